This is an optimization exercise on Yosys and OpenROAD, whose aim is small area and a short achievable clock period, not a production implementation. Where RTL was checked, it was by simulation tests only, not by an equivalence proof against the original. Order is by start time. A run may have started before the one above it ended, and the first run may already hold edits. The series may have gaps, and a smaller design here may also do less where the tests do not look. The RTL of runs 11, 12, 21 and 36 was laid out without a check of its function.

**flow/run.sh**
```bash
#!/bin/bash
# synth_recipe.tcl (not shown) runs the flow's synth.tcl, then flattens the netlist and writes it again
# the make line also repeats each setting of config.mk as NAME=value (left out here)
make -C /OpenROAD-flow-scripts/flow DESIGN_CONFIG=/design/flow/config.mk WORK_HOME=/design/flow/orfs CLKGATE_MAP_FILE= SYNTH_SCRIPT=/design/flow/synth_recipe.tcl finish
```
**flow/config.mk**
```make
export PLATFORM = sky130hd
export DESIGN_NAME = iir_filter
export DESIGN_NICKNAME = iir_filter
export VERILOG_FILES = /design/flow/design.v
export SDC_FILE = /design/flow/constraint.sdc
export NUM_CORES = 4
export LEC_CHECK = 0
export CAP_MARGIN = 20
export CORE_MARGIN = 2
export CORE_UTILIZATION = 50
export SLEW_MARGIN = 20
```
**flow/design.v**
```verilog
package iir_filter_pkg;
	localparam int sample_w = 15;
	localparam int gain_w = 25;
	localparam int frac_bits = 6;
	localparam int filter_order = 3;
	localparam int wb_addr_w = 3;
	localparam int wb_data_w = 32;
	typedef enum logic [wb_addr_w-1:0] {
		b0 = 3'd0,
		b1 = 3'd1,
		b2 = 3'd2,
		b3 = 3'd3,
		a1 = 3'd4,
		a2 = 3'd5,
		a3 = 3'd6
	} coef_index_e;
	localparam logic [(filter_order+1)*gain_w-1:0] default_num_gains = {
		gain_w'(662),
		gain_w'(-650),
		gain_w'(-221),
		gain_w'(216)
	};
	localparam logic [filter_order*gain_w-1:0] default_den_gains = {
		gain_w'(-39),
		gain_w'(-316),
		gain_w'(28)
	};
	function automatic logic signed [sample_w-1:0] scale_product(
		input logic signed [sample_w-1:0] sample,
		input logic signed [gain_w-1:0] gain
	);
		logic signed [sample_w+gain_w-1:0] product;
		product = sample * gain;
		scale_product = product[frac_bits +: sample_w];
	endfunction
endpackage
`timescale 1ns/1ps
module coefficient_regs (
	input  logic clk,
	input  logic rst,
	input  logic wb_cyc,
	input  logic wb_stb,
	input  logic wb_we,
	input  logic [iir_filter_pkg::wb_addr_w-1:0] wb_adr,
	input  logic [iir_filter_pkg::wb_data_w-1:0] wb_dat_i,
	output logic [iir_filter_pkg::wb_data_w-1:0] wb_dat_o,
	output logic wb_ack,
	output logic [(iir_filter_pkg::filter_order+1)*iir_filter_pkg::gain_w-1:0] num_gains,
	output logic [iir_filter_pkg::filter_order*iir_filter_pkg::gain_w-1:0] den_gains
);
	logic signed [iir_filter_pkg::gain_w-1:0] gains [2*iir_filter_pkg::filter_order+1];
	iir_filter_pkg::coef_index_e coef_sel;
	logic adr_valid;
	logic access;
	logic ack_q;
	assign coef_sel = iir_filter_pkg::coef_index_e'(wb_adr);
	assign adr_valid = (wb_adr <= iir_filter_pkg::a3);
	assign access = wb_cyc && wb_stb && !ack_q;
	always_ff @(posedge clk or posedge rst) begin
		if (rst) begin
			ack_q <= 1'b0;
		end else begin
			ack_q <= access;
		end
	end
	assign wb_ack = ack_q && wb_stb;
	always_ff @(posedge clk or posedge rst) begin
		if (rst) begin
			for (int i = 0; i <= iir_filter_pkg::filter_order; i++) begin
				gains[int'(iir_filter_pkg::b0) + i] <=
					iir_filter_pkg::default_num_gains[i*iir_filter_pkg::gain_w +: iir_filter_pkg::gain_w];
			end
			for (int i = 0; i < iir_filter_pkg::filter_order; i++) begin
				gains[int'(iir_filter_pkg::a1) + i] <=
					iir_filter_pkg::default_den_gains[i*iir_filter_pkg::gain_w +: iir_filter_pkg::gain_w];
			end
		end else if (access && wb_we && adr_valid) begin
			gains[coef_sel] <= wb_dat_i[iir_filter_pkg::gain_w-1:0];
		end
	end
	always_comb begin
		if (adr_valid) begin
			wb_dat_o = {
				{(iir_filter_pkg::wb_data_w-iir_filter_pkg::gain_w)
					{gains[coef_sel][iir_filter_pkg::gain_w-1]}},
				gains[coef_sel]
			};
		end else begin
			wb_dat_o = '0;
		end
	end
	for (genvar k = 0; k <= iir_filter_pkg::filter_order; k++) begin : g_num
		assign num_gains[k*iir_filter_pkg::gain_w +: iir_filter_pkg::gain_w] =
			gains[int'(iir_filter_pkg::b0) + k];
	end
	for (genvar k = 0; k < iir_filter_pkg::filter_order; k++) begin : g_den
		assign den_gains[k*iir_filter_pkg::gain_w +: iir_filter_pkg::gain_w] =
			gains[int'(iir_filter_pkg::a1) + k];
	end
endmodule
`timescale 1ns/1ps
module state_chain (
	input  logic clk,
	input  logic rst,
	input  logic signed [iir_filter_pkg::sample_w-1:0] data,
	input  logic data_en,
	input  logic signed [iir_filter_pkg::sample_w-1:0] den_sum,
	output logic signed [iir_filter_pkg::sample_w-1:0] state_now,
	output logic state_en,
	output logic [iir_filter_pkg::filter_order*iir_filter_pkg::sample_w-1:0] past_states
);
	logic signed [iir_filter_pkg::sample_w-1:0] error;
	assign error = data - den_sum;
	always_ff @(posedge clk or posedge rst) begin
		if (rst) begin
			state_now <= '0;
			state_en <= 1'b0;
		end else begin
			state_en <= data_en;
			if (data_en) begin
				state_now <= error;
			end
		end
	end
	always_ff @(posedge clk or posedge rst) begin
		if (rst) begin
			past_states <= '0;
		end else if (state_en) begin
			past_states <= {
				past_states[(iir_filter_pkg::filter_order-1)*iir_filter_pkg::sample_w-1:0],
				state_now
			};
		end
	end
endmodule
`timescale 1ns/1ps
module denominator_feedback (
	input  logic clk,
	input  logic rst,
	input  logic [iir_filter_pkg::filter_order*iir_filter_pkg::sample_w-1:0] past_states,
	input  logic [iir_filter_pkg::filter_order*iir_filter_pkg::gain_w-1:0] den_gains,
	output logic signed [iir_filter_pkg::sample_w-1:0] den_sum
);
	logic signed [iir_filter_pkg::sample_w-1:0] prod_q [iir_filter_pkg::filter_order];
	logic signed [iir_filter_pkg::sample_w-1:0] sum_next;
	always_ff @(posedge clk or posedge rst) begin
		if (rst) begin
			for (int k = 0; k < iir_filter_pkg::filter_order; k++) begin
				prod_q[k] <= '0;
			end
		end else begin
			for (int k = 0; k < iir_filter_pkg::filter_order; k++) begin
				prod_q[k] <= iir_filter_pkg::scale_product(
					past_states[k*iir_filter_pkg::sample_w +: iir_filter_pkg::sample_w],
					den_gains[k*iir_filter_pkg::gain_w +: iir_filter_pkg::gain_w]);
			end
		end
	end
	always_comb begin
		sum_next = '0;
		for (int k = 0; k < iir_filter_pkg::filter_order; k++) begin
			sum_next = sum_next + prod_q[k];
		end
	end
	always_ff @(posedge clk or posedge rst) begin
		if (rst) begin
			den_sum <= '0;
		end else begin
			den_sum <= sum_next;
		end
	end
endmodule
`timescale 1ns/1ps
module numerator_feedforward (
	input  logic clk,
	input  logic rst,
	input  logic signed [iir_filter_pkg::sample_w-1:0] state_now,
	input  logic state_en,
	input  logic [iir_filter_pkg::filter_order*iir_filter_pkg::sample_w-1:0] past_states,
	input  logic [(iir_filter_pkg::filter_order+1)*iir_filter_pkg::gain_w-1:0] num_gains,
	output logic signed [iir_filter_pkg::sample_w-1:0] data_out,
	output logic data_out_en
);
	logic signed [iir_filter_pkg::sample_w-1:0] prod_q [iir_filter_pkg::filter_order+1];
	logic prod_en;
	logic signed [iir_filter_pkg::sample_w-1:0] sum_next;
	always_ff @(posedge clk or posedge rst) begin
		if (rst) begin
			prod_en <= 1'b0;
			for (int k = 0; k <= iir_filter_pkg::filter_order; k++) begin
				prod_q[k] <= '0;
			end
		end else begin
			prod_en <= state_en;
			if (state_en) begin
				prod_q[0] <= iir_filter_pkg::scale_product(state_now,
					num_gains[0 +: iir_filter_pkg::gain_w]);
				for (int k = 1; k <= iir_filter_pkg::filter_order; k++) begin
					prod_q[k] <= iir_filter_pkg::scale_product(
						past_states[(k-1)*iir_filter_pkg::sample_w +: iir_filter_pkg::sample_w],
						num_gains[k*iir_filter_pkg::gain_w +: iir_filter_pkg::gain_w]);
				end
			end
		end
	end
	always_comb begin
		sum_next = '0;
		for (int k = 0; k <= iir_filter_pkg::filter_order; k++) begin
			sum_next = sum_next + prod_q[k];
		end
	end
	always_ff @(posedge clk or posedge rst) begin
		if (rst) begin
			data_out <= '0;
			data_out_en <= 1'b0;
		end else begin
			data_out_en <= prod_en;
			if (prod_en) begin
				data_out <= sum_next;
			end
		end
	end
endmodule
`timescale 1ns/1ps
module iir_filter (
	input  logic clk,
	input  logic rst,
	input  logic signed [iir_filter_pkg::sample_w-1:0] data,
	input  logic data_en,
	input  logic wb_cyc,
	input  logic wb_stb,
	input  logic wb_we,
	input  logic [iir_filter_pkg::wb_addr_w-1:0] wb_adr,
	input  logic [iir_filter_pkg::wb_data_w-1:0] wb_dat_i,
	output logic [iir_filter_pkg::wb_data_w-1:0] wb_dat_o,
	output logic wb_ack,
	output logic signed [iir_filter_pkg::sample_w-1:0] data_out,
	output logic data_out_en
);
	logic [(iir_filter_pkg::filter_order+1)*iir_filter_pkg::gain_w-1:0] num_gains;
	logic [iir_filter_pkg::filter_order*iir_filter_pkg::gain_w-1:0] den_gains;
	logic signed [iir_filter_pkg::sample_w-1:0] state_now;
	logic state_en;
	logic [iir_filter_pkg::filter_order*iir_filter_pkg::sample_w-1:0] past_states;
	logic signed [iir_filter_pkg::sample_w-1:0] den_sum;
	coefficient_regs i_coefficient_regs (
		.clk       (clk),
		.rst       (rst),
		.wb_cyc    (wb_cyc),
		.wb_stb    (wb_stb),
		.wb_we     (wb_we),
		.wb_adr    (wb_adr),
		.wb_dat_i  (wb_dat_i),
		.wb_dat_o  (wb_dat_o),
		.wb_ack    (wb_ack),
		.num_gains (num_gains),
		.den_gains (den_gains)
	);
	state_chain i_state_chain (
		.clk         (clk),
		.rst         (rst),
		.data        (data),
		.data_en     (data_en),
		.den_sum     (den_sum),
		.state_now   (state_now),
		.state_en    (state_en),
		.past_states (past_states)
	);
	denominator_feedback i_denominator_feedback (
		.clk         (clk),
		.rst         (rst),
		.past_states (past_states),
		.den_gains   (den_gains),
		.den_sum     (den_sum)
	);
	numerator_feedforward i_numerator_feedforward (
		.clk         (clk),
		.rst         (rst),
		.state_now   (state_now),
		.state_en    (state_en),
		.past_states (past_states),
		.num_gains   (num_gains),
		.data_out    (data_out),
		.data_out_en (data_out_en)
	);
endmodule
```
**flow/constraint.sdc**
```tcl
create_clock -name core_clock -period 8.0 [get_ports {clk}]
set_input_delay 1.6000 -clock core_clock [delete_from_list [all_inputs] [get_ports {clk}]]
set_output_delay 1.6000 -clock core_clock [all_outputs]
set_load 0.01 [all_outputs]
```
==> results of run 1 <==
==> sequential cells by signal (all words and copies together), names as in the netlist <==
name                                 count
i_coefficient_regs.gains               175
i_numerator_feedforward.prod_q          60
i_denominator_feedback.prod_q           45
i_state_chain.past_states               45
i_denominator_feedback.den_sum          15
i_numerator_feedforward.data_out        15
i_state_chain.state_now                 15
i_coefficient_regs.ack_q                 1
i_numerator_feedforward.data_out_en      1
i_numerator_feedforward.prod_en          1
i_state_chain.state_en                   1
==> cell families (layout without fill, tap and decap cells) <==
group | Yosys count | in the layout | share of synthesized area, %
compound gates | 282 | 282 | 3.225
xor+xnor | 325 | 325 | 4.749
fa+ha+maj | 1520 | 1520 | 45.08
buf+inv | 1706 | 1657 | 10.75
flops | 374 | 374 | 15.81
mux | 336 | 336 | 6.327
other cells | 0 | 1 | 0
simple gates | 1773 | 1773 | 14.07
==> worst register-to-register path, cell delays in order, from the launching register on <==
cell      delay, ps
dfrtp_1         980
nand2_1         190
fa_1            590
fa_1            560
inv_1            50
fa_1            500
inv_1            60
fa_1            520
inv_1            50
fa_1            510
inv_1            60
fa_1            480
inv_1            40
ha_1            220
or4_1           560
a21oi_2         200
o41ai_4         130
a21oi_4         250
o211ai_2        150
a31oi_2         240
xnor2_1         130
mux2_2          270
==> Yosys cell counts (all sizes together), types with 8 or more instances <==
library cell  count
ha              454
xnor2           278
a22oi            22
xor2             47
o22ai             8
a211oi            8
nor3             32
mux2i            23
a221oi           10
dfrtp           280
nor2            159
and2            556
fa             1066
clkbuf          290
o21a             12
a21oi            86
a21o             19
dfstp            94
nand2b           35
mux2            310
a31oi            10
o21ai            54
buf              22
and3             13
nand3            18
nand2           896
nor2b            27
inv            1393
==> final timing paths <==
kind                       cells past startpoint                            startpoint  slack [ps]                               endpoint
max in group asynchronous                      4                                   rst        5090    i_numerator_feedforward.data_out[0]
setup / recovery                              21            i_state_chain.state_now[1]        1160  i_numerator_feedforward.prod_q[0][14]
min in group asynchronous                      2                                   rst        1330      i_denominator_feedback.den_sum[0]
hold reg to reg                                1  i_numerator_feedforward.data_out[12]         510   i_numerator_feedforward.data_out[12]
hold / removal                                 1  i_numerator_feedforward.data_out[12]         510   i_numerator_feedforward.data_out[12]
setup reg to reg                              21            i_state_chain.state_now[1]        1160  i_numerator_feedforward.prod_q[0][14]
==> metrics by stage <==
| stage | std cells | setup WS (ps) | util, % | hold WS, ps |
|---|---|---|---|---|
| 4_1_cts | 7879 | 1154 | 53.64 | 509.0 |
| 3_5_place_dp | 7793 | 1160 | 52.21 | 494.8 |
| 2_1_floorplan | 6316 | 1455 | - | 351.9 |
| 5_1_grt | 7879 | 841.2 | 53.64 | 527.0 |
| 6_report | 7880 | 1155 | 53.64 | 507.3 |
| 3_3_place_gp | 7793 | 1167 | 52.21 | 486.0 |
==> final cells by class <==
type / count / area (sq um)
antenna: 1 / 2.502
clock buffer: 59 / 1300
clock inverter: 27 / 406.6
fill: 10997 / 55390
inverter: 1394 / 5236
multi-input combinational: 4236 / 44040
sequential: 374 / 9484
tap: 1612 / 2017
timing repair buffer: 177 / 1612
==> routing by layer <==
metal  global-route usage, %  routed length, microns  vias to the layer above
met1                   40.33                   74110                    22009
met3                   5.180                   12170                      238
met2                   44.89                   74890                     1274
li1                        -                       -                    18563
met5                       0                     105                        -
met4                   7.322                    4300                       14
==> run_results.csv, run 1 <==
group,metric,value,unit
timing,tns,0,ps
setup_path,start_kind,"flip-flop",
yosys,synthTopCellsByArea,"fa_1, dfrtp_1, ha_1",
global_routing,grt_overflow,0,
timing,clock_skew,41.36,ps
die,num_io_pins,105,
global_routing,antenna_found_initial,16,
final_layout,design_area,0.06410,sq mm
global_routing,grt_pass1_vias,45310,
setup_path,slowest_stage,"dfrtp_1",
setup_path,path_delay_family,"adder cells",
timing,finalCritPeriodShare,85.56,%
timing,setup_violations,0,
clocking,cts_hold_buf,0,
timing,period_minus_slack,6845,ps
die,dieArea,0.1227,sq mm
die,core_area,0.1195,sq mm
clocking,cts_setup_buffers,0,
route,drtIter0Drc,2844,
yosys,ys.flop_type,"dfrtp_1",
yosys,syn_area,0.05994,sq mm
run_status,outcome,"finished clean",
placement,post_dp_cell_area,0.06239,sq mm
setup_path,path_class,"flip-flop to flip-flop",
die,start_util,50.16,%
global_routing,grt_use_total,28.37,%
route,first_pass_iters,6,
yosys,syn_inst,6316,
yosys,avgSynthCellArea,9.491,sq um
timing,timing.fmax,146.1,MHz
clocking,clock_sinks,374,
placement,port_buffers,97,
hold_path,hp-class,"flip-flop to flip-flop",
route,via_per_inst,5.342,
setup_path,max_stage_delay,980,ps
setup_path,crit_chain,"nand2_1, fa_1, fa_1, inv_1, fa_1, inv_1, fa_1, inv_1, fa_1, inv_1, fa_1, inv_1, ha_1, or4_1, a21oi_2, o41ai_4, a21oi_4, o211ai_2, a31oi_2, xnor2_1, mux2_2",
clocking,clk_path_buf_depth,3,
clocking,cts_inserted_buffers,46,
timing,final_max_slew_viol_count,0,
timing,tightest_slew,1162,ps
global_routing,grt_pass1_wl,265.3,mm
global_routing,grt_max_degree,111,
final_layout,area_growth_syn_to_layout,6.936,%
final_layout,layout_common_cells,"inv_1, fa_1, nand2_1",
setup_path,worstPathArrival,7370,ps
clocking,clock_insertion_delay_worst_skew,660,ps
setup_path,crit_top_cell,"fa_1",
timing,hold_violations,0,
route,final_antenna_net_count,0,
yosys,synth-edff-count,0,
timing,rsz0062_at_grt,"false",
setup_path,cp.required,8520,ps
yosys,synthArstFlopShare,100.0,%
die,die_w,350.2,microns
setup_path,crit_buf_inv,5,
route,via_count,42098,
clocking,cts_tree,"done",
route,wl,165.6,mm
timing,relSlewSlack,22.51,%
placement,place_congestion,0.9300,
final_layout,drive_gt1_share,9.670,%
yosys,synth_area_leader_cell,"fa_1",
setup_path,critPathMaxFanout,22,
clocking,clkSlewWorstSetupHoldPaths,70,ps
clocking,clockRootBuffer,"clkbuf_16",
route,wire_per_inst,21.01,microns
yosys,syn_nets,7892,
die,rows,127,
setup_path,worstSetupEndpointType,"flip-flop",
route,route.detailed.drc,0,
yosys,synth_cell_types,74,
job,maxCapViolations,0,
final_layout,layout.cells.most_common,"inv_1",
clocking,htreeDepth,2,
yosys,ys_ff_latch,374,
yosys,ys_warn_count,7,
yosys,synth-seq-area-share,15.81,%
clocking,ctsResizeCount,0,
die,fp.dieH,350.2,microns
final_layout,fin_nets,7805,
yosys,synth_top_cell_area_share,35.60,%
placement,place_hpwl,130.4,mm
Power of run 1 is left out: the tool's default activity adds up to more than one toggle a clock period on the data nets, which glitch-free logic cannot reach.
==> run 2, diff against run 1 <==
==> flow/design.v (replaced) <==
package iir_filter_pkg;
	localparam int sample_w = 15;
	localparam int gain_w = 25;
	localparam int frac_bits = 6;
	localparam int wb_addr_w = 3;
	localparam int wb_data_w = 32;
	localparam logic [gain_w-1:0] rst_b0 = gain_w'(216);
	localparam logic [gain_w-1:0] rst_b1 = gain_w'(-221);
	localparam logic [gain_w-1:0] rst_b2 = gain_w'(-650);
	localparam logic [gain_w-1:0] rst_b3 = gain_w'(662);
	localparam logic [gain_w-1:0] rst_a1 = gain_w'(28);
	localparam logic [gain_w-1:0] rst_a2 = gain_w'(-316);
	localparam logic [gain_w-1:0] rst_a3 = gain_w'(-39);
endpackage
`timescale 1ns/1ps
module coefficient_regs (
	input  logic clk,
	input  logic rst,
	input  logic wb_cyc,
	input  logic wb_stb,
	input  logic wb_we,
	input  logic [2:0] wb_adr,
	input  logic [31:0] wb_dat_i,
	output logic [31:0] wb_dat_o,
	output logic wb_ack,
	output logic wr,
	output logic [24:0] g_b0, g_b1, g_b2, g_b3, g_a1, g_a2, g_a3
);
	logic ack_q;
	logic access;
	logic [24:0] rd_q;
	logic [24:0] rd_d;
	assign access = wb_cyc && wb_stb && !ack_q;
	assign wr = access && wb_we;
	always_ff @(posedge clk or posedge rst) begin
		if (rst) ack_q <= 1'b0;
		else ack_q <= access;
	end
	assign wb_ack = ack_q;
	always_ff @(posedge clk or posedge rst) begin
		if (rst) begin
			g_b0 <= iir_filter_pkg::rst_b0;
			g_b1 <= iir_filter_pkg::rst_b1;
			g_b2 <= iir_filter_pkg::rst_b2;
			g_b3 <= iir_filter_pkg::rst_b3;
			g_a1 <= iir_filter_pkg::rst_a1;
			g_a2 <= iir_filter_pkg::rst_a2;
			g_a3 <= iir_filter_pkg::rst_a3;
		end else if (wr) begin
			case (wb_adr)
				3'd0: g_b0 <= wb_dat_i[24:0];
				3'd1: g_b1 <= wb_dat_i[24:0];
				3'd2: g_b2 <= wb_dat_i[24:0];
				3'd3: g_b3 <= wb_dat_i[24:0];
				3'd4: g_a1 <= wb_dat_i[24:0];
				3'd5: g_a2 <= wb_dat_i[24:0];
				3'd6: g_a3 <= wb_dat_i[24:0];
				default: ;
			endcase
		end
	end
	always_comb begin
		case (wb_adr)
			3'd0: rd_d = g_b0;
			3'd1: rd_d = g_b1;
			3'd2: rd_d = g_b2;
			3'd3: rd_d = g_b3;
			3'd4: rd_d = g_a1;
			3'd5: rd_d = g_a2;
			3'd6: rd_d = g_a3;
			default: rd_d = '0;
		endcase
		if (wb_we && wb_adr != 3'd7) rd_d = wb_dat_i[24:0];
	end
	always_ff @(posedge clk) begin
		rd_q <= rd_d;
	end
	assign wb_dat_o = {{7{rd_q[24]}}, rd_q};
endmodule
`timescale 1ns/1ps
module state_chain (
	input  logic clk,
	input  logic rst,
	input  logic [14:0] data,
	input  logic data_en,
	input  logic [14:0] den_sum,
	output logic [14:0] w1,
	output logic [14:0] w2,
	output logic [14:0] w3
);
	always_ff @(posedge clk or posedge rst) begin
		if (rst) begin
			w1 <= '0;
			w2 <= '0;
			w3 <= '0;
		end else if (data_en) begin
			w1 <= data - den_sum;
			w2 <= w1;
			w3 <= w2;
		end
	end
endmodule
`timescale 1ns/1ps
module stage2_a (
	input  logic [14:0] hs,
	input  logic [14:0] hc,
	input  logic cy,
	input  logic [14:0] add0,
	output logic [14:0] y
);
	assign y = hs + hc + add0 + {14'd0, cy};
endmodule
module stage2_b (
	input  logic [14:0] hs,
	input  logic [14:0] hc,
	input  logic cy,
	input  logic [14:0] hs2,
	input  logic [14:0] hc2,
	input  logic cy2,
	input  logic [14:0] add0,
	output logic [14:0] y
);
	assign y = hs + hc + hs2 + hc2 + add0 + {14'd0, cy} + {14'd0, cy2};
endmodule
`timescale 1ns/1ps
module mul_cs (
	input  logic [14:0] w,
	input  logic [20:0] g,
	output logic [14:0] hs,
	output logic [14:0] hc,
	output logic cy
);
	logic [15:0] we;
	assign we = {w[14], w};
	logic [7:0] one, two, neg;
	assign one[0] = we[0] ^ 1'b0;
	assign two[0] = (we[1] & ~we[0] & ~1'b0) | (~we[1] & we[0] & 1'b0);
	assign neg[0] = we[1];
	wire p1;
	assign p1 = (one[0] & g[0]) ^ neg[0];
	wire p2;
	assign p2 = ((one[0] & g[1]) | (two[0] & g[0])) ^ neg[0];
	wire p3;
	assign p3 = ((one[0] & g[2]) | (two[0] & g[1])) ^ neg[0];
	wire p4;
	assign p4 = ((one[0] & g[3]) | (two[0] & g[2])) ^ neg[0];
	wire p5;
	assign p5 = ((one[0] & g[4]) | (two[0] & g[3])) ^ neg[0];
	wire p6;
	assign p6 = ((one[0] & g[5]) | (two[0] & g[4])) ^ neg[0];
	wire p7;
	assign p7 = ((one[0] & g[6]) | (two[0] & g[5])) ^ neg[0];
	wire p8;
	assign p8 = ((one[0] & g[7]) | (two[0] & g[6])) ^ neg[0];
	wire p9;
	assign p9 = ((one[0] & g[8]) | (two[0] & g[7])) ^ neg[0];
	wire p10;
	assign p10 = ((one[0] & g[9]) | (two[0] & g[8])) ^ neg[0];
	wire p11;
	assign p11 = ((one[0] & g[10]) | (two[0] & g[9])) ^ neg[0];
	wire p12;
	assign p12 = ((one[0] & g[11]) | (two[0] & g[10])) ^ neg[0];
	wire p13;
	assign p13 = ((one[0] & g[12]) | (two[0] & g[11])) ^ neg[0];
	wire p14;
	assign p14 = ((one[0] & g[13]) | (two[0] & g[12])) ^ neg[0];
	wire p15;
	assign p15 = ((one[0] & g[14]) | (two[0] & g[13])) ^ neg[0];
	wire p16;
	assign p16 = ((one[0] & g[15]) | (two[0] & g[14])) ^ neg[0];
	wire p17;
	assign p17 = ((one[0] & g[16]) | (two[0] & g[15])) ^ neg[0];
	wire p18;
	assign p18 = ((one[0] & g[17]) | (two[0] & g[16])) ^ neg[0];
	wire p19;
	assign p19 = ((one[0] & g[18]) | (two[0] & g[17])) ^ neg[0];
	wire p20;
	assign p20 = ((one[0] & g[19]) | (two[0] & g[18])) ^ neg[0];
	wire p21;
	assign p21 = ((one[0] & g[20]) | (two[0] & g[19])) ^ neg[0];
	assign one[1] = we[2] ^ we[1];
	assign two[1] = (we[3] & ~we[2] & ~we[1]) | (~we[3] & we[2] & we[1]);
	assign neg[1] = we[3];
	wire p22;
	assign p22 = (one[1] & g[0]) ^ neg[1];
	wire p23;
	assign p23 = ((one[1] & g[1]) | (two[1] & g[0])) ^ neg[1];
	wire p24;
	assign p24 = ((one[1] & g[2]) | (two[1] & g[1])) ^ neg[1];
	wire p25;
	assign p25 = ((one[1] & g[3]) | (two[1] & g[2])) ^ neg[1];
	wire p26;
	assign p26 = ((one[1] & g[4]) | (two[1] & g[3])) ^ neg[1];
	wire p27;
	assign p27 = ((one[1] & g[5]) | (two[1] & g[4])) ^ neg[1];
	wire p28;
	assign p28 = ((one[1] & g[6]) | (two[1] & g[5])) ^ neg[1];
	wire p29;
	assign p29 = ((one[1] & g[7]) | (two[1] & g[6])) ^ neg[1];
	wire p30;
	assign p30 = ((one[1] & g[8]) | (two[1] & g[7])) ^ neg[1];
	wire p31;
	assign p31 = ((one[1] & g[9]) | (two[1] & g[8])) ^ neg[1];
	wire p32;
	assign p32 = ((one[1] & g[10]) | (two[1] & g[9])) ^ neg[1];
	wire p33;
	assign p33 = ((one[1] & g[11]) | (two[1] & g[10])) ^ neg[1];
	wire p34;
	assign p34 = ((one[1] & g[12]) | (two[1] & g[11])) ^ neg[1];
	wire p35;
	assign p35 = ((one[1] & g[13]) | (two[1] & g[12])) ^ neg[1];
	wire p36;
	assign p36 = ((one[1] & g[14]) | (two[1] & g[13])) ^ neg[1];
	wire p37;
	assign p37 = ((one[1] & g[15]) | (two[1] & g[14])) ^ neg[1];
	wire p38;
	assign p38 = ((one[1] & g[16]) | (two[1] & g[15])) ^ neg[1];
	wire p39;
	assign p39 = ((one[1] & g[17]) | (two[1] & g[16])) ^ neg[1];
	wire p40;
	assign p40 = ((one[1] & g[18]) | (two[1] & g[17])) ^ neg[1];
	assign one[2] = we[4] ^ we[3];
	assign two[2] = (we[5] & ~we[4] & ~we[3]) | (~we[5] & we[4] & we[3]);
	assign neg[2] = we[5];
	wire p41;
	assign p41 = (one[2] & g[0]) ^ neg[2];
	wire p42;
	assign p42 = ((one[2] & g[1]) | (two[2] & g[0])) ^ neg[2];
	wire p43;
	assign p43 = ((one[2] & g[2]) | (two[2] & g[1])) ^ neg[2];
	wire p44;
	assign p44 = ((one[2] & g[3]) | (two[2] & g[2])) ^ neg[2];
	wire p45;
	assign p45 = ((one[2] & g[4]) | (two[2] & g[3])) ^ neg[2];
	wire p46;
	assign p46 = ((one[2] & g[5]) | (two[2] & g[4])) ^ neg[2];
	wire p47;
	assign p47 = ((one[2] & g[6]) | (two[2] & g[5])) ^ neg[2];
	wire p48;
	assign p48 = ((one[2] & g[7]) | (two[2] & g[6])) ^ neg[2];
	wire p49;
	assign p49 = ((one[2] & g[8]) | (two[2] & g[7])) ^ neg[2];
	wire p50;
	assign p50 = ((one[2] & g[9]) | (two[2] & g[8])) ^ neg[2];
	wire p51;
	assign p51 = ((one[2] & g[10]) | (two[2] & g[9])) ^ neg[2];
	wire p52;
	assign p52 = ((one[2] & g[11]) | (two[2] & g[10])) ^ neg[2];
	wire p53;
	assign p53 = ((one[2] & g[12]) | (two[2] & g[11])) ^ neg[2];
	wire p54;
	assign p54 = ((one[2] & g[13]) | (two[2] & g[12])) ^ neg[2];
	wire p55;
	assign p55 = ((one[2] & g[14]) | (two[2] & g[13])) ^ neg[2];
	wire p56;
	assign p56 = ((one[2] & g[15]) | (two[2] & g[14])) ^ neg[2];
	wire p57;
	assign p57 = ((one[2] & g[16]) | (two[2] & g[15])) ^ neg[2];
	assign one[3] = we[6] ^ we[5];
	assign two[3] = (we[7] & ~we[6] & ~we[5]) | (~we[7] & we[6] & we[5]);
	assign neg[3] = we[7];
	wire p58;
	assign p58 = (one[3] & g[0]) ^ neg[3];
	wire p59;
	assign p59 = ((one[3] & g[1]) | (two[3] & g[0])) ^ neg[3];
	wire p60;
	assign p60 = ((one[3] & g[2]) | (two[3] & g[1])) ^ neg[3];
	wire p61;
	assign p61 = ((one[3] & g[3]) | (two[3] & g[2])) ^ neg[3];
	wire p62;
	assign p62 = ((one[3] & g[4]) | (two[3] & g[3])) ^ neg[3];
	wire p63;
	assign p63 = ((one[3] & g[5]) | (two[3] & g[4])) ^ neg[3];
	wire p64;
	assign p64 = ((one[3] & g[6]) | (two[3] & g[5])) ^ neg[3];
	wire p65;
	assign p65 = ((one[3] & g[7]) | (two[3] & g[6])) ^ neg[3];
	wire p66;
	assign p66 = ((one[3] & g[8]) | (two[3] & g[7])) ^ neg[3];
	wire p67;
	assign p67 = ((one[3] & g[9]) | (two[3] & g[8])) ^ neg[3];
	wire p68;
	assign p68 = ((one[3] & g[10]) | (two[3] & g[9])) ^ neg[3];
	wire p69;
	assign p69 = ((one[3] & g[11]) | (two[3] & g[10])) ^ neg[3];
	wire p70;
	assign p70 = ((one[3] & g[12]) | (two[3] & g[11])) ^ neg[3];
	wire p71;
	assign p71 = ((one[3] & g[13]) | (two[3] & g[12])) ^ neg[3];
	wire p72;
	assign p72 = ((one[3] & g[14]) | (two[3] & g[13])) ^ neg[3];
	assign one[4] = we[8] ^ we[7];
	assign two[4] = (we[9] & ~we[8] & ~we[7]) | (~we[9] & we[8] & we[7]);
	assign neg[4] = we[9];
	wire p73;
	assign p73 = (one[4] & g[0]) ^ neg[4];
	wire p74;
	assign p74 = ((one[4] & g[1]) | (two[4] & g[0])) ^ neg[4];
	wire p75;
	assign p75 = ((one[4] & g[2]) | (two[4] & g[1])) ^ neg[4];
	wire p76;
	assign p76 = ((one[4] & g[3]) | (two[4] & g[2])) ^ neg[4];
	wire p77;
	assign p77 = ((one[4] & g[4]) | (two[4] & g[3])) ^ neg[4];
	wire p78;
	assign p78 = ((one[4] & g[5]) | (two[4] & g[4])) ^ neg[4];
	wire p79;
	assign p79 = ((one[4] & g[6]) | (two[4] & g[5])) ^ neg[4];
	wire p80;
	assign p80 = ((one[4] & g[7]) | (two[4] & g[6])) ^ neg[4];
	wire p81;
	assign p81 = ((one[4] & g[8]) | (two[4] & g[7])) ^ neg[4];
	wire p82;
	assign p82 = ((one[4] & g[9]) | (two[4] & g[8])) ^ neg[4];
	wire p83;
	assign p83 = ((one[4] & g[10]) | (two[4] & g[9])) ^ neg[4];
	wire p84;
	assign p84 = ((one[4] & g[11]) | (two[4] & g[10])) ^ neg[4];
	wire p85;
	assign p85 = ((one[4] & g[12]) | (two[4] & g[11])) ^ neg[4];
	assign one[5] = we[10] ^ we[9];
	assign two[5] = (we[11] & ~we[10] & ~we[9]) | (~we[11] & we[10] & we[9]);
	assign neg[5] = we[11];
	wire p86;
	assign p86 = (one[5] & g[0]) ^ neg[5];
	wire p87;
	assign p87 = ((one[5] & g[1]) | (two[5] & g[0])) ^ neg[5];
	wire p88;
	assign p88 = ((one[5] & g[2]) | (two[5] & g[1])) ^ neg[5];
	wire p89;
	assign p89 = ((one[5] & g[3]) | (two[5] & g[2])) ^ neg[5];
	wire p90;
	assign p90 = ((one[5] & g[4]) | (two[5] & g[3])) ^ neg[5];
	wire p91;
	assign p91 = ((one[5] & g[5]) | (two[5] & g[4])) ^ neg[5];
	wire p92;
	assign p92 = ((one[5] & g[6]) | (two[5] & g[5])) ^ neg[5];
	wire p93;
	assign p93 = ((one[5] & g[7]) | (two[5] & g[6])) ^ neg[5];
	wire p94;
	assign p94 = ((one[5] & g[8]) | (two[5] & g[7])) ^ neg[5];
	wire p95;
	assign p95 = ((one[5] & g[9]) | (two[5] & g[8])) ^ neg[5];
	wire p96;
	assign p96 = ((one[5] & g[10]) | (two[5] & g[9])) ^ neg[5];
	assign one[6] = we[12] ^ we[11];
	assign two[6] = (we[13] & ~we[12] & ~we[11]) | (~we[13] & we[12] & we[11]);
	assign neg[6] = we[13];
	wire p97;
	assign p97 = (one[6] & g[0]) ^ neg[6];
	wire p98;
	assign p98 = ((one[6] & g[1]) | (two[6] & g[0])) ^ neg[6];
	wire p99;
	assign p99 = ((one[6] & g[2]) | (two[6] & g[1])) ^ neg[6];
	wire p100;
	assign p100 = ((one[6] & g[3]) | (two[6] & g[2])) ^ neg[6];
	wire p101;
	assign p101 = ((one[6] & g[4]) | (two[6] & g[3])) ^ neg[6];
	wire p102;
	assign p102 = ((one[6] & g[5]) | (two[6] & g[4])) ^ neg[6];
	wire p103;
	assign p103 = ((one[6] & g[6]) | (two[6] & g[5])) ^ neg[6];
	wire p104;
	assign p104 = ((one[6] & g[7]) | (two[6] & g[6])) ^ neg[6];
	wire p105;
	assign p105 = ((one[6] & g[8]) | (two[6] & g[7])) ^ neg[6];
	assign one[7] = we[14] ^ we[13];
	assign two[7] = (we[15] & ~we[14] & ~we[13]) | (~we[15] & we[14] & we[13]);
	assign neg[7] = we[15];
	wire p106;
	assign p106 = (one[7] & g[0]) ^ neg[7];
	wire p107;
	assign p107 = ((one[7] & g[1]) | (two[7] & g[0])) ^ neg[7];
	wire p108;
	assign p108 = ((one[7] & g[2]) | (two[7] & g[1])) ^ neg[7];
	wire p109;
	assign p109 = ((one[7] & g[3]) | (two[7] & g[2])) ^ neg[7];
	wire p110;
	assign p110 = ((one[7] & g[4]) | (two[7] & g[3])) ^ neg[7];
	wire p111;
	assign p111 = ((one[7] & g[5]) | (two[7] & g[4])) ^ neg[7];
	wire p112;
	assign p112 = ((one[7] & g[6]) | (two[7] & g[5])) ^ neg[7];
	wire s113;
	wire c114;
	assign s113 = neg[5] ^ p11;
	assign c114 = neg[5] & p11;
	wire s115;
	wire c116;
	assign s115 = p12 ^ p31;
	assign c116 = p12 & p31;
	wire s117;
	wire c118;
	assign s117 = neg[6] ^ p13 ^ p32;
	assign c118 = (neg[6] & p13) | (p32 & (neg[6] ^ p13));
	wire s119;
	wire c120;
	assign s119 = p49 ^ p64;
	assign c120 = p49 & p64;
	wire s121;
	wire c122;
	assign s121 = p14 ^ p33 ^ p50;
	assign c122 = (p14 & p33) | (p50 & (p14 ^ p33));
	wire s123;
	wire c124;
	assign s123 = p65 ^ p78;
	assign c124 = p65 & p78;
	wire s125;
	wire c126;
	assign s125 = neg[7] ^ p106 ^ p15;
	assign c126 = (neg[7] & p106) | (p15 & (neg[7] ^ p106));
	wire s127;
	wire c128;
	assign s127 = p34 ^ p51 ^ p66;
	assign c128 = (p34 & p51) | (p66 & (p34 ^ p51));
	wire s129;
	wire c130;
	assign s129 = p79 ^ p90;
	assign c130 = p79 & p90;
	wire s131;
	wire c132;
	assign s131 = p100 ^ p107 ^ p16;
	assign c132 = (p100 & p107) | (p16 & (p100 ^ p107));
	wire s133;
	wire c134;
	assign s133 = p35 ^ p52 ^ p67;
	assign c134 = (p35 & p52) | (p67 & (p35 ^ p52));
	wire s135;
	wire c136;
	assign s135 = p80 ^ p91;
	assign c136 = p80 & p91;
	wire s137;
	wire c138;
	assign s137 = p101 ^ p108 ^ p17;
	assign c138 = (p101 & p108) | (p17 & (p101 ^ p108));
	wire s139;
	wire c140;
	assign s139 = p36 ^ p53 ^ p68;
	assign c140 = (p36 & p53) | (p68 & (p36 ^ p53));
	wire s141;
	wire c142;
	assign s141 = p81 ^ p92;
	assign c142 = p81 & p92;
	wire s143;
	wire c144;
	assign s143 = p102 ^ p109 ^ p18;
	assign c144 = (p102 & p109) | (p18 & (p102 ^ p109));
	wire s145;
	wire c146;
	assign s145 = p37 ^ p54 ^ p69;
	assign c146 = (p37 & p54) | (p69 & (p37 ^ p54));
	wire s147;
	wire c148;
	assign s147 = p82 ^ p93;
	assign c148 = p82 & p93;
	wire s149;
	wire c150;
	assign s149 = p103 ^ p110 ^ p19;
	assign c150 = (p103 & p110) | (p19 & (p103 ^ p110));
	wire s151;
	wire c152;
	assign s151 = p38 ^ p55 ^ p70;
	assign c152 = (p38 & p55) | (p70 & (p38 ^ p55));
	wire s153;
	wire c154;
	assign s153 = p83 ^ p94;
	assign c154 = p83 & p94;
	wire s155;
	wire c156;
	assign s155 = p104 ^ p111 ^ p20;
	assign c156 = (p104 & p111) | (p20 & (p104 ^ p111));
	wire s157;
	wire c158;
	assign s157 = p39 ^ p56 ^ p71;
	assign c158 = (p39 & p56) | (p71 & (p39 ^ p56));
	wire s159;
	wire c160;
	assign s159 = p84 ^ p95;
	assign c160 = p84 & p95;
	wire s161;
	wire c162;
	assign s161 = p105 ^ p112 ^ p21;
	assign c162 = (p105 & p112) | (p21 & (p105 ^ p112));
	wire s163;
	wire c164;
	assign s163 = p40 ^ p57 ^ p72;
	assign c164 = (p40 & p57) | (p72 & (p40 ^ p57));
	wire s165;
	wire c166;
	assign s165 = p85 ^ p96;
	assign c166 = p85 & p96;
	wire s167;
	wire c168;
	assign s167 = neg[3] ^ p26;
	assign c168 = neg[3] & p26;
	wire s169;
	wire c170;
	assign s169 = p27 ^ p44;
	assign c170 = p27 & p44;
	wire s171;
	wire c172;
	assign s171 = neg[4] ^ p28 ^ p45;
	assign c172 = (neg[4] & p28) | (p45 & (neg[4] ^ p28));
	wire s173;
	wire c174;
	assign s173 = p60 ^ p73;
	assign c174 = p60 & p73;
	wire s175;
	wire c176;
	assign s175 = p10 ^ p29 ^ p46;
	assign c176 = (p10 & p29) | (p46 & (p10 ^ p29));
	wire s177;
	wire c178;
	assign s177 = p61 ^ p74;
	assign c178 = p61 & p74;
	wire s179;
	wire c180;
	assign s179 = p30 ^ p47 ^ p62;
	assign c180 = (p30 & p47) | (p62 & (p30 ^ p47));
	wire s181;
	wire c182;
	assign s181 = p75 ^ p86 ^ s113;
	assign c182 = (p75 & p86) | (s113 & (p75 ^ p86));
	wire s183;
	wire c184;
	assign s183 = p48 ^ p63 ^ p76;
	assign c184 = (p48 & p63) | (p76 & (p48 ^ p63));
	wire s185;
	wire c186;
	assign s185 = p87 ^ c114 ^ s115;
	assign c186 = (p87 & c114) | (s115 & (p87 ^ c114));
	wire s187;
	wire c188;
	assign s187 = p77 ^ p88 ^ p97;
	assign c188 = (p77 & p88) | (p97 & (p77 ^ p88));
	wire s189;
	wire c190;
	assign s189 = c116 ^ s117 ^ s119;
	assign c190 = (c116 & s117) | (s119 & (c116 ^ s117));
	wire s191;
	wire c192;
	assign s191 = p89 ^ p98 ^ c118;
	assign c192 = (p89 & p98) | (c118 & (p89 ^ p98));
	wire s193;
	wire c194;
	assign s193 = c120 ^ s121 ^ s123;
	assign c194 = (c120 & s121) | (s123 & (c120 ^ s121));
	wire s195;
	wire c196;
	assign s195 = p99 ^ c122 ^ c124;
	assign c196 = (p99 & c122) | (c124 & (p99 ^ c122));
	wire s197;
	wire c198;
	assign s197 = s125 ^ s127 ^ s129;
	assign c198 = (s125 & s127) | (s129 & (s125 ^ s127));
	wire s199;
	wire c200;
	assign s199 = c126 ^ c128 ^ c130;
	assign c200 = (c126 & c128) | (c130 & (c126 ^ c128));
	wire s201;
	wire c202;
	assign s201 = s131 ^ s133 ^ s135;
	assign c202 = (s131 & s133) | (s135 & (s131 ^ s133));
	wire s203;
	wire c204;
	assign s203 = c132 ^ c134 ^ c136;
	assign c204 = (c132 & c134) | (c136 & (c132 ^ c134));
	wire s205;
	wire c206;
	assign s205 = s137 ^ s139 ^ s141;
	assign c206 = (s137 & s139) | (s141 & (s137 ^ s139));
	wire s207;
	wire c208;
	assign s207 = c138 ^ c140 ^ c142;
	assign c208 = (c138 & c140) | (c142 & (c138 ^ c140));
	wire s209;
	wire c210;
	assign s209 = s143 ^ s145 ^ s147;
	assign c210 = (s143 & s145) | (s147 & (s143 ^ s145));
	wire s211;
	wire c212;
	assign s211 = c144 ^ c146 ^ c148;
	assign c212 = (c144 & c146) | (c148 & (c144 ^ c146));
	wire s213;
	wire c214;
	assign s213 = s149 ^ s151 ^ s153;
	assign c214 = (s149 & s151) | (s153 & (s149 ^ s151));
	wire s215;
	wire c216;
	assign s215 = c150 ^ c152 ^ c154;
	assign c216 = (c150 & c152) | (c154 & (c150 ^ c152));
	wire s217;
	wire c218;
	assign s217 = s155 ^ s157 ^ s159;
	assign c218 = (s155 & s157) | (s159 & (s155 ^ s157));
	wire s219;
	wire c220;
	assign s219 = c156 ^ c158 ^ c160;
	assign c220 = (c156 & c158) | (c160 & (c156 ^ c158));
	wire s221;
	wire c222;
	assign s221 = s161 ^ s163 ^ s165;
	assign c222 = (s161 & s163) | (s165 & (s161 ^ s163));
	wire s223;
	wire c224;
	assign s223 = neg[2] ^ p24;
	assign c224 = neg[2] & p24;
	wire s225;
	wire c226;
	assign s225 = p25 ^ p42;
	assign c226 = p25 & p42;
	wire s227;
	wire c228;
	assign s227 = p43 ^ p58 ^ p7;
	assign c228 = (p43 & p58) | (p7 & (p43 ^ p58));
	wire s229;
	wire c230;
	assign s229 = p59 ^ p8 ^ c168;
	assign c230 = (p59 & p8) | (c168 & (p59 ^ p8));
	wire s231;
	wire c232;
	assign s231 = p9 ^ c170 ^ s171;
	assign c232 = (p9 & c170) | (s171 & (p9 ^ c170));
	wire s233;
	wire c234;
	assign s233 = c172 ^ c174 ^ s175;
	assign c234 = (c172 & c174) | (s175 & (c172 ^ c174));
	wire s235;
	wire c236;
	assign s235 = c176 ^ c178 ^ s179;
	assign c236 = (c176 & c178) | (s179 & (c176 ^ c178));
	wire s237;
	wire c238;
	assign s237 = c180 ^ s183 ^ c182;
	assign c238 = (c180 & s183) | (c182 & (c180 ^ s183));
	wire s239;
	wire c240;
	assign s239 = c184 ^ s187 ^ c186;
	assign c240 = (c184 & s187) | (c186 & (c184 ^ s187));
	wire s241;
	wire c242;
	assign s241 = c188 ^ c190 ^ s191;
	assign c242 = (c188 & c190) | (s191 & (c188 ^ c190));
	wire s243;
	wire c244;
	assign s243 = c192 ^ c194 ^ s195;
	assign c244 = (c192 & c194) | (s195 & (c192 ^ c194));
	wire s245;
	wire c246;
	assign s245 = c196 ^ c198 ^ s199;
	assign c246 = (c196 & c198) | (s199 & (c196 ^ c198));
	wire s247;
	wire c248;
	assign s247 = c200 ^ c202 ^ s203;
	assign c248 = (c200 & c202) | (s203 & (c200 ^ c202));
	wire s249;
	wire c250;
	assign s249 = c204 ^ c206 ^ s207;
	assign c250 = (c204 & c206) | (s207 & (c204 ^ c206));
	wire s251;
	wire c252;
	assign s251 = c208 ^ c210 ^ s211;
	assign c252 = (c208 & c210) | (s211 & (c208 ^ c210));
	wire s253;
	wire c254;
	assign s253 = c212 ^ c214 ^ s215;
	assign c254 = (c212 & c214) | (s215 & (c212 ^ c214));
	wire s255;
	wire c256;
	assign s255 = c216 ^ c218 ^ s219;
	assign c256 = (c216 & c218) | (s219 & (c216 ^ c218));
	wire s257;
	wire c258;
	assign s257 = neg[1] ^ p22;
	assign c258 = neg[1] & p22;
	wire s259;
	wire c260;
	assign s259 = p23 ^ p4;
	assign c260 = p23 & p4;
	wire s261;
	wire c262;
	assign s261 = p41 ^ p5 ^ s223;
	assign c262 = (p41 & p5) | (s223 & (p41 ^ p5));
	wire s263;
	wire c264;
	assign s263 = p6 ^ c224 ^ s225;
	assign c264 = (p6 & c224) | (s225 & (p6 ^ c224));
	wire s265;
	wire c266;
	assign s265 = c226 ^ s167 ^ s227;
	assign c266 = (c226 & s167) | (s227 & (c226 ^ s167));
	wire s267;
	wire c268;
	assign s267 = c228 ^ s169 ^ s229;
	assign c268 = (c228 & s169) | (s229 & (c228 ^ s169));
	wire s269;
	wire c270;
	assign s269 = s173 ^ c230 ^ s231;
	assign c270 = (s173 & c230) | (s231 & (s173 ^ c230));
	wire s271;
	wire c272;
	assign s271 = s177 ^ c232 ^ s233;
	assign c272 = (s177 & c232) | (s233 & (s177 ^ c232));
	wire s273;
	wire c274;
	assign s273 = c234 ^ s181 ^ s235;
	assign c274 = (c234 & s181) | (s235 & (c234 ^ s181));
	wire s275;
	wire c276;
	assign s275 = c236 ^ s185 ^ s237;
	assign c276 = (c236 & s185) | (s237 & (c236 ^ s185));
	wire s277;
	wire c278;
	assign s277 = s189 ^ c238 ^ s239;
	assign c278 = (s189 & c238) | (s239 & (s189 ^ c238));
	wire s279;
	wire c280;
	assign s279 = s193 ^ c240 ^ s241;
	assign c280 = (s193 & c240) | (s241 & (s193 ^ c240));
	wire s281;
	wire c282;
	assign s281 = s197 ^ c242 ^ s243;
	assign c282 = (s197 & c242) | (s243 & (s197 ^ c242));
	wire s283;
	wire c284;
	assign s283 = s201 ^ c244 ^ s245;
	assign c284 = (s201 & c244) | (s245 & (s201 ^ c244));
	wire s285;
	wire c286;
	assign s285 = s205 ^ c246 ^ s247;
	assign c286 = (s205 & c246) | (s247 & (s205 ^ c246));
	wire s287;
	wire c288;
	assign s287 = s209 ^ c248 ^ s249;
	assign c288 = (s209 & c248) | (s249 & (s209 ^ c248));
	wire s289;
	wire c290;
	assign s289 = s213 ^ c250 ^ s251;
	assign c290 = (s213 & c250) | (s251 & (s213 ^ c250));
	wire s291;
	wire c292;
	assign s291 = s217 ^ c252 ^ s253;
	assign c292 = (s217 & c252) | (s253 & (s217 ^ c252));
	wire s293;
	wire c294;
	assign s293 = s221 ^ c254 ^ s255;
	assign c294 = (s221 & c254) | (s255 & (s221 ^ c254));
	logic [20:0] r0, r1;
	assign r0 = {s293, s291, s289, s287, s285, s283, s281, s279, s277, s275, s273, s271, s269, s267, s265, s263, s261, s259, s257, p2, neg[0]};
	assign r1 = {c292, c290, c288, c286, c284, c282, c280, c278, c276, c274, c272, c270, c268, c266, c264, c262, c260, c258, p3, 1'b0, p1};
	logic [6:0] lo;
	assign lo = {1'b0, r0[5:0]} + {1'b0, r1[5:0]};
	assign cy = lo[6];
	assign hs = r0[20:6];
	assign hc = r1[20:6];
endmodule
`timescale 1ns/1ps
module iir_filter (
	input  logic clk,
	input  logic rst,
	input  logic signed [14:0] data,
	input  logic data_en,
	input  logic wb_cyc,
	input  logic wb_stb,
	input  logic wb_we,
	input  logic [2:0] wb_adr,
	input  logic [31:0] wb_dat_i,
	output logic [31:0] wb_dat_o,
	output logic wb_ack,
	output logic signed [14:0] data_out,
	output logic data_out_en
);
	logic wr;
	logic [24:0] g_b0, g_b1, g_b2, g_b3, g_a1, g_a2, g_a3;
	logic [14:0] w1, w2, w3;
	logic [14:0] den, num;
	logic [14:0] ra, rb;
	logic [14:0] ya, yb;
	logic [4:0] s;
	logic samp;
	logic oen_q;
	coefficient_regs i_coefficient_regs (
		.clk      (clk),
		.rst      (rst),
		.wb_cyc   (wb_cyc),
		.wb_stb   (wb_stb),
		.wb_we    (wb_we),
		.wb_adr   (wb_adr),
		.wb_dat_i (wb_dat_i),
		.wb_dat_o (wb_dat_o),
		.wb_ack   (wb_ack),
		.wr       (wr),
		.g_b0     (g_b0),
		.g_b1     (g_b1),
		.g_b2     (g_b2),
		.g_b3     (g_b3),
		.g_a1     (g_a1),
		.g_a2     (g_a2),
		.g_a3     (g_a3)
	);
	state_chain i_state_chain (
		.clk     (clk),
		.rst     (rst),
		.data    (data),
		.data_en (data_en),
		.den_sum (den),
		.w1      (w1),
		.w2      (w2),
		.w3      (w3)
	);
	logic start;
	assign start = data_en || wr;
	always_ff @(posedge clk or posedge rst) begin
		if (rst) begin
			s <= '0;
			samp <= 1'b0;
			oen_q <= 1'b0;
		end else begin
			s[0] <= start;
			s[1] <= s[0] && !start;
			s[2] <= s[1] && !start;
			s[3] <= s[2] && !start;
			s[4] <= s[3];
			if (start) samp <= data_en;
			oen_q <= s[1] && samp;
		end
	end
	logic [20:0] ga;
	always_comb begin
		if (s[0]) ga = g_b0[20:0];
		else if (s[1]) ga = g_a1[20:0];
		else ga = g_b1[20:0];
	end
	logic [14:0] ha_s, ha_c;
	logic ha_y;
	mul_cs i_mul_a (
		.w  (w1),
		.g  (ga),
		.hs (ha_s),
		.hc (ha_c),
		.cy (ha_y)
	);
	logic odd;
	logic [20:0] gb;
	logic [14:0] wb;
	assign odd = s[1] || s[3];
	always_comb begin
		if (s[0]) gb = g_a2[20:0];
		else if (s[1]) gb = g_a3[20:0];
		else if (s[2]) gb = g_b2[20:0];
		else gb = g_b3[20:0];
	end
	assign wb = odd ? w3 : w2;
	logic [14:0] hb_s, hb_c;
	logic hb_y;
	mul_cs i_mul_b (
		.w  (wb),
		.g  (gb),
		.hs (hb_s),
		.hc (hb_c),
		.cy (hb_y)
	);
	logic [14:0] pa_s, pa_c, pb_s, pb_c;
	logic pa_y, pb_y;
	always_ff @(posedge clk) begin
		pa_s <= ha_s;
		pa_c <= ha_c;
		pa_y <= ha_y;
		pb_s <= hb_s;
		pb_c <= hb_c;
		pb_y <= hb_y;
	end
	stage2_a i_stage2_a (
		.hs   (pa_s),
		.hc   (pa_c),
		.cy   (pa_y),
		.add0 (num),
		.y    (ya)
	);
	logic use_a, use_r;
	assign use_a = s[2] || s[3];
	assign use_r = s[2] || s[4];
	stage2_b i_stage2_b (
		.hs   (pb_s),
		.hc   (pb_c),
		.cy   (pb_y),
		.hs2  (use_a ? pa_s : 15'd0),
		.hc2  (use_a ? pa_c : 15'd0),
		.cy2  (use_a && pa_y),
		.add0 (use_r ? rb : 15'd0),
		.y    (yb)
	);
	always_ff @(posedge clk or posedge rst) begin
		if (rst) begin
			ra <= '0;
			den <= '0;
			num <= '0;
		end else begin
			ra <= ya;
			if (s[2]) den <= yb;
			if (s[4]) num <= yb;
		end
	end
	always_ff @(posedge clk) begin
		rb <= yb;
	end
	assign data_out = ra;
	assign data_out_en = oen_q;
endmodule
==> run 2 against run 1 <==
Compared with the run above:
- setup slack better by 570 ps
- global-route usage increased by 1.1 points
- first-iteration DRC count fell by 12%
- final cell count shrank 46%
- fmax increased by 9.1%
- largest cell class unchanged
==> run_results.csv, run 2 <==
group,metric,value,unit
clocking,ctsResizeCount,0,
yosys,ys_ff_latch,375,
yosys,syn_area,0.03082,sq mm
yosys,synthArstFlopShare,72.80,%
clocking,htreeDepth,2,
global_routing,grt_pass1_vias,24793,
yosys,synth-edff-count,0,
timing,period_minus_slack,6272,ps
global_routing,grt_use_total,29.42,%
setup_path,critPathCapture,"num[11]",
final_layout,layout_common_cells,"nand2_1, o21ai_0, a21oi_1",
final_layout,fillers,5451,
setup_path,path_class,"flip-flop to flip-flop",
global_routing,grt_pass1_wl,145.4,mm
route,route.detailed.drc,0,
final_layout,diodes,0,
final_layout,multiInputGateArea,0.01969,sq mm
setup_path,max_stage_delay,920,ps
yosys,synth_cell_types,72,
yosys,syn_inst,3468,
clocking,clockRootBuffer,"clkbuf_16",
clocking,clk_path_buf_depth,3,
route,wl_met1,40.71,mm
route,drtIter0Drc,2510,
final_layout,layout.cells.most_common,"nand2_1",
placement,place_hpwl,65.36,mm
setup_path,crit_top_cell,"inv_1",
setup_path,worstSetupEndpointType,"flip-flop",
clocking,cts_hold_buf,0,
clocking,clkSlewWorstSetupHoldPaths,60,ps
setup_path,cp.required,8500,ps
route,final_antenna_net_count,0,
final_layout,seqCellArea,0.009012,sq mm
run_status,outcome,"finished clean",
global_routing,grt_max_degree,154,
global_routing,grt_overflow,0,
setup_path,rrSetupSlack,1730,ps
timing,clock_skew,36.28,ps
route,dr_wl_met3,6.731,mm
yosys,yosysMostFrequentCell,"nand2_1",
clocking,clock_sinks,375,
clocking,clock_insertion_delay_worst_skew,610,ps
final_layout,drive_gt1_share,16.55,%
die,dieArea,0.06365,sq mm
yosys,syn_nets,3799,
placement,port_buffers,97,
hold_path,hp-class,"flip-flop to flip-flop",
timing,finalCritPeriodShare,78.40,%
hold_path,hold_start,"samp",
setup_path,rr_worst_depth,21,
route,top_layer_used,"met5",
setup_path,startpoint,"s[2]",
route,via_count,25727,
timing,final_max_slew_viol_count,0,
timing,timing.fmax,159.4,MHz
setup_path,r2r_start,"s[2]",
die,die_w,252.3,microns
global_routing,antenna_found_initial,1,
setup_path,crit_chain,"inv_1, nand2_1, nand2_1, fa_1, inv_1, fa_1, inv_1, fa_1, inv_1, ha_1, inv_1, fa_1, nor2b_1, o21ai_0, a21boi_0, o21ai_0, a21boi_0, o21ai_0, a2111oi_0, a211oi_1, o21ai_0",
clocking,cts_setup_buffers,0,
placement,place_congestion,0.9018,
yosys,ys.flop_type,"dfrtp_1",
timing,rsz0062_at_grt,"false",
clocking,cts_tree,"done",
timing,setup_violations,0,
die,core_area,0.06137,sq mm
final_layout,area_growth_syn_to_layout,9.909,%
clocking,cts_inserted_buffers,44,
timing,relSlewSlack,28.98,%
die,num_io_pins,105,
yosys,synth_area_leader_cell,"dfrtp_1",
final_layout,fin_nets,3721,
route,via_per_inst,6.102,
die,fp.dieH,252.3,microns
setup_path,r2r_end,"num[11]",
yosys,synth_top_cell_area_share,14.53,%
yosys,synth-seq-area-share,29.17,%
yosys,synthTopCellsByCount,"nand2_1, o21ai_0, a21oi_1",
setup_path,critPathMaxFanout,38,
route,wire_per_inst,22.36,microns
die,rows,91,
setup_path,worstPathArrival,6780,ps
timing,tns,0,ps
route,routed-wl-met2,44.08,mm
timing,tightest_slew,1065,ps
yosys,avgSynthCellArea,8.888,sq um
setup_path,slowest_stage,"dfrtp_2",
route,wl,94.28,mm
yosys,synthTopCellsByArea,"dfrtp_1, fa_1, mux2_2",
route,first_pass_iters,9,
die,start_util,50.23,%
timing,hold_violations,0,
setup_path,start_kind,"flip-flop",
yosys,ys_warn_count,3,
job,maxCapViolations,0,
[run 2: changes by cell type in the layout (fill, tap and decap cells not counted), sizes merged, moves of 101 or more]
cell,previous run,this run
fa,1066,191
dfxtp,0,102
and2,556,22
dfrtp,280,179
nand2,896,343
ha,454,84
xnor2,278,97
o21ai,54,315
inv,1398,274
a21oi,86,279
[run 2: through the flow]
| stage | area, sq um | utilization, % | hold WS (ps) | setup slack, ps | cells |
|---|---|---|---|---|---|
| after floorplan | 30830 | - | 441.4 | 2867 | 3468 |
| after global placement | 32230 | 52.52 | 460.1 | 1940 | 4132 |
| after detailed placement | 32240 | 52.53 | 463.9 | 1750 | 4132 |
| after CTS | 33830 | 55.12 | 480.3 | 1725 | 4214 |
| after global routing | 33880 | 55.20 | 502.1 | 1234 | 4216 |
| final | 33880 | 55.20 | 488.0 | 1728 | 4216 |
[run 2: final cells by class]
class / count / area share [%]
Sequential cell: 375 / 26.60
Timing Repair Buffer: 172 / 4.602
Tap cell: 790 / 2.918
Clock buffer: 62 / 3.749
Multi-Input combinational cell: 2522 / 58.11
Clock inverter: 20 / 0.9566
Inverter: 275 / 3.065
[run 2: worst min path at each step]
stage	endpoint	slack (ps)	cells past startpoint
finish	samp	490	1
global route	samp	500	1
CTS	samp	480	1
detailed placement	samp	460	1
global placement	samp	460	1
floorplan	samp	440	1
[run 2: cell families (layout without fill, tap and decap cells)]
family          count (synthesis)  in the layout  share of synthesized area, %
mux                           352            352                         13.18
flops                         375            375                         29.17
compound gates                987            987                         19.45
buf+inv                       571            529                         7.339
xor+xnor                      114            114                         3.239
simple gates                  754            754                         10.51
fa+ha+maj                     315            315                         17.11
[run 2: routing by layer]
layer,vias up,track usage (%)
li1,11914,-
met1,12629,40.36
met2,1014,47.67
met3,168,4.552
met4,2,9.789
met5,-,0
[run 2: critical path: cells and delay by family, from the launching register on]
| kind | cells | cell delay [ps] |
|---|---|---|
| AOI/OAI and AO/OA | 8 | 1820 |
| adders and majority gates | 5 | 2040 |
| buffers and inverters | 5 | 530 |
| DFF | 1 | 920 |
| and+or+nand+nor | 3 | 840 |
Power of run 2 is left out for the same reason.
==> run 3, diff against run 2 <==
--- a/flow/config.mk
+++ b/flow/config.mk
@@ -8,4 +8,5 @@
 export CAP_MARGIN = 20
 export CORE_MARGIN = 2
 export CORE_UTILIZATION = 50
+export SETUP_SLACK_MARGIN = 4.5
 export SLEW_MARGIN = 20
==> run 3 against run 2 <==
Compared with the run above:
- sequential cell count stayed put
- global-route usage is 2.6 points higher
- area after synthesis stayed put
- die area stayed put
- worst hold slack worse by 26 ps
- final area is 14% higher
- count of clock-buffer cells in the layout is 4 higher
- fmax is 35% higher
- critical path type unchanged
- highest routed layer is now met4
==> run_results.csv, run 3 <==
group,metric,value,unit
placement,place_congestion,0.8919,
die,dieArea,0.06365,sq mm
final_layout,drive_gt1_share,32.95,%
final_layout,fin_nets,3936,
yosys,synthTopCellsByCount,"nand2_1, o21ai_0, a21oi_1",
setup_path,path_delay_family,"adder cells",
yosys,syn_inst,3468,
yosys,synthArstFlopShare,72.80,%
route,route.detailed.drc,0,
yosys,synth_compound_area_share,19.45,%
timing,finalCritPeriodShare,57.94,%
global_routing,grt_use_total,32.07,%
yosys,synth-edff-count,0,
final_layout,area_growth_syn_to_layout,25.36,%
setup_path,path_class,"flip-flop to flip-flop",
timing,tightest_slew,1109,ps
yosys,synth.area.mux_share,13.18,%
hold_path,hold_path_end,"i_coefficient_regs.ack_q",
setup_path,start_kind,"flip-flop",
die,die_w,252.3,microns
yosys,avgSynthCellArea,8.888,sq um
clocking,htreeDepth,2,
yosys,synth_fa_ha_area_share,17.11,%
final_layout,fillers,5005,
clocking,clockRootBuffer,"clkbuf_16",
final_layout,layout.cells.most_common,"nand2_1",
clocking,clk_path_buf_depth,3,
timing,relSlewSlack,26.05,%
route,first_pass_iters,6,
global_routing,antenna_found_initial,4,
hold_path,min_path_cells,1,
route,drtIter0Drc,2646,
global_routing,grt_max_degree,96,
clocking,cts_hold_buf,0,
setup_path,r2r_end,"num[9]",
die,fp.dieH,252.3,microns
route,wire_per_inst,23.75,microns
timing,rsz0062_at_grt,"true",
timing,setup_violations,0,
yosys,syn_nets,3799,
placement,port_buffers,97,
global_routing,grt_overflow,0,
setup_path,worstSetupEndpointType,"flip-flop",
timing,tns,0,ps
route,via_per_inst,6.173,
yosys,synthSimpleGateAreaFrac,10.51,%
die,core_area,0.06137,sq mm
yosys,ys_warn_count,3,
setup_path,r2r_start,"s[2]",
job,maxCapViolations,0,
clocking,cts_tree,"done",
route,wl,105.4,mm
clocking,clock_sinks,375,
timing,clock_skew,47.48,ps
yosys,yosysMostFrequentCell,"nand2_1",
yosys,ys.flop_type,"dfrtp_1",
yosys,syn_area,0.03082,sq mm
run_status,outcome,"finished clean",
timing,timing.fmax,215.7,MHz
yosys,synth-seq-area-share,29.17,%
timing,period_minus_slack,4635,ps
hold_path,hold_start,"i_coefficient_regs.ack_q",
timing,final_max_slew_viol_count,0,
clocking,clock_insertion_delay_worst_skew,610,ps
setup_path,worstPathArrival,5110,ps
timing,hold_violations,0,
setup_path,crit_chain,"buf_12, inv_12, nand2_8, and2_4, fa_2, inv_2, fa_2, fa_1, inv_2, ha_4, inv_2, fa_2, nor2b_2, o21ai_2, a21boi_2, o21ai_2, a21boi_2, o21ai_4, nor2b_4, xnor2_2, buf_4, mux2_4",
yosys,synthTopCellsByArea,"dfrtp_1, fa_1, mux2_2",
global_routing,grt_pass1_wl,157.5,mm
die,rows,91,
global_routing,grt_pass1_vias,26384,
yosys,synth_cell_types,72,
yosys,synth_xor_area_share,3.239,%
die,start_util,50.23,%
setup_path,crit_buf_inv,6,
setup_path,cp.required,8480,ps
hold_path,hp-class,"flip-flop to flip-flop",
clocking,clkSlewWorstSetupHoldPaths,60,ps
route,final_antenna_net_count,0,
route,via_count,27384,
placement,place_hpwl,67.61,mm
setup_path,slowest_stage,"dfrtp_4",
clocking,cts_inserted_buffers,45,
setup_path,critPathMaxFanout,5,
die,num_io_pins,105,
yosys,synth_top_cell_area_share,14.53,%
yosys,ys_ff_latch,375,
setup_path,rrSetupSlack,3360,ps
yosys,synth_comb_area_leader,"compound AO/OA/AOI/OAI gates",
final_layout,layout_common_cells,"nand2_1, a21oi_1, mux2_2",
setup_path,rr_worst_depth,22,
setup_path,max_stage_delay,540,ps
yosys,synth_area_leader_cell,"dfrtp_1",
run 3: cell counts after synthesis:
No cell type changed its count.
run 3: stage by stage:
stage                     instances  setup slack, ps  instance area (sq um)  hold WS [ps]  util [%]
after floorplan                3468             2867                  31950         441.4         -
after CTS                      4338             3402                  36910         462.0     60.14
final                          4436             3365                  38640         462.0     62.96
after global routing           4434             3178                  38640         484.9     62.96
after global placement         4135             2470                  32890         442.6     53.59
after detailed placement       4135             2370                  32890         442.2     53.59
run 3: repair_timing:
item | CTS | global route
setup buffers | 104 | 87
cloned | 15 | 6
endpoints found under the setup margin | 219 | 161
pin swaps | 87 | 138
resized for setup | 308 | 241
run 3: final cells by class:
| type | count | area, sq um | share of cell area [%] |
|---|---|---|---|
| antenna | 4 | 10.01 | 0.02590 |
| clock buffer | 66 | 1349 | 3.491 |
| clock inverter | 18 | 281.5 | 0.7286 |
| inverter | 275 | 1100 | 2.846 |
| multi-input combinational | 2528 | 21900 | 56.69 |
| sequential | 375 | 9022 | 23.35 |
| tap | 790 | 988.4 | 2.558 |
| timing repair buffer | 379 | 3980 | 10.30 |
| timing repair inverter | 1 | 5.005 | 0.01295 |
run 3: worst max-delay path by stage:
stage	slack, ps	endpoint	cells after the start	from
CTS	3400	num[9]	22	s[2]
global placement	2470	den[9]	22	s[2]
global route	3180	pb_s[14]	21	s[1]
detailed placement	2370	den[9]	22	s[2]
finish	3360	num[9]	22	s[2]
floorplan	2870	den[0]	1	rst
run 3: kinds of logic after synthesis:
| group | count (synthesis) |
|---|---|
| compound gates | 987 |
| simple gates | 754 |
| buf+inv | 571 |
| flops | 375 |
| mux | 352 |
| fa+ha+maj | 315 |
| xor+xnor | 114 |
run 3: layer usage:
layer | track usage [%] | vias up | share of wire, %
met4 | 13.51 | 0 | 4.4
li1 | - | 12374 | -
met1 | 42.77 | 13468 | 41
met5 | 0 | - | 0
met3 | 4.779 | 278 | 7.5
met2 | 52.25 | 1264 | 47
Power of run 3 is left out for the same reason.
==> run 4, diff against run 3 <==
--- a/flow/design.v
+++ b/flow/design.v
@@ -24,7 +24,8 @@
 	output logic [31:0] wb_dat_o,
 	output logic wb_ack,
 	output logic wr,
-	output logic [24:0] g_b0, g_b1, g_b2, g_b3, g_a1, g_a2, g_a3
+	output logic [24:0] g_b0, g_b1, g_b2, g_b3, g_a1, g_a2, g_a3,
+	output logic [24:0] n_b0, n_b1, n_b2, n_b3, n_a1, n_a2, n_a3
 );
 	logic ack_q;
 	logic access;
@@ -37,6 +38,13 @@
 		else ack_q <= access;
 	end
 	assign wb_ack = ack_q;
+	assign n_b0 = (wr && wb_adr == 3'd0) ? wb_dat_i[24:0] : g_b0;
+	assign n_b1 = (wr && wb_adr == 3'd1) ? wb_dat_i[24:0] : g_b1;
+	assign n_b2 = (wr && wb_adr == 3'd2) ? wb_dat_i[24:0] : g_b2;
+	assign n_b3 = (wr && wb_adr == 3'd3) ? wb_dat_i[24:0] : g_b3;
+	assign n_a1 = (wr && wb_adr == 3'd4) ? wb_dat_i[24:0] : g_a1;
+	assign n_a2 = (wr && wb_adr == 3'd5) ? wb_dat_i[24:0] : g_a2;
+	assign n_a3 = (wr && wb_adr == 3'd6) ? wb_dat_i[24:0] : g_a3;
 	always_ff @(posedge clk or posedge rst) begin
 		if (rst) begin
 			g_b0 <= iir_filter_pkg::rst_b0;
@@ -46,17 +54,14 @@
 			g_a1 <= iir_filter_pkg::rst_a1;
 			g_a2 <= iir_filter_pkg::rst_a2;
 			g_a3 <= iir_filter_pkg::rst_a3;
-		end else if (wr) begin
-			case (wb_adr)
-				3'd0: g_b0 <= wb_dat_i[24:0];
-				3'd1: g_b1 <= wb_dat_i[24:0];
-				3'd2: g_b2 <= wb_dat_i[24:0];
-				3'd3: g_b3 <= wb_dat_i[24:0];
-				3'd4: g_a1 <= wb_dat_i[24:0];
-				3'd5: g_a2 <= wb_dat_i[24:0];
-				3'd6: g_a3 <= wb_dat_i[24:0];
-				default: ;
-			endcase
+		end else begin
+			g_b0 <= n_b0;
+			g_b1 <= n_b1;
+			g_b2 <= n_b2;
+			g_b3 <= n_b3;
+			g_a1 <= n_a1;
+			g_a2 <= n_a2;
+			g_a3 <= n_a3;
 		end
 	end
 	always_comb begin
@@ -104,23 +109,389 @@
 module stage2_a (
 	input  logic [14:0] hs,
 	input  logic [14:0] hc,
-	input  logic cy,
 	input  logic [14:0] add0,
+	input  logic cy,
 	output logic [14:0] y
 );
-	assign y = hs + hc + add0 + {14'd0, cy};
+	wire s1;
+	wire c2;
+	assign s1 = add0[0] ^ cy;
+	assign c2 = add0[0] & cy;
+	wire s3;
+	wire c4;
+	assign s3 = add0[1] ^ hc[1];
+	assign c4 = add0[1] & hc[1];
+	wire s5;
+	wire c6;
+	assign s5 = add0[2] ^ hc[2];
+	assign c6 = add0[2] & hc[2];
+	wire s7;
+	wire c8;
+	assign s7 = add0[3] ^ hc[3];
+	assign c8 = add0[3] & hc[3];
+	wire s9;
+	wire c10;
+	assign s9 = add0[4] ^ hc[4];
+	assign c10 = add0[4] & hc[4];
+	wire s11;
+	wire c12;
+	assign s11 = add0[5] ^ hc[5];
+	assign c12 = add0[5] & hc[5];
+	wire s13;
+	wire c14;
+	assign s13 = add0[6] ^ hc[6];
+	assign c14 = add0[6] & hc[6];
+	wire s15;
+	wire c16;
+	assign s15 = add0[7] ^ hc[7];
+	assign c16 = add0[7] & hc[7];
+	wire s17;
+	wire c18;
+	assign s17 = add0[8] ^ hc[8];
+	assign c18 = add0[8] & hc[8];
+	wire s19;
+	wire c20;
+	assign s19 = add0[9] ^ hc[9];
+	assign c20 = add0[9] & hc[9];
+	wire s21;
+	wire c22;
+	assign s21 = add0[10] ^ hc[10];
+	assign c22 = add0[10] & hc[10];
+	wire s23;
+	wire c24;
+	assign s23 = add0[11] ^ hc[11];
+	assign c24 = add0[11] & hc[11];
+	wire s25;
+	wire c26;
+	assign s25 = add0[12] ^ hc[12];
+	assign c26 = add0[12] & hc[12];
+	wire s27;
+	wire c28;
+	assign s27 = add0[13] ^ hc[13];
+	assign c28 = add0[13] & hc[13];
+	wire s29;
+	wire c30;
+	assign s29 = add0[14] ^ hc[14];
+	assign c30 = add0[14] & hc[14];
+	wire s31;
+	wire c32;
+	assign s31 = hc[0] ^ hs[0];
+	assign c32 = hc[0] & hs[0];
+	wire s33;
+	wire c34;
+	assign s33 = hs[1] ^ c2 ^ s3;
+	assign c34 = (hs[1] & c2) | (s3 & (hs[1] ^ c2));
+	wire s35;
+	wire c36;
+	assign s35 = hs[2] ^ c4 ^ s5;
+	assign c36 = (hs[2] & c4) | (s5 & (hs[2] ^ c4));
+	wire s37;
+	wire c38;
+	assign s37 = hs[3] ^ c6 ^ s7;
+	assign c38 = (hs[3] & c6) | (s7 & (hs[3] ^ c6));
+	wire s39;
+	wire c40;
+	assign s39 = hs[4] ^ c8 ^ s9;
+	assign c40 = (hs[4] & c8) | (s9 & (hs[4] ^ c8));
+	wire s41;
+	wire c42;
+	assign s41 = hs[5] ^ c10 ^ s11;
+	assign c42 = (hs[5] & c10) | (s11 & (hs[5] ^ c10));
+	wire s43;
+	wire c44;
+	assign s43 = hs[6] ^ c12 ^ s13;
+	assign c44 = (hs[6] & c12) | (s13 & (hs[6] ^ c12));
+	wire s45;
+	wire c46;
+	assign s45 = hs[7] ^ c14 ^ s15;
+	assign c46 = (hs[7] & c14) | (s15 & (hs[7] ^ c14));
+	wire s47;
+	wire c48;
+	assign s47 = hs[8] ^ c16 ^ s17;
+	assign c48 = (hs[8] & c16) | (s17 & (hs[8] ^ c16));
+	wire s49;
+	wire c50;
+	assign s49 = hs[9] ^ c18 ^ s19;
+	assign c50 = (hs[9] & c18) | (s19 & (hs[9] ^ c18));
+	wire s51;
+	wire c52;
+	assign s51 = hs[10] ^ c20 ^ s21;
+	assign c52 = (hs[10] & c20) | (s21 & (hs[10] ^ c20));
+	wire s53;
+	wire c54;
+	assign s53 = hs[11] ^ c22 ^ s23;
+	assign c54 = (hs[11] & c22) | (s23 & (hs[11] ^ c22));
+	wire s55;
+	wire c56;
+	assign s55 = hs[12] ^ c24 ^ s25;
+	assign c56 = (hs[12] & c24) | (s25 & (hs[12] ^ c24));
+	wire s57;
+	wire c58;
+	assign s57 = hs[13] ^ c26 ^ s27;
+	assign c58 = (hs[13] & c26) | (s27 & (hs[13] ^ c26));
+	wire s59;
+	wire c60;
+	assign s59 = hs[14] ^ c28 ^ s29;
+	assign c60 = (hs[14] & c28) | (s29 & (hs[14] ^ c28));
+	logic [14:0] r0, r1;
+	assign r0 = {s59, s57, s55, s53, s51, s49, s47, s45, s43, s41, s39, s37, s35, s33, s31};
+	assign r1 = {c58, c56, c54, c52, c50, c48, c46, c44, c42, c40, c38, c36, c34, c32, s1};
+	assign y = r0 + r1;
 endmodule
 module stage2_b (
 	input  logic [14:0] hs,
 	input  logic [14:0] hc,
-	input  logic cy,
+	input  logic [14:0] add0,
 	input  logic [14:0] hs2,
 	input  logic [14:0] hc2,
+	input  logic cy,
 	input  logic cy2,
-	input  logic [14:0] add0,
 	output logic [14:0] y
 );
-	assign y = hs + hc + hs2 + hc2 + add0 + {14'd0, cy} + {14'd0, cy2};
+	wire s1;
+	wire c2;
+	assign s1 = add0[0] ^ cy;
+	assign c2 = add0[0] & cy;
+	wire s3;
+	wire c4;
+	assign s3 = hc[0] ^ hs[0] ^ cy2;
+	assign c4 = (hc[0] & hs[0]) | (cy2 & (hc[0] ^ hs[0]));
+	wire s5;
+	wire c6;
+	assign s5 = add0[1] ^ hc[1] ^ hs[1];
+	assign c6 = (add0[1] & hc[1]) | (hs[1] & (add0[1] ^ hc[1]));
+	wire s7;
+	wire c8;
+	assign s7 = c2 ^ hc2[1];
+	assign c8 = c2 & hc2[1];
+	wire s9;
+	wire c10;
+	assign s9 = add0[2] ^ hc[2] ^ hs[2];
+	assign c10 = (add0[2] & hc[2]) | (hs[2] & (add0[2] ^ hc[2]));
+	wire s11;
+	wire c12;
+	assign s11 = hc2[2] ^ hs2[2];
+	assign c12 = hc2[2] & hs2[2];
+	wire s13;
+	wire c14;
+	assign s13 = add0[3] ^ hc[3] ^ hs[3];
+	assign c14 = (add0[3] & hc[3]) | (hs[3] & (add0[3] ^ hc[3]));
+	wire s15;
+	wire c16;
+	assign s15 = hc2[3] ^ hs2[3];
+	assign c16 = hc2[3] & hs2[3];
+	wire s17;
+	wire c18;
+	assign s17 = add0[4] ^ hc[4] ^ hs[4];
+	assign c18 = (add0[4] & hc[4]) | (hs[4] & (add0[4] ^ hc[4]));
+	wire s19;
+	wire c20;
+	assign s19 = hc2[4] ^ hs2[4];
+	assign c20 = hc2[4] & hs2[4];
+	wire s21;
+	wire c22;
+	assign s21 = add0[5] ^ hc[5] ^ hs[5];
+	assign c22 = (add0[5] & hc[5]) | (hs[5] & (add0[5] ^ hc[5]));
+	wire s23;
+	wire c24;
+	assign s23 = hc2[5] ^ hs2[5];
+	assign c24 = hc2[5] & hs2[5];
+	wire s25;
+	wire c26;
+	assign s25 = add0[6] ^ hc[6] ^ hs[6];
+	assign c26 = (add0[6] & hc[6]) | (hs[6] & (add0[6] ^ hc[6]));
+	wire s27;
+	wire c28;
+	assign s27 = hc2[6] ^ hs2[6];
+	assign c28 = hc2[6] & hs2[6];
+	wire s29;
+	wire c30;
+	assign s29 = add0[7] ^ hc[7] ^ hs[7];
+	assign c30 = (add0[7] & hc[7]) | (hs[7] & (add0[7] ^ hc[7]));
+	wire s31;
+	wire c32;
+	assign s31 = hc2[7] ^ hs2[7];
+	assign c32 = hc2[7] & hs2[7];
+	wire s33;
+	wire c34;
+	assign s33 = add0[8] ^ hc[8] ^ hs[8];
+	assign c34 = (add0[8] & hc[8]) | (hs[8] & (add0[8] ^ hc[8]));
+	wire s35;
+	wire c36;
+	assign s35 = hc2[8] ^ hs2[8];
+	assign c36 = hc2[8] & hs2[8];
+	wire s37;
+	wire c38;
+	assign s37 = add0[9] ^ hc[9] ^ hs[9];
+	assign c38 = (add0[9] & hc[9]) | (hs[9] & (add0[9] ^ hc[9]));
+	wire s39;
+	wire c40;
+	assign s39 = hc2[9] ^ hs2[9];
+	assign c40 = hc2[9] & hs2[9];
+	wire s41;
+	wire c42;
+	assign s41 = add0[10] ^ hc[10] ^ hs[10];
+	assign c42 = (add0[10] & hc[10]) | (hs[10] & (add0[10] ^ hc[10]));
+	wire s43;
+	wire c44;
+	assign s43 = hc2[10] ^ hs2[10];
+	assign c44 = hc2[10] & hs2[10];
+	wire s45;
+	wire c46;
+	assign s45 = add0[11] ^ hc[11] ^ hs[11];
+	assign c46 = (add0[11] & hc[11]) | (hs[11] & (add0[11] ^ hc[11]));
+	wire s47;
+	wire c48;
+	assign s47 = hc2[11] ^ hs2[11];
+	assign c48 = hc2[11] & hs2[11];
+	wire s49;
+	wire c50;
+	assign s49 = add0[12] ^ hc[12] ^ hs[12];
+	assign c50 = (add0[12] & hc[12]) | (hs[12] & (add0[12] ^ hc[12]));
+	wire s51;
+	wire c52;
+	assign s51 = hc2[12] ^ hs2[12];
+	assign c52 = hc2[12] & hs2[12];
+	wire s53;
+	wire c54;
+	assign s53 = add0[13] ^ hc[13] ^ hs[13];
+	assign c54 = (add0[13] & hc[13]) | (hs[13] & (add0[13] ^ hc[13]));
+	wire s55;
+	wire c56;
+	assign s55 = hc2[13] ^ hs2[13];
+	assign c56 = hc2[13] & hs2[13];
+	wire s57;
+	wire c58;
+	assign s57 = add0[14] ^ hc[14] ^ hs[14];
+	assign c58 = (add0[14] & hc[14]) | (hs[14] & (add0[14] ^ hc[14]));
+	wire s59;
+	wire c60;
+	assign s59 = hc2[14] ^ hs2[14];
+	assign c60 = hc2[14] & hs2[14];
+	wire s61;
+	wire c62;
+	assign s61 = hc2[0] ^ hs2[0];
+	assign c62 = hc2[0] & hs2[0];
+	wire s63;
+	wire c64;
+	assign s63 = hs2[1] ^ s5 ^ c4;
+	assign c64 = (hs2[1] & s5) | (c4 & (hs2[1] ^ s5));
+	wire s65;
+	wire c66;
+	assign s65 = c6 ^ s9 ^ c8;
+	assign c66 = (c6 & s9) | (c8 & (c6 ^ s9));
+	wire s67;
+	wire c68;
+	assign s67 = c10 ^ s13 ^ c12;
+	assign c68 = (c10 & s13) | (c12 & (c10 ^ s13));
+	wire s69;
+	wire c70;
+	assign s69 = c14 ^ s17 ^ c16;
+	assign c70 = (c14 & s17) | (c16 & (c14 ^ s17));
+	wire s71;
+	wire c72;
+	assign s71 = c18 ^ s21 ^ c20;
+	assign c72 = (c18 & s21) | (c20 & (c18 ^ s21));
+	wire s73;
+	wire c74;
+	assign s73 = c22 ^ s25 ^ c24;
+	assign c74 = (c22 & s25) | (c24 & (c22 ^ s25));
+	wire s75;
+	wire c76;
+	assign s75 = c26 ^ s29 ^ c28;
+	assign c76 = (c26 & s29) | (c28 & (c26 ^ s29));
+	wire s77;
+	wire c78;
+	assign s77 = c30 ^ s33 ^ c32;
+	assign c78 = (c30 & s33) | (c32 & (c30 ^ s33));
+	wire s79;
+	wire c80;
+	assign s79 = c34 ^ s37 ^ c36;
+	assign c80 = (c34 & s37) | (c36 & (c34 ^ s37));
+	wire s81;
+	wire c82;
+	assign s81 = c38 ^ s41 ^ c40;
+	assign c82 = (c38 & s41) | (c40 & (c38 ^ s41));
+	wire s83;
+	wire c84;
+	assign s83 = c42 ^ s45 ^ c44;
+	assign c84 = (c42 & s45) | (c44 & (c42 ^ s45));
+	wire s85;
+	wire c86;
+	assign s85 = c46 ^ s49 ^ c48;
+	assign c86 = (c46 & s49) | (c48 & (c46 ^ s49));
+	wire s87;
+	wire c88;
+	assign s87 = c50 ^ s53 ^ c52;
+	assign c88 = (c50 & s53) | (c52 & (c50 ^ s53));
+	wire s89;
+	wire c90;
+	assign s89 = c54 ^ s57 ^ c56;
+	assign c90 = (c54 & s57) | (c56 & (c54 ^ s57));
+	wire s91;
+	wire c92;
+	assign s91 = s1 ^ s3;
+	assign c92 = s1 & s3;
+	wire s93;
+	wire c94;
+	assign s93 = c62 ^ s7 ^ s63;
+	assign c94 = (c62 & s7) | (s63 & (c62 ^ s7));
+	wire s95;
+	wire c96;
+	assign s95 = s11 ^ c64 ^ s65;
+	assign c96 = (s11 & c64) | (s65 & (s11 ^ c64));
+	wire s97;
+	wire c98;
+	assign s97 = s15 ^ c66 ^ s67;
+	assign c98 = (s15 & c66) | (s67 & (s15 ^ c66));
+	wire s99;
+	wire c100;
+	assign s99 = s19 ^ c68 ^ s69;
+	assign c100 = (s19 & c68) | (s69 & (s19 ^ c68));
+	wire s101;
+	wire c102;
+	assign s101 = s23 ^ c70 ^ s71;
+	assign c102 = (s23 & c70) | (s71 & (s23 ^ c70));
+	wire s103;
+	wire c104;
+	assign s103 = s27 ^ c72 ^ s73;
+	assign c104 = (s27 & c72) | (s73 & (s27 ^ c72));
+	wire s105;
+	wire c106;
+	assign s105 = s31 ^ c74 ^ s75;
+	assign c106 = (s31 & c74) | (s75 & (s31 ^ c74));
+	wire s107;
+	wire c108;
+	assign s107 = s35 ^ c76 ^ s77;
+	assign c108 = (s35 & c76) | (s77 & (s35 ^ c76));
+	wire s109;
+	wire c110;
+	assign s109 = s39 ^ c78 ^ s79;
+	assign c110 = (s39 & c78) | (s79 & (s39 ^ c78));
+	wire s111;
+	wire c112;
+	assign s111 = s43 ^ c80 ^ s81;
+	assign c112 = (s43 & c80) | (s81 & (s43 ^ c80));
+	wire s113;
+	wire c114;
+	assign s113 = s47 ^ c82 ^ s83;
+	assign c114 = (s47 & c82) | (s83 & (s47 ^ c82));
+	wire s115;
+	wire c116;
+	assign s115 = s51 ^ c84 ^ s85;
+	assign c116 = (s51 & c84) | (s85 & (s51 ^ c84));
+	wire s117;
+	wire c118;
+	assign s117 = s55 ^ c86 ^ s87;
+	assign c118 = (s55 & c86) | (s87 & (s55 ^ c86));
+	wire s119;
+	wire c120;
+	assign s119 = s59 ^ c88 ^ s89;
+	assign c120 = (s59 & c88) | (s89 & (s59 ^ c88));
+	logic [14:0] r0, r1;
+	assign r0 = {s119, s117, s115, s113, s111, s109, s107, s105, s103, s101, s99, s97, s95, s93, s91};
+	assign r1 = {c118, c116, c114, c112, c110, c108, c106, c104, c102, c100, c98, c96, c94, c92, s61};
+	assign y = r0 + r1;
 endmodule
 `timescale 1ns/1ps
 module mul_cs (
@@ -772,6 +1143,7 @@
 );
 	logic wr;
 	logic [24:0] g_b0, g_b1, g_b2, g_b3, g_a1, g_a2, g_a3;
+	logic [24:0] n_b0, n_b1, n_b2, n_b3, n_a1, n_a2, n_a3;
 	logic [14:0] w1, w2, w3;
 	logic [14:0] den, num;
 	logic [14:0] ra, rb;
@@ -796,7 +1168,14 @@
 		.g_b3     (g_b3),
 		.g_a1     (g_a1),
 		.g_a2     (g_a2),
-		.g_a3     (g_a3)
+		.g_a3     (g_a3),
+		.n_b0     (n_b0),
+		.n_b1     (n_b1),
+		.n_b2     (n_b2),
+		.n_b3     (n_b3),
+		.n_a1     (n_a1),
+		.n_a2     (n_a2),
+		.n_a3     (n_a3)
 	);
 	state_chain i_state_chain (
 		.clk     (clk),
@@ -825,11 +1204,25 @@
 			oen_q <= s[1] && samp;
 		end
 	end
-	logic [20:0] ga;
-	always_comb begin
-		if (s[0]) ga = g_b0[20:0];
-		else if (s[1]) ga = g_a1[20:0];
-		else ga = g_b1[20:0];
+	logic [20:0] ga, gb;
+	logic [14:0] wb;
+	always_ff @(posedge clk) begin
+		begin
+			if (start) ga <= n_b0[20:0];
+			else if (s[0]) ga <= g_a1[20:0];
+			else if (s[1]) ga <= g_b1[20:0];
+			else ga <= '0;
+			if (start) gb <= n_a2[20:0];
+			else if (s[0]) gb <= g_a3[20:0];
+			else if (s[1]) gb <= g_b2[20:0];
+			else if (s[2]) gb <= g_b3[20:0];
+			else gb <= '0;
+		end
+	end
+	always_ff @(posedge clk) begin
+		if (data_en) wb <= w1;
+		else if ((s[0] || s[2]) && !wr) wb <= w3;
+		else wb <= w2;
 	end
 	logic [14:0] ha_s, ha_c;
 	logic ha_y;
@@ -840,17 +1233,6 @@
 		.hc (ha_c),
 		.cy (ha_y)
 	);
-	logic odd;
-	logic [20:0] gb;
-	logic [14:0] wb;
-	assign odd = s[1] || s[3];
-	always_comb begin
-		if (s[0]) gb = g_a2[20:0];
-		else if (s[1]) gb = g_a3[20:0];
-		else if (s[2]) gb = g_b2[20:0];
-		else gb = g_b3[20:0];
-	end
-	assign wb = odd ? w3 : w2;
 	logic [14:0] hb_s, hb_c;
 	logic hb_y;
 	mul_cs i_mul_b (
@@ -877,9 +1259,8 @@
 		.add0 (num),
 		.y    (ya)
 	);
-	logic use_a, use_r;
-	assign use_a = s[2] || s[3];
-	assign use_r = s[2] || s[4];
+	logic use_a;
+	assign use_a = !s[1];
 	stage2_b i_stage2_b (
 		.hs   (pb_s),
 		.hc   (pb_c),
@@ -887,7 +1268,7 @@
 		.hs2  (use_a ? pa_s : 15'd0),
 		.hc2  (use_a ? pa_c : 15'd0),
 		.cy2  (use_a && pa_y),
-		.add0 (use_r ? rb : 15'd0),
+		.add0 (rb),
 		.y    (yb)
 	);
 	always_ff @(posedge clk or posedge rst) begin
@@ -902,7 +1283,8 @@
 		end
 	end
 	always_ff @(posedge clk) begin
-		rb <= yb;
+		if (s[0] || s[2]) rb <= '0;
+		else rb <= yb;
 	end
 	assign data_out = ra;
 	assign data_out_en = oen_q;
==> run 4 against run 3 <==
Compared with the run above:
- clock skew is 27 ps lower
- critical path depth is 7 lower
- still clean
- worst hold slack worse by 95 ps
- largest cell class unchanged
==> run_results.csv, run 4 <==
group,metric,value,unit
yosys,ys.flop_type,"dfrtp_1",
global_routing,grt_pass1_vias,25703,
route,wire_per_inst,22.13,microns
placement,place_hpwl,64.42,mm
final_layout,fin_nets,3973,
die,die_w,258.8,microns
hold_path,hp-class,"flip-flop to flip-flop",
die,start_util,50.44,%
global_routing,busiest_layer,"met2",
timing,tns,0,ps
yosys,avgSynthCellArea,8.919,sq um
timing,tightest_slew,1040,ps
setup_path,start_kind,"flip-flop",
setup_path,path_class,"flip-flop to flip-flop",
clocking,clockRootBuffer,"clkbuf_16",
route,final_antenna_net_count,0,
setup_path,rr_worst_depth,15,
setup_path,cp.required,8480,ps
yosys,synthTopCellsByArea,"dfrtp_1, fa_1, dfxtp_1",
global_routing,grt_util_met3,3.414,%
hold_path,hold_path_end,"s[4]",
die,dieArea,0.06697,sq mm
route,via_count,27070,
clocking,clk_path_buf_depth,3,
final_layout,diodes,0,
timing,rsz0062_at_grt,"true",
setup_path,r2r_start,"rb[1]",
yosys,synthArstFlopShare,63.19,%
setup_path,crit_chain,"inv_2, fa_1, inv_2, fa_1, inv_1, fa_1, inv_2, fa_2, a211oi_4, o21ai_2, a21oi_2, inv_1, a21oi_2, xnor2_2, mux2_2",
yosys,ys_ff_latch,432,
clocking,clock_insertion_delay_worst_skew,600,ps
final_layout,layout.cells.most_common,"inv_1",
clocking,cts_tree,"done",
run_status,outcome,"finished clean",
setup_path,r2r_end,"num[10]",
clocking,clkSlewWorstSetupHoldPaths,60,ps
timing,setup_violations,0,
timing,finalCritPeriodShare,48.30,%
yosys,synthTopCellsByCount,"inv_1, a21oi_1, nand2_1",
setup_path,path_delay_family,"adder cells",
hold_path,hold_start,"s[3]",
die,num_io_pins,105,
die,fp.dieH,258.8,microns
yosys,synth_cell_types,85,
yosys,ys_warn_count,3,
timing,final_max_slew_viol_count,0,
clocking,cts_hold_buf,0,
hold_path,min_path_cells,0,
final_layout,area_growth_syn_to_layout,15.12,%
final_layout,fillers,5520,
global_routing,grt_max_degree,148,
route,route.detailed.drc,0,
clocking,cts_inserted_buffers,48,
final_layout,drive_gt1_share,20.81,%
route,drtIter0Drc,2348,
job,maxCapViolations,0,
yosys,syn_area,0.03246,sq mm
setup_path,worstPathArrival,4340,ps
setup_path,worstSetupEndpointType,"flip-flop",
global_routing,grt_use_total,28.52,%
global_routing,grt_overflow,0,
final_layout,layout_common_cells,"inv_1, a21oi_1, nand2_1",
setup_path,rrSetupSlack,4140,ps
clocking,clock_sinks,432,
global_routing,grt_use_met2,45.73,%
timing,hold_violations,0,
setup_path,max_stage_delay,540,ps
timing,timing.fmax,258.8,MHz
yosys,synth_top_cell_area_share,13.80,%
global_routing,antenna_found_initial,1,
global_routing,grt_pass1_wl,150.0,mm
yosys,yosysMostFrequentCell,"inv_1",
clocking,htreeDepth,2,
placement,port_buffers,97,
yosys,synth-seq-area-share,31.22,%
placement,place_congestion,0.9276,
setup_path,slowest_stage,"fa_1",
yosys,syn_inst,3639,
yosys,synth-edff-count,0,
timing,clock_skew,20.47,ps
setup_path,critPathMaxFanout,3,
yosys,syn_nets,4000,
die,rows,93,
setup_path,crit_buf_inv,5,
timing,relSlewSlack,30.68,%
route,via_per_inst,6.006,
yosys,synth_area_leader_cell,"dfrtp_1",
timing,period_minus_slack,3864,ps
route,wl,99.72,mm
route,first_pass_iters,6,
global_routing,met1_usage,40.10,%
die,core_area,0.06435,sq mm
## run 4: worst register-to-register path: cells and delay by family, from the launching register on
kind | cells | cell delay, ps
XOR/XNOR | 1 | 130
AO/OA/AOI/OAI | 4 | 750
adder cells (fa/ha/maj) | 4 | 1980
flip-flops | 1 | 320
multiplexers | 1 | 280
buffers and inverters | 5 | 280
## run 4: stage by stage
| step | hold WS (ps) | setup WS [ps] | util, % | instance area, sq um | cells |
|---|---|---|---|---|---|
| floorplan | 331.2 | 2867 | - | 32570 | 3639 |
| global placement | 334.9 | 3369 | 52.39 | 33710 | 4335 |
| CTS | 360.3 | 4178 | 56.13 | 36120 | 4449 |
| global route | 358.9 | 4012 | 58.07 | 37360 | 4507 |
| finish | 367.1 | 4136 | 58.07 | 37360 | 4507 |
| detailed placement | 346.4 | 3369 | 52.39 | 33710 | 4335 |
## run 4: worst max path at each step
stage	startpoint	to	slack, ps	cells past startpoint
after global placement	wb_adr[2]	gb[13]	3370	8
after floorplan	rst	den[0]	2870	1
after detailed placement	wb_adr[2]	gb[13]	3370	8
after CTS	rb[1]	den[10]	4180	15
final	rb[1]	num[10]	4140	15
after global routing	rb[1]	num[10]	4010	15
## run 4: area by class of cell
type,instances,area (sq um),share of cell area [%]
clock buffer,69,1390,3.720
clock inverter,21,254.0,0.6798
inverter,360,1409,3.771
multi-input combinational,2534,20440,54.69
sequential,432,10210,27.34
tap,855,1070,2.863
timing repair buffer,235,2584,6.915
timing repair inverter,1,7.507,0.02009
## run 4: per-layer routing
layer / up-vias / share of wire (%)
met2: 1123 / 47
met3: 174 / 6.8
met4: 2 / 2.9
met1: 13369 / 43
met5: - / 0.010
li1: 12402 / -
## run 4: cell families after synthesis
| logic type | count (synthesis) | share of synthesized area [%] |
|---|---|---|
| XOR/XNOR | 139 | 3.793 |
| adder cells (fa/ha/maj) | 332 | 16.94 |
| flip-flops | 432 | 31.22 |
| multiplexers | 297 | 10.35 |
| AND/OR/NAND/NOR | 773 | 10.25 |
| buffers and inverters | 673 | 8.238 |
| AO/OA/AOI/OAI | 993 | 19.20 |
## run 4: repair_timing
action	4_1_cts	5_1_grt
pin swaps	15	39
resized for setup	129	180
endpoints found under the setup margin	266	156
hold endpoints to repair	0	0
setup buffers	20	51
gates cloned	4	7
Power of run 4 is left out for the same reason.
==> run 5, diff against run 4 <==
--- a/flow/config.mk
+++ b/flow/config.mk
@@ -8,5 +8,5 @@
 export CAP_MARGIN = 20
 export CORE_MARGIN = 2
 export CORE_UTILIZATION = 50
-export SETUP_SLACK_MARGIN = 4.5
+export SETUP_SLACK_MARGIN = 5.0
 export SLEW_MARGIN = 20
==> run 5 against run 4 <==
Compared with the run above:
- global-route usage grew 3.5 points
- still clean on timing, DRC and antenna
- count of clock-buffer cells in the layout shrank 4
- highest routed layer unchanged
- routed wire length grew 12%
==> run_results.csv, run 5 <==
group,metric,value,unit
yosys,synth_comb_area_leader,"compound AO/OA/AOI/OAI gates",
global_routing,grt_use_total,32.02,%
global_routing,grt_max_degree,169,
clocking,cts_tree,"done",
global_routing,grt_pass1_vias,27970,
setup_path,path_delay_family,"adder cells",
yosys,syn_nets,4000,
timing,tns,0,ps
clocking,clkSlewWorstSetupHoldPaths,60,ps
yosys,synthTopCellsByArea,"dfrtp_1, fa_1, dfxtp_1",
yosys,synth_xor_area_share,3.793,%
global_routing,antenna_found_initial,3,
setup_path,cp.required,8470,ps
yosys,yosysMostFrequentCell,"inv_1",
route,via_per_inst,6.167,
timing,setup_violations,0,
job,maxCapViolations,0,
route,final_antenna_net_count,0,
timing,finalCritPeriodShare,48.95,%
yosys,synth_area_leader_cell,"dfrtp_1",
hold_path,hp-class,"flip-flop to flip-flop",
yosys,synth_top_cell_area_share,13.80,%
placement,post_dp_cell_area,0.03422,sq mm
route,drtIter0Drc,3138,
die,die_w,258.8,microns
timing,tightest_slew,1057,ps
timing,final_max_slew_viol_count,0,
setup_path,path_class,"flip-flop to flip-flop",
final_layout,area_growth_syn_to_layout,29.70,%
placement,place_congestion,0.9206,
die,num_io_pins,105,
clocking,htreeDepth,2,
final_layout,layout_common_cells,"a21oi_1, nand2_1, inv_1",
route,routed-wl-met2,51.56,mm
route,dr_wl_met3,9.942,mm
timing,clock_skew,33.46,ps
die,fp.dieH,258.8,microns
yosys,synth_fa_ha_area_share,16.94,%
placement,port_buffers,97,
route,wl_met1,45.12,mm
final_layout,layout.cells.most_common,"a21oi_1",
final_layout,drive_gt1_share,34.78,%
timing,relSlewSlack,29.53,%
yosys,ys_ff_latch,432,
setup_path,worstSetupEndpointType,"flip-flop",
placement,place_hpwl,64.82,mm
setup_path,slowest_stage,"fa_1",
route,wl,111.7,mm
timing,rsz0062_at_grt,"true",
yosys,ys.flop_type,"dfrtp_1",
global_routing,grt_pass1_wl,166.1,mm
global_routing,grt_overflow,0,
final_layout,fillers,4951,
route,via_count,29092,
timing,hold_violations,0,
setup_path,max_stage_delay,520,ps
yosys,ys_warn_count,3,
setup_path,crit_buf_inv,5,
yosys,synth_cell_types,85,
setup_path,start_kind,"flip-flop",
yosys,synthArstFlopShare,63.19,%
run_status,outcome,"finished clean",
final_layout,design_area,0.04210,sq mm
yosys,synth_compound_area_share,19.20,%
clocking,clock_sinks,432,
route,top_layer_used,"met5",
route,route.detailed.drc,0,
setup_path,rrSetupSlack,4080,ps
die,rows,93,
timing,timing.fmax,255.4,MHz
die,dieArea,0.06697,sq mm
yosys,avgSynthCellArea,8.919,sq um
clocking,cts_inserted_buffers,48,
final_layout,fin_nets,4182,
yosys,synthTopCellsByCount,"inv_1, a21oi_1, nand2_1",
yosys,synth-edff-count,0,
yosys,synthSimpleGateAreaFrac,10.25,%
yosys,syn_inst,3639,
yosys,synth-seq-area-share,31.22,%
die,core_area,0.06435,sq mm
setup_path,worstPathArrival,4390,ps
setup_path,critPathMaxFanout,5,
clocking,clock_insertion_delay_worst_skew,620,ps
yosys,syn_area,0.03246,sq mm
route,wire_per_inst,23.67,microns
clocking,clockRootBuffer,"clkbuf_16",
clocking,clk_path_buf_depth,3,
setup_path,crit_chain,"buf_12, nand2b_4, fa_2, inv_2, fa_1, inv_1, fa_1, inv_2, fa_2, a211oi_4, o21ai_2, a21oi_2, inv_1, a21oi_2, xnor2_2, mux2_2",
yosys,synth.area.mux_share,10.35,%
timing,period_minus_slack,3916,ps
die,start_util,50.44,%
route,first_pass_iters,7,
-- run 5: changes by cell type in the layout (fill, tap and decap cells not counted), sizes merged, moves of 5 or more --
cell | before | now
buf | 128 | 320
clkdlybuf4s50 | 92 | 34
dlygate4sd2 | 0 | 54
bufbuf | 3 | 18
inv | 354 | 344
clkinv | 12 | 21
bufinv | 2 | 7
-- run 5: area by class of cell --
cell class | count | area (sq um) | share of cell area (%)
timing repair inverter | 2 | 16.27 | 0.03864
sequential | 432 | 10270 | 24.41
timing repair buffer | 440 | 5433 | 12.91
clock inverter | 25 | 382.9 | 0.9095
multi-input combinational | 2537 | 22070 | 52.43
tap | 855 | 1070 | 2.541
antenna | 1 | 2.502 | 0.005944
clock buffer | 65 | 1376 | 3.269
inverter | 360 | 1471 | 3.495
-- run 5: layer usage --
layer	global-route usage (%)	vias up
li1	-	12818
met1	43.15	14396
met2	50.80	1510
met5	0	-
met3	6.260	366
met4	12.78	2
-- run 5: what timing repair did --
item,4_1_cts,5_1_grt
setup buffers,155,95
hold buffers,0,0
endpoints found under the setup margin,421,156
endpoints found under the hold margin,0,0
pin swaps,155,142
gates cloned,38,9
resized for setup,562,239
-- run 5: worst paths after layout --
kind | start | endpoint | cells after the start
min | s[3] | s[4] | 0
min in group asynchronous | rst | s[1] | 2
max | s[1] | num[10] | 16
max reg2reg | s[1] | num[10] | 16
min reg2reg | s[3] | s[4] | 0
max in group asynchronous | rst | i_coefficient_regs.g_b3[3] | 3
-- run 5: cells by family after synthesis --
family | Yosys count
xor+xnor | 139
compound gates | 993
flops | 432
mux | 297
fa+ha+maj | 332
simple gates | 773
buf+inv | 673
-- run 5: metrics by stage --
step / worst slack (ps) / hold WS (ps) / cells / utilization (%)
2_1_floorplan: 2867 / 331.2 / 3639 / -
3_3_place_gp: 3504 / 337.5 / 4329 / 53.18
3_5_place_dp: 3468 / 338.7 / 4329 / 53.18
4_1_cts: 4151 / 352.9 / 4612 / 62.29
5_1_grt: 3972 / 358.6 / 4716 / 65.42
6_report: 4084 / 353.2 / 4717 / 65.42
Power of run 5 is left out for the same reason.
==> run 6, diff against run 5 <==
--- a/flow/config.mk
+++ b/flow/config.mk
@@ -7,6 +7,6 @@
 export LEC_CHECK = 0
 export CAP_MARGIN = 20
 export CORE_MARGIN = 2
-export CORE_UTILIZATION = 50
-export SETUP_SLACK_MARGIN = 5.0
+export CORE_UTILIZATION = 70
+export SETUP_SLACK_MARGIN = 4.5
 export SLEW_MARGIN = 20
==> run 6 against run 5 <==
Compared with the run above:
- clock skew up 5.6 ps
- sequential share of layout area rose by 3.1 points
- worst hold slack worse by 30 ps
- highest routed layer unchanged
- largest cell class unchanged
- register-to-register slack worse by 290 ps
==> run_results.csv, run 6 <==
group,metric,value,unit
run_status,outcome,"finished clean",
yosys,avgSynthCellArea,8.919,sq um
yosys,syn_inst,3639,
die,fp.dieH,219.3,microns
die,dieArea,0.04810,sq mm
global_routing,grt_max_degree,173,
route,via_per_inst,6.712,
route,wl,102.0,mm
yosys,synthTopCellsByArea,"dfrtp_1, fa_1, dfxtp_1",
global_routing,grt_pass1_vias,27059,
die,core_area,0.04558,sq mm
clocking,clk_path_buf_depth,3,
clocking,clockRootBuffer,"clkbuf_16",
placement,place_congestion,0.9676,
setup_path,start_kind,"flip-flop",
yosys,synth_area_leader_cell,"dfrtp_1",
timing,tns,0,ps
route,wire_per_inst,24.00,microns
timing,final_max_slew_viol_count,0,
clocking,clkSlewWorstSetupHoldPaths,60,ps
final_layout,area_growth_syn_to_layout,14.47,%
yosys,yosysMostFrequentCell,"inv_1",
final_layout,fin_nets,3976,
yosys,synth_top_cell_area_share,13.80,%
final_layout,seqCellArea,0.01023,sq mm
setup_path,path_class,"flip-flop to flip-flop",
global_routing,grt_overflow,0,
timing,tightest_slew,1061,ps
setup_path,worstSetupEndpointType,"flip-flop",
setup_path,critPathMaxFanout,4,
timing,timing.fmax,237.9,MHz
setup_path,worstPathArrival,4640,ps
global_routing,antenna_found_initial,6,
final_layout,utilization,81.52,%
global_routing,grt_pass1_wl,148.9,mm
setup_path,r2r_start,"pb_s[3]",
yosys,synthArstFlopShare,63.19,%
timing,rsz0062_at_grt,"true",
die,num_io_pins,105,
yosys,synth_cell_types,85,
route,final_antenna_net_count,0,
final_layout,layout_common_cells,"a21oi_1, inv_1, nand2_1",
timing,setup_violations,0,
hold_path,hp-class,"flip-flop to flip-flop",
route,first_pass_iters,10,
placement,placed_cells,4071,
final_layout,diodes,0,
final_layout,multiInputGateArea,0.02055,sq mm
timing,clock_skew,39.08,ps
yosys,ys_ff_latch,432,
clocking,cts_hold_buf,0,
yosys,synth-edff-count,0,
yosys,synth-seq-area-share,31.22,%
yosys,syn_nets,4000,
hold_path,hold_path_end,"s[4]",
timing,whs,323.4,ps
yosys,ys_warn_count,3,
timing,period_minus_slack,4203,ps
final_layout,layout.cells.non_filler,4251,
placement,place_hpwl,61.94,mm
timing,relSlewSlack,29.29,%
setup_path,rrSetupSlack,3800,ps
setup_path,cp.required,8430,ps
hold_path,min_path_cells,0,
yosys,syn_area,0.03246,sq mm
job,maxCapViolations,0,
route,drtIter0Drc,3446,
timing,hold_violations,0,
die,die_w,219.3,microns
route,via_count,28534,
timing,finalCritPeriodShare,52.54,%
clocking,clock_insertion_delay_worst_skew,600,ps
clocking,cts_tree,"done",
final_layout,drive_gt1_share,21.45,%
setup_path,r2r_end,"num[14]",
clocking,htreeDepth,2,
yosys,synthTopCellsByCount,"inv_1, a21oi_1, nand2_1",
yosys,ys.flop_type,"dfrtp_1",
die,start_util,71.21,%
clocking,cts_inserted_buffers,44,
placement,port_buffers,97,
die,rows,78,
clocking,clock_sinks,432,
final_layout,fillers,2704,
route,route.detailed.drc,0,
global_routing,grt_use_total,39.98,%
setup_path,rr_worst_depth,15,
hold_path,hold_start,"s[3]",
[run 6: critical path, stage by stage, from the launching register on]
cell and delay [ps]:
dfxtp_1 340, inv_1 180, fa_1 580, inv_1 80
fa_1 500, inv_1 60, fa_1 540, inv_1 70
ha_4 310, o21ai_1 130, o21ai_2 390, a21oi_4 130
o21ai_2 230, a41oi_2 150, xnor2_2 230, a21oi_1 110
[run 6: final cells by class]
| type | count | area share, % |
|---|---|---|
| multi-input cells | 2535 | 55.31 |
| flip-flops and latches | 432 | 27.53 |
| repair buffers | 240 | 7.049 |
| inverters | 360 | 3.826 |
| clock buffers | 68 | 3.671 |
| well taps | 600 | 2.021 |
| clock inverters | 14 | 0.5590 |
| repair inverters | 2 | 0.03368 |
[run 6: how the worst max path moves through the flow]
stage               from  slack, ps                         end
6_report         pb_s[3]       3800                     num[14]
3_5_place_dp   wb_adr[1]       3280  i_coefficient_regs.g_b1[7]
3_3_place_gp   wb_adr[1]       3280  i_coefficient_regs.g_b1[7]
4_1_cts             s[1]       4200                     num[11]
2_1_floorplan        rst       2870                      den[0]
5_1_grt          pb_s[3]       3620                     num[14]
[run 6: routing by layer]
metal	share of wire, %	track usage (%)
met1	37	53.55
met2	46	63.08
met3	11	6.778
met4	5.9	19.98
met5	0.011	0
[run 6: repair_timing]
action                                  in CTS  in global routing
endpoints found under the hold margin        0                  0
pin swaps                                   24                 56
resized for setup                          156                182
endpoints found under the setup margin     247                191
cloned                                       2                 12
setup buffers                               29                 55
[run 6: logic make-up (layout without fill, tap and decap cells)]
group,after synthesis,after routing,share of synthesized area (%)
mux,297,297,10.35
fa+ha+maj,332,332,16.94
flops,432,432,31.22
xor+xnor,139,139,3.793
buf+inv,673,684,8.238
compound gates,993,993,19.20
simple gates,773,774,10.25
[run 6: metrics by stage]
step	setup slack, ps	area (sq um)
finish	3797	37150
global route	3617	37150
CTS	4196	35780
detailed placement	3279	33330
global placement	3280	33330
floorplan	2867	32570
Power of run 6 is left out for the same reason.
==> run 7, diff against run 6 <==
--- a/flow/config.mk
+++ b/flow/config.mk
@@ -7,6 +7,7 @@
 export LEC_CHECK = 0
 export CAP_MARGIN = 20
 export CORE_MARGIN = 2
-export CORE_UTILIZATION = 70
-export SETUP_SLACK_MARGIN = 4.5
+export CORE_UTILIZATION = 50
+export CTS_BUF_LIST = sky130_fd_sc_hd__clkbuf_4 sky130_fd_sc_hd__clkbuf_8
+export SETUP_SLACK_MARGIN = 4.0
 export SLEW_MARGIN = 20
==> run 7 against run 6 <==
Compared with the run above:
- setup slack better by 250 ps
- die area up 39%
- fmax up 6.4%
- count of clock-buffer cells in the layout up 48
- core utilization down 26 points
- worst hold slack better by 19 ps
- sequential share of layout area up 0.86 points
- critical path depth down 8
- first-iteration DRC count down 36%
- highest routed layer is now met4
==> run_results.csv, run 7 <==
group,metric,value,unit
die,die_w,258.8,microns
clocking,cts_hold_buf,0,
route,final_antenna_net_count,0,
setup_path,r2r_end,"den[13]",
clocking,cts_inserted_buffers,79,
global_routing,grt_pass1_wl,149.0,mm
clocking,cts_tree,"done",
final_layout,drive_gt1_share,16.80,%
yosys,synth-seq-area-share,31.22,%
global_routing,antenna_found_initial,2,
yosys,synth_area_leader_cell,"dfrtp_1",
yosys,synthArstFlopShare,63.19,%
yosys,synth.area.mux_share,10.35,%
yosys,synth_cell_types,85,
clocking,clockRootBuffer,"clkbuf_8",
setup_path,cp.required,8540,ps
run_status,outcome,"finished clean",
setup_path,path_class,"input pin to flip-flop",
clocking,htreeDepth,3,
final_layout,layout_common_cells,"inv_1, a21oi_1, nand2_1, nor2_1, mux2_2",
yosys,yosysMostFrequentCell,"inv_1",
die,fp.dieH,258.8,microns
route,via_per_inst,5.908,
yosys,avgSynthCellArea,8.919,sq um
yosys,synthTopCellsByCount,"inv_1, a21oi_1, nand2_1",
yosys,syn_inst,3639,
route,via_count,26539,
yosys,synth_compound_area_share,19.20,%
timing,clock_skew,53.99,ps
global_routing,grt_overflow,0,
timing,timing.fmax,253.2,MHz
timing,rsz0062_at_grt,"true",
timing,tightest_slew,1084,ps
global_routing,grt_pass1_vias,26233,
route,route.detailed.drc,0,
die,core_area,0.06435,sq mm
die,num_io_pins,105,
clocking,clock_sinks,432,
final_layout,layout.cells.non_filler,4492,
final_layout,area_growth_syn_to_layout,10.34,%
clocking,clock_insertion_delay_worst_skew,690,ps
global_routing,grt_max_degree,152,
timing,setup_violations,0,
die,rows,93,
placement,place_congestion,0.9167,
timing,relSlewSlack,27.47,%
route,first_pass_iters,6,
timing,hold_violations,0,
timing,final_max_slew_viol_count,0,
yosys,syn_area,0.03246,sq mm
final_layout,layout.cells.most_common,"inv_1",
setup_path,rr_worst_depth,15,
die,start_util,50.44,%
placement,place_hpwl,65.31,mm
setup_path,worstPathArrival,4490,ps
hold_path,min_path_cells,0,
timing,whs,342.0,ps
hold_path,hold_start,"s[3]",
hold_path,hp-class,"flip-flop to flip-flop",
yosys,synth_xor_area_share,3.793,%
route,wire_per_inst,21.29,microns
clocking,clkSlewWorstSetupHoldPaths,60,ps
setup_path,critPathMaxFanout,34,
setup_path,start_kind,"input pin",
placement,place_ws,3442,ps
setup_path,r2r_start,"s[1]",
yosys,synth_top_cell_area_share,13.80,%
timing,tns,0,ps
setup_path,worstSetupEndpointType,"flip-flop",
timing,period_minus_slack,3950,ps
yosys,synth-edff-count,0,
yosys,ys_ff_latch,432,
yosys,syn_nets,4000,
timing,finalWorstSetupSlack,4050,ps
global_routing,grt_use_total,28.35,%
yosys,synth_comb_area_leader,"compound AO/OA/AOI/OAI gates",
yosys,synth_fa_ha_area_share,16.94,%
yosys,ys.flop_type,"dfrtp_1",
yosys,synthSimpleGateAreaFrac,10.25,%
job,maxCapViolations,0,
placement,placed_cells,4335,
placement,port_buffers,97,
route,wl,95.62,mm
route,drtIter0Drc,2210,
setup_path,rrSetupSlack,4140,ps
die,dieArea,0.06697,sq mm
timing,finalCritPeriodShare,49.37,%
final_layout,fin_nets,3930,
yosys,ys_warn_count,3,
hold_path,hold_path_end,"s[4]",
clocking,clk_path_buf_depth,3,
yosys,synthTopCellsByArea,"dfrtp_1, fa_1, dfxtp_1",
-- run 7: metrics by stage --
stage,util [%],instance area [sq um]
2_1_floorplan,-,32470
4_1_cts,55.35,35620
3_5_place_dp,52.30,33650
3_3_place_gp,52.30,33650
5_1_grt,55.66,35810
6_report,55.66,35810
-- run 7: repair_timing --
item | CTS | global route
setup endpoints to repair | 46 | 38
setup buffers | 4 | 3
cloned | 0 | 1
pin swaps | 0 | 14
gates resized for setup | 12 | 37
-- run 7: worst max path at each step --
stage | startpoint | slack [ps] | to
detailed placement | wb_adr[1] | 3440 | i_coefficient_regs.g_a3[5]
floorplan | rst | 2870 | den[0]
CTS | rb[1] | 4030 | den[14]
global route | wb[2] | 3980 | pb_s[14]
finish | wb_adr[1] | 4050 | i_coefficient_regs.g_a3[5]
global placement | wb_adr[1] | 3470 | i_coefficient_regs.g_a3[1]
-- run 7: layer usage --
metal / vias to the layer above / track usage (%) / part of all wire, %
met5: - / 0 / 0
met4: 0 / 9.730 / 3.3
met3: 188 / 4.646 / 6.3
met2: 929 / 45.43 / 47
met1: 13102 / 39.02 / 44
li1: 12320 / - / -
-- run 7: cell type report --
class | instances | area [sq um]
antenna | 1 | 2.502
clock buffer | 116 | 1471
clock inverter | 32 | 411.6
fill | 5791 | 28530
inverter | 360 | 1369
multi-input combinational | 2534 | 19780
sequential | 432 | 10170
tap | 855 | 1070
timing repair buffer | 161 | 1531
timing repair inverter | 1 | 5.005
-- run 7: cell families (layout without fill, tap and decap cells) --
group | count (synthesis) | in the layout
AO/OA/AOI/OAI | 993 | 993
AND/OR/NAND/NOR | 773 | 773
buffers and inverters | 673 | 670
flip-flops | 432 | 432
adder cells (fa/ha/maj) | 332 | 332
multiplexers | 297 | 297
XOR/XNOR | 139 | 139
other | 0 | 1
-- run 7: worst max-delay path, cell delays in order --
cell and delay (ps):
clkdlybuf4s50_1 450, buf_4 420, inv_1 110, buf_4 280
nor2_1 390, nand2_2 690, mux2_2 510
Power of run 7 is left out for the same reason.
==> run 8, diff against run 7 <==
--- a/flow/design.v
+++ b/flow/design.v
@@ -88,11 +88,18 @@
 	input  logic rst,
 	input  logic [14:0] data,
 	input  logic data_en,
-	input  logic [14:0] den_sum,
+	input  logic [14:0] den_s,
+	input  logic [14:0] den_c,
 	output logic [14:0] w1,
 	output logic [14:0] w2,
 	output logic [14:0] w3
 );
+	logic [14:0] den_sum;
+	den_add i_den_add (
+		.a (den_s),
+		.b (den_c),
+		.y (den_sum)
+	);
 	always_ff @(posedge clk or posedge rst) begin
 		if (rst) begin
 			w1 <= '0;
@@ -110,388 +117,585 @@
 	input  logic [14:0] hs,
 	input  logic [14:0] hc,
 	input  logic [14:0] add0,
+	input  logic [14:0] add1,
 	input  logic cy,
 	output logic [14:0] y
 );
 	wire s1;
 	wire c2;
-	assign s1 = add0[0] ^ cy;
-	assign c2 = add0[0] & cy;
+	assign s1 = add0[0] ^ add1[0];
+	assign c2 = add0[0] & add1[0];
 	wire s3;
 	wire c4;
-	assign s3 = add0[1] ^ hc[1];
-	assign c4 = add0[1] & hc[1];
+	assign s3 = add0[1] ^ add1[1];
+	assign c4 = add0[1] & add1[1];
 	wire s5;
 	wire c6;
-	assign s5 = add0[2] ^ hc[2];
-	assign c6 = add0[2] & hc[2];
+	assign s5 = add0[2] ^ add1[2];
+	assign c6 = add0[2] & add1[2];
 	wire s7;
 	wire c8;
-	assign s7 = add0[3] ^ hc[3];
-	assign c8 = add0[3] & hc[3];
+	assign s7 = add0[3] ^ add1[3];
+	assign c8 = add0[3] & add1[3];
 	wire s9;
 	wire c10;
-	assign s9 = add0[4] ^ hc[4];
-	assign c10 = add0[4] & hc[4];
+	assign s9 = add0[4] ^ add1[4];
+	assign c10 = add0[4] & add1[4];
 	wire s11;
 	wire c12;
-	assign s11 = add0[5] ^ hc[5];
-	assign c12 = add0[5] & hc[5];
+	assign s11 = add0[5] ^ add1[5];
+	assign c12 = add0[5] & add1[5];
 	wire s13;
 	wire c14;
-	assign s13 = add0[6] ^ hc[6];
-	assign c14 = add0[6] & hc[6];
+	assign s13 = add0[6] ^ add1[6];
+	assign c14 = add0[6] & add1[6];
 	wire s15;
 	wire c16;
-	assign s15 = add0[7] ^ hc[7];
-	assign c16 = add0[7] & hc[7];
+	assign s15 = add0[7] ^ add1[7];
+	assign c16 = add0[7] & add1[7];
 	wire s17;
 	wire c18;
-	assign s17 = add0[8] ^ hc[8];
-	assign c18 = add0[8] & hc[8];
+	assign s17 = add0[8] ^ add1[8];
+	assign c18 = add0[8] & add1[8];
 	wire s19;
 	wire c20;
-	assign s19 = add0[9] ^ hc[9];
-	assign c20 = add0[9] & hc[9];
+	assign s19 = add0[9] ^ add1[9];
+	assign c20 = add0[9] & add1[9];
 	wire s21;
 	wire c22;
-	assign s21 = add0[10] ^ hc[10];
-	assign c22 = add0[10] & hc[10];
+	assign s21 = add0[10] ^ add1[10];
+	assign c22 = add0[10] & add1[10];
 	wire s23;
 	wire c24;
-	assign s23 = add0[11] ^ hc[11];
-	assign c24 = add0[11] & hc[11];
+	assign s23 = add0[11] ^ add1[11];
+	assign c24 = add0[11] & add1[11];
 	wire s25;
 	wire c26;
-	assign s25 = add0[12] ^ hc[12];
-	assign c26 = add0[12] & hc[12];
+	assign s25 = add0[12] ^ add1[12];
+	assign c26 = add0[12] & add1[12];
 	wire s27;
 	wire c28;
-	assign s27 = add0[13] ^ hc[13];
-	assign c28 = add0[13] & hc[13];
+	assign s27 = add0[13] ^ add1[13];
+	assign c28 = add0[13] & add1[13];
 	wire s29;
 	wire c30;
-	assign s29 = add0[14] ^ hc[14];
-	assign c30 = add0[14] & hc[14];
+	assign s29 = add0[14] ^ add1[14];
+	assign c30 = add0[14] & add1[14];
 	wire s31;
 	wire c32;
-	assign s31 = hc[0] ^ hs[0];
-	assign c32 = hc[0] & hs[0];
+	assign s31 = cy ^ hc[0];
+	assign c32 = cy & hc[0];
 	wire s33;
 	wire c34;
-	assign s33 = hs[1] ^ c2 ^ s3;
-	assign c34 = (hs[1] & c2) | (s3 & (hs[1] ^ c2));
+	assign s33 = hc[1] ^ hs[1] ^ c2;
+	assign c34 = (hc[1] & hs[1]) | (c2 & (hc[1] ^ hs[1]));
 	wire s35;
 	wire c36;
-	assign s35 = hs[2] ^ c4 ^ s5;
-	assign c36 = (hs[2] & c4) | (s5 & (hs[2] ^ c4));
+	assign s35 = hc[2] ^ hs[2] ^ c4;
+	assign c36 = (hc[2] & hs[2]) | (c4 & (hc[2] ^ hs[2]));
 	wire s37;
 	wire c38;
-	assign s37 = hs[3] ^ c6 ^ s7;
-	assign c38 = (hs[3] & c6) | (s7 & (hs[3] ^ c6));
+	assign s37 = hc[3] ^ hs[3] ^ c6;
+	assign c38 = (hc[3] & hs[3]) | (c6 & (hc[3] ^ hs[3]));
 	wire s39;
 	wire c40;
-	assign s39 = hs[4] ^ c8 ^ s9;
-	assign c40 = (hs[4] & c8) | (s9 & (hs[4] ^ c8));
+	assign s39 = hc[4] ^ hs[4] ^ c8;
+	assign c40 = (hc[4] & hs[4]) | (c8 & (hc[4] ^ hs[4]));
 	wire s41;
 	wire c42;
-	assign s41 = hs[5] ^ c10 ^ s11;
-	assign c42 = (hs[5] & c10) | (s11 & (hs[5] ^ c10));
+	assign s41 = hc[5] ^ hs[5] ^ c10;
+	assign c42 = (hc[5] & hs[5]) | (c10 & (hc[5] ^ hs[5]));
 	wire s43;
 	wire c44;
-	assign s43 = hs[6] ^ c12 ^ s13;
-	assign c44 = (hs[6] & c12) | (s13 & (hs[6] ^ c12));
+	assign s43 = hc[6] ^ hs[6] ^ c12;
+	assign c44 = (hc[6] & hs[6]) | (c12 & (hc[6] ^ hs[6]));
 	wire s45;
 	wire c46;
-	assign s45 = hs[7] ^ c14 ^ s15;
-	assign c46 = (hs[7] & c14) | (s15 & (hs[7] ^ c14));
+	assign s45 = hc[7] ^ hs[7] ^ c14;
+	assign c46 = (hc[7] & hs[7]) | (c14 & (hc[7] ^ hs[7]));
 	wire s47;
 	wire c48;
-	assign s47 = hs[8] ^ c16 ^ s17;
-	assign c48 = (hs[8] & c16) | (s17 & (hs[8] ^ c16));
+	assign s47 = hc[8] ^ hs[8] ^ c16;
+	assign c48 = (hc[8] & hs[8]) | (c16 & (hc[8] ^ hs[8]));
 	wire s49;
 	wire c50;
-	assign s49 = hs[9] ^ c18 ^ s19;
-	assign c50 = (hs[9] & c18) | (s19 & (hs[9] ^ c18));
+	assign s49 = hc[9] ^ hs[9] ^ c18;
+	assign c50 = (hc[9] & hs[9]) | (c18 & (hc[9] ^ hs[9]));
 	wire s51;
 	wire c52;
-	assign s51 = hs[10] ^ c20 ^ s21;
-	assign c52 = (hs[10] & c20) | (s21 & (hs[10] ^ c20));
+	assign s51 = hc[10] ^ hs[10] ^ c20;
+	assign c52 = (hc[10] & hs[10]) | (c20 & (hc[10] ^ hs[10]));
 	wire s53;
 	wire c54;
-	assign s53 = hs[11] ^ c22 ^ s23;
-	assign c54 = (hs[11] & c22) | (s23 & (hs[11] ^ c22));
+	assign s53 = hc[11] ^ hs[11] ^ c22;
+	assign c54 = (hc[11] & hs[11]) | (c22 & (hc[11] ^ hs[11]));
 	wire s55;
 	wire c56;
-	assign s55 = hs[12] ^ c24 ^ s25;
-	assign c56 = (hs[12] & c24) | (s25 & (hs[12] ^ c24));
+	assign s55 = hc[12] ^ hs[12] ^ c24;
+	assign c56 = (hc[12] & hs[12]) | (c24 & (hc[12] ^ hs[12]));
 	wire s57;
 	wire c58;
-	assign s57 = hs[13] ^ c26 ^ s27;
-	assign c58 = (hs[13] & c26) | (s27 & (hs[13] ^ c26));
+	assign s57 = hc[13] ^ hs[13] ^ c26;
+	assign c58 = (hc[13] & hs[13]) | (c26 & (hc[13] ^ hs[13]));
 	wire s59;
 	wire c60;
-	assign s59 = hs[14] ^ c28 ^ s29;
-	assign c60 = (hs[14] & c28) | (s29 & (hs[14] ^ c28));
+	assign s59 = hc[14] ^ hs[14] ^ c28;
+	assign c60 = (hc[14] & hs[14]) | (c28 & (hc[14] ^ hs[14]));
+	wire s61;
+	wire c62;
+	assign s61 = hs[0] ^ s1;
+	assign c62 = hs[0] & s1;
+	wire s63;
+	wire c64;
+	assign s63 = c32 ^ s3 ^ s33;
+	assign c64 = (c32 & s3) | (s33 & (c32 ^ s3));
+	wire s65;
+	wire c66;
+	assign s65 = s5 ^ c34 ^ s35;
+	assign c66 = (s5 & c34) | (s35 & (s5 ^ c34));
+	wire s67;
+	wire c68;
+	assign s67 = s7 ^ c36 ^ s37;
+	assign c68 = (s7 & c36) | (s37 & (s7 ^ c36));
+	wire s69;
+	wire c70;
+	assign s69 = s9 ^ c38 ^ s39;
+	assign c70 = (s9 & c38) | (s39 & (s9 ^ c38));
+	wire s71;
+	wire c72;
+	assign s71 = s11 ^ c40 ^ s41;
+	assign c72 = (s11 & c40) | (s41 & (s11 ^ c40));
+	wire s73;
+	wire c74;
+	assign s73 = s13 ^ c42 ^ s43;
+	assign c74 = (s13 & c42) | (s43 & (s13 ^ c42));
+	wire s75;
+	wire c76;
+	assign s75 = s15 ^ c44 ^ s45;
+	assign c76 = (s15 & c44) | (s45 & (s15 ^ c44));
+	wire s77;
+	wire c78;
+	assign s77 = s17 ^ c46 ^ s47;
+	assign c78 = (s17 & c46) | (s47 & (s17 ^ c46));
+	wire s79;
+	wire c80;
+	assign s79 = s19 ^ c48 ^ s49;
+	assign c80 = (s19 & c48) | (s49 & (s19 ^ c48));
+	wire s81;
+	wire c82;
+	assign s81 = s21 ^ c50 ^ s51;
+	assign c82 = (s21 & c50) | (s51 & (s21 ^ c50));
+	wire s83;
+	wire c84;
+	assign s83 = s23 ^ c52 ^ s53;
+	assign c84 = (s23 & c52) | (s53 & (s23 ^ c52));
+	wire s85;
+	wire c86;
+	assign s85 = s25 ^ c54 ^ s55;
+	assign c86 = (s25 & c54) | (s55 & (s25 ^ c54));
+	wire s87;
+	wire c88;
+	assign s87 = s27 ^ c56 ^ s57;
+	assign c88 = (s27 & c56) | (s57 & (s27 ^ c56));
+	wire s89;
+	wire c90;
+	assign s89 = s29 ^ c58 ^ s59;
+	assign c90 = (s29 & c58) | (s59 & (s29 ^ c58));
 	logic [14:0] r0, r1;
-	assign r0 = {s59, s57, s55, s53, s51, s49, s47, s45, s43, s41, s39, s37, s35, s33, s31};
-	assign r1 = {c58, c56, c54, c52, c50, c48, c46, c44, c42, c40, c38, c36, c34, c32, s1};
+	assign r0 = {s89, s87, s85, s83, s81, s79, s77, s75, s73, s71, s69, s67, s65, s63, s61};
+	assign r1 = {c88, c86, c84, c82, c80, c78, c76, c74, c72, c70, c68, c66, c64, c62, s31};
 	assign y = r0 + r1;
 endmodule
 module stage2_b (
 	input  logic [14:0] hs,
 	input  logic [14:0] hc,
 	input  logic [14:0] add0,
+	input  logic [14:0] add1,
 	input  logic [14:0] hs2,
 	input  logic [14:0] hc2,
 	input  logic cy,
 	input  logic cy2,
-	output logic [14:0] y
+	output logic [14:0] ys,
+	output logic [14:0] yc
 );
 	wire s1;
 	wire c2;
-	assign s1 = add0[0] ^ cy;
-	assign c2 = add0[0] & cy;
+	assign s1 = add0[0] ^ add1[0] ^ cy;
+	assign c2 = (add0[0] & add1[0]) | (cy & (add0[0] ^ add1[0]));
 	wire s3;
 	wire c4;
-	assign s3 = hc[0] ^ hs[0] ^ cy2;
-	assign c4 = (hc[0] & hs[0]) | (cy2 & (hc[0] ^ hs[0]));
+	assign s3 = add0[1] ^ add1[1];
+	assign c4 = add0[1] & add1[1];
 	wire s5;
 	wire c6;
-	assign s5 = add0[1] ^ hc[1] ^ hs[1];
-	assign c6 = (add0[1] & hc[1]) | (hs[1] & (add0[1] ^ hc[1]));
+	assign s5 = add0[2] ^ add1[2];
+	assign c6 = add0[2] & add1[2];
 	wire s7;
 	wire c8;
-	assign s7 = c2 ^ hc2[1];
-	assign c8 = c2 & hc2[1];
+	assign s7 = add0[3] ^ add1[3];
+	assign c8 = add0[3] & add1[3];
 	wire s9;
 	wire c10;
-	assign s9 = add0[2] ^ hc[2] ^ hs[2];
-	assign c10 = (add0[2] & hc[2]) | (hs[2] & (add0[2] ^ hc[2]));
+	assign s9 = add0[4] ^ add1[4];
+	assign c10 = add0[4] & add1[4];
 	wire s11;
 	wire c12;
-	assign s11 = hc2[2] ^ hs2[2];
-	assign c12 = hc2[2] & hs2[2];
+	assign s11 = add0[5] ^ add1[5];
+	assign c12 = add0[5] & add1[5];
 	wire s13;
 	wire c14;
-	assign s13 = add0[3] ^ hc[3] ^ hs[3];
-	assign c14 = (add0[3] & hc[3]) | (hs[3] & (add0[3] ^ hc[3]));
+	assign s13 = add0[6] ^ add1[6];
+	assign c14 = add0[6] & add1[6];
 	wire s15;
 	wire c16;
-	assign s15 = hc2[3] ^ hs2[3];
-	assign c16 = hc2[3] & hs2[3];
+	assign s15 = add0[7] ^ add1[7];
+	assign c16 = add0[7] & add1[7];
 	wire s17;
 	wire c18;
-	assign s17 = add0[4] ^ hc[4] ^ hs[4];
-	assign c18 = (add0[4] & hc[4]) | (hs[4] & (add0[4] ^ hc[4]));
+	assign s17 = add0[8] ^ add1[8];
+	assign c18 = add0[8] & add1[8];
 	wire s19;
 	wire c20;
-	assign s19 = hc2[4] ^ hs2[4];
-	assign c20 = hc2[4] & hs2[4];
+	assign s19 = add0[9] ^ add1[9];
+	assign c20 = add0[9] & add1[9];
 	wire s21;
 	wire c22;
-	assign s21 = add0[5] ^ hc[5] ^ hs[5];
-	assign c22 = (add0[5] & hc[5]) | (hs[5] & (add0[5] ^ hc[5]));
+	assign s21 = add0[10] ^ add1[10];
+	assign c22 = add0[10] & add1[10];
 	wire s23;
 	wire c24;
-	assign s23 = hc2[5] ^ hs2[5];
-	assign c24 = hc2[5] & hs2[5];
+	assign s23 = add0[11] ^ add1[11];
+	assign c24 = add0[11] & add1[11];
 	wire s25;
 	wire c26;
-	assign s25 = add0[6] ^ hc[6] ^ hs[6];
-	assign c26 = (add0[6] & hc[6]) | (hs[6] & (add0[6] ^ hc[6]));
+	assign s25 = add0[12] ^ add1[12];
+	assign c26 = add0[12] & add1[12];
 	wire s27;
 	wire c28;
-	assign s27 = hc2[6] ^ hs2[6];
-	assign c28 = hc2[6] & hs2[6];
+	assign s27 = add0[13] ^ add1[13];
+	assign c28 = add0[13] & add1[13];
 	wire s29;
 	wire c30;
-	assign s29 = add0[7] ^ hc[7] ^ hs[7];
-	assign c30 = (add0[7] & hc[7]) | (hs[7] & (add0[7] ^ hc[7]));
+	assign s29 = add0[14] ^ add1[14];
+	assign c30 = add0[14] & add1[14];
 	wire s31;
 	wire c32;
-	assign s31 = hc2[7] ^ hs2[7];
-	assign c32 = hc2[7] & hs2[7];
+	assign s31 = hc[0] ^ hs[0] ^ cy2;
+	assign c32 = (hc[0] & hs[0]) | (cy2 & (hc[0] ^ hs[0]));
 	wire s33;
 	wire c34;
-	assign s33 = add0[8] ^ hc[8] ^ hs[8];
-	assign c34 = (add0[8] & hc[8]) | (hs[8] & (add0[8] ^ hc[8]));
+	assign s33 = hc[1] ^ hs[1] ^ c2;
+	assign c34 = (hc[1] & hs[1]) | (c2 & (hc[1] ^ hs[1]));
 	wire s35;
 	wire c36;
-	assign s35 = hc2[8] ^ hs2[8];
-	assign c36 = hc2[8] & hs2[8];
+	assign s35 = hc2[1] ^ hs2[1];
+	assign c36 = hc2[1] & hs2[1];
 	wire s37;
 	wire c38;
-	assign s37 = add0[9] ^ hc[9] ^ hs[9];
-	assign c38 = (add0[9] & hc[9]) | (hs[9] & (add0[9] ^ hc[9]));
+	assign s37 = hc[2] ^ hs[2] ^ c4;
+	assign c38 = (hc[2] & hs[2]) | (c4 & (hc[2] ^ hs[2]));
 	wire s39;
 	wire c40;
-	assign s39 = hc2[9] ^ hs2[9];
-	assign c40 = hc2[9] & hs2[9];
+	assign s39 = hc2[2] ^ hs2[2] ^ s5;
+	assign c40 = (hc2[2] & hs2[2]) | (s5 & (hc2[2] ^ hs2[2]));
 	wire s41;
 	wire c42;
-	assign s41 = add0[10] ^ hc[10] ^ hs[10];
-	assign c42 = (add0[10] & hc[10]) | (hs[10] & (add0[10] ^ hc[10]));
+	assign s41 = hc[3] ^ hs[3] ^ c6;
+	assign c42 = (hc[3] & hs[3]) | (c6 & (hc[3] ^ hs[3]));
 	wire s43;
 	wire c44;
-	assign s43 = hc2[10] ^ hs2[10];
-	assign c44 = hc2[10] & hs2[10];
+	assign s43 = hc2[3] ^ hs2[3] ^ s7;
+	assign c44 = (hc2[3] & hs2[3]) | (s7 & (hc2[3] ^ hs2[3]));
 	wire s45;
 	wire c46;
-	assign s45 = add0[11] ^ hc[11] ^ hs[11];
-	assign c46 = (add0[11] & hc[11]) | (hs[11] & (add0[11] ^ hc[11]));
+	assign s45 = hc[4] ^ hs[4] ^ c8;
+	assign c46 = (hc[4] & hs[4]) | (c8 & (hc[4] ^ hs[4]));
 	wire s47;
 	wire c48;
-	assign s47 = hc2[11] ^ hs2[11];
-	assign c48 = hc2[11] & hs2[11];
+	assign s47 = hc2[4] ^ hs2[4] ^ s9;
+	assign c48 = (hc2[4] & hs2[4]) | (s9 & (hc2[4] ^ hs2[4]));
 	wire s49;
 	wire c50;
-	assign s49 = add0[12] ^ hc[12] ^ hs[12];
-	assign c50 = (add0[12] & hc[12]) | (hs[12] & (add0[12] ^ hc[12]));
+	assign s49 = hc[5] ^ hs[5] ^ c10;
+	assign c50 = (hc[5] & hs[5]) | (c10 & (hc[5] ^ hs[5]));
 	wire s51;
 	wire c52;
-	assign s51 = hc2[12] ^ hs2[12];
-	assign c52 = hc2[12] & hs2[12];
+	assign s51 = hc2[5] ^ hs2[5] ^ s11;
+	assign c52 = (hc2[5] & hs2[5]) | (s11 & (hc2[5] ^ hs2[5]));
 	wire s53;
 	wire c54;
-	assign s53 = add0[13] ^ hc[13] ^ hs[13];
-	assign c54 = (add0[13] & hc[13]) | (hs[13] & (add0[13] ^ hc[13]));
+	assign s53 = hc[6] ^ hs[6] ^ c12;
+	assign c54 = (hc[6] & hs[6]) | (c12 & (hc[6] ^ hs[6]));
 	wire s55;
 	wire c56;
-	assign s55 = hc2[13] ^ hs2[13];
-	assign c56 = hc2[13] & hs2[13];
+	assign s55 = hc2[6] ^ hs2[6] ^ s13;
+	assign c56 = (hc2[6] & hs2[6]) | (s13 & (hc2[6] ^ hs2[6]));
 	wire s57;
 	wire c58;
-	assign s57 = add0[14] ^ hc[14] ^ hs[14];
-	assign c58 = (add0[14] & hc[14]) | (hs[14] & (add0[14] ^ hc[14]));
+	assign s57 = hc[7] ^ hs[7] ^ c14;
+	assign c58 = (hc[7] & hs[7]) | (c14 & (hc[7] ^ hs[7]));
 	wire s59;
 	wire c60;
-	assign s59 = hc2[14] ^ hs2[14];
-	assign c60 = hc2[14] & hs2[14];
+	assign s59 = hc2[7] ^ hs2[7] ^ s15;
+	assign c60 = (hc2[7] & hs2[7]) | (s15 & (hc2[7] ^ hs2[7]));
 	wire s61;
 	wire c62;
-	assign s61 = hc2[0] ^ hs2[0];
-	assign c62 = hc2[0] & hs2[0];
+	assign s61 = hc[8] ^ hs[8] ^ c16;
+	assign c62 = (hc[8] & hs[8]) | (c16 & (hc[8] ^ hs[8]));
 	wire s63;
 	wire c64;
-	assign s63 = hs2[1] ^ s5 ^ c4;
-	assign c64 = (hs2[1] & s5) | (c4 & (hs2[1] ^ s5));
+	assign s63 = hc2[8] ^ hs2[8] ^ s17;
+	assign c64 = (hc2[8] & hs2[8]) | (s17 & (hc2[8] ^ hs2[8]));
 	wire s65;
 	wire c66;
-	assign s65 = c6 ^ s9 ^ c8;
-	assign c66 = (c6 & s9) | (c8 & (c6 ^ s9));
+	assign s65 = hc[9] ^ hs[9] ^ c18;
+	assign c66 = (hc[9] & hs[9]) | (c18 & (hc[9] ^ hs[9]));
 	wire s67;
 	wire c68;
-	assign s67 = c10 ^ s13 ^ c12;
-	assign c68 = (c10 & s13) | (c12 & (c10 ^ s13));
+	assign s67 = hc2[9] ^ hs2[9] ^ s19;
+	assign c68 = (hc2[9] & hs2[9]) | (s19 & (hc2[9] ^ hs2[9]));
 	wire s69;
 	wire c70;
-	assign s69 = c14 ^ s17 ^ c16;
-	assign c70 = (c14 & s17) | (c16 & (c14 ^ s17));
+	assign s69 = hc[10] ^ hs[10] ^ c20;
+	assign c70 = (hc[10] & hs[10]) | (c20 & (hc[10] ^ hs[10]));
 	wire s71;
 	wire c72;
-	assign s71 = c18 ^ s21 ^ c20;
-	assign c72 = (c18 & s21) | (c20 & (c18 ^ s21));
+	assign s71 = hc2[10] ^ hs2[10] ^ s21;
+	assign c72 = (hc2[10] & hs2[10]) | (s21 & (hc2[10] ^ hs2[10]));
 	wire s73;
 	wire c74;
-	assign s73 = c22 ^ s25 ^ c24;
-	assign c74 = (c22 & s25) | (c24 & (c22 ^ s25));
+	assign s73 = hc[11] ^ hs[11] ^ c22;
+	assign c74 = (hc[11] & hs[11]) | (c22 & (hc[11] ^ hs[11]));
 	wire s75;
 	wire c76;
-	assign s75 = c26 ^ s29 ^ c28;
-	assign c76 = (c26 & s29) | (c28 & (c26 ^ s29));
+	assign s75 = hc2[11] ^ hs2[11] ^ s23;
+	assign c76 = (hc2[11] & hs2[11]) | (s23 & (hc2[11] ^ hs2[11]));
 	wire s77;
 	wire c78;
-	assign s77 = c30 ^ s33 ^ c32;
-	assign c78 = (c30 & s33) | (c32 & (c30 ^ s33));
+	assign s77 = hc[12] ^ hs[12] ^ c24;
+	assign c78 = (hc[12] & hs[12]) | (c24 & (hc[12] ^ hs[12]));
 	wire s79;
 	wire c80;
-	assign s79 = c34 ^ s37 ^ c36;
-	assign c80 = (c34 & s37) | (c36 & (c34 ^ s37));
+	assign s79 = hc2[12] ^ hs2[12] ^ s25;
+	assign c80 = (hc2[12] & hs2[12]) | (s25 & (hc2[12] ^ hs2[12]));
 	wire s81;
 	wire c82;
-	assign s81 = c38 ^ s41 ^ c40;
-	assign c82 = (c38 & s41) | (c40 & (c38 ^ s41));
+	assign s81 = hc[13] ^ hs[13] ^ c26;
+	assign c82 = (hc[13] & hs[13]) | (c26 & (hc[13] ^ hs[13]));
 	wire s83;
 	wire c84;
-	assign s83 = c42 ^ s45 ^ c44;
-	assign c84 = (c42 & s45) | (c44 & (c42 ^ s45));
+	assign s83 = hc2[13] ^ hs2[13] ^ s27;
+	assign c84 = (hc2[13] & hs2[13]) | (s27 & (hc2[13] ^ hs2[13]));
 	wire s85;
 	wire c86;
-	assign s85 = c46 ^ s49 ^ c48;
-	assign c86 = (c46 & s49) | (c48 & (c46 ^ s49));
+	assign s85 = hc[14] ^ hs[14] ^ c28;
+	assign c86 = (hc[14] & hs[14]) | (c28 & (hc[14] ^ hs[14]));
 	wire s87;
 	wire c88;
-	assign s87 = c50 ^ s53 ^ c52;
-	assign c88 = (c50 & s53) | (c52 & (c50 ^ s53));
+	assign s87 = hc2[14] ^ hs2[14] ^ s29;
+	assign c88 = (hc2[14] & hs2[14]) | (s29 & (hc2[14] ^ hs2[14]));
 	wire s89;
 	wire c90;
-	assign s89 = c54 ^ s57 ^ c56;
-	assign c90 = (c54 & s57) | (c56 & (c54 ^ s57));
+	assign s89 = hc2[0] ^ hs2[0];
+	assign c90 = hc2[0] & hs2[0];
 	wire s91;
 	wire c92;
-	assign s91 = s1 ^ s3;
-	assign c92 = s1 & s3;
+	assign s91 = s3 ^ c32 ^ s33;
+	assign c92 = (s3 & c32) | (s33 & (s3 ^ c32));
 	wire s93;
 	wire c94;
-	assign s93 = c62 ^ s7 ^ s63;
-	assign c94 = (c62 & s7) | (s63 & (c62 ^ s7));
+	assign s93 = c34 ^ c36 ^ s37;
+	assign c94 = (c34 & c36) | (s37 & (c34 ^ c36));
 	wire s95;
 	wire c96;
-	assign s95 = s11 ^ c64 ^ s65;
-	assign c96 = (s11 & c64) | (s65 & (s11 ^ c64));
+	assign s95 = c38 ^ c40 ^ s41;
+	assign c96 = (c38 & c40) | (s41 & (c38 ^ c40));
 	wire s97;
 	wire c98;
-	assign s97 = s15 ^ c66 ^ s67;
-	assign c98 = (s15 & c66) | (s67 & (s15 ^ c66));
+	assign s97 = c42 ^ c44 ^ s45;
+	assign c98 = (c42 & c44) | (s45 & (c42 ^ c44));
 	wire s99;
 	wire c100;
-	assign s99 = s19 ^ c68 ^ s69;
-	assign c100 = (s19 & c68) | (s69 & (s19 ^ c68));
+	assign s99 = c46 ^ c48 ^ s49;
+	assign c100 = (c46 & c48) | (s49 & (c46 ^ c48));
 	wire s101;
 	wire c102;
-	assign s101 = s23 ^ c70 ^ s71;
-	assign c102 = (s23 & c70) | (s71 & (s23 ^ c70));
+	assign s101 = c50 ^ c52 ^ s53;
+	assign c102 = (c50 & c52) | (s53 & (c50 ^ c52));
 	wire s103;
 	wire c104;
-	assign s103 = s27 ^ c72 ^ s73;
-	assign c104 = (s27 & c72) | (s73 & (s27 ^ c72));
+	assign s103 = c54 ^ c56 ^ s57;
+	assign c104 = (c54 & c56) | (s57 & (c54 ^ c56));
 	wire s105;
 	wire c106;
-	assign s105 = s31 ^ c74 ^ s75;
-	assign c106 = (s31 & c74) | (s75 & (s31 ^ c74));
+	assign s105 = c58 ^ c60 ^ s61;
+	assign c106 = (c58 & c60) | (s61 & (c58 ^ c60));
 	wire s107;
 	wire c108;
-	assign s107 = s35 ^ c76 ^ s77;
-	assign c108 = (s35 & c76) | (s77 & (s35 ^ c76));
+	assign s107 = c62 ^ c64 ^ s65;
+	assign c108 = (c62 & c64) | (s65 & (c62 ^ c64));
 	wire s109;
 	wire c110;
-	assign s109 = s39 ^ c78 ^ s79;
-	assign c110 = (s39 & c78) | (s79 & (s39 ^ c78));
+	assign s109 = c66 ^ c68 ^ s69;
+	assign c110 = (c66 & c68) | (s69 & (c66 ^ c68));
 	wire s111;
 	wire c112;
-	assign s111 = s43 ^ c80 ^ s81;
-	assign c112 = (s43 & c80) | (s81 & (s43 ^ c80));
+	assign s111 = c70 ^ c72 ^ s73;
+	assign c112 = (c70 & c72) | (s73 & (c70 ^ c72));
 	wire s113;
 	wire c114;
-	assign s113 = s47 ^ c82 ^ s83;
-	assign c114 = (s47 & c82) | (s83 & (s47 ^ c82));
+	assign s113 = c74 ^ c76 ^ s77;
+	assign c114 = (c74 & c76) | (s77 & (c74 ^ c76));
 	wire s115;
 	wire c116;
-	assign s115 = s51 ^ c84 ^ s85;
-	assign c116 = (s51 & c84) | (s85 & (s51 ^ c84));
+	assign s115 = c78 ^ c80 ^ s81;
+	assign c116 = (c78 & c80) | (s81 & (c78 ^ c80));
 	wire s117;
 	wire c118;
-	assign s117 = s55 ^ c86 ^ s87;
-	assign c118 = (s55 & c86) | (s87 & (s55 ^ c86));
+	assign s117 = c82 ^ c84 ^ s85;
+	assign c118 = (c82 & c84) | (s85 & (c82 ^ c84));
 	wire s119;
 	wire c120;
-	assign s119 = s59 ^ c88 ^ s89;
-	assign c120 = (s59 & c88) | (s89 & (s59 ^ c88));
-	logic [14:0] r0, r1;
-	assign r0 = {s119, s117, s115, s113, s111, s109, s107, s105, s103, s101, s99, s97, s95, s93, s91};
-	assign r1 = {c118, c116, c114, c112, c110, c108, c106, c104, c102, c100, c98, c96, c94, c92, s61};
-	assign y = r0 + r1;
+	assign s119 = s1 ^ s31;
+	assign c120 = s1 & s31;
+	wire s121;
+	wire c122;
+	assign s121 = c90 ^ s35 ^ s91;
+	assign c122 = (c90 & s35) | (s91 & (c90 ^ s35));
+	wire s123;
+	wire c124;
+	assign s123 = s39 ^ c92 ^ s93;
+	assign c124 = (s39 & c92) | (s93 & (s39 ^ c92));
+	wire s125;
+	wire c126;
+	assign s125 = s43 ^ c94 ^ s95;
+	assign c126 = (s43 & c94) | (s95 & (s43 ^ c94));
+	wire s127;
+	wire c128;
+	assign s127 = s47 ^ c96 ^ s97;
+	assign c128 = (s47 & c96) | (s97 & (s47 ^ c96));
+	wire s129;
+	wire c130;
+	assign s129 = s51 ^ c98 ^ s99;
+	assign c130 = (s51 & c98) | (s99 & (s51 ^ c98));
+	wire s131;
+	wire c132;
+	assign s131 = s55 ^ c100 ^ s101;
+	assign c132 = (s55 & c100) | (s101 & (s55 ^ c100));
+	wire s133;
+	wire c134;
+	assign s133 = s59 ^ c102 ^ s103;
+	assign c134 = (s59 & c102) | (s103 & (s59 ^ c102));
+	wire s135;
+	wire c136;
+	assign s135 = s63 ^ c104 ^ s105;
+	assign c136 = (s63 & c104) | (s105 & (s63 ^ c104));
+	wire s137;
+	wire c138;
+	assign s137 = s67 ^ c106 ^ s107;
+	assign c138 = (s67 & c106) | (s107 & (s67 ^ c106));
+	wire s139;
+	wire c140;
+	assign s139 = s71 ^ c108 ^ s109;
+	assign c140 = (s71 & c108) | (s109 & (s71 ^ c108));
+	wire s141;
+	wire c142;
+	assign s141 = s75 ^ c110 ^ s111;
+	assign c142 = (s75 & c110) | (s111 & (s75 ^ c110));
+	wire s143;
+	wire c144;
+	assign s143 = s79 ^ c112 ^ s113;
+	assign c144 = (s79 & c112) | (s113 & (s79 ^ c112));
+	wire s145;
+	wire c146;
+	assign s145 = s83 ^ c114 ^ s115;
+	assign c146 = (s83 & c114) | (s115 & (s83 ^ c114));
+	wire s147;
+	wire c148;
+	assign s147 = s87 ^ c116 ^ s117;
+	assign c148 = (s87 & c116) | (s117 & (s87 ^ c116));
+	assign ys = {s147, s145, s143, s141, s139, s137, s135, s133, s131, s129, s127, s125, s123, s121, s119};
+	assign yc = {c146, c144, c142, c140, c138, c136, c134, c132, c130, c128, c126, c124, c122, c120, s89};
+endmodule
+module den_add (
+	input  logic [14:0] a,
+	input  logic [14:0] b,
+	output logic [14:0] y
+);
+	logic [14:0] p0, g0;
+	assign p0 = a ^ b;
+	assign g0 = a & b;
+	wire g1_1 = g0[1] | (p0[1] & g0[0]);
+	wire p1_1 = p0[1] & p0[0];
+	wire g1_3 = g0[3] | (p0[3] & g0[2]);
+	wire p1_3 = p0[3] & p0[2];
+	wire g1_5 = g0[5] | (p0[5] & g0[4]);
+	wire p1_5 = p0[5] & p0[4];
+	wire g1_7 = g0[7] | (p0[7] & g0[6]);
+	wire p1_7 = p0[7] & p0[6];
+	wire g1_9 = g0[9] | (p0[9] & g0[8]);
+	wire p1_9 = p0[9] & p0[8];
+	wire g1_11 = g0[11] | (p0[11] & g0[10]);
+	wire p1_11 = p0[11] & p0[10];
+	wire g1_13 = g0[13] | (p0[13] & g0[12]);
+	wire p1_13 = p0[13] & p0[12];
+	wire g2_2 = g0[2] | (p0[2] & g1_1);
+	wire p2_2 = p0[2] & p1_1;
+	wire g2_3 = g1_3 | (p1_3 & g1_1);
+	wire p2_3 = p1_3 & p1_1;
+	wire g2_6 = g0[6] | (p0[6] & g1_5);
+	wire p2_6 = p0[6] & p1_5;
+	wire g2_7 = g1_7 | (p1_7 & g1_5);
+	wire p2_7 = p1_7 & p1_5;
+	wire g2_10 = g0[10] | (p0[10] & g1_9);
+	wire p2_10 = p0[10] & p1_9;
+	wire g2_11 = g1_11 | (p1_11 & g1_9);
+	wire p2_11 = p1_11 & p1_9;
+	wire g2_14 = g0[14] | (p0[14] & g1_13);
+	wire p2_14 = p0[14] & p1_13;
+	wire g3_4 = g0[4] | (p0[4] & g2_3);
+	wire p3_4 = p0[4] & p2_3;
+	wire g3_5 = g1_5 | (p1_5 & g2_3);
+	wire p3_5 = p1_5 & p2_3;
+	wire g3_6 = g2_6 | (p2_6 & g2_3);
+	wire p3_6 = p2_6 & p2_3;
+	wire g3_7 = g2_7 | (p2_7 & g2_3);
+	wire p3_7 = p2_7 & p2_3;
+	wire g3_12 = g0[12] | (p0[12] & g2_11);
+	wire p3_12 = p0[12] & p2_11;
+	wire g3_13 = g1_13 | (p1_13 & g2_11);
+	wire p3_13 = p1_13 & p2_11;
+	wire g3_14 = g2_14 | (p2_14 & g2_11);
+	wire p3_14 = p2_14 & p2_11;
+	wire g4_8 = g0[8] | (p0[8] & g3_7);
+	wire p4_8 = p0[8] & p3_7;
+	wire g4_9 = g1_9 | (p1_9 & g3_7);
+	wire p4_9 = p1_9 & p3_7;
+	wire g4_10 = g2_10 | (p2_10 & g3_7);
+	wire p4_10 = p2_10 & p3_7;
+	wire g4_11 = g2_11 | (p2_11 & g3_7);
+	wire p4_11 = p2_11 & p3_7;
+	wire g4_12 = g3_12 | (p3_12 & g3_7);
+	wire p4_12 = p3_12 & p3_7;
+	wire g4_13 = g3_13 | (p3_13 & g3_7);
+	wire p4_13 = p3_13 & p3_7;
+	wire g4_14 = g3_14 | (p3_14 & g3_7);
+	wire p4_14 = p3_14 & p3_7;
+	assign y[0] = p0[0];
+	assign y[1] = p0[1] ^ g0[0];
+	assign y[2] = p0[2] ^ g1_1;
+	assign y[3] = p0[3] ^ g2_2;
+	assign y[4] = p0[4] ^ g2_3;
+	assign y[5] = p0[5] ^ g3_4;
+	assign y[6] = p0[6] ^ g3_5;
+	assign y[7] = p0[7] ^ g3_6;
+	assign y[8] = p0[8] ^ g3_7;
+	assign y[9] = p0[9] ^ g4_8;
+	assign y[10] = p0[10] ^ g4_9;
+	assign y[11] = p0[11] ^ g4_10;
+	assign y[12] = p0[12] ^ g4_11;
+	assign y[13] = p0[13] ^ g4_12;
+	assign y[14] = p0[14] ^ g4_13;
 endmodule
 `timescale 1ns/1ps
 module mul_cs (
@@ -1145,9 +1349,9 @@
 	logic [24:0] g_b0, g_b1, g_b2, g_b3, g_a1, g_a2, g_a3;
 	logic [24:0] n_b0, n_b1, n_b2, n_b3, n_a1, n_a2, n_a3;
 	logic [14:0] w1, w2, w3;
-	logic [14:0] den, num;
-	logic [14:0] ra, rb;
-	logic [14:0] ya, yb;
+	logic [14:0] den_s, den_c, num_s, num_c;
+	logic [14:0] ra, rb_s, rb_c;
+	logic [14:0] ya, yb_s, yb_c;
 	logic [4:0] s;
 	logic samp;
 	logic oen_q;
@@ -1182,7 +1386,8 @@
 		.rst     (rst),
 		.data    (data),
 		.data_en (data_en),
-		.den_sum (den),
+		.den_s   (den_s),
+		.den_c   (den_c),
 		.w1      (w1),
 		.w2      (w2),
 		.w3      (w3)
@@ -1256,7 +1461,8 @@
 		.hs   (pa_s),
 		.hc   (pa_c),
 		.cy   (pa_y),
-		.add0 (num),
+		.add0 (num_s),
+		.add1 (num_c),
 		.y    (ya)
 	);
 	logic use_a;
@@ -1268,23 +1474,38 @@
 		.hs2  (use_a ? pa_s : 15'd0),
 		.hc2  (use_a ? pa_c : 15'd0),
 		.cy2  (use_a && pa_y),
-		.add0 (rb),
-		.y    (yb)
+		.add0 (rb_s),
+		.add1 (rb_c),
+		.ys   (yb_s),
+		.yc   (yb_c)
 	);
 	always_ff @(posedge clk or posedge rst) begin
 		if (rst) begin
 			ra <= '0;
-			den <= '0;
-			num <= '0;
+			den_s <= '0;
+			den_c <= '0;
+			num_s <= '0;
+			num_c <= '0;
 		end else begin
 			ra <= ya;
-			if (s[2]) den <= yb;
-			if (s[4]) num <= yb;
+			if (s[2]) begin
+				den_s <= yb_s;
+				den_c <= yb_c;
+			end
+			if (s[4]) begin
+				num_s <= yb_s;
+				num_c <= yb_c;
+			end
 		end
 	end
 	always_ff @(posedge clk) begin
-		if (s[0] || s[2]) rb <= '0;
-		else rb <= yb;
+		if (s[0] || s[2]) begin
+			rb_s <= '0;
+			rb_c <= '0;
+		end else begin
+			rb_s <= yb_s;
+			rb_c <= yb_c;
+		end
 	end
 	assign data_out = ra;
 	assign data_out_en = oen_q;
--- a/flow/config.mk
+++ b/flow/config.mk
@@ -8,6 +8,5 @@
 export CAP_MARGIN = 20
 export CORE_MARGIN = 2
 export CORE_UTILIZATION = 50
-export CTS_BUF_LIST = sky130_fd_sc_hd__clkbuf_4 sky130_fd_sc_hd__clkbuf_8
 export SETUP_SLACK_MARGIN = 4.0
 export SLEW_MARGIN = 20
==> run 8 against run 7 <==
Compared with the run above:
- still clean
- core utilization fell by 0.089 points
- clock skew decreased by 17 ps
- register-to-register slack got worse by 20 ps
- first-iteration DRC count up 5.6%
- fmax rose by 0.31%
- worst hold slack improved by 14 ps
- final cell count shrank 0.76%
- die area up 5.0%
- routed wire length is 4.1% higher
- via count increased by 1.8%
- setup slack gained 12 ps
- critical path depth is 1 higher
==> run_results.csv, run 8 <==
group,metric,value,unit
setup_path,r2r_start,"den_s[0]",
final_layout,layout_common_cells,"a21oi_1, inv_1, nor2_1",
timing,period_minus_slack,3938,ps
yosys,syn_inst,3641,
yosys,synth-seq-area-share,32.80,%
yosys,synthArstFlopShare,63.52,%
setup_path,startpoint,"wb_cyc",
timing,whs,355.6,ps
yosys,ys.flop_type,"dfrtp_1",
clocking,clk_path_buf_depth,3,
route,via_count,27012,
yosys,synthTopCellsByArea,"dfrtp_1, fa_1, dfxtp_1",
timing,rsz0062_at_grt,"true",
route,first_pass_iters,6,
final_layout,drive_gt1_share,15.76,%
setup_path,r2r_end,"i_state_chain.w1[14]",
yosys,synth_top_cell_area_share,15.34,%
route,wl,99.53,mm
global_routing,grt_pass1_vias,26498,
die,rows,95,
global_routing,antenna_found_initial,3,
timing,setup_violations,0,
timing,hold_violations,0,
hold_path,hp-class,"flip-flop to flip-flop",
yosys,syn_area,0.03409,sq mm
route,routed-wl-met2,46.27,mm
run_status,outcome,"finished clean",
route,final_antenna_net_count,0,
die,core_area,0.06740,sq mm
timing,finalCritPeriodShare,49.22,%
placement,place_congestion,0.8927,
placement,placed_cells,4346,
global_routing,grt_max_degree,176,
clocking,cts_tree,"done",
yosys,synth_cell_types,72,
global_routing,grt_overflow,0,
timing,tightest_slew,1116,ps
route,drtIter0Drc,2333,
die,start_util,50.59,%
route,route.detailed.drc,0,
global_routing,grt_pass1_wl,154.8,mm
global_routing,grt_use_total,28.11,%
setup_path,path_class,"input pin to flip-flop",
die,die_w,265.1,microns
clocking,clock_sinks,477,
setup_path,critPathCapture,"i_coefficient_regs.g_b2[9]",
route,wire_per_inst,22.33,microns
yosys,synth_area_leader_cell,"dfrtp_1",
die,fp.dieH,265.1,microns
placement,place_hpwl,68.01,mm
clocking,cts_inserted_buffers,53,
setup_path,worstPathArrival,4430,ps
die,dieArea,0.07029,sq mm
route,top_layer_used,"met5",
final_layout,diodes,0,
yosys,ys_ff_latch,477,
setup_path,start_kind,"input pin",
job,maxCapViolations,0,
die,num_io_pins,105,
placement,port_buffers,97,
route,dr_wl_met3,6.033,mm
yosys,yosysMostFrequentCell,"a21oi_1",
timing,relSlewSlack,25.59,%
timing,clock_skew,37.13,ps
yosys,syn_nets,4031,
setup_path,rr_worst_depth,15,
route,wl_met1,44.68,mm
timing,timing.fmax,254.0,MHz
clocking,htreeDepth,2,
setup_path,cp.required,8500,ps
clocking,clockRootBuffer,"clkbuf_16",
final_layout,layout.cells.most_common,"a21oi_1",
yosys,synth-edff-count,0,
placement,post_dp_cell_area,0.03531,sq mm
setup_path,worstSetupEndpointType,"flip-flop",
yosys,synthTopCellsByCount,"a21oi_1, inv_1, nor2_1",
final_layout,design_area,0.03745,sq mm
yosys,avgSynthCellArea,9.364,sq um
final_layout,layout.cells.non_filler,4458,
final_layout,area_growth_syn_to_layout,9.847,%
timing,final_max_slew_viol_count,0,
clocking,clkSlewWorstSetupHoldPaths,60,ps
final_layout,fin_nets,3930,
yosys,ys_warn_count,3,
setup_path,critPathMaxFanout,15,
setup_path,rrSetupSlack,4120,ps
route,via_per_inst,6.059,
clocking,clock_insertion_delay_worst_skew,630,ps
timing,tns,0,ps
==> run 8: cell types whose count changed in the layout (fill, tap and decap cells not counted), sizes merged, moves of 13 or more <==
cell    previous run  this run
dfxtp            159       174
o22ai             79        96
nand2            311       266
dfrtp            179       209
fa               188       217
and2              35        54
o211ai            39        26
nor2             311       274
mux2             220       250
o21ai            195       158
inv              359       312
clkbuf           116        77
==> run 8: per-layer routing <==
| metal | vias up | GRT usage [%] |
|---|---|---|
| met4 | 4 | 7.726 |
| met5 | - | 0 |
| li1 | 12321 | - |
| met1 | 13511 | 39.78 |
| met2 | 1006 | 45.21 |
| met3 | 170 | 4.018 |
==> run 8: timing repair <==
| item | in CTS | in global routing |
|---|---|---|
| cloned | 2 | 2 |
| endpoints found under the setup margin | 34 | 35 |
| hold buffers | 0 | 0 |
| pin swaps | 0 | 2 |
| setup buffers | 3 | 5 |
| resized for setup | 19 | 41 |
| endpoints found under the hold margin | 0 | 0 |
==> run 8: worst min path at each step <==
| stage | from | to | slack [ps] | cells past startpoint |
|---|---|---|---|---|
| after floorplan | s[3] | s[4] | 330 | 0 |
| after global placement | s[3] | s[4] | 340 | 0 |
| after detailed placement | s[3] | s[4] | 340 | 0 |
| after CTS | s[3] | s[4] | 350 | 0 |
| after global routing | s[3] | s[4] | 370 | 0 |
| final | s[3] | s[4] | 360 | 0 |
==> run 8: cells by family after synthesis <==
kind of cell,count (synthesis),share of synthesized area [%]
xor gates and xnor gates,142,3.648
buffers and inverters,639,7.340
AOI/OAI and AO/OA,982,18.20
muxes,330,11.12
adders and majority gates,353,17.59
and+or+nand+nor,718,9.296
DFF,477,32.80
==> run 8: through the flow <==
step / worst slack [ps] / util, %
finish: 4062 / 55.57
global route: 3891 / 55.57
CTS: 3963 / 55.26
detailed placement: 3357 / 52.38
global placement: 3396 / 52.38
floorplan: 2448 / -
==> run 8: critical path, cell delays in order <==
cell and delay (ps):
clkdlybuf4s50_1 450, nand2_1 80, nor2_4 140, nand2_2 240, or2_0 420, nor2_2 670
buf_4 440, mux2_2 370
==> run 8: final cells by class <==
type | instances | area [sq um]
Clock buffer | 76 | 1493
Timing Repair Buffer | 162 | 1549
Sequential cell | 477 | 11220
Timing Repair inverter | 3 | 15.01
Fill cell | 5912 | 29950
Inverter | 318 | 1224
Clock inverter | 24 | 355.3
Tap cell | 873 | 1092
Multi-Input combinational cell | 2525 | 20500
Power of run 8 is left out for the same reason.
==> run 9, diff against run 8 <==
--- a/flow/config.mk
+++ b/flow/config.mk
@@ -8,5 +8,5 @@
 export CAP_MARGIN = 20
 export CORE_MARGIN = 2
 export CORE_UTILIZATION = 50
-export SETUP_SLACK_MARGIN = 4.0
+export SETUP_SLACK_MARGIN = 4.5
 export SLEW_MARGIN = 20
==> run 9 against run 8 <==
Compared with the run above:
- still clean on timing, DRC and antenna
- fmax grew 7.9%
- first-iteration DRC count grew 20%
- clock skew up 13 ps
- core utilization up 3.4 points
- sequential share of layout area decreased by 1.6 points
- global-route usage grew 0.85 points
- die area did not move
- routed wire length rose by 6.7%
- critical endpoint is now i_state_chain.w1[14]
==> run_results.csv, run 9 <==
group,metric,value,unit
final_layout,layout.cells.most_common,"a21oi_1",
setup_path,r2r_start,"den_s[0]",
setup_path,startpoint,"data[0]",
die,num_io_pins,105,
setup_path,crit_chain,"clkdlybuf4s50_1, inv_1, ha_1, inv_1, fa_2, a211oi_4, o21ai_0, a21o_1, o21ai_2, mux2i_1, nor3_1, o31ai_1",
timing,whs,307.4,ps
setup_path,max_stage_delay,420,ps
timing,tightest_slew,1035,ps
setup_path,crit_buf_inv,3,
clocking,clock_sinks,477,
yosys,synthTopCellsByCount,"a21oi_1, inv_1, nor2_1",
die,rows,95,
setup_path,path_class,"input pin to flip-flop",
clocking,clockRootBuffer,"clkbuf_16",
setup_path,start_kind,"input pin",
placement,place_congestion,0.8982,
clocking,htreeDepth,2,
clocking,clkSlewWorstSetupHoldPaths,60,ps
global_routing,grt_use_total,28.95,%
timing,final_max_slew_viol_count,0,
yosys,syn_nets,4031,
die,start_util,50.59,%
timing,setup_violations,0,
setup_path,rr_worst_depth,16,
timing,finalCritPeriodShare,45.62,%
final_layout,area_growth_syn_to_layout,16.47,%
setup_path,crit_top_cell,"inv_1",
yosys,synth-seq-area-share,32.80,%
setup_path,worstSetupEndpointType,"flip-flop",
setup_path,r2r_end,"i_state_chain.w1[14]",
die,dieArea,0.07029,sq mm
yosys,avgSynthCellArea,9.364,sq um
setup_path,critPathCapture,"i_state_chain.w1[14]",
yosys,ys.flop_type,"dfrtp_1",
yosys,syn_area,0.03409,sq mm
route,wire_per_inst,23.30,microns
setup_path,worstPathArrival,4170,ps
job,maxCapViolations,0,
timing,relSlewSlack,30.97,%
placement,place_hpwl,68.22,mm
die,fp.dieH,265.1,microns
yosys,syn_inst,3641,
route,drtIter0Drc,2792,
yosys,synthArstFlopShare,63.52,%
yosys,synth-edff-count,0,
final_layout,fin_nets,4030,
clocking,cts_inserted_buffers,53,
die,core_area,0.06740,sq mm
yosys,synth_area_leader_cell,"dfrtp_1",
route,final_antenna_net_count,0,
yosys,synth_cell_types,72,
yosys,ys_ff_latch,477,
setup_path,cp.required,8520,ps
run_status,outcome,"finished clean",
setup_path,critPathMaxFanout,3,
yosys,synth_top_cell_area_share,15.34,%
timing,tns,0,ps
global_routing,grt_pass1_vias,26984,
timing,clock_skew,50.18,ps
timing,rsz0062_at_grt,"true",
yosys,synthTopCellsByArea,"dfrtp_1, fa_1, dfxtp_1",
clocking,cts_hold_buf,0,
placement,port_buffers,97,
route,route.detailed.drc,0,
global_routing,antenna_found_initial,1,
yosys,ys_warn_count,3,
clocking,clk_path_buf_depth,3,
route,wl,106.2,mm
final_layout,layout_common_cells,"a21oi_1, inv_1, nand2_1",
setup_path,rrSetupSlack,4350,ps
timing,timing.fmax,274.0,MHz
setup_path,crit_cells,12,
global_routing,grt_overflow,0,
route,via_per_inst,6.127,
timing,period_minus_slack,3650,ps
die,die_w,265.1,microns
global_routing,grt_pass1_wl,159.0,mm
yosys,yosysMostFrequentCell,"a21oi_1",
hold_path,min_path_cells,0,
clocking,cts_tree,"done",
setup_path,slowest_stage,"fa_2",
clocking,clock_insertion_delay_worst_skew,630,ps
timing,hold_violations,0,
final_layout,utilization,58.92,%
final_layout,fillers,5716,
global_routing,grt_max_degree,166,
route,first_pass_iters,6,
hold_path,hp-class,"flip-flop to flip-flop",
route,via_count,27933,
setup_path,path_delay_family,"compound AO/OA/AOI/OAI gates",
final_layout,drive_gt1_share,22.26,%
[run 9: worst min path at each step]
stage	start	end	slack [ps]
4_1_cts	s[3]	s[4]	300
3_5_place_dp	s[3]	s[4]	340
3_3_place_gp	s[3]	s[4]	340
5_1_grt	s[3]	s[4]	310
2_1_floorplan	s[3]	s[4]	330
6_report	s[3]	s[4]	310
[run 9: logic make-up (layout without fill, tap and decap cells)]
| group | Yosys count | after routing | share of synthesized area (%) |
|---|---|---|---|
| multiplexers | 330 | 330 | 11.12 |
| flip-flops | 477 | 477 | 32.80 |
| other | 0 | 2 | 0 |
| adder cells (fa/ha/maj) | 353 | 353 | 17.59 |
| AND/OR/NAND/NOR | 718 | 718 | 9.296 |
| XOR/XNOR | 142 | 142 | 3.648 |
| AO/OA/AOI/OAI | 982 | 982 | 18.20 |
| buffers and inverters | 639 | 682 | 7.340 |
[run 9: final cells by class]
| cell class | count | area [sq um] | area share [%] |
|---|---|---|---|
| repair buffers | 262 | 2947 | 7.421 |
| clock buffers | 76 | 1543 | 3.885 |
| diodes | 2 | 5.005 | 0.01260 |
| clock inverters | 23 | 371.6 | 0.9358 |
| flip-flops and latches | 477 | 11270 | 28.39 |
| multi-input cells | 2525 | 21210 | 53.40 |
| inverters | 318 | 1256 | 3.164 |
| repair inverters | 3 | 15.01 | 0.03781 |
| well taps | 873 | 1092 | 2.751 |
[run 9: layer usage]
layer	track usage, %	share of wire [%]	wire, microns
met1	41.28	44	46560
met2	46.54	46	49280
met3	3.462	6.6	7036
met4	8.352	3.1	3332
met5	0	0	0
[run 9: through the flow]
step,cells,area (sq um),setup WS [ps]
after floorplan,3641,34110,2448
after global placement,4350,35350,3130
after detailed placement,4351,35360,3106
after CTS,4488,38270,4431
after global routing,4557,39700,4235
final,4559,39710,4350
[run 9: what timing repair did]
item / 4_1_cts / 5_1_grt
setup buffers: 29 / 59
gates resized for setup: 160 / 174
pin swaps: 13 / 59
endpoints found under the setup margin: 240 / 120
cloned: 9 / 10
[run 9: worst register-to-register path: stages, from the launching register on]
cell and delay, ps:
dfrtp_1 370, ha_2 180, inv_2 40, fa_2 360, nand2b_4 170, a21oi_4 150, buf_6 120, o21ai_4 80
fa_2 640, ha_4 250, a21oi_2 150, nand2_1 70, a21o_1 200, o21ai_2 170, mux2i_1 250, nor3_1 70
o31ai_1 270
Power of run 9 is left out for the same reason.
==> run 10, diff against run 9 <==
--- a/flow/config.mk
+++ b/flow/config.mk
@@ -8,5 +8,5 @@
 export CAP_MARGIN = 20
 export CORE_MARGIN = 2
 export CORE_UTILIZATION = 50
-export SETUP_SLACK_MARGIN = 4.5
+export SETUP_SLACK_MARGIN = 4.8
 export SLEW_MARGIN = 20
==> run 10 against run 9 <==
Compared with the run above:
- first-iteration DRC count grew 0.86%
- non-clock buffer count grew 134
- synthesized cell count is the same
- highest routed layer unchanged
==> run_results.csv, run 10 <==
group,metric,value,unit
run_status,outcome,"finished clean",
placement,place_hpwl,67.38,mm
route,first_pass_iters,6,
route,route.detailed.drc,0,
die,die_w,265.1,microns
yosys,ys.flop_type,"dfrtp_1",
die,rows,95,
global_routing,busiest_layer,"met2",
clocking,cts_tree,"done",
route,wire_per_inst,23.49,microns
clocking,clkSlewWorstSetupHoldPaths,60,ps
final_layout,fin_nets,4166,
die,start_util,50.59,%
placement,place_ws,2968,ps
clocking,clock_insertion_delay_worst_skew,630,ps
global_routing,grt_overflow,0,
setup_path,max_stage_delay,470,ps
timing,rsz0062_at_grt,"true",
route,wl,110.3,mm
timing,clock_skew,35.73,ps
setup_path,worstPathArrival,4010,ps
placement,port_buffers,97,
yosys,synthTopCellsByCount,"a21oi_1, inv_1, nor2_1",
yosys,ys_ff_latch,477,
yosys,synthArstFlopShare,63.52,%
die,dieArea,0.07029,sq mm
yosys,syn_inst,3641,
setup_path,cp.required,8550,ps
final_layout,layout_common_cells,"a21oi_1, nand2_1, nor2_1",
setup_path,crit_chain,"ha_1, inv_1, fa_2, nand2b_4, a21oi_4, o21a_1, nor2_1, o21ba_2, xor2_2, ha_4, inv_2, or3_4, a21oi_4, nor4_1, or4_1, nand3_1",
route,via_count,28736,
global_routing,antenna_found_initial,4,
clocking,cts_inserted_buffers,53,
yosys,synthSimpleGateAreaFrac,9.296,%
timing,period_minus_slack,3457,ps
global_routing,grt_use_total,30.38,%
yosys,synth_cell_types,72,
yosys,synth_compound_area_share,18.20,%
yosys,syn_area,0.03409,sq mm
yosys,ys_warn_count,3,
yosys,synth_xor_area_share,3.648,%
yosys,synth_top_cell_area_share,15.34,%
clocking,clock_sinks,477,
setup_path,slowest_stage,"or4_1",
global_routing,grt_util_met3,4.027,%
hold_path,hp-class,"flip-flop to flip-flop",
final_layout,drive_gt1_share,31.46,%
die,fp.dieH,265.1,microns
timing,hold_violations,0,
timing,finalCritPeriodShare,43.21,%
setup_path,critPathMaxFanout,4,
timing,tightest_slew,1147,ps
route,final_antenna_net_count,0,
timing,finalWorstSetupSlack,4543,ps
setup_path,worstSetupEndpointType,"flip-flop",
yosys,syn_nets,4031,
yosys,synth.area.mux_share,11.12,%
global_routing,grt_max_degree,163,
setup_path,crit_top_cell,"a21oi_4",
route,drtIter0Drc,2816,
setup_path,start_kind,"flip-flop",
placement,place_congestion,0.9264,
clocking,clockRootBuffer,"clkbuf_16",
job,maxCapViolations,0,
yosys,synth-seq-area-share,32.80,%
final_layout,layout.cells.most_common,"a21oi_1",
global_routing,grt_pass1_wl,166.2,mm
final_layout,fillers,5448,
timing,timing.fmax,289.3,MHz
setup_path,path_class,"flip-flop to flip-flop",
global_routing,met1_usage,43.48,%
route,via_per_inst,6.118,
clocking,clk_path_buf_depth,3,
timing,tns,0,ps
yosys,synth_fa_ha_area_share,17.59,%
yosys,avgSynthCellArea,9.364,sq um
die,num_io_pins,105,
yosys,synthTopCellsByArea,"dfrtp_1, fa_1, dfxtp_1",
timing,setup_violations,0,
yosys,synth_area_leader_cell,"dfrtp_1",
die,core_area,0.06740,sq mm
global_routing,grt_use_met2,47.27,%
yosys,synth_comb_area_leader,"compound AO/OA/AOI/OAI gates",
yosys,synth-edff-count,0,
timing,final_max_slew_viol_count,0,
global_routing,grt_pass1_vias,27926,
final_layout,area_growth_syn_to_layout,23.98,%
yosys,yosysMostFrequentCell,"a21oi_1",
timing,relSlewSlack,23.20,%
clocking,htreeDepth,2,
-- run 10: cell type report --
| cell class | instances | area, sq um | share of cell area [%] |
|---|---|---|---|
| multi-input combinational | 2528 | 22310 | 52.78 |
| antenna | 3 | 7.507 | 0.01776 |
| tap | 873 | 1092 | 2.584 |
| clock buffer | 84 | 1565 | 3.703 |
| sequential | 477 | 11310 | 26.75 |
| timing repair inverter | 2 | 12.51 | 0.02960 |
| timing repair buffer | 396 | 4472 | 10.58 |
| inverter | 318 | 1294 | 3.061 |
| clock inverter | 16 | 211.5 | 0.5003 |
-- run 10: critical path: cells and delay by family (launching register included) --
family / cells / cell delay, ps
and+or+nand+nor: 6 / 1240
adders and majority gates: 3 / 810
AOI/OAI and AO/OA: 4 / 700
DFF: 1 / 350
xor gates and xnor gates: 1 / 170
buffers and inverters: 2 / 100
-- run 10: path summary, 6_finish.rpt --
path | cells after the start | slack [ps] | to | startpoint
setup / recovery | 16 | 4540 | i_state_chain.w1[13] | den_s[0]
hold / removal | 0 | 350 | s[4] | s[3]
setup reg to reg | 16 | 4540 | i_state_chain.w1[13] | den_s[0]
hold reg to reg | 0 | 350 | s[4] | s[3]
max in group asynchronous | 3 | 5390 | s[0] | rst
min in group asynchronous | 2 | 1280 | i_coefficient_regs.g_b0[18] | rst
-- run 10: what timing repair did --
item | in CTS | in global routing
gates cloned | 27 | 7
endpoints found under the hold margin | 0 | 0
endpoints found under the setup margin | 329 | 95
gates resized for setup | 438 | 215
hold buffers | 0 | 0
setup buffers | 132 | 75
pin swaps | 141 | 154
-- run 10: through the flow --
stage / utilization (%) / std cells / area (sq um) / hold slack (ps)
4_1_cts: 60.34 / 4612 / 40660 / 355.1
3_5_place_dp: 52.79 / 4353 / 35580 / 341.0
6_report: 62.72 / 4697 / 42270 / 351.7
5_1_grt: 62.71 / 4694 / 42260 / 362.9
2_1_floorplan: - / 3641 / 34600 / 331.2
3_3_place_gp: 52.79 / 4353 / 35580 / 336.3
-- run 10: routing by layer --
metal | wire [microns] | part of all wire [%] | vias to the layer above
met5 | 0 | 0 | -
met4 | 4634 | 4.2 | 0
met3 | 8919 | 8.1 | 277
met2 | 49780 | 45 | 1351
met1 | 46980 | 43 | 14267
li1 | - | - | 12841
-- run 10: logic make-up after synthesis --
kind of cell / Yosys count
flip-flops: 477
AND/OR/NAND/NOR: 718
buffers and inverters: 639
XOR/XNOR: 142
AO/OA/AOI/OAI: 982
multiplexers: 330
adder cells (fa/ha/maj): 353
Power of run 10 is left out for the same reason.
==> run 11, diff against run 10 <==
--- a/flow/design.v
+++ b/flow/design.v
@@ -31,20 +31,32 @@
 	logic access;
 	logic [24:0] rd_q;
 	logic [24:0] rd_d;
+	logic wr_q;
+	logic [2:0] adr_q;
+	logic [24:0] dat_q;
 	assign access = wb_cyc && wb_stb && !ack_q;
 	assign wr = access && wb_we;
 	always_ff @(posedge clk or posedge rst) begin
-		if (rst) ack_q <= 1'b0;
-		else ack_q <= access;
+		if (rst) begin
+			ack_q <= 1'b0;
+			wr_q <= 1'b0;
+		end else begin
+			ack_q <= access;
+			wr_q <= wr;
+		end
+	end
+	always_ff @(posedge clk) begin
+		adr_q <= wb_adr;
+		dat_q <= wb_dat_i[24:0];
 	end
 	assign wb_ack = ack_q;
-	assign n_b0 = (wr && wb_adr == 3'd0) ? wb_dat_i[24:0] : g_b0;
-	assign n_b1 = (wr && wb_adr == 3'd1) ? wb_dat_i[24:0] : g_b1;
-	assign n_b2 = (wr && wb_adr == 3'd2) ? wb_dat_i[24:0] : g_b2;
-	assign n_b3 = (wr && wb_adr == 3'd3) ? wb_dat_i[24:0] : g_b3;
-	assign n_a1 = (wr && wb_adr == 3'd4) ? wb_dat_i[24:0] : g_a1;
-	assign n_a2 = (wr && wb_adr == 3'd5) ? wb_dat_i[24:0] : g_a2;
-	assign n_a3 = (wr && wb_adr == 3'd6) ? wb_dat_i[24:0] : g_a3;
+	assign n_b0 = (wr_q && adr_q == 3'd0) ? dat_q : g_b0;
+	assign n_b1 = (wr_q && adr_q == 3'd1) ? dat_q : g_b1;
+	assign n_b2 = (wr_q && adr_q == 3'd2) ? dat_q : g_b2;
+	assign n_b3 = (wr_q && adr_q == 3'd3) ? dat_q : g_b3;
+	assign n_a1 = (wr_q && adr_q == 3'd4) ? dat_q : g_a1;
+	assign n_a2 = (wr_q && adr_q == 3'd5) ? dat_q : g_a2;
+	assign n_a3 = (wr_q && adr_q == 3'd6) ? dat_q : g_a3;
 	always_ff @(posedge clk or posedge rst) begin
 		if (rst) begin
 			g_b0 <= iir_filter_pkg::rst_b0;
@@ -1412,17 +1424,15 @@
 	logic [20:0] ga, gb;
 	logic [14:0] wb;
 	always_ff @(posedge clk) begin
-		begin
-			if (start) ga <= n_b0[20:0];
-			else if (s[0]) ga <= g_a1[20:0];
-			else if (s[1]) ga <= g_b1[20:0];
-			else ga <= '0;
-			if (start) gb <= n_a2[20:0];
-			else if (s[0]) gb <= g_a3[20:0];
-			else if (s[1]) gb <= g_b2[20:0];
-			else if (s[2]) gb <= g_b3[20:0];
-			else gb <= '0;
-		end
+		if (s[0]) ga <= n_a1[20:0];
+		else if (s[1]) ga <= n_b1[20:0];
+		else if (s[2]) ga <= '0;
+		else ga <= n_b0[20:0];
+		if (wr) gb <= (wb_adr == 3'd5) ? wb_dat_i[20:0] : n_a2[20:0];
+		else if (s[0]) gb <= n_a3[20:0];
+		else if (s[1]) gb <= n_b2[20:0];
+		else if (s[2]) gb <= n_b3[20:0];
+		else gb <= n_a2[20:0];
 	end
 	always_ff @(posedge clk) begin
 		if (data_en) wb <= w1;
--- a/flow/config.mk
+++ b/flow/config.mk
@@ -8,5 +8,5 @@
 export CAP_MARGIN = 20
 export CORE_MARGIN = 2
 export CORE_UTILIZATION = 50
-export SETUP_SLACK_MARGIN = 4.8
+export SETUP_SLACK_MARGIN = 4.3
 export SLEW_MARGIN = 20
==> run 11 against run 10 <==
Compared with the run above:
- setup slack got worse by 320 ps
- final area shrank 5.8%
- clock skew increased by 13 ps
- routed wire length down 4.2%
- fmax is 8.4% lower
- synthesized cell count increased by 7.9%
- final cell count up 2.8%
- core utilization fell by 6.7 points
- first-iteration DRC count shrank 12%
- non-clock buffer count decreased by 210
- via count down 2.1%
- highest routed layer unchanged
==> run_results.csv, run 11 <==
group,metric,value,unit
die,rows,98,
die,fp.dieH,271.3,microns
setup_path,worstPathArrival,4270,ps
timing,timing.fmax,264.9,MHz
setup_path,worstSetupEndpointType,"flip-flop",
final_layout,layout_common_cells,"nand2_1, inv_1, nor2_1",
yosys,synth-seq-area-share,32.93,%
route,route.detailed.drc,0,
route,drtIter0Drc,2474,
global_routing,antenna_found_initial,3,
placement,place_congestion,0.8893,
setup_path,path_class,"flip-flop to flip-flop",
placement,port_buffers,97,
yosys,synth_top_cell_area_share,14.70,%
global_routing,grt_use_total,28.36,%
die,dieArea,0.07363,sq mm
yosys,synth-edff-count,0,
setup_path,rrSetupSlack,4220,ps
global_routing,grt_max_degree,117,
setup_path,cp.required,8500,ps
final_layout,area_growth_syn_to_layout,11.41,%
yosys,synthTopCellsByCount,"nand2_1, inv_1, nor2_1",
setup_path,r2r_start,"den_c[0]",
yosys,synth_area_leader_cell,"dfrtp_1",
placement,place_ws,3409,ps
yosys,syn_inst,3927,
timing,period_minus_slack,3776,ps
global_routing,grt_pass1_wl,162.3,mm
final_layout,fin_nets,4216,
hold_path,hp-class,"flip-flop to flip-flop",
clocking,clk_path_buf_depth,3,
final_layout,design_area,0.03982,sq mm
timing,whs,369.2,ps
die,core_area,0.07112,sq mm
route,wire_per_inst,21.88,microns
setup_path,path_delay_family,"adder cells",
hold_path,hold_path_end,"s[4]",
clocking,htreeDepth,2,
timing,finalWorstSetupSlack,4224,ps
placement,place_hpwl,71.45,mm
clocking,clkSlewWorstSetupHoldPaths,60,ps
timing,finalCritPeriodShare,47.20,%
clocking,clock_insertion_delay_worst_skew,650,ps
yosys,ys_warn_count,3,
timing,rsz0062_at_grt,"true",
yosys,synth_cell_types,68,
final_layout,drive_gt1_share,16.13,%
run_status,outcome,"finished clean",
clocking,clock_sinks,506,
setup_path,crit_top_cell,"fa_2",
placement,post_dp_cell_area,0.03712,sq mm
yosys,synthArstFlopShare,60.08,%
global_routing,grt_pass1_vias,26865,
timing,final_max_slew_viol_count,0,
yosys,syn_area,0.03574,sq mm
final_layout,layout.cells.most_common,"nand2_1",
yosys,synthTopCellsByArea,"dfrtp_1, fa_1, dfxtp_1",
clocking,cts_inserted_buffers,57,
timing,hold_violations,0,
route,via_count,28119,
setup_path,critPathMaxFanout,3,
route,final_antenna_net_count,0,
die,die_w,271.3,microns
yosys,avgSynthCellArea,9.100,sq um
setup_path,rr_worst_depth,16,
global_routing,grt_overflow,0,
timing,tns,0,ps
yosys,ys.flop_type,"dfrtp_1",
route,wl,105.6,mm
clocking,clockRootBuffer,"clkbuf_16",
yosys,syn_nets,4317,
hold_path,hold_start,"s[3]",
job,maxCapViolations,0,
hold_path,min_path_cells,0,
timing,clock_skew,48.78,ps
yosys,yosysMostFrequentCell,"nand2_1",
setup_path,r2r_end,"i_state_chain.w1[12]",
route,first_pass_iters,6,
clocking,cts_tree,"done",
setup_path,crit_buf_inv,2,
route,via_per_inst,5.825,
die,start_util,50.25,%
setup_path,start_kind,"flip-flop",
setup_path,crit_chain,"ha_2, inv_2, fa_2, nor2b_4, o31a_1, o41a_1, nor2_2, fa_2, ha_4, a21oi_4, nand2b_1, a21oi_2, a311oi_2, buf_4, xnor2_1, mux2_4",
timing,tightest_slew,1091,ps
timing,setup_violations,0,
setup_path,slowest_stage,"fa_2",
timing,relSlewSlack,27.15,%
setup_path,max_stage_delay,510,ps
yosys,ys_ff_latch,506,
die,num_io_pins,105,
run 11: cell count changes after synthesis, sizes merged, moves of 22 or more:
| cell | previous run | this run |
|---|---|---|
| dfxtp | 174 | 202 |
| o311a | 35 | 12 |
| maj3 | 19 | 67 |
| o21ai | 158 | 304 |
| clkbuf | 227 | 261 |
| nor2 | 274 | 307 |
| a211oi | 82 | 17 |
| a21oi | 340 | 277 |
| a221o | 0 | 22 |
| nand2 | 266 | 387 |
run 11: kinds of logic (layout without fill, tap and decap cells):
kind of cell	Yosys count	in the layout	synth area share, %
fa+ha+maj	401	401	18.13
flops	506	506	32.93
buf+inv	679	627	7.345
simple gates	891	891	10.77
mux	329	329	10.62
other cells	0	2	0
compound gates	997	997	17.12
xor+xnor	124	124	3.078
run 11: worst max path at each step:
stage	from	end	slack [ps]	depth (start not counted)
2_1_floorplan	rst	den_c[0]	2430	1
3_3_place_gp	wb_we	wb[1]	3450	7
6_report	den_c[0]	i_state_chain.w1[12]	4220	16
3_5_place_dp	wb_we	wb[2]	3410	7
5_1_grt	den_s[0]	i_state_chain.w1[12]	4080	17
4_1_cts	den_c[0]	i_state_chain.w1[12]	4060	16
run 11: per-stage QoR:
stage	std cells	util (%)
2_1_floorplan	3927	-
3_3_place_gp	4698	52.19
3_5_place_dp	4698	52.19
4_1_cts	4814	55.41
5_1_grt	4825	55.98
6_report	4827	55.99
run 11: layout make-up:
type | count | area [sq um]
Timing Repair Buffer | 186 | 1942
Fill cell | 6429 | 31300
Antenna cell | 2 | 5.005
Tap cell | 950 | 1189
Clock buffer | 79 | 1599
Clock inverter | 29 | 352.8
Multi-Input combinational cell | 2742 | 21640
Inverter | 333 | 1265
Sequential cell | 506 | 11830
run 11: worst reg2reg max path, stage by stage (launching register included):
cell and delay [ps]:
dfrtp_1 380, ha_2 190, inv_2 50, fa_2 250, nor2b_4 50, o31a_1 270
o41a_1 420, nor2_2 140, fa_2 510, ha_4 300, a21oi_4 140, nand2b_1 130
a21oi_2 60, a311oi_2 280, buf_4 170, xnor2_1 50, mux2_4 250
run 11: timing repair:
item / 4_1_cts / 5_1_grt
resized for setup: 64 / 77
setup buffers: 6 / 10
hold buffers: 0 / 0
gates cloned: 2 / 1
hold endpoints to repair: 0 / 0
pin swaps: 19 / 21
setup endpoints to repair: 66 / 65
run 11: layer usage:
metal | share of wire, % | routed length (microns) | track usage, % | up-vias
met5 | 0 | 0 | 0 | -
met1 | 47 | 49290 | 41.73 | 14045
li1 | - | - | - | 13174
met4 | 2.8 | 2964 | 8.068 | 0
met3 | 5.6 | 5879 | 3.299 | 125
met2 | 45 | 47490 | 44.11 | 775
Power of run 11 is left out for the same reason.
==> run 12, diff against run 11 <==
==> flow/flow/run.sh (new file) <==
#!/bin/bash
# The standard layout (standard.sh), with two placement options changed:
#  - MATCH_CELL_FOOTPRINT=0: the resizer may swap a cell for one of
#    another footprint (the platform sets 1)
#  - port buffers are buf_2 cells
# The make output goes to standard.log; ORFS keeps each step's log in orfs/logs.
set -o pipefail
export BUFFER_PORTS_ARGS="-buffer_cell sky130_fd_sc_hd__buf_2"
bash standard.sh MATCH_CELL_FOOTPRINT=0 finish > standard.log 2>&1
==> flow/standard.sh (new file) <==
#!/bin/bash
# synth_recipe.tcl (not shown) runs the flow's synth.tcl, then flattens the netlist and writes it again
# the make line also repeats each setting of config.mk as NAME=value (left out here)
make -C /OpenROAD-flow-scripts/flow DESIGN_CONFIG=/design/flow/config.mk WORK_HOME=/design/flow/orfs CLKGATE_MAP_FILE= SYNTH_SCRIPT=/design/flow/synth_recipe.tcl "${@:-finish}"
removed: flow/run.sh
==> run 12 against run 11 <==
Compared with the run above:
- sequential cell count unchanged
- final cell count up 0.23%
- critical path depth up 1
- final area down 0.98%
- worst hold slack worse by 22 ps
- core utilization down 0.55 points
- sequential share of layout area up 0.28 points
- routed wire length up 0.57%
- critical endpoint is now i_state_chain.w1[14]
- largest cell class unchanged
==> run_results.csv, run 12 <==
group,metric,value,unit
run_status,outcome,"finished clean",
yosys,synth_area_leader_cell,"dfrtp_1",
clocking,clk_path_buf_depth,3,
final_layout,multiInputGateArea,0.02163,sq mm
clocking,cts_tree,"done",
timing,period_minus_slack,3694,ps
yosys,synth_compound_area_share,17.12,%
yosys,ys_ff_latch,506,
yosys,synthArstFlopShare,60.08,%
yosys,ys_warn_count,3,
route,drtIter0Drc,2671,
timing,hold_violations,0,
placement,place_hpwl,71.00,mm
setup_path,rrSetupSlack,4310,ps
yosys,synthTopCellsByArea,"dfrtp_1, fa_1, dfxtp_1",
timing,setup_violations,0,
die,dieArea,0.07363,sq mm
setup_path,start_kind,"flip-flop",
yosys,synth_comb_area_leader,"adder cells",
timing,timing.fmax,270.7,MHz
clocking,clock_sinks,506,
setup_path,rr_worst_depth,17,
yosys,synth_fa_ha_area_share,18.13,%
yosys,synthTopCellsByCount,"nand2_1, inv_1, nor2_1",
setup_path,startpoint,"den_s[0]",
final_layout,layout_common_cells,"nand2_1, inv_1, nor2_1",
yosys,ys.flop_type,"dfrtp_1",
die,fp.dieH,271.3,microns
yosys,synth_xor_area_share,3.078,%
global_routing,grt_max_degree,123,
setup_path,worstSetupEndpointType,"flip-flop",
timing,clock_skew,44.25,ps
clocking,cts_hold_buf,0,
job,maxCapViolations,0,
yosys,yosysMostFrequentCell,"nand2_1",
final_layout,drive_gt1_share,18.60,%
yosys,syn_nets,4317,
setup_path,critPathCapture,"i_state_chain.w1[14]",
global_routing,grt_overflow,0,
final_layout,seqCellArea,0.01182,sq mm
die,die_w,271.3,microns
route,via_per_inst,5.823,
setup_path,cp.required,8570,ps
route,wire_per_inst,21.96,microns
die,rows,98,
yosys,synth-seq-area-share,32.93,%
route,via_count,28173,
timing,relSlewSlack,31.89,%
yosys,synth-edff-count,0,
timing,tightest_slew,1019,ps
global_routing,grt_pass1_vias,26745,
yosys,synthSimpleGateAreaFrac,10.77,%
setup_path,r2r_start,"den_s[0]",
global_routing,grt_pass1_wl,162.4,mm
final_layout,layout.cells.most_common,"nand2_1",
timing,rsz0062_at_grt,"true",
yosys,synth.area.mux_share,10.62,%
timing,tns,0,ps
die,num_io_pins,105,
die,core_area,0.07112,sq mm
yosys,syn_area,0.03574,sq mm
final_layout,fillers,6471,
final_layout,area_growth_syn_to_layout,10.32,%
die,start_util,50.25,%
yosys,syn_inst,3927,
setup_path,critPathMaxFanout,3,
clocking,clkSlewWorstSetupHoldPaths,60,ps
final_layout,diodes,0,
setup_path,r2r_end,"i_state_chain.w1[14]",
clocking,cts_inserted_buffers,58,
route,route.detailed.drc,0,
placement,place_congestion,0.8909,
global_routing,grt_use_total,28.32,%
route,wl,106.2,mm
final_layout,fin_nets,4228,
yosys,synth_top_cell_area_share,14.70,%
route,first_pass_iters,9,
clocking,clock_insertion_delay_worst_skew,660,ps
hold_path,hp-class,"flip-flop to flip-flop",
timing,finalCritPeriodShare,46.18,%
route,final_antenna_net_count,0,
setup_path,path_class,"flip-flop to flip-flop",
clocking,htreeDepth,2,
yosys,synth_cell_types,68,
placement,port_buffers,97,
global_routing,antenna_found_initial,1,
timing,final_max_slew_viol_count,0,
yosys,avgSynthCellArea,9.100,sq um
setup_path,worstPathArrival,4260,ps
clocking,clockRootBuffer,"clkbuf_16",
run 12: stage by stage:
stage | area (sq um) | std cells | util (%) | hold slack (ps) | setup slack (ps)
after global routing | 39430 | 4838 | 55.44 | 361.3 | 4139
after detailed placement | 36650 | 4697 | 51.53 | 334.7 | 3722
after CTS | 38980 | 4822 | 54.80 | 348.1 | 4210
after global placement | 36650 | 4697 | 51.53 | 339.2 | 3750
final | 39430 | 4838 | 55.44 | 347.6 | 4306
after floorplan | 35740 | 3927 | - | 331.2 | 2434
run 12: how the worst min path moves through the flow:
stage,start,slack [ps],cells after the start,end
2_1_floorplan,s[3],330,0,s[4]
4_1_cts,s[3],350,0,s[4]
6_report,s[3],350,0,s[4]
5_1_grt,s[3],360,0,s[4]
3_3_place_gp,s[3],340,0,s[4]
3_5_place_dp,s[3],330,0,s[4]
run 12: cells by family (layout without fill, tap and decap cells):
family                     Yosys count  in the layout
AOI/OAI and AO/OA                  997            997
and+or+nand+nor                    891            891
buffers and inverters              679            640
DFF                                506            506
adders and majority gates          401            401
muxes                              329            329
xor gates and xnor gates           124            124
run 12: what timing repair did:
item,in CTS,in global routing
setup endpoints to repair,48,37
setup buffers,15,10
pin swaps,16,14
cloned,0,6
resized for setup,69,67
run 12: per-layer routing:
| metal | part of all wire [%] | wire length [microns] | vias to the layer above | global-route usage (%) |
|---|---|---|---|---|
| li1 | - | - | 13192 | - |
| met1 | 46 | 48980 | 14032 | 41.88 |
| met2 | 45 | 48010 | 825 | 44.33 |
| met3 | 6.0 | 6419 | 124 | 2.990 |
| met4 | 2.7 | 2816 | 0 | 7.403 |
| met5 | 0 | 0 | - | 0 |
run 12: critical path: stages, from the launching register on:
cell,delay [ps]
dfrtp_1,380
ha_2,180
inv_2,50
fa_2,230
nor2b_4,50
o31a_1,260
o41a_1,420
o21ai_1,170
nand2b_1,90
a21oi_2,180
xor2_2,320
ha_4,270
o21ai_4,180
nor2_2,60
a311oi_2,290
o21ai_1,130
and3_1,170
o31ai_2,170
run 12: final cells by class:
cell class              count  area share [%]
clock inverters            29          0.7648
repair buffers            197           3.935
multi-input cells        2742           54.87
flip-flops and latches    506           29.98
clock buffers              81           4.211
well taps                 950           3.015
inverters                 333           3.218
Power of run 12 is left out for the same reason.
==> run 13, diff against run 12 <==
==> flow/design.v: back to that of run 4 <==
==> flow/flow/run.sh (replaced) <==
#!/bin/bash
# The standard layout (standard.sh), with one option changed:
# MATCH_CELL_FOOTPRINT=0 lets the resizer swap a cell for one of another
# footprint (the platform sets 1). The make output goes to standard.log;
# ORFS keeps each step's own log in orfs/logs.
set -o pipefail
bash standard.sh MATCH_CELL_FOOTPRINT=0 finish > standard.log 2>&1
--- a/flow/config.mk
+++ b/flow/config.mk
@@ -8,5 +8,5 @@
 export CAP_MARGIN = 20
 export CORE_MARGIN = 2
 export CORE_UTILIZATION = 50
-export SETUP_SLACK_MARGIN = 4.3
+export SETUP_SLACK_MARGIN = 4.0
 export SLEW_MARGIN = 20
==> run 13 against run 12 <==
Compared with the run above:
- die area decreased by 9.0%
- global-route usage increased by 0.076 points
- register-to-register slack got worse by 190 ps
- area after synthesis decreased by 9.2%
- worst hold slack improved by 18 ps
- routed wire length decreased by 9.8%
- setup slack got worse by 230 ps
- final cell count decreased by 8.2%
- synthesized cell count decreased by 7.3%
- fmax decreased by 5.8%
- first-iteration DRC count decreased by 7.6%
- via count decreased by 5.7%
- highest routed layer unchanged
==> run_results.csv, run 13 <==
group,metric,value,unit
route,wl,95.85,mm
route,route.detailed.drc,0,
job,maxCapViolations,0,
timing,finalCritPeriodShare,49.02,%
global_routing,grt_overflow,0,
timing,final_max_slew_viol_count,0,
setup_path,r2r_end,"pa_s[14]",
yosys,ys_ff_latch,432,
global_routing,grt_pass1_vias,25908,
clocking,cts_tree,"done",
timing,relSlewSlack,21.16,%
global_routing,grt_pass1_wl,148.9,mm
global_routing,grt_max_degree,144,
clocking,clockRootBuffer,"clkbuf_16",
yosys,synthArstFlopShare,63.19,%
route,final_antenna_net_count,0,
setup_path,rrSetupSlack,4120,ps
timing,tns,0,ps
route,via_count,26569,
timing,period_minus_slack,3922,ps
yosys,synthTopCellsByArea,"dfrtp_1, fa_1, dfxtp_1",
die,core_area,0.06435,sq mm
die,dieArea,0.06697,sq mm
die,die_w,258.8,microns
clocking,cts_inserted_buffers,47,
yosys,ys_warn_count,3,
yosys,avgSynthCellArea,8.919,sq um
final_layout,layout_common_cells,"inv_1, a21oi_1, nand2_1",
yosys,synth-edff-count,0,
hold_path,hold_path_end,"s[4]",
placement,port_buffers,97,
setup_path,rr_worst_depth,14,
final_layout,fin_nets,3906,
setup_path,worstPathArrival,4380,ps
timing,setup_violations,0,
timing,tightest_slew,1178,ps
setup_path,worstSetupEndpointType,"flip-flop",
clocking,htreeDepth,2,
final_layout,layout.cells.most_common,"inv_1",
final_layout,area_growth_syn_to_layout,9.973,%
yosys,synth_area_leader_cell,"dfrtp_1",
timing,hold_violations,0,
setup_path,r2r_start,"i_state_chain.w1[6]",
clocking,clkSlewWorstSetupHoldPaths,60,ps
clocking,clock_sinks,432,
run_status,outcome,"finished clean",
clocking,cts_hold_buf,0,
clocking,clock_insertion_delay_worst_skew,630,ps
yosys,synth-seq-area-share,31.22,%
hold_path,min_path_cells,0,
setup_path,path_class,"input pin to flip-flop",
die,num_io_pins,105,
hold_path,hp-class,"flip-flop to flip-flop",
yosys,yosysMostFrequentCell,"inv_1",
route,drtIter0Drc,2467,
global_routing,antenna_found_initial,4,
route,first_pass_iters,5,
timing,timing.fmax,255.0,MHz
die,start_util,50.44,%
global_routing,grt_use_total,28.40,%
hold_path,hold_start,"s[3]",
yosys,ys.flop_type,"dfrtp_1",
route,via_per_inst,5.984,
route,wire_per_inst,21.59,microns
setup_path,cp.required,8460,ps
placement,place_congestion,0.9216,
yosys,syn_nets,4000,
timing,clock_skew,65.36,ps
setup_path,start_kind,"input pin",
setup_path,startpoint,"wb_we",
clocking,clk_path_buf_depth,3,
die,rows,93,
die,fp.dieH,258.8,microns
yosys,syn_area,0.03246,sq mm
yosys,synthTopCellsByCount,"inv_1, a21oi_1, nand2_1",
setup_path,critPathMaxFanout,16,
yosys,syn_inst,3639,
yosys,synth_top_cell_area_share,13.80,%
yosys,synth_cell_types,85,
timing,rsz0062_at_grt,"true",
placement,place_hpwl,64.73,mm
final_layout,drive_gt1_share,15.37,%
[run 13: kinds of logic (layout without fill, tap and decap cells)]
group | count (synthesis) | after routing | synth area share (%)
muxes | 297 | 297 | 10.35
and+or+nand+nor | 773 | 773 | 10.25
AOI/OAI and AO/OA | 993 | 993 | 19.20
xor gates and xnor gates | 139 | 139 | 3.793
DFF | 432 | 432 | 31.22
adders and majority gates | 332 | 332 | 16.94
buffers and inverters | 673 | 618 | 8.238
other | 0 | 1 | 0
[run 13: what timing repair did]
item / CTS / global route
setup buffers: 4 / 8
resized for setup: 14 / 51
cloned: 1 / 2
pin swaps: 2 / 15
setup endpoints to repair: 42 / 54
[run 13: worst max-delay path, cell delays in order]
cell	delay (ps)
clkdlybuf4s50_1	830
nand3_2	270
nor3_4	600
buf_4	430
mux2_2	390
o21a_1	250
[run 13: layout make-up]
class	instances	area, sq um
clock buffers	69	1319
fillers	5684	28660
clock inverters	19	286.5
diodes	1	2.502
repair buffers	168	1602
repair inverters	2	10.01
multi-input cells	2534	19850
well taps	855	1070
flip-flops and latches	432	10170
inverters	360	1378
[run 13: how the worst max path moves through the flow]
stage / cells past startpoint / end / slack, ps
after detailed placement: 7 / i_coefficient_regs.g_a3[2] / 3450
final: 6 / ga[3] / 4080
after global placement: 7 / i_coefficient_regs.g_a3[2] / 3480
after global routing: 14 / pa_s[14] / 3970
after floorplan: 1 / den[0] / 2870
after CTS: 13 / pa_s[14] / 3990
[run 13: stage by stage]
step	util, %	cell area (sq um)	instances	hold WS, ps	worst slack (ps)
CTS	55.00	35390	4429	360.5	3991
global route	55.46	35690	4439	366.6	3970
floorplan	-	32470	3639	331.2	2867
global placement	52.31	33660	4336	336.7	3480
finish	55.47	35690	4440	365.5	4078
detailed placement	52.31	33660	4336	343.4	3445
[run 13: metal layers]
metal	vias up	routed length (microns)	GRT usage (%)
met3	174	6314	3.727
met2	1072	44550	45.28
met4	0	3266	9.794
li1	12238	-	-
met1	13085	41720	39.86
met5	-	0	0
Power of run 13 is left out for the same reason.
==> run 14, diff against run 13 <==
==> flow/run.sh (new file) <==
#!/bin/bash
# synth_recipe.tcl (not shown) runs the flow's synth.tcl, then flattens the netlist and writes it again
# the make line also repeats each setting of config.mk as NAME=value (left out here)
make -C /OpenROAD-flow-scripts/flow DESIGN_CONFIG=/design/flow/config.mk WORK_HOME=/design/flow/orfs CLKGATE_MAP_FILE= SYNTH_SCRIPT=/design/flow/synth_recipe.tcl finish
--- a/flow/config.mk
+++ b/flow/config.mk
@@ -8,5 +8,5 @@
 export CAP_MARGIN = 20
 export CORE_MARGIN = 2
 export CORE_UTILIZATION = 50
-export SETUP_SLACK_MARGIN = 4.0
+export SETUP_SLACK_MARGIN = 3.7
 export SLEW_MARGIN = 20
removed: flow/flow/run.sh
removed: flow/standard.sh
==> run 14 against run 13 <==
Compared with the run above:
- non-clock buffer count is 13 lower
- clock skew is 4.4 ps lower
- fmax is 6.6% lower
- largest cell class unchanged
==> run_results.csv, run 14 <==
group,metric,value,unit
setup_path,cp.required,8480,ps
setup_path,path_delay_family,"buffers and inverters",
global_routing,grt_use_total,28.18,%
final_layout,layout.cells.most_common,"inv_1",
die,num_io_pins,105,
timing,setup_violations,0,
die,core_area,0.06435,sq mm
route,route.detailed.drc,0,
setup_path,rrSetupSlack,3840,ps
setup_path,max_stage_delay,610,ps
setup_path,critPathCapture,"i_coefficient_regs.g_b1[7]",
placement,place_congestion,0.9292,
final_layout,layout_common_cells,"inv_1, a21oi_1, nand2_1",
yosys,syn_inst,3639,
global_routing,antenna_found_initial,5,
placement,post_dp_cell_area,0.03365,sq mm
clocking,cts_hold_buf,0,
clocking,clockRootBuffer,"clkbuf_16",
clocking,clk_path_buf_depth,3,
global_routing,grt_pass1_wl,148.1,mm
clocking,cts_inserted_buffers,49,
final_layout,seqCellArea,0.01016,sq mm
yosys,synthTopCellsByCount,"inv_1, a21oi_1, nand2_1",
yosys,synth_area_leader_cell,"dfrtp_1",
clocking,htreeDepth,2,
setup_path,start_kind,"input pin",
route,wire_per_inst,21.37,microns
final_layout,drive_gt1_share,14.13,%
yosys,syn_area,0.03246,sq mm
route,wl,94.66,mm
final_layout,area_growth_syn_to_layout,8.751,%
timing,tns,0,ps
setup_path,rr_worst_depth,10,
yosys,yosysMostFrequentCell,"inv_1",
timing,finalCritPeriodShare,52.51,%
final_layout,multiInputGateArea,0.01970,sq mm
yosys,synth_comb_area_leader,"compound AO/OA/AOI/OAI gates",
timing,final_max_slew_viol_count,0,
setup_path,r2r_end,"pa_s[11]",
setup_path,crit_cells,8,
yosys,synth-edff-count,0,
yosys,syn_nets,4000,
yosys,ys.flop_type,"dfrtp_1",
timing,tightest_slew,1066,ps
yosys,avgSynthCellArea,8.919,sq um
setup_path,worstSetupEndpointType,"flip-flop",
final_layout,fin_nets,3893,
timing,rsz0062_at_grt,"true",
die,die_w,258.8,microns
clocking,clock_sinks,432,
timing,clock_skew,60.99,ps
route,via_per_inst,5.983,
timing,relSlewSlack,28.65,%
yosys,synthSimpleGateAreaFrac,10.25,%
yosys,synth.area.mux_share,10.35,%
clocking,clkSlewWorstSetupHoldPaths,60,ps
global_routing,grt_max_degree,169,
yosys,synth-seq-area-share,31.22,%
timing,timing.fmax,238.0,MHz
route,drtIter0Drc,2406,
global_routing,grt_pass1_vias,26153,
die,dieArea,0.06697,sq mm
yosys,synthTopCellsByArea,"dfrtp_1, fa_1, dfxtp_1",
placement,port_buffers,97,
yosys,ys_warn_count,3,
route,final_antenna_net_count,0,
setup_path,worstPathArrival,4680,ps
global_routing,grt_overflow,0,
final_layout,design_area,0.03530,sq mm
setup_path,crit_buf_inv,5,
clocking,clock_insertion_delay_worst_skew,620,ps
setup_path,critPathMaxFanout,34,
setup_path,crit_top_cell,"buf_4",
timing,hold_violations,0,
die,rows,93,
yosys,synth_xor_area_share,3.793,%
die,fp.dieH,258.8,microns
yosys,ys_ff_latch,432,
yosys,synth_cell_types,85,
setup_path,slowest_stage,"nor2_2",
hold_path,hp-class,"flip-flop to flip-flop",
route,first_pass_iters,6,
run_status,outcome,"finished clean",
yosys,synthArstFlopShare,63.19,%
yosys,synth_compound_area_share,19.20,%
setup_path,crit_chain,"clkdlybuf4s50_1, buf_4, inv_1, buf_4, nand2_1, nor2_2, buf_4, mux2_2",
die,start_util,50.44,%
yosys,synth_top_cell_area_share,13.80,%
setup_path,r2r_start,"ga[3]",
setup_path,path_class,"input pin to flip-flop",
timing,period_minus_slack,4201,ps
route,via_count,26506,
final_layout,fillers,5865,
placement,place_hpwl,65.25,mm
setup_path,startpoint,"wb_adr[1]",
yosys,synth_fa_ha_area_share,16.94,%
job,maxCapViolations,0,
clocking,cts_tree,"done",
-- run 14: cell counts after synthesis --
Identical to the previous run, type by type.
-- run 14: worst min-delay path by stage --
stage,from,endpoint,depth (start not counted)
after floorplan,s[3],s[4],0
after global placement,s[3],s[4],0
after detailed placement,s[3],s[4],0
after CTS,s[3],s[4],0
after global routing,s[3],s[4],0
final,s[3],s[4],0
-- run 14: area by class of cell --
| type | count | share of cell area, % |
|---|---|---|
| multi-input combinational | 2534 | 55.80 |
| antenna | 2 | 0.01418 |
| clock buffer | 77 | 4.006 |
| sequential | 432 | 28.77 |
| timing repair buffer | 155 | 4.016 |
| clock inverter | 15 | 0.5105 |
| tap | 855 | 3.031 |
| inverter | 360 | 3.850 |
-- run 14: through the flow --
stage / setup slack, ps / hold slack [ps] / cells / utilization [%]
after detailed placement: 3269 / 345.7 / 4335 / 52.30
after global routing: 3688 / 362.3 / 4428 / 54.84
after global placement: 3308 / 335.2 / 4335 / 52.30
after floorplan: 2867 / 331.2 / 3639 / -
final: 3799 / 355.2 / 4430 / 54.85
after CTS: 3704 / 358.9 / 4427 / 54.79
-- run 14: what timing repair did --
action                                  CTS  global route
resized for setup                         4             7
endpoints found under the setup margin   14            26
hold endpoints to repair                  0             0
setup buffers                             0             1
-- run 14: kinds of logic after synthesis --
logic type                 count (synthesis)
AOI/OAI and AO/OA                        993
and+or+nand+nor                          773
buffers and inverters                    673
DFF                                      432
adders and majority gates                332
muxes                                    297
xor gates and xnor gates                 139
-- run 14: per-layer routing --
layer	track usage, %	share of wire (%)	vias to the layer above
li1	-	-	12216
met1	39.30	44	13152
met2	45.14	46	953
met3	3.384	6.1	185
met4	10.42	3.6	0
met5	0	0	-
Power of run 14 is left out for the same reason.
==> run 15, diff against run 14 <==
--- a/flow/config.mk
+++ b/flow/config.mk
@@ -8,5 +8,5 @@
 export CAP_MARGIN = 20
 export CORE_MARGIN = 2
 export CORE_UTILIZATION = 50
-export SETUP_SLACK_MARGIN = 3.7
+export SETUP_SLACK_MARGIN = 4.2
 export SLEW_MARGIN = 20
==> run 15 against run 14 <==
Compared with the run above:
- sequential share of layout area shrank 0.76 points
- die area is the same
- fmax rose by 11%
- synthesized cell count unchanged
- sequential cell count stayed put
==> run_results.csv, run 15 <==
group,metric,value,unit
run_status,outcome,"finished clean",
final_layout,layout_common_cells,"inv_1, a21oi_1, nand2_1",
setup_path,max_stage_delay,770,ps
route,final_antenna_net_count,0,
die,num_io_pins,105,
timing,tightest_slew,1071,ps
setup_path,path_class,"input pin to flip-flop",
global_routing,grt_overflow,0,
setup_path,crit_chain,"clkdlybuf4s50_1, a21oi_4, buf_4, nor2_1, a21oi_1",
final_layout,drive_gt1_share,17.25,%
yosys,synth_cell_types,85,
hold_path,hp-class,"flip-flop to flip-flop",
placement,port_buffers,97,
route,route.detailed.drc,0,
clocking,clock_sinks,432,
yosys,avgSynthCellArea,8.919,sq um
clocking,clkSlewWorstSetupHoldPaths,60,ps
yosys,synth_area_leader_cell,"dfrtp_1",
timing,setup_violations,0,
setup_path,worstPathArrival,4220,ps
yosys,ys_ff_latch,432,
timing,relSlewSlack,28.59,%
die,start_util,50.44,%
yosys,syn_inst,3639,
global_routing,antenna_found_initial,5,
die,dieArea,0.06697,sq mm
timing,rsz0062_at_grt,"true",
setup_path,slowest_stage,"clkdlybuf4s50_1",
final_layout,area_growth_syn_to_layout,11.94,%
timing,clock_skew,28.45,ps
global_routing,grt_pass1_vias,25840,
yosys,synth-seq-area-share,31.22,%
placement,place_ws,3349,ps
timing,tns,0,ps
yosys,yosysMostFrequentCell,"inv_1",
setup_path,worstSetupEndpointType,"flip-flop",
setup_path,cp.required,8430,ps
clocking,cts_inserted_buffers,50,
route,wl,95.80,mm
final_layout,layout.cells.most_common,"inv_1",
setup_path,rr_worst_depth,15,
timing,final_max_slew_viol_count,0,
placement,placed_cells,4338,
timing,timing.fmax,264.2,MHz
yosys,ys.flop_type,"dfrtp_1",
clocking,clk_path_buf_depth,3,
global_routing,grt_pass1_wl,148.4,mm
yosys,ys_warn_count,3,
clocking,htreeDepth,2,
timing,finalCritPeriodShare,47.31,%
yosys,syn_nets,4000,
route,via_per_inst,5.971,
clocking,clock_insertion_delay_worst_skew,610,ps
global_routing,grt_max_degree,134,
placement,place_congestion,0.9356,
global_routing,grt_use_total,28.16,%
final_layout,fin_nets,3919,
timing,finalWorstSetupSlack,4215,ps
yosys,synthTopCellsByArea,"dfrtp_1, fa_1, dfxtp_1",
placement,place_hpwl,65.27,mm
timing,period_minus_slack,3785,ps
route,drtIter0Drc,2348,
yosys,synth_top_cell_area_share,13.80,%
yosys,syn_area,0.03246,sq mm
setup_path,critPathMaxFanout,63,
hold_path,min_path_cells,0,
die,core_area,0.06435,sq mm
route,wire_per_inst,21.50,microns
route,via_count,26606,
die,rows,93,
clocking,cts_tree,"done",
timing,hold_violations,0,
yosys,synthTopCellsByCount,"inv_1, a21oi_1, nand2_1",
die,fp.dieH,258.8,microns
yosys,synth-edff-count,0,
setup_path,start_kind,"input pin",
clocking,clockRootBuffer,"clkbuf_16",
job,maxCapViolations,0,
final_layout,layout.cells.non_filler,4456,
route,first_pass_iters,6,
yosys,synthArstFlopShare,63.19,%
die,die_w,258.8,microns
run 15: final timing paths:
path | from | to | slack (ps)
worst min register to register | s[3] | s[4] | 360
worst max register to register | pb_c[1] | num[14] | 4220
worst min-delay path | s[3] | s[4] | 360
max in group asynchronous | rst | i_coefficient_regs.g_b3[10] | 5400
min in group asynchronous | rst | i_coefficient_regs.g_a1[18] | 1320
worst max-delay path | wb_we | gb[13] | 4220
run 15: metrics by stage:
stage	instance area [sq um]	hold slack [ps]	utilization, %
after global routing	36330	356.8	56.45
after detailed placement	33690	341.3	52.36
after CTS	35810	355.3	55.64
final	36330	355.2	56.46
after global placement	33690	336.9	52.36
after floorplan	32510	331.2	-
run 15: layout make-up:
| type | instances | area [sq um] |
|---|---|---|
| inverter | 360 | 1378 |
| sequential | 432 | 10180 |
| clock buffer | 63 | 1381 |
| timing repair inverter | 1 | 7.507 |
| tap | 855 | 1070 |
| multi-input combinational | 2535 | 20050 |
| timing repair buffer | 178 | 1727 |
| antenna | 1 | 2.502 |
| clock inverter | 31 | 536.8 |
| fill | 5655 | 28020 |
run 15: timing repair:
action	in CTS	in global routing
hold buffers	0	0
gates resized for setup	38	97
hold endpoints to repair	0	0
cloned	1	2
pin swaps	18	34
endpoints found under the setup margin	72	69
setup buffers	5	15
run 15: worst max-delay path, delay by kind of cell:
kind	cells	cell delay, ps
AOI/OAI and AO/OA	2	1020
and+or+nand+nor	1	90
buffers and inverters	2	1450
run 15: logic make-up after synthesis:
family	count (synthesis)	share of synthesized area [%]
AO/OA/AOI/OAI	993	19.20
XOR/XNOR	139	3.793
adder cells (fa/ha/maj)	332	16.94
buffers and inverters	673	8.238
flip-flops	432	31.22
multiplexers	297	10.35
AND/OR/NAND/NOR	773	10.25
run 15: metal layers:
layer	up-vias	share of wire [%]	global-route usage, %
li1	12276	-	-
met1	13183	44	39.74
met2	964	47	45.32
met3	183	6.2	3.189
met4	0	3.1	9.088
met5	-	0	0
Power of run 15 is left out for the same reason.
==> run 16, diff against run 15 <==
--- a/flow/config.mk
+++ b/flow/config.mk
@@ -8,5 +8,5 @@
 export CAP_MARGIN = 20
 export CORE_MARGIN = 2
 export CORE_UTILIZATION = 50
-export SETUP_SLACK_MARGIN = 4.2
+export SETUP_SLACK_MARGIN = 4.0
 export SLEW_MARGIN = 20
==> run 16 against run 15 <==
Compared with the run above:
- sequential share of layout area is 0.46 points higher
- final cell count is 0.36% lower
- area after synthesis stayed put
- first-iteration DRC count is 8.7% lower
- via count is 1.0% lower
- final area is 1.7% lower
- worst hold slack worse by 13 ps
- die area stayed put
- non-clock buffer count is 12 lower
- routed wire length is 0.12% lower
- count of clock-buffer cells in the layout is 8 higher
- critical endpoint is now num[11]
==> run_results.csv, run 16 <==
group,metric,value,unit
run_status,outcome,"finished clean",
clocking,clk_path_buf_depth,3,
yosys,ys_ff_latch,432,
global_routing,grt_pass1_wl,149.1,mm
yosys,ys_warn_count,3,
yosys,yosysMostFrequentCell,"inv_1",
clocking,clkSlewWorstSetupHoldPaths,60,ps
route,final_antenna_net_count,0,
yosys,ys.flop_type,"dfrtp_1",
timing,whs,342.6,ps
global_routing,grt_use_total,28.32,%
yosys,syn_nets,4000,
clocking,cts_hold_buf,0,
route,wl,95.69,mm
die,core_area,0.06435,sq mm
timing,period_minus_slack,3909,ps
route,wire_per_inst,21.55,microns
final_layout,layout.cells.non_filler,4440,
yosys,synth_area_leader_cell,"dfrtp_1",
global_routing,grt_pass1_vias,26009,
yosys,avgSynthCellArea,8.919,sq um
final_layout,fillers,5740,
setup_path,cp.required,8470,ps
placement,port_buffers,97,
route,first_pass_iters,8,
die,rows,93,
final_layout,area_growth_syn_to_layout,10.04,%
timing,rsz0062_at_grt,"true",
global_routing,grt_max_degree,152,
die,dieArea,0.06697,sq mm
yosys,synth-seq-area-share,31.22,%
timing,tightest_slew,1119,ps
placement,place_congestion,0.9167,
route,drtIter0Drc,2143,
final_layout,drive_gt1_share,15.37,%
timing,finalCritPeriodShare,48.86,%
setup_path,worstSetupEndpointType,"flip-flop",
yosys,synthTopCellsByCount,"inv_1, a21oi_1, nand2_1",
route,route.detailed.drc,0,
final_layout,utilization,55.50,%
timing,setup_violations,0,
yosys,synth_cell_types,85,
yosys,synth-edff-count,0,
placement,place_hpwl,65.31,mm
global_routing,antenna_found_initial,1,
timing,final_max_slew_viol_count,0,
timing,hold_violations,0,
timing,tns,0,ps
setup_path,critPathMaxFanout,4,
die,die_w,258.8,microns
timing,clock_skew,58.44,ps
final_layout,diodes,0,
clocking,htreeDepth,2,
yosys,synth_top_cell_area_share,13.80,%
global_routing,grt_overflow,0,
route,via_per_inst,5.930,
hold_path,hp-class,"flip-flop to flip-flop",
yosys,syn_area,0.03246,sq mm
setup_path,worstPathArrival,4380,ps
setup_path,path_class,"flip-flop to flip-flop",
clocking,clock_insertion_delay_worst_skew,640,ps
job,maxCapViolations,0,
timing,relSlewSlack,25.10,%
placement,placed_cells,4335,
die,fp.dieH,258.8,microns
route,via_count,26327,
setup_path,start_kind,"flip-flop",
clocking,clock_sinks,432,
final_layout,fin_nets,3905,
clocking,cts_tree,"done",
die,num_io_pins,105,
yosys,synthArstFlopShare,63.19,%
final_layout,layout_common_cells,"inv_1, a21oi_1, nand2_1, nor2_1, mux2_2",
yosys,synthTopCellsByArea,"dfrtp_1, fa_1, dfxtp_1",
clocking,clockRootBuffer,"clkbuf_16",
timing,timing.fmax,255.8,MHz
clocking,cts_inserted_buffers,49,
die,start_util,50.44,%
final_layout,layout.cells.most_common,"inv_1",
yosys,syn_inst,3639,
==> run 16: cell counts after synthesis <==
No cell type changed its count.
==> run 16: routing by layer <==
layer | vias to the layer above | part of all wire, % | global-route usage, %
met4 | 0 | 3.3 | 9.040
met2 | 930 | 46 | 45.77
li1 | 12253 | - | -
met1 | 12979 | 44 | 39.05
met5 | - | 0 | 0
met3 | 165 | 6.4 | 4.450
==> run 16: critical path: stages (launching register included) <==
cell and delay [ps]:
dfrtp_4 520, nand2b_1 190, fa_1 370, inv_1 90, fa_1 390, inv_1 80
fa_1 410, inv_2 90, ha_1 220, a21o_1 190, a21oi_2 190, o21ai_2 140
o2111ai_2 260, nor2b_2 250, xnor2_2 120, mux2_2 280
==> run 16: repair_timing <==
| action | 4_1_cts | 5_1_grt |
|---|---|---|
| setup buffers | 4 | 8 |
| endpoints found under the setup margin | 46 | 43 |
| pin swaps | 0 | 15 |
| resized for setup | 13 | 41 |
| gates cloned | 0 | 1 |
==> run 16: stage by stage <==
step,setup WS [ps],cell area (sq um)
final,4091,35720
after global routing,3932,35720
after CTS,3954,35490
after detailed placement,3442,33650
after global placement,3467,33650
after floorplan,2867,32470
==> run 16: worst paths after layout <==
| path | startpoint | end | slack [ps] | cells past startpoint |
|---|---|---|---|---|
| max | s[1] | num[11] | 4090 | 15 |
| min reg2reg | s[3] | s[4] | 340 | 0 |
| min in group asynchronous | rst | i_state_chain.w1[6] | 1500 | 2 |
| max reg2reg | s[1] | num[11] | 4090 | 15 |
| max in group asynchronous | rst | s[1] | 5140 | 3 |
| min | s[3] | s[4] | 340 | 0 |
==> run 16: final cells by class <==
cell class,count,area [sq um],share of cell area [%]
repair inverters,1,5.005,0.01401
repair buffers,166,1564,4.379
multi-input cells,2534,19790,55.41
clock buffers,71,1409,3.945
flip-flops and latches,432,10170,28.48
well taps,855,1070,2.995
inverters,360,1369,3.833
clock inverters,21,337.8,0.9459
==> run 16: kinds of logic after synthesis <==
family | after synthesis | share of synthesized area (%)
AOI/OAI and AO/OA | 993 | 19.20
and+or+nand+nor | 773 | 10.25
buffers and inverters | 673 | 8.238
adders and majority gates | 332 | 16.94
muxes | 297 | 10.35
DFF | 432 | 31.22
xor gates and xnor gates | 139 | 3.793
Power of run 16 is left out for the same reason.
==> run 17, diff against run 16 <==
--- a/flow/config.mk
+++ b/flow/config.mk
@@ -5,8 +5,8 @@
 export SDC_FILE = /design/flow/constraint.sdc
 export NUM_CORES = 4
 export LEC_CHECK = 0
-export CAP_MARGIN = 20
+export CAP_MARGIN = 5
 export CORE_MARGIN = 2
 export CORE_UTILIZATION = 50
 export SETUP_SLACK_MARGIN = 4.0
-export SLEW_MARGIN = 20
+export SLEW_MARGIN = 5
==> run 17 against run 16 <==
Compared with the run above:
- still clean
- count of clock-buffer cells in the layout up 3
- worst hold slack better by 8.4 ps
- global-route usage about the same
- synthesized cell count unchanged
==> run_results.csv, run 17 <==
group,metric,value,unit
global_routing,grt_use_total,28.34,%
hold_path,min_path_cells,0,
route,wire_per_inst,21.50,microns
clocking,cts_inserted_buffers,49,
die,start_util,50.44,%
global_routing,grt_pass1_wl,148.9,mm
final_layout,layout.cells.most_common,"inv_1",
timing,tightest_slew,1219,ps
timing,rsz0062_at_grt,"true",
die,num_io_pins,105,
setup_path,r2r_start,"pb_s[1]",
yosys,ys_ff_latch,432,
run_status,outcome,"finished clean",
final_layout,drive_gt1_share,15.23,%
global_routing,grt_overflow,0,
clocking,cts_tree,"done",
yosys,avgSynthCellArea,8.919,sq um
yosys,synth_cell_types,85,
clocking,clkSlewWorstSetupHoldPaths,60,ps
placement,port_buffers,97,
yosys,syn_area,0.03246,sq mm
yosys,syn_inst,3639,
route,final_antenna_net_count,0,
final_layout,multiInputGateArea,0.01984,sq mm
global_routing,grt_pass1_vias,25872,
timing,tns,0,ps
setup_path,path_class,"input pin to flip-flop",
timing,relSlewSlack,18.63,%
setup_path,cp.required,8430,ps
placement,placed_cells,4335,
route,via_per_inst,5.926,
timing,hold_violations,0,
placement,place_congestion,0.9167,
route,first_pass_iters,6,
route,via_count,26275,
timing,period_minus_slack,3937,ps
yosys,synthArstFlopShare,63.19,%
yosys,ys_warn_count,3,
final_layout,layout.cells.non_filler,4434,
yosys,synthTopCellsByCount,"inv_1, a21oi_1, nand2_1",
yosys,ys.flop_type,"dfrtp_1",
final_layout,diodes,0,
setup_path,critPathMaxFanout,25,
timing,finalCritPeriodShare,49.22,%
setup_path,worstSetupEndpointType,"flip-flop",
yosys,synth_top_cell_area_share,13.80,%
route,drtIter0Drc,2228,
yosys,synth-edff-count,0,
route,route.detailed.drc,0,
final_layout,area_growth_syn_to_layout,9.931,%
setup_path,start_kind,"input pin",
global_routing,antenna_found_initial,1,
final_layout,layout_common_cells,"inv_1, a21oi_1, nor2_1",
placement,place_hpwl,65.28,mm
timing,setup_violations,0,
route,wl,95.33,mm
hold_path,hp-class,"flip-flop to flip-flop",
hold_path,hold_path_end,"s[4]",
die,fp.dieH,258.8,microns
setup_path,rrSetupSlack,4130,ps
job,maxCapViolations,0,
yosys,synth-seq-area-share,31.22,%
final_layout,fillers,5757,
yosys,synthTopCellsByArea,"dfrtp_1, fa_1, dfxtp_1",
clocking,clk_path_buf_depth,3,
global_routing,grt_max_degree,152,
clocking,htreeDepth,2,
setup_path,worstPathArrival,4370,ps
final_layout,seqCellArea,0.01017,sq mm
timing,final_max_slew_viol_count,0,
hold_path,hold_start,"s[3]",
setup_path,r2r_end,"den[14]",
final_layout,fin_nets,3899,
die,dieArea,0.06697,sq mm
yosys,synth_area_leader_cell,"dfrtp_1",
clocking,clock_insertion_delay_worst_skew,630,ps
die,core_area,0.06435,sq mm
timing,clock_skew,41.68,ps
die,die_w,258.8,microns
yosys,yosysMostFrequentCell,"inv_1",
die,rows,93,
clocking,clock_sinks,432,
setup_path,rr_worst_depth,15,
timing,timing.fmax,254.0,MHz
clocking,clockRootBuffer,"clkbuf_16",
yosys,syn_nets,4000,
## run 17: cell types whose count changed in the layout (fill, tap and decap cells not counted), sizes merged
cell	change
buf	-5
bufinv	-3
clkbuf	+3
clkinv	+2
clkinvlp	-2
inv	-1
## run 17: metal layers
| metal | track usage (%) | wire [microns] | vias up |
|---|---|---|---|
| li1 | - | - | 12252 |
| met1 | 39.55 | 41720 | 12906 |
| met2 | 45.68 | 44510 | 975 |
| met3 | 4.098 | 6404 | 142 |
| met4 | 8.671 | 2700 | 0 |
| met5 | 0 | 0 | - |
## run 17: kinds of logic after synthesis
| family | after synthesis | synth area share [%] |
|---|---|---|
| AO/OA/AOI/OAI | 993 | 19.20 |
| AND/OR/NAND/NOR | 773 | 10.25 |
| buffers and inverters | 673 | 8.238 |
| flip-flops | 432 | 31.22 |
| adder cells (fa/ha/maj) | 332 | 16.94 |
| multiplexers | 297 | 10.35 |
| XOR/XNOR | 139 | 3.793 |
## run 17: final cells by class
class	instances	area share [%]
inverters	360	3.826
flip-flops and latches	432	28.50
well taps	855	2.998
clock inverters	18	0.7119
multi-input cells	2534	55.60
clock buffers	74	4.128
repair buffers	161	4.233
## run 17: metrics by stage
stage	instance area (sq um)	util (%)	worst slack [ps]	hold slack, ps
after floorplan	32470	-	2867	331.2
after global placement	33650	52.30	3467	334.5
after detailed placement	33650	52.30	3437	337.8
after CTS	35430	55.07	3930	351.1
after global routing	35680	55.45	3927	352.4
final	35680	55.45	4063	350.9
## run 17: timing repair
| item | in CTS | in global routing |
|---|---|---|
| setup endpoints to repair | 42 | 67 |
| pin swaps | 3 | 15 |
| gates resized for setup | 13 | 46 |
| hold buffers | 0 | 0 |
| setup buffers | 1 | 6 |
## run 17: worst max-delay path by stage
stage	depth (start not counted)	startpoint	end	slack, ps
2_1_floorplan	1	rst	den[0]	2870
6_report	6	wb_we	gb[15]	4060
3_5_place_dp	7	wb_adr[1]	i_coefficient_regs.g_a3[5]	3440
4_1_cts	15	ga[12]	pa_s[14]	3930
5_1_grt	14	i_state_chain.w1[6]	pa_s[14]	3930
3_3_place_gp	7	wb_adr[1]	i_coefficient_regs.g_a3[1]	3470
## run 17: critical path: stages
cell	delay [ps]
clkdlybuf4s50_1	880
and3_1	390
nand2_2	560
mux2_2	440
nor2_1	50
a21oi_1	430
Power of run 17 is left out for the same reason.
## Run 18: large edit since run 17, in outline
flow/design.v: 1291 -> 1772 lines; modules unchanged: 5
  mul_cs: edited, 631 -> 1112 lines, shown in part
==> module mul_cs, changes in run 18, first 56 of 1527 lines <==
@@ -5,624 +5,1105 @@
 	output logic [14:0] hc,
 	output logic cy
 );
-	logic [15:0] we;
-	assign we = {w[14], w};
-	logic [7:0] one, two, neg;
-	assign one[0] = we[0] ^ 1'b0;
-	assign two[0] = (we[1] & ~we[0] & ~1'b0) | (~we[1] & we[0] & 1'b0);
-	assign neg[0] = we[1];
 	wire p1;
-	assign p1 = (one[0] & g[0]) ^ neg[0];
+	assign p1 = w[0] & g[0];
 	wire p2;
-	assign p2 = ((one[0] & g[1]) | (two[0] & g[0])) ^ neg[0];
+	assign p2 = w[0] & g[1];
 	wire p3;
-	assign p3 = ((one[0] & g[2]) | (two[0] & g[1])) ^ neg[0];
+	assign p3 = w[0] & g[2];
 	wire p4;
-	assign p4 = ((one[0] & g[3]) | (two[0] & g[2])) ^ neg[0];
+	assign p4 = w[0] & g[3];
 	wire p5;
-	assign p5 = ((one[0] & g[4]) | (two[0] & g[3])) ^ neg[0];
+	assign p5 = w[0] & g[4];
 	wire p6;
-	assign p6 = ((one[0] & g[5]) | (two[0] & g[4])) ^ neg[0];
+	assign p6 = w[0] & g[5];
 	wire p7;
-	assign p7 = ((one[0] & g[6]) | (two[0] & g[5])) ^ neg[0];
+	assign p7 = w[0] & g[6];
 	wire p8;
-	assign p8 = ((one[0] & g[7]) | (two[0] & g[6])) ^ neg[0];
+	assign p8 = w[0] & g[7];
 	wire p9;
-	assign p9 = ((one[0] & g[8]) | (two[0] & g[7])) ^ neg[0];
+	assign p9 = w[0] & g[8];
 	wire p10;
-	assign p10 = ((one[0] & g[9]) | (two[0] & g[8])) ^ neg[0];
+	assign p10 = w[0] & g[9];
 	wire p11;
-	assign p11 = ((one[0] & g[10]) | (two[0] & g[9])) ^ neg[0];
+	assign p11 = w[0] & g[10];
 	wire p12;
-	assign p12 = ((one[0] & g[11]) | (two[0] & g[10])) ^ neg[0];
+	assign p12 = w[0] & g[11];
 	wire p13;
-	assign p13 = ((one[0] & g[12]) | (two[0] & g[11])) ^ neg[0];
+	assign p13 = w[0] & g[12];
 	wire p14;
-	assign p14 = ((one[0] & g[13]) | (two[0] & g[12])) ^ neg[0];
+	assign p14 = w[0] & g[13];
 	wire p15;
-	assign p15 = ((one[0] & g[14]) | (two[0] & g[13])) ^ neg[0];
+	assign p15 = w[0] & g[14];
 	wire p16;
==> flow/config.mk (replaced) <==
export PLATFORM = sky130hd
export DESIGN_NAME = iir_filter
export DESIGN_NICKNAME = iir_filter
export VERILOG_FILES = /design/flow/design.v
export SDC_FILE = /design/flow/constraint.sdc
export NUM_CORES = 4
export LEC_CHECK = 0
export CAP_MARGIN = 20
export CORE_MARGIN = 2
export CORE_UTILIZATION = 50
export SETUP_SLACK_MARGIN = 4.2
export SLEW_MARGIN = 20
==> run 18 against run 17 <==
Compared with the run above:
- fmax down 1.7%
- clock skew shrank 11 ps
- final area down 2.6%
- sequential cell count unchanged
- setup slack worse by 68 ps
- sequential share of layout area up 1.0 points
- final cell count fell by 13%
- critical path depth is 12 higher
- worst hold slack better by 1.9 ps
==> run_results.csv, run 18 <==
group,metric,value,unit
yosys,synth_top_cell_area_share,22.47,%
yosys,syn_nets,3461,
yosys,synthTopCellsByArea,"fa_1, dfrtp_1, dfxtp_1",
global_routing,grt_max_degree,181,
timing,period_minus_slack,4005,ps
final_layout,design_area,0.03474,sq mm
yosys,avgSynthCellArea,10.31,sq um
final_layout,diodes,0,
final_layout,area_growth_syn_to_layout,14.05,%
yosys,syn_area,0.03046,sq mm
die,fp.dieH,250.8,microns
timing,tns,0,ps
clocking,clock_sinks,432,
setup_path,rrSetupSlack,4000,ps
route,via_count,21180,
final_layout,fillers,5126,
route,via_per_inst,5.504,
placement,place_hpwl,56.73,mm
timing,setup_violations,0,
yosys,ys_warn_count,3,
clocking,clk_path_buf_depth,3,
global_routing,grt_pass1_vias,22660,
setup_path,start_kind,"flip-flop",
hold_path,hold_path_end,"s[4]",
timing,tightest_slew,1062,ps
yosys,ys.flop_type,"dfrtp_1",
clocking,clockRootBuffer,"clkbuf_16",
clocking,cts_hold_buf,0,
yosys,synth-edff-count,0,
yosys,ys_ff_latch,432,
placement,place_congestion,0.8778,
yosys,synth_cell_types,64,
final_layout,layout.cells.non_filler,3848,
die,start_util,50.57,%
yosys,yosysMostFrequentCell,"inv_1",
run_status,outcome,"finished clean",
setup_path,rr_worst_depth,18,
clocking,cts_tree,"done",
timing,hold_violations,0,
final_layout,drive_gt1_share,20.84,%
clocking,cts_inserted_buffers,50,
timing,timing.fmax,249.7,MHz
hold_path,min_path_cells,0,
die,die_w,250.8,microns
clocking,htreeDepth,2,
setup_path,r2r_end,"num[8]",
route,wl,82.76,mm
global_routing,antenna_found_initial,1,
yosys,synthTopCellsByCount,"inv_1, fa_1, nand2_1",
setup_path,cp.required,8490,ps
final_layout,multiInputGateArea,0.01835,sq mm
die,rows,90,
route,first_pass_iters,5,
setup_path,worstPathArrival,4490,ps
route,final_antenna_net_count,0,
hold_path,hp-class,"flip-flop to flip-flop",
final_layout,layout_common_cells,"inv_1, fa_1, nand2_1",
clocking,clock_insertion_delay_worst_skew,610,ps
die,num_io_pins,105,
global_routing,grt_pass1_wl,129.9,mm
placement,port_buffers,97,
die,core_area,0.06025,sq mm
route,route.detailed.drc,0,
placement,post_dp_cell_area,0.03199,sq mm
setup_path,worstSetupEndpointType,"flip-flop",
hold_path,hold_start,"s[3]",
final_layout,seqCellArea,0.01026,sq mm
job,maxCapViolations,0,
setup_path,critPathMaxFanout,5,
setup_path,r2r_start,"s[1]",
route,wire_per_inst,21.51,microns
global_routing,grt_overflow,0,
setup_path,path_class,"flip-flop to flip-flop",
route,drtIter0Drc,1146,
yosys,synth-seq-area-share,33.26,%
clocking,clkSlewWorstSetupHoldPaths,60,ps
final_layout,fin_nets,3529,
timing,finalCritPeriodShare,50.06,%
yosys,synthArstFlopShare,63.19,%
timing,rsz0062_at_grt,"true",
placement,placed_cells,3705,
global_routing,grt_use_total,26.93,%
timing,final_max_slew_viol_count,0,
yosys,synth_area_leader_cell,"fa_1",
yosys,syn_inst,2956,
timing,clock_skew,31.04,ps
final_layout,layout.cells.most_common,"inv_1",
die,dieArea,0.06292,sq mm
timing,relSlewSlack,29.19,%
==> run 18: changes by cell type in the layout (fill, tap and decap cells not counted), moves of 37 or more <==
cell	previous run	this run
a211oi_1	71	3
a21oi_1	336	80
a221oi_1	50	8
and2_1	34	199
fa_1	187	334
inv_1	350	457
mux2i_1	68	16
nor2_1	306	121
o211ai_1	39	2
o21a_1	44	6
o21ai_0	188	95
o22ai_1	79	5
==> run 18: cell type report <==
class                   count  area share (%)
clock buffers              69           4.069
clock inverters            25           1.037
inverters                 470           5.096
multi-input cells        1898           52.81
flip-flops and latches    432           29.54
well taps                 782           2.816
repair buffers            172           4.631
==> run 18: cell families (layout without fill, tap and decap cells) <==
family	after synthesis	in the layout	synth area share [%]
simple gates	744	744	11.94
buf+inv	626	736	7.960
fa+ha+maj	449	449	26.87
flops	432	432	33.26
compound gates	343	343	7.089
mux	264	264	10.06
xor+xnor	98	98	2.817
==> run 18: what timing repair did <==
action / CTS / global route
gates cloned: 1 / 0
pin swaps: 35 / 26
resized for setup: 109 / 63
setup buffers: 28 / 20
setup endpoints to repair: 117 / 52
==> run 18: layer usage <==
layer | GRT usage, % | vias up | share of wire, %
li1 | - | 9463 | -
met1 | 34.10 | 10894 | 41
met2 | 46.64 | 636 | 50
met3 | 3.386 | 185 | 5.2
met4 | 11.50 | 2 | 4.4
met5 | 0 | - | 0.016
==> run 18: how the worst max path moves through the flow <==
stage	cells past startpoint	startpoint	end	slack [ps]
6_report	18	s[1]	num[8]	4000
3_3_place_gp	9	wb_adr[1]	gb[12]	3370
4_1_cts	17	s[1]	rb[14]	3930
3_5_place_dp	9	wb_adr[1]	gb[12]	3300
2_1_floorplan	1	rst	den[0]	2870
5_1_grt	17	s[1]	rb[14]	3840
==> run 18: worst max-delay path, stage by stage (launching register included) <==
cell	delay [ps]
dfrtp_4	430
buf_12	140
nand2b_4	120
fa_2	190
inv_2	40
fa_1	540
inv_2	40
fa_1	540
inv_2	50
fa_2	340
a211oi_2	210
o21bai_2	100
buf_4	140
buf_6	110
a21oi_4	120
o21bai_1	110
a21oi_2	200
xnor2_2	130
mux2_2	280
==> run 18: through the flow <==
stage	hold slack [ps]	utilization [%]	setup slack (ps)
4_1_cts	360.8	57.11	3929
3_3_place_gp	350.2	53.11	3369
5_1_grt	370.0	57.67	3839
3_5_place_dp	346.5	53.11	3300
2_1_floorplan	331.2	-	2867
6_report	352.9	57.67	3995
Power of run 18 is not shown: the default activity estimate is doubtful for this run.
==> run 19, diff against run 18 <==
--- a/flow/config.mk
+++ b/flow/config.mk
@@ -8,5 +8,5 @@
 export CAP_MARGIN = 20
 export CORE_MARGIN = 2
 export CORE_UTILIZATION = 50
-export SETUP_SLACK_MARGIN = 4.2
+export SETUP_SLACK_MARGIN = 4.0
 export SLEW_MARGIN = 20
==> run 19 against run 18 <==
Compared with the run above:
- still clean
- die area is the same
- clock skew shrank 5.3 ps
- setup slack gained 59 ps
- core utilization shrank 0.99 points
- synthesized cell count is the same
- worst hold slack gained 35 ps
- global-route usage shrank 0.12 points
- count of clock-buffer cells in the layout grew 1
- final area shrank 1.7%
- register-to-register slack gained 60 ps
- non-clock buffer count shrank 31
- fmax grew 1.5%
- critical path type unchanged
- largest cell class unchanged
==> run_results.csv, run 19 <==
group,metric,value,unit
run_status,outcome,"finished clean",
die,rows,90,
yosys,synth_compound_area_share,7.089,%
yosys,syn_nets,3461,
clocking,clock_insertion_delay_worst_skew,610,ps
global_routing,grt_pass1_wl,129.7,mm
route,wl,82.08,mm
setup_path,max_stage_delay,550,ps
yosys,syn_area,0.03046,sq mm
timing,period_minus_slack,3946,ps
yosys,synth.area.mux_share,10.06,%
die,num_io_pins,105,
yosys,synth_cell_types,64,
route,drtIter0Drc,1166,
global_routing,antenna_found_initial,1,
clocking,cts_tree,"done",
final_layout,drive_gt1_share,18.11,%
final_layout,fin_nets,3496,
die,die_w,250.8,microns
yosys,synth_fa_ha_area_share,26.87,%
die,core_area,0.06025,sq mm
setup_path,startpoint,"s[1]",
job,maxCapViolations,0,
clocking,clockRootBuffer,"clkbuf_16",
hold_path,hp-class,"flip-flop to flip-flop",
setup_path,path_delay_family,"adder cells",
setup_path,cp.required,8440,ps
yosys,synth_area_leader_cell,"fa_1",
yosys,avgSynthCellArea,10.31,sq um
placement,place_hpwl,56.79,mm
setup_path,crit_cells,14,
yosys,synth-seq-area-share,33.26,%
yosys,ys_ff_latch,432,
yosys,yosysMostFrequentCell,"inv_1",
global_routing,grt_overflow,0,
yosys,ys_warn_count,3,
timing,clock_skew,25.73,ps
setup_path,rr_worst_depth,14,
final_layout,layout_common_cells,"inv_1, fa_1, nand2_1",
yosys,synthTopCellsByArea,"fa_1, dfrtp_1, dfxtp_1",
route,final_antenna_net_count,0,
setup_path,worstSetupEndpointType,"flip-flop",
die,fp.dieH,250.8,microns
placement,place_congestion,0.8504,
yosys,syn_inst,2956,
setup_path,crit_chain,"buf_4, buf_4, nor2b_2, ha_2, fa_1, fa_1, ha_4, and4_4, o21a_1, a21oi_4, a21oi_4, nand2_2, a311oi_4, a21oi_1",
hold_path,min_path_cells,0,
clocking,clkSlewWorstSetupHoldPaths,60,ps
timing,tightest_slew,1108,ps
route,route.detailed.drc,0,
final_layout,area_growth_syn_to_layout,12.09,%
clocking,cts_inserted_buffers,48,
die,dieArea,0.06292,sq mm
setup_path,path_class,"flip-flop to flip-flop",
setup_path,slowest_stage,"dfrtp_4",
setup_path,start_kind,"flip-flop",
die,start_util,50.57,%
route,wire_per_inst,21.52,microns
clocking,clock_sinks,432,
timing,final_max_slew_viol_count,0,
yosys,synthArstFlopShare,63.19,%
route,via_count,20874,
setup_path,crit_buf_inv,2,
route,via_per_inst,5.473,
setup_path,r2r_start,"s[1]",
clocking,htreeDepth,2,
yosys,synth_comb_area_leader,"adder cells",
placement,port_buffers,97,
yosys,synth-edff-count,0,
setup_path,critPathMaxFanout,6,
timing,timing.fmax,253.4,MHz
yosys,ys.flop_type,"dfrtp_1",
global_routing,grt_max_degree,174,
clocking,clk_path_buf_depth,3,
yosys,synth_top_cell_area_share,22.47,%
hold_path,hold_start,"s[3]",
global_routing,grt_pass1_vias,22781,
timing,relSlewSlack,26.15,%
final_layout,layout.cells.most_common,"inv_1",
yosys,synthSimpleGateAreaFrac,11.94,%
timing,finalCritPeriodShare,49.33,%
global_routing,grt_use_total,26.82,%
route,first_pass_iters,5,
setup_path,worstPathArrival,4390,ps
yosys,synth_xor_area_share,2.817,%
timing,hold_violations,0,
yosys,synthTopCellsByCount,"inv_1, fa_1, nand2_1",
timing,tns,0,ps
timing,rsz0062_at_grt,"true",
timing,setup_violations,0,
run 19: worst paths after layout:
check                      slack (ps)                          end
max in group asynchronous        5050          i_state_chain.w1[5]
min in group asynchronous        1430  i_coefficient_regs.g_a1[22]
max reg2reg                      4050                      num[13]
max                              4050                      num[13]
min                               390                         s[4]
min reg2reg                       390                         s[4]
run 19: worst register-to-register path, delay by kind of cell, from the launching register on:
kind,cells,cell delay [ps]
flops,1,550
buf+inv,2,340
fa+ha+maj,4,1440
simple gates,3,470
compound gates,5,1010
run 19: repair_timing:
item | CTS | global route
endpoints found under the hold margin | 0 | 0
endpoints found under the setup margin | 29 | 27
setup buffers | 7 | 6
pin swaps | 10 | 22
gates resized for setup | 32 | 54
hold buffers | 0 | 0
gates cloned | 0 | 1
run 19: metrics by stage:
stage	cells	worst slack, ps	hold slack (ps)	util, %	instance area (sq um)
CTS	3806	3857	384.4	56.20	33860
finish	3814	4054	387.7	56.68	34150
global route	3813	3915	404.3	56.68	34140
global placement	3709	3644	349.9	53.12	32000
floorplan	2956	2867	331.2	-	30480
detailed placement	3709	3540	375.4	53.12	32000
run 19: cell type report:
| cell class | count | area, sq um |
|---|---|---|
| tap | 782 | 978.4 |
| antenna | 1 | 2.502 |
| timing repair buffer | 141 | 1335 |
| multi-input combinational | 1898 | 18160 |
| inverter | 470 | 1768 |
| fill | 5220 | 26100 |
| sequential | 432 | 10180 |
| clock buffer | 70 | 1459 |
| clock inverter | 20 | 266.5 |
run 19: per-layer routing:
| layer | share of wire (%) | global-route usage, % | wire (microns) | vias to the layer above |
|---|---|---|---|---|
| li1 | - | - | - | 9377 |
| met1 | 41 | 33.50 | 33580 | 10796 |
| met2 | 51 | 47.68 | 41900 | 547 |
| met3 | 4.6 | 3.665 | 3798 | 154 |
| met4 | 3.4 | 9.461 | 2805 | 0 |
| met5 | 0 | 0 | 0 | - |
run 19: cell families (layout without fill, tap and decap cells):
logic type               Yosys count  in the layout
adder cells (fa/ha/maj)          449            449
other                              0              1
buffers and inverters            626            701
XOR/XNOR                          98             98
AND/OR/NAND/NOR                  744            744
flip-flops                       432            432
AO/OA/AOI/OAI                    343            343
multiplexers                     264            264
Power of run 19 is not shown: the default activity estimate is doubtful for this run.
==> run 20, diff against run 19 <==
--- a/flow/design.v
+++ b/flow/design.v
@@ -29,7 +29,6 @@
 );
 	logic ack_q;
 	logic access;
-	logic [24:0] rd_q;
 	logic [24:0] rd_d;
 	assign access = wb_cyc && wb_stb && !ack_q;
 	assign wr = access && wb_we;
@@ -64,8 +63,12 @@
 			g_a3 <= n_a3;
 		end
 	end
+	logic [2:0] adr_q;
+	always_ff @(posedge clk) begin
+		adr_q <= wb_adr;
+	end
 	always_comb begin
-		case (wb_adr)
+		case (adr_q)
 			3'd0: rd_d = g_b0;
 			3'd1: rd_d = g_b1;
 			3'd2: rd_d = g_b2;
@@ -75,12 +78,8 @@
 			3'd6: rd_d = g_a3;
 			default: rd_d = '0;
 		endcase
-		if (wb_we && wb_adr != 3'd7) rd_d = wb_dat_i[24:0];
-	end
-	always_ff @(posedge clk) begin
-		rd_q <= rd_d;
 	end
-	assign wb_dat_o = {{7{rd_q[24]}}, rd_q};
+	assign wb_dat_o = {{7{rd_d[24]}}, rd_d};
 endmodule
 `timescale 1ns/1ps
 module state_chain (
==> run 20 against run 19 <==
Compared with the run above:
- still clean
- sequential share of layout area fell by 1.1 points
- first-iteration DRC count rose by 28%
- via count rose by 0.92%
- setup slack got worse by 12 ps
- critical endpoint is now num[10]
- largest cell class unchanged
==> run_results.csv, run 20 <==
group,metric,value,unit
yosys,synthTopCellsByCount,"inv_1, fa_1, nand2_1",
die,die_w,249.2,microns
yosys,yosysMostFrequentCell,"inv_1",
yosys,ys_ff_latch,410,
placement,port_buffers,97,
setup_path,crit_top_cell,"inv_1",
placement,place_hpwl,55.80,mm
yosys,synthTopCellsByArea,"fa_1, dfrtp_1, dfxtp_1",
route,wire_per_inst,21.48,microns
setup_path,critPathMaxFanout,3,
timing,tns,0,ps
yosys,ys.flop_type,"dfrtp_1",
route,final_antenna_net_count,0,
route,first_pass_iters,6,
timing,rsz0062_at_grt,"true",
global_routing,antenna_found_initial,1,
clocking,htreeDepth,2,
setup_path,slowest_stage,"fa_1",
timing,tightest_slew,1045,ps
setup_path,worstSetupEndpointType,"flip-flop",
timing,timing.fmax,252.6,MHz
yosys,ys_warn_count,3,
final_layout,fillers,5145,
final_layout,layout_common_cells,"inv_1, nand2_1, fa_1",
route,via_per_inst,5.482,
yosys,synth-seq-area-share,32.23,%
placement,place_congestion,0.8894,
final_layout,fin_nets,3535,
yosys,syn_area,0.03007,sq mm
clocking,clkSlewWorstSetupHoldPaths,60,ps
setup_path,path_class,"flip-flop to flip-flop",
route,via_count,21066,
die,dieArea,0.06211,sq mm
setup_path,startpoint,"pb_c[1]",
global_routing,grt_max_degree,153,
setup_path,crit_chain,"inv_1, fa_1, inv_1, fa_1, inv_1, fa_1, inv_1, fa_2, a211oi_2, o21ai_2, a31oi_2, o21ai_0, and3b_1, mux2_2",
die,core_area,0.05924,sq mm
setup_path,start_kind,"flip-flop",
route,route.detailed.drc,0,
yosys,syn_inst,2967,
global_routing,grt_overflow,0,
timing,final_max_slew_viol_count,0,
final_layout,layout.cells.most_common,"inv_1",
setup_path,cp.required,8480,ps
yosys,synth_cell_types,70,
timing,finalCritPeriodShare,49.48,%
timing,whs,347.3,ps
global_routing,grt_use_total,27.16,%
final_layout,utilization,57.38,%
timing,period_minus_slack,3958,ps
job,maxCapViolations,0,
setup_path,worstPathArrival,4440,ps
yosys,synth_area_leader_cell,"fa_1",
yosys,avgSynthCellArea,10.13,sq um
clocking,clock_insertion_delay_worst_skew,630,ps
global_routing,grt_pass1_vias,22533,
setup_path,r2r_start,"pb_c[1]",
hold_path,hold_start,"s[3]",
die,start_util,50.75,%
run_status,outcome,"finished clean",
timing,finalWorstSetupSlack,4042,ps
clocking,clockRootBuffer,"clkbuf_16",
die,num_io_pins,105,
clocking,cts_inserted_buffers,47,
timing,hold_violations,0,
global_routing,grt_pass1_wl,130.5,mm
yosys,synth_top_cell_area_share,22.77,%
placement,place_ws,3299,ps
clocking,cts_tree,"done",
yosys,synth-edff-count,0,
yosys,syn_nets,3472,
die,rows,89,
yosys,synthArstFlopShare,66.59,%
route,wl,82.56,mm
clocking,clock_sinks,410,
timing,clock_skew,56.08,ps
timing,setup_violations,0,
die,fp.dieH,249.2,microns
route,drtIter0Drc,1495,
final_layout,drive_gt1_share,18.80,%
setup_path,max_stage_delay,530,ps
hold_path,hp-class,"flip-flop to flip-flop",
clocking,clk_path_buf_depth,3,
final_layout,area_growth_syn_to_layout,13.06,%
timing,relSlewSlack,30.34,%
-- run 20: cell families after synthesis --
group,synth area share (%)
AOI/OAI and AO/OA,6.883
xor gates and xnor gates,2.563
adders and majority gates,27.22
buffers and inverters,8.094
DFF,32.23
muxes,10.53
and+or+nand+nor,12.47
-- run 20: metal layers --
| metal | vias up | GRT usage (%) | share of wire (%) |
|---|---|---|---|
| li1 | 9450 | - | - |
| met1 | 10834 | 36.89 | 44 |
| met2 | 636 | 45.76 | 49 |
| met3 | 146 | 3.511 | 5.0 |
| met4 | 0 | 7.762 | 2.6 |
| met5 | - | 0 | 0 |
-- run 20: final timing paths --
check | slack, ps | endpoint | cells after the start
worst max-delay path | 4040 | num[10] | 14
worst max register to register | 4040 | num[10] | 14
worst min register to register | 350 | s[4] | 0
max in group asynchronous | 5080 | s[1] | 3
min in group asynchronous | 1470 | i_coefficient_regs.g_b3[3] | 2
worst min-delay path | 350 | s[4] | 0
-- run 20: area by class of cell --
type / instances / area, sq um / area share, %
Clock buffer: 63 / 1306 / 3.843
Timing Repair Buffer: 174 / 1740 / 5.120
Clock inverter: 25 / 297.8 / 0.8760
Inverter: 464 / 1750 / 5.149
Antenna cell: 1 / 2.502 / 0.007362
Sequential cell: 410 / 9761 / 28.71
Tap cell: 773 / 967.2 / 2.845
Multi-Input combinational cell: 1933 / 18170 / 53.45
-- run 20: per-stage QoR --
stage          cell area [sq um]  cells
4_1_cts                    33710   3826
6_report                   33990   3843
5_1_grt                    33990   3842
3_5_place_dp               31540   3702
2_1_floorplan              30080   2967
3_3_place_gp               31540   3702
-- run 20: timing repair --
action / in CTS / in global routing
pin swaps: 2 / 19
endpoints found under the hold margin: 0 / 0
hold buffers: 0 / 0
gates resized for setup: 86 / 78
setup endpoints to repair: 61 / 55
setup buffers: 32 / 16
cloned: 4 / 0
-- run 20: worst max-delay path: cells and delay by family (launching register included) --
family / cells / cell delay, ps
AOI/OAI and AO/OA: 4 / 820
buffers and inverters: 4 / 240
DFF: 1 / 350
and+or+nand+nor: 1 / 240
adders and majority gates: 4 / 1900
muxes: 1 / 290
Power of run 20 is not shown: the default activity estimate is doubtful for this run.
==> run 21, diff against run 20 <==
--- a/flow/design.v
+++ b/flow/design.v
@@ -1687,17 +1687,13 @@
 	logic [20:0] ga, gb;
 	logic [14:0] wb;
 	always_ff @(posedge clk) begin
-		begin
-			if (start) ga <= n_b0[20:0];
-			else if (s[0]) ga <= g_a1[20:0];
-			else if (s[1]) ga <= g_b1[20:0];
-			else ga <= '0;
-			if (start) gb <= n_a2[20:0];
-			else if (s[0]) gb <= g_a3[20:0];
-			else if (s[1]) gb <= g_b2[20:0];
-			else if (s[2]) gb <= g_b3[20:0];
-			else gb <= '0;
-		end
+		if (s[0] && !start) ga <= g_a1[20:0];
+		else if (s[1] && !start) ga <= g_b1[20:0];
+		else ga <= g_b0[20:0];
+		if (s[0] && !start) gb <= g_a3[20:0];
+		else if (s[1] && !start) gb <= g_b2[20:0];
+		else if (s[2] && !start) gb <= g_b3[20:0];
+		else gb <= n_a2[20:0];
 	end
 	always_ff @(posedge clk) begin
 		if (data_en) wb <= w1;
@@ -1740,7 +1736,7 @@
 		.y    (ya)
 	);
 	logic use_a;
-	assign use_a = !s[1];
+	assign use_a = s[2] || s[3];
 	stage2_b i_stage2_b (
 		.hs   (pb_s),
 		.hc   (pb_c),
==> run 21 against run 20 <==
Compared with the run above:
- fmax decreased by 4.6%
- non-clock buffer count increased by 15
- sequential share of layout area decreased by 0.58 points
- routed wire length decreased by 1.1%
- global-route usage decreased by 0.40 points
- first-iteration DRC count decreased by 28%
- still clean on timing, DRC and antenna
- final cell count decreased by 0.99%
- critical path depth increased by 5
==> run_results.csv, run 21 <==
group,metric,value,unit
route,wl_met1,33.72,mm
clocking,clkSlewWorstSetupHoldPaths,60,ps
timing,tightest_slew,1034,ps
route,wire_per_inst,21.45,microns
timing,rsz0062_at_grt,"true",
route,routed-wl-met2,40.70,mm
yosys,yosysMostFrequentCell,"inv_1",
die,core_area,0.05902,sq mm
timing,finalCritPeriodShare,51.86,%
timing,relSlewSlack,31.04,%
run_status,outcome,"finished clean",
yosys,synth_cell_types,64,
route,drtIter0Drc,1077,
hold_path,hold_start,"samp",
placement,place_ws,3075,ps
yosys,syn_area,0.02990,sq mm
yosys,ys.flop_type,"dfrtp_1",
final_layout,design_area,0.03478,sq mm
clocking,clock_sinks,410,
route,dr_wl_met3,4.062,mm
global_routing,grt_overflow,0,
hold_path,min_path_cells,2,
final_layout,layout_common_cells,"inv_1, fa_1, nand2_1",
final_layout,area_growth_syn_to_layout,16.32,%
route,top_layer_used,"met4",
yosys,synthArstFlopShare,66.59,%
clocking,htreeDepth,2,
die,die_w,248.5,microns
timing,hold_violations,0,
yosys,ys_ff_latch,410,
clocking,cts_inserted_buffers,48,
timing,timing.fmax,241.0,MHz
placement,port_buffers,97,
yosys,synth-edff-count,0,
timing,period_minus_slack,4149,ps
route,first_pass_iters,5,
job,maxCapViolations,0,
yosys,synth_top_cell_area_share,22.90,%
yosys,synth-seq-area-share,32.41,%
placement,post_dp_cell_area,0.03145,sq mm
yosys,syn_nets,3397,
global_routing,grt_max_degree,167,
setup_path,rrSetupSlack,3850,ps
route,final_antenna_net_count,0,
final_layout,drive_gt1_share,21.58,%
route,wl,81.63,mm
setup_path,rr_worst_depth,19,
setup_path,worstPathArrival,4660,ps
clocking,clk_path_buf_depth,3,
global_routing,grt_pass1_wl,127.9,mm
timing,final_max_slew_viol_count,0,
die,rows,89,
die,fp.dieH,248.5,microns
die,start_util,50.66,%
route,route.detailed.drc,0,
global_routing,antenna_found_initial,1,
yosys,syn_inst,2892,
setup_path,r2r_start,"s[2]",
final_layout,fin_nets,3496,
timing,finalWorstSetupSlack,3851,ps
setup_path,path_class,"flip-flop to flip-flop",
route,via_per_inst,5.375,
timing,clock_skew,50.92,ps
global_routing,grt_pass1_vias,21909,
placement,place_hpwl,54.29,mm
yosys,ys_warn_count,3,
clocking,clock_insertion_delay_worst_skew,610,ps
setup_path,critPathMaxFanout,7,
timing,setup_violations,0,
setup_path,r2r_end,"num[10]",
yosys,synthTopCellsByCount,"inv_1, fa_1, nand2_1",
final_layout,layout.cells.most_common,"inv_1",
die,num_io_pins,105,
setup_path,start_kind,"flip-flop",
clocking,cts_tree,"done",
route,via_count,20450,
yosys,synthTopCellsByArea,"fa_1, dfrtp_1, dfxtp_1",
global_routing,grt_use_total,26.75,%
hold_path,hp-class,"flip-flop to flip-flop",
yosys,synth_area_leader_cell,"fa_1",
clocking,clockRootBuffer,"clkbuf_16",
setup_path,cp.required,8510,ps
yosys,avgSynthCellArea,10.34,sq um
hold_path,hold_path_end,"samp",
timing,tns,0,ps
setup_path,worstSetupEndpointType,"flip-flop",
die,dieArea,0.06177,sq mm
placement,place_congestion,0.8938,
-- run 21: repair_timing --
item | in CTS | in global routing
endpoints found under the setup margin | 74 | 67
hold buffers | 0 | 0
pin swaps | 39 | 33
resized for setup | 158 | 84
gates cloned | 11 | 1
setup buffers | 43 | 15
-- run 21: cell type report --
type                            instances  area, sq um
Clock inverter                         28        404.1
Clock buffer                           61         1310
Timing Repair Buffer                  189         2117
Antenna cell                            2        5.005
Fill cell                            4967        24240
Inverter                              495         1869
Sequential cell                       410         9786
Multi-Input combinational cell       1847        18320
Tap cell                              773        967.2
-- run 21: kinds of logic (layout without fill, tap and decap cells) --
kind of cell / Yosys count / after routing / synth area share, %
buffers and inverters: 636 / 773 / 8.214
DFF: 410 / 410 / 32.41
adders and majority gates: 449 / 449 / 27.37
muxes: 317 / 317 / 12.59
other: 0 / 2 / 0
AOI/OAI and AO/OA: 256 / 256 / 5.076
and+or+nand+nor: 734 / 735 / 11.70
xor gates and xnor gates: 90 / 90 / 2.636
-- run 21: through the flow --
step | hold slack (ps) | util [%] | cells
finish | 475.3 | 58.93 | 3805
global route | 510.9 | 58.92 | 3803
CTS | 484.4 | 58.30 | 3787
detailed placement | 468.8 | 53.29 | 3644
global placement | 451.3 | 53.29 | 3644
floorplan | 369.8 | - | 2892
-- run 21: worst max-delay path by stage --
stage	start	end	slack, ps	cells past startpoint
global route	s[2]	num[10]	3710	19
global placement	s[2]	num[12]	3120	17
floorplan	rst	den[0]	2870	1
detailed placement	s[2]	num[12]	3080	17
CTS	i_coefficient_regs.adr_q[0]	wb_dat_o[1]	3820	5
finish	s[2]	num[10]	3850	19
-- run 21: metal layers --
layer  GRT usage (%)  vias to the layer above
met5               0                        -
met4           10.08                        0
met3           3.402                      158
met2           46.13                      573
met1           34.47                    10495
li1                -                     9224
-- run 21: worst max-delay path, stage by stage (launching register included) --
cell	delay, ps
dfrtp_2	430
buf_12	150
nor2_4	190
buf_12	140
buf_16	120
nor2_4	30
fa_1	460
fa_1	600
inv_2	50
fa_2	370
nor2b_4	130
o211ai_1	90
buf_4	170
buf_6	120
a211oi_4	220
o21a_1	180
o21ai_2	70
a221oi_2	240
buf_4	160
mux2_4	130
Power of run 21 is not shown: the default activity estimate is doubtful for this run.
==> run 22, diff against run 21 <==
--- a/flow/design.v
+++ b/flow/design.v
@@ -29,6 +29,7 @@
 );
 	logic ack_q;
 	logic access;
+	logic [24:0] rd_q;
 	logic [24:0] rd_d;
 	assign access = wb_cyc && wb_stb && !ack_q;
 	assign wr = access && wb_we;
@@ -63,12 +64,8 @@
 			g_a3 <= n_a3;
 		end
 	end
-	logic [2:0] adr_q;
-	always_ff @(posedge clk) begin
-		adr_q <= wb_adr;
-	end
 	always_comb begin
-		case (adr_q)
+		case (wb_adr)
 			3'd0: rd_d = g_b0;
 			3'd1: rd_d = g_b1;
 			3'd2: rd_d = g_b2;
@@ -78,8 +75,12 @@
 			3'd6: rd_d = g_a3;
 			default: rd_d = '0;
 		endcase
+		if (wb_we && wb_adr != 3'd7) rd_d = wb_dat_i[24:0];
 	end
-	assign wb_dat_o = {{7{rd_d[24]}}, rd_d};
+	always_ff @(posedge clk) begin
+		rd_q <= rd_d;
+	end
+	assign wb_dat_o = {{7{rd_q[24]}}, rd_q};
 endmodule
 `timescale 1ns/1ps
 module state_chain (
@@ -1687,13 +1688,17 @@
 	logic [20:0] ga, gb;
 	logic [14:0] wb;
 	always_ff @(posedge clk) begin
-		if (s[0] && !start) ga <= g_a1[20:0];
-		else if (s[1] && !start) ga <= g_b1[20:0];
-		else ga <= g_b0[20:0];
-		if (s[0] && !start) gb <= g_a3[20:0];
-		else if (s[1] && !start) gb <= g_b2[20:0];
-		else if (s[2] && !start) gb <= g_b3[20:0];
-		else gb <= n_a2[20:0];
+		begin
+			if (start) ga <= n_b0[20:0];
+			else if (s[0]) ga <= g_a1[20:0];
+			else if (s[1]) ga <= g_b1[20:0];
+			else ga <= '0;
+			if (start) gb <= n_a2[20:0];
+			else if (s[0]) gb <= g_a3[20:0];
+			else if (s[1]) gb <= g_b2[20:0];
+			else if (s[2]) gb <= g_b3[20:0];
+			else gb <= '0;
+		end
 	end
 	always_ff @(posedge clk) begin
 		if (data_en) wb <= w1;
@@ -1736,7 +1741,7 @@
 		.y    (ya)
 	);
 	logic use_a;
-	assign use_a = s[2] || s[3];
+	assign use_a = !s[1];
 	stage2_b i_stage2_b (
 		.hs   (pb_s),
 		.hc   (pb_c),
--- a/flow/config.mk
+++ b/flow/config.mk
@@ -7,6 +7,6 @@
 export LEC_CHECK = 0
 export CAP_MARGIN = 20
 export CORE_MARGIN = 2
-export CORE_UTILIZATION = 50
+export CORE_UTILIZATION = 60
 export SETUP_SLACK_MARGIN = 4.0
 export SLEW_MARGIN = 20
==> run 22 against run 21 <==
Compared with the run above:
- routed wire length increased by 0.76%
- count of clock-buffer cells in the layout rose by 16
- first-iteration DRC count increased by 40%
- die area decreased by 15%
- sequential cell count rose by 22
- clock skew rose by 5.8 ps
- final area fell by 2.7%
- area after synthesis increased by 1.9%
- core utilization rose by 8.6 points
- non-clock buffer count shrank 49
- highest routed layer is now met5
==> run_results.csv, run 22 <==
group,metric,value,unit
yosys,synth_cell_types,64,
yosys,synth_top_cell_area_share,22.47,%
global_routing,grt_overflow,0,
timing,hold_violations,0,
timing,tns,0,ps
setup_path,path_class,"input pin to flip-flop",
setup_path,start_kind,"input pin",
route,via_per_inst,5.759,
yosys,ys_warn_count,3,
yosys,ys_ff_latch,432,
yosys,synthTopCellsByArea,"fa_1, dfrtp_1, dfxtp_1",
run_status,outcome,"finished clean",
placement,port_buffers,97,
yosys,yosysMostFrequentCell,"inv_1",
timing,relSlewSlack,26.07,%
setup_path,worstSetupEndpointType,"flip-flop",
yosys,synth-edff-count,0,
final_layout,drive_gt1_share,17.77,%
die,core_area,0.05017,sq mm
yosys,synth_area_leader_cell,"fa_1",
clocking,cts_hold_buf,0,
die,num_io_pins,105,
yosys,syn_nets,3461,
setup_path,worstPathArrival,4420,ps
global_routing,grt_pass1_vias,22752,
clocking,clock_insertion_delay_worst_skew,610,ps
final_layout,multiInputGateArea,0.01811,sq mm
global_routing,grt_max_degree,122,
yosys,synth-seq-area-share,33.26,%
setup_path,critPathMaxFanout,36,
final_layout,fillers,3861,
timing,tightest_slew,1104,ps
route,via_count,21307,
timing,finalCritPeriodShare,50.47,%
clocking,htreeDepth,2,
placement,place_hpwl,56.22,mm
die,start_util,60.72,%
die,rows,82,
timing,final_max_slew_viol_count,0,
final_layout,fin_nets,3494,
route,final_antenna_net_count,0,
clocking,cts_inserted_buffers,47,
global_routing,grt_pass1_wl,129.3,mm
final_layout,area_growth_syn_to_layout,11.13,%
die,dieArea,0.05259,sq mm
global_routing,antenna_found_initial,4,
final_layout,layout.cells.most_common,"inv_1",
final_layout,layout_common_cells,"inv_1, fa_1, nand2_1",
timing,timing.fmax,247.7,MHz
setup_path,cp.required,8390,ps
die,fp.dieH,229.3,microns
clocking,clk_path_buf_depth,3,
yosys,synthArstFlopShare,63.19,%
yosys,avgSynthCellArea,10.31,sq um
clocking,cts_tree,"done",
route,first_pass_iters,5,
timing,rsz0062_at_grt,"true",
job,maxCapViolations,0,
clocking,clkSlewWorstSetupHoldPaths,60,ps
yosys,ys.flop_type,"dfrtp_1",
route,route.detailed.drc,0,
final_layout,diodes,0,
yosys,syn_inst,2956,
route,wl,82.26,mm
yosys,synthTopCellsByCount,"inv_1, fa_1, nand2_1",
route,drtIter0Drc,1509,
timing,setup_violations,0,
route,wire_per_inst,22.23,microns
die,die_w,229.3,microns
clocking,clock_sinks,432,
timing,period_minus_slack,4038,ps
final_layout,seqCellArea,0.01020,sq mm
clocking,clockRootBuffer,"clkbuf_16",
yosys,syn_area,0.03046,sq mm
placement,place_congestion,0.8839,
global_routing,grt_use_total,32.06,%
hold_path,hp-class,"flip-flop to flip-flop",
timing,clock_skew,56.69,ps
run 22: changes by cell type in the layout (fill, tap and decap cells not counted), moves of 23 or more:
| cell | change |
|---|---|
| dfxtp_1 | +26 |
| buf_4 | -26 |
| clkdlybuf4s50_1 | +29 |
| o21ai_0 | +39 |
| mux2_2 | +28 |
| mux2i_1 | -47 |
| a22oi_1 | +23 |
run 22: final cells by class:
class	instances	area share, %
multi-input combinational	1898	53.49
timing repair buffer	140	3.917
sequential	432	30.14
inverter	470	5.222
clock buffer	77	4.250
tap	672	2.483
clock inverter	11	0.4915
run 22: cells by family after synthesis:
kind of cell | after synthesis | share of synthesized area (%)
adders and majority gates | 449 | 26.87
DFF | 432 | 33.26
and+or+nand+nor | 744 | 11.94
AOI/OAI and AO/OA | 343 | 7.089
buffers and inverters | 626 | 7.960
muxes | 264 | 10.06
xor gates and xnor gates | 98 | 2.817
run 22: layer usage:
metal	up-vias	routed length [microns]	global-route usage (%)
li1	9366	-	-
met1	10962	33450	42.70
met2	789	40390	53.82
met3	188	5526	4.793
met4	2	2880	11.22
met5	-	13	0
run 22: worst paths after layout:
path	start	end	slack, ps	depth (start not counted)
max	wb_adr[1]	gb[0]	3960	9
min	s[3]	s[4]	350	0
max reg2reg	rb[1]	num[14]	4050	15
min reg2reg	s[3]	s[4]	350	0
max in group asynchronous	rst	i_state_chain.w1[7]	5380	3
min in group asynchronous	rst	i_coefficient_regs.g_b0[19]	1460	2
run 22: worst max-delay path, cell delays in order:
cell and delay (ps):
buf_2 90, buf_4 310, inv_2 560, nand2_1 270, nor3_4 380, buf_4 450
mux2_2 400, nand2_1 60, o21ai_0 240
run 22: stage by stage:
| step | worst slack, ps | instance area (sq um) | hold slack (ps) | cells | util, % |
|---|---|---|---|---|---|
| 2_1_floorplan | 2867 | 30480 | 331.2 | 2956 | - |
| 3_3_place_gp | 3419 | 31860 | 335.9 | 3598 | 63.50 |
| 3_5_place_dp | 3434 | 31860 | 336.2 | 3598 | 63.50 |
| 4_1_cts | 3973 | 33580 | 348.3 | 3694 | 66.94 |
| 5_1_grt | 3863 | 33860 | 365.9 | 3700 | 67.48 |
| 6_report | 3962 | 33860 | 347.5 | 3700 | 67.48 |
run 22: timing repair:
action,4_1_cts,5_1_grt
setup buffers,8,5
endpoints found under the setup margin,27,31
pin swaps,4,18
gates resized for setup,30,55
Power of run 22 is not shown: the default activity estimate is doubtful for this run.
==> run 23, diff against run 22 <==
==> flow/flow/run.sh (new file) <==
#!/bin/bash
# The standard layout (standard.sh) with one placement option changed:
# the input and output ports are buffered with buf_2 cells instead of the
# cell buffer_ports picks by itself. The make output goes to standard.log;
# ORFS keeps each step's own log in orfs/logs.
set -o pipefail
export BUFFER_PORTS_ARGS="-buffer_cell sky130_fd_sc_hd__buf_2"
bash standard.sh finish > standard.log 2>&1
==> flow/standard.sh (new file) <==
#!/bin/bash
# synth_recipe.tcl (not shown) runs the flow's synth.tcl, then flattens the netlist and writes it again
# the make line also repeats each setting of config.mk as NAME=value (left out here)
make -C /OpenROAD-flow-scripts/flow DESIGN_CONFIG=/design/flow/config.mk WORK_HOME=/design/flow/orfs CLKGATE_MAP_FILE= SYNTH_SCRIPT=/design/flow/synth_recipe.tcl "${@:-finish}"
--- a/flow/config.mk
+++ b/flow/config.mk
@@ -7,6 +7,6 @@
 export LEC_CHECK = 0
 export CAP_MARGIN = 20
 export CORE_MARGIN = 2
-export CORE_UTILIZATION = 60
+export CORE_UTILIZATION = 50
 export SETUP_SLACK_MARGIN = 4.0
 export SLEW_MARGIN = 20
removed: flow/run.sh
==> run 23 against run 22 <==
Compared with the run above:
- final cell count grew 3.1%
- sequential cell count is the same
- worst hold slack is essentially flat
- setup slack gained 110 ps
- largest cell class unchanged
- die area grew 20%
- first-iteration DRC count shrank 17%
- clock skew shrank 13 ps
==> run_results.csv, run 23 <==
group,metric,value,unit
timing,hold_violations,0,
yosys,synthArstFlopShare,63.19,%
timing,timing.fmax,254.4,MHz
route,via_count,20902,
clocking,htreeDepth,2,
yosys,syn_inst,2956,
timing,tns,0,ps
setup_path,cp.required,8460,ps
die,fp.dieH,250.8,microns
setup_path,path_class,"flip-flop to flip-flop",
yosys,synthTopCellsByArea,"fa_1, dfrtp_1, dfxtp_1",
timing,setup_violations,0,
global_routing,grt_max_degree,154,
yosys,synth_top_cell_area_share,22.47,%
placement,post_dp_cell_area,0.03152,sq mm
yosys,syn_area,0.03046,sq mm
setup_path,start_kind,"flip-flop",
clocking,clkSlewWorstSetupHoldPaths,60,ps
timing,tightest_slew,1043,ps
yosys,yosysMostFrequentCell,"inv_1",
global_routing,grt_overflow,0,
die,start_util,50.57,%
placement,place_congestion,0.8569,
placement,place_hpwl,56.33,mm
yosys,avgSynthCellArea,10.31,sq um
timing,relSlewSlack,30.44,%
route,via_per_inst,5.482,
timing,period_minus_slack,3931,ps
clocking,clk_path_buf_depth,3,
setup_path,critPathMaxFanout,6,
yosys,synth-edff-count,0,
final_layout,layout.cells.most_common,"inv_1",
global_routing,antenna_found_initial,1,
timing,final_max_slew_viol_count,0,
setup_path,worstSetupEndpointType,"flip-flop",
yosys,synthTopCellsByCount,"inv_1, fa_1, nand2_1",
die,dieArea,0.06292,sq mm
setup_path,crit_chain,"nand2b_4, fa_1, inv_1, fa_1, inv_1, fa_1, inv_2, ha_1, a211oi_2, o21ai_2, a21oi_2, a21oi_2, and4b_1, a311oi_4, a21oi_1",
final_layout,area_growth_syn_to_layout,9.931,%
hold_path,hp-class,"flip-flop to flip-flop",
final_layout,design_area,0.03349,sq mm
placement,port_buffers,97,
yosys,syn_nets,3461,
global_routing,grt_use_total,26.56,%
final_layout,layout_common_cells,"inv_1, fa_1, nand2_1",
job,maxCapViolations,0,
final_layout,drive_gt1_share,21.12,%
final_layout,fillers,5269,
global_routing,grt_pass1_wl,128.5,mm
route,wl,81.13,mm
setup_path,slowest_stage,"dfrtp_4",
hold_path,min_path_cells,0,
yosys,synth_cell_types,64,
clocking,cts_inserted_buffers,49,
die,core_area,0.06025,sq mm
yosys,synth-seq-area-share,33.26,%
route,drtIter0Drc,1256,
route,wire_per_inst,21.28,microns
clocking,clockRootBuffer,"clkbuf_16",
die,die_w,250.8,microns
clocking,cts_tree,"done",
clocking,cts_hold_buf,0,
yosys,ys.flop_type,"dfrtp_1",
die,rows,90,
timing,whs,347.8,ps
yosys,ys_ff_latch,432,
setup_path,crit_top_cell,"fa_1",
global_routing,grt_pass1_vias,22852,
timing,finalCritPeriodShare,49.14,%
timing,clock_skew,43.29,ps
clocking,clock_insertion_delay_worst_skew,630,ps
run_status,outcome,"finished clean",
route,route.detailed.drc,0,
setup_path,worstPathArrival,4390,ps
die,num_io_pins,105,
setup_path,rr_worst_depth,15,
route,final_antenna_net_count,0,
final_layout,fin_nets,3494,
clocking,clock_sinks,432,
route,first_pass_iters,5,
setup_path,max_stage_delay,550,ps
timing,rsz0062_at_grt,"true",
yosys,ys_warn_count,3,
yosys,synth_area_leader_cell,"fa_1",
-- run 23: worst paths after layout --
path	end	startpoint	slack, ps
max in group asynchronous	i_coefficient_regs.g_b3[5]	rst	5420
min reg2reg	s[4]	s[3]	350
max	num[13]	s[1]	4070
min	s[4]	s[3]	350
max reg2reg	num[13]	s[1]	4070
min in group asynchronous	i_coefficient_regs.g_a1[22]	rst	1140
-- run 23: what timing repair did --
item	4_1_cts	5_1_grt
gates resized for setup	31	43
setup buffers	8	6
gates cloned	0	0
setup endpoints to repair	42	25
pin swaps	10	14
-- run 23: metrics by stage --
step / utilization (%) / std cells / setup slack [ps]
3_5_place_dp: 52.32 / 3706 / 3277
6_report: 55.59 / 3813 / 4069
5_1_grt: 55.58 / 3812 / 3907
2_1_floorplan: - / 2956 / 2867
3_3_place_gp: 52.32 / 3706 / 3300
4_1_cts: 55.30 / 3806 / 3911
-- run 23: area by class of cell --
class                   count  area, sq um  share of cell area (%)
diodes                      1        2.502                0.007472
clock buffers              63         1360                   4.061
clock inverters            29        295.3                  0.8817
inverters                 470         1768                   5.279
multi-input cells        1898        18080                   53.98
flip-flops and latches    432        10180                   30.41
well taps                 782        978.4                   2.922
repair buffers            138        825.8                   2.466
-- run 23: cells by family (layout without fill, tap and decap cells) --
logic type,count (synthesis),after routing,share of synthesized area [%]
compound gates,343,343,7.089
xor+xnor,98,98,2.817
fa+ha+maj,449,449,26.87
buf+inv,626,700,7.960
flops,432,432,33.26
mux,264,264,10.06
other cells,0,1,0
simple gates,744,744,11.94
-- run 23: per-layer routing --
layer  track usage, %  vias up  wire (microns)
met1            33.52    10763           33430
met5                0        -               0
met2            46.11      549           40660
met3            3.458      197            3709
li1                 -     9393               -
met4            11.15        0            3332
-- run 23: worst max-delay path: cells and delay by family (launching register included) --
family,cells,cell delay (ps)
AO/OA/AOI/OAI,6,1120
adder cells (fa/ha/maj),4,1430
buffers and inverters,3,260
flip-flops,1,550
AND/OR/NAND/NOR,2,400
Power of run 23 is not shown: the default activity estimate is doubtful for this run.
==> run 24, diff against run 23 <==
--- a/flow/design.v
+++ b/flow/design.v
@@ -29,7 +29,6 @@
 );
 	logic ack_q;
 	logic access;
-	logic [24:0] rd_q;
 	logic [24:0] rd_d;
 	assign access = wb_cyc && wb_stb && !ack_q;
 	assign wr = access && wb_we;
@@ -64,8 +63,12 @@
 			g_a3 <= n_a3;
 		end
 	end
+	logic [2:0] adr_q;
+	always_ff @(posedge clk) begin
+		adr_q <= wb_adr;
+	end
 	always_comb begin
-		case (wb_adr)
+		case (adr_q)
 			3'd0: rd_d = g_b0;
 			3'd1: rd_d = g_b1;
 			3'd2: rd_d = g_b2;
@@ -75,12 +78,8 @@
 			3'd6: rd_d = g_a3;
 			default: rd_d = '0;
 		endcase
-		if (wb_we && wb_adr != 3'd7) rd_d = wb_dat_i[24:0];
-	end
-	always_ff @(posedge clk) begin
-		rd_q <= rd_d;
 	end
-	assign wb_dat_o = {{7{rd_q[24]}}, rd_q};
+	assign wb_dat_o = {{7{rd_d[24]}}, rd_d};
 endmodule
 `timescale 1ns/1ps
 module state_chain (
==> run 24 against run 23 <==
Compared with the run above:
- via count up 0.40%
- final cell count grew 0.26%
- worst hold slack got worse by 4.6 ps
- setup slack got worse by 25 ps
- critical path depth decreased by 9
- critical endpoint is now wb_dat_o[12]
- largest cell class unchanged
==> run_results.csv, run 24 <==
group,metric,value,unit
run_status,outcome,"finished clean",
final_layout,fin_nets,3514,
die,die_w,249.2,microns
yosys,syn_nets,3472,
timing,final_max_slew_viol_count,0,
yosys,ys.flop_type,"dfrtp_1",
route,wl,81.97,mm
placement,place_congestion,0.8835,
hold_path,hp-class,"flip-flop to flip-flop",
setup_path,r2r_end,"den[10]",
route,wire_per_inst,21.44,microns
final_layout,layout_common_cells,"inv_1, fa_1, nand2_1",
setup_path,critPathMaxFanout,7,
route,via_count,20985,
global_routing,grt_pass1_wl,128.1,mm
timing,finalCritPeriodShare,49.45,%
die,dieArea,0.06211,sq mm
yosys,ys_ff_latch,410,
clocking,cts_hold_buf,0,
clocking,clock_insertion_delay_worst_skew,610,ps
clocking,cts_inserted_buffers,46,
job,maxCapViolations,0,
die,rows,89,
clocking,cts_tree,"done",
yosys,avgSynthCellArea,10.13,sq um
timing,hold_violations,0,
yosys,syn_area,0.03007,sq mm
setup_path,rr_worst_depth,14,
timing,tightest_slew,1172,ps
yosys,ys_warn_count,3,
timing,setup_violations,0,
global_routing,grt_use_total,26.70,%
clocking,clkSlewWorstSetupHoldPaths,60,ps
yosys,synth-seq-area-share,32.23,%
timing,rsz0062_at_grt,"true",
setup_path,path_class,"flip-flop to primary output",
die,core_area,0.05924,sq mm
placement,port_buffers,97,
timing,clock_skew,44.32,ps
setup_path,start_kind,"flip-flop",
setup_path,slowest_stage,"dfxtp_4",
hold_path,hold_start,"s[3]",
yosys,synth-edff-count,0,
yosys,syn_inst,2967,
clocking,clockRootBuffer,"clkbuf_16",
clocking,clock_sinks,410,
yosys,yosysMostFrequentCell,"inv_1",
yosys,synthArstFlopShare,66.59,%
die,fp.dieH,249.2,microns
global_routing,grt_pass1_vias,22176,
yosys,synth_area_leader_cell,"fa_1",
final_layout,layout.cells.most_common,"inv_1",
global_routing,grt_overflow,0,
route,route.detailed.drc,0,
yosys,synthTopCellsByArea,"fa_1, dfrtp_1, dfxtp_1",
route,first_pass_iters,8,
yosys,synth_top_cell_area_share,22.77,%
setup_path,rrSetupSlack,4090,ps
yosys,synth_cell_types,70,
die,start_util,50.75,%
final_layout,drive_gt1_share,20.58,%
clocking,clk_path_buf_depth,3,
clocking,htreeDepth,2,
yosys,synthTopCellsByCount,"inv_1, fa_1, nand2_1",
hold_path,min_path_cells,0,
setup_path,worstPathArrival,2360,ps
global_routing,grt_max_degree,169,
setup_path,max_stage_delay,460,ps
setup_path,cp.required,6400,ps
timing,period_minus_slack,3956,ps
timing,timing.fmax,252.8,MHz
route,drtIter0Drc,1536,
timing,relSlewSlack,21.87,%
route,final_antenna_net_count,0,
final_layout,area_growth_syn_to_layout,10.52,%
setup_path,crit_buf_inv,2,
setup_path,worstSetupEndpointType,"primary output",
setup_path,path_delay_family,"simple AND/OR/NAND/NOR gates",
setup_path,crit_chain,"nor2b_1, buf_4, and2_2, a22oi_1, nand4_1, buf_2",
route,via_per_inst,5.489,
die,num_io_pins,105,
global_routing,antenna_found_initial,6,
setup_path,r2r_start,"pb_c[1]",
hold_path,hold_path_end,"s[4]",
placement,place_hpwl,55.93,mm
timing,tns,0,ps
-- run 24: cell types whose count changed after synthesis, sizes merged, moves of 16 or more --
| cell | previous run | this run |
|---|---|---|
| nand3b | 20 | 4 |
| dfxtp | 159 | 137 |
| a31oi | 31 | 7 |
| o21a | 6 | 28 |
| mux2 | 238 | 222 |
| o21ai | 102 | 75 |
| a21oi | 90 | 118 |
| o211ai | 2 | 22 |
| nor2 | 125 | 154 |
| mux2i | 16 | 38 |
-- run 24: logic make-up after synthesis --
logic type                 Yosys count  synth area share, %
AOI/OAI and AO/OA                  334                6.883
xor gates and xnor gates            88                2.563
adders and majority gates          449                27.22
buffers and inverters              624                8.094
DFF                                410                32.23
muxes                              270                10.53
and+or+nand+nor                    792                12.47
-- run 24: layout make-up --
type                            instances  area, sq um
Fill cell                            5253        26010
Multi-Input combinational cell       1933        18080
Sequential cell                       410         9752
Inverter                              464         1745
Clock buffer                           65         1323
Timing Repair Buffer                  154         1071
Tap cell                              773        967.2
Clock inverter                         21        287.8
Antenna cell                            3        7.507
-- run 24: how the worst max path moves through the flow --
stage,start,end,slack (ps),cells past startpoint
after CTS,gb[11],pb_s[11],4010,10
after floorplan,rst,den[0],2870,1
after global placement,s[1],den[11],3540,12
after global routing,rb[2],num[13],3920,14
final,i_coefficient_regs.adr_q[1],wb_dat_o[12],4040,6
after detailed placement,s[1],num[9],3470,11
-- run 24: per-stage QoR --
step	setup WS [ps]	instances	area, sq um	util (%)	hold WS [ps]
4_1_cts	4008	3797	32930	55.58	344.0
2_1_floorplan	2867	2967	30080	-	331.2
5_1_grt	3917	3821	33230	56.08	374.9
6_report	4044	3823	33230	56.09	343.2
3_3_place_gp	3541	3702	31060	52.42	331.8
3_5_place_dp	3468	3702	31060	52.42	334.7
-- run 24: what timing repair did --
action | 4_1_cts | 5_1_grt
pin swaps | 3 | 3
setup endpoints to repair | 67 | 52
setup buffers | 7 | 22
gates resized for setup | 45 | 39
cloned | 2 | 1
-- run 24: layer usage --
metal  vias to the layer above  global-route usage, %  share of wire (%)
li1                       9394                      -                  -
met1                     10759                  36.86                 44
met2                       662                  43.50                 48
met3                       164                  3.626                5.5
met4                         6                  9.053                3.0
met5                         -                      0              0.049
-- run 24: worst register-to-register path, stage by stage (launching register included) --
cell and delay (ps):
dfxtp_1 360, inv_1 70, fa_1 500, inv_1 70, fa_1 500, inv_1 60
fa_1 530, inv_1 60, fa_2 380, a211oi_2 290, o21ai_2 130, a31oi_1 210
o21ai_0 120, and3b_2 250, mux2_2 270
Power of run 24 is not shown: the default activity estimate is doubtful for this run.
==> run 25, diff against run 24 <==
--- a/flow/config.mk
+++ b/flow/config.mk
@@ -8,5 +8,7 @@
 export CAP_MARGIN = 20
 export CORE_MARGIN = 2
 export CORE_UTILIZATION = 50
+export CTS_CLUSTER_DIAMETER = 60
+export CTS_CLUSTER_SIZE = 30
 export SETUP_SLACK_MARGIN = 4.0
 export SLEW_MARGIN = 20
==> run 25 against run 24 <==
Compared with the run above:
- die area unchanged
- core utilization decreased by 0.45 points
- via count decreased by 0.87%
- sequential cell count unchanged
- register-to-register slack about the same
- clock skew increased by 5.3 ps
- sequential share of layout area increased by 0.24 points
==> run_results.csv, run 25 <==
group,metric,value,unit
setup_path,cp.required,8440,ps
route,first_pass_iters,8,
run_status,outcome,"finished clean",
die,core_area,0.05924,sq mm
clocking,cts_hold_buf,0,
timing,clock_skew,49.65,ps
clocking,htreeDepth,2,
timing,timing.fmax,254.8,MHz
timing,tightest_slew,1119,ps
route,route.detailed.drc,0,
yosys,synthTopCellsByArea,"fa_1, dfrtp_1, dfxtp_1",
route,wl,81.58,mm
setup_path,critPathMaxFanout,21,
job,maxCapViolations,0,
route,drtIter0Drc,1397,
timing,period_minus_slack,3925,ps
final_layout,fin_nets,3504,
yosys,synthTopCellsByCount,"inv_1, fa_1, nand2_1",
route,final_antenna_net_count,0,
yosys,syn_inst,2967,
global_routing,antenna_found_initial,5,
yosys,synth_top_cell_area_share,22.77,%
final_layout,design_area,0.03296,sq mm
final_layout,layout_common_cells,"inv_1, fa_1, nand2_1",
setup_path,worstSetupEndpointType,"flip-flop",
setup_path,crit_chain,"buf_6, buf_16, nor2_1, ha_1, fa_1, fa_1, ha_1, nand2_1, o21ai_1, a21o_1, a221oi_2, xnor2_2, mux2_2",
die,dieArea,0.06211,sq mm
placement,placed_cells,3702,
die,fp.dieH,249.2,microns
setup_path,worstPathArrival,4360,ps
timing,relSlewSlack,25.41,%
route,via_per_inst,5.472,
yosys,synthArstFlopShare,66.59,%
timing,setup_violations,0,
clocking,clockRootBuffer,"clkbuf_16",
global_routing,grt_overflow,0,
clocking,clk_path_buf_depth,3,
timing,whs,342.9,ps
global_routing,grt_max_degree,169,
placement,place_congestion,0.8835,
timing,tns,0,ps
yosys,syn_nets,3472,
die,rows,89,
timing,rsz0062_at_grt,"true",
setup_path,path_delay_family,"adder cells",
clocking,clock_sinks,410,
yosys,ys_ff_latch,410,
setup_path,path_class,"flip-flop to flip-flop",
timing,final_max_slew_viol_count,0,
global_routing,grt_pass1_wl,127.9,mm
setup_path,slowest_stage,"fa_1",
setup_path,start_kind,"flip-flop",
clocking,cts_tree,"done",
yosys,synth_area_leader_cell,"fa_1",
final_layout,drive_gt1_share,20.42,%
route,via_count,20803,
final_layout,layout.cells.non_filler,3802,
final_layout,layout.cells.most_common,"inv_1",
timing,finalCritPeriodShare,49.06,%
route,wire_per_inst,21.46,microns
placement,port_buffers,97,
die,start_util,50.75,%
global_routing,grt_pass1_vias,22070,
yosys,ys.flop_type,"dfrtp_1",
die,num_io_pins,105,
timing,hold_violations,0,
setup_path,crit_buf_inv,2,
yosys,avgSynthCellArea,10.13,sq um
final_layout,area_growth_syn_to_layout,9.638,%
setup_path,max_stage_delay,540,ps
placement,place_hpwl,55.93,mm
clocking,clock_insertion_delay_worst_skew,590,ps
clocking,clkSlewWorstSetupHoldPaths,80,ps
global_routing,grt_use_total,26.68,%
hold_path,hp-class,"flip-flop to flip-flop",
yosys,ys_warn_count,3,
yosys,synth-edff-count,0,
yosys,synth-seq-area-share,32.23,%
die,die_w,249.2,microns
placement,post_dp_cell_area,0.03106,sq mm
yosys,syn_area,0.03007,sq mm
clocking,cts_inserted_buffers,37,
yosys,synth_cell_types,70,
yosys,yosysMostFrequentCell,"inv_1",
run 25: per-layer routing:
metal | wire [microns] | track usage [%]
met1 | 35650 | 36.70
met4 | 2478 | 7.986
met2 | 38910 | 44.15
met5 | 34 | 0
met3 | 4515 | 3.574
run 25: cell families (layout without fill, tap and decap cells):
family | count (synthesis) | in the layout | share of synthesized area (%)
buffers and inverters | 624 | 684 | 8.094
XOR/XNOR | 88 | 88 | 2.563
multiplexers | 270 | 270 | 10.53
flip-flops | 410 | 410 | 32.23
other | 0 | 2 | 0
adder cells (fa/ha/maj) | 449 | 449 | 27.22
AND/OR/NAND/NOR | 792 | 792 | 12.47
AO/OA/AOI/OAI | 334 | 334 | 6.883
run 25: stage by stage:
step                setup WS (ps)  utilization, %
finish                       4075           55.64
global route                 3934           55.63
CTS                          4000           55.24
detailed placement           3468           52.42
global placement             3541           52.42
floorplan                    2867               -
run 25: area by class of cell:
| cell class | instances | area (sq um) |
|---|---|---|
| Multi-Input combinational cell | 1933 | 18070 |
| Antenna cell | 2 | 5.005 |
| Timing Repair Buffer | 153 | 1094 |
| Sequential cell | 410 | 9753 |
| Clock buffer | 39 | 954.7 |
| Tap cell | 773 | 967.2 |
| Inverter | 464 | 1745 |
| Clock inverter | 28 | 371.6 |
| Fill cell | 5264 | 26280 |
run 25: final timing paths:
check	cells after the start	endpoint	start	slack (ps)
setup / recovery	13	num[11]	s[1]	4080
hold / removal	0	s[4]	s[3]	340
setup reg to reg	13	num[11]	s[1]	4080
hold reg to reg	0	s[4]	s[3]	340
max in group asynchronous	4	i_state_chain.w1[5]	rst	5380
min in group asynchronous	2	i_coefficient_regs.g_b3[21]	rst	940
run 25: worst reg2reg max path, cell delays in order (launching register included):
cell and delay (ps):
dfrtp_4 450, buf_6 190, buf_16 190, nor2_1 90, ha_1 240, fa_1 540, fa_1 520, ha_1 420
nand2_1 110, o21ai_1 100, a21o_1 220, a221oi_2 320, xnor2_2 160, mux2_2 280
run 25: what timing repair did:
action                     4_1_cts  5_1_grt
pin swaps                        4        7
cloned                           2        1
resized for setup               47       43
setup endpoints to repair       66       52
setup buffers                   16       12
Power of run 25 is not shown: the default activity estimate is doubtful for this run.
==> run 26, diff against run 25 <==
--- a/flow/config.mk
+++ b/flow/config.mk
@@ -9,6 +9,6 @@
 export CORE_MARGIN = 2
 export CORE_UTILIZATION = 50
 export CTS_CLUSTER_DIAMETER = 60
-export CTS_CLUSTER_SIZE = 30
+export CTS_CLUSTER_SIZE = 40
 export SETUP_SLACK_MARGIN = 4.0
 export SLEW_MARGIN = 20
==> run 26 against run 25 <==
Compared with the run above:
- still clean on timing, DRC and antenna
- sequential share of layout area unchanged
- synthesized cell count unchanged
- global-route usage unchanged
- setup slack unchanged
- core utilization unchanged
- fmax unchanged
- die area unchanged
- worst hold slack unchanged
- final cell count unchanged
- sequential cell count unchanged
- register-to-register slack about the same
- critical path type unchanged
==> run_results.csv, run 26 <==
group,metric,value,unit
setup_path,path_delay_family,"adder cells",
timing,period_minus_slack,3925,ps
yosys,syn_inst,2967,
timing,setup_violations,0,
yosys,synthTopCellsByCount,"inv_1, fa_1, nand2_1",
setup_path,crit_buf_inv,2,
setup_path,crit_chain,"buf_6, buf_16, nor2_1, ha_1, fa_1, fa_1, ha_1, nand2_1, o21ai_1, a21o_1, a221oi_2, xnor2_2, mux2_2",
clocking,clock_sinks,410,
setup_path,rrSetupSlack,4080,ps
timing,hold_violations,0,
global_routing,antenna_found_initial,5,
global_routing,grt_pass1_wl,127.9,mm
yosys,synth-edff-count,0,
route,wl,81.58,mm
route,via_count,20803,
die,num_io_pins,105,
placement,place_ws,3468,ps
clocking,htreeDepth,2,
route,wire_per_inst,21.46,microns
die,start_util,50.75,%
global_routing,grt_overflow,0,
final_layout,layout.cells.most_common,"inv_1",
final_layout,layout_common_cells,"inv_1, fa_1, nand2_1",
route,route.detailed.drc,0,
global_routing,grt_pass1_vias,22070,
die,fp.dieH,249.2,microns
setup_path,max_stage_delay,540,ps
global_routing,grt_max_degree,169,
timing,finalCritPeriodShare,49.06,%
clocking,clkSlewWorstSetupHoldPaths,80,ps
die,core_area,0.05924,sq mm
clocking,cts_hold_buf,0,
final_layout,fillers,5264,
die,dieArea,0.06211,sq mm
timing,rsz0062_at_grt,"true",
hold_path,hold_path_end,"s[4]",
clocking,clockRootBuffer,"clkbuf_16",
yosys,synth_cell_types,70,
yosys,synth-seq-area-share,32.23,%
clocking,cts_inserted_buffers,37,
yosys,ys_warn_count,3,
clocking,clock_insertion_delay_worst_skew,590,ps
job,maxCapViolations,0,
timing,timing.fmax,254.8,MHz
global_routing,grt_use_total,26.68,%
placement,place_hpwl,55.93,mm
final_layout,area_growth_syn_to_layout,9.638,%
timing,clock_skew,49.65,ps
yosys,ys_ff_latch,410,
setup_path,crit_cells,13,
setup_path,r2r_end,"num[11]",
setup_path,r2r_start,"s[1]",
placement,place_congestion,0.8835,
setup_path,start_kind,"flip-flop",
yosys,yosysMostFrequentCell,"inv_1",
clocking,clk_path_buf_depth,3,
setup_path,rr_worst_depth,13,
timing,tns,0,ps
die,rows,89,
yosys,synth_top_cell_area_share,22.77,%
final_layout,fin_nets,3504,
route,drtIter0Drc,1397,
timing,tightest_slew,1119,ps
final_layout,drive_gt1_share,20.42,%
setup_path,slowest_stage,"fa_1",
timing,finalWorstSetupSlack,4075,ps
hold_path,min_path_cells,0,
route,first_pass_iters,8,
timing,relSlewSlack,25.41,%
hold_path,hold_start,"s[3]",
timing,final_max_slew_viol_count,0,
setup_path,cp.required,8440,ps
setup_path,worstSetupEndpointType,"flip-flop",
clocking,cts_tree,"done",
setup_path,path_class,"flip-flop to flip-flop",
yosys,ys.flop_type,"dfrtp_1",
yosys,syn_nets,3472,
yosys,syn_area,0.03007,sq mm
yosys,synthArstFlopShare,66.59,%
route,final_antenna_net_count,0,
yosys,avgSynthCellArea,10.13,sq um
setup_path,critPathMaxFanout,21,
route,via_per_inst,5.472,
die,die_w,249.2,microns
yosys,synthTopCellsByArea,"fa_1, dfrtp_1, dfxtp_1",
yosys,synth_area_leader_cell,"fa_1",
run_status,outcome,"finished clean",
placement,port_buffers,97,
hold_path,hp-class,"flip-flop to flip-flop",
setup_path,worstPathArrival,4360,ps
==> run 26: cell counts in the layout (fill, tap and decap cells not counted) <==
Identical to the previous run, type by type.
==> run 26: routing by layer <==
| layer | vias to the layer above | GRT usage [%] | part of all wire [%] |
|---|---|---|---|
| met1 | 10648 | 36.70 | 44 |
| met4 | 6 | 7.986 | 3.0 |
| li1 | 9372 | - | - |
| met3 | 157 | 3.574 | 5.5 |
| met2 | 620 | 44.15 | 48 |
| met5 | - | 0 | 0.042 |
==> run 26: per-stage QoR <==
stage | instance area (sq um) | hold slack [ps] | util (%) | std cells
final | 32960 | 342.9 | 55.64 | 3802
after global routing | 32960 | 365.0 | 55.63 | 3800
after CTS | 32730 | 347.7 | 55.24 | 3787
after detailed placement | 31060 | 334.7 | 52.42 | 3702
after global placement | 31060 | 331.8 | 52.42 | 3702
after floorplan | 30080 | 331.2 | - | 2967
==> run 26: layout make-up <==
| class | count | area (sq um) | area share (%) |
|---|---|---|---|
| diodes | 2 | 5.005 | 0.01518 |
| clock buffers | 39 | 954.7 | 2.896 |
| clock inverters | 28 | 371.6 | 1.127 |
| inverters | 464 | 1745 | 5.295 |
| multi-input cells | 1933 | 18070 | 54.83 |
| flip-flops and latches | 410 | 9753 | 29.59 |
| well taps | 773 | 967.2 | 2.934 |
| repair buffers | 153 | 1094 | 3.317 |
==> run 26: repair_timing <==
action	CTS	global route
setup buffers	16	12
gates resized for setup	47	43
setup endpoints to repair	66	52
gates cloned	2	1
pin swaps	4	7
==> run 26: cells by family after synthesis <==
group	share of synthesized area, %
fa+ha+maj	27.22
simple gates	12.47
mux	10.53
flops	32.23
compound gates	6.883
xor+xnor	2.563
buf+inv	8.094
==> run 26: worst reg2reg max path, stage by stage (launching register included) <==
cell and delay [ps]:
dfrtp_4 450, buf_6 190, buf_16 190, nor2_1 90, ha_1 240, fa_1 540, fa_1 520, ha_1 420
nand2_1 110, o21ai_1 100, a21o_1 220, a221oi_2 320, xnor2_2 160, mux2_2 280
==> run 26: how the worst max path moves through the flow <==
stage                                startpoint           end
detailed placement                         s[1]        num[9]
CTS                 i_coefficient_regs.adr_q[2]  wb_dat_o[31]
floorplan                                   rst        den[0]
global placement                           s[1]       den[11]
global route                            pb_c[1]       num[11]
finish                                     s[1]       num[11]
Power of run 26 is not shown: the default activity estimate is doubtful for this run.
==> run 27, diff against run 26 <==
==> flow/flow/run.sh (replaced) <==
#!/bin/bash
# The standard layout (standard.sh) with two options changed:
#  - the input and output ports are buffered with buf_2 cells instead of
#    the cell buffer_ports picks by itself
#  - clock tree synthesis inserts no dummy loads (-dont_use_dummy_load);
#    the sink clustering limits are those of config.mk
# The make output goes to standard.log; ORFS keeps each step's own log in
# orfs/logs.
set -o pipefail
export BUFFER_PORTS_ARGS="-buffer_cell sky130_fd_sc_hd__buf_2"
bash standard.sh "CTS_ARGS=-sink_clustering_enable -repair_clock_nets -dont_use_dummy_load -sink_clustering_size 30 -sink_clustering_max_diameter 60" finish > standard.log 2>&1
--- a/flow/config.mk
+++ b/flow/config.mk
@@ -9,6 +9,6 @@
 export CORE_MARGIN = 2
 export CORE_UTILIZATION = 50
 export CTS_CLUSTER_DIAMETER = 60
-export CTS_CLUSTER_SIZE = 40
+export CTS_CLUSTER_SIZE = 30
 export SETUP_SLACK_MARGIN = 4.0
 export SLEW_MARGIN = 20
==> run 27 against run 26 <==
Compared with the run above:
- critical endpoint unchanged
- setup slack got worse by 77 ps
- register-to-register slack got worse by 80 ps
- still clean on timing, DRC and antenna
- critical path type unchanged
- fmax decreased by 1.9%
- worst hold slack about the same
- final area decreased by 1.1%
- synthesized cell count unchanged
- via count decreased by 0.11%
==> run_results.csv, run 27 <==
group,metric,value,unit
clocking,clkSlewWorstSetupHoldPaths,90,ps
timing,relSlewSlack,26.01,%
timing,rsz0062_at_grt,"true",
global_routing,grt_max_degree,169,
yosys,synth_area_leader_cell,"fa_1",
global_routing,grt_util_met3,3.647,%
die,die_w,249.2,microns
placement,port_buffers,97,
timing,tightest_slew,1104,ps
timing,timing.fmax,249.9,MHz
global_routing,grt_use_total,26.65,%
timing,finalCritPeriodShare,50.02,%
timing,final_max_slew_viol_count,0,
route,first_pass_iters,5,
yosys,synthTopCellsByCount,"inv_1, fa_1, nand2_1",
setup_path,worstPathArrival,4380,ps
yosys,synth-seq-area-share,32.23,%
timing,setup_violations,0,
yosys,syn_area,0.03007,sq mm
die,num_io_pins,105,
final_layout,layout.cells.most_common,"inv_1",
die,start_util,50.75,%
global_routing,met1_usage,36.56,%
global_routing,grt_pass1_vias,22011,
route,wire_per_inst,21.60,microns
run_status,outcome,"finished clean",
clocking,clock_insertion_delay_worst_skew,590,ps
timing,clock_skew,80.64,ps
yosys,ys.flop_type,"dfrtp_1",
final_layout,fin_nets,3507,
setup_path,crit_buf_inv,2,
yosys,yosysMostFrequentCell,"inv_1",
placement,place_hpwl,55.93,mm
job,maxCapViolations,0,
die,core_area,0.05924,sq mm
clocking,clk_path_buf_depth,3,
final_layout,fillers,5312,
clocking,cts_hold_buf,0,
setup_path,path_delay_family,"adder cells",
global_routing,grt_use_met2,43.97,%
final_layout,layout_common_cells,"inv_1, fa_1, nand2_1",
yosys,synth-edff-count,0,
yosys,synthArstFlopShare,66.59,%
final_layout,multiInputGateArea,0.01811,sq mm
die,fp.dieH,249.2,microns
die,rows,89,
yosys,avgSynthCellArea,10.13,sq um
route,drtIter0Drc,1428,
global_routing,antenna_found_initial,6,
route,via_per_inst,5.506,
setup_path,worstSetupEndpointType,"flip-flop",
clocking,clock_sinks,410,
yosys,syn_nets,3472,
global_routing,grt_overflow,0,
placement,place_congestion,0.8835,
hold_path,hp-class,"flip-flop to flip-flop",
setup_path,start_kind,"flip-flop",
die,dieArea,0.06211,sq mm
setup_path,path_class,"flip-flop to flip-flop",
yosys,synth_cell_types,70,
timing,tns,0,ps
yosys,synthTopCellsByArea,"fa_1, dfrtp_1, dfxtp_1",
final_layout,drive_gt1_share,19.87,%
clocking,htreeDepth,2,
setup_path,max_stage_delay,530,ps
timing,period_minus_slack,4002,ps
yosys,syn_inst,2967,
route,via_count,20781,
timing,hold_violations,0,
route,route.detailed.drc,0,
final_layout,seqCellArea,0.009751,sq mm
clocking,cts_tree,"done",
route,wl,81.53,mm
setup_path,crit_chain,"buf_6, buf_16, nor2_1, ha_1, fa_1, fa_1, ha_1, a21oi_1, o21ai_1, a21o_1, a221oi_2, xnor2_2, mux2_2",
yosys,synth_top_cell_area_share,22.77,%
setup_path,critPathMaxFanout,21,
final_layout,area_growth_syn_to_layout,8.452,%
yosys,ys_ff_latch,410,
global_routing,grt_pass1_wl,127.6,mm
setup_path,cp.required,8380,ps
clocking,cts_inserted_buffers,37,
route,final_antenna_net_count,0,
clocking,clockRootBuffer,"clkbuf_16",
yosys,ys_warn_count,3,
setup_path,slowest_stage,"fa_1",
global_routing,busiest_layer,"met2",
## run 27: cell counts after synthesis
No cell type changed its count.
## run 27: what timing repair did
action | 4_1_cts | 5_1_grt
cloned | 2 | 1
setup buffers | 15 | 16
pin swaps | 6 | 15
resized for setup | 49 | 46
hold endpoints to repair | 0 | 0
endpoints found under the setup margin | 66 | 51
## run 27: layout make-up
cell class / instances / share of cell area [%]
flip-flops and latches: 410 / 29.90
inverters: 464 / 5.353
multi-input cells: 1933 / 55.55
clock buffers: 37 / 2.839
diodes: 1 / 0.007674
repair buffers: 156 / 3.384
well taps: 773 / 2.966
## run 27: worst reg2reg max path, stage by stage (launching register included)
cell      delay (ps)
dfrtp_4          420
buf_6            180
buf_16           190
nor2_1            90
ha_1             220
fa_1             530
fa_1             510
ha_1             420
a21oi_1          190
o21ai_1          120
a21o_1           220
a221oi_2         340
xnor2_2          150
mux2_2           280
## run 27: metrics by stage
stage / instances / utilization [%] / setup slack, ps / hold WS, ps / cell area [sq um]
2_1_floorplan: 2967 / - / 2867 / 331.2 / 30080
3_3_place_gp: 3702 / 52.42 / 3541 / 331.8 / 31060
3_5_place_dp: 3702 / 52.42 / 3468 / 334.7 / 31060
4_1_cts: 3756 / 54.56 / 3988 / 345.6 / 32320
5_1_grt: 3773 / 55.04 / 3887 / 363.9 / 32610
6_report: 3774 / 55.04 / 3998 / 343.2 / 32610
## run 27: kinds of logic after synthesis
logic type	count (synthesis)	synth area share (%)
mux	270	10.53
flops	410	32.23
xor+xnor	88	2.563
fa+ha+maj	449	27.22
compound gates	334	6.883
simple gates	792	12.47
buf+inv	624	8.094
## run 27: worst paths after layout
| kind | from | end | slack, ps | cells past startpoint |
|---|---|---|---|---|
| min reg2reg | s[3] | s[4] | 340 | 0 |
| min | s[3] | s[4] | 340 | 0 |
| max | s[1] | num[11] | 4000 | 13 |
| max reg2reg | s[1] | num[11] | 4000 | 13 |
| max in group asynchronous | rst | i_state_chain.w1[5] | 5370 | 4 |
| min in group asynchronous | rst | i_coefficient_regs.g_b3[21] | 950 | 2 |
## run 27: per-layer routing
| metal | routed length [microns] | up-vias | share of wire (%) |
|---|---|---|---|
| met3 | 4623 | 170 | 5.7 |
| met4 | 2551 | 8 | 3.1 |
| met2 | 38990 | 624 | 48 |
| met5 | 48 | - | 0.059 |
| li1 | - | 9354 | - |
| met1 | 35310 | 10625 | 43 |
Power of run 27 is not shown: the default activity estimate is doubtful for this run.
==> run 28, diff against run 27 <==
==> flow/flow/run.sh (replaced) <==
#!/bin/bash
# The standard layout (standard.sh) with one placement option changed:
# the input and output ports are buffered with buf_2 cells instead of the
# cell buffer_ports picks by itself. The make output goes to standard.log;
# ORFS keeps each step's own log in orfs/logs.
set -o pipefail
export BUFFER_PORTS_ARGS="-buffer_cell sky130_fd_sc_hd__buf_2"
bash standard.sh finish > standard.log 2>&1
--- a/flow/config.mk
+++ b/flow/config.mk
@@ -8,7 +8,7 @@
 export CAP_MARGIN = 20
 export CORE_MARGIN = 2
 export CORE_UTILIZATION = 50
-export CTS_CLUSTER_DIAMETER = 60
+export CTS_CLUSTER_DIAMETER = 75
 export CTS_CLUSTER_SIZE = 30
 export SETUP_SLACK_MARGIN = 4.0
 export SLEW_MARGIN = 20
==> run 28 against run 27 <==
Compared with the run above:
- still clean
- global-route usage shrank 0.22 points
- critical path depth down 7
- first-iteration DRC count grew 12%
- final cell count rose by 0.19%
- worst hold slack better by 9.6 ps
- sequential share of layout area barely moved
- die area stayed put
- critical path type is now flip-flop to primary output
==> run_results.csv, run 28 <==
group,metric,value,unit
run_status,outcome,"finished clean",
final_layout,layout.cells.most_common,"inv_1",
clocking,clkSlewWorstSetupHoldPaths,110,ps
route,wl,80.87,mm
clocking,clock_insertion_delay_worst_skew,620,ps
hold_path,hold_start,"s[3]",
yosys,synth-edff-count,0,
global_routing,busiest_layer,"met2",
yosys,synth-seq-area-share,32.23,%
global_routing,grt_max_degree,169,
setup_path,rr_worst_depth,14,
final_layout,fin_nets,3489,
clocking,cts_hold_buf,0,
die,dieArea,0.06211,sq mm
clocking,clock_sinks,410,
timing,setup_violations,0,
die,die_w,249.2,microns
final_layout,area_growth_syn_to_layout,8.602,%
timing,hold_violations,0,
setup_path,path_class,"flip-flop to primary output",
route,wire_per_inst,21.39,microns
global_routing,grt_use_total,26.43,%
setup_path,r2r_start,"s[1]",
job,maxCapViolations,0,
setup_path,start_kind,"flip-flop",
hold_path,min_path_cells,0,
route,first_pass_iters,5,
route,route.detailed.drc,0,
clocking,cts_inserted_buffers,29,
yosys,ys.flop_type,"dfrtp_1",
yosys,avgSynthCellArea,10.13,sq um
yosys,syn_area,0.03007,sq mm
hold_path,hp-class,"flip-flop to flip-flop",
placement,port_buffers,97,
setup_path,r2r_end,"den[12]",
final_layout,fillers,5300,
timing,period_minus_slack,3935,ps
route,drtIter0Drc,1596,
clocking,clockRootBuffer,"clkbuf_16",
timing,relSlewSlack,25.96,%
global_routing,met1_usage,36.77,%
clocking,htreeDepth,1,
final_layout,drive_gt1_share,20.09,%
timing,final_max_slew_viol_count,0,
final_layout,layout_common_cells,"inv_1, fa_1, nand2_1",
placement,place_congestion,0.8835,
global_routing,grt_util_met3,3.156,%
yosys,yosysMostFrequentCell,"inv_1",
global_routing,antenna_found_initial,6,
yosys,synth_cell_types,70,
yosys,synthTopCellsByArea,"fa_1, dfrtp_1, dfxtp_1",
yosys,ys_warn_count,3,
global_routing,grt_overflow,0,
final_layout,multiInputGateArea,0.01814,sq mm
timing,clock_skew,49.59,ps
die,num_io_pins,105,
timing,finalCritPeriodShare,49.18,%
die,fp.dieH,249.2,microns
timing,tns,0,ps
final_layout,utilization,55.12,%
clocking,cts_tree,"done",
hold_path,hold_path_end,"s[4]",
timing,timing.fmax,254.1,MHz
placement,place_hpwl,55.93,mm
route,final_antenna_net_count,0,
route,via_count,20714,
yosys,synth_area_leader_cell,"fa_1",
global_routing,grt_pass1_wl,127.2,mm
yosys,ys_ff_latch,410,
timing,rsz0062_at_grt,"true",
setup_path,critPathMaxFanout,18,
final_layout,seqCellArea,0.009752,sq mm
setup_path,worstSetupEndpointType,"primary output",
global_routing,grt_pass1_vias,21893,
die,core_area,0.05924,sq mm
setup_path,cp.required,6400,ps
yosys,synthArstFlopShare,66.59,%
clocking,clk_path_buf_depth,3,
timing,tightest_slew,1105,ps
global_routing,grt_use_met2,43.81,%
yosys,synthTopCellsByCount,"inv_1, fa_1, nand2_1",
yosys,syn_nets,3472,
die,start_util,50.75,%
route,via_per_inst,5.478,
setup_path,rrSetupSlack,4080,ps
yosys,syn_inst,2967,
yosys,synth_top_cell_area_share,22.77,%
die,rows,89,
setup_path,worstPathArrival,2330,ps
-- run 28: worst max-delay path: stages (launching register included) --
cell and delay, ps:
dfxtp_4 430, buf_16 200, nor2b_1 190, buf_6 270
a21oi_1 110, o21ai_1 290, buf_2 210
-- run 28: cell families after synthesis --
kind of cell               after synthesis  synth area share (%)
and+or+nand+nor                        792                 12.47
buffers and inverters                  624                 8.094
adders and majority gates              449                 27.22
DFF                                    410                 32.23
AOI/OAI and AO/OA                      334                 6.883
muxes                                  270                 10.53
xor gates and xnor gates                88                 2.563
-- run 28: metrics by stage --
stage	hold slack [ps]	setup slack [ps]	instances	instance area [sq um]
2_1_floorplan	331.2	2867	2967	30080
3_3_place_gp	331.8	3541	3702	31060
3_5_place_dp	334.7	3468	3702	31060
4_1_cts	358.3	4007	3768	32400
5_1_grt	380.4	3932	3779	32650
6_report	352.8	4065	3781	32650
-- run 28: timing repair --
action | in CTS | in global routing
pin swaps | 3 | 13
cloned | 2 | 0
setup buffers | 11 | 11
gates resized for setup | 49 | 47
setup endpoints to repair | 66 | 52
-- run 28: worst max path at each step --
stage | slack (ps) | from | to | cells after the start
final | 4070 | i_coefficient_regs.adr_q[1] | wb_dat_o[17] | 6
after global routing | 3930 | s[1] | num[11] | 12
after CTS | 4010 | i_coefficient_regs.adr_q[2] | wb_dat_o[31] | 8
after detailed placement | 3470 | s[1] | num[9] | 11
after global placement | 3540 | s[1] | den[11] | 12
after floorplan | 2870 | rst | den[0] | 1
-- run 28: layout make-up --
class,count,share of cell area (%)
inverters,464,5.345
clock inverters,22,0.9043
repair buffers,146,3.039
flip-flops and latches,410,29.87
diodes,2,0.01533
multi-input cells,1933,55.56
clock buffers,31,2.307
well taps,773,2.962
-- run 28: layer usage --
metal	wire length (microns)	part of all wire, %
met5	51	0.063
met4	2383	2.9
met3	4568	5.6
met2	38680	48
met1	35180	44
Power of run 28 is not shown: the default activity estimate is doubtful for this run.
==> run 29, diff against run 28 <==
--- a/flow/config.mk
+++ b/flow/config.mk
@@ -5,6 +5,7 @@
 export SDC_FILE = /design/flow/constraint.sdc
 export NUM_CORES = 4
 export LEC_CHECK = 0
+export ABC_AREA = 1
 export CAP_MARGIN = 20
 export CORE_MARGIN = 2
 export CORE_UTILIZATION = 50
==> run 29 against run 28 <==
Compared with the run above:
- global-route usage up 1.0 points
- core utilization down 0.76 points
- count of clock-buffer cells in the layout up 4
- sequential cell count unchanged
==> run_results.csv, run 29 <==
group,metric,value,unit
die,start_util,50.47,%
placement,place_congestion,0.9074,
placement,place_hpwl,60.04,mm
die,fp.dieH,250.6,microns
route,wl_met1,36.26,mm
clocking,clkSlewWorstSetupHoldPaths,90,ps
yosys,synth_area_leader_cell,"fa_1",
die,dieArea,0.06280,sq mm
die,num_io_pins,105,
timing,hold_violations,0,
timing,period_minus_slack,3936,ps
yosys,synth-seq-area-share,31.88,%
timing,relSlewSlack,33.21,%
hold_path,min_path_cells,0,
global_routing,grt_pass1_wl,132.4,mm
timing,timing.fmax,254.1,MHz
die,core_area,0.06025,sq mm
setup_path,critPathMaxFanout,20,
clocking,clockRootBuffer,"clkbuf_16",
yosys,yosysMostFrequentCell,"nand2_1",
route,dr_wl_met3,5.992,mm
global_routing,grt_use_total,27.45,%
setup_path,start_kind,"flip-flop",
clocking,cts_inserted_buffers,30,
placement,post_dp_cell_area,0.03137,sq mm
route,drtIter0Drc,1463,
setup_path,cp.required,6400,ps
setup_path,rr_worst_depth,22,
hold_path,hold_path_end,"s[4]",
yosys,syn_inst,3717,
yosys,synthTopCellsByArea,"fa_1, dfrtp_1, nand2_1",
run_status,outcome,"finished clean",
timing,tightest_slew,998.8,ps
setup_path,path_class,"flip-flop to primary output",
hold_path,hp-class,"flip-flop to flip-flop",
yosys,ys_warn_count,3,
route,via_per_inst,5.140,
clocking,cts_hold_buf,0,
job,maxCapViolations,0,
global_routing,grt_overflow,0,
setup_path,worstSetupEndpointType,"primary output",
clocking,htreeDepth,1,
setup_path,worstPathArrival,2340,ps
final_layout,design_area,0.03275,sq mm
final_layout,layout.cells.most_common,"nand2_1",
setup_path,rrSetupSlack,4160,ps
yosys,syn_area,0.03040,sq mm
global_routing,grt_max_degree,162,
final_layout,area_growth_syn_to_layout,7.716,%
route,wire_per_inst,18.62,microns
final_layout,drive_gt1_share,10.54,%
yosys,synthTopCellsByCount,"nand2_1, inv_1, fa_1",
final_layout,fillers,5766,
global_routing,grt_pass1_vias,23432,
hold_path,hold_start,"s[3]",
yosys,synth_top_cell_area_share,22.52,%
yosys,ys.flop_type,"dfrtp_1",
die,rows,90,
route,top_layer_used,"met5",
timing,finalCritPeriodShare,49.20,%
yosys,synth_cell_types,54,
placement,port_buffers,97,
setup_path,r2r_start,"wb[8]",
clocking,cts_tree,"done",
yosys,ys_ff_latch,410,
route,final_antenna_net_count,0,
yosys,synthArstFlopShare,66.59,%
yosys,avgSynthCellArea,8.180,sq um
timing,rsz0062_at_grt,"true",
route,first_pass_iters,7,
yosys,synth-edff-count,0,
global_routing,antenna_found_initial,2,
route,via_count,23245,
final_layout,fin_nets,4219,
clocking,clock_insertion_delay_worst_skew,630,ps
final_layout,layout_common_cells,"nand2_1, inv_1, fa_1",
route,route.detailed.drc,0,
setup_path,r2r_end,"pb_s[14]",
timing,setup_violations,0,
timing,final_max_slew_viol_count,0,
yosys,syn_nets,4222,
route,routed-wl-met2,39.21,mm
route,wl,84.19,mm
die,die_w,250.6,microns
clocking,clock_sinks,410,
clocking,clk_path_buf_depth,3,
timing,tns,0,ps
timing,clock_skew,35.02,ps
[run 29: cell count changes after synthesis, sizes merged, moves of 25 or more]
cell,delta
buf,+25
a21oi,-54
mux2i,-38
and2,-213
nand2,+656
mux2,-222
nand4,+27
nor2,-62
xnor2,-42
o21ai,+278
o21a,-26
nand3,+101
inv,+401
[run 29: how the worst max path moves through the flow]
stage / start / end / slack (ps) / cells past startpoint
2_1_floorplan: rst / den[0] / 2870 / 1
3_3_place_gp: s[1] / num[13] / 3750 / 16
3_5_place_dp: s[1] / num[13] / 3690 / 16
4_1_cts: ga[10] / pa_s[11] / 4010 / 10
5_1_grt: wb[8] / pb_s[14] / 3890 / 23
6_report: i_coefficient_regs.adr_q[0] / wb_dat_o[8] / 4060 / 6
[run 29: cell families (layout without fill, tap and decap cells)]
kind of cell | Yosys count | count (layout) | share of synthesized area [%]
buf+inv | 1044 | 1065 | 13.36
fa+ha+maj | 449 | 449 | 26.92
flops | 410 | 410 | 31.88
compound gates | 503 | 503 | 9.469
xor+xnor | 58 | 58 | 1.671
simple gates | 1253 | 1253 | 16.70
other cells | 0 | 2 | 0
[run 29: critical path, cell delays in order, from the launching register on]
cell,delay (ps)
dfxtp_4,420
inv_2,90
nand3_4,150
inv_6,150
a221oi_1,330
nand4_1,310
buf_2,250
[run 29: cell type report]
| class | count | area [sq um] | share of cell area, % |
|---|---|---|---|
| repair buffers | 145 | 922.1 | 2.816 |
| well taps | 782 | 978.4 | 2.988 |
| clock buffers | 35 | 820.8 | 2.506 |
| multi-input cells | 2263 | 16730 | 51.09 |
| diodes | 2 | 5.005 | 0.01528 |
| clock inverters | 21 | 254.0 | 0.7755 |
| inverters | 864 | 3268 | 9.979 |
| flip-flops and latches | 410 | 9768 | 29.83 |
[run 29: timing repair]
| item | in CTS | in global routing |
|---|---|---|
| cloned | 0 | 0 |
| pin swaps | 5 | 5 |
| setup buffers | 6 | 8 |
| setup endpoints to repair | 71 | 33 |
| gates resized for setup | 36 | 35 |
[run 29: per-layer routing]
metal | track usage [%] | vias to the layer above
met5 | 0 | -
met4 | 8.879 | 2
met3 | 4.354 | 128
met2 | 45.03 | 700
met1 | 37.40 | 11307
li1 | - | 11108
[run 29: metrics by stage]
step                      hold slack (ps)  setup slack (ps)  std cells  utilization, %
after floorplan                     331.2              2867       3717               -
after global placement              343.3              3752       4448           52.00
after detailed placement            340.2              3693       4450           52.07
after CTS                           356.1              4013       4512           54.07
after global routing                368.9              3885       4521           54.36
final                               356.8              4064       4522           54.36
Power of run 29 is not shown: the default activity estimate is doubtful for this run.
==> run 30, diff against run 29 <==
--- a/flow/config.mk
+++ b/flow/config.mk
@@ -11,5 +11,5 @@
 export CORE_UTILIZATION = 50
 export CTS_CLUSTER_DIAMETER = 75
 export CTS_CLUSTER_SIZE = 30
-export SETUP_SLACK_MARGIN = 4.0
+export SETUP_SLACK_MARGIN = 4.2
 export SLEW_MARGIN = 20
==> run 30 against run 29 <==
Compared with the run above:
- via count up 2.7%
- fmax is 3.2% higher
- worst hold slack better by 26 ps
- area after synthesis is the same
- critical endpoint is now wb_dat_o[6]
- sequential share of layout area is 0.88 points lower
==> run_results.csv, run 30 <==
group,metric,value,unit
die,start_util,50.47,%
setup_path,rr_worst_depth,10,
setup_path,critPathMaxFanout,5,
yosys,ys_warn_count,3,
yosys,ys_ff_latch,410,
setup_path,start_kind,"flip-flop",
final_layout,diodes,0,
clocking,htreeDepth,1,
timing,rsz0062_at_grt,"true",
placement,placed_cells,4449,
timing,period_minus_slack,3813,ps
timing,tightest_slew,978.4,ps
timing,clock_skew,36.94,ps
route,via_per_inst,5.204,
die,core_area,0.06025,sq mm
timing,timing.fmax,262.3,MHz
die,num_io_pins,105,
yosys,synth-seq-area-share,31.88,%
yosys,syn_area,0.03040,sq mm
placement,place_hpwl,60.20,mm
clocking,clk_path_buf_depth,3,
final_layout,fillers,5624,
setup_path,r2r_end,"pa_s[11]",
global_routing,antenna_found_initial,1,
yosys,synthTopCellsByArea,"fa_1, dfrtp_1, nand2_1",
hold_path,min_path_cells,0,
setup_path,path_class,"flip-flop to primary output",
clocking,cts_tree,"done",
setup_path,worstPathArrival,2210,ps
die,fp.dieH,250.6,microns
setup_path,startpoint,"i_coefficient_regs.adr_q[0]",
route,first_pass_iters,7,
route,route.detailed.drc,0,
global_routing,grt_max_degree,165,
timing,tns,0,ps
timing,final_max_slew_viol_count,0,
clocking,clock_insertion_delay_worst_skew,620,ps
setup_path,rrSetupSlack,4220,ps
hold_path,hold_path_end,"s[4]",
yosys,synth_cell_types,54,
yosys,yosysMostFrequentCell,"nand2_1",
run_status,outcome,"finished clean",
timing,finalWorstSetupSlack,4187,ps
setup_path,cp.required,6400,ps
yosys,syn_inst,3717,
global_routing,grt_pass1_vias,23376,
route,wl,87.87,mm
route,drtIter0Drc,1687,
job,maxCapViolations,0,
yosys,synthTopCellsByCount,"nand2_1, inv_1, fa_1",
global_routing,grt_use_total,27.91,%
die,die_w,250.6,microns
timing,finalCritPeriodShare,47.66,%
timing,setup_violations,0,
final_layout,layout.cells.most_common,"nand2_1",
setup_path,max_stage_delay,430,ps
clocking,clock_sinks,410,
die,rows,90,
yosys,synthArstFlopShare,66.59,%
yosys,syn_nets,4222,
final_layout,layout_common_cells,"nand2_1, inv_1, fa_1",
global_routing,grt_overflow,0,
clocking,cts_inserted_buffers,28,
setup_path,worstSetupEndpointType,"primary output",
yosys,ys.flop_type,"dfrtp_1",
route,via_count,23874,
hold_path,hold_start,"s[3]",
route,final_antenna_net_count,0,
yosys,avgSynthCellArea,8.180,sq um
yosys,synth_area_leader_cell,"fa_1",
placement,port_buffers,97,
yosys,synth-edff-count,0,
final_layout,layout.cells.non_filler,4588,
setup_path,crit_chain,"inv_6, nand3_4, buf_12, inv_12, a221oi_2, nand4_1, buf_2",
setup_path,slowest_stage,"dfxtp_4",
final_layout,area_growth_syn_to_layout,11.46,%
yosys,synth_top_cell_area_share,22.52,%
placement,place_ws,3324,ps
setup_path,r2r_start,"ga[11]",
clocking,cts_hold_buf,0,
timing,hold_violations,0,
final_layout,fin_nets,4289,
route,wire_per_inst,19.15,microns
clocking,clkSlewWorstSetupHoldPaths,100,ps
die,dieArea,0.06280,sq mm
timing,relSlewSlack,34.58,%
placement,place_congestion,0.9045,
hold_path,hp-class,"flip-flop to flip-flop",
clocking,clockRootBuffer,"clkbuf_16",
final_layout,drive_gt1_share,13.90,%
global_routing,grt_pass1_wl,134.9,mm
[run 30: cell counts after synthesis]
No cell type changed its count.
[run 30: cell type report]
| type | count | area, sq um | share of cell area (%) |
|---|---|---|---|
| Timing Repair inverter | 5 | 47.55 | 0.1403 |
| Clock buffer | 30 | 750.7 | 2.215 |
| Timing Repair Buffer | 212 | 1728 | 5.099 |
| Inverter | 864 | 3301 | 9.740 |
| Clock inverter | 22 | 275.3 | 0.8123 |
| Tap cell | 782 | 978.4 | 2.887 |
| Sequential cell | 410 | 9808 | 28.94 |
| Multi-Input combinational cell | 2263 | 17000 | 50.16 |
[run 30: per-stage QoR]
stage                     cell area, sq um  utilization, %  hold WS, ps
after CTS                            32950           54.69        382.2
after global placement               31330           52.00        340.3
after floorplan                      30420               -        331.2
after global routing                 33890           56.25        387.3
after detailed placement             31350           52.04        340.2
final                                33890           56.25        382.7
[run 30: routing by layer]
layer	GRT usage, %	vias up	routed length [microns]
met5	0	-	0
met2	46.93	774	42220
met1	38.59	11714	37300
met4	7.767	0	2562
met3	2.806	135	5791
li1	-	11251	-
[run 30: worst max path at each step]
stage / to / slack (ps) / cells past startpoint
final: wb_dat_o[6] / 4190 / 7
after global routing: pa_s[14] / 4060 / 22
after CTS: wb_dat_o[1] / 4200 / 8
after detailed placement: num[13] / 3320 / 18
after global placement: num[13] / 3350 / 18
after floorplan: den[0] / 2870 / 1
[run 30: what timing repair did]
item                       in CTS  in global routing
setup buffers                  25                 51
gates resized for setup        97                114
gates cloned                    5                  6
setup endpoints to repair     101                 66
pin swaps                       9                 27
[run 30: critical path, delay by kind of cell (launching register included)]
| family | cells | cell delay, ps |
|---|---|---|
| AO/OA/AOI/OAI | 1 | 270 |
| flip-flops | 1 | 430 |
| buffers and inverters | 4 | 500 |
| AND/OR/NAND/NOR | 2 | 390 |
[run 30: cells by family after synthesis]
family | count (synthesis) | share of synthesized area [%]
adder cells (fa/ha/maj) | 449 | 26.92
AO/OA/AOI/OAI | 503 | 9.469
XOR/XNOR | 58 | 1.671
AND/OR/NAND/NOR | 1253 | 16.70
buffers and inverters | 1044 | 13.36
flip-flops | 410 | 31.88
Power of run 30 is not shown: the default activity estimate is doubtful for this run.
==> run 31, diff against run 30 <==
==> flow/design.v: back to that of run 8 <==
--- a/flow/config.mk
+++ b/flow/config.mk
@@ -11,5 +11,5 @@
 export CORE_UTILIZATION = 50
 export CTS_CLUSTER_DIAMETER = 75
 export CTS_CLUSTER_SIZE = 30
-export SETUP_SLACK_MARGIN = 4.2
+export SETUP_SLACK_MARGIN = 4.6
 export SLEW_MARGIN = 20
==> run 31 against run 30 <==
Compared with the run above:
- via count grew 5.5%
- global-route usage grew 1.7 points
- synthesized cell count shrank 4.1%
- final area grew 3.7%
- area after synthesis grew 0.16%
==> run_results.csv, run 31 <==
group,metric,value,unit
die,num_io_pins,105,
timing,period_minus_slack,3601,ps
final_layout,seqCellArea,0.01121,sq mm
yosys,yosysMostFrequentCell,"inv_1",
yosys,ys_ff_latch,477,
route,wire_per_inst,20.88,microns
setup_path,worstPathArrival,4040,ps
clocking,clockRootBuffer,"clkbuf_16",
clocking,clock_sinks,477,
die,die_w,250.8,microns
setup_path,max_stage_delay,570,ps
clocking,cts_inserted_buffers,34,
clocking,clkSlewWorstSetupHoldPaths,100,ps
run_status,outcome,"finished clean",
die,dieArea,0.06289,sq mm
yosys,synthArstFlopShare,63.52,%
yosys,synth_area_leader_cell,"dfrtp_1",
final_layout,layout_common_cells,"inv_1, nand2_1, o21ai_0",
clocking,cts_tree,"done",
clocking,clk_path_buf_depth,3,
yosys,synth_cell_types,45,
yosys,syn_inst,3566,
placement,placed_cells,4293,
yosys,syn_area,0.03045,sq mm
final_layout,diodes,0,
clocking,htreeDepth,2,
global_routing,grt_overflow,0,
timing,relSlewSlack,31.63,%
yosys,synthTopCellsByCount,"inv_1, nand2_1, o21ai_0",
global_routing,grt_pass1_vias,24855,
clocking,clock_insertion_delay_worst_skew,590,ps
route,via_per_inst,5.604,
timing,clock_skew,47.42,ps
die,fp.dieH,250.8,microns
route,dr_wl_met3,6.022,mm
setup_path,worstSetupEndpointType,"flip-flop",
hold_path,hp-class,"flip-flop to flip-flop",
placement,place_congestion,0.9110,
setup_path,path_delay_family,"adder cells",
final_layout,fin_nets,4076,
setup_path,crit_chain,"buf_12, clkinvlp_4, buf_4, buf_6, nand2_4, nand2_4, buf_12, o22ai_2, xor2_2, fa_2, inv_1, fa_1, inv_1, fa_1, inv_1, fa_1",
timing,final_max_slew_viol_count,0,
die,core_area,0.06025,sq mm
die,start_util,50.55,%
placement,place_hpwl,65.84,mm
timing,finalCritPeriodShare,45.01,%
final_layout,utilization,58.31,%
route,route.detailed.drc,0,
route,via_count,25181,
setup_path,cp.required,8440,ps
route,wl,93.82,mm
final_layout,fillers,5353,
final_layout,layout.cells.most_common,"inv_1",
setup_path,start_kind,"flip-flop",
yosys,ys.flop_type,"dfrtp_1",
placement,port_buffers,97,
timing,setup_violations,0,
final_layout,layout.cells.non_filler,4493,
timing,rsz0062_at_grt,"true",
global_routing,grt_use_total,29.64,%
final_layout,area_growth_syn_to_layout,15.36,%
final_layout,drive_gt1_share,19.46,%
route,first_pass_iters,6,
global_routing,grt_pass1_wl,143.2,mm
yosys,synth-seq-area-share,36.72,%
route,drtIter0Drc,1975,
global_routing,grt_max_degree,82,
route,wl_met1,38.36,mm
setup_path,crit_buf_inv,8,
die,rows,90,
setup_path,slowest_stage,"fa_2",
timing,tns,0,ps
yosys,synthTopCellsByArea,"dfrtp_1, fa_1, dfxtp_1",
global_routing,antenna_found_initial,1,
job,maxCapViolations,0,
timing,tightest_slew,1026,ps
placement,place_ws,3594,ps
clocking,cts_hold_buf,0,
yosys,avgSynthCellArea,8.539,sq um
yosys,syn_nets,3956,
route,top_layer_used,"met5",
yosys,synth-edff-count,0,
yosys,synth_top_cell_area_share,17.17,%
final_layout,multiInputGateArea,0.01714,sq mm
timing,hold_violations,0,
route,routed-wl-met2,45.79,mm
timing,finalWorstSetupSlack,4399,ps
route,final_antenna_net_count,0,
timing,timing.fmax,277.7,MHz
yosys,ys_warn_count,3,
setup_path,critPathMaxFanout,7,
setup_path,path_class,"flip-flop to flip-flop",
run 31: worst register-to-register path: cells and delay by family (launching register included):
| family | cells | cell delay [ps] |
|---|---|---|
| AO/OA/AOI/OAI | 1 | 180 |
| AND/OR/NAND/NOR | 2 | 150 |
| buffers and inverters | 8 | 940 |
| flip-flops | 1 | 350 |
| adder cells (fa/ha/maj) | 4 | 1750 |
| XOR/XNOR | 1 | 100 |
run 31: cells by family (layout without fill, tap and decap cells):
| kind of cell | count (synthesis) | count (layout) | share of synthesized area (%) |
|---|---|---|---|
| AO/OA/AOI/OAI | 826 | 826 | 15.57 |
| adder cells (fa/ha/maj) | 334 | 334 | 19.07 |
| flip-flops | 477 | 477 | 36.72 |
| XOR/XNOR | 236 | 236 | 6.788 |
| AND/OR/NAND/NOR | 866 | 866 | 11.27 |
| buffers and inverters | 827 | 972 | 10.58 |
run 31: cell type report:
class                   instances  share of cell area [%]
multi-input cells            2262                   48.80
flip-flops and latches        477                   31.92
inverters                     639                   7.280
repair buffers                271                   5.617
well taps                     782                   2.785
clock buffers                  35                   2.493
clock inverters                26                   1.093
repair inverters                1                 0.01425
run 31: what timing repair did:
| action | in CTS | in global routing |
|---|---|---|
| pin swaps | 31 | 110 |
| cloned | 1 | 0 |
| endpoints found under the hold margin | 0 | 0 |
| resized for setup | 162 | 215 |
| setup endpoints to repair | 61 | 48 |
| setup buffers | 72 | 66 |
run 31: final timing paths:
| check | slack (ps) | from | to | cells after the start |
|---|---|---|---|---|
| setup / recovery | 4400 | wb[3] | pb_s[10] | 16 |
| hold / removal | 370 | s[3] | s[4] | 0 |
| setup reg to reg | 4400 | wb[3] | pb_s[10] | 16 |
| hold reg to reg | 370 | s[3] | s[4] | 0 |
| max in group asynchronous | 5350 | rst | i_state_chain.w1[0] | 3 |
| min in group asynchronous | 1130 | rst | i_coefficient_regs.g_a1[1] | 2 |
run 31: metrics by stage:
| stage | hold slack (ps) | area (sq um) |
|---|---|---|
| floorplan | 331.2 | 30470 |
| global placement | 338.7 | 31440 |
| detailed placement | 352.4 | 31440 |
| CTS | 374.2 | 33780 |
| global route | 401.3 | 35130 |
| finish | 371.4 | 35130 |
run 31: per-layer routing:
metal	GRT usage (%)	vias to the layer above
li1	-	11649
met1	38.58	12277
met2	50.62	1046
met3	3.997	207
met4	10.92	2
met5	0	-
Power of run 31 is left out: the tool's default activity adds up to more than one toggle a clock period on the data nets, which glitch-free logic cannot reach.
## Run 32: large edit since run 31, in outline
flow/design.v: 1512 -> 1631 lines; modules unchanged: 3
  stage2_a: edited, 193 -> 250 lines, not shown
  stage2_b: edited, 311 -> 437 lines, shown in part
  mul_cs: edited, 631 -> 560 lines
  iir_filter: edited, 180 -> 187 lines
==> module stage2_b, changes in run 32, first 66 of 594 lines <==
@@ -1,311 +1,437 @@
 module stage2_b (
-	input  logic [14:0] hs,
-	input  logic [14:0] hc,
+	input  logic [14:0] h0,
+	input  logic [14:0] h1,
+	input  logic [14:0] h2,
 	input  logic [14:0] add0,
 	input  logic [14:0] add1,
-	input  logic [14:0] hs2,
-	input  logic [14:0] hc2,
-	input  logic cy,
-	input  logic cy2,
+	input  logic [14:0] g0,
+	input  logic [14:0] g1,
+	input  logic [14:0] g2,
+	input  logic [1:0] cy,
+	input  logic [1:0] gcy,
 	output logic [14:0] ys,
 	output logic [14:0] yc
 );
 	wire s1;
 	wire c2;
-	assign s1 = add0[0] ^ add1[0] ^ cy;
-	assign c2 = (add0[0] & add1[0]) | (cy & (add0[0] ^ add1[0]));
+	assign s1 = add0[0] ^ add1[0];
+	assign c2 = add0[0] & add1[0];
 	wire s3;
 	wire c4;
-	assign s3 = add0[1] ^ add1[1];
-	assign c4 = add0[1] & add1[1];
+	assign s3 = add0[1] ^ add1[1] ^ cy[1];
+	assign c4 = (add0[1] & add1[1]) | (cy[1] & (add0[1] ^ add1[1]));
 	wire s5;
 	wire c6;
-	assign s5 = add0[2] ^ add1[2];
-	assign c6 = add0[2] & add1[2];
+	assign s5 = cy[0] ^ h0[0] ^ h1[0];
+	assign c6 = (cy[0] & h0[0]) | (h1[0] & (cy[0] ^ h0[0]));
 	wire s7;
 	wire c8;
-	assign s7 = add0[3] ^ add1[3];
-	assign c8 = add0[3] & add1[3];
+	assign s7 = h2[0] ^ g0[0];
+	assign c8 = h2[0] & g0[0];
 	wire s9;
 	wire c10;
-	assign s9 = add0[4] ^ add1[4];
-	assign c10 = add0[4] & add1[4];
+	assign s9 = h0[1] ^ h1[1] ^ h2[1];
+	assign c10 = (h0[1] & h1[1]) | (h2[1] & (h0[1] ^ h1[1]));
 	wire s11;
 	wire c12;
-	assign s11 = add0[5] ^ add1[5];
-	assign c12 = add0[5] & add1[5];
+	assign s11 = c2 ^ g0[1] ^ g1[1];
+	assign c12 = (c2 & g0[1]) | (g1[1] & (c2 ^ g0[1]));
 	wire s13;
 	wire c14;
-	assign s13 = add0[6] ^ add1[6];
-	assign c14 = add0[6] & add1[6];
+	assign s13 = g2[1] ^ gcy[1];
+	assign c14 = g2[1] & gcy[1];
 	wire s15;
 	wire c16;
-	assign s15 = add0[7] ^ add1[7];
==> module mul_cs, changes in run 32 <==
@@ -1,9 +1,10 @@
 module mul_cs (
 	input  logic [14:0] w,
 	input  logic [20:0] g,
-	output logic [14:0] hs,
-	output logic [14:0] hc,
-	output logic cy
+	output logic [14:0] h0,
+	output logic [14:0] h1,
+	output logic [14:0] h2,
+	output logic [1:0] cy
 );
 	logic [15:0] we;
 	assign we = {w[14], w};
@@ -544,88 +545,16 @@
 	wire c256;
 	assign s255 = c216 ^ c218 ^ s219;
 	assign c256 = (c216 & c218) | (s219 & (c216 ^ c218));
-	wire s257;
-	wire c258;
-	assign s257 = neg[1] ^ p22;
-	assign c258 = neg[1] & p22;
-	wire s259;
-	wire c260;
-	assign s259 = p23 ^ p4;
-	assign c260 = p23 & p4;
-	wire s261;
-	wire c262;
-	assign s261 = p41 ^ p5 ^ s223;
-	assign c262 = (p41 & p5) | (s223 & (p41 ^ p5));
-	wire s263;
-	wire c264;
-	assign s263 = p6 ^ c224 ^ s225;
-	assign c264 = (p6 & c224) | (s225 & (p6 ^ c224));
-	wire s265;
-	wire c266;
-	assign s265 = c226 ^ s167 ^ s227;
-	assign c266 = (c226 & s167) | (s227 & (c226 ^ s167));
-	wire s267;
-	wire c268;
-	assign s267 = c228 ^ s169 ^ s229;
-	assign c268 = (c228 & s169) | (s229 & (c228 ^ s169));
-	wire s269;
-	wire c270;
-	assign s269 = s173 ^ c230 ^ s231;
-	assign c270 = (s173 & c230) | (s231 & (s173 ^ c230));
-	wire s271;
-	wire c272;
-	assign s271 = s177 ^ c232 ^ s233;
-	assign c272 = (s177 & c232) | (s233 & (s177 ^ c232));
-	wire s273;
-	wire c274;
-	assign s273 = c234 ^ s181 ^ s235;
-	assign c274 = (c234 & s181) | (s235 & (c234 ^ s181));
-	wire s275;
-	wire c276;
-	assign s275 = c236 ^ s185 ^ s237;
-	assign c276 = (c236 & s185) | (s237 & (c236 ^ s185));
-	wire s277;
-	wire c278;
-	assign s277 = s189 ^ c238 ^ s239;
-	assign c278 = (s189 & c238) | (s239 & (s189 ^ c238));
-	wire s279;
-	wire c280;
-	assign s279 = s193 ^ c240 ^ s241;
-	assign c280 = (s193 & c240) | (s241 & (s193 ^ c240));
-	wire s281;
-	wire c282;
-	assign s281 = s197 ^ c242 ^ s243;
-	assign c282 = (s197 & c242) | (s243 & (s197 ^ c242));
-	wire s283;
-	wire c284;
-	assign s283 = s201 ^ c244 ^ s245;
-	assign c284 = (s201 & c244) | (s245 & (s201 ^ c244));
-	wire s285;
-	wire c286;
-	assign s285 = s205 ^ c246 ^ s247;
-	assign c286 = (s205 & c246) | (s247 & (s205 ^ c246));
-	wire s287;
-	wire c288;
-	assign s287 = s209 ^ c248 ^ s249;
-	assign c288 = (s209 & c248) | (s249 & (s209 ^ c248));
-	wire s289;
-	wire c290;
-	assign s289 = s213 ^ c250 ^ s251;
-	assign c290 = (s213 & c250) | (s251 & (s213 ^ c250));
-	wire s291;
-	wire c292;
-	assign s291 = s217 ^ c252 ^ s253;
-	assign c292 = (s217 & c252) | (s253 & (s217 ^ c252));
-	wire s293;
-	wire c294;
-	assign s293 = s221 ^ c254 ^ s255;
-	assign c294 = (s221 & c254) | (s255 & (s221 ^ c254));
-	logic [20:0] r0, r1;
-	assign r0 = {s293, s291, s289, s287, s285, s283, s281, s279, s277, s275, s273, s271, s269, s267, s265, s263, s261, s259, s257, p2, neg[0]};
-	assign r1 = {c292, c290, c288, c286, c284, c282, c280, c278, c276, c274, c272, c270, c268, c266, c264, c262, c260, c258, p3, 1'b0, p1};
-	logic [6:0] lo;
-	assign lo = {1'b0, r0[5:0]} + {1'b0, r1[5:0]};
-	assign cy = lo[6];
-	assign hs = r0[20:6];
-	assign hc = r1[20:6];
+	logic [20:0] r0;
+	assign r0 = {s255, s253, s251, s249, s247, s245, s243, s241, s239, s237, s235, s233, s231, s229, s227, s225, s223, p23, neg[1], p2, neg[0]};
+	logic [20:0] r1;
+	assign r1 = {s221, s217, s213, s209, s205, s201, s197, s193, s189, s185, s181, s177, s173, s169, s167, p6, p41, p4, p22, 1'b0, p1};
+	logic [20:0] r2;
+	assign r2 = {c254, c252, c250, c248, c246, c244, c242, c240, c238, c236, c234, c232, c230, c228, c226, c224, p5, 1'b0, p3, 1'b0, 1'b0};
+	logic [7:0] lo;
+	assign lo = {2'b0, r0[5:0]} + {2'b0, r1[5:0]} + {2'b0, r2[5:0]};
+	assign cy = lo[7:6];
+	assign h0 = r0[20:6];
+	assign h1 = r1[20:6];
+	assign h2 = r2[20:6];
 endmodule
==> module iir_filter, changes in run 32 <==
@@ -97,37 +97,42 @@
 		else if ((s[0] || s[2]) && !wr) wb <= w3;
 		else wb <= w2;
 	end
-	logic [14:0] ha_s, ha_c;
-	logic ha_y;
+	logic [14:0] ha_0, ha_1, ha_2;
+	logic [1:0] ha_y;
 	mul_cs i_mul_a (
 		.w  (w1),
 		.g  (ga),
-		.hs (ha_s),
-		.hc (ha_c),
+		.h0 (ha_0),
+		.h1 (ha_1),
+		.h2 (ha_2),
 		.cy (ha_y)
 	);
-	logic [14:0] hb_s, hb_c;
-	logic hb_y;
+	logic [14:0] hb_0, hb_1, hb_2;
+	logic [1:0] hb_y;
 	mul_cs i_mul_b (
 		.w  (wb),
 		.g  (gb),
-		.hs (hb_s),
-		.hc (hb_c),
+		.h0 (hb_0),
+		.h1 (hb_1),
+		.h2 (hb_2),
 		.cy (hb_y)
 	);
-	logic [14:0] pa_s, pa_c, pb_s, pb_c;
-	logic pa_y, pb_y;
+	logic [14:0] pa_0, pa_1, pa_2, pb_0, pb_1, pb_2;
+	logic [1:0] pa_y, pb_y;
 	always_ff @(posedge clk) begin
-		pa_s <= ha_s;
-		pa_c <= ha_c;
+		pa_0 <= ha_0;
+		pa_1 <= ha_1;
+		pa_2 <= ha_2;
 		pa_y <= ha_y;
-		pb_s <= hb_s;
-		pb_c <= hb_c;
+		pb_0 <= hb_0;
+		pb_1 <= hb_1;
+		pb_2 <= hb_2;
 		pb_y <= hb_y;
 	end
 	stage2_a i_stage2_a (
-		.hs   (pa_s),
-		.hc   (pa_c),
+		.h0   (pa_0),
+		.h1   (pa_1),
+		.h2   (pa_2),
 		.cy   (pa_y),
 		.add0 (num_s),
 		.add1 (num_c),
@@ -136,12 +141,14 @@
 	logic use_a;
 	assign use_a = !s[1];
 	stage2_b i_stage2_b (
-		.hs   (pb_s),
-		.hc   (pb_c),
+		.h0   (pb_0),
+		.h1   (pb_1),
+		.h2   (pb_2),
 		.cy   (pb_y),
-		.hs2  (use_a ? pa_s : 15'd0),
-		.hc2  (use_a ? pa_c : 15'd0),
-		.cy2  (use_a && pa_y),
+		.g0   (use_a ? pa_0 : 15'd0),
+		.g1   (use_a ? pa_1 : 15'd0),
+		.g2   (use_a ? pa_2 : 15'd0),
+		.gcy  (use_a ? pa_y : 2'd0),
 		.add0 (rb_s),
 		.add1 (rb_c),
 		.ys   (yb_s),
--- a/flow/config.mk
+++ b/flow/config.mk
@@ -11,5 +11,5 @@
 export CORE_UTILIZATION = 50
 export CTS_CLUSTER_DIAMETER = 75
 export CTS_CLUSTER_SIZE = 30
-export SETUP_SLACK_MARGIN = 4.6
+export SETUP_SLACK_MARGIN = 4.4
 export SLEW_MARGIN = 20
==> run 32 against run 31 <==
Compared with the run above:
- first-iteration DRC count rose by 7.4%
- still clean on timing, DRC and antenna
- routed wire length is 2.8% higher
- synthesized cell count is 2.7% higher
- largest cell class unchanged
- count of clock-buffer cells in the layout up 3
- via count down 0.74%
==> run_results.csv, run 32 <==
group,metric,value,unit
timing,rsz0062_at_grt,"true",
route,route.detailed.drc,0,
setup_path,crit_chain,"clkbuf_8, nor2_1, fa_1, inv_1, fa_1, fa_1, inv_1, fa_1, inv_1, o21ai_0",
timing,tightest_slew,977.0,ps
placement,place_hpwl,69.97,mm
yosys,synthTopCellsByCount,"inv_1, nand2_1, o21ai_0",
clocking,cts_hold_buf,0,
die,rows,91,
final_layout,layout_common_cells,"inv_1, nand2_1, o21ai_0",
timing,whs,360.1,ps
setup_path,r2r_start,"s[1]",
route,via_per_inst,5.529,
die,num_io_pins,105,
clocking,clock_insertion_delay_worst_skew,610,ps
placement,place_ws,3794,ps
yosys,synth_area_leader_cell,"dfrtp_1",
yosys,syn_inst,3661,
timing,period_minus_slack,3518,ps
yosys,avgSynthCellArea,8.599,sq um
clocking,cts_inserted_buffers,35,
global_routing,antenna_found_initial,6,
setup_path,worstSetupEndpointType,"flip-flop",
global_routing,grt_pass1_vias,25083,
timing,finalCritPeriodShare,43.98,%
hold_path,min_path_cells,0,
timing,finalWorstSetupSlack,4482,ps
setup_path,slowest_stage,"fa_1",
route,wire_per_inst,21.33,microns
route,drtIter0Drc,2122,
route,via_count,24995,
yosys,synth_cell_types,44,
die,dieArea,0.06499,sq mm
die,start_util,50.83,%
clocking,clkSlewWorstSetupHoldPaths,100,ps
timing,tns,0,ps
setup_path,r2r_end,"den_s[7]",
global_routing,grt_max_degree,153,
final_layout,utilization,55.18,%
final_layout,fin_nets,4056,
die,die_w,254.9,microns
clocking,htreeDepth,2,
hold_path,hold_start,"s[3]",
setup_path,path_class,"flip-flop to flip-flop",
timing,setup_violations,0,
run_status,outcome,"finished clean",
job,maxCapViolations,0,
yosys,synth_top_cell_area_share,16.61,%
yosys,synth-edff-count,0,
yosys,ys_warn_count,3,
setup_path,rrSetupSlack,4480,ps
global_routing,grt_pass1_wl,147.6,mm
timing,hold_violations,0,
final_layout,drive_gt1_share,10.64,%
setup_path,max_stage_delay,560,ps
hold_path,hold_path_end,"s[4]",
clocking,cts_tree,"done",
yosys,syn_area,0.03148,sq mm
global_routing,grt_use_total,30.15,%
setup_path,startpoint,"s[1]",
die,fp.dieH,254.9,microns
setup_path,worstPathArrival,4010,ps
clocking,clock_sinks,509,
route,first_pass_iters,6,
yosys,synth-seq-area-share,37.56,%
setup_path,start_kind,"flip-flop",
placement,port_buffers,97,
hold_path,hp-class,"flip-flop to flip-flop",
yosys,ys_ff_latch,509,
setup_path,rr_worst_depth,10,
route,final_antenna_net_count,0,
yosys,ys.flop_type,"dfrtp_1",
timing,relSlewSlack,34.87,%
timing,timing.fmax,284.2,MHz
final_layout,layout.cells.most_common,"inv_1",
timing,final_max_slew_viol_count,0,
yosys,synthTopCellsByArea,"dfrtp_1, fa_1, dfxtp_1",
die,core_area,0.06194,sq mm
global_routing,grt_overflow,0,
yosys,syn_nets,4061,
setup_path,cp.required,8490,ps
route,wl,96.43,mm
timing,clock_skew,40.98,ps
clocking,clockRootBuffer,"clkbuf_16",
clocking,clk_path_buf_depth,3,
yosys,yosysMostFrequentCell,"inv_1",
final_layout,area_growth_syn_to_layout,8.569,%
yosys,synthArstFlopShare,59.53,%
placement,place_congestion,0.9306,
setup_path,crit_top_cell,"fa_1",
setup_path,critPathMaxFanout,44,
[run 32: cell types whose count changed after synthesis, moves of 12 or more]
cell / previous run / this run
nor2_1: 152 / 173
a221oi_1: 18 / 1
dfxtp_1: 174 / 206
o21ai_0: 378 / 312
inv_1: 615 / 643
o22ai_1: 198 / 210
fa_1: 217 / 231
o21ai_1: 36 / 111
[run 32: what timing repair did]
action                     CTS  global route
setup endpoints to repair   54            58
gates cloned                 0             1
resized for setup           23            48
setup buffers                6            17
pin swaps                    1             8
[run 32: how the worst max path moves through the flow]
stage	to	cells past startpoint	slack (ps)
after floorplan	den_c[0]	1	2450
after global placement	gb[2]	9	3800
after detailed placement	gb[2]	9	3790
after CTS	pb_y[0]	15	4400
after global routing	i_state_chain.w1[14]	22	4290
final	den_s[7]	10	4480
[run 32: worst max-delay path: cells and delay by family (launching register included)]
family	cells	cell delay, ps
AND/OR/NAND/NOR	1	180
adder cells (fa/ha/maj)	4	2080
AO/OA/AOI/OAI	1	160
flip-flops	1	380
buffers and inverters	4	540
[run 32: routing by layer]
metal	share of wire, %	global-route usage [%]	up-vias	wire (microns)
li1	-	-	11623	-
met5	0.065	0	-	63
met3	6.7	4.343	215	6452
met2	48	51.13	945	46600
met4	4.6	12.66	10	4451
met1	40	38.70	12202	38860
[run 32: per-stage QoR]
stage / area (sq um) / cells
floorplan: 31490 / 3661
global route: 34180 / 4520
detailed placement: 32480 / 4432
global placement: 32480 / 4432
finish: 34180 / 4521
CTS: 33850 / 4502
[run 32: layout make-up]
class	count	area, sq um
diodes	1	2.502
repair buffers	151	924.6
flip-flops and latches	509	11840
fillers	5663	27760
well taps	837	1047
inverters	669	2549
multi-input cells	2290	16550
clock inverters	26	341.6
clock buffers	38	928.4
[run 32: logic make-up after synthesis]
family / share of synthesized area, %
DFF: 37.56
adders and majority gates: 19.18
xor gates and xnor gates: 6.621
buffers and inverters: 10.65
AOI/OAI and AO/OA: 14.96
and+or+nand+nor: 11.04
Power of run 32 is left out for the same reason.
==> run 33, diff against run 32 <==
==> flow/design.v: back to that of run 8 <==
==> run 33 against run 32 <==
Compared with the run above:
- first-iteration DRC count increased by 3.2%
- still clean on timing, DRC and antenna
- critical path type unchanged
- largest cell class unchanged
- worst hold slack got worse by 4.4 ps
- count of clock-buffer cells in the layout decreased by 6
==> run_results.csv, run 33 <==
group,metric,value,unit
clocking,clock_sinks,477,
route,final_antenna_net_count,0,
setup_path,path_class,"flip-flop to flip-flop",
route,drtIter0Drc,2190,
route,wl,90.90,mm
timing,final_max_slew_viol_count,0,
yosys,synth_top_cell_area_share,17.17,%
route,wire_per_inst,20.52,microns
yosys,ys_ff_latch,477,
die,dieArea,0.06289,sq mm
clocking,clock_insertion_delay_worst_skew,650,ps
setup_path,crit_top_cell,"inv_1",
setup_path,crit_chain,"buf_12, clkinvlp_4, nand2_2, inv_2, nor2_4, clkinv_4, buf_4, o22ai_2, xor2_1, fa_2, inv_1, fa_2, fa_1, inv_1, fa_1, inv_1",
timing,setup_violations,0,
route,route.detailed.drc,0,
timing,relSlewSlack,25.46,%
placement,place_ws,3322,ps
route,via_per_inst,5.592,
yosys,synthTopCellsByArea,"dfrtp_1, fa_1, dfxtp_1",
yosys,synthTopCellsByCount,"inv_1, nand2_1, o21ai_0",
global_routing,grt_pass1_wl,139.4,mm
clocking,clkSlewWorstSetupHoldPaths,110,ps
yosys,avgSynthCellArea,8.539,sq um
timing,finalWorstSetupSlack,4371,ps
setup_path,worstPathArrival,4170,ps
placement,port_buffers,97,
global_routing,grt_use_total,28.60,%
yosys,syn_inst,3566,
timing,hold_violations,0,
setup_path,startpoint,"wb[3]",
setup_path,r2r_start,"wb[3]",
clocking,htreeDepth,1,
setup_path,critPathMaxFanout,12,
final_layout,layout.cells.most_common,"inv_1",
yosys,synthArstFlopShare,63.52,%
die,die_w,250.8,microns
final_layout,fin_nets,4013,
placement,place_congestion,0.9379,
yosys,synth_cell_types,45,
clocking,clk_path_buf_depth,3,
global_routing,grt_max_degree,152,
timing,rsz0062_at_grt,"true",
yosys,synth_area_leader_cell,"dfrtp_1",
setup_path,worstSetupEndpointType,"flip-flop",
timing,tns,0,ps
die,fp.dieH,250.8,microns
final_layout,seqCellArea,0.01122,sq mm
die,rows,90,
timing,clock_skew,58.61,ps
die,num_io_pins,105,
yosys,ys_warn_count,3,
route,via_count,24768,
setup_path,start_kind,"flip-flop",
route,first_pass_iters,6,
final_layout,diodes,0,
setup_path,r2r_end,"pb_s[8]",
yosys,ys.flop_type,"dfrtp_1",
yosys,synth-seq-area-share,36.72,%
setup_path,cp.required,8540,ps
job,maxCapViolations,0,
clocking,cts_inserted_buffers,30,
final_layout,layout_common_cells,"inv_1, nand2_1, o21ai_0",
clocking,cts_tree,"done",
setup_path,max_stage_delay,520,ps
yosys,synth-edff-count,0,
global_routing,grt_overflow,0,
final_layout,fillers,5450,
setup_path,rrSetupSlack,4370,ps
timing,timing.fmax,275.6,MHz
setup_path,critPathCapture,"pb_s[8]",
yosys,syn_area,0.03045,sq mm
global_routing,antenna_found_initial,4,
timing,finalCritPeriodShare,45.36,%
timing,tightest_slew,1118,ps
setup_path,slowest_stage,"fa_2",
yosys,yosysMostFrequentCell,"inv_1",
final_layout,area_growth_syn_to_layout,11.08,%
setup_path,rr_worst_depth,16,
final_layout,utilization,56.15,%
yosys,syn_nets,3956,
die,start_util,50.55,%
timing,period_minus_slack,3629,ps
run_status,outcome,"finished clean",
clocking,clockRootBuffer,"clkbuf_16",
timing,whs,355.7,ps
setup_path,crit_buf_inv,8,
setup_path,path_delay_family,"adder cells",
placement,place_hpwl,64.73,mm
setup_path,crit_cells,16,
hold_path,hp-class,"flip-flop to flip-flop",
final_layout,multiInputGateArea,0.01651,sq mm
die,core_area,0.06025,sq mm
global_routing,grt_pass1_vias,24634,
final_layout,drive_gt1_share,14.45,%
[run 33: cell count changes in the layout (fill, tap and decap cells not counted), moves of 22 or more]
cell / change
o21ai_1: -73
nand2_1: -27
buf_4: +47
dfxtp_1: -33
inv_1: -49
o21ai_0: +66
fa_1: -26
nor2_1: -22
o22ai_1: -31
[run 33: worst min path at each step]
stage / endpoint / slack, ps / cells past startpoint / from
finish: s[4] / 360 / 0 / s[3]
global route: s[4] / 360 / 0 / s[3]
CTS: s[4] / 360 / 0 / s[3]
global placement: s[4] / 340 / 0 / s[3]
floorplan: s[4] / 330 / 0 / s[3]
detailed placement: s[4] / 340 / 0 / s[3]
[run 33: logic make-up (layout without fill, tap and decap cells)]
logic type / count (synthesis) / count (layout) / synth area share (%)
compound gates: 826 / 826 / 15.57
simple gates: 866 / 868 / 11.27
fa+ha+maj: 334 / 334 / 19.07
flops: 477 / 477 / 36.72
buf+inv: 827 / 906 / 10.58
xor+xnor: 236 / 236 / 6.788
[run 33: final cells by class]
cell class / instances / area share (%)
Clock inverter: 24 / 1.165
Clock buffer: 32 / 2.271
Tap cell: 782 / 2.893
Timing Repair inverter: 3 / 0.04439
Multi-Input combinational cell: 2264 / 48.80
Sequential cell: 477 / 33.18
Timing Repair Buffer: 208 / 4.254
Inverter: 639 / 7.398
[run 33: repair_timing]
action / CTS / global route
pin swaps: 6 / 38
hold buffers: 0 / 0
gates resized for setup: 83 / 112
setup buffers: 29 / 50
endpoints found under the setup margin: 66 / 73
gates cloned: 2 / 4
[run 33: layer usage]
layer  share of wire [%]  global-route usage, %  vias up  wire length [microns]
li1                    -                      -    11501                      -
met1                  41                  37.49    12049                  37280
met2                  48                  47.94     1003                  43310
met3                 7.0                  4.411      207                   6373
met4                 4.3                  10.85        8                   3887
met5               0.063                      0        -                     57
[run 33: metrics by stage]
| stage | cell area (sq um) | std cells |
|---|---|---|
| 3_5_place_dp | 31410 | 4288 |
| 6_report | 33830 | 4429 |
| 5_1_grt | 33830 | 4429 |
| 4_1_cts | 33030 | 4375 |
| 3_3_place_gp | 31410 | 4288 |
| 2_1_floorplan | 30460 | 3566 |
Power of run 33 is left out for the same reason.
==> run 34, diff against run 33 <==
==> flow/design.v: back to that of run 32 <==
--- a/flow/config.mk
+++ b/flow/config.mk
@@ -11,5 +11,5 @@
 export CORE_UTILIZATION = 50
 export CTS_CLUSTER_DIAMETER = 75
 export CTS_CLUSTER_SIZE = 30
-export SETUP_SLACK_MARGIN = 4.4
+export SETUP_SLACK_MARGIN = 4.6
 export SLEW_MARGIN = 20
==> run 34 against run 33 <==
Compared with the run above:
- still clean
- sequential cell count up 32
- synthesized cell count grew 2.7%
- clock skew is 15 ps lower
- via count increased by 2.1%
- final area rose by 3.7%
- routed wire length is 8.3% higher
- count of clock-buffer cells in the layout rose by 6
- non-clock buffer count fell by 7
- fmax up 7.7%
- setup slack better by 260 ps
- final cell count rose by 3.3%
- global-route usage rose by 1.8 points
- critical endpoint is now ra[14]
==> run_results.csv, run 34 <==
group,metric,value,unit
run_status,outcome,"finished clean",
global_routing,grt_overflow,0,
die,fp.dieH,254.9,microns
placement,placed_cells,4432,
die,num_io_pins,105,
timing,finalWorstSetupSlack,4632,ps
global_routing,antenna_found_initial,6,
yosys,yosysMostFrequentCell,"inv_1",
die,dieArea,0.06499,sq mm
setup_path,r2r_start,"pa_0[9]",
timing,period_minus_slack,3368,ps
yosys,synth-edff-count,0,
hold_path,hold_start,"s[3]",
route,final_antenna_net_count,0,
timing,setup_violations,0,
route,route.detailed.drc,0,
timing,tns,0,ps
clocking,cts_inserted_buffers,35,
final_layout,layout.cells.non_filler,4573,
timing,clock_skew,43.16,ps
timing,finalCritPeriodShare,42.10,%
clocking,cts_tree,"done",
setup_path,startpoint,"pa_0[9]",
timing,timing.fmax,296.9,MHz
die,die_w,254.9,microns
yosys,syn_nets,4061,
setup_path,r2r_end,"ra[14]",
placement,port_buffers,97,
clocking,clkSlewWorstSetupHoldPaths,100,ps
timing,tightest_slew,1028,ps
placement,place_hpwl,69.97,mm
setup_path,cp.required,8470,ps
yosys,synth_cell_types,44,
yosys,synthTopCellsByCount,"inv_1, nand2_1, o21ai_0",
placement,place_congestion,0.9306,
final_layout,layout_common_cells,"inv_1, nand2_1, o21ai_0",
yosys,ys_warn_count,3,
timing,rsz0062_at_grt,"true",
clocking,clock_insertion_delay_worst_skew,610,ps
route,via_count,25296,
yosys,syn_inst,3661,
setup_path,critPathCapture,"ra[14]",
global_routing,grt_max_degree,153,
timing,hold_violations,0,
die,core_area,0.06194,sq mm
clocking,htreeDepth,2,
route,wire_per_inst,21.53,microns
placement,place_ws,3794,ps
route,via_per_inst,5.532,
global_routing,grt_use_total,30.39,%
global_routing,grt_pass1_wl,148.6,mm
clocking,cts_hold_buf,0,
timing,final_max_slew_viol_count,0,
setup_path,worstPathArrival,3840,ps
clocking,clock_sinks,509,
hold_path,hp-class,"flip-flop to flip-flop",
route,wl,98.46,mm
setup_path,worstSetupEndpointType,"flip-flop",
yosys,ys_ff_latch,509,
die,start_util,50.83,%
setup_path,start_kind,"flip-flop",
setup_path,rr_worst_depth,14,
route,drtIter0Drc,2081,
clocking,clk_path_buf_depth,3,
job,maxCapViolations,0,
yosys,synth-seq-area-share,37.56,%
placement,post_dp_cell_area,0.03248,sq mm
final_layout,diodes,0,
route,first_pass_iters,6,
yosys,synthTopCellsByArea,"dfrtp_1, fa_1, dfxtp_1",
final_layout,drive_gt1_share,13.89,%
setup_path,path_class,"flip-flop to flip-flop",
final_layout,area_growth_syn_to_layout,11.47,%
final_layout,fin_nets,4109,
yosys,synth_top_cell_area_share,16.61,%
timing,relSlewSlack,31.31,%
yosys,syn_area,0.03148,sq mm
die,rows,91,
yosys,avgSynthCellArea,8.599,sq um
global_routing,grt_pass1_vias,25199,
setup_path,rrSetupSlack,4630,ps
yosys,synthArstFlopShare,59.53,%
final_layout,design_area,0.03509,sq mm
final_layout,layout.cells.most_common,"inv_1",
yosys,ys.flop_type,"dfrtp_1",
yosys,synth_area_leader_cell,"dfrtp_1",
setup_path,critPathMaxFanout,5,
clocking,clockRootBuffer,"clkbuf_16",
## run 34: cell types whose count changed in the layout (fill, tap and decap cells not counted), sizes merged, moves of 7 or more
cell and delta:
inv +35, dfxtp +32, nor2 +23, a221oi -17, fa +14, o22ai +12, xnor2 +10, o21ai +9
a21oi -8, xor2 -8, buf -7
## run 34: worst min path at each step
stage | end | cells past startpoint
final | s[4] | 0
after global routing | s[4] | 0
after CTS | s[4] | 0
after detailed placement | s[4] | 0
after global placement | s[4] | 0
after floorplan | s[4] | 0
## run 34: area by class of cell
cell class                      instances  area [sq um]
Fill cell                            5589         26850
Multi-Input combinational cell       2292         16990
Sequential cell                       509         11850
Inverter                              669          2569
Timing Repair Buffer                  201          1363
Tap cell                              837          1047
Clock buffer                           38         928.4
Clock inverter                         26         341.6
Timing Repair inverter                  1         5.005
## run 34: critical path, stage by stage, from the launching register on
cell	delay, ps
dfxtp_1	310
inv_1	220
fa_1	460
inv_1	90
fa_1	450
fa_1	600
ha_4	230
nand2_1	60
nand2_1	50
a31oi_2	200
inv_1	100
a21oi_2	190
o21ai_4	100
nand3_1	110
nand2_2	80
## run 34: timing repair
item                                    4_1_cts  5_1_grt
endpoints found under the setup margin      153       69
resized for setup                            64      119
setup buffers                                12       60
cloned                                        2        3
endpoints found under the hold margin         0        0
pin swaps                                     8       44
## run 34: logic make-up (layout without fill, tap and decap cells)
group	Yosys count	count (layout)	synth area share, %
buffers and inverters	863	935	10.65
and+or+nand+nor	880	883	11.04
AOI/OAI and AO/OA	827	827	14.96
DFF	509	509	37.56
adders and majority gates	344	344	19.18
xor gates and xnor gates	238	238	6.621
## run 34: per-stage QoR
step,hold WS (ps),util (%)
6_report,360.6,56.66
3_5_place_dp,337.8,52.44
2_1_floorplan,331.2,-
4_1_cts,361.4,55.05
3_3_place_gp,342.1,52.44
5_1_grt,371.0,56.66
## run 34: layer usage
metal	up-vias	wire (microns)	track usage, %
met5	-	61	0
met4	10	4426	13.07
met3	217	6608	4.292
met2	947	47770	51.48
met1	12404	39590	39.01
li1	11718	-	-
Power of run 34 is left out for the same reason.
==> run 35, diff against run 34 <==
--- a/flow/design.v
+++ b/flow/design.v
@@ -31,20 +31,32 @@
 	logic access;
 	logic [24:0] rd_q;
 	logic [24:0] rd_d;
+	logic wr_q;
+	logic [2:0] adr_q;
+	logic [24:0] dat_q;
 	assign access = wb_cyc && wb_stb && !ack_q;
 	assign wr = access && wb_we;
 	always_ff @(posedge clk or posedge rst) begin
-		if (rst) ack_q <= 1'b0;
-		else ack_q <= access;
+		if (rst) begin
+			ack_q <= 1'b0;
+			wr_q <= 1'b0;
+		end else begin
+			ack_q <= access;
+			wr_q <= wr;
+		end
+	end
+	always_ff @(posedge clk) begin
+		adr_q <= wb_adr;
+		dat_q <= wb_dat_i[24:0];
 	end
 	assign wb_ack = ack_q;
-	assign n_b0 = (wr && wb_adr == 3'd0) ? wb_dat_i[24:0] : g_b0;
-	assign n_b1 = (wr && wb_adr == 3'd1) ? wb_dat_i[24:0] : g_b1;
-	assign n_b2 = (wr && wb_adr == 3'd2) ? wb_dat_i[24:0] : g_b2;
-	assign n_b3 = (wr && wb_adr == 3'd3) ? wb_dat_i[24:0] : g_b3;
-	assign n_a1 = (wr && wb_adr == 3'd4) ? wb_dat_i[24:0] : g_a1;
-	assign n_a2 = (wr && wb_adr == 3'd5) ? wb_dat_i[24:0] : g_a2;
-	assign n_a3 = (wr && wb_adr == 3'd6) ? wb_dat_i[24:0] : g_a3;
+	assign n_b0 = (wr_q && adr_q == 3'd0) ? dat_q : g_b0;
+	assign n_b1 = (wr_q && adr_q == 3'd1) ? dat_q : g_b1;
+	assign n_b2 = (wr_q && adr_q == 3'd2) ? dat_q : g_b2;
+	assign n_b3 = (wr_q && adr_q == 3'd3) ? dat_q : g_b3;
+	assign n_a1 = (wr_q && adr_q == 3'd4) ? dat_q : g_a1;
+	assign n_a2 = (wr_q && adr_q == 3'd5) ? dat_q : g_a2;
+	assign n_a3 = (wr_q && adr_q == 3'd6) ? dat_q : g_a3;
 	always_ff @(posedge clk or posedge rst) begin
 		if (rst) begin
 			g_b0 <= iir_filter_pkg::rst_b0;
@@ -1524,17 +1536,15 @@
 	logic [20:0] ga, gb;
 	logic [14:0] wb;
 	always_ff @(posedge clk) begin
-		begin
-			if (start) ga <= n_b0[20:0];
-			else if (s[0]) ga <= g_a1[20:0];
-			else if (s[1]) ga <= g_b1[20:0];
-			else ga <= '0;
-			if (start) gb <= n_a2[20:0];
-			else if (s[0]) gb <= g_a3[20:0];
-			else if (s[1]) gb <= g_b2[20:0];
-			else if (s[2]) gb <= g_b3[20:0];
-			else gb <= '0;
-		end
+		if (s[0]) ga <= n_a1[20:0];
+		else if (s[1]) ga <= n_b1[20:0];
+		else if (s[2]) ga <= '0;
+		else ga <= n_b0[20:0];
+		if (wr) gb <= (wb_adr == 3'd5) ? wb_dat_i[20:0] : n_a2[20:0];
+		else if (s[0]) gb <= n_a3[20:0];
+		else if (s[1]) gb <= n_b2[20:0];
+		else if (s[2]) gb <= n_b3[20:0];
+		else gb <= n_a2[20:0];
 	end
 	always_ff @(posedge clk) begin
 		if (data_en) wb <= w1;
--- a/flow/config.mk
+++ b/flow/config.mk
@@ -11,5 +11,5 @@
 export CORE_UTILIZATION = 50
 export CTS_CLUSTER_DIAMETER = 75
 export CTS_CLUSTER_SIZE = 30
-export SETUP_SLACK_MARGIN = 4.6
+export SETUP_SLACK_MARGIN = 4.8
 export SLEW_MARGIN = 20
==> run 35 against run 34 <==
Compared with the run above:
- still clean
- clock skew decreased by 4.4 ps
- routed wire length down 2.5%
- setup slack got worse by 4.3 ps
- sequential share of layout area increased by 0.57 points
- global-route usage fell by 2.0 points
- worst hold slack worse by 5.6 ps
- count of clock-buffer cells in the layout fell by 5
- via count about the same
- synthesized cell count is 2.4% higher
- critical path type unchanged
- critical endpoint unchanged
==> run_results.csv, run 35 <==
group,metric,value,unit
yosys,syn_area,0.03225,sq mm
timing,finalCritPeriodShare,42.16,%
die,num_io_pins,105,
run_status,outcome,"finished clean",
setup_path,worstSetupEndpointType,"flip-flop",
route,wire_per_inst,20.58,microns
global_routing,grt_overflow,0,
setup_path,worstPathArrival,3890,ps
clocking,clock_insertion_delay_worst_skew,660,ps
yosys,syn_nets,4149,
route,first_pass_iters,5,
yosys,synth_area_leader_cell,"dfrtp_1",
route,via_per_inst,5.416,
placement,place_ws,3733,ps
setup_path,max_stage_delay,590,ps
yosys,synth.area.mux_share,0,%
clocking,clkSlewWorstSetupHoldPaths,90,ps
setup_path,path_class,"flip-flop to flip-flop",
yosys,synth_cell_types,45,
final_layout,layout.cells.most_common,"nand2_1",
global_routing,grt_use_total,28.44,%
timing,hold_violations,0,
timing,setup_violations,0,
yosys,synth_comb_area_leader,"adder cells",
setup_path,slowest_stage,"fa_1",
clocking,clock_sinks,538,
setup_path,start_kind,"flip-flop",
die,fp.dieH,258.0,microns
yosys,synth-seq-area-share,38.48,%
setup_path,crit_top_cell,"fa_1",
global_routing,antenna_found_initial,5,
clocking,cts_tree,"done",
die,rows,93,
placement,port_buffers,97,
timing,tns,0,ps
route,wl,96.03,mm
yosys,synth-edff-count,0,
clocking,clk_path_buf_depth,3,
timing,period_minus_slack,3373,ps
final_layout,layout_common_cells,"nand2_1, inv_1, o21ai_0",
yosys,synth_top_cell_area_share,16.29,%
placement,place_hpwl,66.06,mm
setup_path,critPathMaxFanout,3,
setup_path,crit_chain,"inv_4, fa_1, inv_2, fa_1, fa_1, inv_2, fa_2, o21ai_4, a21oi_4, buf_6, nor3b_4, nor2_2, nand2_1, nand2_2",
clocking,cts_inserted_buffers,31,
yosys,ys_warn_count,3,
placement,place_congestion,0.9163,
yosys,synthTopCellsByCount,"nand2_1, inv_1, o21ai_0",
setup_path,cp.required,8520,ps
timing,final_max_slew_viol_count,0,
clocking,clockRootBuffer,"clkbuf_16",
route,wl_met1,40.80,mm
route,final_antenna_net_count,0,
route,routed-wl-met2,46.46,mm
yosys,synthSimpleGateAreaFrac,13.38,%
die,die_w,258.0,microns
final_layout,drive_gt1_share,16.00,%
yosys,synthArstFlopShare,56.51,%
route,route.detailed.drc,0,
route,via_count,25277,
hold_path,hp-class,"flip-flop to flip-flop",
final_layout,diodes,0,
global_routing,grt_pass1_vias,25046,
yosys,syn_inst,3749,
die,start_util,50.30,%
route,dr_wl_met3,5.514,mm
final_layout,area_growth_syn_to_layout,12.39,%
route,top_layer_used,"met5",
yosys,synth_compound_area_share,13.66,%
yosys,ys.flop_type,"dfxtp_1",
timing,rsz0062_at_grt,"true",
timing,clock_skew,38.73,ps
timing,relSlewSlack,42.12,%
yosys,synthTopCellsByArea,"dfrtp_1, dfxtp_1, fa_1",
die,dieArea,0.06655,sq mm
yosys,synth_xor_area_share,6.490,%
timing,finalWorstSetupSlack,4627,ps
clocking,htreeDepth,1,
yosys,synth_fa_ha_area_share,18.72,%
job,maxCapViolations,0,
yosys,avgSynthCellArea,8.603,sq um
global_routing,grt_pass1_wl,145.8,mm
route,drtIter0Drc,2116,
die,core_area,0.06412,sq mm
yosys,yosysMostFrequentCell,"nand2_1",
timing,tightest_slew,868.2,ps
timing,timing.fmax,296.5,MHz
yosys,ys_ff_latch,538,
final_layout,fin_nets,4188,
global_routing,grt_max_degree,130,
timing,whs,355.0,ps
==> run 35: cell families after synthesis <==
kind of cell               after synthesis
buffers and inverters                  773
DFF                                    538
AOI/OAI and AO/OA                      766
xor gates and xnor gates               239
adders and majority gates              344
and+or+nand+nor                       1089
==> run 35: worst max-delay path, delay by kind of cell (launching register included) <==
family,cells,cell delay [ps]
buffers and inverters,4,270
and+or+nand+nor,4,370
adders and majority gates,4,1990
DFF,1,350
AOI/OAI and AO/OA,2,280
==> run 35: routing by layer <==
metal  global-route usage (%)  up-vias
li1                         -    11998
met4                    9.168        2
met5                        0        -
met1                    37.91    12275
met3                    3.347      187
met2                    48.48      815
==> run 35: through the flow <==
| step | area [sq um] | instances | util (%) |
|---|---|---|---|
| CTS | 35310 | 4633 | 55.08 |
| finish | 36250 | 4667 | 56.54 |
| global route | 36250 | 4667 | 56.54 |
| detailed placement | 33270 | 4536 | 51.89 |
| global placement | 33270 | 4536 | 51.88 |
| floorplan | 32300 | 3749 | - |
==> run 35: final cells by class <==
type / count / area [sq um]
fill: 5840 / 27870
multi-input combinational: 2438 / 17820
sequential: 538 / 12450
inverter: 576 / 2221
timing repair buffer: 203 / 1499
tap: 855 / 1070
clock buffer: 33 / 783.3
clock inverter: 24 / 407.9
==> run 35: worst paths after layout <==
| path | depth (start not counted) | slack (ps) | end | startpoint |
|---|---|---|---|---|
| min in group asynchronous | 2 | 1110 | i_coefficient_regs.g_a1[7] | rst |
| setup / recovery | 14 | 4630 | ra[14] | pa_y[1] |
| hold reg to reg | 0 | 360 | s[4] | s[3] |
| setup reg to reg | 14 | 4630 | ra[14] | pa_y[1] |
| max in group asynchronous | 4 | 5250 | i_state_chain.w1[9] | rst |
| hold / removal | 0 | 360 | s[4] | s[3] |
==> run 35: what timing repair did <==
item | 4_1_cts | 5_1_grt
pin swaps | 57 | 101
endpoints found under the setup margin | 173 | 119
gates cloned | 1 | 2
gates resized for setup | 134 | 200
hold buffers | 0 | 0
setup buffers | 39 | 32
Power of run 35 is left out for the same reason.
--- run 36: outline of the changes from run 35 ---
flow/design.v: 1641 -> 2122 lines; modules unchanged: 6
  mul_cs: edited, 560 -> 1041 lines, shown in part
==> module mul_cs, changes in run 36, first 56 of 1417 lines <==
@@ -6,551 +6,1032 @@
 	output logic [14:0] h2,
 	output logic [1:0] cy
 );
-	logic [15:0] we;
-	assign we = {w[14], w};
-	logic [7:0] one, two, neg;
-	assign one[0] = we[0] ^ 1'b0;
-	assign two[0] = (we[1] & ~we[0] & ~1'b0) | (~we[1] & we[0] & 1'b0);
-	assign neg[0] = we[1];
 	wire p1;
-	assign p1 = (one[0] & g[0]) ^ neg[0];
+	assign p1 = w[0] & g[0];
 	wire p2;
-	assign p2 = ((one[0] & g[1]) | (two[0] & g[0])) ^ neg[0];
+	assign p2 = w[0] & g[1];
 	wire p3;
-	assign p3 = ((one[0] & g[2]) | (two[0] & g[1])) ^ neg[0];
+	assign p3 = w[0] & g[2];
 	wire p4;
-	assign p4 = ((one[0] & g[3]) | (two[0] & g[2])) ^ neg[0];
+	assign p4 = w[0] & g[3];
 	wire p5;
-	assign p5 = ((one[0] & g[4]) | (two[0] & g[3])) ^ neg[0];
+	assign p5 = w[0] & g[4];
 	wire p6;
-	assign p6 = ((one[0] & g[5]) | (two[0] & g[4])) ^ neg[0];
+	assign p6 = w[0] & g[5];
 	wire p7;
-	assign p7 = ((one[0] & g[6]) | (two[0] & g[5])) ^ neg[0];
+	assign p7 = w[0] & g[6];
 	wire p8;
-	assign p8 = ((one[0] & g[7]) | (two[0] & g[6])) ^ neg[0];
+	assign p8 = w[0] & g[7];
 	wire p9;
-	assign p9 = ((one[0] & g[8]) | (two[0] & g[7])) ^ neg[0];
+	assign p9 = w[0] & g[8];
 	wire p10;
-	assign p10 = ((one[0] & g[9]) | (two[0] & g[8])) ^ neg[0];
+	assign p10 = w[0] & g[9];
 	wire p11;
-	assign p11 = ((one[0] & g[10]) | (two[0] & g[9])) ^ neg[0];
+	assign p11 = w[0] & g[10];
 	wire p12;
-	assign p12 = ((one[0] & g[11]) | (two[0] & g[10])) ^ neg[0];
+	assign p12 = w[0] & g[11];
 	wire p13;
-	assign p13 = ((one[0] & g[12]) | (two[0] & g[11])) ^ neg[0];
+	assign p13 = w[0] & g[12];
 	wire p14;
-	assign p14 = ((one[0] & g[13]) | (two[0] & g[12])) ^ neg[0];
+	assign p14 = w[0] & g[13];
 	wire p15;
-	assign p15 = ((one[0] & g[14]) | (two[0] & g[13])) ^ neg[0];
+	assign p15 = w[0] & g[14];
 	wire p16;
--- a/flow/config.mk
+++ b/flow/config.mk
@@ -11,5 +11,5 @@
 export CORE_UTILIZATION = 50
 export CTS_CLUSTER_DIAMETER = 75
 export CTS_CLUSTER_SIZE = 30
-export SETUP_SLACK_MARGIN = 4.8
+export SETUP_SLACK_MARGIN = 4.6
 export SLEW_MARGIN = 20
==> run 36 against run 35 <==
Compared with the run above:
- final cell count up 9.6%
- synthesized cell count up 11%
- worst hold slack better by 15 ps
- setup slack worse by 68 ps
- die area up 7.6%
- clock skew up 23 ps
- count of clock-buffer cells in the layout up 7
- critical path type unchanged
- critical endpoint unchanged
==> run_results.csv, run 36 <==
group,metric,value,unit
setup_path,rrSetupSlack,4560,ps
timing,setup_violations,0,
yosys,synth-edff-count,0,
yosys,syn_nets,4700,
yosys,synth_cell_types,41,
global_routing,busiest_layer,"met2",
global_routing,met1_usage,36.93,%
route,via_per_inst,5.065,
route,drtIter0Drc,1798,
timing,rsz0062_at_grt,"true",
timing,hold_violations,0,
route,wl,96.66,mm
yosys,ys_ff_latch,538,
yosys,synthSimpleGateAreaFrac,15.72,%
setup_path,worstSetupEndpointType,"flip-flop",
placement,place_hpwl,67.85,mm
clocking,clock_sinks,538,
placement,place_congestion,0.8896,
setup_path,crit_chain,"inv_1, fa_1, inv_1, fa_1, fa_1, ha_1, a21oi_2, o21ai_4, a21boi_2, nor2_2, nor2_4, inv_1, nand2_1, nand2_1",
setup_path,crit_buf_inv,3,
clocking,clockRootBuffer,"clkbuf_16",
setup_path,worstPathArrival,3890,ps
timing,finalWorstSetupSlack,4559,ps
clocking,cts_hold_buf,0,
global_routing,grt_use_total,28.04,%
hold_path,hp-class,"flip-flop to flip-flop",
timing,final_max_slew_viol_count,0,
placement,place_ws,3844,ps
global_routing,grt_util_met3,3.218,%
die,rows,96,
hold_path,min_path_cells,0,
yosys,ys_warn_count,3,
timing,tightest_slew,909.6,ps
setup_path,r2r_start,"num_c[3]",
run_status,outcome,"finished clean",
hold_path,hold_path_end,"s[4]",
yosys,synth_area_leader_cell,"fa_1",
timing,clock_skew,61.72,ps
global_routing,antenna_found_initial,4,
timing,timing.fmax,290.6,MHz
timing,tns,0,ps
final_layout,multiInputGateArea,0.01843,sq mm
die,dieArea,0.07161,sq mm
clocking,clock_insertion_delay_worst_skew,630,ps
yosys,synthTopCellsByCount,"nand2_1, inv_1, fa_1",
setup_path,rr_worst_depth,14,
timing,period_minus_slack,3441,ps
route,via_count,25915,
setup_path,crit_cells,14,
global_routing,grt_pass1_vias,26479,
route,route.detailed.drc,0,
global_routing,grt_overflow,0,
setup_path,cp.required,8450,ps
yosys,synthArstFlopShare,56.51,%
setup_path,path_class,"flip-flop to flip-flop",
yosys,synth_fa_ha_area_share,26.01,%
final_layout,area_growth_syn_to_layout,8.953,%
final_layout,fillers,6452,
yosys,ys.flop_type,"dfxtp_1",
clocking,cts_tree,"done",
timing,relSlewSlack,39.36,%
yosys,avgSynthCellArea,8.363,sq um
timing,finalCritPeriodShare,43.01,%
route,first_pass_iters,5,
route,wire_per_inst,18.89,microns
setup_path,critPathMaxFanout,4,
die,core_area,0.06871,sq mm
yosys,synth_xor_area_share,1.866,%
yosys,synthTopCellsByArea,"fa_1, dfrtp_1, dfxtp_1",
final_layout,drive_gt1_share,9.993,%
clocking,clkSlewWorstSetupHoldPaths,110,ps
global_routing,grt_max_degree,141,
yosys,synth_compound_area_share,8.712,%
route,final_antenna_net_count,0,
yosys,syn_area,0.03474,sq mm
setup_path,r2r_end,"ra[14]",
final_layout,layout_common_cells,"nand2_1, inv_1, fa_1",
hold_path,hold_start,"s[3]",
die,start_util,50.56,%
die,num_io_pins,105,
setup_path,max_stage_delay,530,ps
yosys,synth-seq-area-share,35.72,%
yosys,syn_inst,4154,
yosys,yosysMostFrequentCell,"nand2_1",
final_layout,layout.cells.most_common,"nand2_1",
job,maxCapViolations,0,
clocking,cts_inserted_buffers,35,
setup_path,path_delay_family,"adder cells",
global_routing,grt_use_met2,48.83,%
clocking,clk_path_buf_depth,3,
yosys,synth_comb_area_leader,"adder cells",
final_layout,fin_nets,4702,
yosys,synth_top_cell_area_share,22.30,%
setup_path,start_kind,"flip-flop",
die,fp.dieH,267.6,microns
clocking,htreeDepth,2,
global_routing,grt_pass1_wl,151.7,mm
setup_path,slowest_stage,"fa_1",
die,die_w,267.6,microns
yosys,synth.area.mux_share,0,%
final_layout,seqCellArea,0.01246,sq mm
placement,port_buffers,97,
run 36: area by class of cell:
| type | instances | share of cell area [%] |
|---|---|---|
| Multi-Input combinational cell | 2522 | 48.68 |
| Timing Repair Buffer | 160 | 2.797 |
| Clock inverter | 24 | 1.107 |
| Tap cell | 931 | 3.077 |
| Inverter | 899 | 8.948 |
| Antenna cell | 2 | 0.01322 |
| Sequential cell | 538 | 32.93 |
| Clock buffer | 40 | 2.446 |
run 36: layer usage:
metal | wire, microns | vias up
li1 | - | 12368
met1 | 40830 | 12734
met2 | 48060 | 654
met3 | 4921 | 153
met4 | 2815 | 6
met5 | 34 | -
run 36: worst max path at each step:
stage                          from                     endpoint  slack, ps
final                      num_c[3]                       ra[14]       4560
after global routing       num_c[3]                       ra[14]       4440
after CTS                  num_c[3]                       ra[14]       4500
after detailed placement  wb_adr[1]  i_coefficient_regs.rd_q[18]       3840
after global placement    wb_adr[1]  i_coefficient_regs.rd_q[18]       3860
after floorplan                 rst                     den_c[0]       2430
run 36: kinds of logic after synthesis:
family                     Yosys count
buffers and inverters             1094
xor gates and xnor gates            74
adders and majority gates          490
AOI/OAI and AO/OA                  549
and+or+nand+nor                   1409
DFF                                538
run 36: worst register-to-register path: cells and delay by family (launching register included):
kind / cells / cell delay (ps)
adders and majority gates: 4 / 1840
buffers and inverters: 3 / 180
and+or+nand+nor: 4 / 400
DFF: 1 / 340
AOI/OAI and AO/OA: 3 / 550
run 36: per-stage QoR:
stage	cell area, sq um	instances	util [%]	hold WS (ps)
floorplan	34750	4154	-	331.2
global placement	35960	5026	52.33	333.0
detailed placement	35960	5026	52.33	337.2
CTS	37420	5093	54.46	363.0
global route	37850	5115	55.09	367.8
finish	37850	5116	55.09	369.8
run 36: timing repair:
| item | in CTS | in global routing |
|---|---|---|
| gates resized for setup | 38 | 70 |
| pin swaps | 3 | 17 |
| setup buffers | 3 | 21 |
| endpoints found under the setup margin | 80 | 42 |
Power of run 36 is not shown: the default activity estimate is doubtful for this run.
==> run 37, diff against run 36 <==
==> flow/design.v: back to that of run 32 <==
--- a/flow/config.mk
+++ b/flow/config.mk
@@ -11,5 +11,5 @@
 export CORE_UTILIZATION = 50
 export CTS_CLUSTER_DIAMETER = 75
 export CTS_CLUSTER_SIZE = 30
-export SETUP_SLACK_MARGIN = 4.6
+export SETUP_SLACK_MARGIN = 4.8
 export SLEW_MARGIN = 20
==> run 37 against run 36 <==
Compared with the run above:
- synthesized cell count decreased by 12%
- non-clock buffer count increased by 81
- via count decreased by 1.0%
- routed wire length increased by 4.4%
- critical path depth decreased by 2
- global-route usage increased by 3.0 points
- setup slack improved by 150 ps
- clock skew decreased by 22 ps
- worst hold slack got worse by 11 ps
- area after synthesis decreased by 9.4%
- critical endpoint is now num_s[13]
- first-iteration DRC count increased by 40%
==> run_results.csv, run 37 <==
group,metric,value,unit
run_status,outcome,"finished clean",
clocking,clock_sinks,509,
yosys,yosysMostFrequentCell,"inv_1",
global_routing,antenna_found_initial,10,
timing,tightest_slew,990.0,ps
setup_path,critPathMaxFanout,5,
final_layout,fillers,5438,
global_routing,grt_use_total,31.05,%
die,die_w,254.9,microns
global_routing,grt_pass1_wl,151.6,mm
final_layout,seqCellArea,0.01187,sq mm
timing,final_max_slew_viol_count,0,
timing,finalCritPeriodShare,41.17,%
route,wire_per_inst,21.86,microns
timing,rsz0062_at_grt,"true",
clocking,clk_path_buf_depth,3,
job,maxCapViolations,0,
timing,relSlewSlack,33.78,%
clocking,htreeDepth,2,
die,num_io_pins,105,
placement,place_hpwl,70.06,mm
route,via_count,25651,
timing,setup_violations,0,
route,route.detailed.drc,0,
clocking,clkSlewWorstSetupHoldPaths,110,ps
setup_path,crit_buf_inv,5,
yosys,ys.flop_type,"dfrtp_1",
global_routing,grt_max_degree,138,
final_layout,area_growth_syn_to_layout,15.51,%
timing,clock_skew,39.68,ps
yosys,avgSynthCellArea,8.599,sq um
setup_path,max_stage_delay,560,ps
route,final_antenna_net_count,0,
setup_path,cp.required,8510,ps
route,drtIter0Drc,2524,
global_routing,grt_pass1_vias,25493,
die,rows,91,
yosys,synthArstFlopShare,59.53,%
yosys,syn_inst,3661,
die,fp.dieH,254.9,microns
timing,tns,0,ps
timing,timing.fmax,303.6,MHz
setup_path,crit_chain,"buf_12, buf_12, nor2_4, fa_2, inv_2, fa_2, fa_2, inv_2, fa_2, buf_12, nand2_1, o21ai_1",
yosys,ys_ff_latch,509,
setup_path,worstPathArrival,3800,ps
yosys,synthTopCellsByCount,"inv_1, nand2_1, o21ai_0",
clocking,cts_hold_buf,0,
yosys,synthTopCellsByArea,"dfrtp_1, fa_1, dfxtp_1",
setup_path,path_class,"flip-flop to flip-flop",
final_layout,layout_common_cells,"inv_1, nand2_1, o21ai_0",
setup_path,crit_top_cell,"fa_2",
clocking,clockRootBuffer,"clkbuf_16",
final_layout,layout.cells.most_common,"inv_1",
setup_path,slowest_stage,"dfrtp_4",
placement,port_buffers,97,
route,via_per_inst,5.557,
yosys,syn_area,0.03148,sq mm
die,dieArea,0.06499,sq mm
yosys,ys_warn_count,3,
yosys,synth-edff-count,0,
clocking,clock_insertion_delay_worst_skew,600,ps
yosys,synth_area_leader_cell,"dfrtp_1",
yosys,synth_top_cell_area_share,16.61,%
global_routing,grt_overflow,0,
route,first_pass_iters,6,
route,wl,100.9,mm
clocking,cts_tree,"done",
final_layout,fin_nets,4150,
die,core_area,0.06194,sq mm
yosys,synth_cell_types,44,
setup_path,path_delay_family,"adder cells",
setup_path,start_kind,"flip-flop",
setup_path,worstSetupEndpointType,"flip-flop",
yosys,syn_nets,4061,
final_layout,drive_gt1_share,20.03,%
timing,period_minus_slack,3294,ps
yosys,synth-seq-area-share,37.56,%
clocking,cts_inserted_buffers,35,
final_layout,multiInputGateArea,0.01769,sq mm
timing,hold_violations,0,
hold_path,hp-class,"flip-flop to flip-flop",
placement,place_congestion,0.9480,
die,start_util,50.83,%
==> run 37: cell count changes in the layout (fill, tap and decap cells not counted), moves of 37 or more <==
cell     previous run  this run
nand2_1          1131       566
inv_1             882       567
fa_1              383       188
o22ai_1            12       202
xor2_1             33       201
buf_4              52       115
inv_2              14        74
nor2_1            170       121
fa_2                4        43
o21ai_1            99       136
==> run 37: layout make-up <==
class                   count  share of cell area, %
clock inverters            25                  1.053
inverters                 669                  7.129
flip-flops and latches    509                  32.65
diodes                      4                0.02753
repair inverters            2                0.02753
well taps                 837                  2.880
repair buffers            241                  5.147
multi-input cells        2292                  48.66
clock buffers              37                  2.429
==> run 37: metrics by stage <==
step	area, sq um	util [%]	cells	worst slack (ps)	hold slack, ps
after floorplan	31510	-	3661	2448	331.2
after global placement	32470	52.43	4429	3765	335.8
after detailed placement	32470	52.43	4429	3736	334.7
after CTS	34990	56.49	4542	4696	349.3
after global routing	36360	58.70	4613	4611	374.6
final	36360	58.71	4616	4706	359.3
==> run 37: cell families after synthesis <==
group           count (synthesis)  synth area share (%)
simple gates                  880                 11.04
buf+inv                       863                 10.65
compound gates                827                 14.96
flops                         509                 37.56
fa+ha+maj                     344                 19.18
xor+xnor                      238                 6.621
==> run 37: worst paths after layout <==
path | end | slack (ps) | start | cells past startpoint
min | s[4] | 360 | s[3] | 0
max reg2reg | num_s[13] | 4710 | s[1] | 12
max | num_s[13] | 4710 | s[1] | 12
max in group asynchronous | s[1] | 5110 | rst | 4
min in group asynchronous | i_coefficient_regs.g_b3[6] | 1070 | rst | 2
min reg2reg | s[4] | 360 | s[3] | 0
==> run 37: per-layer routing <==
metal	GRT usage [%]	up-vias	share of wire, %
li1	-	11800	-
met1	40.25	12583	40
met2	52.24	1036	48
met3	4.607	220	6.9
met4	12.65	12	4.4
met5	0	-	0.073
==> run 37: timing repair <==
| item | in CTS | in global routing |
|---|---|---|
| endpoints found under the setup margin | 248 | 144 |
| gates cloned | 6 | 4 |
| pin swaps | 87 | 120 |
| resized for setup | 235 | 241 |
| setup buffers | 45 | 66 |
Power of run 37 is not shown: default switching activity piles up to over one toggle a cycle in this logic, so the estimate is an artifact.
==> run 38, diff against run 37 <==
--- a/flow/design.v
+++ b/flow/design.v
@@ -31,20 +31,32 @@
 	logic access;
 	logic [24:0] rd_q;
 	logic [24:0] rd_d;
+	logic wr_q;
+	logic [2:0] adr_q;
+	logic [24:0] dat_q;
 	assign access = wb_cyc && wb_stb && !ack_q;
 	assign wr = access && wb_we;
 	always_ff @(posedge clk or posedge rst) begin
-		if (rst) ack_q <= 1'b0;
-		else ack_q <= access;
+		if (rst) begin
+			ack_q <= 1'b0;
+			wr_q <= 1'b0;
+		end else begin
+			ack_q <= access;
+			wr_q <= wr;
+		end
+	end
+	always_ff @(posedge clk) begin
+		adr_q <= wb_adr;
+		dat_q <= wb_dat_i[24:0];
 	end
 	assign wb_ack = ack_q;
-	assign n_b0 = (wr && wb_adr == 3'd0) ? wb_dat_i[24:0] : g_b0;
-	assign n_b1 = (wr && wb_adr == 3'd1) ? wb_dat_i[24:0] : g_b1;
-	assign n_b2 = (wr && wb_adr == 3'd2) ? wb_dat_i[24:0] : g_b2;
-	assign n_b3 = (wr && wb_adr == 3'd3) ? wb_dat_i[24:0] : g_b3;
-	assign n_a1 = (wr && wb_adr == 3'd4) ? wb_dat_i[24:0] : g_a1;
-	assign n_a2 = (wr && wb_adr == 3'd5) ? wb_dat_i[24:0] : g_a2;
-	assign n_a3 = (wr && wb_adr == 3'd6) ? wb_dat_i[24:0] : g_a3;
+	assign n_b0 = (wr_q && adr_q == 3'd0) ? dat_q : g_b0;
+	assign n_b1 = (wr_q && adr_q == 3'd1) ? dat_q : g_b1;
+	assign n_b2 = (wr_q && adr_q == 3'd2) ? dat_q : g_b2;
+	assign n_b3 = (wr_q && adr_q == 3'd3) ? dat_q : g_b3;
+	assign n_a1 = (wr_q && adr_q == 3'd4) ? dat_q : g_a1;
+	assign n_a2 = (wr_q && adr_q == 3'd5) ? dat_q : g_a2;
+	assign n_a3 = (wr_q && adr_q == 3'd6) ? dat_q : g_a3;
 	always_ff @(posedge clk or posedge rst) begin
 		if (rst) begin
 			g_b0 <= iir_filter_pkg::rst_b0;
@@ -1524,17 +1536,15 @@
 	logic [20:0] ga, gb;
 	logic [14:0] wb;
 	always_ff @(posedge clk) begin
-		begin
-			if (start) ga <= n_b0[20:0];
-			else if (s[0]) ga <= g_a1[20:0];
-			else if (s[1]) ga <= g_b1[20:0];
-			else ga <= '0;
-			if (start) gb <= n_a2[20:0];
-			else if (s[0]) gb <= g_a3[20:0];
-			else if (s[1]) gb <= g_b2[20:0];
-			else if (s[2]) gb <= g_b3[20:0];
-			else gb <= '0;
-		end
+		if (s[0]) ga <= n_a1[20:0];
+		else if (s[1]) ga <= n_b1[20:0];
+		else if (s[2]) ga <= '0;
+		else ga <= n_b0[20:0];
+		if (wr) gb <= (wb_adr == 3'd5) ? wb_dat_i[20:0] : n_a2[20:0];
+		else if (s[0]) gb <= n_a3[20:0];
+		else if (s[1]) gb <= n_b2[20:0];
+		else if (s[2]) gb <= n_b3[20:0];
+		else gb <= n_a2[20:0];
 	end
 	always_ff @(posedge clk) begin
 		if (data_en) wb <= w1;
--- a/flow/config.mk
+++ b/flow/config.mk
@@ -11,5 +11,5 @@
 export CORE_UTILIZATION = 50
 export CTS_CLUSTER_DIAMETER = 75
 export CTS_CLUSTER_SIZE = 30
-export SETUP_SLACK_MARGIN = 4.8
+export SETUP_SLACK_MARGIN = 4.6
 export SLEW_MARGIN = 20
==> run 38 against run 37 <==
Compared with the run above:
- die area grew 2.4%
- still clean
- via count shrank 2.3%
- setup slack lost 33 ps
==> run_results.csv, run 38 <==
group,metric,value,unit
run_status,outcome,"finished clean",
setup_path,cp.required,8440,ps
yosys,synth_area_leader_cell,"dfrtp_1",
clocking,cts_tree,"done",
route,route.detailed.drc,0,
final_layout,layout_common_cells,"nand2_1, inv_1, o21ai_0",
die,num_io_pins,105,
clocking,clock_insertion_delay_worst_skew,610,ps
clocking,clk_path_buf_depth,3,
timing,period_minus_slack,3327,ps
die,die_w,258.0,microns
timing,tightest_slew,1017,ps
clocking,clkSlewWorstSetupHoldPaths,90,ps
yosys,synthTopCellsByCount,"nand2_1, inv_1, o21ai_0",
yosys,synth-seq-area-share,38.48,%
final_layout,fin_nets,4156,
yosys,synth-edff-count,0,
timing,finalCritPeriodShare,41.58,%
hold_path,hp-class,"flip-flop to flip-flop",
final_layout,layout.cells.most_common,"nand2_1",
timing,final_max_slew_viol_count,0,
yosys,synthArstFlopShare,56.51,%
global_routing,grt_pass1_vias,24562,
final_layout,seqCellArea,0.01243,sq mm
timing,timing.fmax,300.6,MHz
yosys,synthTopCellsByArea,"dfrtp_1, dfxtp_1, fa_1",
clocking,cts_inserted_buffers,35,
yosys,syn_inst,3749,
route,wire_per_inst,20.25,microns
timing,tns,0,ps
clocking,cts_hold_buf,0,
setup_path,start_kind,"flip-flop",
final_layout,area_growth_syn_to_layout,9.633,%
route,via_count,25068,
yosys,synth_cell_types,45,
die,fp.dieH,258.0,microns
placement,place_hpwl,66.55,mm
yosys,yosysMostFrequentCell,"nand2_1",
yosys,ys.flop_type,"dfxtp_1",
yosys,ys_ff_latch,538,
yosys,ys_warn_count,3,
global_routing,grt_overflow,0,
timing,clock_skew,39.77,ps
timing,hold_violations,0,
setup_path,worstPathArrival,3760,ps
job,maxCapViolations,0,
setup_path,path_class,"flip-flop to flip-flop",
clocking,clockRootBuffer,"clkbuf_16",
route,first_pass_iters,5,
timing,rsz0062_at_grt,"true",
final_layout,multiInputGateArea,0.01730,sq mm
route,drtIter0Drc,1970,
die,dieArea,0.06655,sq mm
global_routing,grt_use_total,28.04,%
placement,port_buffers,97,
route,final_antenna_net_count,0,
yosys,syn_nets,4149,
yosys,syn_area,0.03225,sq mm
global_routing,antenna_found_initial,1,
global_routing,grt_max_degree,173,
clocking,clock_sinks,538,
yosys,synth_top_cell_area_share,16.29,%
timing,relSlewSlack,32.21,%
placement,place_congestion,0.8989,
yosys,avgSynthCellArea,8.603,sq um
timing,setup_violations,0,
setup_path,worstSetupEndpointType,"flip-flop",
die,rows,93,
route,via_per_inst,5.404,
final_layout,drive_gt1_share,11.79,%
route,wl,93.95,mm
global_routing,grt_pass1_wl,143.4,mm
setup_path,critPathMaxFanout,16,
clocking,htreeDepth,2,
final_layout,fillers,6019,
die,core_area,0.06412,sq mm
die,start_util,50.30,%
[run 38: cell types whose count changed in the layout (fill, tap and decap cells not counted), sizes merged, moves of 19 or more]
cell	change
o21ai	-54
nand2	+187
dfxtp	+28
nand3	+19
o22ai	-31
buf	-74
o211ai	-25
inv	-82
a31oi	+23
[run 38: worst paths after layout]
path	start	endpoint	slack (ps)	cells after the start
setup reg to reg	i_state_chain.w1[3]	pa_2[11]	4670	11
hold / removal	s[3]	s[4]	380	0
min in group asynchronous	rst	oen_q	1160	3
hold reg to reg	s[3]	s[4]	380	0
max in group asynchronous	rst	i_coefficient_regs.g_a1[20]	5390	4
setup / recovery	i_state_chain.w1[3]	pa_2[11]	4670	11
[run 38: final cells by class]
| type | instances | area share, % |
|---|---|---|
| multi-input combinational | 2439 | 48.92 |
| sequential | 538 | 35.14 |
| inverter | 576 | 6.235 |
| timing repair buffer | 166 | 3.121 |
| tap | 855 | 3.025 |
| clock buffer | 41 | 2.541 |
| clock inverter | 23 | 1.012 |
| antenna | 1 | 0.007077 |
[run 38: kinds of logic (layout without fill, tap and decap cells)]
kind of cell | Yosys count | count (layout) | share of synthesized area (%)
AOI/OAI and AO/OA | 766 | 766 | 13.66
adders and majority gates | 344 | 344 | 18.72
DFF | 538 | 538 | 38.48
xor gates and xnor gates | 239 | 239 | 6.490
other | 0 | 1 | 0
buffers and inverters | 773 | 806 | 9.280
and+or+nand+nor | 1089 | 1090 | 13.38
[run 38: worst max-delay path, stage by stage, from the launching register on]
cell and delay (ps):
dfrtp_1 340, buf_4 290, nor2_1 110, nor2_1 280
clkinvlp_4 150, buf_4 180, o22ai_1 180, xor2_1 120
fa_1 520, inv_1 50, fa_1 430, fa_1 500
[run 38: through the flow]
step                setup WS, ps  cells  hold slack (ps)  instance area, sq um  utilization (%)
CTS                         4505   4614            377.7                 34830            54.32
global route                4460   4638            385.6                 35360            55.15
floorplan                   2434   3749            331.2                 32260                -
detailed placement          4072   4540            356.9                 33290            51.92
global placement            4044   4540            332.8                 33290            51.92
finish                      4673   4639            379.8                 35360            55.15
[run 38: per-layer routing]
metal,wire [microns],up-vias,part of all wire (%),GRT usage (%)
met5,0,-,0,0
met4,2858,0,3.0,7.964
met3,5323,170,5.7,2.846
met2,45310,786,48,47.42
met1,40460,12175,43,38.41
li1,-,11937,-,-
[run 38: repair_timing]
action / in CTS / in global routing
cloned: 0 / 3
endpoints found under the setup margin: 67 / 57
setup buffers: 10 / 21
gates resized for setup: 52 / 92
pin swaps: 11 / 44
Power of run 38 is left out for the same reason.
==> run 39, diff against run 38 <==
--- a/flow/config.mk
+++ b/flow/config.mk
@@ -11,5 +11,5 @@
 export CORE_UTILIZATION = 50
 export CTS_CLUSTER_DIAMETER = 75
 export CTS_CLUSTER_SIZE = 30
-export SETUP_SLACK_MARGIN = 4.6
+export SETUP_SLACK_MARGIN = 4.5
 export SLEW_MARGIN = 20
==> run 39 against run 38 <==
Compared with the run above:
- still clean
- non-clock buffer count decreased by 5
- clock skew decreased by 7.3 ps
- register-to-register slack got worse by 140 ps
- sequential cell count unchanged
- critical path type unchanged
- final area decreased by 0.55%
- fmax decreased by 4.1%
==> run_results.csv, run 39 <==
group,metric,value,unit
final_layout,layout_common_cells,"nand2_1, inv_1, o21ai_0",
yosys,syn_nets,4149,
route,wire_per_inst,20.34,microns
clocking,cts_tree,"done",
clocking,cts_hold_buf,0,
yosys,synthArstFlopShare,56.51,%
yosys,synth_area_leader_cell,"dfrtp_1",
yosys,syn_area,0.03225,sq mm
route,first_pass_iters,6,
placement,placed_cells,4538,
timing,relSlewSlack,33.35,%
setup_path,worstSetupEndpointType,"flip-flop",
timing,setup_violations,0,
die,dieArea,0.06655,sq mm
clocking,clockRootBuffer,"clkbuf_16",
timing,hold_violations,0,
yosys,synth-seq-area-share,38.48,%
timing,period_minus_slack,3469,ps
yosys,avgSynthCellArea,8.603,sq um
route,routed-wl-met2,45.77,mm
route,final_antenna_net_count,0,
clocking,cts_inserted_buffers,35,
yosys,syn_inst,3749,
clocking,clock_insertion_delay_worst_skew,610,ps
global_routing,grt_pass1_wl,143.7,mm
die,fp.dieH,258.0,microns
global_routing,antenna_found_initial,4,
setup_path,start_kind,"flip-flop",
global_routing,grt_max_degree,123,
global_routing,grt_overflow,0,
timing,rsz0062_at_grt,"true",
timing,final_max_slew_viol_count,0,
setup_path,worstPathArrival,3970,ps
final_layout,drive_gt1_share,10.62,%
clocking,clkSlewWorstSetupHoldPaths,100,ps
route,wl,94.17,mm
timing,finalCritPeriodShare,43.37,%
timing,clock_skew,32.44,ps
route,via_per_inst,5.373,
timing,timing.fmax,288.2,MHz
final_layout,diodes,0,
yosys,synthTopCellsByCount,"nand2_1, inv_1, o21ai_0",
yosys,ys_warn_count,3,
clocking,clk_path_buf_depth,3,
final_layout,area_growth_syn_to_layout,9.031,%
clocking,clock_sinks,538,
die,num_io_pins,105,
yosys,synthTopCellsByArea,"dfrtp_1, dfxtp_1, fa_1",
placement,place_congestion,0.9004,
global_routing,grt_use_total,28.22,%
die,die_w,258.0,microns
yosys,synth_cell_types,45,
hold_path,hp-class,"flip-flop to flip-flop",
setup_path,r2r_start,"num_c[4]",
yosys,ys_ff_latch,538,
die,start_util,50.30,%
die,core_area,0.06412,sq mm
setup_path,startpoint,"num_c[4]",
hold_path,hold_start,"s[3]",
placement,port_buffers,97,
job,maxCapViolations,0,
final_layout,layout.cells.non_filler,4631,
route,route.detailed.drc,0,
yosys,ys.flop_type,"dfxtp_1",
yosys,yosysMostFrequentCell,"nand2_1",
setup_path,cp.required,8500,ps
route,top_layer_used,"met5",
clocking,htreeDepth,2,
final_layout,fin_nets,4150,
setup_path,critPathMaxFanout,4,
route,dr_wl_met3,5.630,mm
final_layout,layout.cells.most_common,"nand2_1",
yosys,synth_top_cell_area_share,16.29,%
timing,tns,0,ps
placement,place_hpwl,66.70,mm
route,wl_met1,39.93,mm
final_layout,utilization,54.85,%
timing,tightest_slew,989.4,ps
route,via_count,24883,
yosys,synth-edff-count,0,
run_status,outcome,"finished clean",
final_layout,design_area,0.03517,sq mm
placement,post_dp_cell_area,0.03328,sq mm
global_routing,grt_pass1_vias,24501,
die,rows,93,
route,drtIter0Drc,2115,
setup_path,path_class,"flip-flop to flip-flop",
[run 39: cell counts after synthesis]
Identical to the previous run, type by type.
[run 39: timing repair]
action	CTS	global route
endpoints found under the setup margin	62	43
pin swaps	3	14
gates cloned	0	2
setup buffers	6	22
endpoints found under the hold margin	0	0
gates resized for setup	31	48
[run 39: through the flow]
step                      setup slack, ps  hold slack [ps]
after floorplan                      2434            331.2
after global placement               3740            332.3
after detailed placement             3712            338.7
after CTS                            4446            361.6
after global routing                 4393            374.7
final                                4531            357.8
[run 39: routing by layer]
metal | global-route usage, % | vias to the layer above
met5 | 0 | -
met4 | 7.868 | 4
met3 | 4.505 | 160
met2 | 48.16 | 780
met1 | 37.28 | 12033
li1 | - | 11906
[run 39: layout make-up]
class	count	area (sq um)
well taps	855	1070
fillers	6042	28950
flip-flops and latches	538	12420
clock inverters	24	394.1
multi-input cells	2438	17070
clock buffers	39	964.7
repair buffers	161	1051
inverters	576	2192
[run 39: final timing paths]
check	endpoint	slack, ps	cells after the start
hold reg to reg	s[4]	360	0
setup / recovery	ra[11]	4530	12
setup reg to reg	ra[11]	4530	12
max in group asynchronous	i_coefficient_regs.g_a2[8]	5560	4
min in group asynchronous	num_c[5]	980	2
hold / removal	s[4]	360	0
[run 39: kinds of logic (layout without fill, tap and decap cells)]
logic type | after synthesis | after routing | synth area share, %
AND/OR/NAND/NOR | 1089 | 1089 | 13.38
buffers and inverters | 773 | 800 | 9.280
AO/OA/AOI/OAI | 766 | 766 | 13.66
flip-flops | 538 | 538 | 38.48
adder cells (fa/ha/maj) | 344 | 344 | 18.72
XOR/XNOR | 239 | 239 | 6.490
[run 39: critical path, stage by stage, from the launching register on]
cell      delay [ps]
dfrtp_1          330
inv_1             60
fa_1             540
inv_1             60
fa_1             510
fa_1             500
ha_1             380
a21o_1           240
a31oi_4          220
o21bai_2         120
nand2_1           70
nand2_1           80
xor2_2           260
Power of run 39 is left out for the same reason.
==> run 40, diff against run 39 <==
==> flow/flow/run.sh (replaced) <==
#!/bin/bash
# The standard layout (standard.sh) with two options changed:
#  - the input and output ports are buffered with buf_2 cells instead of
#    the cell buffer_ports picks by itself
set -o pipefail
export BUFFER_PORTS_ARGS="-buffer_cell sky130_fd_sc_hd__buf_2"
bash standard.sh "CTS_ARGS=-sink_clustering_enable -repair_clock_nets -dont_use_dummy_load -sink_clustering_size 30 -sink_clustering_max_diameter 75" finish > standard.log 2>&1
--- a/flow/config.mk
+++ b/flow/config.mk
@@ -11,5 +11,5 @@
 export CORE_UTILIZATION = 50
 export CTS_CLUSTER_DIAMETER = 75
 export CTS_CLUSTER_SIZE = 30
-export SETUP_SLACK_MARGIN = 4.5
+export SETUP_SLACK_MARGIN = 4.6
 export SLEW_MARGIN = 20
==> run 40 against run 39 <==
Compared with the run above:
- still clean on timing, DRC and antenna
- count of clock-buffer cells in the layout fell by 4
- final cell count fell by 0.50%
- non-clock buffer count rose by 4
- setup slack improved by 120 ps
- register-to-register slack improved by 120 ps
- area after synthesis did not move
- first-iteration DRC count fell by 3.8%
- via count rose by 0.25%
- core utilization fell by 0.28 points
- largest cell class unchanged
- highest routed layer is now met4
==> run_results.csv, run 40 <==
group,metric,value,unit
setup_path,crit_buf_inv,4,
setup_path,cp.required,8520,ps
global_routing,antenna_found_initial,1,
global_routing,grt_max_degree,173,
die,rows,93,
final_layout,fin_nets,4155,
yosys,synth-edff-count,0,
timing,tightest_slew,1042,ps
yosys,synth_cell_types,45,
timing,rsz0062_at_grt,"true",
yosys,yosysMostFrequentCell,"nand2_1",
clocking,htreeDepth,2,
die,dieArea,0.06655,sq mm
yosys,syn_nets,4149,
die,start_util,50.30,%
yosys,synth_xor_area_share,6.490,%
clocking,clock_insertion_delay_worst_skew,610,ps
hold_path,hp-class,"flip-flop to flip-flop",
timing,setup_violations,0,
yosys,synth_fa_ha_area_share,18.72,%
final_layout,diodes,0,
placement,place_congestion,0.8989,
yosys,avgSynthCellArea,8.603,sq um
final_layout,fillers,6050,
setup_path,critPathMaxFanout,4,
final_layout,seqCellArea,0.01243,sq mm
setup_path,path_class,"flip-flop to flip-flop",
route,final_antenna_net_count,0,
clocking,clkSlewWorstSetupHoldPaths,100,ps
route,route.detailed.drc,0,
yosys,synthArstFlopShare,56.51,%
yosys,ys.flop_type,"dfxtp_1",
route,first_pass_iters,6,
global_routing,grt_pass1_wl,143.2,mm
yosys,synth-seq-area-share,38.48,%
global_routing,grt_overflow,0,
die,core_area,0.06412,sq mm
timing,whs,371.7,ps
timing,hold_violations,0,
yosys,synth.area.mux_share,0,%
yosys,syn_area,0.03225,sq mm
die,num_io_pins,105,
timing,final_max_slew_viol_count,0,
yosys,synth_top_cell_area_share,16.29,%
yosys,synthSimpleGateAreaFrac,13.38,%
timing,tns,0,ps
yosys,ys_warn_count,3,
route,wl,93.87,mm
placement,place_ws,4072,ps
yosys,ys_ff_latch,538,
clocking,clk_path_buf_depth,3,
clocking,cts_hold_buf,0,
timing,finalWorstSetupSlack,4649,ps
yosys,syn_inst,3749,
placement,place_hpwl,66.55,mm
global_routing,grt_pass1_vias,24460,
timing,period_minus_slack,3351,ps
setup_path,max_stage_delay,380,ps
route,drtIter0Drc,2034,
placement,port_buffers,97,
yosys,synthTopCellsByArea,"dfrtp_1, dfxtp_1, fa_1",
final_layout,area_growth_syn_to_layout,8.465,%
clocking,clockRootBuffer,"clkbuf_16",
route,via_per_inst,5.413,
final_layout,layout_common_cells,"nand2_1, inv_1, o21ai_0",
final_layout,multiInputGateArea,0.01731,sq mm
yosys,synth_area_leader_cell,"dfrtp_1",
timing,timing.fmax,298.4,MHz
route,via_count,24944,
setup_path,worstPathArrival,3880,ps
timing,finalCritPeriodShare,41.89,%
setup_path,path_delay_family,"adder cells",
final_layout,layout.cells.most_common,"nand2_1",
run_status,outcome,"finished clean",
yosys,synth_comb_area_leader,"adder cells",
setup_path,slowest_stage,"fa_2",
yosys,synthTopCellsByCount,"nand2_1, inv_1, o21ai_0",
clocking,clock_sinks,538,
timing,clock_skew,81.45,ps
route,wire_per_inst,20.37,microns
clocking,cts_inserted_buffers,35,
setup_path,start_kind,"flip-flop",
final_layout,drive_gt1_share,11.35,%
die,fp.dieH,258.0,microns
job,maxCapViolations,0,
setup_path,worstSetupEndpointType,"flip-flop",
yosys,synth_compound_area_share,13.66,%
setup_path,crit_chain,"ha_1, inv_1, fa_2, inv_1, nand3_1, nand2_2, nand2_1, nand3_2, inv_2, fa_2, xor2_1, ha_1, nand2_1, nand2_1, o21bai_1, nand2_1, nand2_1, nor2_2, inv_1, nand2_1, nand3_2, nand2_1",
clocking,cts_tree,"done",
timing,relSlewSlack,30.51,%
die,die_w,258.0,microns
setup_path,crit_top_cell,"nand2_1",
global_routing,grt_use_total,27.99,%
[run 40: final timing paths]
check / start / end / slack (ps) / cells after the start
setup / recovery: den_s[0] / i_state_chain.w1[14] / 4650 / 22
hold / removal: s[3] / s[4] / 370 / 0
setup reg to reg: den_s[0] / i_state_chain.w1[14] / 4650 / 22
min in group asynchronous: rst / i_coefficient_regs.g_a1[7] / 1210 / 3
hold reg to reg: s[3] / s[4] / 370 / 0
max in group asynchronous: rst / i_coefficient_regs.g_a1[20] / 5350 / 4
[run 40: logic make-up (layout without fill, tap and decap cells)]
kind of cell,after synthesis,after routing
simple gates,1089,1090
xor+xnor,239,239
fa+ha+maj,344,344
flops,538,538
buf+inv,773,776
compound gates,766,766
[run 40: final cells by class]
class	count	share of cell area (%)
inverters	576	6.302
clock buffers	35	2.504
flip-flops and latches	538	35.52
multi-input cells	2439	49.49
well taps	855	3.058
repair buffers	165	3.122
[run 40: through the flow]
stage                     area (sq um)  utilization, %  std cells
after floorplan                  32260               -       3749
after global placement           33290           51.92       4540
after detailed placement         33290           51.92       4540
after CTS                        34440           53.72       4585
after global routing             34980           54.56       4608
final                            34980           54.56       4608
[run 40: what timing repair did]
| action | 4_1_cts | 5_1_grt |
|---|---|---|
| resized for setup | 53 | 94 |
| setup endpoints to repair | 70 | 61 |
| pin swaps | 10 | 44 |
| gates cloned | 0 | 3 |
| setup buffers | 10 | 20 |
[run 40: layer usage]
layer / vias up / wire length, microns / global-route usage, %
li1: 11877 / - / -
met1: 12136 / 41000 / 38.36
met2: 781 / 45010 / 47.39
met3: 150 / 5087 / 2.797
met4: 0 / 2771 / 7.900
met5: - / 0 / 0
Power of run 40 is left out for the same reason.

-- afterwards: timing with drivers on the ports --
Ports are ideal in the flow. The routed layouts listed here were re-timed in OpenROAD.
Step 1 assumes that a clkbuf_16 drives the clock port and a buf_2 every other input.
Step 2, shift: input delay + t, output delay - t, t = (earliest + latest rising clock arrival at the registers) / 2. This alone moves slack from input paths to output paths.
Slacks: no drivers / after step 1 / after step 2; pairs: no drivers / after step 1.
| run | t (ns) | setup WS [ns] | worst setup path after step 2 | latest minus earliest clock arrival (ns) | worst slew at a driven data input, ns |
|---|---|---|---|---|---|
| run 1 | 0.710 | 1.155 / 1.155 / 1.155 | register to register | 0.041 / 0.041 | 0.17 |
| run 2 | 0.656 | 1.728 / 1.728 / 1.728 | register to register | 0.041 / 0.040 | 0.05 |
| run 3 | 0.651 | 3.365 / 3.365 / 3.365 | register to register | 0.049 / 0.049 | 0.16 |
| run 4 | 0.656 | 4.136 / 4.136 / 3.934 | input to register | 0.023 / 0.022 | 0.10 |
| run 5 | 0.665 | 4.084 / 4.084 / 4.084 | register to register | 0.034 / 0.033 | 0.05 |
| run 6 | 0.643 | 3.797 / 3.797 / 3.797 | register to register | 0.043 / 0.043 | 0.06 |
| run 7 | 0.730 | 4.050 / 4.088 / 3.357 | input to register | 0.064 / 0.065 | 0.05 |
| run 8 | 0.681 | 4.062 / 4.101 / 3.420 | input to register | 0.042 / 0.042 | 0.10 |
| run 9 | 0.670 | 4.350 / 4.353 / 3.720 | input to register | 0.051 / 0.051 | 0.08 |
| run 10 | 0.679 | 4.543 / 4.543 / 4.032 | input to register | 0.037 / 0.037 | 0.09 |
| run 11 | 0.693 | 4.224 / 4.224 / 3.605 | input to register | 0.049 / 0.049 | 0.06 |
| run 12 | 0.707 | 4.306 / 4.306 / 3.737 | input to register | 0.046 / 0.045 | 0.07 |
| run 13 | 0.659 | 4.078 / 4.114 / 3.455 | input to register | 0.070 / 0.070 | 0.05 |
| run 14 | 0.658 | 3.799 / 3.841 / 3.183 | input to register | 0.063 / 0.062 | 0.04 |
| run 15 | 0.657 | 4.215 / 4.218 / 3.595 | input to register | 0.031 / 0.031 | 0.05 |
| run 16 | 0.671 | 4.091 / 4.091 / 3.480 | input to register | 0.058 / 0.059 | 0.05 |
| run 17 | 0.671 | 4.063 / 4.103 / 3.432 | input to register | 0.042 / 0.042 | 0.05 |
| run 18 | 0.657 | 3.995 / 3.995 / 3.679 | input to register | 0.032 / 0.031 | 0.05 |
| run 19 | 0.665 | 4.054 / 4.054 / 3.584 | input to register | 0.031 / 0.031 | 0.04 |
| run 20 | 0.661 | 4.042 / 4.005 / 3.739 | input to register | 0.059 / 0.059 | 0.10 |
| run 21 | 0.647 | 3.851 / 3.851 / 3.583 | input to register | 0.051 / 0.051 | 0.06 |
| run 22 | 0.645 | 3.962 / 4.004 / 3.359 | input to register | 0.057 / 0.057 | 0.05 |
| run 23 | 0.671 | 4.069 / 4.069 / 3.560 | input to register | 0.044 / 0.045 | 0.06 |
| run 24 | 0.651 | 4.044 / 3.980 / 3.703 | input to register | 0.046 / 0.046 | 0.11 |
| run 25 | 0.625 | 4.075 / 4.020 / 3.745 | input to register | 0.050 / 0.050 | 0.11 |
| run 26 | 0.625 | 4.075 / 4.020 / 3.745 | input to register | 0.050 / 0.050 | 0.11 |
| run 27 | 0.607 | 3.998 / 3.991 / 3.691 | input to register | 0.090 / 0.090 | 0.11 |
| run 28 | 0.660 | 4.065 / 3.999 / 3.724 | input to register | 0.050 / 0.050 | 0.11 |
| run 29 | 0.677 | 4.064 / 3.998 / 3.843 | input to register | 0.036 / 0.036 | 0.08 |
| run 30 | 0.667 | 4.187 / 4.116 / 4.012 | input to register | 0.037 / 0.037 | 0.08 |
| run 31 | 0.628 | 4.399 / 4.399 / 4.101 | input to register | 0.049 / 0.050 | 0.09 |
| run 32 | 0.647 | 4.482 / 4.482 / 3.915 | input to register | 0.042 / 0.043 | 0.13 |
| run 33 | 0.688 | 4.371 / 4.371 / 3.889 | input to register | 0.063 / 0.063 | 0.09 |
| run 34 | 0.649 | 4.632 / 4.632 / 4.056 | input to register | 0.045 / 0.044 | 0.13 |
| run 35 | 0.701 | 4.627 / 4.627 / 4.259 | input to register | 0.039 / 0.039 | 0.10 |
| run 36 | 0.657 | 4.559 / 4.559 / 4.196 | input to register | 0.062 / 0.062 | 0.18 |
| run 37 | 0.643 | 4.706 / 4.706 / 4.265 | input to register | 0.045 / 0.044 | 0.12 |
| run 38 | 0.656 | 4.673 / 4.673 / 4.271 | input to register | 0.039 / 0.040 | 0.09 |
| run 39 | 0.657 | 4.531 / 4.531 / 4.262 | input to register | 0.033 / 0.033 | 0.08 |
| run 40 | 0.632 | 4.649 / 4.649 / 4.283 | input to register | 0.083 / 0.082 | 0.09 |
After both steps setup and hold are still met in every run listed. The setup slack of run 7, which loses most, moves by +0.038 ns with the drivers and by -0.693 ns with both steps.
